From an optimization exercise on the open Yosys and OpenROAD flow, aimed at small area, a short achievable clock period and few clock cycles per item; shortcuts taken in it are not production practice. At most, simulation tests tie the RTL to the original design; equivalence was not proved. Order is by start time. A run may have started before the one above it ended, and the first run may already hold edits. The series may have gaps, and a smaller design here may also do less where the tests do not look. The RTL of runs 1 to 6, 9, 11 to 13, 18, 19, 25 to 27, 29, 31 and 33 to 35 was laid out without a check of its function. No activity file was given, so power comes from the tool's default toggle rates.

[design/flow/design.v]
`default_nettype none
package alu_pkg;
	typedef enum logic [5:0] {
		ADD   = 6'h20,
		ADDI  = 6'h21,
		SUB   = 6'h22,
		NAND  = 6'h23,
		AND   = 6'h24,
		ANDI  = 6'h25,
		SRL   = 6'h26,
		SLL   = 6'h27,
		XOR   = 6'h28,
		NO_OP = 6'h3F
	} alu_op_e;
	typedef enum logic [1:0] {
		IDLE = 2'd0,
		RUN  = 2'd1,
		DONE = 2'd2
	} lane_state_e;
endpackage
`default_nettype wire
`default_nettype none
module alu_exec (
	input  logic                  clk,
	input  logic                  arst_n,
	input  logic                  in_valid,
	input  logic [5:0]            in_op,
	input  logic [32-1:0] in_a,
	input  logic [32-1:0] in_b,
	output logic                  out_valid,
	output logic [32-1:0] out_result,
	output logic                  flag_n,
	output logic                  flag_z,
	output logic                  flag_v
);
	localparam int W = 32;
	logic [3:0] f;
	logic       legal;
	logic       arith;
	logic       sub;
	logic       shift;
	logic       sll;
	logic       lxor;
	logic       land;
	assign f     = in_op[3:0];
	assign legal = in_valid & (in_op[5:4] == 2'b10) & (~f[3] | (f[2:0] == 3'b000));
	assign arith = ~f[3] & ~f[2] & ~(f[1] & f[0]);    
	assign sub   = f[1] & ~f[2] & ~f[0];              
	assign shift = f[2] & f[1];                       
	assign sll   = f[0];                              
	assign lxor  = f[3];                              
	assign land  = f[2] & ~f[1];                      
	logic [W-1:0] bb;
	logic [W-1:0] p;
	logic [W-1:0] g;
	logic [W-1:0] log_res;
	logic [W-1:0] shf_pre;
	assign bb = sub ? ~in_b : in_b;
	assign p  = in_a ^ bb;
	assign g  = in_a & bb;
	assign log_res = lxor ? p : land ? g : ~g;
	assign shf_pre = sll ? (in_a << {in_b[4:3], 3'b000}) : (in_a >> {in_b[4:3], 3'b000});
	logic         s2_valid;
	logic         s2_arith;
	logic         s2_shift;
	logic         s2_sll;
	logic         s2_cin;
	logic [W-1:0] s2_x;    
	logic [W-1:0] s2_y;    
	always_ff @(posedge clk or negedge arst_n) begin
		if (!arst_n)
			s2_valid <= 1'b0;
		else
			s2_valid <= legal;
	end
	always_ff @(posedge clk) begin
		s2_arith <= arith;
		s2_shift <= shift;
		s2_sll   <= sll;
		s2_cin   <= sub;
		s2_x     <= arith ? p : shift ? shf_pre : log_res;
		s2_y     <= shift ? {{(W-3){1'b0}}, in_b[2:0]} : g;
	end
	logic [W-1:0] gg [0:5];
	logic [W-1:0] pp [0:5];
	logic [W:0]   c;
	logic [W-1:0] sum;
	logic [W-1:0] t;
	logic         z_sum;
	logic         v_sum;
	always_comb begin
		gg[0] = s2_y;
		pp[0] = s2_x;
		gg[0][0] = s2_y[0] | (s2_x[0] & s2_cin);
		for (int l = 0; l < 5; l++) begin
			gg[l+1] = gg[l];
			pp[l+1] = pp[l];
			for (int i = 0; i < W; i++) begin
				if (((i >> l) & 1) == 1) begin
					int j;
					j = ((i >> l) << l) - 1;
					gg[l+1][i] = gg[l][i] | (pp[l][i] & gg[l][j]);
					pp[l+1][i] = pp[l][i] & pp[l][j];
				end
			end
		end
	end
	assign c   = {gg[5], s2_cin};
	assign sum = s2_x ^ c[W-1:0];
	assign t     = s2_x | s2_y;
	assign z_sum = &(~(s2_x ^ {t[W-2:0], s2_cin}));
	assign v_sum = c[W] ^ c[W-1];
	logic [W-1:0] shf_res;
	logic [W-1:0] result;
	assign shf_res = s2_sll ? (s2_x << s2_y[2:0]) : (s2_x >> s2_y[2:0]);
	assign result  = s2_arith ? sum : s2_shift ? shf_res : s2_x;
	always_ff @(posedge clk or negedge arst_n) begin
		if (!arst_n) begin
			out_valid <= 1'b0;
			flag_n    <= 1'b0;
			flag_z    <= 1'b0;
			flag_v    <= 1'b0;
		end else begin
			out_valid <= s2_valid;
			if (s2_valid && !s2_shift) begin
				flag_n <= result[W-1];
				flag_z <= s2_arith ? z_sum : (s2_x == '0);
				flag_v <= s2_arith & v_sum;
			end
		end
	end
	always_ff @(posedge clk) begin
		out_result <= result;
	end
endmodule
`default_nettype wire
[design/flow/run.sh]
#!/bin/bash
# synth_recipe.tcl (not shown) runs the flow's synth.tcl, then flattens the netlist and writes it again
# the make line also repeats each setting of config.mk as NAME=value (left out here)
make -C /OpenROAD-flow-scripts/flow DESIGN_CONFIG=/design/flow/config.mk WORK_HOME=/design/flow/orfs CLKGATE_MAP_FILE= SYNTH_SCRIPT=/design/flow/synth_recipe.tcl finish
[design/flow/config.mk]
export PLATFORM = sky130hd
export DESIGN_NAME = alu_exec
export DESIGN_NICKNAME = alu_exec
export VERILOG_FILES = /design/flow/design.v
export SDC_FILE = /design/flow/constraint.sdc
export NUM_CORES = 4
export LEC_CHECK = 0
export CAP_MARGIN = 20
export CORE_MARGIN = 2
export CORE_UTILIZATION = 40
export SETUP_SLACK_MARGIN = 3.0
export SLEW_MARGIN = 20
[design/flow/constraint.sdc]
create_clock -name core_clock -period 5.5 [get_ports {clk}]
set_input_delay 1.1000 -clock core_clock [delete_from_list [all_inputs] [get_ports {clk}]]
set_output_delay 1.1000 -clock core_clock [all_outputs]
set_load 0.01 [all_outputs]
==> results of run 1 <==
[final timing paths]
path                                          end  slack [ns]  cells past startpoint
min in group asynchronous      flag_n$_DFFE_PN0P_        0.94                      1
hold reg to reg               out_valid$_DFF_PN0_        0.39                      0
setup reg to reg           out_result[26]$_DFF_P_        2.88                     11
hold / removal                out_valid$_DFF_PN0_        0.39                      0
setup / recovery           out_result[26]$_DFF_P_        2.88                     11
max in group asynchronous      s2_valid$_DFF_PN0_        4.37                      1
[area by class of cell]
class | count | share of cell area [%]
multi-input cells | 992 | 58.6
flip-flops and latches | 105 | 18.8
repair buffers | 167 | 15.5
well taps | 285 | 3.11
clock buffers | 9 | 1.97
inverters | 33 | 1.26
clock inverters | 7 | 0.732
repair inverters | 1 | 0.0655
[layout by cell type (no fill, tap or decap), drive strengths merged, types with 21 or more instances in the layout]
cell type        n
xor2            42
clkdlybuf4s50   90
ha              38
o21ai           90
and2            35
buf             59
a211oi          29
xnor2           23
mux2i           31
a21oi          118
nor2           134
dfxtp          100
nand2          112
nor3            21
inv             35
[where the power goes]
group,total [mW],internal [mW],leakage [nW],switching (mW)
logic,1.20,0.557,3.55,0.646
registers,1.05,0.872,0.908,0.179
clock network,0.687,0.331,0.152,0.355
[worst reg2reg max path, stage by stage, from the launching register on]
cell and delay [ns]:
dfxtp_4 0.36, ha_4 0.14, or2_4 0.23, ha_4 0.16, o211ai_2 0.16, a21oi_2 0.09, o211ai_1 0.29, a21o_2 0.25
a21o_4 0.19, a31oi_4 0.11, or4_1 0.39, and3_1 0.16
[through the flow]
stage	hold slack, ns	setup WS (ns)	std cells	util [%]
finish	0.391	2.88	1599	50.6
global route	0.412	2.78	1599	50.6
CTS	0.395	2.90	1579	48.8
detailed placement	0.379	1.31	1541	45.4
global placement	0.378	1.42	1541	45.4
floorplan	0.354	2.84	1250	-
[cell usage after synthesis (15+ instances only)]
cell type / instances / area, sq um
mux2i_1: 31 / 310
buf_2: 24 / 120
xnor2_1: 23 / 201
nor2b_1: 16 / 100
nor3_1: 21 / 105
a211oi_1: 28 / 210
dfxtp_1: 100 / 2000
inv_1: 33 / 124
and2_1: 35 / 219
nand2_1: 112 / 420
xor2_1: 42 / 368
nand3_1: 16 / 80.1
o21ai_0: 87 / 435
clkbuf_1: 71 / 267
o22ai_1: 16 / 100
ha_1: 38 / 475
a222oi_1: 15 / 150
a21oi_1: 118 / 591
nor2_1: 133 / 499
[metal layers]
| layer | up-vias | share of wire [%] | global-route usage [%] |
|---|---|---|---|
| li1 | 4694 | - | - |
| met1 | 4636 | 43 | 37.2 |
| met2 | 483 | 45 | 43.7 |
| met3 | 106 | 6.9 | 3.22 |
| met4 | 0 | 5.5 | 14.7 |
| met5 | - | 0 | 0 |
[flip-flops by register name, indices dropped and copies added, names as in the netlist]
| name | count |
|---|---|
| out_result | 32 |
| s2_x | 32 |
| s2_arith | 1 |
| out_valid | 1 |
| s2_cin | 1 |
| s2_y | 32 |
| flag_z | 1 |
| s2_shift | 1 |
| flag_n | 1 |
| s2_sll | 1 |
| flag_v | 1 |
| s2_valid | 1 |
[cell families after synthesis]
| family | after synthesis |
|---|---|
| mux | 38 |
| compound gates | 443 |
| fa+ha+maj | 38 |
| flops | 105 |
| xor+xnor | 65 |
| buf+inv | 153 |
| simple gates | 408 |
[timing repair]
item	4_1_cts	5_1_grt
cloned	6	1
setup buffers	16	19
resized for setup	76	79
endpoints found under the hold margin	0	0
setup endpoints to repair	94	45
pin swaps	15	28
==> results.ini, run 1 <==
[synth]
netlist_area_sq_um = 9240
syn_inst = 1250
synthXorXnorAreaFrac_pct = 6.16
synth_comb_area_leader = compound AO/OA/AOI/OAI gates
yosys.area_share.adder_pct = 5.15
synth-simple-area-share_pct = 20.9
synth_mux_area_share_pct = 4.45
synth_area_per_cell_sq_um = 7.39
synth_compound_area_share_pct = 32.5
synth-edff-count = 0
synth_warnings = 3
synth_cell_type_count = 75
synth_nets = 1361
synth-async-reset-ratio_pct = 4.76
synth-seq-cells = 105
synth-seq-area-share_pct = 23.0
ys.flop_type = dfxtp_1

[clocking]
numCtsBuffers = 9
clockBufferDepth = 2
clk_pin_slew_worst_paths_ns = 0.08
cts_hold_buf = 0
clock-root-buffer = clkbuf_16
cts_max_level = 3
worstSkewPairLatency_ns = 0.37
clkSinkCount = 105
cts_tree = done

[floorplanning]
initial_utilization_pct = 40.8
die_area_sq_um = 24300
die_w_um = 156
die_h_um = 156
io_pins = 109
core_area_sq_um = 22600
rows = 55

[timing]
hold_viol_final = 0
worst_pin_slew_ns = 0.845
rsz0062_at_grt = yes
skew_ns = 0.0147
period_share_pct = 47.7
slew_headroom_pct = 43.6
finalCriticalPeriod_ns = 2.62
finalMaxSlewViolations = 0
fmax_mhz = 381
setup_viol = 0
fin_setup_tns_ns = 0

[drt]
vias = 9919
wire_per_inst_um = 21.3
antenna_left = 0
routed_wl_um = 34100
drt-pass1-iter-count = 5
viasPerCell = 6.20
drc = 0
drt_iter0_drc = 1024

[grt]
antenna_found_initial = 0
grt_pass1_wl_um = 53000
grt_pass1_vias = 9445
grt_use_total_pct = 27.7
grt_max_degree = 89
grt_overflow = 0

[critical_path]
cp.required_ns = 5.76
worst_path_max_delay_cell = or4_1
cp-end-kind = flip-flop
worst-path-max-fanout = 4
worstReg2RegStart = s2_x[0]$_DFF_P_
path_cells = ha_4 > or2_4 > ha_4 > o211ai_2 > a21oi_2 > o211ai_1 > a21o_2 > a21o_4 > a31oi_4 > or4_1 > and3_1
cp_common_cell = ha_4
cp.arrival_ns = 2.88
worstSetupStartpointType = flip-flop
max_stage_delay_ns = 0.39
critPathLaunch = s2_x[0]$_DFF_P_
timing.critical_path.max_delay_family = compound AO/OA/AOI/OAI gates
path_buf_inv = 0
critPathKind = reg -> reg

[final_layout]
nFillCells = 2216
syn2layout_area_growth_pct = 24.0
antennaDiodeCount = 0
register_area_sq_um = 2150
final_cell_area_sq_um = 11500
drive_above_1_share_pct = 14.1
nets = 1420
multi_input_area_sq_um = 6710

[placement]
numPortBuffers = 108
dpl-instance-area_sq_um = 10300
globalplace.congestion = 0.927
dp_hpwl_um = 24300

[power]
power.total_mw = 2.94
power_per_cell_area_nw_per_um2 = 257
ir_worst_vdd_mv = 0.117
leakage_nw = 4.61

[status]
status = timing/DRC/antenna clean

[job]
cap_violations = 0

[hold_path]
min_from = s2_valid$_DFF_PN0_
hold_path_class = reg -> reg

==> run 2, diff against run 1 <==
--- a/design/flow/config.mk
+++ b/design/flow/config.mk
@@ -8,5 +8,5 @@
 export CAP_MARGIN = 20
 export CORE_MARGIN = 2
 export CORE_UTILIZATION = 40
-export SETUP_SLACK_MARGIN = 3.0
+export SETUP_SLACK_MARGIN = 2.0
 export SLEW_MARGIN = 20
==> run 2 against run 1 <==
Clock-buffer cell count is 1 higher. Synthesized cell count is the same. Global-route usage down 0.78 points. Critical endpoint is now s2_x[0]$_DFF_P_. Via count shrank 3.0%. Critical path depth down 1. Critical path type is now in -> reg. Sequential cell count did not move. Cell count shrank 2.6%. Largest cell class unchanged.
==> results.ini, run 2 <==
[status]
status = timing/DRC/antenna clean  ; unchanged

[power]
power_per_cell_area_nw_per_um2 = 265  ; was 257 nW/um^2
ir_worst_vdd_mv = 0.137  ; was 0.117 mV
leakage_nw = 4.19  ; was 4.61 nW

[synth]
syn_inst = 1250  ; unchanged
synth-async-reset-ratio_pct = 4.76  ; unchanged
synth_cell_type_count = 75  ; unchanged
synth_top_area_cell = dfxtp_1  ; unchanged
synth_warnings = 3  ; unchanged
synth_top_area_share_pct = 21.7  ; unchanged
synth-edff-count = 0  ; unchanged
synth_area_leaders = dfxtp_1 (22%), a21oi_1 (6.4%), nor2_1 (5.4%), ha_1 (5.1%), o21ai_0 (4.7%)  ; unchanged
synth_nets = 1361  ; unchanged
synth_area_per_cell_sq_um = 7.39  ; unchanged
synth-seq-cells = 105  ; unchanged
ys.flop_type = dfxtp_1  ; unchanged
netlist_area_sq_um = 9240  ; unchanged
synth.most_common_cell = nor2_1  ; unchanged
yosys-top-cells-count = nor2_1 (133), a21oi_1 (118), nand2_1 (112)  ; unchanged
synth-seq-area-share_pct = 23.0  ; unchanged

[final_layout]
multi_input_area_sq_um = 6410  ; was 6710 sq um
antennaDiodeCount = 0  ; unchanged
final_cell_mix = nor2_1 (132), a21oi_1 (118), nand2_1 (112), clkdlybuf4s50_1 (108), dfxtp_1 (96)  ; was nor2_1 (127), nand2_1 (111), a21oi_1 (109), clkdlybuf4s50_1 (90), dfxtp_1 (84)
final_cell_area_sq_um = 10500  ; was 11500 sq um
layout_commonest_cell = nor2_1  ; unchanged
drive_above_1_share_pct = 5.74  ; was 14.1%
register_area_sq_um = 2130  ; was 2150 sq um
reg.largest.list = out_result (32), s2_x (32), s2_y (32)  ; unchanged
nFillCells = 2265  ; was 2216
syn2layout_area_growth_pct = 13.9  ; was 24.0%
nets = 1378  ; was 1420
fin_util_pct = 46.5  ; was 50.6%

[drt]
drc = 0  ; unchanged
viasPerCell = 6.18  ; was 6.20
drt-pass1-iter-count = 7  ; was 5
routed_wl_um = 33000  ; was 34100 um
vias = 9626  ; was 9919
drt_iter0_drc = 941  ; was 1024
wire_per_inst_um = 21.2  ; was 21.3 um
antenna_left = 0  ; unchanged

[clocking]
numCtsBuffers = 9  ; unchanged
clkSinkCount = 105  ; unchanged
cts_max_level = 3  ; unchanged
clock-root-buffer = clkbuf_16  ; unchanged
clockBufferDepth = 2  ; unchanged
clk_pin_slew_worst_paths_ns = 0.08  ; about the same
ctsResizeCount = 0  ; was 76
cts_hold_buf = 0  ; unchanged
cts_tree = done  ; unchanged
post-cts-setup-buffer-count = 0  ; was 16
worstSkewPairLatency_ns = 0.36  ; was 0.37 ns

[floorplanning]
initial_utilization_pct = 40.8  ; unchanged
io_pins = 109  ; unchanged
die_h_um = 156  ; unchanged
die_w_um = 156  ; unchanged
core_area_sq_um = 22600  ; unchanged
die_area_sq_um = 24300  ; unchanged
rows = 55  ; unchanged

[hold_path]
min_from = s2_valid$_DFF_PN0_  ; unchanged
min_to = out_valid$_DFF_PN0_  ; unchanged
hold_path_class = reg -> reg  ; unchanged
min_path_cells = 0  ; unchanged

[placement]
dp_slack_ns = 1.93  ; was 1.31 ns
dp_hpwl_um = 24700  ; was 24300 um
globalplace.congestion = 0.942  ; was 0.927
dpl-instance-area_sq_um = 10200  ; was 10300 sq um
numPortBuffers = 108  ; unchanged

[critical_path]
r2r_cells = 11  ; unchanged
max_stage_delay_ns = 0.63  ; was 0.39 ns
r2r_setup_slack_ns = 2.34  ; was 2.88 ns
cp.arrival_ns = 3.56  ; was 2.88 ns
worst-path-max-fanout = 51  ; was 4
path_cells = clkdlybuf4s50_1 > buf_4 > inv_1 > nor2_1 > a2bb2oi_1 > o21ai_0 > nand2_1 > o21ai_0 > a222oi_1 > inv_1  ; was ha_4 > or2_4 > ha_4 > o211ai_2 > a21oi_2 > o211ai_1 > a21o_2 > a21o_4 > a31oi_4 > or4_1 > and3_1
critPathKind = in -> reg  ; was reg -> reg
cp-end-kind = flip-flop  ; unchanged
cp.required_ns = 5.80  ; was 5.76 ns
worstReg2RegStart = s2_x[0]$_DFF_P_  ; unchanged
timing.rr.end = flag_n$_DFFE_PN0P_  ; was out_result[26]$_DFF_P_
worstSetupStartpointType = primary input  ; was flip-flop
worst_path_max_delay_cell = nor2_1  ; was or4_1

[grt]
grt_max_degree = 68  ; was 89
antenna_found_initial = 0  ; unchanged
grt_pass1_wl_um = 51200  ; was 53000 um
grt_pass1_vias = 8882  ; was 9445
grt_use_total_pct = 26.9  ; was 27.7%
grt_overflow = 0  ; unchanged

[timing]
worst_pin_slew_ns = 1.06  ; was 0.845 ns
finalCriticalPeriod_ns = 3.26  ; was 2.62 ns
hold_slack_ns = 0.406  ; was 0.391 ns
rsz0062_at_grt = no  ; was yes
setup_viol = 0  ; unchanged
skew_ns = 0.0121  ; was 0.0147 ns
slew_headroom_pct = 29.0  ; was 43.6%
period_share_pct = 59.3  ; was 47.7%
fmax_mhz = 307  ; was 381 MHz
setup_slack_ns = 2.24  ; was 2.88 ns
finalMaxSlewViolations = 0  ; unchanged
hold_viol_final = 0  ; unchanged
fin_setup_tns_ns = 0  ; unchanged

[job]
cap_violations = 0  ; unchanged

## run 2: cell counts after synthesis
Identical to the previous run, type by type.
## run 2: worst max path at each step
stage | slack, ns | depth (start not counted) | start | to
global placement | 1.94 | 10 | in_b[4] | s2_x[0]$_DFF_P_
floorplan | 2.33 | 8 | in_op[1] | s2_x[10]$_DFF_P_
global route | 2.05 | 10 | in_b[4] | s2_x[4]$_DFF_P_
finish | 2.24 | 10 | in_b[4] | s2_x[0]$_DFF_P_
detailed placement | 1.93 | 6 | in_op[2] | s2_x[19]$_DFF_P_
CTS | 2.29 | 6 | in_op[2] | s2_x[19]$_DFF_P_
## run 2: worst max-delay path: cells and delay by family
family                 cells  cell delay [ns]
buffers and inverters      4             1.18
and+or+nand+nor            2             0.71
AOI/OAI and AO/OA          4             0.56
## run 2: metal layers
layer,wire [um],GRT usage (%),vias up
met5,0,0,-
met4,1220,11.1,0
met3,2360,3.47,73
met2,15000,43.4,480
met1,14500,36.4,4482
li1,-,-,4591
## run 2: per-stage QoR
stage / power (mW) / std cells
6_report: 2.79 / 1557
5_1_grt: 2.96 / 1557
4_1_cts: 2.79 / 1557
3_5_place_dp: 2.14 / 1541
3_3_place_gp: 2.14 / 1541
2_1_floorplan: 1.75 / 1250
## run 2: cells by family after synthesis
kind of cell	share of synthesized area [%]
AOI/OAI and AO/OA	32.5
and+or+nand+nor	20.9
buffers and inverters	7.75
DFF	23.0
xor gates and xnor gates	6.16
muxes	4.45
adders and majority gates	5.15
## run 2: final cells by class
| class | instances | share of cell area (%) |
|---|---|---|
| clock buffers | 10 | 2.17 |
| repair buffers | 126 | 11.6 |
| flip-flops and latches | 105 | 20.2 |
| multi-input cells | 992 | 60.9 |
| well taps | 285 | 3.39 |
| inverters | 33 | 1.18 |
| clock inverters | 6 | 0.582 |
## run 2: report_power, final
part	internal [mW]	switching, mW
logic	0.494	0.601
registers	0.868	0.185
clock network	0.319	0.326
total	1.68	1.11
==> run 3, diff against run 2 <==
--- a/design/flow/design.v
+++ b/design/flow/design.v
@@ -54,12 +54,15 @@
 	logic [W-1:0] p;
 	logic [W-1:0] g;
 	logic [W-1:0] log_res;
-	logic [W-1:0] shf_pre;
+	logic [W-1:0] a_rev;
 	assign bb = sub ? ~in_b : in_b;
 	assign p  = in_a ^ bb;
 	assign g  = in_a & bb;
 	assign log_res = lxor ? p : land ? g : ~g;
-	assign shf_pre = sll ? (in_a << {in_b[4:3], 3'b000}) : (in_a >> {in_b[4:3], 3'b000});
+	always_comb begin
+		for (int i = 0; i < W; i++)
+			a_rev[i] = in_a[W-1-i];
+	end
 	logic         s2_valid;
 	logic         s2_arith;
 	logic         s2_shift;
@@ -67,6 +70,7 @@
 	logic         s2_cin;
 	logic [W-1:0] s2_x;    
 	logic [W-1:0] s2_y;    
+	logic [4:0]   s2_s;    
 	always_ff @(posedge clk or negedge arst_n) begin
 		if (!arst_n)
 			s2_valid <= 1'b0;
@@ -78,8 +82,9 @@
 		s2_shift <= shift;
 		s2_sll   <= sll;
 		s2_cin   <= sub;
-		s2_x     <= arith ? p : shift ? shf_pre : log_res;
-		s2_y     <= shift ? {{(W-3){1'b0}}, in_b[2:0]} : g;
+		s2_x     <= arith ? p : shift ? (sll ? a_rev : in_a) : log_res;
+		s2_y     <= g;
+		s2_s     <= in_b[4:0];
 	end
 	logic [W-1:0] gg [0:5];
 	logic [W-1:0] pp [0:5];
@@ -110,10 +115,15 @@
 	assign t     = s2_x | s2_y;
 	assign z_sum = &(~(s2_x ^ {t[W-2:0], s2_cin}));
 	assign v_sum = c[W] ^ c[W-1];
-	logic [W-1:0] shf_res;
+	logic [W-1:0] shf;
+	logic [W-1:0] shf_rev;
 	logic [W-1:0] result;
-	assign shf_res = s2_sll ? (s2_x << s2_y[2:0]) : (s2_x >> s2_y[2:0]);
-	assign result  = s2_arith ? sum : s2_shift ? shf_res : s2_x;
+	assign shf = s2_x >> s2_s;
+	always_comb begin
+		for (int i = 0; i < W; i++)
+			shf_rev[i] = shf[W-1-i];
+	end
+	assign result = s2_arith ? sum : s2_shift ? (s2_sll ? shf_rev : shf) : s2_x;
 	always_ff @(posedge clk or negedge arst_n) begin
 		if (!arst_n) begin
 			out_valid <= 1'b0;
==> design/flow/flow/run.sh (new file) <==
#!/bin/bash
# Standard layout, with the port buffers made plain buffers rather than
# the delay cells buffer_ports picks by default.
export BUFFER_PORTS_ARGS="-buffer_cell sky130_fd_sc_hd__buf_2"
bash standard.sh > standard.log 2>&1
==> design/flow/standard.sh (new file) <==
#!/bin/bash
# synth_recipe.tcl (not shown) runs the flow's synth.tcl, then flattens the netlist and writes it again
# the make line also repeats each setting of config.mk as NAME=value (left out here)
make -C /OpenROAD-flow-scripts/flow DESIGN_CONFIG=/design/flow/config.mk WORK_HOME=/design/flow/orfs CLKGATE_MAP_FILE= SYNTH_SCRIPT=/design/flow/synth_recipe.tcl "${@:-finish}"
--- a/design/flow/config.mk
+++ b/design/flow/config.mk
@@ -8,5 +8,5 @@
 export CAP_MARGIN = 20
 export CORE_MARGIN = 2
 export CORE_UTILIZATION = 40
-export SETUP_SLACK_MARGIN = 2.0
+export SETUP_SLACK_MARGIN = 3.0
 export SLEW_MARGIN = 20
removed: design/flow/run.sh
==> run 3 against run 2 <==
Still clean on timing, DRC and antenna. Sequential cell count is 5 higher. Clock skew is 0.0012 ns lower. Power is 0.15% lower. Core utilization is 3.3 points higher. Largest cell class unchanged.
==> results.ini, run 3 <==
[final_layout]
nets = 1113  ; was 1378
layout_commonest_cell = buf_2  ; was nor2_1
antennaDiodeCount = 0  ; unchanged
final_cell_mix = buf_2 (106), dfxtp_1 (82), xor2_1 (68), nand2_1 (67), nor2_1 (60)  ; was nor2_1 (132), a21oi_1 (118), nand2_1 (112), clkdlybuf4s50_1 (108), dfxtp_1 (96)
final_cell_area_sq_um = 10100  ; was 10500 sq um
reg.largest.list = out_result (32), s2_x (32), s2_y (32)  ; unchanged
syn2layout_area_growth_pct = 22.1  ; was 13.9%
drive_above_1_share_pct = 31.8  ; was 5.74%

[grt]
grt_pass1_vias = 7268  ; was 8882
met3_usage_pct = 3.61  ; was 3.47%
grt_use_total_pct = 24.7  ; was 26.9%
use_met1_pct = 34.4  ; was 36.4%
grtUsageMet2_pct = 38.8  ; was 43.4%
grt_overflow = 0  ; unchanged
grt_pass1_wl_um = 41600  ; was 51200 um
grt_max_degree = 60  ; was 68
grt-busiest-layer = met2  ; unchanged
antenna_found_initial = 0  ; unchanged

[placement]
numPortBuffers = 108  ; unchanged
dpl-instance-area_sq_um = 8910  ; was 10200 sq um
globalplace.congestion = 0.958  ; was 0.942
dp_hpwl_um = 18500  ; was 24700 um

[synth]
yosys-top-cells-count = dfxtp_1 (105), xor2_1 (75), nand2_1 (68)  ; was nor2_1 (133), a21oi_1 (118), nand2_1 (112)
synth-edff-count = 0  ; unchanged
synth.most_common_cell = dfxtp_1  ; was nor2_1
synth_warnings = 3  ; unchanged
synth_cell_type_count = 74  ; was 75
netlist_area_sq_um = 8290  ; was 9240 sq um
synth-async-reset-ratio_pct = 4.55  ; was 4.76%
synth-seq-area-share_pct = 26.9  ; was 23.0%
synth_nets = 1038  ; was 1361
synth_top_area_share_pct = 25.4  ; was 21.7%
ys.flop_type = dfxtp_1  ; unchanged
synth_area_per_cell_sq_um = 8.94  ; was 7.39 sq um
synth-seq-cells = 110  ; was 105
synth_top_area_cell = dfxtp_1  ; unchanged
syn_inst = 927  ; was 1250
synth_area_leaders = dfxtp_1 (25%), xor2_1 (7.9%), mux2i_1 (7.7%), ha_1 (5.7%), mux4_1 (5.4%)  ; was dfxtp_1 (22%), a21oi_1 (6.4%), nor2_1 (5.4%), ha_1 (5.1%), o21ai_0 (4.7%)

[drt]
viasPerCell = 5.94  ; was 6.18
wire_per_inst_um = 21.2  ; about the same
vias = 7583  ; was 9626
routed_wl_um = 27100  ; was 33000 um
drc = 0  ; unchanged
antenna_left = 0  ; unchanged
drt_iter0_drc = 680  ; was 941
drt-pass1-iter-count = 5  ; was 7

[critical_path]
cp-end-kind = flip-flop  ; unchanged
worst_path_max_delay_cell = a222oi_1  ; was nor2_1
cp.required_ns = 5.73  ; was 5.80 ns
worstSetupStartpointType = flip-flop  ; was primary input
cp_common_cell = ha_4
path_cells = ha_4 > or2_4 > ha_4 > o211ai_1 > a211oi_2 > o2111ai_4 > o211ai_4 > a31o_4 > a21oi_4 > nor2_1 > a222oi_1  ; was clkdlybuf4s50_1 > buf_4 > inv_1 > nor2_1 > a2bb2oi_1 > o21ai_0 > nand2_1 > o21ai_0 > a222oi_1 > inv_1
cp.arrival_ns = 3.00  ; was 3.56 ns
r2r_cells = 11  ; unchanged
max_stage_delay_ns = 0.37  ; was 0.63 ns
critPathKind = reg -> reg  ; was in -> reg
worst-path-max-fanout = 5  ; was 51

[timing]
skew_ns = 0.0109  ; was 0.0121 ns
fin_setup_tns_ns = 0  ; unchanged
finalMaxSlewViolations = 0  ; unchanged
rsz0062_at_grt = yes  ; was no
hold_viol_final = 0  ; unchanged
slew_headroom_pct = 27.9  ; was 29.0%
worst_pin_slew_ns = 1.08  ; was 1.06 ns
setup_viol = 0  ; unchanged
finalCriticalPeriod_ns = 2.76  ; was 3.26 ns
fmax_mhz = 362  ; was 307 MHz
period_share_pct = 50.2  ; was 59.3%

[floorplanning]
rows = 52  ; was 55
core_area_sq_um = 20300  ; was 22600 sq um
initial_utilization_pct = 40.8  ; about the same
die_h_um = 148  ; was 156 um
die_w_um = 148  ; was 156 um
die_area_sq_um = 21900  ; was 24300 sq um
io_pins = 109  ; unchanged

[power]
ir_worst_vdd_mv = 0.138  ; was 0.137 mV
power_per_cell_area_nw_per_um2 = 276  ; was 265 nW/um^2
leakage_nw = 4.28  ; was 4.19 nW
power.total_mw = 2.79  ; about the same

[clocking]
cts_tree = done  ; unchanged
worstSkewPairLatency_ns = 0.37  ; was 0.36 ns
clk_pin_slew_worst_paths_ns = 0.07  ; was 0.08 ns
clock-root-buffer = clkbuf_16  ; unchanged
cts_hold_buf = 0  ; unchanged
clkSinkCount = 110  ; was 105
numCtsBuffers = 9  ; unchanged
clockBufferDepth = 2  ; unchanged
cts_max_level = 3  ; unchanged

[hold_path]
min_path_cells = 0  ; unchanged
hold_path_class = reg -> reg  ; unchanged

[status]
status = timing/DRC/antenna clean  ; unchanged

[job]
cap_violations = 0  ; unchanged

==> run 3: cell types whose count changed after synthesis, sizes merged, moves of 25 or more <==
| cell | change |
|---|---|
| nor2 | -72 |
| a21oi | -69 |
| nand2 | -44 |
| mux2i | +33 |
| xor2 | +33 |
| o21ai | -32 |
| o22ai | +31 |
| mux4 | +30 |
| and2 | -26 |
| a22o | +25 |
==> run 3: final timing paths <==
| check | slack, ns | start | end |
|---|---|---|---|
| max in group asynchronous | 4.84 | arst_n | flag_v$_DFFE_PN0P_ |
| min in group asynchronous | 0.53 | arst_n | s2_valid$_DFF_PN0_ |
| worst min register to register | 0.39 | s2_valid$_DFF_PN0_ | out_valid$_DFF_PN0_ |
| worst max register to register | 2.74 | s2_x[0]$_DFF_P_ | out_result[21]$_DFF_P_ |
| worst max-delay path | 2.74 | s2_x[0]$_DFF_P_ | out_result[21]$_DFF_P_ |
| worst min-delay path | 0.39 | s2_valid$_DFF_PN0_ | out_valid$_DFF_PN0_ |
==> run 3: final cells by class <==
class                           count  area [sq um]
Tap cell                          270           338
Multi-Input combinational cell    713          6090
Clock inverter                      5          51.3
Sequential cell                   110          2260
Fill cell                        1932         10200
Inverter                           15          63.8
Timing Repair Buffer              153          1070
Clock buffer                       11           243
==> run 3: worst max-delay path: cells and delay by family (launching register included) <==
| kind | cells | cell delay, ns |
|---|---|---|
| adders and majority gates | 2 | 0.29 |
| and+or+nand+nor | 2 | 0.29 |
| AOI/OAI and AO/OA | 7 | 1.68 |
| DFF | 1 | 0.36 |
==> run 3: metrics by stage <==
stage	setup WS, ns	util (%)	hold WS, ns	std cells
final	2.74	49.8	0.386	1277
after global routing	2.67	49.8	0.399	1277
after CTS	2.76	48.1	0.387	1270
after detailed placement	1.71	43.9	0.370	1229
after global placement	1.78	43.9	0.362	1229
after floorplan	2.90	-	0.355	927
==> run 3: where the power goes <==
group,switching (mW),leakage (nW),total [mW],internal (mW)
combinational,0.518,3.18,1.01,0.491
clock,0.325,0.145,0.656,0.330
sequential,0.211,0.953,1.12,0.912
==> run 3: repair_timing <==
item / in CTS / in global routing
cloned: 3 / 0
resized for setup: 68 / 80
setup buffers: 22 / 7
pin swaps: 31 / 34
setup endpoints to repair: 67 / 56
==> run 3: cell families after synthesis <==
group	share of synthesized area (%)
AO/OA/AOI/OAI	23.6
XOR/XNOR	8.45
adder cells (fa/ha/maj)	5.74
buffers and inverters	5.51
flip-flops	26.9
multiplexers	18.7
AND/OR/NAND/NOR	11.2
==> run 3: per-layer routing <==
| metal | wire (um) | share of wire (%) |
|---|---|---|
| met4 | 870 | 3.2 |
| met5 | 0 | 0 |
| met2 | 12400 | 46 |
| met3 | 1740 | 6.4 |
| met1 | 12100 | 45 |
==> run 4, diff against run 3 <==
--- a/design/flow/config.mk
+++ b/design/flow/config.mk
@@ -8,5 +8,5 @@
 export CAP_MARGIN = 20
 export CORE_MARGIN = 2
 export CORE_UTILIZATION = 40
-export SETUP_SLACK_MARGIN = 3.0
+export SETUP_SLACK_MARGIN = 3.5
 export SLEW_MARGIN = 20
==> run 4 against run 3 <==
Still clean on timing, DRC and antenna. Combinational power rose by about 20%. Non-clock buffer count rose by 72. Global-route usage rose by 1.8 points. First-iteration DRC count rose by 46%. Power rose by 7.8%. Synthesized area did not move. Clock skew rose by 0.00054 ns. Final area rose by 13%. Maximum frequency fell by 2.1%. Highest routed layer unchanged.
==> results.ini, run 4 <==
[drt]
drt_iter0_drc = 993  ; was 680
highest_layer = met4  ; unchanged
vias = 8311  ; was 7583
wl_met3_um = 2960  ; was 1740 um
antenna_left = 0  ; unchanged
drt-pass1-iter-count = 5  ; unchanged
wl_met1_um = 12300  ; was 12100 um
wire_per_inst_um = 22.9  ; was 21.2 um
routed_wl_um = 30900  ; was 27100 um
drc = 0  ; unchanged
viasPerCell = 6.16  ; was 5.94
dr_wl_met2_um = 14100  ; was 12400 um

[placement]
dpl-instance-area_sq_um = 8900  ; was 8910 sq um
dp_hpwl_um = 19000  ; was 18500 um
globalplace.congestion = 0.927  ; was 0.958
numPortBuffers = 108  ; unchanged

[critical_path]
critPathKind = reg -> reg  ; unchanged
worstReg2RegStart = s2_x[0]$_DFF_P_  ; unchanged
worst-path-max-fanout = 4  ; was 5
cp-end-kind = flip-flop  ; unchanged
r2r_setup_slack_ns = 2.68  ; was 2.74 ns
cp.arrival_ns = 3.04  ; was 3.00 ns
critPathLaunch = s2_x[0]$_DFF_P_  ; unchanged
cp.required_ns = 5.72  ; was 5.73 ns
worstSetupStartpointType = flip-flop  ; unchanged

[timing]
period_share_pct = 51.3  ; was 50.2%
finalMaxSlewViolations = 0  ; unchanged
setup_viol = 0  ; unchanged
rsz0062_at_grt = yes  ; unchanged
fmax_mhz = 355  ; was 362 MHz
skew_ns = 0.0114  ; was 0.0109 ns
fin_setup_tns_ns = 0  ; unchanged
finalCriticalPeriod_ns = 2.82  ; was 2.76 ns
hold_viol_final = 0  ; unchanged
worst_pin_slew_ns = 1.17  ; was 1.08 ns
slew_headroom_pct = 21.7  ; was 27.9%

[power]
leakage_nw = 4.75  ; was 4.28 nW
power.total_mw = 3.01  ; was 2.79 mW
ir_worst_vdd_mv = 0.138  ; about the same
power_per_cell_area_nw_per_um2 = 264  ; was 276 nW/um^2

[floorplanning]
die_area_sq_um = 21900  ; unchanged
die_h_um = 148  ; unchanged
io_pins = 109  ; unchanged
rows = 52  ; unchanged
die_w_um = 148  ; unchanged
initial_utilization_pct = 40.8  ; unchanged
core_area_sq_um = 20300  ; unchanged

[clocking]
clkSinkCount = 110  ; unchanged
clock-root-buffer = clkbuf_16  ; unchanged
numCtsBuffers = 9  ; unchanged
cts_max_level = 3  ; unchanged
clk_pin_slew_worst_paths_ns = 0.08  ; was 0.07 ns
worstSkewPairLatency_ns = 0.36  ; was 0.37 ns
clockBufferDepth = 2  ; unchanged
cts_hold_buf = 0  ; unchanged
cts_tree = done  ; unchanged

[synth]
synth.most_common_cell = dfxtp_1  ; unchanged
syn_inst = 927  ; unchanged
ys.flop_type = dfxtp_1  ; unchanged
synth_area_per_cell_sq_um = 8.94  ; unchanged
synth_cell_type_count = 74  ; unchanged
synth-seq-area-share_pct = 26.9  ; unchanged
synth_nets = 1038  ; unchanged
yosys-top-cells-count = dfxtp_1 (105), xor2_1 (75), nand2_1 (68)  ; unchanged
synth-edff-count = 0  ; unchanged
netlist_area_sq_um = 8290  ; unchanged
synth-seq-cells = 110  ; unchanged
synth_warnings = 3  ; unchanged
synth-async-reset-ratio_pct = 4.55  ; unchanged
synth_area_leaders = dfxtp_1 (25%), xor2_1 (7.9%), mux2i_1 (7.7%), ha_1 (5.7%), mux4_1 (5.4%)  ; unchanged
synth_top_area_share_pct = 25.4  ; unchanged
synth_top_area_cell = dfxtp_1  ; unchanged

[hold_path]
hold_path_class = reg -> reg  ; unchanged
min_from = s2_valid$_DFF_PN0_  ; unchanged

[grt]
grt_pass1_wl_um = 44300  ; was 41600 um
grt_pass1_vias = 7626  ; was 7268
grt_overflow = 0  ; unchanged
grt_max_degree = 60  ; unchanged
antenna_found_initial = 0  ; unchanged
grt_use_total_pct = 26.5  ; was 24.7%

[status]
status = timing/DRC/antenna clean  ; unchanged

[final_layout]
fin_util_pct = 56.1  ; was 49.8%
reg.largest.list = out_result (32), s2_x (32), s2_y (32)  ; unchanged
antennaDiodeCount = 0  ; unchanged
final_cell_mix = buf_2 (105), buf_4 (77), dfxtp_1 (71), nand2_1 (64), nor2_1 (58)  ; was buf_2 (106), dfxtp_1 (82), xor2_1 (68), nand2_1 (67), nor2_1 (60)
syn2layout_area_growth_pct = 37.4  ; was 22.1%
nets = 1185  ; was 1113
final_cell_area_sq_um = 11400  ; was 10100 sq um
drive_above_1_share_pct = 45.7  ; was 31.8%
layout_commonest_cell = buf_2  ; unchanged

[job]
cap_violations = 0  ; unchanged

==> run 4: stage by stage <==
step / hold WS, ns / std cells / worst slack (ns)
after floorplan: 0.355 / 927 / 2.90
after global placement: 0.374 / 1226 / 1.66
after detailed placement: 0.373 / 1226 / 1.60
after CTS: 0.388 / 1313 / 2.79
after global routing: 0.390 / 1349 / 2.62
final: 0.388 / 1349 / 2.68
==> run 4: timing repair <==
item	CTS	global route
setup endpoints to repair	103	75
setup buffers	64	35
pin swaps	126	78
gates resized for setup	144	149
cloned	7	1
==> run 4: logic make-up (layout without fill, tap and decap cells) <==
logic type / after synthesis / after routing / share of synthesized area, %
buf+inv: 104 / 256 / 5.51
mux: 107 / 107 / 18.7
xor+xnor: 80 / 80 / 8.45
simple gates: 204 / 204 / 11.2
compound gates: 284 / 284 / 23.6
fa+ha+maj: 38 / 38 / 5.74
flops: 110 / 110 / 26.9
==> run 4: path summary, 6_finish.rpt <==
check | end | cells after the start
max in group asynchronous | flag_n$_DFFE_PN0P_ | 1
max | out_result[21]$_DFF_P_ | 12
min | out_valid$_DFF_PN0_ | 0
max reg2reg | out_result[21]$_DFF_P_ | 12
min reg2reg | out_valid$_DFF_PN0_ | 0
min in group asynchronous | out_valid$_DFF_PN0_ | 1
==> run 4: area by class of cell <==
cell class	count	area, sq um
clock buffer	12	246
clock inverter	4	40.0
fill	1769	8910
inverter	15	60.1
multi-input combinational	713	6560
sequential	110	2290
tap	270	338
timing repair buffer	225	1860
==> run 4: routing by layer <==
metal  track usage (%)  up-vias
li1                  -     3716
met1              35.8     3942
met2              42.7      537
met3              4.17      116
met4              10.2        0
met5                 0        -
==> run 4: critical path, stage by stage, from the launching register on <==
cell       delay [ns]
dfxtp_4          0.36
ha_4             0.14
or2_4            0.25
ha_4             0.15
o211ai_1         0.22
a211oi_2         0.14
o2111ai_2        0.21
buf_6            0.16
o211ai_4         0.08
a31o_4           0.29
a21oi_4          0.16
nor2_1           0.06
a222oi_1         0.44
==> run 4: power by group <==
part           leakage (nW)  switching [mW]  internal, mW
Sequential            0.956           0.234         0.916
Clock                 0.141           0.320         0.329
Combinational          3.66           0.597         0.611
Total                  4.75            1.15          1.86
==> run 5, diff against run 4 <==
--- a/design/flow/design.v
+++ b/design/flow/design.v
@@ -55,6 +55,9 @@
 	logic [W-1:0] g;
 	logic [W-1:0] log_res;
 	logic [W-1:0] a_rev;
+	logic         gen;
+	logic [W-1:0] x_d;
+	logic [W-1:0] y_d;
 	assign bb = sub ? ~in_b : in_b;
 	assign p  = in_a ^ bb;
 	assign g  = in_a & bb;
@@ -63,11 +66,18 @@
 		for (int i = 0; i < W; i++)
 			a_rev[i] = in_a[W-1-i];
 	end
+	assign gen = legal & arith;
+	always_comb begin
+		x_d = arith ? p : shift ? (sll ? a_rev : in_a) : log_res;
+		y_d = gen ? g : '0;
+		x_d[0] = arith ? (p[0] ^ sub) : x_d[0];
+		y_d[0] = gen & (g[0] | (p[0] & sub));
+	end
 	logic         s2_valid;
 	logic         s2_arith;
 	logic         s2_shift;
 	logic         s2_sll;
-	logic         s2_cin;
+	logic         s2_we;
 	logic [W-1:0] s2_x;    
 	logic [W-1:0] s2_y;    
 	logic [4:0]   s2_s;    
@@ -81,22 +91,18 @@
 		s2_arith <= arith;
 		s2_shift <= shift;
 		s2_sll   <= sll;
-		s2_cin   <= sub;
-		s2_x     <= arith ? p : shift ? (sll ? a_rev : in_a) : log_res;
-		s2_y     <= g;
+		s2_we    <= legal & ~shift;
+		s2_x     <= x_d;
+		s2_y     <= y_d;
 		s2_s     <= in_b[4:0];
 	end
 	logic [W-1:0] gg [0:5];
 	logic [W-1:0] pp [0:5];
 	logic [W:0]   c;
-	logic [W-1:0] sum;
-	logic [W-1:0] t;
-	logic         z_sum;
-	logic         v_sum;
 	always_comb begin
 		gg[0] = s2_y;
 		pp[0] = s2_x;
-		gg[0][0] = s2_y[0] | (s2_x[0] & s2_cin);
+		pp[0][0] = 1'b0;
 		for (int l = 0; l < 5; l++) begin
 			gg[l+1] = gg[l];
 			pp[l+1] = pp[l];
@@ -110,20 +116,22 @@
 			end
 		end
 	end
-	assign c   = {gg[5], s2_cin};
-	assign sum = s2_x ^ c[W-1:0];
-	assign t     = s2_x | s2_y;
-	assign z_sum = &(~(s2_x ^ {t[W-2:0], s2_cin}));
-	assign v_sum = c[W] ^ c[W-1];
+	assign c = {gg[5], 1'b0};
 	logic [W-1:0] shf;
 	logic [W-1:0] shf_rev;
+	logic [W-1:0] m;
 	logic [W-1:0] result;
 	assign shf = s2_x >> s2_s;
 	always_comb begin
 		for (int i = 0; i < W; i++)
 			shf_rev[i] = shf[W-1-i];
 	end
-	assign result = s2_arith ? sum : s2_shift ? (s2_sll ? shf_rev : shf) : s2_x;
+	assign m      = s2_shift ? (s2_sll ? shf_rev : shf) : s2_x;
+	assign result = m ^ c[W-1:0];
+	logic [W-1:0] t;
+	logic         z_sum;
+	assign t     = s2_x | s2_y;
+	assign z_sum = ~s2_x[0] & (s2_x[1] == s2_y[0]) & &(~(s2_x[W-1:2] ^ t[W-2:1]));
 	always_ff @(posedge clk or negedge arst_n) begin
 		if (!arst_n) begin
 			out_valid <= 1'b0;
@@ -132,11 +140,10 @@
 			flag_v    <= 1'b0;
 		end else begin
 			out_valid <= s2_valid;
-			if (s2_valid && !s2_shift) begin
-				flag_n <= result[W-1];
+			flag_n <= (s2_we ? m[W-1] : flag_n) ^ c[W-1];
+			if (s2_we)
 				flag_z <= s2_arith ? z_sum : (s2_x == '0);
-				flag_v <= s2_arith & v_sum;
-			end
+			flag_v <= (s2_we ? 1'b0 : flag_v) ^ c[W] ^ c[W-1];
 		end
 	end
 	always_ff @(posedge clk) begin
--- a/design/flow/config.mk
+++ b/design/flow/config.mk
@@ -8,5 +8,5 @@
 export CAP_MARGIN = 20
 export CORE_MARGIN = 2
 export CORE_UTILIZATION = 40
-export SETUP_SLACK_MARGIN = 3.5
+export SETUP_SLACK_MARGIN = 3.0
 export SLEW_MARGIN = 20
==> run 5 against run 4 <==
Sequential power decreased by 7%. Final area decreased by 15%. Synthesized cell count shrank 2.7%. Sequential cell count is the same. Critical path depth decreased by 3. Die area decreased by 0.90%. Worst setup slack better by 0.28 ns. Routed wire length is 14% lower. Non-clock buffer count fell by 80. Critical path type unchanged. Clock skew down 0.0027 ns.
==> results.ini, run 5 <==
[status]
status = timing/DRC/antenna clean  ; unchanged

[final_layout]
nets = 1081  ; was 1185
antennaDiodeCount = 0  ; unchanged
drive_above_1_share_pct = 29.1  ; was 45.7%
syn2layout_area_growth_pct = 18.4  ; was 37.4%
layout_commonest_cell = buf_2  ; unchanged
final_cell_area_sq_um = 9730  ; was 11400 sq um
final_cell_mix = buf_2 (105), dfxtp_1 (84), xor2_1 (75), mux2i_1 (56)  ; was buf_2 (105), buf_4 (77), dfxtp_1 (71), nand2_1 (64), nor2_1 (58)
fin_util_pct = 48.2  ; was 56.1%
reg.largest.list = out_result (32), s2_x (32), s2_y (32)  ; unchanged

[synth]
synth_nets = 1008  ; was 1038
netlist_area_sq_um = 8210  ; was 8290 sq um
synth_top_area_cell = dfxtp_1  ; unchanged
synth_area_leaders = dfxtp_1 (26%), xor2_1 (9.0%), mux4_2 (7.1%), mux2i_1 (7.1%), ha_1 (5.0%)  ; was dfxtp_1 (25%), xor2_1 (7.9%), mux2i_1 (7.7%), ha_1 (5.7%), mux4_1 (5.4%)
synth-async-reset-ratio_pct = 4.55  ; unchanged
syn_inst = 902  ; was 927
synth_cell_type_count = 68  ; was 74
synth.most_common_cell = dfxtp_1  ; unchanged
synth-seq-area-share_pct = 27.1  ; was 26.9%
synth_area_per_cell_sq_um = 9.11  ; was 8.94 sq um
synth-edff-count = 0  ; unchanged
synth_warnings = 3  ; unchanged
synth-seq-cells = 110  ; unchanged
synth_top_area_share_pct = 25.6  ; was 25.4%
ys.flop_type = dfxtp_1  ; unchanged
yosys-top-cells-count = dfxtp_1 (105), xor2_1 (84), a21oi_1 (58), mux2i_1 (58), nand2_1 (53)  ; was dfxtp_1 (105), xor2_1 (75), nand2_1 (68)

[timing]
fin_setup_tns_ns = 0  ; unchanged
worst_pin_slew_ns = 0.690  ; was 1.17 ns
hold_viol_final = 0  ; unchanged
period_share_pct = 46.2  ; was 51.3%
finalMaxSlewViolations = 0  ; unchanged
setup_slack_ns = 2.96  ; was 2.68 ns
skew_ns = 0.00874  ; was 0.0114 ns
slew_headroom_pct = 53.8  ; was 21.7%
finalCriticalPeriod_ns = 2.54  ; was 2.82 ns
rsz0062_at_grt = yes  ; unchanged
setup_viol = 0  ; unchanged
fmax_mhz = 394  ; was 355 MHz

[power]
power.total_mw = 2.57  ; was 3.01 mW
leakage_nw = 4.15  ; was 4.75 nW
ir_worst_vdd_mv = 0.133  ; was 0.138 mV
power_per_cell_area_nw_per_um2 = 265  ; was 264 nW/um^2

[grt]
use_met1_pct = 33.0  ; was 35.8%
grt_pass1_vias = 7020  ; was 7626
grt_use_total_pct = 23.8  ; was 26.5%
grt_pass1_wl_um = 40400  ; was 44300 um
met3_usage_pct = 3.76  ; was 4.17%
grt_max_degree = 54  ; was 60
grt-busiest-layer = met2  ; unchanged
grt_overflow = 0  ; unchanged
antenna_found_initial = 0  ; unchanged
grtUsageMet2_pct = 37.2  ; was 42.7%

[drt]
drt-pass1-iter-count = 5  ; unchanged
drc = 0  ; unchanged
viasPerCell = 5.88  ; was 6.16
vias = 7345  ; was 8311
wire_per_inst_um = 21.2  ; was 22.9 um
routed_wl_um = 26500  ; was 30900 um
antenna_left = 0  ; unchanged
drt_iter0_drc = 536  ; was 993

[floorplanning]
die_h_um = 147  ; was 148 um
io_pins = 109  ; unchanged
die_area_sq_um = 21700  ; was 21900 sq um
core_area_sq_um = 20200  ; was 20300 sq um
rows = 52  ; unchanged
die_w_um = 147  ; was 148 um
initial_utilization_pct = 40.7  ; was 40.8%

[clocking]
clockBufferDepth = 2  ; unchanged
clkSinkCount = 110  ; unchanged
worstSkewPairLatency_ns = 0.36  ; about the same
cts_tree = done  ; unchanged
clk_pin_slew_worst_paths_ns = 0.07  ; was 0.08 ns
clock-root-buffer = clkbuf_16  ; unchanged
cts_hold_buf = 0  ; unchanged
cts_max_level = 3  ; unchanged
numCtsBuffers = 9  ; unchanged

[placement]
dpl-instance-area_sq_um = 8790  ; was 8900 sq um
numPortBuffers = 108  ; unchanged
globalplace.congestion = 0.957  ; was 0.927
dp_slack_ns = 1.76  ; was 1.60 ns
dp_hpwl_um = 18800  ; was 19000 um

[critical_path]
worstSetupStartpointType = flip-flop  ; unchanged
cp-end-kind = flip-flop  ; unchanged
worst-path-max-fanout = 8  ; was 4
cp.required_ns = 5.76  ; was 5.72 ns
cp.arrival_ns = 2.80  ; was 3.04 ns
critPathKind = reg -> reg  ; unchanged

[hold_path]
hold_path_class = reg -> reg  ; unchanged

[job]
cap_violations = 0  ; unchanged

-- run 5: timing repair --
item | CTS | global route
setup buffers | 8 | 15
endpoints found under the setup margin | 99 | 50
endpoints found under the hold margin | 0 | 0
cloned | 4 | 1
pin swaps | 7 | 12
resized for setup | 41 | 55
-- run 5: final timing paths --
path                                    endpoint  cells after the start          startpoint  slack (ns)
setup reg to reg           out_result[1]$_DFF_P_                      9     s2_s[0]$_DFF_P_        2.96
hold / removal               out_valid$_DFF_PN0_                      0  s2_valid$_DFF_PN0_        0.35
max in group asynchronous     flag_z$_DFFE_PN0P_                      1              arst_n        4.83
setup / recovery           out_result[1]$_DFF_P_                      9     s2_s[0]$_DFF_P_        2.96
min in group asynchronous       flag_n$_DFF_PN0_                      1              arst_n        0.55
hold reg to reg              out_valid$_DFF_PN0_                      0  s2_valid$_DFF_PN0_        0.35
-- run 5: kinds of logic (layout without fill, tap and decap cells) --
group	count (synthesis)	after routing	share of synthesized area (%)
AO/OA/AOI/OAI	248	248	20.7
adder cells (fa/ha/maj)	33	33	5.03
XOR/XNOR	110	110	11.7
flip-flops	110	110	27.1
buffers and inverters	105	182	5.79
AND/OR/NAND/NOR	194	194	11.5
multiplexers	102	102	18.2
-- run 5: stage by stage --
| stage | hold slack, ns | instances |
|---|---|---|
| after floorplan | 0.331 | 902 |
| after CTS | 0.357 | 1233 |
| after global placement | 0.336 | 1206 |
| after detailed placement | 0.341 | 1206 |
| final | 0.355 | 1249 |
| after global routing | 0.370 | 1249 |
-- run 5: report_power, final --
part / switching, mW / internal [mW]
clock: 0.297 / 0.321
sequential: 0.174 / 0.898
combinational: 0.455 / 0.428
-- run 5: layout make-up --
cell class | count | area, sq um
fill | 1976 | 10400
multi-input combinational | 687 | 5750
inverter | 21 | 86.3
clock inverter | 4 | 31.3
sequential | 110 | 2260
timing repair buffer | 145 | 1020
clock buffer | 11 | 243
timing repair inverter | 1 | 5.00
tap | 270 | 338
-- run 5: worst max-delay path, cell delays in order, from the launching register on --
cell	delay, ns
dfxtp_4	0.44
buf_4	0.20
mux4_2	0.58
mux4_2	0.49
nand2_1	0.10
o21ai_2	0.08
nand2_1	0.08
o211ai_1	0.18
o21ai_2	0.13
xnor2_1	0.17
-- run 5: metal layers --
metal / routed length (um) / part of all wire (%)
met3: 1510 / 5.7
met2: 11900 / 45
met1: 11900 / 45
met5: 0 / 0
met4: 1090 / 4.1
==> run 6, diff against run 5 <==
--- a/design/flow/config.mk
+++ b/design/flow/config.mk
@@ -8,5 +8,5 @@
 export CAP_MARGIN = 20
 export CORE_MARGIN = 2
 export CORE_UTILIZATION = 40
-export SETUP_SLACK_MARGIN = 3.0
+export SETUP_SLACK_MARGIN = 3.3
 export SLEW_MARGIN = 20
==> run 6 against run 5 <==
Hold slack better by 0.0016 ns. Worst setup slack better by 0.041 ns. Still clean. Highest routed layer unchanged. Critical endpoint unchanged. Critical path type unchanged. Clock power rose by 6.1%.
==> results.ini, run 6 <==
[drt]
wire_per_inst_um = 21.9  ; was 21.2 um
routed_wl_um = 28600  ; was 26500 um
drc = 0  ; unchanged
drt_iter0_drc = 579  ; was 536
antenna_left = 0  ; unchanged
viasPerCell = 5.88  ; about the same
vias = 7679  ; was 7345
drt-pass1-iter-count = 6  ; was 5

[final_layout]
antennaDiodeCount = 0  ; unchanged
drive_above_1_share_pct = 39.6  ; was 29.1%
layout_commonest_cell = buf_2  ; unchanged
fin_cells = 1305  ; was 1249
syn2layout_area_growth_pct = 30.2  ; was 18.4%
nets = 1136  ; was 1081
reg.largest.list = out_result (32), s2_x (32), s2_y (32)  ; unchanged
fin_util_pct = 53.0  ; was 48.2%
final_cell_mix = buf_2 (105), dfxtp_1 (78), xor2_1 (60), buf_4 (60), mux2i_1 (53)  ; was buf_2 (105), dfxtp_1 (84), xor2_1 (75), mux2i_1 (56)

[synth]
synth_top_area_cell = dfxtp_1  ; unchanged
yosys-top-cells-count = dfxtp_1 (105), xor2_1 (84), a21oi_1 (58), mux2i_1 (58), nand2_1 (53)  ; unchanged
ys.flop_type = dfxtp_1  ; unchanged
synth_warnings = 3  ; unchanged
synth-seq-cells = 110  ; unchanged
netlist_area_sq_um = 8210  ; unchanged
synth_nets = 1008  ; unchanged
synth-seq-area-share_pct = 27.1  ; unchanged
synth_cell_type_count = 68  ; unchanged
synth-async-reset-ratio_pct = 4.55  ; unchanged
synth_area_leaders = dfxtp_1 (26%), xor2_1 (9.0%), mux4_2 (7.1%), mux2i_1 (7.1%), ha_1 (5.0%)  ; unchanged
synth_area_per_cell_sq_um = 9.11  ; unchanged
synth.most_common_cell = dfxtp_1  ; unchanged
synth_top_area_share_pct = 25.6  ; unchanged
synth-edff-count = 0  ; unchanged
syn_inst = 902  ; unchanged

[placement]
globalplace.congestion = 0.895  ; was 0.957
dp.cells = 1207  ; was 1206
dp_hpwl_um = 19000  ; was 18800 um
numPortBuffers = 108  ; unchanged

[grt]
grt-busiest-layer = met2  ; unchanged
grtUsageMet2_pct = 40.5  ; was 37.2%
use_met1_pct = 34.1  ; was 33.0%
antenna_found_initial = 0  ; unchanged
grt_pass1_wl_um = 42800  ; was 40400 um
met3_usage_pct = 4.25  ; was 3.76%
grt_use_total_pct = 25.6  ; was 23.8%
grt_pass1_vias = 7356  ; was 7020
grt_max_degree = 44  ; was 54
grt_overflow = 0  ; unchanged

[critical_path]
cp.required_ns = 5.77  ; was 5.76 ns
max_stage_delay_ns = 0.37  ; was 0.58 ns
path_buf_inv = 4  ; was 1
cp-end-kind = flip-flop  ; unchanged
worstSetupStartpointType = flip-flop  ; unchanged
timing.critical_path.max_delay_family = multiplexers  ; unchanged
path_cells = buf_12 > buf_16 > buf_12 > buf_6 > mux4_2 > mux2i_1 > mux2_4 > o21ai_2 > nand2_1 > o211ai_1 > o21ai_2 > xnor2_2  ; was buf_4 > mux4_2 > mux4_2 > nand2_1 > o21ai_2 > nand2_1 > o211ai_1 > o21ai_2 > xnor2_1
critPathKind = reg -> reg  ; unchanged
worst_path_max_delay_cell = dfxtp_4  ; was mux4_2
cp.arrival_ns = 2.77  ; was 2.80 ns
worst-path-max-fanout = 8  ; unchanged

[hold_path]
hold_path_class = reg -> reg  ; unchanged

[power]
ir_worst_vdd_mv = 0.116  ; was 0.133 mV
power_per_cell_area_nw_per_um2 = 256  ; was 265 nW/um^2
power.total_mw = 2.74  ; was 2.57 mW
leakage_nw = 4.53  ; was 4.15 nW

[job]
cap_violations = 0  ; unchanged

[timing]
finalCriticalPeriod_ns = 2.50  ; was 2.54 ns
worst_pin_slew_ns = 0.655  ; was 0.690 ns
period_share_pct = 45.4  ; was 46.2%
slew_headroom_pct = 56.3  ; was 53.8%
hold_slack_ns = 0.357  ; was 0.355 ns
finalMaxSlewViolations = 0  ; unchanged
skew_ns = 0.00948  ; was 0.00874 ns
hold_viol_final = 0  ; unchanged
rsz0062_at_grt = yes  ; unchanged
fin_setup_tns_ns = 0  ; unchanged
fmax_mhz = 400  ; was 394 MHz
setup_viol = 0  ; unchanged

[clocking]
worstSkewPairLatency_ns = 0.37  ; was 0.36 ns
clkSinkCount = 110  ; unchanged
numCtsBuffers = 9  ; unchanged
clock-root-buffer = clkbuf_16  ; unchanged
clockBufferDepth = 2  ; unchanged
cts_hold_buf = 0  ; unchanged
cts_max_level = 3  ; unchanged
clk_pin_slew_worst_paths_ns = 0.08  ; was 0.07 ns
cts_tree = done  ; unchanged

[floorplanning]
die_w_um = 147  ; unchanged
io_pins = 109  ; unchanged
rows = 52  ; unchanged
die_h_um = 147  ; unchanged
initial_utilization_pct = 40.7  ; unchanged
die_area_sq_um = 21700  ; unchanged
core_area_sq_um = 20200  ; unchanged

[status]
status = timing/DRC/antenna clean  ; unchanged

run 6: timing repair:
item                                    4_1_cts  5_1_grt
setup buffers                                62       14
pin swaps                                    78       78
gates resized for setup                     148       60
endpoints found under the setup margin      100       71
gates cloned                                  5        1
run 6: path summary, 6_finish.rpt:
kind / depth (start not counted) / endpoint / slack [ns] / start
max: 12 / out_result[1]$_DFF_P_ / 3.00 / s2_s[0]$_DFF_P_
min: 0 / out_valid$_DFF_PN0_ / 0.36 / s2_valid$_DFF_PN0_
max reg2reg: 12 / out_result[1]$_DFF_P_ / 3.00 / s2_s[0]$_DFF_P_
min reg2reg: 0 / out_valid$_DFF_PN0_ / 0.36 / s2_valid$_DFF_PN0_
max in group asynchronous: 1 / flag_n$_DFF_PN0_ / 4.83 / arst_n
min in group asynchronous: 1 / out_valid$_DFF_PN0_ / 0.54 / arst_n
run 6: cells by family after synthesis:
kind of cell	Yosys count	share of synthesized area (%)
AOI/OAI and AO/OA	248	20.7
xor gates and xnor gates	110	11.7
adders and majority gates	33	5.03
buffers and inverters	105	5.79
DFF	110	27.1
muxes	102	18.2
and+or+nand+nor	194	11.5
run 6: worst reg2reg max path, stage by stage, from the launching register on:
cell and delay, ns:
dfxtp_4 0.37, buf_12 0.15, buf_16 0.14, buf_12 0.14, buf_6 0.11, mux4_2 0.37
mux2i_1 0.08, mux2_4 0.29, o21ai_2 0.14, nand2_1 0.08, o211ai_1 0.22, o21ai_2 0.13
xnor2_2 0.21
run 6: through the flow:
step           worst slack, ns  cell area [sq um]
2_1_floorplan             2.88               8280
3_3_place_gp              1.69               8800
3_5_place_dp              1.61               8800
4_1_cts                   3.02              10300
5_1_grt                   2.91              10700
6_report                  3.00              10700
run 6: final cells by class:
class                      count  area (sq um)
multi-input combinational    688          6100
timing repair buffer         199          1600
fill                        1859          9480
sequential                   110          2280
tap                          270           338
clock inverter                 6          52.6
clock buffer                  10           239
timing repair inverter         1          5.00
inverter                      21          86.3
run 6: per-layer routing:
metal	part of all wire, %	wire [um]
met1	41	11800
met2	46	13200
met3	7.7	2210
met4	4.6	1320
met5	0	0
run 6: report_power, final:
group | internal (mW) | total, mW | switching (mW)
clock network | 0.328 | 0.656 | 0.329
logic | 0.501 | 1.01 | 0.504
registers | 0.899 | 1.07 | 0.174
total | 1.73 | 2.73 | 1.01
==> run 7, diff against run 6 <==
--- a/design/flow/design.v
+++ b/design/flow/design.v
@@ -42,6 +42,8 @@
 	logic       sll;
 	logic       lxor;
 	logic       land;
+	logic [W-1:0] x_d;
+	logic [W-1:0] y_d;
 	assign f     = in_op[3:0];
 	assign legal = in_valid & (in_op[5:4] == 2'b10) & (~f[3] | (f[2:0] == 3'b000));
 	assign arith = ~f[3] & ~f[2] & ~(f[1] & f[0]);    
@@ -50,28 +52,52 @@
 	assign sll   = f[0];                              
 	assign lxor  = f[3];                              
 	assign land  = f[2] & ~f[1];                      
-	logic [W-1:0] bb;
-	logic [W-1:0] p;
-	logic [W-1:0] g;
-	logic [W-1:0] log_res;
+	logic [W-1:0] ab_x;
+	logic [W-1:0] ab_a;
 	logic [W-1:0] a_rev;
-	logic         gen;
-	logic [W-1:0] x_d;
-	logic [W-1:0] y_d;
-	assign bb = sub ? ~in_b : in_b;
-	assign p  = in_a ^ bb;
-	assign g  = in_a & bb;
-	assign log_res = lxor ? p : land ? g : ~g;
+	logic [W-1:0] a_rev16;
+	logic [W-1:0] a_16;
+	assign ab_x = in_a ^ in_b;
+	assign ab_a = in_a & in_b;
 	always_comb begin
 		for (int i = 0; i < W; i++)
 			a_rev[i] = in_a[W-1-i];
 	end
-	assign gen = legal & arith;
+	assign a_16    = in_a >> 16;
+	assign a_rev16 = a_rev >> 16;
+	logic sel_x;      
+	logic sel_xn;     
+	logic sel_and;    
+	logic sel_nand;   
+	logic sel_r0;     
+	logic sel_r16;    
+	logic sel_l0;     
+	logic sel_l16;    
+	logic gen_add;    
+	logic gen_sub;    
+	assign sel_x    = (arith & ~sub) | lxor;
+	assign sel_xn   = sub;
+	assign sel_and  = land;
+	assign sel_nand = ~arith & ~land & ~shift & ~lxor;
+	assign sel_r0   = shift & ~sll & ~in_b[4];
+	assign sel_r16  = shift & ~sll &  in_b[4];
+	assign sel_l0   = shift &  sll & ~in_b[4];
+	assign sel_l16  = shift &  sll &  in_b[4];
+	assign gen_add  = legal & arith & ~sub;
+	assign gen_sub  = legal & sub;
 	always_comb begin
-		x_d = arith ? p : shift ? (sll ? a_rev : in_a) : log_res;
-		y_d = gen ? g : '0;
-		x_d[0] = arith ? (p[0] ^ sub) : x_d[0];
-		y_d[0] = gen & (g[0] | (p[0] & sub));
+		x_d = ({W{sel_x}}    &  ab_x)
+		    | ({W{sel_xn}}   & ~ab_x)
+		    | ({W{sel_and}}  &  ab_a)
+		    | ({W{sel_nand}} & ~ab_a)
+		    | ({W{sel_r0}}   &  in_a)
+		    | ({W{sel_r16}}  &  a_16)
+		    | ({W{sel_l0}}   &  a_rev)
+		    | ({W{sel_l16}}  &  a_rev16);
+		y_d = ({W{gen_add}} & ab_a)
+		    | ({W{gen_sub}} & in_a & ~in_b);
+		x_d[0] = (arith | lxor) ? ab_x[0] : x_d[0];
+		y_d[0] = gen_add & ab_a[0] | gen_sub & (in_a[0] | ~in_b[0]);
 	end
 	logic         s2_valid;
 	logic         s2_arith;
@@ -80,7 +106,7 @@
 	logic         s2_we;
 	logic [W-1:0] s2_x;    
 	logic [W-1:0] s2_y;    
-	logic [4:0]   s2_s;    
+	logic [3:0]   s2_s;    
 	always_ff @(posedge clk or negedge arst_n) begin
 		if (!arst_n)
 			s2_valid <= 1'b0;
@@ -94,7 +120,7 @@
 		s2_we    <= legal & ~shift;
 		s2_x     <= x_d;
 		s2_y     <= y_d;
-		s2_s     <= in_b[4:0];
+		s2_s     <= in_b[3:0];
 	end
 	logic [W-1:0] gg [0:5];
 	logic [W-1:0] pp [0:5];
--- a/design/flow/config.mk
+++ b/design/flow/config.mk
@@ -7,6 +7,8 @@
 export LEC_CHECK = 0
 export CAP_MARGIN = 20
 export CORE_MARGIN = 2
-export CORE_UTILIZATION = 40
-export SETUP_SLACK_MARGIN = 3.3
+export CORE_UTILIZATION = 60
+export CTS_BUF_LIST = sky130_fd_sc_hd__clkbuf_4 sky130_fd_sc_hd__clkbuf_8
+export PLACE_DENSITY = 0.7
+export SETUP_SLACK_MARGIN = 3.2
 export SLEW_MARGIN = 20
==> run 7 against run 6 <==
Maximum frequency increased by 3.7%. Sequential cell count decreased by 1. Clock power decreased by about 20%. Power decreased by 13%. Global-route usage increased by 13 points. Clock-buffer cell count increased by 1. Hold slack improved by 0.011 ns. Non-clock buffer count decreased by 50. Still clean. Synthesized cell count increased by 5.4%. Worst setup slack improved by 0.088 ns. Via count increased by 11%. Sequential power about the same.
==> results.ini, run 7 <==
[timing]
worst_pin_slew_ns = 0.607  ; was 0.655 ns
fmax_mhz = 415  ; was 400 MHz
finalMaxSlewViolations = 0  ; unchanged
fin_setup_tns_ns = 0  ; unchanged
setup_viol = 0  ; unchanged
slew_headroom_pct = 59.1  ; was 56.3%
period_share_pct = 43.8  ; was 45.4%
rsz0062_at_grt = yes  ; unchanged
finalCriticalPeriod_ns = 2.41  ; was 2.50 ns
hold_viol_final = 0  ; unchanged
hold_slack_ns = 0.368  ; was 0.357 ns
skew_ns = 0.0212  ; was 0.00948 ns

[grt]
grt_overflow = 0  ; unchanged
grt_max_degree = 48  ; was 44
antenna_found_initial = 0  ; unchanged
grt_use_total_pct = 38.5  ; was 25.6%
grt_pass1_wl_um = 43200  ; was 42800 um
grt_pass1_vias = 7943  ; was 7356

[synth]
synth_top_area_cell = dfxtp_1  ; unchanged
ys.flop_type = dfxtp_1  ; unchanged
synth-async-reset-ratio_pct = 4.59  ; was 4.55%
synth_top_area_share_pct = 25.7  ; was 25.6%
synth_area_leaders = dfxtp_1 (26%), mux4_2 (6.1%), nor2_1 (5.9%), ha_1 (5.2%), a221oi_1 (4.0%)  ; was dfxtp_1 (26%), xor2_1 (9.0%), mux4_2 (7.1%), mux2i_1 (7.1%), ha_1 (5.0%)
synthXorXnorAreaFrac_pct = 4.64  ; was 11.7%
synth_cell_type_count = 65  ; was 68
synth-simple-area-share_pct = 14.7  ; was 11.5%
yosys.area_share.adder_pct = 5.25  ; was 5.03%
synth-seq-area-share_pct = 27.2  ; was 27.1%
synth-edff-count = 0  ; unchanged
synth.most_common_cell = nor2_1  ; was dfxtp_1
synth-seq-cells = 109  ; was 110
netlist_area_sq_um = 8110  ; was 8210 sq um
syn_inst = 951  ; was 902
synth_warnings = 3  ; unchanged
synth_nets = 1058  ; was 1008
synth_compound_area_share_pct = 26.7  ; was 20.7%
synth_area_per_cell_sq_um = 8.53  ; was 9.11 sq um
yosys-top-cells-count = nor2_1 (127), dfxtp_1 (104), clkbuf_1 (70)  ; was dfxtp_1 (105), xor2_1 (84), a21oi_1 (58), mux2i_1 (58), nand2_1 (53)
synth_comb_area_leader = compound AO/OA/AOI/OAI gates  ; unchanged
synth_mux_area_share_pct = 14.8  ; was 18.2%

[power]
power.total_mw = 2.39  ; was 2.74 mW
leakage_nw = 3.88  ; was 4.53 nW
power_per_cell_area_nw_per_um2 = 250  ; was 256 nW/um^2
ir_worst_vdd_mv = 0.203  ; was 0.116 mV

[clocking]
worstSkewPairLatency_ns = 0.41  ; was 0.37 ns
cts_max_level = 3  ; unchanged
clock-root-buffer = clkbuf_8  ; was clkbuf_16
clockBufferDepth = 2  ; unchanged
cts_tree = done  ; unchanged
cts_hold_buf = 0  ; unchanged
clkSinkCount = 109  ; was 110
clk_pin_slew_worst_paths_ns = 0.11  ; was 0.08 ns
numCtsBuffers = 9  ; unchanged

[critical_path]
worst_path_max_delay_cell = mux4_2  ; was dfxtp_4
path_cells = buf_12 > mux4_2 > mux2_2 > mux2i_1 > nor2_1 > or3_1 > o21ai_2 > xnor2_1  ; was buf_12 > buf_16 > buf_12 > buf_6 > mux4_2 > mux2i_1 > mux2_4 > o21ai_2 > nand2_1 > o211ai_1 > o21ai_2 > xnor2_2
cp-end-kind = flip-flop  ; unchanged
r2r_setup_slack_ns = 3.09  ; was 3.00 ns
max_stage_delay_ns = 0.52  ; was 0.37 ns
timing.critical_path.max_delay_family = multiplexers  ; unchanged
critPathKind = reg -> reg  ; unchanged
worst-path-max-fanout = 8  ; unchanged
cp.arrival_ns = 2.74  ; was 2.77 ns
worstSetupStartpointType = flip-flop  ; unchanged
path_buf_inv = 1  ; was 4
cp.required_ns = 5.83  ; was 5.77 ns

[final_layout]
antennaDiodeCount = 0  ; unchanged
layout_commonest_cell = nor2_1  ; was buf_2
fin_util_pct = 72.1  ; was 53.0%
final_cell_area_sq_um = 9540  ; was 10700 sq um
reg.largest.list = out_result (32), s2_x (32), s2_y (32)  ; unchanged
syn2layout_area_growth_pct = 17.7  ; was 30.2%
nets = 1134  ; was 1136
final_cell_mix = nor2_1 (121), buf_2 (105), dfxtp_1 (75), nand2_1 (52), inv_1 (46)  ; was buf_2 (105), dfxtp_1 (78), xor2_1 (60), buf_4 (60), mux2i_1 (53)
drive_above_1_share_pct = 30.2  ; was 39.6%

[job]
cap_violations = 0  ; unchanged

[placement]
globalplace.congestion = 0.967  ; was 0.895
dp_hpwl_um = 19700  ; was 19000 um
dpl-instance-area_sq_um = 8620  ; was 8800 sq um
numPortBuffers = 108  ; unchanged

[floorplanning]
initial_utilization_pct = 61.2  ; was 40.7%
rows = 42  ; was 52
die_area_sq_um = 14500  ; was 21700 sq um
die_w_um = 120  ; was 147 um
io_pins = 109  ; unchanged
die_h_um = 120  ; was 147 um
core_area_sq_um = 13200  ; was 20200 sq um

[drt]
antenna_left = 0  ; unchanged
drc = 0  ; unchanged
vias = 8518  ; was 7679
wire_per_inst_um = 23.3  ; was 21.9 um
routed_wl_um = 28200  ; was 28600 um
drt_iter0_drc = 946  ; was 579
viasPerCell = 7.05  ; was 5.88
drt-pass1-iter-count = 7  ; was 6

[hold_path]
hold_path_class = reg -> reg  ; unchanged

[status]
status = timing/DRC/antenna clean  ; unchanged

## run 7: cell types whose count changed in the layout (fill, tap and decap cells not counted), sizes merged, moves of 21 or more
cell,before,now
inv,21,48
a21oi,64,43
and2,35,1
a221oi,1,37
buf,197,148
o22ai,37,4
nand3,5,26
mux2i,60,30
xor2,84,25
nor2,52,127
a32o,0,32
a22o,32,1
## run 7: per-stage QoR
step	std cells	setup WS, ns
after floorplan	951	3.15
after global placement	1161	2.12
after detailed placement	1161	1.98
after CTS	1198	3.11
after global routing	1208	3.02
final	1208	3.09
## run 7: kinds of logic (layout without fill, tap and decap cells)
kind of cell	after synthesis	count (layout)
flip-flops	109	109
adder cells (fa/ha/maj)	34	34
XOR/XNOR	43	43
multiplexers	77	77
AO/OA/AOI/OAI	288	288
buffers and inverters	134	215
AND/OR/NAND/NOR	266	266
## run 7: final cells by class
| class | count | area (sq um) |
|---|---|---|
| multi-input cells | 708 | 5680 |
| inverters | 49 | 193 |
| clock inverters | 5 | 66.3 |
| repair buffers | 149 | 978 |
| clock buffers | 11 | 145 |
| repair inverters | 1 | 7.51 |
| well taps | 176 | 220 |
| fillers | 1043 | 3700 |
| flip-flops and latches | 109 | 2260 |
## run 7: report_power, final
group          internal, mW  total (mW)  switching, mW
registers             0.883        1.05          0.162
logic                 0.383       0.817          0.433
clock network         0.234       0.526          0.292
total                  1.50        2.39          0.888
## run 7: worst register-to-register path: cells and delay by family (launching register included)
family | cells | cell delay [ns]
compound gates | 1 | 0.07
xor+xnor | 1 | 0.13
buf+inv | 1 | 0.15
flops | 1 | 0.47
mux | 3 | 1.07
simple gates | 2 | 0.43
## run 7: path summary, 6_finish.rpt
check	startpoint	to	cells past startpoint
worst max-delay path	s2_s[0]$_DFF_P_	out_result[23]$_DFF_P_	8
worst max register to register	s2_s[0]$_DFF_P_	out_result[23]$_DFF_P_	8
worst min register to register	s2_valid$_DFF_PN0_	out_valid$_DFF_PN0_	0
worst min-delay path	s2_valid$_DFF_PN0_	out_valid$_DFF_PN0_	0
min in group asynchronous	arst_n	s2_valid$_DFF_PN0_	1
max in group asynchronous	arst_n	flag_v$_DFF_PN0_	1
## run 7: per-layer routing
layer  vias up  global-route usage, %  share of wire, %
li1       3751                      -                 -
met1      3972                   49.5                38
met2       686                   61.3                45
met3       109                   8.25                12
met4         0                   19.6               5.1
met5         -                      0                 0
## run 7: repair_timing
action	CTS	global route
setup buffers	18	10
setup endpoints to repair	98	58
cloned	3	0
gates resized for setup	74	63
pin swaps	10	28
Testbench counts for the RTL of run 7, summed over its fixed seeds: cycles 16,008, ops 15,552.
==> run 8, diff against run 7 <==
==> design/flow/config.mk (replaced) <==
export PLATFORM = sky130hd
export DESIGN_NAME = alu_exec
export DESIGN_NICKNAME = alu_exec
export VERILOG_FILES = /design/flow/design.v
export SDC_FILE = /design/flow/constraint.sdc
export NUM_CORES = 4
export LEC_CHECK = 0
export CAP_MARGIN = 20
export CORE_MARGIN = 2
export CORE_UTILIZATION = 40
export SETUP_SLACK_MARGIN = 3.2
export SLEW_MARGIN = 20
==> run 8 against run 7 <==
Clock power rose by 32%. Die area grew 48%. Global-route usage is 12 points lower. Largest cell class unchanged.
==> results.ini, run 8 <==
[status]
status = timing/DRC/antenna clean  ; unchanged

[timing]
skew_ns = 0.0123  ; was 0.0212 ns
worst_pin_slew_ns = 0.873  ; was 0.607 ns
hold_slack_ns = 0.359  ; was 0.368 ns
finalCriticalPeriod_ns = 2.32  ; was 2.41 ns
hold_viol_final = 0  ; unchanged
fin_setup_tns_ns = 0  ; unchanged
fmax_mhz = 431  ; was 415 MHz
slew_headroom_pct = 41.8  ; was 59.1%
setup_viol = 0  ; unchanged
rsz0062_at_grt = yes  ; unchanged
finalMaxSlewViolations = 0  ; unchanged
period_share_pct = 42.2  ; was 43.8%
setup_slack_ns = 3.18  ; was 3.09 ns

[power]
power.total_mw = 2.53  ; was 2.39 mW
clkPwrFrac_pct = 27.4  ; was 22.0%
power_per_cell_area_nw_per_um2 = 261  ; was 250 nW/um^2
combPwrFrac_pct = 31.4  ; was 34.2%
ir_worst_vdd_mv = 0.146  ; was 0.203 mV
pwr-share-seq_pct = 41.2  ; was 43.8%
p_switching_mw = 0.900  ; was 0.888 mW
swShare_pct = 35.5  ; was 37.2%
intPower_mw = 1.63  ; was 1.50 mW
leakage_nw = 3.94  ; was 3.88 nW

[final_layout]
nets = 1137  ; was 1134
syn2layout_area_growth_pct = 19.8  ; was 17.7%
fin_cells = 1305  ; was 1208
reg.largest.list = out_result (32), s2_x (32), s2_y (32)  ; unchanged
final_cell_area_sq_um = 9710  ; was 9540 sq um
final_cell_mix = nor2_1 (122), buf_2 (105), dfxtp_1 (80), nand2_1 (53), inv_1 (46)  ; was nor2_1 (121), buf_2 (105), dfxtp_1 (75), nand2_1 (52), inv_1 (46)
nFillCells = 1976  ; was 1043
layout_commonest_cell = nor2_1  ; unchanged
antennaDiodeCount = 0  ; unchanged
drive_above_1_share_pct = 28.8  ; was 30.2%
fin_util_pct = 48.5  ; was 72.1%

[synth]
synth_warnings = 3  ; unchanged
yosys-top-cells-count = nor2_1 (127), dfxtp_1 (104), clkbuf_1 (70)  ; unchanged
synth-async-reset-ratio_pct = 4.59  ; unchanged
synth_nets = 1058  ; unchanged
synth_top_area_cell = dfxtp_1  ; unchanged
syn_inst = 951  ; unchanged
synth-seq-area-share_pct = 27.2  ; unchanged
synth_area_per_cell_sq_um = 8.53  ; unchanged
netlist_area_sq_um = 8110  ; unchanged
synth.most_common_cell = nor2_1  ; unchanged
synth-edff-count = 0  ; unchanged
synth_area_leaders = dfxtp_1 (26%), mux4_2 (6.1%), nor2_1 (5.9%), ha_1 (5.2%), a221oi_1 (4.0%)  ; unchanged
synth-seq-cells = 109  ; unchanged
ys.flop_type = dfxtp_1  ; unchanged
synth_cell_type_count = 65  ; unchanged
synth_top_area_share_pct = 25.7  ; unchanged

[clocking]
clkSinkCount = 109  ; unchanged
cts_max_level = 3  ; unchanged
cts_hold_buf = 0  ; unchanged
cts_tree = done  ; unchanged
clockBufferDepth = 2  ; unchanged
clk_pin_slew_worst_paths_ns = 0.07  ; was 0.11 ns
clock-root-buffer = clkbuf_16  ; was clkbuf_8
numCtsBuffers = 9  ; unchanged
worstSkewPairLatency_ns = 0.37  ; was 0.41 ns

[floorplanning]
core_area_sq_um = 20000  ; was 13200 sq um
io_pins = 109  ; unchanged
die_w_um = 146  ; was 120 um
rows = 52  ; was 42
die_area_sq_um = 21400  ; was 14500 sq um
initial_utilization_pct = 40.5  ; was 61.2%
die_h_um = 146  ; was 120 um

[drt]
wire_per_inst_um = 21.9  ; was 23.3 um
drt_iter0_drc = 1151  ; was 946
vias = 8139  ; was 8518
drc = 0  ; unchanged
viasPerCell = 6.24  ; was 7.05
drt-pass1-iter-count = 10  ; was 7
routed_wl_um = 28600  ; was 28200 um
antenna_left = 0  ; unchanged

[grt]
antenna_found_initial = 0  ; unchanged
grt_use_total_pct = 26.1  ; was 38.5%
grt_pass1_vias = 7471  ; was 7943
grt_max_degree = 48  ; unchanged
grt_overflow = 0  ; unchanged
grt_pass1_wl_um = 43600  ; was 43200 um

[placement]
dp_hpwl_um = 19900  ; was 19700 um
dp.cells = 1255  ; was 1161
dpl-instance-area_sq_um = 8740  ; was 8620 sq um
globalplace.congestion = 0.899  ; was 0.967
numPortBuffers = 108  ; unchanged
dp_slack_ns = 1.87  ; was 1.98 ns

[hold_path]
min_from = s2_valid$_DFF_PN0_  ; unchanged
hold_path_class = reg -> reg  ; unchanged

[critical_path]
worst-path-max-fanout = 16  ; was 8
cp.arrival_ns = 2.59  ; was 2.74 ns
critPathLaunch = s2_s[0]$_DFF_P_  ; unchanged
cp-end-kind = flip-flop  ; unchanged
worstReg2RegStart = s2_s[0]$_DFF_P_  ; unchanged
worstSetupStartpointType = flip-flop  ; unchanged
critPathKind = reg -> reg  ; unchanged
cp.required_ns = 5.77  ; was 5.83 ns

[job]
cap_violations = 0  ; unchanged

-- run 8: cell counts after synthesis --
Identical to the previous run, type by type.
-- run 8: worst paths after layout --
path	end	slack (ns)	depth (start not counted)
min in group asynchronous	s2_valid$_DFF_PN0_	0.53	1
hold / removal	out_valid$_DFF_PN0_	0.36	0
setup reg to reg	out_result[3]$_DFF_P_	3.18	8
hold reg to reg	out_valid$_DFF_PN0_	0.36	0
setup / recovery	out_result[3]$_DFF_P_	3.18	8
max in group asynchronous	flag_n$_DFF_PN0_	4.84	1
-- run 8: repair_timing --
action | in CTS | in global routing
pin swaps | 15 | 16
endpoints found under the hold margin | 0 | 0
setup endpoints to repair | 98 | 68
cloned | 2 | 0
resized for setup | 73 | 47
setup buffers | 26 | 6
-- run 8: area by class of cell --
| class | instances | area (sq um) | share of cell area [%] |
|---|---|---|---|
| Multi-Input combinational cell | 708 | 5650 | 58.2 |
| Sequential cell | 109 | 2250 | 23.1 |
| Timing Repair Buffer | 152 | 976 | 10.0 |
| Tap cell | 270 | 338 | 3.48 |
| Clock buffer | 12 | 246 | 2.54 |
| Inverter | 49 | 190 | 1.96 |
| Clock inverter | 4 | 57.6 | 0.592 |
| Timing Repair inverter | 1 | 7.51 | 0.0773 |
-- run 8: routing by layer --
layer,vias to the layer above,share of wire [%],GRT usage [%]
li1,3775,-,-
met1,3806,43,36.9
met5,-,0,0
met2,485,44,39.3
met4,0,4.0,12.7
met3,73,8.6,3.34
-- run 8: power groups by stage --
stage               logic [mW]  clock network (mW)  registers [mW]
finish                   0.795               0.694            1.05
global route             0.861               0.739            1.05
CTS                      0.759               0.706            1.03
detailed placement       0.700                   0            1.05
global placement         0.697                   0            1.05
floorplan                0.538                   0           0.955
-- run 8: critical path: stages, from the launching register on --
cell     delay [ns]
dfxtp_4        0.36
buf_6          0.15
buf_16         0.17
mux4_2         0.50
mux4_2         0.50
nand2_1        0.08
a21oi_1        0.08
a21oi_1        0.20
xnor2_1        0.18
-- run 8: kinds of logic (layout without fill, tap and decap cells) --
group	after synthesis	in the layout	share of synthesized area (%)
AOI/OAI and AO/OA	288	288	26.7
muxes	77	77	14.8
DFF	109	109	27.2
xor gates and xnor gates	43	43	4.64
and+or+nand+nor	266	266	14.7
buffers and inverters	134	218	6.77
adders and majority gates	34	34	5.25
==> run 9, diff against run 8 <==
--- a/design/flow/design.v
+++ b/design/flow/design.v
@@ -101,12 +101,14 @@
 	end
 	logic         s2_valid;
 	logic         s2_arith;
-	logic         s2_shift;
-	logic         s2_sll;
+	logic         s2_sel_x;    
+	logic         s2_sel_r;    
+	logic         s2_sel_l;    
 	logic         s2_we;
 	logic [W-1:0] s2_x;    
 	logic [W-1:0] s2_y;    
-	logic [3:0]   s2_s;    
+	logic [3:0]   s2_s4;   
+	logic [3:0]   s2_s1;   
 	always_ff @(posedge clk or negedge arst_n) begin
 		if (!arst_n)
 			s2_valid <= 1'b0;
@@ -115,12 +117,14 @@
 	end
 	always_ff @(posedge clk) begin
 		s2_arith <= arith;
-		s2_shift <= shift;
-		s2_sll   <= sll;
+		s2_sel_x <= ~shift;
+		s2_sel_r <= shift & ~sll;
+		s2_sel_l <= shift & sll;
 		s2_we    <= legal & ~shift;
 		s2_x     <= x_d;
 		s2_y     <= y_d;
-		s2_s     <= in_b[3:0];
+		s2_s4    <= 4'b0001 << in_b[3:2];
+		s2_s1    <= 4'b0001 << in_b[1:0];
 	end
 	logic [W-1:0] gg [0:5];
 	logic [W-1:0] pp [0:5];
@@ -143,16 +147,20 @@
 		end
 	end
 	assign c = {gg[5], 1'b0};
-	logic [W-1:0] shf;
-	logic [W-1:0] shf_rev;
+	logic [W-1:0] sh4;
+	logic [W-1:0] sh1;
 	logic [W-1:0] m;
 	logic [W-1:0] result;
-	assign shf = s2_x >> s2_s;
 	always_comb begin
+		sh4 = '0;
+		sh1 = '0;
+		for (int k = 0; k < 4; k++)
+			sh4 = sh4 | ({W{s2_s4[k]}} & (s2_x >> (4 * k)));
+		for (int k = 0; k < 4; k++)
+			sh1 = sh1 | ({W{s2_s1[k]}} & (sh4 >> k));
 		for (int i = 0; i < W; i++)
-			shf_rev[i] = shf[W-1-i];
+			m[i] = (s2_sel_x & s2_x[i]) | (s2_sel_r & sh1[i]) | (s2_sel_l & sh1[W-1-i]);
 	end
-	assign m      = s2_shift ? (s2_sll ? shf_rev : shf) : s2_x;
 	assign result = m ^ c[W-1:0];
 	logic [W-1:0] t;
 	logic         z_sum;
--- a/design/flow/config.mk
+++ b/design/flow/config.mk
@@ -8,5 +8,5 @@
 export CAP_MARGIN = 20
 export CORE_MARGIN = 2
 export CORE_UTILIZATION = 40
-export SETUP_SLACK_MARGIN = 3.2
+export SETUP_SLACK_MARGIN = 3.3
 export SLEW_MARGIN = 20
==> run 9 against run 8 <==
Combinational power is 14% lower. Critical path type unchanged. Maximum frequency is 3.2% higher. Non-clock buffer count is 9 lower. Clock power is 61% higher. Sequential cell count is 5 higher. Synthesized cell count stayed put. Still clean. Power is 15% higher. Core utilization is 1.6 points higher. Global-route usage is 2.8 points higher. Via count is 2.7% higher. Clock skew hardly changed. Worst setup slack better by 0.073 ns. Largest cell class unchanged.
==> results.ini, run 9 <==
[clocking]
numCtsBuffers = 17  ; was 9
clk_pin_slew_worst_paths_ns = 0.06  ; was 0.07 ns
cts_max_level = 4  ; was 3
clkSinkCount = 114  ; was 109
clockBufferDepth = 2  ; unchanged
clock-root-buffer = clkbuf_16  ; unchanged
worstSkewPairLatency_ns = 0.43  ; was 0.37 ns
cts_hold_buf = 0  ; unchanged
cts_tree = done  ; unchanged

[critical_path]
path_cells = ha_4 > nor2_4 > o21ai_4 > a31oi_4 > o211ai_2 > a311oi_4 > buf_6 > o31ai_4 > a21o_1 > xnor2_1  ; was buf_6 > buf_16 > mux4_2 > mux4_2 > nand2_1 > a21oi_1 > a21oi_1 > xnor2_1
r2r_setup_slack_ns = 3.25  ; was 3.18 ns
worstSetupStartpointType = flip-flop  ; unchanged
critPathKind = reg -> reg  ; unchanged
max_stage_delay_ns = 0.35  ; was 0.50 ns
path_buf_inv = 1  ; was 2
cp-end-kind = flip-flop  ; unchanged
worstReg2RegStart = s2_x[1]$_DFF_P_  ; was s2_s[0]$_DFF_P_
worst-path-max-fanout = 4  ; was 16
cp.required_ns = 5.80  ; was 5.77 ns
cp.arrival_ns = 2.54  ; was 2.59 ns
critPathLaunch = s2_x[1]$_DFF_P_  ; was s2_s[0]$_DFF_P_
worst_path_max_delay_cell = dfxtp_4  ; was mux4_2
timing.rr.end = out_result[31]$_DFF_P_  ; was out_result[3]$_DFF_P_
r2r_cells = 10  ; was 8
timing.critical_path.max_delay_family = compound AO/OA/AOI/OAI gates  ; was multiplexers

[timing]
finalCriticalPeriod_ns = 2.25  ; was 2.32 ns
fmax_mhz = 445  ; was 431 MHz
fin_setup_tns_ns = 0  ; unchanged
setup_viol = 0  ; unchanged
skew_ns = 0.0118  ; was 0.0123 ns
worst_pin_slew_ns = 1.09  ; was 0.873 ns
slew_headroom_pct = 27.0  ; was 41.8%
finalMaxSlewViolations = 0  ; unchanged
rsz0062_at_grt = yes  ; unchanged
period_share_pct = 40.9  ; was 42.2%
hold_viol_final = 0  ; unchanged

[floorplanning]
die_w_um = 143  ; was 146 um
rows = 50  ; was 52
die_area_sq_um = 20400  ; was 21400 sq um
core_area_sq_um = 18800  ; was 20000 sq um
die_h_um = 143  ; was 146 um
initial_utilization_pct = 41.0  ; was 40.5%
io_pins = 109  ; unchanged

[power]
leakage_nw = 4.02  ; was 3.94 nW
pwr-share-seq_pct = 38.0  ; was 41.2%
intPower_mw = 1.93  ; was 1.63 mW
combPwrFrac_pct = 23.6  ; was 31.4%
ir_worst_vdd_mv = 0.231  ; was 0.146 mV
clkPwrFrac_pct = 38.4  ; was 27.4%
swShare_pct = 33.5  ; was 35.5%
p_switching_mw = 0.973  ; was 0.900 mW
power_per_cell_area_nw_per_um2 = 309  ; was 261 nW/um^2

[synth]
synth-seq-area-share_pct = 30.0  ; was 27.2%
synth_area_leaders = dfxtp_1 (28%), a22oi_1 (10%), a221oi_1 (5.7%), ha_1 (5.5%), nor2_1 (5.1%)  ; was dfxtp_1 (26%), mux4_2 (6.1%), nor2_1 (5.9%), ha_1 (5.2%), a221oi_1 (4.0%)
synth-seq-cells = 114  ; was 109
synth_cell_type_count = 61  ; was 65
synth-edff-count = 0  ; unchanged
ys.flop_type = dfxtp_1  ; unchanged
synth_area_per_cell_sq_um = 8.09  ; was 8.53 sq um
synth_warnings = 3  ; unchanged
synth_nets = 1058  ; unchanged
yosys-top-cells-count = dfxtp_1 (109), a22oi_1 (106), nor2_1 (104)  ; was nor2_1 (127), dfxtp_1 (104), clkbuf_1 (70)
synth_top_area_share_pct = 28.4  ; was 25.7%
synth.most_common_cell = dfxtp_1  ; was nor2_1
syn_inst = 951  ; unchanged
netlist_area_sq_um = 7690  ; was 8110 sq um
synth_top_area_cell = dfxtp_1  ; unchanged
synth-async-reset-ratio_pct = 4.39  ; was 4.59%

[grt]
grt_max_degree = 34  ; was 48
met3_usage_pct = 5.97  ; was 3.34%
use_met1_pct = 40.5  ; was 36.9%
grt_overflow = 0  ; unchanged
grt_pass1_wl_um = 44800  ; was 43600 um
grt_pass1_vias = 7507  ; was 7471
antenna_found_initial = 0  ; unchanged
grt-busiest-layer = met2  ; unchanged
grt_use_total_pct = 28.9  ; was 26.1%
grtUsageMet2_pct = 42.5  ; was 39.3%

[hold_path]
min_to = out_valid$_DFF_PN0_  ; unchanged
min_path_cells = 0  ; unchanged
min_from = s2_valid$_DFF_PN0_  ; unchanged
hold_path_class = reg -> reg  ; unchanged

[placement]
dp_hpwl_um = 20200  ; was 19900 um
globalplace.congestion = 0.941  ; was 0.899
numPortBuffers = 108  ; unchanged
dpl-instance-area_sq_um = 8280  ; was 8740 sq um

[final_layout]
final_cell_area_sq_um = 9400  ; was 9710 sq um
layout_commonest_cell = buf_2  ; was nor2_1
reg.largest.list = out_result (32), s2_x (32), s2_y (32)  ; unchanged
drive_above_1_share_pct = 24.1  ; was 28.8%
nFillCells = 1788  ; was 1976
final_cell_mix = buf_2 (106), a22oi_1 (105), nor2_1 (97), nand2_1 (96), dfxtp_1 (78)  ; was nor2_1 (122), buf_2 (105), dfxtp_1 (80), nand2_1 (53), inv_1 (46)
nets = 1131  ; was 1137
syn2layout_area_growth_pct = 22.2  ; was 19.8%
antennaDiodeCount = 0  ; unchanged

[drt]
viasPerCell = 6.58  ; was 6.24
vias = 8359  ; was 8139
wire_per_inst_um = 23.6  ; was 21.9 um
drt_iter0_drc = 1532  ; was 1151
antenna_left = 0  ; unchanged
drt-pass1-iter-count = 9  ; was 10
routed_wl_um = 30000  ; was 28600 um
drc = 0  ; unchanged

[job]
cap_violations = 0  ; unchanged

[status]
status = timing/DRC/antenna clean  ; unchanged

-- run 9: layer usage --
layer	vias up	wire [um]
li1	3781	-
met1	3928	12600
met2	561	13200
met3	89	2950
met4	0	1300
met5	-	0
-- run 9: worst max path at each step --
stage | endpoint | slack (ns) | depth (start not counted)
2_1_floorplan | s2_y[30]$_DFF_P_ | 3.28 | 6
3_3_place_gp | s2_y[4]$_DFF_P_ | 2.45 | 4
3_5_place_dp | s2_y[24]$_DFF_P_ | 2.43 | 4
4_1_cts | flag_v$_DFF_PN0_ | 3.12 | 8
5_1_grt | flag_n$_DFF_PN0_ | 3.20 | 10
6_report | out_result[31]$_DFF_P_ | 3.25 | 10
-- run 9: kinds of logic after synthesis --
logic type / Yosys count / synth area share, %
XOR/XNOR: 54 / 6.15
AND/OR/NAND/NOR: 264 / 14.9
buffers and inverters: 134 / 6.76
AO/OA/AOI/OAI: 336 / 34.7
adder cells (fa/ha/maj): 34 / 5.53
flip-flops: 114 / 30.0
multiplexers: 15 / 1.98
-- run 9: power groups by stage --
stage,combinational [mW],clock [mW],sequential [mW]
after detailed placement,0.623,0,1.11
after CTS,0.637,1.12,1.10
after global routing,0.748,1.16,1.11
after global placement,0.620,0,1.11
after floorplan,0.497,0,0.993
final,0.685,1.12,1.10
-- run 9: repair_timing --
action,4_1_cts,5_1_grt
cloned,2,2
pin swaps,14,17
setup endpoints to repair,81,77
setup buffers,11,16
resized for setup,51,33
-- run 9: metrics by stage --
step / worst slack, ns / util [%] / hold slack, ns / instances / total power [mW]
floorplan: 3.28 / - / 0.331 / 951 / 1.49
global placement: 2.45 / 44.1 / 0.338 / 1208 / 1.73
detailed placement: 2.43 / 44.1 / 0.338 / 1208 / 1.73
CTS: 3.12 / 48.7 / 0.351 / 1252 / 2.85
global route: 3.20 / 50.1 / 0.359 / 1270 / 3.02
finish: 3.25 / 50.1 / 0.349 / 1270 / 2.90
-- run 9: cell type report --
cell class,count,area (sq um),share of cell area [%]
sequential,114,2380,25.3
tap,234,293,3.11
multi-input combinational,707,5120,54.5
timing repair buffer,143,861,9.16
clock buffer,23,488,5.19
clock inverter,8,104,1.10
inverter,41,158,1.68
==> run 10, diff against run 9 <==
--- a/design/flow/design.v
+++ b/design/flow/design.v
@@ -85,6 +85,26 @@
 	assign sel_l16  = shift &  sll &  in_b[4];
 	assign gen_add  = legal & arith & ~sub;
 	assign gen_sub  = legal & sub;
+	logic [W-1:0] grp_add;
+	logic [W-1:0] grp_sub;
+	logic [W-1:0] g_add;
+	logic [W-1:0] g_sub;
+	assign g_add = ab_a;
+	assign g_sub = {in_a[W-1:1] & ~in_b[W-1:1], in_a[0] | ~in_b[0]};
+	always_comb begin
+		for (int i = 0; i < W; i += 4) begin
+			grp_add[i]   = g_add[i];
+			grp_add[i+1] = g_add[i+1] | (ab_x[i+1] & g_add[i]);
+			grp_add[i+2] = g_add[i+2];
+			grp_add[i+3] = g_add[i+3] | (ab_x[i+3] & g_add[i+2])
+			             | (ab_x[i+3] & ab_x[i+2] & grp_add[i+1]);
+			grp_sub[i]   = g_sub[i];
+			grp_sub[i+1] = g_sub[i+1] | (~ab_x[i+1] & g_sub[i]);
+			grp_sub[i+2] = g_sub[i+2];
+			grp_sub[i+3] = g_sub[i+3] | (~ab_x[i+3] & g_sub[i+2])
+			             | (~ab_x[i+3] & ~ab_x[i+2] & grp_sub[i+1]);
+		end
+	end
 	always_comb begin
 		x_d = ({W{sel_x}}    &  ab_x)
 		    | ({W{sel_xn}}   & ~ab_x)
@@ -94,10 +114,9 @@
 		    | ({W{sel_r16}}  &  a_16)
 		    | ({W{sel_l0}}   &  a_rev)
 		    | ({W{sel_l16}}  &  a_rev16);
-		y_d = ({W{gen_add}} & ab_a)
-		    | ({W{gen_sub}} & in_a & ~in_b);
+		y_d = ({W{gen_add}} & grp_add)
+		    | ({W{gen_sub}} & grp_sub);
 		x_d[0] = (arith | lxor) ? ab_x[0] : x_d[0];
-		y_d[0] = gen_add & ab_a[0] | gen_sub & (in_a[0] | ~in_b[0]);
 	end
 	logic         s2_valid;
 	logic         s2_arith;
@@ -126,27 +145,51 @@
 		s2_s4    <= 4'b0001 << in_b[3:2];
 		s2_s1    <= 4'b0001 << in_b[1:0];
 	end
-	logic [W-1:0] gg [0:5];
-	logic [W-1:0] pp [0:5];
-	logic [W:0]   c;
-	always_comb begin
-		gg[0] = s2_y;
-		pp[0] = s2_x;
-		pp[0][0] = 1'b0;
-		for (int l = 0; l < 5; l++) begin
-			gg[l+1] = gg[l];
-			pp[l+1] = pp[l];
-			for (int i = 0; i < W; i++) begin
-				if (((i >> l) & 1) == 1) begin
+	logic [7:0] gq;
+	logic [7:0] pq;
+	logic [7:0] cq;    
+	logic [7:0] gt [0:3];
+	logic [7:0] pt [0:3];
+	always_comb begin
+		for (int q = 0; q < 8; q++) begin
+			gq[q] = s2_y[4*q+3];
+			pq[q] = &s2_x[4*q +: 4];
+		end
+		gt[0] = gq;
+		pt[0] = pq;
+		for (int l = 0; l < 3; l++) begin
+			gt[l+1] = gt[l];
+			pt[l+1] = pt[l];
+			for (int q = 0; q < 8; q++) begin
+				if (((q >> l) & 1) == 1) begin
 					int j;
-					j = ((i >> l) << l) - 1;
-					gg[l+1][i] = gg[l][i] | (pp[l][i] & gg[l][j]);
-					pp[l+1][i] = pp[l][i] & pp[l][j];
+					j = ((q >> l) << l) - 1;
+					gt[l+1][q] = gt[l][q] | (pt[l][q] & gt[l][j]);
+					pt[l+1][q] = pt[l][q] & pt[l][j];
 				end
 			end
 		end
-	end
-	assign c = {gg[5], 1'b0};
+		cq = {gt[3][6:0], 1'b0};
+	end
+	logic [W-1:0] k0;
+	logic [W-1:0] k1;
+	logic [W:0]   c;    
+	always_comb begin
+		for (int q = 0; q < 8; q++) begin
+			for (int cin = 0; cin < 2; cin++) begin
+				logic [3:0] k;
+				k[0] = 1'(cin);
+				k[1] = s2_y[4*q]   | (s2_x[4*q] & k[0]);
+				k[2] = s2_y[4*q+1] | (s2_x[4*q+1] & s2_x[4*q] & k[0]);
+				k[3] = s2_y[4*q+2] | (s2_x[4*q+2] & k[2]);
+				if (cin == 0) k0[4*q +: 4] = k;
+				else          k1[4*q +: 4] = k;
+			end
+		end
+		for (int i = 0; i < W; i++)
+			c[i] = cq[i/4] ? k1[i] : k0[i];
+		c[W] = gq[7] | (pq[7] & cq[7]);
+	end
 	logic [W-1:0] sh4;
 	logic [W-1:0] sh1;
 	logic [W-1:0] m;
@@ -161,7 +204,10 @@
 		for (int i = 0; i < W; i++)
 			m[i] = (s2_sel_x & s2_x[i]) | (s2_sel_r & sh1[i]) | (s2_sel_l & sh1[W-1-i]);
 	end
-	assign result = m ^ c[W-1:0];
+	always_comb begin
+		for (int i = 0; i < W; i++)
+			result[i] = cq[i/4] ? (m[i] ^ k1[i]) : (m[i] ^ k0[i]);
+	end
 	logic [W-1:0] t;
 	logic         z_sum;
 	assign t     = s2_x | s2_y;
--- a/design/flow/config.mk
+++ b/design/flow/config.mk
@@ -8,5 +8,5 @@
 export CAP_MARGIN = 20
 export CORE_MARGIN = 2
 export CORE_UTILIZATION = 40
-export SETUP_SLACK_MARGIN = 3.3
+export SETUP_SLACK_MARGIN = 3.4
 export SLEW_MARGIN = 20
==> run 10 against run 9 <==
Worst setup slack improved by 0.19 ns. Sequential share of layout area decreased by 1.5 points. Synthesized cell count up 7.2%. Clock power down 5%. Maximum frequency rose by 9.5%. Global-route usage decreased by 0.31 points. Via count is 6.3% higher. Critical endpoint is now out_result[21]$_DFF_P_.
==> results.ini, run 10 <==
[status]
status = timing/DRC/antenna clean  ; unchanged

[timing]
finalMaxSlewViolations = 0  ; unchanged
setup_viol = 0  ; unchanged
skew_ns = 0.00979  ; was 0.0118 ns
fin_setup_tns_ns = 0  ; unchanged
fmax_mhz = 487  ; was 445 MHz
worst_pin_slew_ns = 0.716  ; was 1.09 ns
rsz0062_at_grt = yes  ; unchanged
finalCriticalPeriod_ns = 2.05  ; was 2.25 ns
hold_viol_final = 0  ; unchanged
period_share_pct = 37.3  ; was 40.9%
slew_headroom_pct = 52.2  ; was 27.0%

[critical_path]
worstSetupStartpointType = flip-flop  ; unchanged
worst_path_max_delay_cell = dfxtp_4  ; unchanged
worst-path-max-fanout = 6  ; was 4
path_cells = buf_4 > a222oi_1 > buf_4 > o22ai_1 > a221o_1 > a222oi_1 > xor2_1  ; was ha_4 > nor2_4 > o21ai_4 > a31oi_4 > o211ai_2 > a311oi_4 > buf_6 > o31ai_4 > a21o_1 > xnor2_1
cp.arrival_ns = 2.41  ; was 2.54 ns
path_buf_inv = 2  ; was 1
max_stage_delay_ns = 0.37  ; was 0.35 ns
cp-end-kind = flip-flop  ; unchanged
critPathKind = reg -> reg  ; unchanged
timing.critical_path.max_delay_family = compound AO/OA/AOI/OAI gates  ; unchanged
r2r_setup_slack_ns = 3.45  ; was 3.25 ns
cp.required_ns = 5.86  ; was 5.80 ns

[final_layout]
reg.largest.list = out_result (32), s2_x (32), s2_y (32)  ; unchanged
syn2layout_area_growth_pct = 21.5  ; was 22.2%
multi_input_area_sq_um = 5580  ; was 5120 sq um
antennaDiodeCount = 0  ; unchanged
register_area_sq_um = 2380  ; about the same
layout_commonest_cell = buf_2  ; unchanged
drive_above_1_share_pct = 22.5  ; was 24.1%
nets = 1226  ; was 1131
final_cell_mix = buf_2 (103), nor2_1 (77), dfxtp_1 (74), inv_1 (67), nand2_1 (64)  ; was buf_2 (106), a22oi_1 (105), nor2_1 (97), nand2_1 (96), dfxtp_1 (78)
nFillCells = 1935  ; was 1788

[grt]
grt_overflow = 0  ; unchanged
grt_max_degree = 37  ; was 34
grt_use_total_pct = 28.6  ; was 28.9%
grt_pass1_vias = 8067  ; was 7507
grt_pass1_wl_um = 47600  ; was 44800 um
antenna_found_initial = 0  ; unchanged

[clocking]
numCtsBuffers = 17  ; unchanged
cts_tree = done  ; unchanged
cts_max_level = 4  ; unchanged
clock-root-buffer = clkbuf_16  ; unchanged
cts_hold_buf = 0  ; unchanged
clkSinkCount = 114  ; unchanged
clockBufferDepth = 2  ; unchanged
worstSkewPairLatency_ns = 0.44  ; was 0.43 ns
clk_pin_slew_worst_paths_ns = 0.06  ; about the same

[drt]
vias = 8883  ; was 8359
antenna_left = 0  ; unchanged
drt_iter0_drc = 1737  ; was 1532
drc = 0  ; unchanged
viasPerCell = 6.47  ; was 6.58
routed_wl_um = 31600  ; was 30000 um
drt-pass1-iter-count = 10  ; was 9
wire_per_inst_um = 23.0  ; was 23.6 um

[synth]
synth_warnings = 3  ; unchanged
synth_cell_type_count = 53  ; was 61
syn_inst = 1019  ; was 951
synth_top_area_share_pct = 26.5  ; was 28.4%
synth-seq-cells = 114  ; unchanged
synth_area_leaders = dfxtp_1 (27%), ha_1 (9.7%), a22oi_1 (5.7%), a222oi_1 (5.6%), o21ai_0 (3.9%)  ; was dfxtp_1 (28%), a22oi_1 (10%), a221oi_1 (5.7%), ha_1 (5.5%), nor2_1 (5.1%)
ys.flop_type = dfxtp_1  ; unchanged
yosys-top-cells-count = dfxtp_1 (109), nor2_1 (84), clkbuf_1 (72)  ; was dfxtp_1 (109), a22oi_1 (106), nor2_1 (104)
netlist_area_sq_um = 8230  ; was 7690 sq um
synth_nets = 1156  ; was 1058
synth_area_per_cell_sq_um = 8.07  ; was 8.09 sq um
synth_top_area_cell = dfxtp_1  ; unchanged
synth-seq-area-share_pct = 28.0  ; was 30.0%
synth.most_common_cell = dfxtp_1  ; unchanged
synth-async-reset-ratio_pct = 4.39  ; unchanged
synth-edff-count = 0  ; unchanged

[floorplanning]
die_w_um = 147  ; was 143 um
core_area_sq_um = 20200  ; was 18800 sq um
die_h_um = 147  ; was 143 um
rows = 52  ; was 50
die_area_sq_um = 21700  ; was 20400 sq um
io_pins = 109  ; unchanged
initial_utilization_pct = 40.7  ; was 41.0%

[power]
leakage_nw = 4.17  ; was 4.02 nW
ir_worst_vdd_mv = 0.163  ; was 0.231 mV
power_per_cell_area_nw_per_um2 = 290  ; was 309 nW/um^2
power.total_mw = 2.90  ; about the same

[placement]
dp_hpwl_um = 21600  ; was 20200 um
globalplace.congestion = 0.939  ; was 0.941
numPortBuffers = 108  ; unchanged

[job]
cap_violations = 0  ; unchanged

[hold_path]
hold_path_class = reg -> reg  ; unchanged

run 10: changes by cell type in the layout (fill, tap and decap cells not counted), moves of 11 or more:
| cell | delta |
|---|---|
| nand2_1 | -32 |
| a22oi_1 | -48 |
| o21ai_0 | +44 |
| o21bai_1 | +11 |
| o221ai_1 | +13 |
| ha_1 | +30 |
| inv_1 | +27 |
| a32o_1 | -32 |
| a21oi_1 | +27 |
| nor2_1 | -20 |
| a22o_1 | +31 |
| a221oi_1 | -23 |
| a222oi_1 | +14 |
run 10: timing repair:
action,in CTS,in global routing
setup endpoints to repair,88,76
resized for setup,41,40
cloned,3,0
setup buffers,16,8
pin swaps,9,11
run 10: report_power, final:
part / switching [mW] / leakage, nW / internal, mW
Clock: 0.438 / 0.262 / 0.622
Combinational: 0.403 / 2.93 / 0.322
Sequential: 0.191 / 0.975 / 0.926
run 10: cell families (layout without fill, tap and decap cells):
logic type | after synthesis | count (layout) | share of synthesized area [%]
flops | 114 | 114 | 28.0
buf+inv | 158 | 238 | 7.47
mux | 13 | 13 | 1.58
fa+ha+maj | 64 | 64 | 9.73
xor+xnor | 55 | 55 | 5.85
compound gates | 394 | 394 | 35.2
simple gates | 221 | 224 | 12.1
run 10: layout make-up:
cell class	instances	share of cell area, %
sequential	114	23.8
tap	270	3.38
inverter	69	2.63
clock buffer	17	4.26
clock inverter	15	1.35
multi-input combinational	750	55.9
timing repair buffer	137	8.74
run 10: final timing paths:
kind	from	to	cells after the start
worst max register to register	s2_x[22]$_DFF_P_	out_result[21]$_DFF_P_	7
worst min-delay path	s2_valid$_DFF_PN0_	out_valid$_DFF_PN0_	0
worst max-delay path	s2_x[22]$_DFF_P_	out_result[21]$_DFF_P_	7
max in group asynchronous	arst_n	flag_n$_DFF_PN0_	1
worst min register to register	s2_valid$_DFF_PN0_	out_valid$_DFF_PN0_	0
min in group asynchronous	arst_n	flag_v$_DFF_PN0_	1
run 10: layer usage:
metal | share of wire, % | up-vias | global-route usage (%)
met5 | 0 | - | 0
met4 | 4.2 | 0 | 12.1
met3 | 10 | 106 | 4.41
met2 | 44 | 606 | 44.2
met1 | 41 | 4155 | 39.8
li1 | - | 4016 | -
run 10: metrics by stage:
stage	cells	hold slack [ns]	area [sq um]	utilization, %	worst slack, ns
after global routing	1372	0.363	10000	49.4	3.38
after floorplan	1019	0.331	8490	-	3.30
final	1372	0.355	10000	49.4	3.45
after detailed placement	1313	0.343	8920	44.1	2.33
after global placement	1313	0.337	8920	44.1	2.39
after CTS	1364	0.356	9810	48.5	3.40
Testbench counts for the RTL of run 10, summed over its fixed seeds: cycles 16,008, ops 15,552.
==> run 11, diff against run 10 <==
--- a/design/flow/design.v
+++ b/design/flow/design.v
@@ -35,23 +35,19 @@
 );
 	localparam int W = 32;
 	logic [3:0] f;
+	logic       issue;
 	logic       legal;
 	logic       arith;
-	logic       sub;
 	logic       shift;
 	logic       sll;
-	logic       lxor;
-	logic       land;
 	logic [W-1:0] x_d;
 	logic [W-1:0] y_d;
 	assign f     = in_op[3:0];
-	assign legal = in_valid & (in_op[5:4] == 2'b10) & (~f[3] | (f[2:0] == 3'b000));
+	assign issue = in_valid & in_op[5] & ~in_op[4];
+	assign legal = issue & (~f[3] | (f[2:0] == 3'b000));
 	assign arith = ~f[3] & ~f[2] & ~(f[1] & f[0]);    
-	assign sub   = f[1] & ~f[2] & ~f[0];              
 	assign shift = f[2] & f[1];                       
 	assign sll   = f[0];                              
-	assign lxor  = f[3];                              
-	assign land  = f[2] & ~f[1];                      
 	logic [W-1:0] ab_x;
 	logic [W-1:0] ab_a;
 	logic [W-1:0] a_rev;
@@ -75,16 +71,16 @@
 	logic sel_l16;    
 	logic gen_add;    
 	logic gen_sub;    
-	assign sel_x    = (arith & ~sub) | lxor;
-	assign sel_xn   = sub;
-	assign sel_and  = land;
-	assign sel_nand = ~arith & ~land & ~shift & ~lxor;
-	assign sel_r0   = shift & ~sll & ~in_b[4];
-	assign sel_r16  = shift & ~sll &  in_b[4];
-	assign sel_l0   = shift &  sll & ~in_b[4];
-	assign sel_l16  = shift &  sll &  in_b[4];
-	assign gen_add  = legal & arith & ~sub;
-	assign gen_sub  = legal & sub;
+	assign sel_x    = f[3] | (~f[2] & ~f[1]);         
+	assign sel_xn   = ~f[2] & f[1] & ~f[0];           
+	assign sel_and  = f[2] & ~f[1];                   
+	assign sel_nand = ~f[2] & f[1] & f[0];            
+	assign sel_r0   = f[2] & f[1] & ~f[0] & ~in_b[4];
+	assign sel_r16  = f[2] & f[1] & ~f[0] &  in_b[4];
+	assign sel_l0   = f[2] & f[1] &  f[0] & ~in_b[4];
+	assign sel_l16  = f[2] & f[1] &  f[0] &  in_b[4];
+	assign gen_add  = issue & (f[3:1] == 3'b000);
+	assign gen_sub  = issue & (f == 4'd2);
 	logic [W-1:0] grp_add;
 	logic [W-1:0] grp_sub;
 	logic [W-1:0] g_add;
@@ -116,7 +112,7 @@
 		    | ({W{sel_l16}}  &  a_rev16);
 		y_d = ({W{gen_add}} & grp_add)
 		    | ({W{gen_sub}} & grp_sub);
-		x_d[0] = (arith | lxor) ? ab_x[0] : x_d[0];
+		x_d[0] = (sel_x | sel_xn) ? ab_x[0] : x_d[0];
 	end
 	logic         s2_valid;
 	logic         s2_arith;
==> run 11 against run 10 <==
Via count rose by 1.1%. Core utilization is 0.90 points lower. Sequential cell count is the same. Final area grew 1.7%. First-iteration DRC count shrank 27%. Clock-buffer cell count is 3 higher. Die area rose by 3.3%. Critical path type unchanged. Largest power group unchanged.
==> results.ini, run 11 <==
[power]
p_switching_mw = 1.02  ; was 1.03 mW
combPwrFrac_pct = 25.3  ; was 25.0%
intPower_mw = 1.89  ; was 1.87 mW
power_per_cell_area_nw_per_um2 = 286  ; was 290 nW/um^2
clkPwrFrac_pct = 36.4  ; was 36.5%
ir_worst_vdd_mv = 0.163  ; about the same
pwr-share-seq_pct = 38.3  ; was 38.5%
swShare_pct = 35.0  ; was 35.6%
leakage_nw = 4.36  ; was 4.17 nW

[synth]
synth_top_area_cell = dfxtp_1  ; unchanged
ys.flop_type = dfxtp_1  ; unchanged
synth_compound_area_share_pct = 34.1  ; was 35.2%
synth_area_leaders = dfxtp_1 (26%), ha_1 (9.4%), a22oi_1 (6.2%), o21ai_0 (4.7%), a21oi_1 (4.6%)  ; was dfxtp_1 (27%), ha_1 (9.7%), a22oi_1 (5.7%), a222oi_1 (5.6%), o21ai_0 (3.9%)
synth_comb_area_leader = compound AO/OA/AOI/OAI gates  ; unchanged
yosys.area_share.adder_pct = 9.41  ; was 9.73%
synth_warnings = 3  ; unchanged
synth_top_area_share_pct = 25.6  ; was 26.5%
synth_nets = 1205  ; was 1156
synth-seq-area-share_pct = 27.1  ; was 28.0%
synth_mux_area_share_pct = 4.01  ; was 1.58%
syn_inst = 1068  ; was 1019
synth_cell_type_count = 68  ; was 53
synth-async-reset-ratio_pct = 4.39  ; unchanged
synth-edff-count = 0  ; unchanged
synth_area_per_cell_sq_um = 7.97  ; was 8.07 sq um
synth.most_common_cell = dfxtp_1  ; unchanged
synth-seq-cells = 114  ; unchanged
netlist_area_sq_um = 8510  ; was 8230 sq um
yosys-top-cells-count = dfxtp_1 (109), nand2_1 (80), o21ai_0 (80)  ; was dfxtp_1 (109), nor2_1 (84), clkbuf_1 (72)
synth-simple-area-share_pct = 12.7  ; was 12.1%
synthXorXnorAreaFrac_pct = 5.56  ; was 5.85%

[clocking]
clockBufferDepth = 2  ; unchanged
numCtsBuffers = 17  ; unchanged
cts_max_level = 4  ; unchanged
clock-root-buffer = clkbuf_16  ; unchanged
cts_hold_buf = 0  ; unchanged
worstSkewPairLatency_ns = 0.43  ; was 0.44 ns
cts_tree = done  ; unchanged
clk_pin_slew_worst_paths_ns = 0.06  ; about the same
clkSinkCount = 114  ; unchanged

[critical_path]
worstSetupStartpointType = flip-flop  ; unchanged
cp-end-kind = flip-flop  ; unchanged
timing.rr.end = out_result[26]$_DFF_P_  ; was out_result[21]$_DFF_P_
critPathKind = reg -> reg  ; unchanged
cp.arrival_ns = 2.42  ; was 2.41 ns
worstReg2RegStart = s2_x[16]$_DFF_P_  ; was s2_x[22]$_DFF_P_
cp.required_ns = 5.78  ; was 5.86 ns
r2r_cells = 6  ; was 7
r2r_setup_slack_ns = 3.36  ; was 3.45 ns
worst-path-max-fanout = 11  ; was 6

[drt]
routed_wl_um = 32300  ; was 31600 um
drt-pass1-iter-count = 9  ; was 10
wire_per_inst_um = 22.8  ; was 23.0 um
drt_iter0_drc = 1276  ; was 1737
antenna_left = 0  ; unchanged
viasPerCell = 6.32  ; was 6.47
vias = 8980  ; was 8883
drc = 0  ; unchanged

[placement]
dp_hpwl_um = 22000  ; was 21600 um
numPortBuffers = 108  ; unchanged
globalplace.congestion = 0.925  ; was 0.939
dp.cells = 1368  ; was 1313
dp_slack_ns = 2.21  ; was 2.33 ns
dpl-instance-area_sq_um = 9140  ; was 8920 sq um

[floorplanning]
die_w_um = 150  ; was 147 um
die_area_sq_um = 22500  ; was 21700 sq um
die_h_um = 150  ; was 147 um
core_area_sq_um = 21000  ; was 20200 sq um
io_pins = 109  ; unchanged
rows = 53  ; was 52
initial_utilization_pct = 40.6  ; was 40.7%

[grt]
grt_use_total_pct = 27.9  ; was 28.6%
use_met1_pct = 39.3  ; was 39.8%
grt_pass1_vias = 8184  ; was 8067
antenna_found_initial = 0  ; unchanged
grtUsageMet2_pct = 42.1  ; was 44.2%
grt-busiest-layer = met2  ; unchanged
met3_usage_pct = 4.91  ; was 4.41%
grt_pass1_wl_um = 47900  ; was 47600 um
grt_overflow = 0  ; unchanged
grt_max_degree = 41  ; was 37

[final_layout]
fin_cells = 1420  ; was 1372
syn2layout_area_growth_pct = 19.4  ; was 21.5%
final_cell_area_sq_um = 10200  ; was 10000 sq um
drive_above_1_share_pct = 21.5  ; was 22.5%
layout_commonest_cell = buf_2  ; unchanged
antennaDiodeCount = 0  ; unchanged
final_cell_mix = buf_2 (105), dfxtp_1 (79), a21oi_1 (78), nand2_1 (77), nor2_1 (73)  ; was buf_2 (103), nor2_1 (77), dfxtp_1 (74), inv_1 (67), nand2_1 (64)
nets = 1269  ; was 1226
nFillCells = 2078  ; was 1935
reg.largest.list = out_result (32), s2_x (32), s2_y (32)  ; unchanged

[hold_path]
min_from = s2_valid$_DFF_PN0_  ; unchanged
min_to = out_valid$_DFF_PN0_  ; unchanged
min_path_cells = 0  ; unchanged
hold_path_class = reg -> reg  ; unchanged

[timing]
finalCriticalPeriod_ns = 2.14  ; was 2.05 ns
rsz0062_at_grt = yes  ; unchanged
setup_viol = 0  ; unchanged
fin_setup_tns_ns = 0  ; unchanged
fmax_mhz = 467  ; was 487 MHz
slew_headroom_pct = 22.7  ; was 52.2%
setup_slack_ns = 3.36  ; was 3.45 ns
worst_pin_slew_ns = 1.16  ; was 0.716 ns
finalMaxSlewViolations = 0  ; unchanged
skew_ns = 0.00759  ; was 0.00979 ns
hold_viol_final = 0  ; unchanged
period_share_pct = 38.9  ; was 37.3%

[status]
status = timing/DRC/antenna clean  ; unchanged

[job]
cap_violations = 0  ; unchanged

-- run 11: changes by cell type after synthesis, sizes merged, moves of 12 or more --
cell	delta
a21oi	+23
mux2	+17
nand2	+16
o21ai	+21
xnor2	-13
xor2	+12
-- run 11: through the flow --
step                      power (mW)  hold slack, ns  util (%)
after floorplan                 1.54           0.331         -
after CTS                       2.87           0.347      47.3
after global placement          1.79           0.335      43.6
after global routing            3.03           0.373      48.5
after detailed placement        1.80           0.335      43.6
final                           2.91           0.346      48.5
-- run 11: power groups by stage --
stage               Sequential (mW)  Combinational (mW)  Clock, mW
global placement               1.11               0.680          0
global route                   1.12               0.805       1.11
finish                         1.11               0.736       1.06
CTS                            1.10               0.706       1.07
detailed placement             1.11               0.685          0
floorplan                     0.992               0.544          0
-- run 11: area by class of cell --
| cell class | instances | area (sq um) | area share, % |
|---|---|---|---|
| multi-input cells | 801 | 5720 | 56.3 |
| flip-flops and latches | 114 | 2360 | 23.3 |
| repair buffers | 134 | 926 | 9.11 |
| clock buffers | 20 | 457 | 4.49 |
| well taps | 275 | 344 | 3.39 |
| inverters | 64 | 243 | 2.39 |
| clock inverters | 12 | 110 | 1.08 |
-- run 11: worst max path at each step --
stage / to / slack, ns / startpoint
after floorplan: s2_y[7]$_DFF_P_ / 3.31 / in_b[4]
after global placement: s2_x[31]$_DFF_P_ / 2.27 / in_op[2]
after detailed placement: s2_x[31]$_DFF_P_ / 2.21 / in_op[2]
after CTS: out_result[26]$_DFF_P_ / 3.38 / s2_s4[0]$_SDFF_PP0_
after global routing: out_result[26]$_DFF_P_ / 3.32 / s2_x[16]$_DFF_P_
final: out_result[26]$_DFF_P_ / 3.36 / s2_x[16]$_DFF_P_
-- run 11: timing repair --
action,4_1_cts,5_1_grt
pin swaps,6,10
gates cloned,2,3
gates resized for setup,39,36
endpoints found under the setup margin,99,67
endpoints found under the hold margin,0,0
setup buffers,6,9
-- run 11: cells by family (layout without fill, tap and decap cells) --
| kind of cell | after synthesis | after routing |
|---|---|---|
| AO/OA/AOI/OAI | 413 | 413 |
| XOR/XNOR | 54 | 54 |
| adder cells (fa/ha/maj) | 64 | 64 |
| buffers and inverters | 154 | 230 |
| flip-flops | 114 | 114 |
| multiplexers | 32 | 32 |
| AND/OR/NAND/NOR | 237 | 238 |
-- run 11: layer usage --
layer / wire (um) / share of wire [%] / up-vias
met5: 0 / 0 / -
met4: 1000 / 3.1 / 0
met3: 3100 / 9.6 / 76
met2: 14400 / 44 / 535
met1: 13900 / 43 / 4248
li1: - / - / 4121
-- run 11: critical path, stage by stage (launching register included) --
cell and delay [ns]:
dfxtp_1 0.51, a22oi_1 0.27, nand2_1 0.16, a22oi_1 0.20, nand2_1 0.10, a222oi_1 0.60, xor2_1 0.16
==> run 12, diff against run 11 <==
--- a/design/flow/design.v
+++ b/design/flow/design.v
@@ -35,19 +35,23 @@
 );
 	localparam int W = 32;
 	logic [3:0] f;
-	logic       issue;
 	logic       legal;
 	logic       arith;
+	logic       sub;
 	logic       shift;
 	logic       sll;
+	logic       lxor;
+	logic       land;
 	logic [W-1:0] x_d;
 	logic [W-1:0] y_d;
 	assign f     = in_op[3:0];
-	assign issue = in_valid & in_op[5] & ~in_op[4];
-	assign legal = issue & (~f[3] | (f[2:0] == 3'b000));
+	assign legal = in_valid & (in_op[5:4] == 2'b10) & (~f[3] | (f[2:0] == 3'b000));
 	assign arith = ~f[3] & ~f[2] & ~(f[1] & f[0]);    
+	assign sub   = f[1] & ~f[2] & ~f[0];              
 	assign shift = f[2] & f[1];                       
 	assign sll   = f[0];                              
+	assign lxor  = f[3];                              
+	assign land  = f[2] & ~f[1];                      
 	logic [W-1:0] ab_x;
 	logic [W-1:0] ab_a;
 	logic [W-1:0] a_rev;
@@ -71,16 +75,16 @@
 	logic sel_l16;    
 	logic gen_add;    
 	logic gen_sub;    
-	assign sel_x    = f[3] | (~f[2] & ~f[1]);         
-	assign sel_xn   = ~f[2] & f[1] & ~f[0];           
-	assign sel_and  = f[2] & ~f[1];                   
-	assign sel_nand = ~f[2] & f[1] & f[0];            
-	assign sel_r0   = f[2] & f[1] & ~f[0] & ~in_b[4];
-	assign sel_r16  = f[2] & f[1] & ~f[0] &  in_b[4];
-	assign sel_l0   = f[2] & f[1] &  f[0] & ~in_b[4];
-	assign sel_l16  = f[2] & f[1] &  f[0] &  in_b[4];
-	assign gen_add  = issue & (f[3:1] == 3'b000);
-	assign gen_sub  = issue & (f == 4'd2);
+	assign sel_x    = (arith & ~sub) | lxor;
+	assign sel_xn   = sub;
+	assign sel_and  = land;
+	assign sel_nand = ~arith & ~land & ~shift & ~lxor;
+	assign sel_r0   = shift & ~sll & ~in_b[4];
+	assign sel_r16  = shift & ~sll &  in_b[4];
+	assign sel_l0   = shift &  sll & ~in_b[4];
+	assign sel_l16  = shift &  sll &  in_b[4];
+	assign gen_add  = ~f[3] & ~f[2] & ~f[1];          
+	assign gen_sub  = ~f[2] & f[1] & ~f[0];           
 	logic [W-1:0] grp_add;
 	logic [W-1:0] grp_sub;
 	logic [W-1:0] g_add;
@@ -112,7 +116,7 @@
 		    | ({W{sel_l16}}  &  a_rev16);
 		y_d = ({W{gen_add}} & grp_add)
 		    | ({W{gen_sub}} & grp_sub);
-		x_d[0] = (sel_x | sel_xn) ? ab_x[0] : x_d[0];
+		x_d[0] = (arith | lxor) ? ab_x[0] : x_d[0];
 	end
 	logic         s2_valid;
 	logic         s2_arith;
@@ -169,7 +173,7 @@
 	end
 	logic [W-1:0] k0;
 	logic [W-1:0] k1;
-	logic [W:0]   c;    
+	logic [W-1:0] c;    
 	always_comb begin
 		for (int q = 0; q < 8; q++) begin
 			for (int cin = 0; cin < 2; cin++) begin
@@ -184,7 +188,6 @@
 		end
 		for (int i = 0; i < W; i++)
 			c[i] = cq[i/4] ? k1[i] : k0[i];
-		c[W] = gq[7] | (pq[7] & cq[7]);
 	end
 	logic [W-1:0] sh4;
 	logic [W-1:0] sh1;
@@ -208,6 +211,14 @@
 	logic         z_sum;
 	assign t     = s2_x | s2_y;
 	assign z_sum = ~s2_x[0] & (s2_x[1] == s2_y[0]) & &(~(s2_x[W-1:2] ^ t[W-2:1]));
+	logic n0;
+	logic n1;
+	logic v0;
+	logic v1;
+	assign n0 = s2_we ? (m[W-1] ^ k0[W-1]) : flag_n;
+	assign n1 = s2_we ? (m[W-1] ^ k1[W-1]) : flag_n;
+	assign v0 = s2_we ? (gq[7] ^ k0[W-1]) : flag_v;
+	assign v1 = s2_we ? ((gq[7] | pq[7]) ^ k1[W-1]) : flag_v;
 	always_ff @(posedge clk or negedge arst_n) begin
 		if (!arst_n) begin
 			out_valid <= 1'b0;
@@ -216,10 +227,10 @@
 			flag_v    <= 1'b0;
 		end else begin
 			out_valid <= s2_valid;
-			flag_n <= (s2_we ? m[W-1] : flag_n) ^ c[W-1];
+			flag_n <= cq[7] ? n1 : n0;
+			flag_v <= cq[7] ? v1 : v0;
 			if (s2_we)
 				flag_z <= s2_arith ? z_sum : (s2_x == '0);
-			flag_v <= (s2_we ? 1'b0 : flag_v) ^ c[W] ^ c[W-1];
 		end
 	end
 	always_ff @(posedge clk) begin
==> run 12 against run 11 <==
Still clean. First-iteration DRC count rose by 1.6%. Sequential share of layout area fell by 0.84 points. Power rose by 6.0%. Hold slack got worse by 0.0037 ns. Clock-buffer cell count rose by 2. Clock power barely moved. Synthesized cell count fell by 1.9%. Critical endpoint is now s2_x[1]$_DFF_P_. Largest cell class unchanged.
==> results.ini, run 12 <==
[drt]
drt_iter0_drc = 1297  ; was 1276
vias = 9168  ; was 8980
drc = 0  ; unchanged
viasPerCell = 6.49  ; was 6.32
drt-pass1-iter-count = 9  ; unchanged
wire_per_inst_um = 23.0  ; was 22.8 um
routed_wl_um = 32600  ; was 32300 um
antenna_left = 0  ; unchanged

[timing]
hold_viol_final = 0  ; unchanged
fmax_mhz = 476  ; was 467 MHz
hold_slack_ns = 0.342  ; was 0.346 ns
fin_setup_tns_ns = 0  ; unchanged
setup_viol = 0  ; unchanged
slew_headroom_pct = 20.9  ; was 22.7%
skew_ns = 0.0104  ; was 0.00759 ns
period_share_pct = 38.2  ; was 38.9%
rsz0062_at_grt = yes  ; unchanged
finalMaxSlewViolations = 0  ; unchanged
worst_pin_slew_ns = 1.19  ; was 1.16 ns
finalCriticalPeriod_ns = 2.10  ; was 2.14 ns

[grt]
grt_overflow = 0  ; unchanged
grt_pass1_wl_um = 48500  ; was 47900 um
antenna_found_initial = 0  ; unchanged
grt_max_degree = 60  ; was 41
grt_use_total_pct = 28.3  ; was 27.9%
grt_pass1_vias = 8232  ; was 8184

[synth]
synth_area_leaders = dfxtp_1 (25%), ha_1 (9.3%), a222oi_1 (7.0%), a22oi_1 (4.8%), xor2_1 (4.1%)  ; was dfxtp_1 (26%), ha_1 (9.4%), a22oi_1 (6.2%), o21ai_0 (4.7%), a21oi_1 (4.6%)
synth-seq-area-share_pct = 26.8  ; was 27.1%
synth-edff-count = 0  ; unchanged
synth_cell_type_count = 53  ; was 68
synth_nets = 1185  ; was 1205
syn_inst = 1048  ; was 1068
ys.flop_type = dfxtp_1  ; unchanged
synth_top_area_cell = dfxtp_1  ; unchanged
yosys-top-cells-count = dfxtp_1 (109), clkbuf_1 (80), inv_1 (79)  ; was dfxtp_1 (109), nand2_1 (80), o21ai_0 (80)
netlist_area_sq_um = 8590  ; was 8510 sq um
synth_area_per_cell_sq_um = 8.20  ; was 7.97 sq um
synth-seq-cells = 114  ; unchanged
synth_warnings = 3  ; unchanged
synth-async-reset-ratio_pct = 4.39  ; unchanged
synth.most_common_cell = dfxtp_1  ; unchanged
synth_top_area_share_pct = 25.4  ; was 25.6%

[final_layout]
reg.largest.list = out_result (32), s2_x (32), s2_y (32)  ; unchanged
nets = 1262  ; was 1269
final_cell_mix = buf_2 (103), dfxtp_1 (79), inv_1 (73), nand2_1 (69), nor2_1 (68)  ; was buf_2 (105), dfxtp_1 (79), a21oi_1 (78), nand2_1 (77), nor2_1 (73)
antennaDiodeCount = 0  ; unchanged
layout_commonest_cell = buf_2  ; unchanged
syn2layout_area_growth_pct = 22.4  ; was 19.4%
drive_above_1_share_pct = 24.1  ; was 21.5%

[critical_path]
worstSetupStartpointType = primary input  ; was flip-flop
cp_common_cell = mux4_2
cp-end-kind = flip-flop  ; unchanged
path_cells = buf_2 > mux4_2 > mux4_2 > a21o_1  ; was a22oi_1 > nand2_1 > a22oi_1 > nand2_1 > a222oi_1 > xor2_1
critPathKind = in -> reg  ; was reg -> reg
cp.arrival_ns = 2.42  ; about the same
cp.required_ns = 5.82  ; was 5.78 ns
max_stage_delay_ns = 0.51  ; was 0.60 ns
worst_path_max_delay_cell = mux4_2  ; was a222oi_1
worst-path-max-fanout = 5  ; was 11

[floorplanning]
io_pins = 109  ; unchanged
core_area_sq_um = 21100  ; was 21000 sq um
die_w_um = 151  ; was 150 um
die_area_sq_um = 22700  ; was 22500 sq um
die_h_um = 151  ; was 150 um
initial_utilization_pct = 40.8  ; was 40.6%
rows = 53  ; unchanged

[placement]
globalplace.congestion = 0.917  ; was 0.925
numPortBuffers = 108  ; unchanged
dp_hpwl_um = 22200  ; was 22000 um

[clocking]
worstSkewPairLatency_ns = 0.43  ; about the same
numCtsBuffers = 17  ; unchanged
clk_pin_slew_worst_paths_ns = 0.06  ; about the same
cts_tree = done  ; unchanged
cts_max_level = 4  ; unchanged
clock-root-buffer = clkbuf_16  ; unchanged
clockBufferDepth = 2  ; unchanged
clkSinkCount = 114  ; unchanged

[power]
leakage_nw = 4.49  ; was 4.36 nW
ir_worst_vdd_mv = 0.160  ; was 0.163 mV
power_per_cell_area_nw_per_um2 = 293  ; was 286 nW/um^2
power.total_mw = 3.08  ; was 2.91 mW

[status]
status = timing/DRC/antenna clean  ; unchanged

[hold_path]
hold_path_class = reg -> reg  ; unchanged

[job]
cap_violations = 0  ; unchanged

run 12: power by group:
group          switching (mW)  internal, mW
clock network           0.405         0.685
registers               0.192         0.943
logic                   0.466         0.389
run 12: cells by family after synthesis:
family                   share of synthesized area, %
adder cells (fa/ha/maj)                          9.32
flip-flops                                       26.8
XOR/XNOR                                         5.40
multiplexers                                     5.37
AO/OA/AOI/OAI                                    33.1
buffers and inverters                            7.89
AND/OR/NAND/NOR                                  12.1
run 12: layer usage:
metal | up-vias | wire (um) | part of all wire (%) | track usage, %
met2 | 598 | 14400 | 44 | 43.8
met4 | 0 | 1340 | 4.1 | 12.2
met1 | 4343 | 13500 | 41 | 39.0
li1 | 4142 | - | - | -
met5 | - | 0 | 0 | 0
met3 | 85 | 3320 | 10 | 4.27
run 12: final timing paths:
| kind | startpoint | endpoint | slack, ns | cells past startpoint |
|---|---|---|---|---|
| worst min-delay path | s2_valid$_DFF_PN0_ | out_valid$_DFF_PN0_ | 0.34 | 0 |
| min in group asynchronous | arst_n | flag_z$_DFFE_PN0P_ | 0.47 | 1 |
| max in group asynchronous | arst_n | s2_valid$_DFF_PN0_ | 4.89 | 1 |
| worst max-delay path | in_a[14] | s2_x[1]$_DFF_P_ | 3.40 | 4 |
| worst min register to register | s2_valid$_DFF_PN0_ | out_valid$_DFF_PN0_ | 0.34 | 0 |
| worst max register to register | s2_s4[0]$_SDFF_PP0_ | out_result[18]$_DFF_P_ | 3.40 | 7 |
run 12: per-stage QoR:
step / cell area (sq um) / utilization (%) / setup WS [ns] / instances
after floorplan: 8830 / - / 3.08 / 1048
after global placement: 9260 / 43.9 / 2.10 / 1342
after detailed placement: 9260 / 43.9 / 2.05 / 1342
after CTS: 10200 / 48.4 / 3.40 / 1393
after global routing: 10500 / 49.9 / 3.32 / 1413
final: 10500 / 49.9 / 3.40 / 1413
run 12: repair_timing:
action,CTS,global route
cloned,3,1
setup endpoints to repair,89,64
setup buffers,16,19
pin swaps,8,26
hold buffers,0,0
gates resized for setup,49,41
run 12: area by class of cell:
type,count,area (sq um)
Clock buffer,22,464
Timing Repair Buffer,154,1090
Sequential cell,114,2360
Clock inverter,10,109
Inverter,79,297
Multi-Input combinational cell,759,5860
Fill cell,2054,10600
Tap cell,275,344
run 12: worst max-delay path, delay by kind of cell:
kind,cells,cell delay (ns)
AOI/OAI and AO/OA,1,0.17
buffers and inverters,1,0.16
muxes,2,0.99
==> run 13, diff against run 12 <==
--- a/design/flow/design.v
+++ b/design/flow/design.v
@@ -83,8 +83,8 @@
 	assign sel_r16  = shift & ~sll &  in_b[4];
 	assign sel_l0   = shift &  sll & ~in_b[4];
 	assign sel_l16  = shift &  sll &  in_b[4];
-	assign gen_add  = ~f[3] & ~f[2] & ~f[1];          
-	assign gen_sub  = ~f[2] & f[1] & ~f[0];           
+	assign gen_add  = legal & arith & ~sub;
+	assign gen_sub  = legal & sub;
 	logic [W-1:0] grp_add;
 	logic [W-1:0] grp_sub;
 	logic [W-1:0] g_add;
@@ -119,7 +119,6 @@
 		x_d[0] = (arith | lxor) ? ab_x[0] : x_d[0];
 	end
 	logic         s2_valid;
-	logic         s2_arith;
 	logic         s2_sel_x;    
 	logic         s2_sel_r;    
 	logic         s2_sel_l;    
@@ -135,7 +134,6 @@
 			s2_valid <= legal;
 	end
 	always_ff @(posedge clk) begin
-		s2_arith <= arith;
 		s2_sel_x <= ~shift;
 		s2_sel_r <= shift & ~sll;
 		s2_sel_l <= shift & sll;
@@ -173,7 +171,7 @@
 	end
 	logic [W-1:0] k0;
 	logic [W-1:0] k1;
-	logic [W-1:0] c;    
+	logic [W:0]   c;    
 	always_comb begin
 		for (int q = 0; q < 8; q++) begin
 			for (int cin = 0; cin < 2; cin++) begin
@@ -188,6 +186,7 @@
 		end
 		for (int i = 0; i < W; i++)
 			c[i] = cq[i/4] ? k1[i] : k0[i];
+		c[W] = gq[7] | (pq[7] & cq[7]);
 	end
 	logic [W-1:0] sh4;
 	logic [W-1:0] sh1;
@@ -211,14 +210,6 @@
 	logic         z_sum;
 	assign t     = s2_x | s2_y;
 	assign z_sum = ~s2_x[0] & (s2_x[1] == s2_y[0]) & &(~(s2_x[W-1:2] ^ t[W-2:1]));
-	logic n0;
-	logic n1;
-	logic v0;
-	logic v1;
-	assign n0 = s2_we ? (m[W-1] ^ k0[W-1]) : flag_n;
-	assign n1 = s2_we ? (m[W-1] ^ k1[W-1]) : flag_n;
-	assign v0 = s2_we ? (gq[7] ^ k0[W-1]) : flag_v;
-	assign v1 = s2_we ? ((gq[7] | pq[7]) ^ k1[W-1]) : flag_v;
 	always_ff @(posedge clk or negedge arst_n) begin
 		if (!arst_n) begin
 			out_valid <= 1'b0;
@@ -227,10 +218,10 @@
 			flag_v    <= 1'b0;
 		end else begin
 			out_valid <= s2_valid;
-			flag_n <= cq[7] ? n1 : n0;
-			flag_v <= cq[7] ? v1 : v0;
+			flag_n <= (s2_we ? m[W-1] : flag_n) ^ c[W-1];
 			if (s2_we)
-				flag_z <= s2_arith ? z_sum : (s2_x == '0);
+				flag_z <= z_sum;
+			flag_v <= (s2_we ? 1'b0 : flag_v) ^ c[W] ^ c[W-1];
 		end
 	end
 	always_ff @(posedge clk) begin
--- a/design/flow/config.mk
+++ b/design/flow/config.mk
@@ -8,5 +8,8 @@
 export CAP_MARGIN = 20
 export CORE_MARGIN = 2
 export CORE_UTILIZATION = 40
+export CTS_BUF_LIST = sky130_fd_sc_hd__clkbuf_8
+export CTS_CLUSTER_DIAMETER = 100
+export CTS_CLUSTER_SIZE = 30
 export SETUP_SLACK_MARGIN = 3.4
 export SLEW_MARGIN = 20
==> run 13 against run 12 <==
Power fell by 17%. Die area fell by 4.4%. Core utilization fell by 1.4 points. Synthesized area fell by 4.5%. Still clean. Clock skew rose by 0.0051 ns. Register-to-register slack improved by 0.05 ns. Maximum frequency fell by 4.1%. Sequential cell count fell by 1. Routed wire length fell by 4.4%. Sequential share of layout area rose by 1.8 points. Cell count fell by 1.4%. Final area fell by 7.1%.
==> results.ini, run 13 <==
[status]
status = timing/DRC/antenna clean  ; unchanged

[timing]
finalCriticalPeriod_ns = 2.19  ; was 2.10 ns
slew_headroom_pct = 58.4  ; was 20.9%
setup_viol = 0  ; unchanged
fmax_mhz = 456  ; was 476 MHz
setup_slack_ns = 3.31  ; was 3.40 ns
worst_pin_slew_ns = 0.624  ; was 1.19 ns
fin_setup_tns_ns = 0  ; unchanged
hold_viol_final = 0  ; unchanged
period_share_pct = 39.8  ; was 38.2%
skew_ns = 0.0155  ; was 0.0104 ns
finalMaxSlewViolations = 0  ; unchanged
rsz0062_at_grt = yes  ; unchanged

[synth]
synth-seq-area-share_pct = 27.9  ; was 26.8%
ys.flop_type = dfxtp_1  ; unchanged
synth.most_common_cell = dfxtp_1  ; unchanged
synth-async-reset-ratio_pct = 4.42  ; was 4.39%
synth_cell_type_count = 57  ; was 53
synth_top_area_cell = dfxtp_1  ; unchanged
synth-seq-cells = 113  ; was 114
syn_inst = 1033  ; was 1048
synth_warnings = 3  ; unchanged
synth_area_per_cell_sq_um = 7.94  ; was 8.20 sq um
synth-edff-count = 0  ; unchanged
synth_area_leaders = dfxtp_1 (26%), ha_1 (9.8%), a22oi_1 (7.0%), a221oi_1 (5.4%), a222oi_1 (4.6%)  ; was dfxtp_1 (25%), ha_1 (9.3%), a222oi_1 (7.0%), a22oi_1 (4.8%), xor2_1 (4.1%)
synth_nets = 1170  ; was 1185
yosys-top-cells-count = dfxtp_1 (108), nor2_1 (93), nand2_1 (89)  ; was dfxtp_1 (109), clkbuf_1 (80), inv_1 (79)
netlist_area_sq_um = 8210  ; was 8590 sq um
synth_top_area_share_pct = 26.3  ; was 25.4%

[grt]
grt_use_total_pct = 27.8  ; was 28.3%
antenna_found_initial = 0  ; unchanged
grt_max_degree = 33  ; was 60
grt_pass1_vias = 8118  ; was 8232
grt_overflow = 0  ; unchanged
grt_pass1_wl_um = 46500  ; was 48500 um

[final_layout]
syn2layout_area_growth_pct = 19.1  ; was 22.4%
multi_input_area_sq_um = 5490  ; was 5860 sq um
layout_commonest_cell = buf_2  ; unchanged
reg.largest.list = out_result (32), s2_x (32), s2_y (32)  ; unchanged
antennaDiodeCount = 0  ; unchanged
final_cell_mix = buf_2 (104), nor2_1 (90), nand2_1 (89), a22oi_1 (75), dfxtp_1 (71)  ; was buf_2 (103), dfxtp_1 (79), inv_1 (73), nand2_1 (69), nor2_1 (68)
fin_util_pct = 48.4  ; was 49.9%
drive_above_1_share_pct = 21.6  ; was 24.1%
nFillCells = 2034  ; was 2054
fin_cells = 1393  ; was 1413
register_area_sq_um = 2370  ; was 2360 sq um
nets = 1247  ; was 1262

[drt]
drt-pass1-iter-count = 11  ; was 9
viasPerCell = 6.35  ; was 6.49
drt_iter0_drc = 1507  ; was 1297
wire_per_inst_um = 22.3  ; was 23.0 um
vias = 8841  ; was 9168
routed_wl_um = 31100  ; was 32600 um
drc = 0  ; unchanged
antenna_left = 0  ; unchanged

[clocking]
clockBufferDepth = 2  ; unchanged
cts_max_level = 4  ; unchanged
cts_tree = done  ; unchanged
cts_hold_buf = 0  ; unchanged
clk_pin_slew_worst_paths_ns = 0.07  ; was 0.06 ns
clkSinkCount = 113  ; was 114
numCtsBuffers = 17  ; unchanged
clock-root-buffer = clkbuf_8  ; was clkbuf_16
worstSkewPairLatency_ns = 0.47  ; was 0.43 ns

[critical_path]
cp-end-kind = flip-flop  ; unchanged
critPathKind = in -> reg  ; unchanged
worst-path-max-fanout = 8  ; was 5
cp.required_ns = 5.89  ; was 5.82 ns
cp.arrival_ns = 2.58  ; was 2.42 ns
worstSetupStartpointType = primary input  ; unchanged

[floorplanning]
core_area_sq_um = 20200  ; was 21100 sq um
die_area_sq_um = 21700  ; was 22700 sq um
die_h_um = 147  ; was 151 um
rows = 52  ; was 53
die_w_um = 147  ; was 151 um
io_pins = 109  ; unchanged
initial_utilization_pct = 40.7  ; was 40.8%

[job]
cap_violations = 0  ; unchanged

[power]
power_per_cell_area_nw_per_um2 = 261  ; was 293 nW/um^2
clkPwrFrac_pct = 30.5  ; was 35.4%
pwr-share-seq_pct = 42.5  ; was 36.8%
leakage_nw = 4.14  ; was 4.49 nW
ir_worst_vdd_mv = 0.119  ; was 0.160 mV
p_switching_mw = 0.926  ; was 1.06 mW
swShare_pct = 36.4  ; was 34.5%
intPower_mw = 1.62  ; was 2.02 mW
combPwrFrac_pct = 27.0  ; was 27.8%

[placement]
numPortBuffers = 108  ; unchanged
globalplace.congestion = 0.965  ; was 0.917
dp_hpwl_um = 21500  ; was 22200 um
dp_slack_ns = 2.38  ; was 2.05 ns
dp.cells = 1330  ; was 1342

[hold_path]
hold_path_class = reg -> reg  ; unchanged

## run 13: cell count changes after synthesis, sizes merged, moves of 14 or more
| cell | delta |
|---|---|
| a222oi | -22 |
| nor3 | -23 |
| a211oi | -23 |
| nand2 | +17 |
| mux4 | -14 |
| a22oi | +21 |
| buf | +22 |
| nand3 | +15 |
| clkbuf | -31 |
| a221oi | +49 |
| nor2 | +23 |
| xnor2 | +14 |
## run 13: critical path, stage by stage
cell,delay (ns)
buf_16,0.11
o31ai_4,0.22
nand4b_1,0.17
buf_4,0.19
or4_4,0.60
o22ai_1,0.19
## run 13: layout make-up
type | instances | share of cell area (%)
flip-flops and latches | 113 | 24.3
repair buffers | 143 | 9.45
clock buffers | 21 | 2.96
multi-input cells | 768 | 56.2
inverters | 67 | 2.57
well taps | 270 | 3.46
clock inverters | 11 | 1.09
## run 13: cell families after synthesis
kind of cell | after synthesis | share of synthesized area (%)
flip-flops | 113 | 27.9
adder cells (fa/ha/maj) | 64 | 9.76
multiplexers | 2 | 0.244
XOR/XNOR | 55 | 5.87
buffers and inverters | 155 | 7.75
AND/OR/NAND/NOR | 252 | 13.6
AO/OA/AOI/OAI | 392 | 34.9
## run 13: power groups by stage
stage               Combinational (mW)  Clock [mW]  Sequential, mW
CTS                              0.665       0.789            1.07
detailed placement               0.635           0            1.08
finish                           0.688       0.777            1.08
global route                     0.753       0.824            1.09
floorplan                        0.504           0           0.972
global placement                 0.630           0            1.08
## run 13: path summary, 6_finish.rpt
check	startpoint	end	slack, ns	cells after the start
setup / recovery	in_op[1]	s2_y[1]$_DFF_P_	3.31	6
hold / removal	s2_valid$_DFF_PN0_	out_valid$_DFF_PN0_	0.35	0
setup reg to reg	s2_x[23]$_DFF_P_	flag_v$_DFF_PN0_	3.45	6
hold reg to reg	s2_valid$_DFF_PN0_	out_valid$_DFF_PN0_	0.35	0
max in group asynchronous	arst_n	out_valid$_DFF_PN0_	4.94	1
min in group asynchronous	arst_n	flag_z$_DFFE_PN0P_	0.43	1
## run 13: per-layer routing
metal,track usage [%],up-vias,share of wire [%]
met1,37.9,4075,41
met3,4.72,93,10
li1,-,4041,-
met2,42.8,632,45
met5,0,-,0
met4,12.9,0,3.2
## run 13: repair_timing
| action | CTS | global route |
|---|---|---|
| setup buffers | 21 | 4 |
| cloned | 3 | 3 |
| setup endpoints to repair | 100 | 61 |
| gates resized for setup | 67 | 35 |
| pin swaps | 17 | 3 |
## run 13: through the flow
stage	cell area [sq um]	hold WS (ns)	total power [mW]
finish	9770	0.349	2.55
global placement	8790	0.333	1.71
global route	9770	0.362	2.66
detailed placement	8790	0.335	1.71
floorplan	8290	0.331	1.48
CTS	9600	0.351	2.52
==> run 14, diff against run 13 <==
--- a/design/flow/design.v
+++ b/design/flow/design.v
@@ -119,6 +119,7 @@
 		x_d[0] = (arith | lxor) ? ab_x[0] : x_d[0];
 	end
 	logic         s2_valid;
+	logic         s2_arith;
 	logic         s2_sel_x;    
 	logic         s2_sel_r;    
 	logic         s2_sel_l;    
@@ -134,6 +135,7 @@
 			s2_valid <= legal;
 	end
 	always_ff @(posedge clk) begin
+		s2_arith <= arith;
 		s2_sel_x <= ~shift;
 		s2_sel_r <= shift & ~sll;
 		s2_sel_l <= shift & sll;
@@ -220,7 +222,7 @@
 			out_valid <= s2_valid;
 			flag_n <= (s2_we ? m[W-1] : flag_n) ^ c[W-1];
 			if (s2_we)
-				flag_z <= z_sum;
+				flag_z <= s2_arith ? z_sum : (s2_x == '0);
 			flag_v <= (s2_we ? 1'b0 : flag_v) ^ c[W] ^ c[W-1];
 		end
 	end
--- a/design/flow/config.mk
+++ b/design/flow/config.mk
@@ -9,7 +9,5 @@
 export CORE_MARGIN = 2
 export CORE_UTILIZATION = 40
 export CTS_BUF_LIST = sky130_fd_sc_hd__clkbuf_8
-export CTS_CLUSTER_DIAMETER = 100
-export CTS_CLUSTER_SIZE = 30
-export SETUP_SLACK_MARGIN = 3.4
+export SETUP_SLACK_MARGIN = 3.5
 export SLEW_MARGIN = 20
==> run 14 against run 13 <==
Register-to-register slack better by 0.03 ns. Die area up 0.25%. Combinational power up 14%. Via count up 2.5%. Highest routed layer unchanged. Clock-buffer cell count down 3. Non-clock buffer count up 10. Sequential cell count up 1. Critical path depth down 5. Sequential power up 4%.
==> results.ini, run 14 <==
[final_layout]
fin_cells = 1388  ; was 1393
fin_util_pct = 50.4  ; was 48.4%
reg.largest.list = out_result (32), s2_x (32), s2_y (32)  ; unchanged
antennaDiodeCount = 0  ; unchanged
nets = 1242  ; was 1247
multi_input_area_sq_um = 5700  ; was 5490 sq um
nFillCells = 1915  ; was 2034
register_area_sq_um = 2410  ; was 2370 sq um
drive_above_1_share_pct = 26.8  ; was 21.6%
syn2layout_area_growth_pct = 24.0  ; was 19.1%
final_cell_mix = buf_2 (90), nor2_1 (77), inv_1 (64), nand2_1 (62), ha_1 (59)  ; was buf_2 (104), nor2_1 (90), nand2_1 (89), a22oi_1 (75), dfxtp_1 (71)
layout_commonest_cell = buf_2  ; unchanged

[synth]
netlist_area_sq_um = 8230  ; was 8210 sq um
synth_area_per_cell_sq_um = 8.07  ; was 7.94 sq um
synth-seq-cells = 114  ; was 113
synth_warnings = 3  ; unchanged
synth-edff-count = 0  ; unchanged
synth-async-reset-ratio_pct = 4.39  ; was 4.42%
synth.most_common_cell = dfxtp_1  ; unchanged
synth_cell_type_count = 53  ; was 57
synth-seq-area-share_pct = 28.0  ; was 27.9%
yosys-top-cells-count = dfxtp_1 (109), nor2_1 (84), clkbuf_1 (72)  ; was dfxtp_1 (108), nor2_1 (93), nand2_1 (89)
syn_inst = 1019  ; was 1033
synth_top_area_share_pct = 26.5  ; was 26.3%
synth_nets = 1156  ; was 1170
synth_area_leaders = dfxtp_1 (27%), ha_1 (9.7%), a22oi_1 (5.7%), a222oi_1 (5.6%), o21ai_0 (3.9%)  ; was dfxtp_1 (26%), ha_1 (9.8%), a22oi_1 (7.0%), a221oi_1 (5.4%), a222oi_1 (4.6%)
synth_top_area_cell = dfxtp_1  ; unchanged
ys.flop_type = dfxtp_1  ; unchanged

[drt]
antenna_left = 0  ; unchanged
drt_iter0_drc = 1531  ; was 1507
routed_wl_um = 32500  ; was 31100 um
drt-pass1-iter-count = 10  ; was 11
wire_per_inst_um = 23.4  ; was 22.3 um
viasPerCell = 6.53  ; was 6.35
drc = 0  ; unchanged
vias = 9059  ; was 8841

[timing]
hold_slack_ns = 0.350  ; was 0.349 ns
finalMaxSlewViolations = 0  ; unchanged
rsz0062_at_grt = yes  ; unchanged
hold_viol_final = 0  ; unchanged
setup_viol = 0  ; unchanged
finalCriticalPeriod_ns = 2.08  ; was 2.19 ns
slew_headroom_pct = 55.4  ; was 58.4%
worst_pin_slew_ns = 0.669  ; was 0.624 ns
fin_setup_tns_ns = 0  ; unchanged
period_share_pct = 37.9  ; was 39.8%
fmax_mhz = 480  ; was 456 MHz
skew_ns = 0.0194  ; was 0.0155 ns

[critical_path]
timing.rr.end = out_result[19]$_DFF_P_  ; was flag_v$_DFF_PN0_
cp.required_ns = 4.40  ; was 5.89 ns
critPathKind = reg -> out  ; was in -> reg
cp.arrival_ns = 0.98  ; was 2.58 ns
max_stage_delay_ns = 0.38  ; was 0.60 ns
r2r_cells = 6  ; unchanged
path_cells = buf_2  ; was buf_16 > o31ai_4 > nand4b_1 > buf_4 > or4_4 > o22ai_1
r2r_setup_slack_ns = 3.48  ; was 3.45 ns
timing.critical_path.max_delay_family = flip-flops  ; was simple AND/OR/NAND/NOR gates
cp-end-kind = output port  ; was flip-flop
path_buf_inv = 1  ; was 2
worstSetupStartpointType = flip-flop  ; was primary input
worst_path_max_delay_cell = dfrtp_1  ; was or4_4
worst-path-max-fanout = 2  ; was 8
worstReg2RegStart = s2_x[9]$_DFF_P_  ; was s2_x[23]$_DFF_P_

[floorplanning]
initial_utilization_pct = 40.7  ; about the same
die_h_um = 147  ; about the same
core_area_sq_um = 20200  ; about the same
die_w_um = 147  ; about the same
die_area_sq_um = 21700  ; about the same
rows = 52  ; unchanged
io_pins = 109  ; unchanged

[grt]
grt_pass1_vias = 8382  ; was 8118
grt_use_total_pct = 29.3  ; was 27.8%
grt_pass1_wl_um = 49000  ; was 46500 um
antenna_found_initial = 0  ; unchanged
grt_overflow = 0  ; unchanged
grt_max_degree = 37  ; was 33

[power]
intPower_mw = 1.70  ; was 1.62 mW
clkPwrFrac_pct = 29.4  ; was 30.5%
power_per_cell_area_nw_per_um2 = 264  ; was 261 nW/um^2
combPwrFrac_pct = 29.0  ; was 27.0%
ir_worst_vdd_mv = 0.145  ; was 0.119 mV
pwr-share-seq_pct = 41.6  ; was 42.5%
p_switching_mw = 0.993  ; was 0.926 mW
leakage_nw = 4.22  ; was 4.14 nW
swShare_pct = 36.8  ; was 36.4%
power.total_mw = 2.70  ; was 2.55 mW

[clocking]
cts_tree = done  ; unchanged
clk_pin_slew_worst_paths_ns = 0.07  ; about the same
clockBufferDepth = 2  ; unchanged
clkSinkCount = 114  ; was 113
cts_max_level = 4  ; unchanged
worstSkewPairLatency_ns = 0.47  ; about the same
clock-root-buffer = clkbuf_8  ; unchanged
numCtsBuffers = 17  ; unchanged

[job]
cap_violations = 0  ; unchanged

[hold_path]
min_from = s2_valid$_DFF_PN0_  ; unchanged
min_path_cells = 0  ; unchanged
hold_path_class = reg -> reg  ; unchanged
min_to = out_valid$_DFF_PN0_  ; unchanged

[status]
status = timing/DRC/antenna clean  ; unchanged

[placement]
dp.cells = 1311  ; was 1330
globalplace.congestion = 0.894  ; was 0.965
numPortBuffers = 108  ; unchanged
dp_hpwl_um = 22000  ; was 21500 um

run 14: worst max-delay path by stage:
stage                            start                     end  slack, ns  cells after the start
floorplan                     in_op[4]         s2_y[3]$_DFF_P_       3.30                      5
global placement              in_op[1]        s2_x[30]$_DFF_P_       2.35                      6
detailed placement            in_op[1]        s2_x[30]$_DFF_P_       2.31                      6
CTS                   flag_n$_DFF_PN0_                  flag_n       3.40                      1
global route          s2_x[22]$_DFF_P_  out_result[12]$_DFF_P_       3.37                      7
finish              flag_z$_DFFE_PN0P_                  flag_z       3.42                      1
run 14: kinds of logic after synthesis:
group / after synthesis / share of synthesized area, %
adders and majority gates: 64 / 9.73
DFF: 114 / 28.0
muxes: 13 / 1.58
AOI/OAI and AO/OA: 394 / 35.2
and+or+nand+nor: 221 / 12.1
xor gates and xnor gates: 55 / 5.85
buffers and inverters: 158 / 7.47
run 14: metrics by stage:
stage	setup WS [ns]	instance area (sq um)
5_1_grt	3.37	10200
3_3_place_gp	2.35	8960
6_report	3.42	10200
3_5_place_dp	2.31	8970
2_1_floorplan	3.30	8640
4_1_cts	3.40	9840
run 14: per-layer routing:
layer  GRT usage [%]  routed length (um)  vias up  share of wire (%)
met3            5.90                3420      125                 11
li1                -                   -     4049                  -
met2            44.9               14400      659                 44
met1            39.6               13200     4226                 41
met4            13.7                1480        0                4.5
met5               0                   0        -                  0
run 14: cell type report:
| cell class | instances | share of cell area, % |
|---|---|---|
| tap | 270 | 3.31 |
| timing repair buffer | 153 | 10.6 |
| clock buffer | 18 | 2.43 |
| clock inverter | 14 | 1.39 |
| sequential | 114 | 23.7 |
| inverter | 69 | 2.70 |
| multi-input combinational | 750 | 55.9 |
run 14: power groups by stage:
stage | clock, mW | sequential (mW) | combinational [mW]
after floorplan | 0 | 0.993 | 0.537
after global placement | 0 | 1.12 | 0.658
after detailed placement | 0 | 1.12 | 0.663
after CTS | 0.796 | 1.10 | 0.729
after global routing | 0.836 | 1.12 | 0.847
final | 0.791 | 1.12 | 0.782
run 14: timing repair:
item                                    CTS  global route
pin swaps                                10            29
gates resized for setup                  76            56
gates cloned                              3             0
setup buffers                            28            14
hold buffers                              0             0
endpoints found under the setup margin  131           101
Testbench counts for the RTL of run 14, summed over its fixed seeds: cycles 16,008, ops 15,552.
==> run 15, diff against run 14 <==
--- a/design/flow/config.mk
+++ b/design/flow/config.mk
@@ -9,5 +9,5 @@
 export CORE_MARGIN = 2
 export CORE_UTILIZATION = 40
 export CTS_BUF_LIST = sky130_fd_sc_hd__clkbuf_8
-export SETUP_SLACK_MARGIN = 3.5
+export SETUP_SLACK_MARGIN = 3.3
 export SLEW_MARGIN = 20
==> run 15 against run 14 <==
Via count decreased by 1.8%. Synthesized area unchanged. Register-to-register slack got worse by 0.15 ns. Cell count decreased by 1.4%.
==> results.ini, run 15 <==
[drt]
viasPerCell = 6.50  ; was 6.53
antenna_left = 0  ; unchanged
drt_iter0_drc = 1544  ; was 1531
vias = 8892  ; was 9059
routed_wl_um = 31500  ; was 32500 um
drc = 0  ; unchanged
drt-pass1-iter-count = 12  ; was 10
wire_per_inst_um = 23.0  ; was 23.4 um

[critical_path]
worstSetupStartpointType = primary input  ; was flip-flop
cp_num_cells = 5  ; was 1
path_cells = buf_2 > nor2_1 > nand3_2 > o21ai_0 > or3_1  ; was buf_2
critPathKind = in -> reg  ; was reg -> out
cp-end-kind = flip-flop  ; was output port
worst-path-max-fanout = 21  ; was 2
cp.required_ns = 5.84  ; was 4.40 ns
cp.arrival_ns = 2.52  ; was 0.98 ns
timing.critical_path.max_delay_family = simple AND/OR/NAND/NOR gates  ; was flip-flops
path_buf_inv = 1  ; unchanged
worst_path_max_delay_cell = buf_2  ; was dfrtp_1
r2r_cells = 5  ; was 6
max_stage_delay_ns = 0.39  ; was 0.38 ns

[placement]
numPortBuffers = 108  ; unchanged
dp_hpwl_um = 21400  ; was 22000 um
globalplace.congestion = 0.900  ; was 0.894

[floorplanning]
die_h_um = 147  ; unchanged
rows = 52  ; unchanged
io_pins = 109  ; unchanged
die_w_um = 147  ; unchanged
die_area_sq_um = 21700  ; unchanged
initial_utilization_pct = 40.7  ; unchanged
core_area_sq_um = 20200  ; unchanged

[synth]
synth_warnings = 3  ; unchanged
yosys-top-cells-count = dfxtp_1 (109), nor2_1 (84), clkbuf_1 (72)  ; unchanged
synth-async-reset-ratio_pct = 4.39  ; unchanged
synth_top_area_cell = dfxtp_1  ; unchanged
syn_inst = 1019  ; unchanged
synth-seq-area-share_pct = 28.0  ; unchanged
ys.flop_type = dfxtp_1  ; unchanged
synth-seq-cells = 114  ; unchanged
synth_cell_type_count = 53  ; unchanged
synth-edff-count = 0  ; unchanged
synth.most_common_cell = dfxtp_1  ; unchanged
synth_area_per_cell_sq_um = 8.07  ; unchanged
synth_nets = 1156  ; unchanged
netlist_area_sq_um = 8230  ; unchanged
synth_area_leaders = dfxtp_1 (27%), ha_1 (9.7%), a22oi_1 (5.7%), a222oi_1 (5.6%), o21ai_0 (3.9%)  ; unchanged
synth_top_area_share_pct = 26.5  ; unchanged

[job]
cap_violations = 0  ; unchanged

[hold_path]
min_path_cells = 0  ; unchanged
hold_path_class = reg -> reg  ; unchanged

[grt]
antenna_found_initial = 0  ; unchanged
grt_pass1_wl_um = 47700  ; was 49000 um
grt_use_total_pct = 28.4  ; was 29.3%
grt_overflow = 0  ; unchanged
grt_pass1_vias = 8078  ; was 8382
grt_max_degree = 36  ; was 37

[power]
swShare_pct = 35.6  ; was 36.8%
pwr-share-seq_pct = 41.2  ; was 41.6%
ir_worst_vdd_mv = 0.129  ; was 0.145 mV
p_switching_mw = 0.967  ; was 0.993 mW
clkPwrFrac_pct = 33.1  ; was 29.4%
combPwrFrac_pct = 25.7  ; was 29.0%
leakage_nw = 4.08  ; was 4.22 nW
power_per_cell_area_nw_per_um2 = 281  ; was 264 nW/um^2
intPower_mw = 1.75  ; was 1.70 mW

[timing]
hold_viol_final = 0  ; unchanged
period_share_pct = 39.7  ; was 37.9%
rsz0062_at_grt = yes  ; unchanged
skew_ns = 0.0130  ; was 0.0194 ns
fin_setup_tns_ns = 0  ; unchanged
finalCriticalPeriod_ns = 2.18  ; was 2.08 ns
worst_pin_slew_ns = 0.974  ; was 0.669 ns
finalMaxSlewViolations = 0  ; unchanged
slew_headroom_pct = 35.0  ; was 55.4%
setup_viol = 0  ; unchanged
fmax_mhz = 458  ; was 480 MHz

[final_layout]
antennaDiodeCount = 0  ; unchanged
syn2layout_area_growth_pct = 17.5  ; was 24.0%
fin_util_pct = 47.8  ; was 50.4%
nFillCells = 1992  ; was 1915
reg.largest.list = out_result (32), s2_x (32), s2_y (32)  ; unchanged
multi_input_area_sq_um = 5450  ; was 5700 sq um
nets = 1223  ; was 1242
register_area_sq_um = 2350  ; was 2410 sq um
drive_above_1_share_pct = 19.7  ; was 26.8%
layout_commonest_cell = buf_2  ; unchanged
final_cell_mix = buf_2 (105), dfxtp_1 (81), nor2_1 (78), inv_1 (70)  ; was buf_2 (90), nor2_1 (77), inv_1 (64), nand2_1 (62), ha_1 (59)

[clocking]
numCtsBuffers = 17  ; unchanged
worstSkewPairLatency_ns = 0.46  ; was 0.47 ns
clkSinkCount = 114  ; unchanged
clock-root-buffer = clkbuf_8  ; unchanged
cts_tree = done  ; unchanged
clk_pin_slew_worst_paths_ns = 0.07  ; about the same
cts_max_level = 4  ; unchanged
clockBufferDepth = 2  ; unchanged
cts_hold_buf = 0  ; unchanged

[status]
status = timing/DRC/antenna clean  ; unchanged

-- run 15: cell count changes in the layout (fill, tap and decap cells not counted), sizes merged --
cell      before  now
buf          153  134
clkinvlp       6    1
clkinv         4    7
bufinv         2    4
clkbuf        18   19
inv           71   70
nor2          86   87
nor3b          2    1
-- run 15: worst register-to-register path: cells and delay by family (launching register included) --
family | cells | cell delay, ns
flip-flops | 1 | 0.76
AO/OA/AOI/OAI | 3 | 0.74
AND/OR/NAND/NOR | 1 | 0.34
XOR/XNOR | 1 | 0.20
-- run 15: repair_timing --
item / in CTS / in global routing
hold endpoints to repair: 0 / 0
pin swaps: 7 / 7
gates resized for setup: 23 / 22
setup buffers: 11 / 11
endpoints found under the setup margin: 81 / 56
cloned: 3 / 0
-- run 15: area by class of cell --
cell class	instances	share of cell area, %
tap	270	3.49
timing repair buffer	134	8.50
sequential	114	24.3
clock inverter	13	1.92
multi-input combinational	750	56.4
clock buffer	19	2.70
inverter	69	2.68
-- run 15: per-layer routing --
metal	track usage (%)	wire [um]
met1	40.0	13300
met2	43.7	13900
met3	4.63	3270
met4	11.1	1090
met5	0	0
-- run 15: power groups by stage --
stage	clock, mW	combinational [mW]	sequential [mW]
after floorplan	0	0.518	0.993
after global placement	0	0.647	1.12
after detailed placement	0	0.654	1.12
after CTS	0.905	0.670	1.10
after global routing	0.940	0.764	1.12
final	0.898	0.697	1.12
-- run 15: kinds of logic after synthesis --
group / after synthesis / synth area share [%]
muxes: 13 / 1.58
xor gates and xnor gates: 55 / 5.85
and+or+nand+nor: 221 / 12.1
adders and majority gates: 64 / 9.73
buffers and inverters: 158 / 7.47
AOI/OAI and AO/OA: 394 / 35.2
DFF: 114 / 28.0
-- run 15: final timing paths --
kind                                     from                endpoint  slack [ns]
setup reg to reg             s2_x[17]$_DFF_P_  out_result[26]$_DFF_P_        3.33
min in group asynchronous              arst_n      flag_z$_DFFE_PN0P_        0.45
max in group asynchronous              arst_n      s2_valid$_DFF_PN0_        4.92
hold reg to reg            s2_valid$_DFF_PN0_     out_valid$_DFF_PN0_        0.35
setup / recovery                     in_op[3]        s2_x[13]$_DFF_P_        3.32
hold / removal             s2_valid$_DFF_PN0_     out_valid$_DFF_PN0_        0.35
-- run 15: stage by stage --
step	power [mW]	hold WS, ns	instance area [sq um]	setup slack [ns]	instances
6_report	2.72	0.355	9670	3.32	1369
3_5_place_dp	1.77	0.346	8850	2.43	1312
2_1_floorplan	1.51	0.331	8370	3.29	1019
5_1_grt	2.83	0.364	9670	3.26	1369
4_1_cts	2.68	0.356	9480	3.31	1358
3_3_place_gp	1.77	0.336	8840	2.18	1312
==> run 16, diff against run 15 <==
--- a/design/flow/config.mk
+++ b/design/flow/config.mk
@@ -9,5 +9,7 @@
 export CORE_MARGIN = 2
 export CORE_UTILIZATION = 40
 export CTS_BUF_LIST = sky130_fd_sc_hd__clkbuf_8
-export SETUP_SLACK_MARGIN = 3.3
+export CTS_CLUSTER_DIAMETER = 100
+export CTS_CLUSTER_SIZE = 30
+export SETUP_SLACK_MARGIN = 3.4
 export SLEW_MARGIN = 20
==> run 16 against run 15 <==
Still clean on timing, DRC and antenna. Synthesized cell count is the same. Final area grew 1.6%. Critical path depth shrank 4. Combinational power grew 5.2%. Maximum frequency grew 5.0%. Via count is essentially flat. Sequential cell count is the same. Die area is the same. Register-to-register slack gained 0.11 ns. Critical endpoint is now flag_n. Largest cell class unchanged.
==> results.ini, run 16 <==
[synth]
ys.flop_type = dfxtp_1  ; unchanged
synth-seq-cells = 114  ; unchanged
synth_top_area_share_pct = 26.5  ; unchanged
synth.most_common_cell = dfxtp_1  ; unchanged
synth_area_leaders = dfxtp_1 (27%), ha_1 (9.7%), a22oi_1 (5.7%), a222oi_1 (5.6%), o21ai_0 (3.9%)  ; unchanged
synth_top_area_cell = dfxtp_1  ; unchanged
synth-edff-count = 0  ; unchanged
synth_warnings = 3  ; unchanged
synth_cell_type_count = 53  ; unchanged
synth-async-reset-ratio_pct = 4.39  ; unchanged
synth_area_per_cell_sq_um = 8.07  ; unchanged
netlist_area_sq_um = 8230  ; unchanged
yosys-top-cells-count = dfxtp_1 (109), nor2_1 (84), clkbuf_1 (72)  ; unchanged
synth_nets = 1156  ; unchanged
synth-seq-area-share_pct = 28.0  ; unchanged
syn_inst = 1019  ; unchanged

[grt]
met3_usage_pct = 5.37  ; was 4.63%
grt_pass1_wl_um = 47600  ; was 47700 um
grt_max_degree = 37  ; was 36
grt_overflow = 0  ; unchanged
antenna_found_initial = 0  ; unchanged
use_met1_pct = 39.1  ; was 40.0%
grt_pass1_vias = 8077  ; was 8078
grtUsageMet2_pct = 43.5  ; was 43.7%
grt_use_total_pct = 28.7  ; was 28.4%
grt-busiest-layer = met2  ; unchanged

[placement]
dpl-instance-area_sq_um = 8920  ; was 8850 sq um
dp_hpwl_um = 21600  ; was 21400 um
globalplace.congestion = 0.939  ; was 0.900
numPortBuffers = 108  ; unchanged

[power]
power_per_cell_area_nw_per_um2 = 265  ; was 281 nW/um^2
ir_worst_vdd_mv = 0.137  ; was 0.129 mV
leakage_nw = 4.10  ; was 4.08 nW
power.total_mw = 2.61  ; was 2.72 mW

[critical_path]
path_buf_inv = 1  ; unchanged
max_stage_delay_ns = 0.38  ; was 0.39 ns
worst-path-max-fanout = 2  ; was 21
timing.critical_path.max_delay_family = flip-flops  ; was simple AND/OR/NAND/NOR gates
cp.arrival_ns = 0.98  ; was 2.52 ns
cp.required_ns = 4.40  ; was 5.84 ns
worst_path_max_delay_cell = dfrtp_1  ; was buf_2
cp-end-kind = output port  ; was flip-flop
critPathKind = reg -> out  ; was in -> reg
worstSetupStartpointType = flip-flop  ; was primary input
path_cells = buf_2  ; was buf_2 > nor2_1 > nand3_2 > o21ai_0 > or3_1

[timing]
finalCriticalPeriod_ns = 2.08  ; was 2.18 ns
period_share_pct = 37.8  ; was 39.7%
finalMaxSlewViolations = 0  ; unchanged
slew_headroom_pct = 53.9  ; was 35.0%
fmax_mhz = 481  ; was 458 MHz
hold_viol_final = 0  ; unchanged
rsz0062_at_grt = yes  ; unchanged
fin_setup_tns_ns = 0  ; unchanged
worst_pin_slew_ns = 0.692  ; was 0.974 ns
setup_viol = 0  ; unchanged
skew_ns = 0.0127  ; was 0.0130 ns

[status]
status = timing/DRC/antenna clean  ; unchanged

[clocking]
clk_pin_slew_worst_paths_ns = 0.07  ; about the same
numCtsBuffers = 17  ; unchanged
clockBufferDepth = 2  ; unchanged
cts_tree = done  ; unchanged
clkSinkCount = 114  ; unchanged
worstSkewPairLatency_ns = 0.47  ; was 0.46 ns
cts_max_level = 4  ; unchanged
clock-root-buffer = clkbuf_8  ; unchanged

[final_layout]
nets = 1228  ; was 1223
final_cell_mix = buf_2 (103), nor2_1 (77), dfxtp_1 (72), inv_1 (68), nand2_1 (64)  ; was buf_2 (105), dfxtp_1 (81), nor2_1 (78), inv_1 (70)
layout_commonest_cell = buf_2  ; unchanged
reg.largest.list = out_result (32), s2_x (32), s2_y (32)  ; unchanged
syn2layout_area_growth_pct = 19.3  ; was 17.5%
nFillCells = 1963  ; was 1992
final_cell_area_sq_um = 9820  ; was 9670 sq um
antennaDiodeCount = 0  ; unchanged
drive_above_1_share_pct = 22.7  ; was 19.7%

[drt]
drt_iter0_drc = 1527  ; was 1544
vias = 8885  ; was 8892
drc = 0  ; unchanged
drt-pass1-iter-count = 9  ; was 12
wire_per_inst_um = 23.1  ; was 23.0 um
routed_wl_um = 31800  ; was 31500 um
antenna_left = 0  ; unchanged
viasPerCell = 6.47  ; was 6.50

[floorplanning]
io_pins = 109  ; unchanged
die_w_um = 147  ; unchanged
rows = 52  ; unchanged
initial_utilization_pct = 40.7  ; unchanged
die_area_sq_um = 21700  ; unchanged
die_h_um = 147  ; unchanged
core_area_sq_um = 20200  ; unchanged

[hold_path]
hold_path_class = reg -> reg  ; unchanged

[job]
cap_violations = 0  ; unchanged

run 16: layout make-up:
type | count | area (sq um) | area share, %
Clock buffer | 17 | 234 | 2.38
Clock inverter | 15 | 135 | 1.38
Inverter | 69 | 259 | 2.64
Multi-Input combinational cell | 750 | 5600 | 57.0
Sequential cell | 114 | 2370 | 24.1
Tap cell | 270 | 338 | 3.44
Timing Repair Buffer | 139 | 885 | 9.01
run 16: path summary, 6_finish.rpt:
check,startpoint,endpoint,slack [ns],cells after the start
worst max-delay path,flag_n$_DFF_PN0_,flag_n,3.42,1
worst min-delay path,s2_valid$_DFF_PN0_,out_valid$_DFF_PN0_,0.36,0
worst max register to register,s2_x[20]$_DFF_P_,flag_z$_DFFE_PN0P_,3.44,6
worst min register to register,s2_valid$_DFF_PN0_,out_valid$_DFF_PN0_,0.36,0
max in group asynchronous,arst_n,flag_n$_DFF_PN0_,4.94,1
min in group asynchronous,arst_n,out_valid$_DFF_PN0_,0.43,1
run 16: repair_timing:
| item | 4_1_cts | 5_1_grt |
|---|---|---|
| gates cloned | 3 | 0 |
| pin swaps | 9 | 11 |
| setup endpoints to repair | 87 | 66 |
| resized for setup | 40 | 35 |
| hold buffers | 0 | 0 |
| setup buffers | 16 | 10 |
run 16: cell families after synthesis:
family	synth area share, %
AO/OA/AOI/OAI	35.2
buffers and inverters	7.47
adder cells (fa/ha/maj)	9.73
AND/OR/NAND/NOR	12.1
XOR/XNOR	5.85
flip-flops	28.0
multiplexers	1.58
run 16: through the flow:
step / hold WS (ns) / utilization (%) / instances / setup WS [ns]
after floorplan: 0.331 / - / 1019 / 3.30
after detailed placement: 0.343 / 44.1 / 1313 / 2.33
after global routing: 0.368 / 48.5 / 1374 / 3.33
after CTS: 0.360 / 47.4 / 1364 / 3.40
final: 0.361 / 48.5 / 1374 / 3.42
after global placement: 0.337 / 44.1 / 1313 / 2.39
run 16: layer usage:
layer	share of wire, %	routed length [um]
met1	40	12800
met2	44	14000
met3	11	3550
met4	4.4	1400
met5	0	0
run 16: power breakdown:
part	internal, mW	switching [mW]	leakage (nW)	total [mW]
clock network	0.358	0.399	0.175	0.757
logic	0.327	0.406	2.95	0.733
registers	0.924	0.192	0.974	1.12
==> run 17, diff against run 16 <==
--- a/design/flow/config.mk
+++ b/design/flow/config.mk
@@ -7,9 +7,7 @@
 export LEC_CHECK = 0
 export CAP_MARGIN = 20
 export CORE_MARGIN = 2
-export CORE_UTILIZATION = 40
+export CORE_UTILIZATION = 50
 export CTS_BUF_LIST = sky130_fd_sc_hd__clkbuf_8
-export CTS_CLUSTER_DIAMETER = 100
-export CTS_CLUSTER_SIZE = 30
 export SETUP_SLACK_MARGIN = 3.4
 export SLEW_MARGIN = 20
==> run 17 against run 16 <==
First-iteration DRC count increased by 2.1%. Synthesized cell count unchanged. Die area fell by 19%. Global-route usage up 6.6 points. Routed wire length decreased by 0.25%. Synthesized area did not move. Clock power is 11% higher. Worst setup slack worse by 0.040 ns. Sequential share of layout area is 0.099 points lower. Critical path depth is 5 higher. Sequential power barely moved. Cell count is 3.2% lower.
==> results.ini, run 17 <==
[status]
status = timing/DRC/antenna clean  ; unchanged

[floorplanning]
initial_utilization_pct = 51.4  ; was 40.7%
rows = 46  ; was 52
die_w_um = 132  ; was 147 um
core_area_sq_um = 16000  ; was 20200 sq um
die_area_sq_um = 17500  ; was 21700 sq um
die_h_um = 132  ; was 147 um
io_pins = 109  ; unchanged

[timing]
setup_viol = 0  ; unchanged
rsz0062_at_grt = yes  ; unchanged
fmax_mhz = 472  ; was 481 MHz
setup_slack_ns = 3.38  ; was 3.42 ns
hold_slack_ns = 0.349  ; was 0.361 ns
worst_pin_slew_ns = 1.12  ; was 0.692 ns
finalCriticalPeriod_ns = 2.12  ; was 2.08 ns
hold_viol_final = 0  ; unchanged
slew_headroom_pct = 25.4  ; was 53.9%
skew_ns = 0.0168  ; was 0.0127 ns
period_share_pct = 38.5  ; was 37.8%
fin_setup_tns_ns = 0  ; unchanged
finalMaxSlewViolations = 0  ; unchanged

[drt]
drc = 0  ; unchanged
antenna_left = 0  ; unchanged
viasPerCell = 6.80  ; was 6.47
drt_iter0_drc = 1559  ; was 1527
wl_met1_um = 13200  ; was 12800 um
vias = 9049  ; was 8885
wire_per_inst_um = 23.8  ; was 23.1 um
wl_met3_um = 3270  ; was 3550 um
highest_layer = met4  ; unchanged
routed_wl_um = 31700  ; was 31800 um
dr_wl_met2_um = 14000  ; about the same
drt-pass1-iter-count = 12  ; was 9

[critical_path]
path_buf_inv = 0  ; was 1
path_cells = a2bb2oi_2 > a2111o_1 > a211oi_2 > o2111ai_1 > or4_4 > a31oi_4  ; was buf_2
worstSetupStartpointType = flip-flop  ; unchanged
worstReg2RegStart = s2_x[20]$_DFF_P_  ; unchanged
timing.critical_path.max_delay_family = compound AO/OA/AOI/OAI gates  ; was flip-flops
worst-path-max-fanout = 5  ; was 2
cp.required_ns = 5.88  ; was 4.40 ns
timing.rr.end = flag_z$_DFFE_PN0P_  ; unchanged
cp-end-kind = flip-flop  ; was output port
max_stage_delay_ns = 0.55  ; was 0.38 ns
r2r_cells = 6  ; unchanged
critPathKind = reg -> reg  ; was reg -> out
r2r_setup_slack_ns = 3.38  ; was 3.44 ns
cp.arrival_ns = 2.50  ; was 0.98 ns
worst_path_max_delay_cell = or4_4  ; was dfrtp_1

[final_layout]
multi_input_area_sq_um = 5600  ; about the same
syn2layout_area_growth_pct = 19.6  ; was 19.3%
nFillCells = 1502  ; was 1963
fin_util_pct = 61.5  ; was 48.5%
reg.largest.list = out_result (32), s2_x (32), s2_y (32)  ; unchanged
nets = 1238  ; was 1228
antennaDiodeCount = 0  ; unchanged
fin_cells = 1330  ; was 1374
final_cell_area_sq_um = 9840  ; was 9820 sq um
final_cell_mix = buf_2 (103), nor2_1 (77), dfxtp_1 (75), inv_1 (69)  ; was buf_2 (103), nor2_1 (77), dfxtp_1 (72), inv_1 (68), nand2_1 (64)
drive_above_1_share_pct = 23.2  ; was 22.7%
layout_commonest_cell = buf_2  ; unchanged
register_area_sq_um = 2370  ; about the same

[clocking]
cts_max_level = 4  ; unchanged
worstSkewPairLatency_ns = 0.47  ; about the same
cts_tree = done  ; unchanged
clockBufferDepth = 2  ; unchanged
clkSinkCount = 114  ; unchanged
cts_hold_buf = 0  ; unchanged
clock-root-buffer = clkbuf_8  ; unchanged
numCtsBuffers = 17  ; unchanged
clk_pin_slew_worst_paths_ns = 0.08  ; was 0.07 ns

[power]
clkPwrFrac_pct = 31.1  ; was 29.1%
pwr-share-seq_pct = 41.3  ; was 42.8%
ir_worst_vdd_mv = 0.174  ; was 0.137 mV
leakage_nw = 4.17  ; was 4.10 nW
power_per_cell_area_nw_per_um2 = 274  ; was 265 nW/um^2
swShare_pct = 36.5  ; was 38.3%
power.total_mw = 2.70  ; was 2.61 mW
intPower_mw = 1.71  ; was 1.61 mW
combPwrFrac_pct = 27.6  ; was 28.1%
p_switching_mw = 0.987  ; was 0.997 mW

[synth]
synth_nets = 1156  ; unchanged
syn_inst = 1019  ; unchanged
yosys-top-cells-count = dfxtp_1 (109), nor2_1 (84), clkbuf_1 (72)  ; unchanged
synth_top_area_share_pct = 26.5  ; unchanged
synth_area_per_cell_sq_um = 8.07  ; unchanged
synth-async-reset-ratio_pct = 4.39  ; unchanged
synth_warnings = 3  ; unchanged
synth_area_leaders = dfxtp_1 (27%), ha_1 (9.7%), a22oi_1 (5.7%), a222oi_1 (5.6%), o21ai_0 (3.9%)  ; unchanged
synth_cell_type_count = 53  ; unchanged
synth.most_common_cell = dfxtp_1  ; unchanged
synth_top_area_cell = dfxtp_1  ; unchanged
netlist_area_sq_um = 8230  ; unchanged
synth-seq-area-share_pct = 28.0  ; unchanged
synth-edff-count = 0  ; unchanged
ys.flop_type = dfxtp_1  ; unchanged
synth-seq-cells = 114  ; unchanged

[grt]
grt_use_total_pct = 35.3  ; was 28.7%
grt_max_degree = 37  ; unchanged
antenna_found_initial = 0  ; unchanged
grt_pass1_vias = 7982  ; was 8077
grt_overflow = 0  ; unchanged
grt_pass1_wl_um = 47700  ; was 47600 um

[placement]
globalplace.congestion = 0.896  ; was 0.939
numPortBuffers = 108  ; unchanged
dp_slack_ns = 2.27  ; was 2.33 ns
dp_hpwl_um = 21300  ; was 21600 um
dpl-instance-area_sq_um = 8850  ; was 8920 sq um
dp.cells = 1259  ; was 1313

[hold_path]
min_to = out_valid$_DFF_PN0_  ; unchanged
min_path_cells = 0  ; unchanged
hold_path_class = reg -> reg  ; unchanged
min_from = s2_valid$_DFF_PN0_  ; unchanged

[job]
cap_violations = 0  ; unchanged

## run 17: how the worst max path moves through the flow
| stage | startpoint | endpoint | cells past startpoint |
|---|---|---|---|
| after global routing | s2_x[27]$_DFF_P_ | out_result[21]$_DFF_P_ | 6 |
| after detailed placement | in_op[1] | s2_y[0]$_DFF_P_ | 4 |
| final | s2_x[20]$_DFF_P_ | flag_z$_DFFE_PN0P_ | 6 |
| after global placement | in_op[1] | s2_y[1]$_DFF_P_ | 4 |
| after CTS | flag_n$_DFF_PN0_ | flag_n | 1 |
| after floorplan | in_op[4] | s2_y[3]$_DFF_P_ | 5 |
## run 17: layout make-up
cell class / instances / area share, %
inverter: 69 / 2.63
tap: 216 / 2.75
multi-input combinational: 750 / 56.9
clock buffer: 18 / 2.52
timing repair buffer: 149 / 9.52
clock inverter: 14 / 1.66
sequential: 114 / 24.0
## run 17: power by group through the flow
stage | logic, mW | registers (mW) | clock network [mW]
4_1_cts | 0.692 | 1.10 | 0.843
6_report | 0.747 | 1.12 | 0.839
5_1_grt | 0.808 | 1.12 | 0.874
2_1_floorplan | 0.526 | 0.993 | 0
3_3_place_gp | 0.661 | 1.12 | 0
3_5_place_dp | 0.663 | 1.12 | 0
## run 17: kinds of logic after synthesis
logic type	share of synthesized area, %
buf+inv	7.47
simple gates	12.1
mux	1.58
fa+ha+maj	9.73
xor+xnor	5.85
flops	28.0
compound gates	35.2
## run 17: timing repair
item                                    in CTS  in global routing
endpoints found under the setup margin      88                 85
resized for setup                           42                 34
gates cloned                                 3                  0
pin swaps                                   10                 10
setup buffers                               23                 13
## run 17: per-layer routing
layer / vias up / GRT usage, %
met5: - / 0
met4: 0 / 15.2
met3: 97 / 5.84
met2: 638 / 54.3
met1: 4277 / 49.0
li1: 4037 / -
==> run 18, diff against run 17 <==
--- a/design/flow/design.v
+++ b/design/flow/design.v
@@ -85,26 +85,6 @@
 	assign sel_l16  = shift &  sll &  in_b[4];
 	assign gen_add  = legal & arith & ~sub;
 	assign gen_sub  = legal & sub;
-	logic [W-1:0] grp_add;
-	logic [W-1:0] grp_sub;
-	logic [W-1:0] g_add;
-	logic [W-1:0] g_sub;
-	assign g_add = ab_a;
-	assign g_sub = {in_a[W-1:1] & ~in_b[W-1:1], in_a[0] | ~in_b[0]};
-	always_comb begin
-		for (int i = 0; i < W; i += 4) begin
-			grp_add[i]   = g_add[i];
-			grp_add[i+1] = g_add[i+1] | (ab_x[i+1] & g_add[i]);
-			grp_add[i+2] = g_add[i+2];
-			grp_add[i+3] = g_add[i+3] | (ab_x[i+3] & g_add[i+2])
-			             | (ab_x[i+3] & ab_x[i+2] & grp_add[i+1]);
-			grp_sub[i]   = g_sub[i];
-			grp_sub[i+1] = g_sub[i+1] | (~ab_x[i+1] & g_sub[i]);
-			grp_sub[i+2] = g_sub[i+2];
-			grp_sub[i+3] = g_sub[i+3] | (~ab_x[i+3] & g_sub[i+2])
-			             | (~ab_x[i+3] & ~ab_x[i+2] & grp_sub[i+1]);
-		end
-	end
 	always_comb begin
 		x_d = ({W{sel_x}}    &  ab_x)
 		    | ({W{sel_xn}}   & ~ab_x)
@@ -114,12 +94,12 @@
 		    | ({W{sel_r16}}  &  a_16)
 		    | ({W{sel_l0}}   &  a_rev)
 		    | ({W{sel_l16}}  &  a_rev16);
-		y_d = ({W{gen_add}} & grp_add)
-		    | ({W{gen_sub}} & grp_sub);
+		y_d = ({W{gen_add}} & ab_a)
+		    | ({W{gen_sub}} & in_a & ~in_b);
 		x_d[0] = (arith | lxor) ? ab_x[0] : x_d[0];
+		y_d[0] = gen_add & ab_a[0] | gen_sub & (in_a[0] | ~in_b[0]);
 	end
 	logic         s2_valid;
-	logic         s2_arith;
 	logic         s2_sel_x;    
 	logic         s2_sel_r;    
 	logic         s2_sel_l;    
@@ -135,7 +115,6 @@
 			s2_valid <= legal;
 	end
 	always_ff @(posedge clk) begin
-		s2_arith <= arith;
 		s2_sel_x <= ~shift;
 		s2_sel_r <= shift & ~sll;
 		s2_sel_l <= shift & sll;
@@ -145,51 +124,27 @@
 		s2_s4    <= 4'b0001 << in_b[3:2];
 		s2_s1    <= 4'b0001 << in_b[1:0];
 	end
-	logic [7:0] gq;
-	logic [7:0] pq;
-	logic [7:0] cq;    
-	logic [7:0] gt [0:3];
-	logic [7:0] pt [0:3];
+	logic [W-1:0] gg [0:5];
+	logic [W-1:0] pp [0:5];
+	logic [W:0]   c;
 	always_comb begin
-		for (int q = 0; q < 8; q++) begin
-			gq[q] = s2_y[4*q+3];
-			pq[q] = &s2_x[4*q +: 4];
-		end
-		gt[0] = gq;
-		pt[0] = pq;
-		for (int l = 0; l < 3; l++) begin
-			gt[l+1] = gt[l];
-			pt[l+1] = pt[l];
-			for (int q = 0; q < 8; q++) begin
-				if (((q >> l) & 1) == 1) begin
+		gg[0] = s2_y;
+		pp[0] = s2_x;
+		pp[0][0] = 1'b0;
+		for (int l = 0; l < 5; l++) begin
+			gg[l+1] = gg[l];
+			pp[l+1] = pp[l];
+			for (int i = 0; i < W; i++) begin
+				if (((i >> l) & 1) == 1) begin
 					int j;
-					j = ((q >> l) << l) - 1;
-					gt[l+1][q] = gt[l][q] | (pt[l][q] & gt[l][j]);
-					pt[l+1][q] = pt[l][q] & pt[l][j];
+					j = ((i >> l) << l) - 1;
+					gg[l+1][i] = gg[l][i] | (pp[l][i] & gg[l][j]);
+					pp[l+1][i] = pp[l][i] & pp[l][j];
 				end
 			end
 		end
-		cq = {gt[3][6:0], 1'b0};
 	end
-	logic [W-1:0] k0;
-	logic [W-1:0] k1;
-	logic [W:0]   c;    
-	always_comb begin
-		for (int q = 0; q < 8; q++) begin
-			for (int cin = 0; cin < 2; cin++) begin
-				logic [3:0] k;
-				k[0] = 1'(cin);
-				k[1] = s2_y[4*q]   | (s2_x[4*q] & k[0]);
-				k[2] = s2_y[4*q+1] | (s2_x[4*q+1] & s2_x[4*q] & k[0]);
-				k[3] = s2_y[4*q+2] | (s2_x[4*q+2] & k[2]);
-				if (cin == 0) k0[4*q +: 4] = k;
-				else          k1[4*q +: 4] = k;
-			end
-		end
-		for (int i = 0; i < W; i++)
-			c[i] = cq[i/4] ? k1[i] : k0[i];
-		c[W] = gq[7] | (pq[7] & cq[7]);
-	end
+	assign c = {gg[5], 1'b0};
 	logic [W-1:0] sh4;
 	logic [W-1:0] sh1;
 	logic [W-1:0] m;
@@ -204,10 +159,7 @@
 		for (int i = 0; i < W; i++)
 			m[i] = (s2_sel_x & s2_x[i]) | (s2_sel_r & sh1[i]) | (s2_sel_l & sh1[W-1-i]);
 	end
-	always_comb begin
-		for (int i = 0; i < W; i++)
-			result[i] = cq[i/4] ? (m[i] ^ k1[i]) : (m[i] ^ k0[i]);
-	end
+	assign result = m ^ c[W-1:0];
 	logic [W-1:0] t;
 	logic         z_sum;
 	assign t     = s2_x | s2_y;
@@ -222,7 +174,7 @@
 			out_valid <= s2_valid;
 			flag_n <= (s2_we ? m[W-1] : flag_n) ^ c[W-1];
 			if (s2_we)
-				flag_z <= s2_arith ? z_sum : (s2_x == '0);
+				flag_z <= z_sum;
 			flag_v <= (s2_we ? 1'b0 : flag_v) ^ c[W] ^ c[W-1];
 		end
 	end
--- a/design/flow/config.mk
+++ b/design/flow/config.mk
@@ -7,7 +7,7 @@
 export LEC_CHECK = 0
 export CAP_MARGIN = 20
 export CORE_MARGIN = 2
-export CORE_UTILIZATION = 50
+export CORE_UTILIZATION = 40
 export CTS_BUF_LIST = sky130_fd_sc_hd__clkbuf_8
 export SETUP_SLACK_MARGIN = 3.4
 export SLEW_MARGIN = 20
==> run 18 against run 17 <==
Still clean on timing, DRC and antenna. Synthesized area decreased by 5.8%. Sequential cell count decreased by 1. Synthesized cell count decreased by 5.9%. First-iteration DRC count decreased by 11%. Sequential share of layout area increased by 0.69 points. Maximum frequency decreased by 1.1%. Worst setup slack got worse by 0.024 ns. Clock-buffer cell count increased by 2. Sequential power decreased by 5%. Power decreased by 6.4%. Global-route usage decreased by 7.3 points. Via count decreased by 6.7%. Critical path type unchanged. Largest cell class unchanged. Highest routed layer unchanged.
==> results.ini, run 18 <==
[status]
status = timing/DRC/antenna clean  ; unchanged

[floorplanning]
io_pins = 109  ; unchanged
rows = 50  ; was 46
die_h_um = 143  ; was 132 um
die_area_sq_um = 20500  ; was 17500 sq um
die_w_um = 143  ; was 132 um
core_area_sq_um = 18800  ; was 16000 sq um
initial_utilization_pct = 41.2  ; was 51.4%

[power]
p_switching_mw = 0.911  ; was 0.987 mW
leakage_nw = 4.06  ; was 4.17 nW
power_per_cell_area_nw_per_um2 = 264  ; was 274 nW/um^2
pwr-share-seq_pct = 41.8  ; was 41.3%
clkPwrFrac_pct = 29.7  ; was 31.1%
intPower_mw = 1.62  ; was 1.71 mW
power.total_mw = 2.53  ; was 2.70 mW
ir_worst_vdd_mv = 0.163  ; was 0.174 mV
combPwrFrac_pct = 28.4  ; was 27.6%
swShare_pct = 36.0  ; was 36.5%

[drt]
drt-pass1-iter-count = 9  ; was 12
drc = 0  ; unchanged
wl_met1_um = 12300  ; was 13200 um
wire_per_inst_um = 22.1  ; was 23.8 um
antenna_left = 0  ; unchanged
viasPerCell = 6.39  ; was 6.80
highest_layer = met4  ; unchanged
wl_met3_um = 2840  ; was 3270 um
vias = 8443  ; was 9049
drt_iter0_drc = 1392  ; was 1559
dr_wl_met2_um = 13100  ; was 14000 um
routed_wl_um = 29200  ; was 31700 um

[final_layout]
nFillCells = 1840  ; was 1502
nets = 1155  ; was 1238
reg.largest.list = out_result (32), s2_x (32), s2_y (32)  ; unchanged
fin_cells = 1321  ; was 1330
syn2layout_area_growth_pct = 23.5  ; was 19.6%
final_cell_area_sq_um = 9580  ; was 9840 sq um
final_cell_mix = nand2_1 (109), a22oi_1 (104), buf_2 (103), nor2_1 (76), dfxtp_1 (75)  ; was buf_2 (103), nor2_1 (77), dfxtp_1 (75), inv_1 (69)
multi_input_area_sq_um = 5270  ; was 5600 sq um
layout_commonest_cell = nand2_1  ; was buf_2
register_area_sq_um = 2370  ; about the same
antennaDiodeCount = 0  ; unchanged
drive_above_1_share_pct = 27.2  ; was 23.2%

[synth]
synth-seq-cells = 113  ; was 114
syn_inst = 959  ; was 1019
synth.most_common_cell = nand2_1  ; was dfxtp_1
synth_nets = 1066  ; was 1156
synth_cell_type_count = 59  ; was 53
netlist_area_sq_um = 7750  ; was 8230 sq um
synth-edff-count = 0  ; unchanged
yosys-top-cells-count = nand2_1 (112), dfxtp_1 (108), a22oi_1 (105)  ; was dfxtp_1 (109), nor2_1 (84), clkbuf_1 (72)
synth_top_area_cell = dfxtp_1  ; unchanged
synth_area_leaders = dfxtp_1 (28%), a22oi_1 (10%), a222oi_1 (6.3%), ha_1 (5.5%), nand2_1 (5.4%)  ; was dfxtp_1 (27%), ha_1 (9.7%), a22oi_1 (5.7%), a222oi_1 (5.6%), o21ai_0 (3.9%)
synth_warnings = 3  ; unchanged
ys.flop_type = dfxtp_1  ; unchanged
synth-seq-area-share_pct = 29.5  ; was 28.0%
synth_top_area_share_pct = 27.9  ; was 26.5%
synth-async-reset-ratio_pct = 4.42  ; was 4.39%
synth_area_per_cell_sq_um = 8.08  ; was 8.07 sq um

[critical_path]
worstSetupStartpointType = flip-flop  ; unchanged
cp_common_cell = o21ai_4
worst-path-max-fanout = 7  ; was 5
critPathKind = reg -> reg  ; unchanged
cp-end-kind = flip-flop  ; unchanged
cp.arrival_ns = 2.52  ; was 2.50 ns
cp.required_ns = 5.88  ; about the same
worst_path_max_delay_cell = dfxtp_2  ; was or4_4
max_stage_delay_ns = 0.43  ; was 0.55 ns
path_cells = nand2_1 > o21ai_4 > a31oi_4 > o21ai_4 > nand3b_4 > a21oi_4 > o22a_4 > mux2i_1 > xnor2_1  ; was a2bb2oi_2 > a2111o_1 > a211oi_2 > o2111ai_1 > or4_4 > a31oi_4

[clocking]
cts_hold_buf = 0  ; unchanged
clkSinkCount = 113  ; was 114
cts_max_level = 4  ; unchanged
clk_pin_slew_worst_paths_ns = 0.07  ; was 0.08 ns
clockBufferDepth = 2  ; unchanged
numCtsBuffers = 17  ; unchanged
clock-root-buffer = clkbuf_8  ; unchanged
worstSkewPairLatency_ns = 0.45  ; was 0.47 ns
cts_tree = done  ; unchanged

[placement]
numPortBuffers = 108  ; unchanged
dpl-instance-area_sq_um = 8390  ; was 8850 sq um
dp.cells = 1235  ; was 1259
dp_hpwl_um = 19300  ; was 21300 um
globalplace.congestion = 0.912  ; was 0.896

[grt]
grt_use_total_pct = 28.0  ; was 35.3%
antenna_found_initial = 0  ; unchanged
grt_overflow = 0  ; unchanged
grt_pass1_vias = 7581  ; was 7982
grt_max_degree = 42  ; was 37
grt_pass1_wl_um = 43800  ; was 47700 um

[timing]
finalCriticalPeriod_ns = 2.14  ; was 2.12 ns
finalMaxSlewViolations = 0  ; unchanged
rsz0062_at_grt = yes  ; unchanged
fin_setup_tns_ns = 0  ; unchanged
skew_ns = 0.0103  ; was 0.0168 ns
setup_viol = 0  ; unchanged
worst_pin_slew_ns = 1.11  ; was 1.12 ns
fmax_mhz = 467  ; was 472 MHz
period_share_pct = 39.0  ; was 38.5%
slew_headroom_pct = 26.0  ; was 25.4%
hold_viol_final = 0  ; unchanged

[job]
cap_violations = 0  ; unchanged

[hold_path]
hold_path_class = reg -> reg  ; unchanged

run 18: cell types whose count changed after synthesis, sizes merged, moves of 19 or more:
cell,previous run,this run
nand2,64,113
a22oi,63,105
a32o,0,31
ha,64,34
a21oi,55,26
a22o,34,8
inv,69,44
o21ai,64,45
run 18: critical path: cells and delay by family (launching register included):
family,cells,cell delay (ns)
compound gates,5,1.03
xor+xnor,1,0.14
flops,1,0.43
mux,1,0.21
simple gates,2,0.24
run 18: area by class of cell:
class	instances	area share [%]
inverter	44	1.72
clock inverter	12	0.967
tap	260	3.40
sequential	113	24.7
multi-input combinational	708	55.0
timing repair buffer	164	11.3
clock buffer	20	2.87
run 18: cell families (layout without fill, tap and decap cells):
logic type,after synthesis,in the layout,share of synthesized area (%)
muxes,13,13,2.34
DFF,113,113,29.5
and+or+nand+nor,249,253,13.9
adders and majority gates,34,34,5.49
xor gates and xnor gates,46,46,5.20
buffers and inverters,142,240,7.20
AOI/OAI and AO/OA,362,362,36.4
run 18: path summary, 6_finish.rpt:
| check | from | to | slack, ns | cells past startpoint |
|---|---|---|---|---|
| max in group asynchronous | arst_n | s2_valid$_DFF_PN0_ | 4.92 | 1 |
| worst min register to register | s2_valid$_DFF_PN0_ | out_valid$_DFF_PN0_ | 0.34 | 0 |
| min in group asynchronous | arst_n | flag_n$_DFF_PN0_ | 0.45 | 1 |
| worst min-delay path | s2_valid$_DFF_PN0_ | out_valid$_DFF_PN0_ | 0.34 | 0 |
| worst max register to register | s2_x[2]$_DFF_P_ | flag_v$_DFF_PN0_ | 3.36 | 9 |
| worst max-delay path | s2_x[2]$_DFF_P_ | flag_v$_DFF_PN0_ | 3.36 | 9 |
run 18: per-layer routing:
layer	GRT usage (%)	vias up
met2	42.5	571
li1	-	3862
met3	5.77	64
met4	10.3	0
met1	39.3	3946
met5	0	-
run 18: power by group through the flow:
stage | logic (mW) | registers (mW) | clock network (mW)
4_1_cts | 0.674 | 1.06 | 0.762
6_report | 0.719 | 1.06 | 0.752
5_1_grt | 0.780 | 1.06 | 0.805
2_1_floorplan | 0.500 | 0.978 | 0
3_3_place_gp | 0.607 | 1.09 | 0
3_5_place_dp | 0.611 | 1.09 | 0
run 18: stage by stage:
step | utilization (%) | setup WS [ns] | hold slack [ns]
after floorplan | - | 3.22 | 0.331
after CTS | 49.2 | 3.35 | 0.343
after global routing | 50.9 | 3.33 | 0.360
final | 50.9 | 3.36 | 0.341
after global placement | 44.6 | 2.16 | 0.336
after detailed placement | 44.6 | 2.11 | 0.337
run 18: what timing repair did:
action | in CTS | in global routing
setup endpoints to repair | 97 | 65
cloned | 4 | 0
resized for setup | 76 | 36
pin swaps | 15 | 14
setup buffers | 29 | 20
==> run 19, diff against run 18 <==
--- a/design/flow/config.mk
+++ b/design/flow/config.mk
@@ -9,5 +9,5 @@
 export CORE_MARGIN = 2
 export CORE_UTILIZATION = 40
 export CTS_BUF_LIST = sky130_fd_sc_hd__clkbuf_8
-export SETUP_SLACK_MARGIN = 3.4
+export SETUP_SLACK_MARGIN = 3.5
 export SLEW_MARGIN = 20
==> run 19 against run 18 <==
Critical path type unchanged. Non-clock buffer count is 22 higher. Synthesized area stayed put. Register-to-register slack better by 0.03 ns. Worst setup slack better by 0.030 ns. Clock-buffer cell count is 2 lower. Via count is 4.6% higher. Core utilization is 3.3 points higher. Final area is 6.4% higher. Largest power group unchanged. Hold slack better by 0.017 ns. Sequential cell count stayed put. Synthesized cell count stayed put. Clock skew is 0.0096 ns higher.
==> results.ini, run 19 <==
[status]
status = timing/DRC/antenna clean  ; unchanged

[clocking]
clockBufferDepth = 2  ; unchanged
clock-root-buffer = clkbuf_8  ; unchanged
clk_pin_slew_worst_paths_ns = 0.07  ; about the same
cts_tree = done  ; unchanged
clkSinkCount = 113  ; unchanged
numCtsBuffers = 17  ; unchanged
cts_hold_buf = 0  ; unchanged
cts_max_level = 4  ; unchanged
worstSkewPairLatency_ns = 0.47  ; was 0.45 ns

[synth]
synth_area_per_cell_sq_um = 8.08  ; unchanged
synth_top_area_cell = dfxtp_1  ; unchanged
synth_cell_type_count = 59  ; unchanged
synth-edff-count = 0  ; unchanged
yosys-top-cells-count = nand2_1 (112), dfxtp_1 (108), a22oi_1 (105)  ; unchanged
syn_inst = 959  ; unchanged
synth-seq-area-share_pct = 29.5  ; unchanged
synth_area_leaders = dfxtp_1 (28%), a22oi_1 (10%), a222oi_1 (6.3%), ha_1 (5.5%), nand2_1 (5.4%)  ; unchanged
synth_nets = 1066  ; unchanged
synth-async-reset-ratio_pct = 4.42  ; unchanged
synth.most_common_cell = nand2_1  ; unchanged
synth-seq-cells = 113  ; unchanged
netlist_area_sq_um = 7750  ; unchanged
synth_warnings = 3  ; unchanged
synth_top_area_share_pct = 27.9  ; unchanged
ys.flop_type = dfxtp_1  ; unchanged

[critical_path]
worst-path-max-fanout = 3  ; was 7
worstReg2RegStart = s2_y[12]$_DFF_P_  ; was s2_x[2]$_DFF_P_
worst_path_max_delay_cell = dfxtp_4  ; was dfxtp_2
worstSetupStartpointType = flip-flop  ; unchanged
timing.rr.end = out_result[18]$_DFF_P_  ; was flag_v$_DFF_PN0_
critPathKind = reg -> reg  ; unchanged
cp-end-kind = flip-flop  ; unchanged
cp.required_ns = 5.87  ; was 5.88 ns
cp.arrival_ns = 2.49  ; was 2.52 ns
path_cells = a21oi_2 > o21ai_2 > a221oi_2 > o21ai_4 > buf_4 > buf_6 > a21o_1 > a21oi_2 > buf_4 > xor2_1  ; was nand2_1 > o21ai_4 > a31oi_4 > o21ai_4 > nand3b_4 > a21oi_4 > o22a_4 > mux2i_1 > xnor2_1
path_buf_inv = 3  ; was 0
max_stage_delay_ns = 0.37  ; was 0.43 ns
timing.critical_path.max_delay_family = compound AO/OA/AOI/OAI gates  ; unchanged
r2r_cells = 10  ; was 9
r2r_setup_slack_ns = 3.39  ; was 3.36 ns

[hold_path]
hold_path_class = reg -> reg  ; unchanged
min_to = out_valid$_DFF_PN0_  ; unchanged
min_from = s2_valid$_DFF_PN0_  ; unchanged
min_path_cells = 0  ; unchanged

[drt]
wire_per_inst_um = 23.4  ; was 22.1 um
drt_iter0_drc = 1679  ; was 1392
drt-pass1-iter-count = 10  ; was 9
routed_wl_um = 31300  ; was 29200 um
vias = 8834  ; was 8443
viasPerCell = 6.58  ; was 6.39
drc = 0  ; unchanged
antenna_left = 0  ; unchanged

[final_layout]
nFillCells = 1749  ; was 1840
nets = 1176  ; was 1155
antennaDiodeCount = 0  ; unchanged
drive_above_1_share_pct = 33.5  ; was 27.2%
register_area_sq_um = 2390  ; was 2370 sq um
layout_commonest_cell = nand2_1  ; unchanged
multi_input_area_sq_um = 5470  ; was 5270 sq um
fin_cells = 1342  ; was 1321
syn2layout_area_growth_pct = 31.4  ; was 23.5%
reg.largest.list = out_result (32), s2_x (32), s2_y (32)  ; unchanged
final_cell_mix = nand2_1 (100), a22oi_1 (94), buf_2 (94), nor2_1 (76), dfxtp_1 (57)  ; was nand2_1 (109), a22oi_1 (104), buf_2 (103), nor2_1 (76), dfxtp_1 (75)

[timing]
finalMaxSlewViolations = 0  ; unchanged
period_share_pct = 38.4  ; was 39.0%
slew_headroom_pct = 22.8  ; was 26.0%
rsz0062_at_grt = yes  ; unchanged
fin_setup_tns_ns = 0  ; unchanged
fmax_mhz = 473  ; was 467 MHz
finalCriticalPeriod_ns = 2.11  ; was 2.14 ns
hold_viol_final = 0  ; unchanged
worst_pin_slew_ns = 1.16  ; was 1.11 ns
setup_viol = 0  ; unchanged
skew_ns = 0.0199  ; was 0.0103 ns

[power]
intPower_mw = 1.64  ; was 1.62 mW
swShare_pct = 36.6  ; was 36.0%
combPwrFrac_pct = 30.5  ; was 28.4%
clkPwrFrac_pct = 27.9  ; was 29.7%
ir_worst_vdd_mv = 0.158  ; was 0.163 mV
pwr-share-seq_pct = 41.6  ; was 41.8%
leakage_nw = 4.32  ; was 4.06 nW
power_per_cell_area_nw_per_um2 = 254  ; was 264 nW/um^2
p_switching_mw = 0.947  ; was 0.911 mW

[grt]
grt_use_total_pct = 30.1  ; was 28.0%
grt_pass1_wl_um = 46900  ; was 43800 um
grt_overflow = 0  ; unchanged
antenna_found_initial = 0  ; unchanged
grt_max_degree = 42  ; unchanged
grt_pass1_vias = 8055  ; was 7581

[floorplanning]
core_area_sq_um = 18800  ; unchanged
die_area_sq_um = 20500  ; unchanged
initial_utilization_pct = 41.2  ; unchanged
rows = 50  ; unchanged
io_pins = 109  ; unchanged
die_h_um = 143  ; unchanged
die_w_um = 143  ; unchanged

[placement]
globalplace.congestion = 0.925  ; was 0.912
dp.cells = 1234  ; was 1235
numPortBuffers = 108  ; unchanged
dp_hpwl_um = 20200  ; was 19300 um

[job]
cap_violations = 0  ; unchanged

run 19: cell counts after synthesis:
No cell type changed its count.
run 19: final cells by class:
cell class / count / area share (%)
inverters: 44 / 1.62
clock buffers: 18 / 2.43
flip-flops and latches: 113 / 23.5
well taps: 260 / 3.19
clock inverters: 14 / 1.02
repair buffers: 186 / 14.6
multi-input cells: 707 / 53.7
run 19: how the worst max path moves through the flow:
stage | from | cells past startpoint | endpoint
after floorplan | in_op[0] | 3 | s2_x[13]$_DFF_P_
after global placement | in_op[2] | 5 | s2_y[17]$_DFF_P_
after detailed placement | in_op[2] | 5 | s2_y[17]$_DFF_P_
after CTS | s2_y[0]$_DFF_P_ | 11 | out_result[22]$_DFF_P_
after global routing | s2_y[12]$_DFF_P_ | 10 | out_result[18]$_DFF_P_
final | s2_y[12]$_DFF_P_ | 10 | out_result[18]$_DFF_P_
run 19: metrics by stage:
stage          cell area [sq um]  utilization, %  power [mW]  hold WS, ns  setup WS (ns)
5_1_grt                    10200            54.1        2.70        0.384           3.33
2_1_floorplan               8140               -        1.49        0.331           3.22
6_report                   10200            54.1        2.59        0.358           3.39
3_3_place_gp                8440            44.8        1.71        0.333           2.34
4_1_cts                     9590            50.9        2.50        0.363           3.38
3_5_place_dp                8440            44.8        1.71        0.346           2.32
run 19: power groups by stage:
stage	Combinational [mW]	Clock (mW)	Sequential, mW
6_report	0.790	0.722	1.08
5_1_grt	0.856	0.767	1.08
4_1_cts	0.711	0.729	1.06
3_5_place_dp	0.615	0	1.10
3_3_place_gp	0.612	0	1.10
2_1_floorplan	0.509	0	0.978
run 19: cells by family after synthesis:
logic type,after synthesis,synth area share [%]
buf+inv,142,7.20
xor+xnor,46,5.20
simple gates,249,13.9
mux,13,2.34
flops,113,29.5
compound gates,362,36.4
fa+ha+maj,34,5.49
run 19: per-layer routing:
metal	part of all wire (%)	global-route usage, %	vias to the layer above
met4	4.4	12.9	0
met5	0	0	-
met3	11	6.91	109
met1	39	40.3	4116
li1	-	-	3918
met2	45	46.6	691
run 19: timing repair:
action,in CTS,in global routing
setup endpoints to repair,119,91
pin swaps,21,50
gates resized for setup,115,76
cloned,7,1
setup buffers,37,31
==> run 20, diff against run 19 <==
==> design/flow/design.v: back to that of run 10 <==
==> design/flow/flow/run.sh (replaced) <==
#!/bin/bash
# Standard layout, with the port buffers made plain buffers rather than
# the delay cells buffer_ports picks by default.
export BUFFER_PORTS_ARGS="-buffer_cell sky130_fd_sc_hd__buf_1"
bash standard.sh > standard.log 2>&1
--- a/design/flow/config.mk
+++ b/design/flow/config.mk
@@ -8,6 +8,6 @@
 export CAP_MARGIN = 20
 export CORE_MARGIN = 2
 export CORE_UTILIZATION = 40
-export CTS_BUF_LIST = sky130_fd_sc_hd__clkbuf_8
-export SETUP_SLACK_MARGIN = 3.5
+export CTS_BUF_LIST = sky130_fd_sc_hd__clkbuf_4
+export SETUP_SLACK_MARGIN = 3.4
 export SLEW_MARGIN = 20
==> run 20 against run 19 <==
Combinational power shrank 7.7%. Core utilization shrank 6.5 points. Critical endpoint is now flag_z. Clock power shrank 2%. Still clean on timing, DRC and antenna. Critical path type is now reg -> out. Sequential power up 4%. Highest routed layer unchanged. Critical path depth down 9.
==> results.ini, run 20 <==
[status]
status = timing/DRC/antenna clean  ; unchanged

[grt]
grt_use_total_pct = 28.4  ; was 30.1%
antenna_found_initial = 1  ; was 0
grt_overflow = 0  ; unchanged
grt_max_degree = 33  ; was 42
grt_pass1_vias = 8167  ; was 8055
grt_pass1_wl_um = 47600  ; was 46900 um

[synth]
synth-async-reset-ratio_pct = 4.39  ; was 4.42%
yosys-top-cells-count = dfxtp_1 (109), nor2_1 (84), clkbuf_1 (72)  ; was nand2_1 (112), dfxtp_1 (108), a22oi_1 (105)
synth-simple-area-share_pct = 12.1  ; was 13.9%
ys.flop_type = dfxtp_1  ; unchanged
synth-seq-cells = 114  ; was 113
synth_mux_area_share_pct = 1.58  ; was 2.34%
synth_area_leaders = dfxtp_1 (27%), ha_1 (9.7%), a22oi_1 (5.7%), a222oi_1 (5.6%), o21ai_0 (3.9%)  ; was dfxtp_1 (28%), a22oi_1 (10%), a222oi_1 (6.3%), ha_1 (5.5%), nand2_1 (5.4%)
synthXorXnorAreaFrac_pct = 5.85  ; was 5.20%
syn_inst = 1019  ; was 959
synth_cell_type_count = 53  ; was 59
netlist_area_sq_um = 8230  ; was 7750 sq um
synth_comb_area_leader = compound AO/OA/AOI/OAI gates  ; unchanged
synth_top_area_share_pct = 26.5  ; was 27.9%
synth_nets = 1156  ; was 1066
synth_top_area_cell = dfxtp_1  ; unchanged
synth-edff-count = 0  ; unchanged
synth_warnings = 3  ; unchanged
synth_area_per_cell_sq_um = 8.07  ; was 8.08 sq um
synth.most_common_cell = dfxtp_1  ; was nand2_1
yosys.area_share.adder_pct = 9.73  ; was 5.49%
synth_compound_area_share_pct = 35.2  ; was 36.4%
synth-seq-area-share_pct = 28.0  ; was 29.5%

[placement]
dp_hpwl_um = 21600  ; was 20200 um
globalplace.congestion = 0.914  ; was 0.925
dpl-instance-area_sq_um = 8800  ; was 8440 sq um
numPortBuffers = 108  ; unchanged
dp_slack_ns = 2.18  ; was 2.32 ns
dp.cells = 1315  ; was 1234

[timing]
setup_viol = 0  ; unchanged
finalCriticalPeriod_ns = 2.16  ; was 2.11 ns
skew_ns = 0.0273  ; was 0.0199 ns
slew_headroom_pct = 52.9  ; was 22.8%
hold_viol_final = 0  ; unchanged
worst_pin_slew_ns = 0.705  ; was 1.16 ns
setup_slack_ns = 3.34  ; was 3.39 ns
period_share_pct = 39.2  ; was 38.4%
fin_setup_tns_ns = 0  ; unchanged
finalMaxSlewViolations = 0  ; unchanged
rsz0062_at_grt = yes  ; unchanged
hold_slack_ns = 0.342  ; was 0.358 ns
fmax_mhz = 464  ; was 473 MHz

[power]
power_per_cell_area_nw_per_um2 = 266  ; was 254 nW/um^2
leakage_nw = 3.88  ; was 4.32 nW
ir_worst_vdd_mv = 0.109  ; was 0.158 mV

[critical_path]
path_buf_inv = 1  ; was 3
cp.arrival_ns = 1.06  ; was 2.49 ns
worstSetupStartpointType = flip-flop  ; unchanged
critPathKind = reg -> out  ; was reg -> reg
worst_path_max_delay_cell = dfrtp_1  ; was dfxtp_4
worst-path-max-fanout = 2  ; was 3
path_cells = clkbuf_2  ; was a21oi_2 > o21ai_2 > a221oi_2 > o21ai_4 > buf_4 > buf_6 > a21o_1 > a21oi_2 > buf_4 > xor2_1
max_stage_delay_ns = 0.39  ; was 0.37 ns
cp-end-kind = output port  ; was flip-flop
critPathLaunch = flag_z$_DFFE_PN0P_  ; was s2_y[12]$_DFF_P_
worstReg2RegStart = s2_x[20]$_DFF_P_  ; was s2_y[12]$_DFF_P_
cp.required_ns = 4.40  ; was 5.87 ns
timing.critical_path.max_delay_family = flip-flops  ; was compound AO/OA/AOI/OAI gates

[final_layout]
nets = 1227  ; was 1176
nFillCells = 1986  ; was 1749
fin_cells = 1374  ; was 1342
final_cell_area_sq_um = 9630  ; was 10200 sq um
final_cell_mix = nor2_1 (77), buf_1 (69), inv_1 (68), nand2_1 (64), o21ai_0 (64)  ; was nand2_1 (100), a22oi_1 (94), buf_2 (94), nor2_1 (76), dfxtp_1 (57)
reg.largest.list = out_result (32), s2_x (32), s2_y (32)  ; unchanged
layout_commonest_cell = nor2_1  ; was nand2_1
drive_above_1_share_pct = 16.5  ; was 33.5%
syn2layout_area_growth_pct = 17.0  ; was 31.4%

[clocking]
clkSinkCount = 114  ; was 113
cts_max_level = 4  ; unchanged
clk_pin_slew_worst_paths_ns = 0.11  ; was 0.07 ns
numCtsBuffers = 17  ; unchanged
clockBufferDepth = 2  ; unchanged
worstSkewPairLatency_ns = 0.55  ; was 0.47 ns
cts_tree = done  ; unchanged
clock-root-buffer = clkbuf_4  ; was clkbuf_8

[drt]
drt-pass1-iter-count = 9  ; was 10
drt_iter0_drc = 1354  ; was 1679
drc = 0  ; unchanged
wire_per_inst_um = 22.8  ; was 23.4 um
viasPerCell = 6.42  ; was 6.58
antenna_left = 0  ; unchanged
routed_wl_um = 31400  ; was 31300 um
vias = 8818  ; was 8834

[hold_path]
min_from = s2_valid$_DFF_PN0_  ; unchanged
hold_path_class = reg -> reg  ; unchanged

[floorplanning]
die_h_um = 147  ; was 143 um
rows = 52  ; was 50
core_area_sq_um = 20200  ; was 18800 sq um
initial_utilization_pct = 40.7  ; was 41.2%
io_pins = 109  ; unchanged
die_area_sq_um = 21700  ; was 20500 sq um
die_w_um = 147  ; was 143 um

[job]
cap_violations = 0  ; unchanged

## run 20: worst reg2reg max path, cell delays in order, from the launching register on
cell       delay [ns]
dfxtp_4          0.39
a2bb2oi_1        0.20
a2111o_1         0.37
a211oi_1         0.22
o2111ai_1        0.17
or4_4            0.47
a31oi_1          0.18
## run 20: stage by stage
stage	util, %	power [mW]
CTS	46.5	2.51
global route	47.6	2.69
detailed placement	43.5	1.76
floorplan	-	1.52
global placement	43.5	1.76
finish	47.6	2.56
## run 20: kinds of logic (layout without fill, tap and decap cells)
kind of cell	count (synthesis)	in the layout
AND/OR/NAND/NOR	221	224
flip-flops	114	114
adder cells (fa/ha/maj)	64	64
AO/OA/AOI/OAI	394	394
other	0	1
XOR/XNOR	55	55
buffers and inverters	158	239
multiplexers	13	13
## run 20: final timing paths
path / end / depth (start not counted) / slack [ns]
max reg2reg: flag_z$_DFFE_PN0P_ / 6 / 3.43
min in group asynchronous: out_valid$_DFF_PN0_ / 1 / 0.40
min: out_valid$_DFF_PN0_ / 0 / 0.34
max: flag_z / 1 / 3.34
max in group asynchronous: s2_valid$_DFF_PN0_ / 1 / 4.87
min reg2reg: out_valid$_DFF_PN0_ / 0 / 0.34
## run 20: cell type report
cell class	count	area (sq um)	share of cell area, %
timing repair buffer	138	796	8.27
tap	270	338	3.51
inverter	69	259	2.69
clock inverter	12	165	1.72
antenna	1	2.50	0.0260
sequential	114	2390	24.8
clock buffer	20	150	1.56
multi-input combinational	750	5530	57.4
## run 20: where the power goes
part           switching (mW)  internal (mW)  total, mW
clock network           0.337          0.370      0.707
registers               0.196          0.926       1.12
logic                   0.396          0.333      0.729
total                   0.929           1.63       2.56
## run 20: metal layers
| metal | vias up | global-route usage, % | share of wire [%] |
|---|---|---|---|
| met4 | 0 | 12.5 | 4.3 |
| met1 | 4120 | 37.8 | 41 |
| met2 | 575 | 43.6 | 44 |
| met3 | 101 | 6.98 | 11 |
| li1 | 4022 | - | - |
| met5 | - | 0 | 0 |
## run 20: repair_timing
item                                   in CTS  in global routing
pin swaps                                   7                  5
endpoints found under the hold margin       0                  0
hold buffers                                0                  0
gates resized for setup                    79                 49
setup buffers                              16                  7
setup endpoints to repair                 134                100
gates cloned                                3                  0
Testbench counts for the RTL of run 20, summed over its fixed seeds: cycles 16,008, ops 15,552.
==> run 21, diff against run 20 <==
==> design/flow/config.mk (replaced) <==
export PLATFORM = sky130hd
export DESIGN_NAME = alu_exec
export DESIGN_NICKNAME = alu_exec
export VERILOG_FILES = /design/flow/design.v
export SDC_FILE = /design/flow/constraint.sdc
export NUM_CORES = 4
export LEC_CHECK = 0
export CAP_MARGIN = 5
export CORE_MARGIN = 2
export CORE_UTILIZATION = 40
export CTS_BUF_LIST = sky130_fd_sc_hd__clkbuf_8
export SETUP_SLACK_MARGIN = 3.4
export SLEW_MARGIN = 5
==> run 21 against run 20 <==
Still clean on timing, DRC and antenna. Register-to-register slack lost 0.02 ns. First-iteration DRC count grew 9.0%. Hold slack lost 0.0052 ns. Clock power grew 23%. Power grew 5.3%. Critical path depth grew 4. Combinational power shrank 3.6%. Via count shrank 0.15%. Clock skew shrank 0.011 ns. Maximum frequency grew 3.0%. Sequential share of layout area shrank 0.41 points. Synthesized cell count is the same.
==> results.ini, run 21 <==
[timing]
period_share_pct = 38.0  ; was 39.2%
fin_setup_tns_ns = 0  ; unchanged
setup_viol = 0  ; unchanged
skew_ns = 0.0159  ; was 0.0273 ns
rsz0062_at_grt = yes  ; unchanged
worst_pin_slew_ns = 1.20  ; was 0.705 ns
finalCriticalPeriod_ns = 2.09  ; was 2.16 ns
hold_viol_final = 0  ; unchanged
slew_headroom_pct = 20.1  ; was 52.9%
finalMaxSlewViolations = 0  ; unchanged
fmax_mhz = 478  ; was 464 MHz

[grt]
grt_pass1_wl_um = 47100  ; was 47600 um
antenna_found_initial = 0  ; was 1
grt_max_degree = 33  ; unchanged
grt_use_total_pct = 28.1  ; was 28.4%
grt_overflow = 0  ; unchanged
grt_pass1_vias = 8073  ; was 8167

[final_layout]
layout_commonest_cell = buf_1  ; was nor2_1
syn2layout_area_growth_pct = 18.2  ; was 17.0%
nFillCells = 1980  ; was 1986
drive_above_1_share_pct = 13.5  ; was 16.5%
nets = 1232  ; was 1227
final_cell_mix = buf_1 (98), nor2_1 (77), dfxtp_1 (74), inv_1 (71)  ; was nor2_1 (77), buf_1 (69), inv_1 (68), nand2_1 (64), o21ai_0 (64)
reg.largest.list = out_result (32), s2_x (32), s2_y (32)  ; unchanged
final_cell_area_sq_um = 9720  ; was 9630 sq um
antennaDiodeCount = 0  ; was 1

[power]
pwr-share-seq_pct = 41.6  ; was 43.9%
power.total_mw = 2.69  ; was 2.56 mW
power_per_cell_area_nw_per_um2 = 277  ; was 266 nW/um^2
swShare_pct = 35.3  ; was 36.3%
ir_worst_vdd_mv = 0.128  ; was 0.109 mV
p_switching_mw = 0.951  ; was 0.929 mW
intPower_mw = 1.74  ; was 1.63 mW
clkPwrFrac_pct = 32.3  ; was 27.6%
leakage_nw = 3.86  ; was 3.88 nW
combPwrFrac_pct = 26.1  ; was 28.5%

[critical_path]
worst_path_max_delay_cell = dfxtp_1  ; was dfrtp_1
cp.required_ns = 5.88  ; was 4.40 ns
critPathLaunch = s2_x[25]$_DFF_P_  ; was flag_z$_DFFE_PN0P_
worstReg2RegStart = s2_x[25]$_DFF_P_  ; was s2_x[20]$_DFF_P_
critPathKind = reg -> reg  ; was reg -> out
worstSetupStartpointType = flip-flop  ; unchanged
cp.arrival_ns = 2.47  ; was 1.06 ns
path_cells = and3_1 > a31oi_1 > a21oi_1 > mux2i_1 > xnor2_1  ; was clkbuf_2
cp-end-kind = flip-flop  ; was output port
worst-path-max-fanout = 11  ; was 2
max_stage_delay_ns = 0.77  ; was 0.39 ns

[clocking]
cts_max_level = 4  ; unchanged
clkSinkCount = 114  ; unchanged
clk_pin_slew_worst_paths_ns = 0.08  ; was 0.11 ns
numCtsBuffers = 17  ; unchanged
clock-root-buffer = clkbuf_8  ; was clkbuf_4
worstSkewPairLatency_ns = 0.46  ; was 0.55 ns
clockBufferDepth = 2  ; unchanged
cts_tree = done  ; unchanged

[drt]
vias = 8805  ; was 8818
antenna_left = 0  ; unchanged
wire_per_inst_um = 22.8  ; about the same
drt_iter0_drc = 1476  ; was 1354
drt-pass1-iter-count = 11  ; was 9
routed_wl_um = 31500  ; was 31400 um
drc = 0  ; unchanged
viasPerCell = 6.39  ; was 6.42

[floorplanning]
core_area_sq_um = 20200  ; unchanged
die_area_sq_um = 21700  ; unchanged
initial_utilization_pct = 40.7  ; unchanged
die_w_um = 147  ; unchanged
rows = 52  ; unchanged
io_pins = 109  ; unchanged
die_h_um = 147  ; unchanged

[hold_path]
hold_path_class = reg -> reg  ; unchanged
min_from = s2_valid$_DFF_PN0_  ; unchanged

[synth]
ys.flop_type = dfxtp_1  ; unchanged
netlist_area_sq_um = 8230  ; unchanged
synth_cell_type_count = 53  ; unchanged
synth_nets = 1156  ; unchanged
synth-seq-area-share_pct = 28.0  ; unchanged
synth.most_common_cell = dfxtp_1  ; unchanged
synth_top_area_cell = dfxtp_1  ; unchanged
synth_warnings = 3  ; unchanged
yosys-top-cells-count = dfxtp_1 (109), nor2_1 (84), clkbuf_1 (72)  ; unchanged
synth-seq-cells = 114  ; unchanged
synth_area_per_cell_sq_um = 8.07  ; unchanged
syn_inst = 1019  ; unchanged
synth_area_leaders = dfxtp_1 (27%), ha_1 (9.7%), a22oi_1 (5.7%), a222oi_1 (5.6%), o21ai_0 (3.9%)  ; unchanged
synth_top_area_share_pct = 26.5  ; unchanged
synth-async-reset-ratio_pct = 4.39  ; unchanged
synth-edff-count = 0  ; unchanged

[placement]
dpl-instance-area_sq_um = 8800  ; unchanged
globalplace.congestion = 0.914  ; unchanged
dp_hpwl_um = 21600  ; unchanged
numPortBuffers = 108  ; unchanged

[job]
cap_violations = 0  ; unchanged

[status]
status = timing/DRC/antenna clean  ; unchanged

[run 21: repair_timing]
| action | CTS | global route |
|---|---|---|
| pin swaps | 7 | 13 |
| cloned | 2 | 1 |
| gates resized for setup | 44 | 45 |
| hold buffers | 0 | 0 |
| endpoints found under the setup margin | 97 | 77 |
| setup buffers | 10 | 18 |
[run 21: logic make-up after synthesis]
logic type	synth area share [%]
flip-flops	28.0
buffers and inverters	7.47
AND/OR/NAND/NOR	12.1
AO/OA/AOI/OAI	35.2
adder cells (fa/ha/maj)	9.73
multiplexers	1.58
XOR/XNOR	5.85
[run 21: power by group through the flow]
stage	Combinational, mW	Clock, mW	Sequential [mW]
finish	0.703	0.871	1.12
global route	0.770	0.925	1.12
detailed placement	0.637	0	1.12
global placement	0.631	0	1.13
CTS	0.656	0.884	1.11
floorplan	0.526	0	0.993
[run 21: cell type report]
| type | instances | area (sq um) | area share, % |
|---|---|---|---|
| multi-input combinational | 750 | 5570 | 57.2 |
| sequential | 114 | 2370 | 24.4 |
| timing repair buffer | 143 | 756 | 7.77 |
| tap | 270 | 338 | 3.47 |
| clock buffer | 19 | 262 | 2.69 |
| inverter | 69 | 259 | 2.66 |
| clock inverter | 13 | 169 | 1.74 |
[run 21: path summary, 6_finish.rpt]
path                            slack [ns]  depth (start not counted)             endpoint
min in group asynchronous             0.48                          1  out_valid$_DFF_PN0_
max in group asynchronous             4.80                          1   s2_valid$_DFF_PN0_
worst min register to register        0.34                          0  out_valid$_DFF_PN0_
worst min-delay path                  0.34                          0  out_valid$_DFF_PN0_
worst max register to register        3.41                          5     flag_v$_DFF_PN0_
worst max-delay path                  3.41                          5     flag_v$_DFF_PN0_
[run 21: layer usage]
metal  GRT usage (%)  vias up  routed length, um  share of wire, %
li1                -     4028                  -                 -
met1            37.9     4107              13000                41
met2            42.6      569              13800                44
met3            7.07      101               3450                11
met4            12.5        0               1240               3.9
met5               0        -                  0                 0
[run 21: metrics by stage]
step	setup slack (ns)	util [%]	cells	hold slack [ns]
6_report	3.41	48.0	1378	0.337
5_1_grt	3.39	48.0	1378	0.348
4_1_cts	3.16	46.5	1359	0.337
3_5_place_dp	2.18	43.5	1315	0.337
3_3_place_gp	2.27	43.5	1315	0.335
2_1_floorplan	3.30	-	1019	0.331
[run 21: worst max-delay path, delay by kind of cell (launching register included)]
| kind | cells | cell delay (ns) |
|---|---|---|
| compound gates | 2 | 0.54 |
| mux | 1 | 0.25 |
| xor+xnor | 1 | 0.14 |
| simple gates | 1 | 0.31 |
| flops | 1 | 0.77 |
==> run 22, diff against run 21 <==
--- a/design/flow/config.mk
+++ b/design/flow/config.mk
@@ -5,9 +5,9 @@
 export SDC_FILE = /design/flow/constraint.sdc
 export NUM_CORES = 4
 export LEC_CHECK = 0
-export CAP_MARGIN = 5
+export CAP_MARGIN = 20
 export CORE_MARGIN = 2
 export CORE_UTILIZATION = 40
 export CTS_BUF_LIST = sky130_fd_sc_hd__clkbuf_8
 export SETUP_SLACK_MARGIN = 3.4
-export SLEW_MARGIN = 5
+export SLEW_MARGIN = 20
==> run 22 against run 21 <==
Core utilization about the same. Hold slack about the same. Clock-buffer cell count unchanged. Sequential share of layout area about the same. Die area unchanged. Critical path type is now reg -> out. Highest routed layer unchanged.
==> results.ini, run 22 <==
[critical_path]
worst-path-max-fanout = 2  ; was 11
r2r_cells = 6  ; was 5
timing.rr.end = flag_z$_DFFE_PN0P_  ; was flag_v$_DFF_PN0_
worstSetupStartpointType = flip-flop  ; unchanged
cp.arrival_ns = 0.96  ; was 2.47 ns
worstReg2RegStart = s2_x[20]$_DFF_P_  ; was s2_x[25]$_DFF_P_
worst_path_max_delay_cell = dfrtp_1  ; was dfxtp_1
path_cells = clkbuf_2  ; was and3_1 > a31oi_1 > a21oi_1 > mux2i_1 > xnor2_1
max_stage_delay_ns = 0.38  ; was 0.77 ns
cp.required_ns = 4.40  ; was 5.88 ns
cp-end-kind = output port  ; was flip-flop
r2r_setup_slack_ns = 3.44  ; was 3.41 ns
critPathKind = reg -> out  ; was reg -> reg
path_buf_inv = 1  ; was 0
timing.critical_path.max_delay_family = flip-flops  ; unchanged

[final_layout]
antennaDiodeCount = 0  ; unchanged
nets = 1232  ; unchanged
drive_above_1_share_pct = 13.7  ; was 13.5%
multi_input_area_sq_um = 5570  ; unchanged
register_area_sq_um = 2380  ; was 2370 sq um
fin_util_pct = 48.1  ; was 48.0%
layout_commonest_cell = buf_1  ; unchanged
nFillCells = 1983  ; was 1980
syn2layout_area_growth_pct = 18.2  ; about the same
reg.largest.list = out_result (32), s2_x (32), s2_y (32)  ; unchanged
final_cell_mix = buf_1 (98), nor2_1 (77), dfxtp_1 (72), inv_1 (71)  ; was buf_1 (98), nor2_1 (77), dfxtp_1 (74), inv_1 (71)

[drt]
antenna_left = 0  ; unchanged
viasPerCell = 6.48  ; was 6.39
drt_iter0_drc = 1470  ; was 1476
drt-pass1-iter-count = 9  ; was 11
routed_wl_um = 31500  ; about the same
drc = 0  ; unchanged
vias = 8929  ; was 8805
wire_per_inst_um = 22.9  ; was 22.8 um

[clocking]
cts_tree = done  ; unchanged
worstSkewPairLatency_ns = 0.46  ; about the same
cts_max_level = 4  ; unchanged
clock-root-buffer = clkbuf_8  ; unchanged
clockBufferDepth = 2  ; unchanged
clk_pin_slew_worst_paths_ns = 0.07  ; was 0.08 ns
clkSinkCount = 114  ; unchanged
numCtsBuffers = 17  ; unchanged

[synth]
synth_top_area_cell = dfxtp_1  ; unchanged
synth_cell_type_count = 53  ; unchanged
synth_compound_area_share_pct = 35.2  ; unchanged
synth.most_common_cell = dfxtp_1  ; unchanged
synth_mux_area_share_pct = 1.58  ; unchanged
synth-simple-area-share_pct = 12.1  ; unchanged
synthXorXnorAreaFrac_pct = 5.85  ; unchanged
synth-seq-cells = 114  ; unchanged
synth_top_area_share_pct = 26.5  ; unchanged
synth_comb_area_leader = compound AO/OA/AOI/OAI gates  ; unchanged
syn_inst = 1019  ; unchanged
synth-seq-area-share_pct = 28.0  ; unchanged
synth-async-reset-ratio_pct = 4.39  ; unchanged
synth_nets = 1156  ; unchanged
yosys-top-cells-count = dfxtp_1 (109), nor2_1 (84), clkbuf_1 (72)  ; unchanged
synth-edff-count = 0  ; unchanged
ys.flop_type = dfxtp_1  ; unchanged
synth_area_leaders = dfxtp_1 (27%), ha_1 (9.7%), a22oi_1 (5.7%), a222oi_1 (5.6%), o21ai_0 (3.9%)  ; unchanged
yosys.area_share.adder_pct = 9.73  ; unchanged
netlist_area_sq_um = 8230  ; unchanged
synth_warnings = 3  ; unchanged
synth_area_per_cell_sq_um = 8.07  ; unchanged

[timing]
period_share_pct = 37.5  ; was 38.0%
rsz0062_at_grt = yes  ; unchanged
slew_headroom_pct = 53.8  ; was 20.1%
finalMaxSlewViolations = 0  ; unchanged
fmax_mhz = 484  ; was 478 MHz
fin_setup_tns_ns = 0  ; unchanged
skew_ns = 0.0154  ; was 0.0159 ns
finalCriticalPeriod_ns = 2.06  ; was 2.09 ns
hold_slack_ns = 0.337  ; about the same
worst_pin_slew_ns = 0.692  ; was 1.20 ns
setup_viol = 0  ; unchanged
hold_viol_final = 0  ; unchanged

[hold_path]
min_from = s2_valid$_DFF_PN0_  ; unchanged
min_to = out_valid$_DFF_PN0_  ; unchanged
min_path_cells = 0  ; unchanged
hold_path_class = reg -> reg  ; unchanged

[grt]
grt_pass1_wl_um = 47100  ; unchanged
grt_overflow = 0  ; unchanged
grt_use_total_pct = 28.1  ; unchanged
antenna_found_initial = 0  ; unchanged
grt_max_degree = 33  ; unchanged
grt_pass1_vias = 8073  ; unchanged

[status]
status = timing/DRC/antenna clean  ; unchanged

[power]
clkPwrFrac_pct = 32.2  ; was 32.3%
leakage_nw = 3.86  ; about the same
ir_worst_vdd_mv = 0.126  ; was 0.128 mV
power_per_cell_area_nw_per_um2 = 277  ; about the same
intPower_mw = 1.74  ; about the same
p_switching_mw = 0.950  ; was 0.951 mW
swShare_pct = 35.3  ; about the same
pwr-share-seq_pct = 41.6  ; about the same
combPwrFrac_pct = 26.1  ; about the same

[placement]
dp_hpwl_um = 21600  ; unchanged
numPortBuffers = 108  ; unchanged
globalplace.congestion = 0.914  ; unchanged

[floorplanning]
die_w_um = 147  ; unchanged
die_h_um = 147  ; unchanged
rows = 52  ; unchanged
die_area_sq_um = 21700  ; unchanged
io_pins = 109  ; unchanged
initial_utilization_pct = 40.7  ; unchanged
core_area_sq_um = 20200  ; unchanged

[job]
cap_violations = 0  ; unchanged

-- run 22: worst max-delay path by stage --
stage                             startpoint               end  depth (start not counted)
after CTS                           in_op[0]   s2_y[0]$_DFF_P_                          5
after global routing      flag_z$_DFFE_PN0P_            flag_z                          1
after global placement              in_op[1]  s2_x[28]$_DFF_P_                          7
final                     flag_z$_DFFE_PN0P_            flag_z                          1
after floorplan                     in_op[4]   s2_y[3]$_DFF_P_                          5
after detailed placement            in_op[1]  s2_x[19]$_DFF_P_                          7
-- run 22: power groups by stage --
stage          logic [mW]  clock network, mW  registers [mW]
2_1_floorplan       0.526                  0           0.993
3_3_place_gp        0.631                  0            1.13
3_5_place_dp        0.637                  0            1.12
4_1_cts             0.656              0.884            1.11
5_1_grt             0.770              0.925            1.12
6_report            0.703              0.868            1.12
-- run 22: kinds of logic (layout without fill, tap and decap cells) --
kind of cell               after synthesis  count (layout)
adders and majority gates               64              64
buffers and inverters                  158             244
and+or+nand+nor                        221             224
DFF                                    114             114
AOI/OAI and AO/OA                      394             394
muxes                                   13              13
xor gates and xnor gates                55              55
-- run 22: final cells by class --
| class | count | area share (%) |
|---|---|---|
| inverters | 69 | 2.66 |
| clock inverters | 13 | 1.74 |
| clock buffers | 19 | 2.69 |
| well taps | 270 | 3.47 |
| repair buffers | 143 | 7.77 |
| flip-flops and latches | 114 | 24.4 |
| multi-input cells | 750 | 57.2 |
-- run 22: metal layers --
layer	GRT usage (%)	share of wire, %
met1	37.9	41
met2	42.6	44
met3	7.07	11
met4	12.5	4.3
met5	0	0
-- run 22: what timing repair did --
item,CTS,global route
resized for setup,44,45
setup buffers,10,18
cloned,2,1
setup endpoints to repair,97,77
hold buffers,0,0
pin swaps,7,13
-- run 22: through the flow --
stage | cells | worst slack, ns | cell area [sq um] | power (mW)
final | 1378 | 3.44 | 9720 | 2.69
after floorplan | 1019 | 3.30 | 8490 | 1.52
after CTS | 1359 | 3.16 | 9400 | 2.65
after global placement | 1315 | 2.27 | 8800 | 1.76
after global routing | 1378 | 3.39 | 9720 | 2.82
after detailed placement | 1315 | 2.18 | 8800 | 1.76
==> run 23, diff against run 22 <==
--- a/design/flow/config.mk
+++ b/design/flow/config.mk
@@ -11,3 +11,4 @@
 export CTS_BUF_LIST = sky130_fd_sc_hd__clkbuf_8
 export SETUP_SLACK_MARGIN = 3.4
 export SLEW_MARGIN = 20
+export TNS_END_PERCENT = 20
==> run 23 against run 22 <==
Still clean on timing, DRC and antenna. First-iteration DRC count increased by 18%. Final area decreased by 1.4%. Sequential power about the same. Cell count down 0.51%. Synthesized area stayed put. Largest cell class unchanged. Largest power group unchanged.
==> results.ini, run 23 <==
[critical_path]
critPathKind = reg -> out  ; unchanged
cp_num_cells = 1  ; unchanged
max_stage_delay_ns = 0.39  ; was 0.38 ns
setup.worst_path.end = flag_n  ; was flag_z
path_buf_inv = 1  ; unchanged
worstSetupStartpointType = flip-flop  ; unchanged
worst_path_max_delay_cell = dfrtp_1  ; unchanged
worstReg2RegStart = s2_x[5]$_DFF_P_  ; was s2_x[20]$_DFF_P_
cp.arrival_ns = 0.97  ; was 0.96 ns
cp.required_ns = 4.40  ; about the same
worst-path-max-fanout = 2  ; unchanged
cp-end-kind = output port  ; unchanged
critPathLaunch = flag_n$_DFF_PN0_  ; was flag_z$_DFFE_PN0P_
r2r_setup_slack_ns = 3.43  ; was 3.44 ns
path_cells = buf_1  ; was clkbuf_2
timing.critical_path.max_delay_family = flip-flops  ; unchanged
timing.rr.end = out_result[27]$_DFF_P_  ; was flag_z$_DFFE_PN0P_
r2r_cells = 6  ; unchanged

[synth]
synth_area_leaders = dfxtp_1 (27%), ha_1 (9.7%), a22oi_1 (5.7%), a222oi_1 (5.6%), o21ai_0 (3.9%)  ; unchanged
synth-edff-count = 0  ; unchanged
synth-seq-cells = 114  ; unchanged
synth-async-reset-ratio_pct = 4.39  ; unchanged
synth-simple-area-share_pct = 12.1  ; unchanged
synth_nets = 1156  ; unchanged
ys.flop_type = dfxtp_1  ; unchanged
synth_mux_area_share_pct = 1.58  ; unchanged
synth_top_area_cell = dfxtp_1  ; unchanged
synth.most_common_cell = dfxtp_1  ; unchanged
synthXorXnorAreaFrac_pct = 5.85  ; unchanged
synth-seq-area-share_pct = 28.0  ; unchanged
yosys.area_share.adder_pct = 9.73  ; unchanged
synth_cell_type_count = 53  ; unchanged
netlist_area_sq_um = 8230  ; unchanged
synth_top_area_share_pct = 26.5  ; unchanged
synth_area_per_cell_sq_um = 8.07  ; unchanged
synth_compound_area_share_pct = 35.2  ; unchanged
yosys-top-cells-count = dfxtp_1 (109), nor2_1 (84), clkbuf_1 (72)  ; unchanged
synth_warnings = 3  ; unchanged
synth_comb_area_leader = compound AO/OA/AOI/OAI gates  ; unchanged
syn_inst = 1019  ; unchanged

[power]
power_per_cell_area_nw_per_um2 = 277  ; about the same
leakage_nw = 3.79  ; was 3.86 nW
ir_worst_vdd_mv = 0.138  ; was 0.126 mV

[floorplanning]
core_area_sq_um = 20200  ; unchanged
die_w_um = 147  ; unchanged
die_h_um = 147  ; unchanged
rows = 52  ; unchanged
io_pins = 109  ; unchanged
initial_utilization_pct = 40.7  ; unchanged
die_area_sq_um = 21700  ; unchanged

[timing]
skew_ns = 0.0145  ; was 0.0154 ns
slew_headroom_pct = 57.6  ; was 53.8%
fmax_mhz = 483  ; was 484 MHz
hold_viol_final = 0  ; unchanged
hold_slack_ns = 0.345  ; was 0.337 ns
worst_pin_slew_ns = 0.637  ; was 0.692 ns
rsz0062_at_grt = yes  ; unchanged
fin_setup_tns_ns = 0  ; unchanged
finalCriticalPeriod_ns = 2.07  ; was 2.06 ns
period_share_pct = 37.7  ; was 37.5%
finalMaxSlewViolations = 0  ; unchanged
setup_viol = 0  ; unchanged

[grt]
use_met1_pct = 38.5  ; was 37.9%
grt_use_total_pct = 28.1  ; about the same
grt_pass1_wl_um = 47000  ; was 47100 um
grt_max_degree = 33  ; unchanged
grtUsageMet2_pct = 42.9  ; was 42.6%
antenna_found_initial = 0  ; unchanged
grt_pass1_vias = 8002  ; was 8073
grt-busiest-layer = met2  ; unchanged
grt_overflow = 0  ; unchanged
met3_usage_pct = 5.37  ; was 7.07%

[drt]
drc = 0  ; unchanged
drt-pass1-iter-count = 10  ; was 9
drt_iter0_drc = 1731  ; was 1470
antenna_left = 0  ; unchanged
wire_per_inst_um = 22.7  ; was 22.9 um
viasPerCell = 6.42  ; was 6.48
routed_wl_um = 31100  ; was 31500 um
vias = 8801  ; was 8929

[status]
status = timing/DRC/antenna clean  ; unchanged

[final_layout]
nets = 1225  ; was 1232
layout_commonest_cell = buf_1  ; unchanged
final_cell_mix = buf_1 (104), nor2_1 (78), dfxtp_1 (74), inv_1 (70)  ; was buf_1 (98), nor2_1 (77), dfxtp_1 (72), inv_1 (71)
syn2layout_area_growth_pct = 16.5  ; was 18.2%
antennaDiodeCount = 0  ; unchanged
reg.largest.list = out_result (32), s2_x (32), s2_y (32)  ; unchanged
drive_above_1_share_pct = 11.4  ; was 13.7%

[hold_path]
hold_path_class = reg -> reg  ; unchanged

[clocking]
cts_hold_buf = 0  ; unchanged
cts_max_level = 4  ; unchanged
worstSkewPairLatency_ns = 0.46  ; about the same
clockBufferDepth = 2  ; unchanged
numCtsBuffers = 17  ; unchanged
clk_pin_slew_worst_paths_ns = 0.08  ; was 0.07 ns
clock-root-buffer = clkbuf_8  ; unchanged
clkSinkCount = 114  ; unchanged
cts_tree = done  ; unchanged

[placement]
dp_hpwl_um = 21700  ; was 21600 um
globalplace.congestion = 0.909  ; was 0.914
numPortBuffers = 108  ; unchanged

[job]
cap_violations = 0  ; unchanged

[run 23: changes by cell type in the layout (fill, tap and decap cells not counted), sizes merged]
cell	previous run	this run
inv	72	74
clkbuf	26	19
bufinv	4	3
buf	136	135
clkinv	3	4
nor3b	2	1
[run 23: how the worst min path moves through the flow]
| stage | start | endpoint | slack (ns) | cells past startpoint |
|---|---|---|---|---|
| after global routing | s2_valid$_DFF_PN0_ | out_valid$_DFF_PN0_ | 0.35 | 0 |
| after global placement | s2_valid$_DFF_PN0_ | out_valid$_DFF_PN0_ | 0.34 | 0 |
| after detailed placement | s2_valid$_DFF_PN0_ | out_valid$_DFF_PN0_ | 0.33 | 0 |
| final | s2_valid$_DFF_PN0_ | out_valid$_DFF_PN0_ | 0.35 | 0 |
| after CTS | s2_valid$_DFF_PN0_ | out_valid$_DFF_PN0_ | 0.35 | 0 |
| after floorplan | s2_valid$_DFF_PN0_ | out_valid$_DFF_PN0_ | 0.33 | 0 |
[run 23: kinds of logic after synthesis]
kind of cell,count (synthesis)
adder cells (fa/ha/maj),64
flip-flops,114
XOR/XNOR,55
buffers and inverters,158
AO/OA/AOI/OAI,394
AND/OR/NAND/NOR,221
multiplexers,13
[run 23: layer usage]
metal	share of wire (%)	wire length, um
met5	0	0
met2	43	13500
met1	41	12900
met4	4.5	1400
met3	11	3340
[run 23: timing repair]
| item | 4_1_cts | 5_1_grt |
|---|---|---|
| cloned | 2 | 0 |
| setup buffers | 9 | 11 |
| pin swaps | 6 | 6 |
| setup endpoints to repair | 98 | 91 |
| gates resized for setup | 25 | 49 |
[run 23: final cells by class]
class	instances	area [sq um]
fillers	1982	10700
multi-input cells	749	5470
flip-flops and latches	114	2370
repair buffers	137	727
well taps	270	338
inverters	69	259
clock buffers	17	234
clock inverters	15	183
[run 23: metrics by stage]
| stage | power (mW) | util [%] | setup WS (ns) | std cells | instance area [sq um] |
|---|---|---|---|---|---|
| 2_1_floorplan | 1.51 | - | 3.30 | 1019 | 8380 |
| 3_3_place_gp | 1.75 | 43.2 | 2.28 | 1317 | 8740 |
| 3_5_place_dp | 1.76 | 43.2 | 2.21 | 1317 | 8740 |
| 4_1_cts | 2.61 | 46.2 | 3.26 | 1360 | 9350 |
| 5_1_grt | 2.77 | 47.4 | 3.35 | 1371 | 9580 |
| 6_report | 2.66 | 47.4 | 3.43 | 1371 | 9580 |
[run 23: where the power goes]
group	total [mW]	internal [mW]	switching, mW
logic	0.694	0.298	0.395
clock network	0.848	0.452	0.396
registers	1.11	0.924	0.190
total	2.66	1.67	0.981
==> run 24, diff against run 23 <==
==> design/flow/flow/run.sh (replaced) <==
#!/bin/bash
# Standard layout with two changes:
# - the port buffers are plain buf_1 cells rather than the delay cells
#   buffer_ports picks by default;
# - clock tree synthesis runs with its standard arguments but without dummy
#   loads.
export BUFFER_PORTS_ARGS="-buffer_cell sky130_fd_sc_hd__buf_1"
export CTS_ARGS="-sink_clustering_enable -repair_clock_nets -buf_list sky130_fd_sc_hd__clkbuf_8 -dont_use_dummy_load"
bash standard.sh > standard.log 2>&1
==> run 24 against run 23 <==
Worst setup slack worse by 0.078 ns. Critical endpoint is now flag_z$_DFFE_PN0P_. Still clean. First-iteration DRC count is 12% lower. Largest power group unchanged. Register-to-register slack worse by 0.08 ns. Critical path depth is 3 higher. Via count is 0.60% lower. Sequential share of layout area is 0.71 points higher. Highest routed layer unchanged.
==> results.ini, run 24 <==
[drt]
drt-pass1-iter-count = 9  ; was 10
drc = 0  ; unchanged
viasPerCell = 6.49  ; was 6.42
drt_iter0_drc = 1528  ; was 1731
antenna_left = 0  ; unchanged
routed_wl_um = 30900  ; was 31100 um
wire_per_inst_um = 22.9  ; was 22.7 um
vias = 8748  ; was 8801

[power]
ir_worst_vdd_mv = 0.154  ; was 0.138 mV
leakage_nw = 3.64  ; was 3.79 nW
power_per_cell_area_nw_per_um2 = 256  ; was 277 nW/um^2

[clocking]
cts_max_level = 4  ; unchanged
clkSinkCount = 114  ; unchanged
clockBufferDepth = 2  ; unchanged
worstSkewPairLatency_ns = 0.46  ; about the same
numCtsBuffers = 17  ; unchanged
clk_pin_slew_worst_paths_ns = 0.08  ; about the same
cts_tree = done  ; unchanged
clock-root-buffer = clkbuf_8  ; unchanged

[final_layout]
fin_util_pct = 45.7  ; was 47.4%
drive_above_1_share_pct = 8.53  ; was 11.4%
reg.largest.list = out_result (32), s2_x (32), s2_y (32)  ; unchanged
syn2layout_area_growth_pct = 12.3  ; was 16.5%
layout_commonest_cell = buf_1  ; unchanged
antennaDiodeCount = 0  ; unchanged
nFillCells = 2028  ; was 1982
nets = 1217  ; was 1225
final_cell_mix = buf_1 (106), dfxtp_1 (80), nor2_1 (78), inv_1 (69)  ; was buf_1 (104), nor2_1 (78), dfxtp_1 (74), inv_1 (70)

[synth]
synth.most_common_cell = dfxtp_1  ; unchanged
synth_nets = 1156  ; unchanged
synth_top_area_cell = dfxtp_1  ; unchanged
synth_warnings = 3  ; unchanged
synth-seq-area-share_pct = 28.0  ; unchanged
synth_area_leaders = dfxtp_1 (27%), ha_1 (9.7%), a22oi_1 (5.7%), a222oi_1 (5.6%), o21ai_0 (3.9%)  ; unchanged
ys.flop_type = dfxtp_1  ; unchanged
syn_inst = 1019  ; unchanged
synth_top_area_share_pct = 26.5  ; unchanged
synth_area_per_cell_sq_um = 8.07  ; unchanged
synth_cell_type_count = 53  ; unchanged
yosys-top-cells-count = dfxtp_1 (109), nor2_1 (84), clkbuf_1 (72)  ; unchanged
synth-seq-cells = 114  ; unchanged
netlist_area_sq_um = 8230  ; unchanged
synth-async-reset-ratio_pct = 4.39  ; unchanged
synth-edff-count = 0  ; unchanged

[critical_path]
path_cells = o41ai_1 > nand3_1 > or4_1 > a31oi_1  ; was buf_1
critPathKind = reg -> reg  ; was reg -> out
cp-end-kind = flip-flop  ; was output port
max_stage_delay_ns = 0.63  ; was 0.39 ns
worst-path-max-fanout = 11  ; was 2
cp.required_ns = 5.89  ; was 4.40 ns
worstSetupStartpointType = flip-flop  ; unchanged
worst_path_max_delay_cell = o41ai_1  ; was dfrtp_1
cp.arrival_ns = 2.54  ; was 0.97 ns

[timing]
fmax_mhz = 465  ; was 483 MHz
finalMaxSlewViolations = 0  ; unchanged
period_share_pct = 39.1  ; was 37.7%
hold_slack_ns = 0.322  ; was 0.345 ns
worst_pin_slew_ns = 1.12  ; was 0.637 ns
rsz0062_at_grt = yes  ; unchanged
hold_viol_final = 0  ; unchanged
finalCriticalPeriod_ns = 2.15  ; was 2.07 ns
setup_viol = 0  ; unchanged
fin_setup_tns_ns = 0  ; unchanged
slew_headroom_pct = 25.3  ; was 57.6%
skew_ns = 0.0245  ; was 0.0145 ns

[grt]
grt_pass1_vias = 7966  ; was 8002
grt_max_degree = 33  ; unchanged
grt_overflow = 0  ; unchanged
grt_pass1_wl_um = 46500  ; was 47000 um
grt_use_total_pct = 27.9  ; was 28.1%
antenna_found_initial = 0  ; unchanged

[floorplanning]
rows = 52  ; unchanged
die_h_um = 147  ; unchanged
initial_utilization_pct = 40.7  ; unchanged
die_w_um = 147  ; unchanged
io_pins = 109  ; unchanged
core_area_sq_um = 20200  ; unchanged
die_area_sq_um = 21700  ; unchanged

[placement]
numPortBuffers = 108  ; unchanged
globalplace.congestion = 0.909  ; unchanged
dp_hpwl_um = 21700  ; unchanged

[hold_path]
hold_path_class = reg -> reg  ; unchanged

[job]
cap_violations = 0  ; unchanged

[status]
status = timing/DRC/antenna clean  ; unchanged

run 24: path summary, 6_finish.rpt:
check	startpoint	end	slack (ns)	cells past startpoint
hold reg to reg	s2_valid$_DFF_PN0_	out_valid$_DFF_PN0_	0.32	0
setup / recovery	s2_x[25]$_DFF_P_	flag_z$_DFFE_PN0P_	3.35	4
setup reg to reg	s2_x[25]$_DFF_P_	flag_z$_DFFE_PN0P_	3.35	4
max in group asynchronous	arst_n	s2_valid$_DFF_PN0_	4.77	1
min in group asynchronous	arst_n	out_valid$_DFF_PN0_	0.48	1
hold / removal	s2_valid$_DFF_PN0_	out_valid$_DFF_PN0_	0.32	0
run 24: power breakdown:
group	internal, mW	leakage [nW]	switching (mW)	total [mW]
logic	0.284	2.54	0.380	0.664
clock network	0.270	0.122	0.311	0.581
registers	0.923	0.972	0.199	1.12
total	1.48	3.64	0.890	2.37
run 24: routing by layer:
layer,up-vias,global-route usage (%),wire length (um)
met5,-,0,0
met4,0,13.2,1520
met3,111,5.59,3320
met2,598,42.4,13300
met1,4068,38.2,12700
li1,3971,-,-
run 24: area by class of cell:
type	instances	area (sq um)	area share [%]
Multi-Input combinational cell	749	5450	59.0
Sequential cell	114	2350	25.5
Timing Repair Buffer	129	608	6.58
Tap cell	270	338	3.66
Inverter	69	259	2.80
Clock buffer	17	234	2.53
run 24: kinds of logic after synthesis:
logic type / share of synthesized area [%]
simple gates: 12.1
xor+xnor: 5.85
buf+inv: 7.47
compound gates: 35.2
fa+ha+maj: 9.73
mux: 1.58
flops: 28.0
run 24: repair_timing:
| action | in CTS | in global routing |
|---|---|---|
| pin swaps | 5 | 4 |
| endpoints found under the setup margin | 98 | 87 |
| setup buffers | 9 | 3 |
| cloned | 2 | 0 |
| gates resized for setup | 25 | 27 |
| hold buffers | 0 | 0 |
run 24: per-stage QoR:
step,power (mW),instance area (sq um),setup slack [ns],std cells
4_1_cts,2.34,9150,3.25,1345
5_1_grt,2.48,9240,3.27,1348
6_report,2.37,9240,3.35,1348
3_5_place_dp,1.76,8740,2.21,1317
2_1_floorplan,1.51,8380,3.30,1019
3_3_place_gp,1.75,8740,2.28,1317
run 24: worst max-delay path: cells and delay by family, from the launching register on:
kind | cells | cell delay [ns]
compound gates | 2 | 0.82
simple gates | 2 | 0.72
flops | 1 | 0.53
==> run 25, diff against run 24 <==
==> design/flow/design.v: back to that of run 18 <==
--- a/design/flow/config.mk
+++ b/design/flow/config.mk
@@ -11,4 +11,3 @@
 export CTS_BUF_LIST = sky130_fd_sc_hd__clkbuf_8
 export SETUP_SLACK_MARGIN = 3.4
 export SLEW_MARGIN = 20
-export TNS_END_PERCENT = 20
==> run 25 against run 24 <==
Via count decreased by 3.1%. Critical path type unchanged. Hold slack improved by 0.029 ns. Global-route usage decreased by 0.13 points. Clock skew increased by 0.0085 ns. Critical path depth increased by 7.
==> results.ini, run 25 <==
[synth]
synth_warnings = 3  ; unchanged
yosys-top-cells-count = nand2_1 (112), dfxtp_1 (108), a22oi_1 (105)  ; was dfxtp_1 (109), nor2_1 (84), clkbuf_1 (72)
synthXorXnorAreaFrac_pct = 5.20  ; was 5.85%
synth_area_per_cell_sq_um = 8.08  ; was 8.07 sq um
synth_mux_area_share_pct = 2.34  ; was 1.58%
synth_compound_area_share_pct = 36.4  ; was 35.2%
netlist_area_sq_um = 7750  ; was 8230 sq um
syn_inst = 959  ; was 1019
synth-seq-cells = 113  ; was 114
synth-simple-area-share_pct = 13.9  ; was 12.1%
yosys.area_share.adder_pct = 5.49  ; was 9.73%
synth-seq-area-share_pct = 29.5  ; was 28.0%
synth.most_common_cell = nand2_1  ; was dfxtp_1
synth_area_leaders = dfxtp_1 (28%), a22oi_1 (10%), a222oi_1 (6.3%), ha_1 (5.5%), nand2_1 (5.4%)  ; was dfxtp_1 (27%), ha_1 (9.7%), a22oi_1 (5.7%), a222oi_1 (5.6%), o21ai_0 (3.9%)
synth-async-reset-ratio_pct = 4.42  ; was 4.39%
synth_top_area_cell = dfxtp_1  ; unchanged
ys.flop_type = dfxtp_1  ; unchanged
synth_cell_type_count = 59  ; was 53
synth-edff-count = 0  ; unchanged
synth_nets = 1066  ; was 1156
synth_comb_area_leader = compound AO/OA/AOI/OAI gates  ; unchanged
synth_top_area_share_pct = 27.9  ; was 26.5%

[power]
p_switching_mw = 0.847  ; was 0.890 mW
clkPwrFrac_pct = 24.5  ; was 24.6%
ir_worst_vdd_mv = 0.153  ; was 0.154 mV
leakage_nw = 3.71  ; was 3.64 nW
combPwrFrac_pct = 29.8  ; was 28.0%
intPower_mw = 1.49  ; was 1.48 mW
pwr-share-seq_pct = 45.7  ; was 47.4%
power_per_cell_area_nw_per_um2 = 249  ; was 256 nW/um^2
swShare_pct = 36.3  ; was 37.6%

[drt]
viasPerCell = 6.53  ; was 6.49
drc = 0  ; unchanged
vias = 8481  ; was 8748
drt_iter0_drc = 1421  ; was 1528
drt-pass1-iter-count = 11  ; was 9
wire_per_inst_um = 22.3  ; was 22.9 um
antenna_left = 0  ; unchanged
routed_wl_um = 29000  ; was 30900 um

[timing]
worst_pin_slew_ns = 1.12  ; about the same
hold_viol_final = 0  ; unchanged
period_share_pct = 38.7  ; was 39.1%
rsz0062_at_grt = yes  ; unchanged
hold_slack_ns = 0.351  ; was 0.322 ns
slew_headroom_pct = 25.3  ; about the same
finalMaxSlewViolations = 0  ; unchanged
skew_ns = 0.0330  ; was 0.0245 ns
fmax_mhz = 470  ; was 465 MHz
setup_viol = 0  ; unchanged
finalCriticalPeriod_ns = 2.13  ; was 2.15 ns
fin_setup_tns_ns = 0  ; unchanged

[clocking]
numCtsBuffers = 17  ; unchanged
clock-root-buffer = clkbuf_8  ; unchanged
clkSinkCount = 113  ; was 114
cts_tree = done  ; unchanged
clockBufferDepth = 2  ; unchanged
cts_max_level = 4  ; unchanged
cts_hold_buf = 0  ; unchanged
clk_pin_slew_worst_paths_ns = 0.08  ; about the same
worstSkewPairLatency_ns = 0.46  ; about the same

[status]
status = timing/DRC/antenna clean  ; unchanged

[grt]
grt_pass1_vias = 7600  ; was 7966
grt_use_total_pct = 27.8  ; was 27.9%
grt_max_degree = 42  ; was 33
antenna_found_initial = 0  ; unchanged
grt_overflow = 0  ; unchanged
grt_pass1_wl_um = 43700  ; was 46500 um
use_met1_pct = 39.0  ; was 38.2%
grtUsageMet2_pct = 41.8  ; was 42.4%
grt-busiest-layer = met2  ; unchanged
met3_usage_pct = 6.54  ; was 5.59%

[critical_path]
cp-end-kind = flip-flop  ; unchanged
cp.arrival_ns = 2.42  ; was 2.54 ns
worst-path-max-fanout = 4  ; was 11
cp.required_ns = 5.80  ; was 5.89 ns
worstSetupStartpointType = flip-flop  ; unchanged
r2r_setup_slack_ns = 3.37  ; was 3.35 ns
critPathKind = reg -> reg  ; unchanged

[floorplanning]
io_pins = 109  ; unchanged
die_w_um = 143  ; was 147 um
die_area_sq_um = 20500  ; was 21700 sq um
core_area_sq_um = 18800  ; was 20200 sq um
initial_utilization_pct = 41.2  ; was 40.7%
rows = 50  ; was 52
die_h_um = 143  ; was 147 um

[final_layout]
reg.largest.list = out_result (32), s2_x (32), s2_y (32)  ; unchanged
fin_cells = 1298  ; was 1348
fin_util_pct = 49.8  ; was 45.7%
antennaDiodeCount = 0  ; unchanged
syn2layout_area_growth_pct = 21.0  ; was 12.3%
layout_commonest_cell = nand2_1  ; was buf_1
final_cell_mix = nand2_1 (109), a22oi_1 (105), buf_1 (102), nor2_1 (76), dfxtp_1 (74)  ; was buf_1 (106), dfxtp_1 (80), nor2_1 (78), inv_1 (69)
nets = 1147  ; was 1217
drive_above_1_share_pct = 16.3  ; was 8.53%

[hold_path]
hold_path_class = reg -> reg  ; unchanged

[job]
cap_violations = 0  ; unchanged

[placement]
dp_hpwl_um = 19300  ; was 21700 um
globalplace.congestion = 0.847  ; was 0.909
dp.cells = 1236  ; was 1317
numPortBuffers = 108  ; unchanged

[run 25: worst max-delay path, cell delays in order (launching register included)]
cell and delay, ns:
dfxtp_4 0.37, ha_4 0.14, nor2_4 0.04, o21ai_4 0.22, a31oi_4 0.15, o21ai_4 0.30
nand3b_4 0.12, buf_4 0.15, nand2_4 0.05, a31o_4 0.18, a21oi_4 0.06, xor2_2 0.18
[run 25: metal layers]
metal	vias up	part of all wire [%]	wire, um
li1	3824	-	-
met1	3998	43	12400
met2	593	44	12700
met3	66	10	2970
met4	0	3.0	879
met5	-	0	0
[run 25: kinds of logic after synthesis]
| kind of cell | Yosys count |
|---|---|
| AO/OA/AOI/OAI | 362 |
| AND/OR/NAND/NOR | 249 |
| buffers and inverters | 142 |
| flip-flops | 113 |
| XOR/XNOR | 46 |
| adder cells (fa/ha/maj) | 34 |
| multiplexers | 13 |
[run 25: final timing paths]
check,start,depth (start not counted),to
max,s2_x[1]$_DFF_P_,11,out_result[29]$_DFF_P_
min,s2_valid$_DFF_PN0_,0,out_valid$_DFF_PN0_
max reg2reg,s2_x[1]$_DFF_P_,11,out_result[29]$_DFF_P_
min reg2reg,s2_valid$_DFF_PN0_,0,out_valid$_DFF_PN0_
max in group asynchronous,arst_n,1,flag_z$_DFFE_PN0P_
min in group asynchronous,arst_n,1,out_valid$_DFF_PN0_
[run 25: power by group through the flow]
| stage | registers [mW] | logic, mW | clock network [mW] |
|---|---|---|---|
| finish | 1.07 | 0.694 | 0.571 |
| global route | 1.07 | 0.759 | 0.620 |
| CTS | 1.05 | 0.664 | 0.584 |
| detailed placement | 1.09 | 0.587 | 0 |
| global placement | 1.09 | 0.584 | 0 |
| floorplan | 0.978 | 0.500 | 0 |
[run 25: repair_timing]
action	in CTS	in global routing
endpoints found under the hold margin	0	0
cloned	6	0
pin swaps	15	18
resized for setup	76	48
setup endpoints to repair	96	79
setup buffers	25	14
[run 25: cell type report]
class                   count  area, sq um
inverters                  44          165
clock buffers              17          234
well taps                 260          325
flip-flops and latches    113         2370
repair buffers            157          991
fillers                  1847         9450
multi-input cells         707         5300
[run 25: per-stage QoR]
| stage | instance area (sq um) | setup slack, ns | power [mW] |
|---|---|---|---|
| after floorplan | 7970 | 3.22 | 1.48 |
| after global placement | 8260 | 2.31 | 1.68 |
| after detailed placement | 8260 | 2.31 | 1.68 |
| after CTS | 9070 | 3.35 | 2.30 |
| after global routing | 9380 | 3.31 | 2.45 |
| final | 9380 | 3.37 | 2.33 |
==> run 26, diff against run 25 <==
==> design/flow/design.v: back to that of run 13 <==
==> run 26 against run 25 <==
Still clean. Global-route usage is 0.072 points lower. Maximum frequency down 6.2%. Sequential share of layout area shrank 0.94 points. Sequential cell count unchanged. Final area grew 2.9%. Power decreased by 1.1%. Core utilization shrank 2.0 points. Critical endpoint is now s2_y[20]$_DFF_P_.
==> results.ini, run 26 <==
[status]
status = timing/DRC/antenna clean  ; unchanged

[critical_path]
timing.critical_path.max_delay_family = buffers and inverters  ; was compound AO/OA/AOI/OAI gates
cp-end-kind = flip-flop  ; unchanged
worst-path-max-fanout = 16  ; was 4
path_cells = buf_8 > buf_8 > o31ai_4 > nand4b_1 > buf_6 > buf_4 > nor4_2 > buf_6 > a22o_1  ; was ha_4 > nor2_4 > o21ai_4 > a31oi_4 > o21ai_4 > nand3b_4 > buf_4 > nand2_4 > a31o_4 > a21oi_4 > xor2_2
worst_path_max_delay_cell = buf_6  ; was dfxtp_4
max_stage_delay_ns = 0.27  ; was 0.37 ns
path_buf_inv = 5  ; was 1
cp.required_ns = 5.85  ; was 5.80 ns
cp.arrival_ns = 2.62  ; was 2.42 ns
worstSetupStartpointType = primary input  ; was flip-flop
critPathKind = in -> reg  ; was reg -> reg

[final_layout]
nFillCells = 2054  ; was 1847
nets = 1255  ; was 1147
antennaDiodeCount = 0  ; unchanged
multi_input_area_sq_um = 5560  ; was 5300 sq um
final_cell_mix = buf_1 (98), nor2_1 (90), nand2_1 (88), a22oi_1 (76), dfxtp_1 (72)  ; was nand2_1 (109), a22oi_1 (105), buf_1 (102), nor2_1 (76), dfxtp_1 (74)
reg.largest.list = out_result (32), s2_x (32), s2_y (32)  ; unchanged
register_area_sq_um = 2340  ; was 2370 sq um
syn2layout_area_growth_pct = 17.6  ; was 21.0%
drive_above_1_share_pct = 13.3  ; was 16.3%
layout_commonest_cell = buf_1  ; was nand2_1

[synth]
synth_area_per_cell_sq_um = 7.94  ; was 8.08 sq um
synth_top_area_cell = dfxtp_1  ; unchanged
synth_nets = 1170  ; was 1066
ys.flop_type = dfxtp_1  ; unchanged
synth-async-reset-ratio_pct = 4.42  ; unchanged
synth_warnings = 3  ; unchanged
synth-seq-area-share_pct = 27.9  ; was 29.5%
synth.most_common_cell = dfxtp_1  ; was nand2_1
synth_top_area_share_pct = 26.3  ; was 27.9%
synth-seq-cells = 113  ; unchanged
syn_inst = 1033  ; was 959
synth-edff-count = 0  ; unchanged
yosys-top-cells-count = dfxtp_1 (108), nor2_1 (93), nand2_1 (89)  ; was nand2_1 (112), dfxtp_1 (108), a22oi_1 (105)
netlist_area_sq_um = 8210  ; was 7750 sq um
synth_area_leaders = dfxtp_1 (26%), ha_1 (9.8%), a22oi_1 (7.0%), a221oi_1 (5.4%), a222oi_1 (4.6%)  ; was dfxtp_1 (28%), a22oi_1 (10%), a222oi_1 (6.3%), ha_1 (5.5%), nand2_1 (5.4%)
synth_cell_type_count = 57  ; was 59

[timing]
hold_viol_final = 0  ; unchanged
fin_setup_tns_ns = 0  ; unchanged
setup_viol = 0  ; unchanged
fmax_mhz = 441  ; was 470 MHz
worst_pin_slew_ns = 0.614  ; was 1.12 ns
rsz0062_at_grt = yes  ; unchanged
period_share_pct = 41.2  ; was 38.7%
skew_ns = 0.0331  ; was 0.0330 ns
setup_slack_ns = 3.23  ; was 3.37 ns
finalCriticalPeriod_ns = 2.27  ; was 2.13 ns
slew_headroom_pct = 59.1  ; was 25.3%
finalMaxSlewViolations = 0  ; unchanged

[clocking]
cts_max_level = 4  ; unchanged
clk_pin_slew_worst_paths_ns = 0.06  ; was 0.08 ns
cts_tree = done  ; unchanged
clockBufferDepth = 2  ; unchanged
worstSkewPairLatency_ns = 0.45  ; was 0.46 ns
clock-root-buffer = clkbuf_8  ; unchanged
clkSinkCount = 113  ; unchanged
numCtsBuffers = 17  ; unchanged
cts_hold_buf = 0  ; unchanged

[placement]
dp_hpwl_um = 21100  ; was 19300 um
dp_slack_ns = 1.86  ; was 2.31 ns
numPortBuffers = 108  ; unchanged
globalplace.congestion = 0.956  ; was 0.847

[drt]
wire_per_inst_um = 22.5  ; was 22.3 um
drt-pass1-iter-count = 9  ; was 11
viasPerCell = 6.38  ; was 6.53
drt_iter0_drc = 1512  ; was 1421
drc = 0  ; unchanged
vias = 8836  ; was 8481
antenna_left = 0  ; unchanged
routed_wl_um = 31200  ; was 29000 um

[job]
cap_violations = 0  ; unchanged

[grt]
grt_use_total_pct = 27.7  ; was 27.8%
antenna_found_initial = 0  ; unchanged
grt_pass1_wl_um = 46700  ; was 43700 um
grt_max_degree = 33  ; was 42
grt_overflow = 0  ; unchanged
grt_pass1_vias = 8146  ; was 7600

[power]
ir_worst_vdd_mv = 0.111  ; was 0.153 mV
leakage_nw = 3.88  ; was 3.71 nW
power_per_cell_area_nw_per_um2 = 239  ; was 249 nW/um^2

[floorplanning]
die_w_um = 147  ; was 143 um
initial_utilization_pct = 40.7  ; was 41.2%
die_area_sq_um = 21700  ; was 20500 sq um
rows = 52  ; was 50
core_area_sq_um = 20200  ; was 18800 sq um
io_pins = 109  ; unchanged
die_h_um = 147  ; was 143 um

[hold_path]
hold_path_class = reg -> reg  ; unchanged

[run 26: cell count changes after synthesis, moves of 26 or more]
cell	previous run	this run
clkbuf_1	83	49
a21oi_1	24	57
a32o_1	31	0
ha_1	34	64
a22oi_1	105	76
a221oi_1	24	51
buf_2	5	31
[run 26: path summary, 6_finish.rpt]
check | startpoint | endpoint | slack, ns | depth (start not counted)
setup / recovery | in_op[2] | s2_y[20]$_DFF_P_ | 3.23 | 9
hold / removal | s2_valid$_DFF_PN0_ | out_valid$_DFF_PN0_ | 0.34 | 0
setup reg to reg | s2_x[20]$_DFF_P_ | flag_v$_DFF_PN0_ | 3.43 | 6
hold reg to reg | s2_valid$_DFF_PN0_ | out_valid$_DFF_PN0_ | 0.34 | 0
max in group asynchronous | arst_n | s2_valid$_DFF_PN0_ | 4.76 | 1
min in group asynchronous | arst_n | flag_v$_DFF_PN0_ | 0.51 | 1
[run 26: metrics by stage]
stage,cells,hold slack (ns),power (mW),cell area [sq um],utilization (%)
after floorplan,1033,0.331,1.48,8290,-
after global placement,1331,0.334,1.69,8660,42.9
after detailed placement,1331,0.338,1.70,8660,42.9
after CTS,1375,0.338,2.29,9340,46.3
after global routing,1386,0.341,2.44,9650,47.9
final,1386,0.337,2.31,9650,47.9
[run 26: report_power, final]
part | total (mW) | leakage [nW] | internal, mW | switching [mW]
clock network | 0.554 | 0.122 | 0.270 | 0.284
logic | 0.669 | 2.79 | 0.283 | 0.387
registers | 1.08 | 0.968 | 0.913 | 0.170
[run 26: kinds of logic (layout without fill, tap and decap cells)]
| group | count (synthesis) | after routing | synth area share, % |
|---|---|---|---|
| DFF | 113 | 113 | 27.9 |
| AOI/OAI and AO/OA | 392 | 392 | 34.9 |
| muxes | 2 | 2 | 0.244 |
| xor gates and xnor gates | 55 | 55 | 5.87 |
| buffers and inverters | 155 | 235 | 7.75 |
| adders and majority gates | 64 | 64 | 9.76 |
| and+or+nand+nor | 252 | 255 | 13.6 |
[run 26: final cells by class]
class | count | area share, %
Clock buffer | 17 | 2.42
Inverter | 67 | 2.61
Multi-Input combinational cell | 768 | 57.6
Sequential cell | 113 | 24.3
Tap cell | 270 | 3.50
Timing Repair Buffer | 151 | 9.60
[run 26: per-layer routing]
| metal | GRT usage [%] | vias to the layer above | wire (um) |
|---|---|---|---|
| met5 | 0 | - | 0 |
| met4 | 12.2 | 0 | 1250 |
| met3 | 6.06 | 103 | 3280 |
| met2 | 43.1 | 585 | 14000 |
| met1 | 37.1 | 4110 | 12700 |
| li1 | - | 4038 | - |
[run 26: repair_timing]
item	4_1_cts	5_1_grt
cloned	6	3
setup endpoints to repair	86	78
resized for setup	78	55
pin swaps	19	13
setup buffers	21	8
==> run 27, diff against run 26 <==
--- a/design/flow/design.v
+++ b/design/flow/design.v
@@ -119,6 +119,7 @@
 		x_d[0] = (arith | lxor) ? ab_x[0] : x_d[0];
 	end
 	logic         s2_valid;
+	logic         s2_arith;
 	logic         s2_sel_x;    
 	logic         s2_sel_r;    
 	logic         s2_sel_l;    
@@ -134,6 +135,7 @@
 			s2_valid <= legal;
 	end
 	always_ff @(posedge clk) begin
+		s2_arith <= arith;
 		s2_sel_x <= ~shift;
 		s2_sel_r <= shift & ~sll;
 		s2_sel_l <= shift & sll;
@@ -210,19 +212,26 @@
 	logic         z_sum;
 	assign t     = s2_x | s2_y;
 	assign z_sum = ~s2_x[0] & (s2_x[1] == s2_y[0]) & &(~(s2_x[W-1:2] ^ t[W-2:1]));
+	logic flags_ok;
+	logic hold_n;
+	logic hold_z;
+	logic hold_v;
 	always_ff @(posedge clk or negedge arst_n) begin
 		if (!arst_n) begin
 			out_valid <= 1'b0;
-			flag_n    <= 1'b0;
-			flag_z    <= 1'b0;
-			flag_v    <= 1'b0;
+			flags_ok  <= 1'b0;
 		end else begin
 			out_valid <= s2_valid;
-			flag_n <= (s2_we ? m[W-1] : flag_n) ^ c[W-1];
-			if (s2_we)
-				flag_z <= z_sum;
-			flag_v <= (s2_we ? 1'b0 : flag_v) ^ c[W] ^ c[W-1];
-		end
+			flags_ok  <= 1'b1;
+		end
+	end
+	assign hold_n = flags_ok & flag_n;
+	assign hold_z = flags_ok & flag_z;
+	assign hold_v = flags_ok & flag_v;
+	always_ff @(posedge clk) begin
+		flag_n <= (s2_we ? m[W-1] : hold_n) ^ c[W-1];
+		flag_z <= s2_we ? (s2_arith ? z_sum : (s2_x == '0)) : hold_z;
+		flag_v <= (s2_we ? 1'b0 : hold_v) ^ c[W] ^ c[W-1];
 	end
 	always_ff @(posedge clk) begin
 		out_result <= result;
==> run 27 against run 26 <==
Sequential power hardly changed. Still clean on timing, DRC and antenna. Synthesized cell count is 1.9% higher. Register-to-register slack worse by 0.13 ns. Largest power group unchanged. Critical path type unchanged. Sequential share of layout area hardly changed. Global-route usage is 0.50 points lower. Combinational power hardly changed. Clock-buffer cell count stayed put. Critical endpoint is now s2_y[2]$_DFF_P_. Maximum frequency is 2.5% higher. Clock skew is 0.012 ns lower. Routed wire length is 0.19% higher.
==> results.ini, run 27 <==
[synth]
synth_top_area_cell = dfxtp_1  ; unchanged
ys.flop_type = dfxtp_1  ; unchanged
synth-async-reset-ratio_pct = 2.61  ; was 4.42%
synth_compound_area_share_pct = 34.8  ; was 34.9%
synth-simple-area-share_pct = 14.0  ; was 13.6%
synth_area_leaders = dfxtp_1 (27%), ha_1 (9.7%), a22oi_1 (7.3%), o21ai_0 (6.2%), a222oi_1 (6.2%)  ; was dfxtp_1 (26%), ha_1 (9.8%), a22oi_1 (7.0%), a221oi_1 (5.4%), a222oi_1 (4.6%)
yosys-top-cells-count = dfxtp_1 (112), nand2_1 (105), o21ai_0 (103)  ; was dfxtp_1 (108), nor2_1 (93), nand2_1 (89)
synth_warnings = 3  ; unchanged
yosys.area_share.adder_pct = 9.69  ; was 9.76%
synth_cell_type_count = 57  ; unchanged
synth_area_per_cell_sq_um = 7.85  ; was 7.94 sq um
netlist_area_sq_um = 8270  ; was 8210 sq um
synth_comb_area_leader = compound AO/OA/AOI/OAI gates  ; unchanged
synth.most_common_cell = dfxtp_1  ; unchanged
synth_top_area_share_pct = 27.1  ; was 26.3%
synthXorXnorAreaFrac_pct = 5.62  ; was 5.87%
synth-edff-count = 0  ; unchanged
synth_nets = 1190  ; was 1170
synth-seq-area-share_pct = 28.0  ; was 27.9%
synth_mux_area_share_pct = 0.606  ; was 0.244%
synth-seq-cells = 115  ; was 113
syn_inst = 1053  ; was 1033

[critical_path]
max_stage_delay_ns = 0.28  ; was 0.27 ns
cp.required_ns = 5.83  ; was 5.85 ns
timing.critical_path.max_delay_family = buffers and inverters  ; unchanged
worst_path_max_delay_cell = buf_4  ; was buf_6
worstSetupStartpointType = primary input  ; unchanged
cp.arrival_ns = 2.55  ; was 2.62 ns
path_buf_inv = 6  ; was 5
path_cells = buf_4 > o31ai_4 > nand4b_1 > buf_6 > buf_4 > nor2_4 > buf_12 > buf_6 > buf_4 > a22o_1  ; was buf_8 > buf_8 > o31ai_4 > nand4b_1 > buf_6 > buf_4 > nor4_2 > buf_6 > a22o_1
cp-end-kind = flip-flop  ; unchanged
critPathKind = in -> reg  ; unchanged
cp_common_cell = buf_4
worst-path-max-fanout = 20  ; was 16

[floorplanning]
die_w_um = 148  ; was 147 um
initial_utilization_pct = 40.8  ; was 40.7%
die_h_um = 148  ; was 147 um
die_area_sq_um = 21800  ; was 21700 sq um
io_pins = 109  ; unchanged
core_area_sq_um = 20200  ; about the same
rows = 52  ; unchanged

[grt]
grt_overflow = 0  ; unchanged
grt_pass1_vias = 7939  ; was 8146
grt_pass1_wl_um = 46100  ; was 46700 um
grt_max_degree = 33  ; unchanged
antenna_found_initial = 0  ; unchanged
grt_use_total_pct = 27.2  ; was 27.7%

[timing]
skew_ns = 0.0214  ; was 0.0331 ns
period_share_pct = 40.2  ; was 41.2%
slew_headroom_pct = 25.5  ; was 59.1%
setup_slack_ns = 3.29  ; was 3.23 ns
hold_viol_final = 0  ; unchanged
finalMaxSlewViolations = 0  ; unchanged
setup_viol = 0  ; unchanged
worst_pin_slew_ns = 1.12  ; was 0.614 ns
fin_setup_tns_ns = 0  ; unchanged
rsz0062_at_grt = yes  ; unchanged
finalCriticalPeriod_ns = 2.21  ; was 2.27 ns
fmax_mhz = 452  ; was 441 MHz

[clocking]
cts_tree = done  ; unchanged
cts_hold_buf = 0  ; unchanged
clk_pin_slew_worst_paths_ns = 0.06  ; about the same
worstSkewPairLatency_ns = 0.46  ; was 0.45 ns
clockBufferDepth = 2  ; unchanged
cts_max_level = 4  ; unchanged
numCtsBuffers = 17  ; unchanged
clkSinkCount = 115  ; was 113
clock-root-buffer = clkbuf_8  ; unchanged

[drt]
drt_iter0_drc = 1436  ; was 1512
routed_wl_um = 31300  ; was 31200 um
wire_per_inst_um = 22.3  ; was 22.5 um
antenna_left = 0  ; unchanged
vias = 8946  ; was 8836
drt-pass1-iter-count = 10  ; was 9
drc = 0  ; unchanged
viasPerCell = 6.39  ; was 6.38

[placement]
dp_hpwl_um = 21000  ; was 21100 um
numPortBuffers = 108  ; unchanged
dp_slack_ns = 1.85  ; was 1.86 ns
globalplace.congestion = 0.909  ; was 0.956

[status]
status = timing/DRC/antenna clean  ; unchanged

[final_layout]
final_cell_mix = nand2_1 (101), buf_1 (101), dfxtp_1 (85), o21ai_0 (83), a22oi_1 (78)  ; was buf_1 (98), nor2_1 (90), nand2_1 (88), a22oi_1 (76), dfxtp_1 (72)
reg.largest.list = out_result (32), s2_x (32), s2_y (32)  ; unchanged
drive_above_1_share_pct = 11.8  ; was 13.3%
syn2layout_area_growth_pct = 17.5  ; was 17.6%
fin_util_pct = 48.0  ; was 47.9%
antennaDiodeCount = 0  ; unchanged
nets = 1270  ; was 1255

[power]
power_per_cell_area_nw_per_um2 = 242  ; was 239 nW/um^2
ir_worst_vdd_mv = 0.152  ; was 0.111 mV
leakage_nw = 3.91  ; was 3.88 nW

[job]
cap_violations = 0  ; unchanged

[hold_path]
hold_path_class = reg -> reg  ; unchanged

==> run 27: changes by cell type after synthesis, moves of 16 or more <==
cell	previous run	this run
a221oi_1	51	8
o21ai_0	64	103
clkbuf_1	49	85
nand2_1	89	105
buf_2	31	3
nor2_1	93	59
==> run 27: kinds of logic after synthesis <==
group | Yosys count
buf+inv | 154
compound gates | 406
mux | 5
fa+ha+maj | 64
other cells | 1
flops | 115
simple gates | 255
xor+xnor | 53
==> run 27: worst reg2reg max path, delay by kind of cell (launching register included) <==
| kind | cells | cell delay (ns) |
|---|---|---|
| AOI/OAI and AO/OA | 3 | 1.18 |
| DFF | 1 | 0.46 |
| and+or+nand+nor | 2 | 0.26 |
| xor gates and xnor gates | 1 | 0.14 |
==> run 27: layer usage <==
| metal | vias up | part of all wire [%] | global-route usage [%] |
|---|---|---|---|
| met1 | 4080 | 41 | 37.3 |
| met3 | 98 | 10 | 5.03 |
| met5 | - | 0 | 0 |
| met4 | 0 | 4.6 | 13.0 |
| li1 | 4100 | - | - |
| met2 | 668 | 44 | 41.4 |
==> run 27: final timing paths <==
| check | startpoint | to | slack [ns] | depth (start not counted) |
|---|---|---|---|---|
| min | s2_valid$_DFF_PN0_ | out_valid$_DFF_PN0_ | 0.35 | 0 |
| min reg2reg | s2_valid$_DFF_PN0_ | out_valid$_DFF_PN0_ | 0.35 | 0 |
| max reg2reg | s2_x[8]$_DFF_P_ | out_result[27]$_DFF_P_ | 3.30 | 6 |
| max in group asynchronous | arst_n | s2_valid$_DFF_PN0_ | 4.90 | 1 |
| min in group asynchronous | arst_n | out_valid$_DFF_PN0_ | 0.44 | 1 |
| max | in_op[3] | s2_y[2]$_DFF_P_ | 3.29 | 10 |
==> run 27: what timing repair did <==
item,in CTS,in global routing
cloned,4,5
resized for setup,76,53
pin swaps,17,18
setup endpoints to repair,100,87
setup buffers,12,17
==> run 27: layout make-up <==
class / count / area [sq um]
fillers: 1989 / 10500
repair buffers: 149 / 947
well taps: 270 / 338
clock buffers: 17 / 234
multi-input cells: 787 / 5600
inverters: 63 / 236
flip-flops and latches: 115 / 2360
==> run 27: stage by stage <==
step	instances	instance area, sq um	hold slack, ns	power [mW]
after floorplan	1053	8390	0.331	1.49
after global placement	1346	8730	0.332	1.71
after detailed placement	1346	8730	0.340	1.72
after CTS	1379	9380	0.350	2.32
after global routing	1401	9720	0.359	2.46
final	1401	9720	0.348	2.35
==> run 27: where the power goes <==
group          switching (mW)  leakage, nW  internal (mW)  total, mW
logic                   0.385         2.82          0.287      0.672
registers               0.180        0.971          0.922       1.10
clock network           0.308        0.122          0.270      0.579
total                   0.874         3.91           1.48       2.35
==> run 28, diff against run 27 <==
--- a/design/flow/design.v
+++ b/design/flow/design.v
@@ -212,26 +212,19 @@
 	logic         z_sum;
 	assign t     = s2_x | s2_y;
 	assign z_sum = ~s2_x[0] & (s2_x[1] == s2_y[0]) & &(~(s2_x[W-1:2] ^ t[W-2:1]));
-	logic flags_ok;
-	logic hold_n;
-	logic hold_z;
-	logic hold_v;
 	always_ff @(posedge clk or negedge arst_n) begin
 		if (!arst_n) begin
 			out_valid <= 1'b0;
-			flags_ok  <= 1'b0;
+			flag_n    <= 1'b0;
+			flag_z    <= 1'b0;
+			flag_v    <= 1'b0;
 		end else begin
 			out_valid <= s2_valid;
-			flags_ok  <= 1'b1;
-		end
-	end
-	assign hold_n = flags_ok & flag_n;
-	assign hold_z = flags_ok & flag_z;
-	assign hold_v = flags_ok & flag_v;
-	always_ff @(posedge clk) begin
-		flag_n <= (s2_we ? m[W-1] : hold_n) ^ c[W-1];
-		flag_z <= s2_we ? (s2_arith ? z_sum : (s2_x == '0)) : hold_z;
-		flag_v <= (s2_we ? 1'b0 : hold_v) ^ c[W] ^ c[W-1];
+			flag_n <= (s2_we ? m[W-1] : flag_n) ^ c[W-1];
+			if (s2_we)
+				flag_z <= s2_arith ? z_sum : (s2_x == '0);
+			flag_v <= (s2_we ? 1'b0 : flag_v) ^ c[W] ^ c[W-1];
+		end
 	end
 	always_ff @(posedge clk) begin
 		out_result <= result;
==> run 28 against run 27 <==
Register-to-register slack better by 0.13 ns. Sequential power about the same. Cell count down 2.6%. Die area is 0.45% lower. Clock-buffer cell count did not move. First-iteration DRC count increased by 4.5%. Routed wire length is 0.87% higher. Power up 1.7%. Clock skew up 0.0013 ns. Critical path type is now reg -> reg. Critical endpoint is now flag_z$_DFFE_PN0P_. Largest cell class unchanged. Highest routed layer unchanged.
==> results.ini, run 28 <==
[power]
pwr-share-seq_pct = 47.0  ; was 46.8%
ir_worst_vdd_mv = 0.127  ; was 0.152 mV
power.total_mw = 2.39  ; was 2.35 mW
leakage_nw = 3.76  ; was 3.91 nW
clkPwrFrac_pct = 23.8  ; was 24.6%
p_switching_mw = 0.893  ; was 0.874 mW
intPower_mw = 1.50  ; was 1.48 mW
combPwrFrac_pct = 29.2  ; was 28.6%
swShare_pct = 37.3  ; was 37.1%
power_per_cell_area_nw_per_um2 = 251  ; was 242 nW/um^2

[final_layout]
final_cell_mix = buf_1 (101), nor2_1 (77), dfxtp_1 (72), inv_1 (68)  ; was nand2_1 (101), buf_1 (101), dfxtp_1 (85), o21ai_0 (83), a22oi_1 (78)
nets = 1233  ; was 1270
layout_commonest_cell = buf_1
syn2layout_area_growth_pct = 15.8  ; was 17.5%
antennaDiodeCount = 0  ; unchanged
drive_above_1_share_pct = 12.5  ; was 11.8%
reg.largest.list = out_result (32), s2_x (32), s2_y (32)  ; unchanged

[drt]
drc = 0  ; unchanged
wire_per_inst_um = 23.1  ; was 22.3 um
vias = 8818  ; was 8946
drt_iter0_drc = 1501  ; was 1436
viasPerCell = 6.46  ; was 6.39
antenna_left = 0  ; unchanged
routed_wl_um = 31500  ; was 31300 um
drt-pass1-iter-count = 9  ; was 10

[synth]
synth-simple-area-share_pct = 12.1  ; was 14.0%
synth_mux_area_share_pct = 1.58  ; was 0.606%
synth-seq-cells = 114  ; was 115
syn_inst = 1019  ; was 1053
synth_comb_area_leader = compound AO/OA/AOI/OAI gates  ; unchanged
synth.most_common_cell = dfxtp_1  ; unchanged
synth_area_per_cell_sq_um = 8.07  ; was 7.85 sq um
synth_cell_type_count = 53  ; was 57
synth-seq-area-share_pct = 28.0  ; about the same
synth_nets = 1156  ; was 1190
yosys-top-cells-count = dfxtp_1 (109), nor2_1 (84), clkbuf_1 (72)  ; was dfxtp_1 (112), nand2_1 (105), o21ai_0 (103)
synth_top_area_share_pct = 26.5  ; was 27.1%
synth_warnings = 3  ; unchanged
synth_top_area_cell = dfxtp_1  ; unchanged
netlist_area_sq_um = 8230  ; was 8270 sq um
ys.flop_type = dfxtp_1  ; unchanged
synth-edff-count = 0  ; unchanged
synthXorXnorAreaFrac_pct = 5.85  ; was 5.62%
synth_compound_area_share_pct = 35.2  ; was 34.8%
synth_area_leaders = dfxtp_1 (27%), ha_1 (9.7%), a22oi_1 (5.7%), a222oi_1 (5.6%), o21ai_0 (3.9%)  ; was dfxtp_1 (27%), ha_1 (9.7%), a22oi_1 (7.3%), o21ai_0 (6.2%), a222oi_1 (6.2%)
synth-async-reset-ratio_pct = 4.39  ; was 2.61%
yosys.area_share.adder_pct = 9.73  ; was 9.69%

[timing]
skew_ns = 0.0227  ; was 0.0214 ns
setup_viol = 0  ; unchanged
hold_viol_final = 0  ; unchanged
period_share_pct = 37.6  ; was 40.2%
slew_headroom_pct = 51.3  ; was 25.5%
fmax_mhz = 483  ; was 452 MHz
finalMaxSlewViolations = 0  ; unchanged
rsz0062_at_grt = yes  ; unchanged
setup_slack_ns = 3.43  ; was 3.29 ns
fin_setup_tns_ns = 0  ; unchanged
worst_pin_slew_ns = 0.729  ; was 1.12 ns
finalCriticalPeriod_ns = 2.07  ; was 2.21 ns

[floorplanning]
core_area_sq_um = 20200  ; unchanged
die_w_um = 147  ; was 148 um
die_area_sq_um = 21700  ; was 21800 sq um
io_pins = 109  ; unchanged
rows = 52  ; unchanged
initial_utilization_pct = 40.7  ; was 40.8%
die_h_um = 147  ; was 148 um

[clocking]
cts_hold_buf = 0  ; unchanged
clockBufferDepth = 2  ; unchanged
worstSkewPairLatency_ns = 0.45  ; was 0.46 ns
numCtsBuffers = 17  ; unchanged
clk_pin_slew_worst_paths_ns = 0.07  ; was 0.06 ns
clock-root-buffer = clkbuf_8  ; unchanged
clkSinkCount = 114  ; was 115
cts_max_level = 4  ; unchanged
cts_tree = done  ; unchanged

[grt]
grt_pass1_vias = 8107  ; was 7939
met3_usage_pct = 7.19  ; was 5.03%
grt_use_total_pct = 28.3  ; was 27.2%
use_met1_pct = 38.2  ; was 37.3%
antenna_found_initial = 0  ; unchanged
grt-busiest-layer = met2  ; unchanged
grt_pass1_wl_um = 47500  ; was 46100 um
grt_max_degree = 33  ; unchanged
grtUsageMet2_pct = 43.0  ; was 41.4%
grt_overflow = 0  ; unchanged

[critical_path]
cp.required_ns = 5.88  ; was 5.83 ns
cp-end-kind = flip-flop  ; unchanged
cp.arrival_ns = 2.45  ; was 2.55 ns
worst-path-max-fanout = 10  ; was 20
critPathKind = reg -> reg  ; was in -> reg
worstSetupStartpointType = flip-flop  ; was primary input

[hold_path]
hold_path_class = reg -> reg  ; unchanged

[placement]
globalplace.congestion = 0.914  ; was 0.909
numPortBuffers = 108  ; unchanged
dp_hpwl_um = 21600  ; was 21000 um
dp_slack_ns = 2.18  ; was 1.85 ns

[status]
status = timing/DRC/antenna clean  ; unchanged

[job]
cap_violations = 0  ; unchanged

## run 28: per-layer routing
metal / vias up / share of wire, %
met5: - / 0
met4: 0 / 4.0
met3: 98 / 12
met2: 604 / 44
met1: 4099 / 41
li1: 4017 / -
## run 28: power groups by stage
stage / Sequential [mW] / Combinational, mW / Clock, mW
floorplan: 0.993 / 0.526 / 0
finish: 1.12 / 0.699 / 0.570
global placement: 1.13 / 0.631 / 0
CTS: 1.11 / 0.661 / 0.585
global route: 1.12 / 0.765 / 0.622
detailed placement: 1.12 / 0.637 / 0
## run 28: worst paths after layout
kind	end	startpoint	depth (start not counted)	slack [ns]
min	out_valid$_DFF_PN0_	s2_valid$_DFF_PN0_	0	0.32
max in group asynchronous	s2_valid$_DFF_PN0_	arst_n	1	4.75
min in group asynchronous	out_valid$_DFF_PN0_	arst_n	1	0.49
max reg2reg	flag_z$_DFFE_PN0P_	s2_x[20]$_DFF_P_	6	3.43
max	flag_z$_DFFE_PN0P_	s2_x[20]$_DFF_P_	6	3.43
min reg2reg	out_valid$_DFF_PN0_	s2_valid$_DFF_PN0_	0	0.32
## run 28: what timing repair did
action	4_1_cts	5_1_grt
setup buffers	13	16
pin swaps	8	10
hold endpoints to repair	0	0
resized for setup	50	34
endpoints found under the setup margin	98	75
gates cloned	3	0
## run 28: stage by stage
| stage | cells | hold slack, ns | util [%] | cell area, sq um |
|---|---|---|---|---|
| final | 1364 | 0.321 | 47.1 | 9530 |
| after global routing | 1364 | 0.336 | 47.1 | 9530 |
| after CTS | 1348 | 0.322 | 45.8 | 9270 |
| after detailed placement | 1315 | 0.337 | 43.5 | 8800 |
| after global placement | 1315 | 0.335 | 43.5 | 8800 |
| after floorplan | 1019 | 0.331 | - | 8490 |
## run 28: layout make-up
class / count / area (sq um)
fill: 2005 / 10700
tap: 270 / 338
sequential: 114 / 2370
inverter: 69 / 259
timing repair buffer: 144 / 764
multi-input combinational: 750 / 5560
clock buffer: 17 / 234
## run 28: worst max-delay path, stage by stage, from the launching register on
cell and delay (ns):
dfxtp_4 0.41, a2bb2oi_1 0.20, a2111o_1 0.37, a211oi_2 0.20, o2111ai_1 0.17, or4_4 0.46, a31oi_1 0.18
## run 28: cells by family (layout without fill, tap and decap cells)
logic type / Yosys count / in the layout
compound gates: 394 / 394
xor+xnor: 55 / 55
fa+ha+maj: 64 / 64
buf+inv: 158 / 230
flops: 114 / 114
mux: 13 / 13
simple gates: 221 / 224
Testbench counts for the RTL of run 28, summed over its fixed seeds: cycles 16,008, ops 15,552.
==> run 29, diff against run 28 <==
==> design/flow/design.v: back to that of run 9 <==
==> run 29 against run 28 <==
Largest cell class unchanged. Still clean. Cell count shrank 7.9%. Sequential cell count is the same. Sequential share of layout area grew 1.6 points. Sequential power is essentially flat. Critical endpoint is now flag_v$_DFF_PN0_.
==> results.ini, run 29 <==
[critical_path]
r2r_cells = 9  ; was 6
worstSetupStartpointType = flip-flop  ; unchanged
cp-end-kind = flip-flop  ; unchanged
worst-path-max-fanout = 4  ; was 10
worstReg2RegStart = s2_x[1]$_DFF_P_  ; was s2_x[20]$_DFF_P_
timing.rr.end = flag_v$_DFF_PN0_  ; was flag_z$_DFFE_PN0P_
cp.required_ns = 5.81  ; was 5.88 ns
r2r_setup_slack_ns = 3.23  ; was 3.43 ns
critPathKind = reg -> reg  ; unchanged
cp.arrival_ns = 2.58  ; was 2.45 ns

[synth]
synth_cell_type_count = 61  ; was 53
ys.flop_type = dfxtp_1  ; unchanged
synth_area_leaders = dfxtp_1 (28%), a22oi_1 (10%), a221oi_1 (5.7%), ha_1 (5.5%), nor2_1 (5.1%)  ; was dfxtp_1 (27%), ha_1 (9.7%), a22oi_1 (5.7%), a222oi_1 (5.6%), o21ai_0 (3.9%)
synth.most_common_cell = dfxtp_1  ; unchanged
synth-async-reset-ratio_pct = 4.39  ; unchanged
synth-seq-cells = 114  ; unchanged
synth-seq-area-share_pct = 30.0  ; was 28.0%
synth_top_area_cell = dfxtp_1  ; unchanged
synth_top_area_share_pct = 28.4  ; was 26.5%
synth_nets = 1058  ; was 1156
synth_warnings = 3  ; unchanged
synth_area_per_cell_sq_um = 8.09  ; was 8.07 sq um
syn_inst = 951  ; was 1019
synth-edff-count = 0  ; unchanged
yosys-top-cells-count = dfxtp_1 (109), a22oi_1 (106), nor2_1 (104)  ; was dfxtp_1 (109), nor2_1 (84), clkbuf_1 (72)
netlist_area_sq_um = 7690  ; was 8230 sq um

[timing]
finalMaxSlewViolations = 0  ; unchanged
fin_setup_tns_ns = 0  ; unchanged
period_share_pct = 41.3  ; was 37.6%
hold_viol_final = 0  ; unchanged
worst_pin_slew_ns = 0.700  ; was 0.729 ns
fmax_mhz = 440  ; was 483 MHz
finalCriticalPeriod_ns = 2.27  ; was 2.07 ns
rsz0062_at_grt = yes  ; unchanged
slew_headroom_pct = 53.3  ; was 51.3%
skew_ns = 0.0316  ; was 0.0227 ns
setup_viol = 0  ; unchanged

[grt]
grt_pass1_wl_um = 44300  ; was 47500 um
antenna_found_initial = 0  ; unchanged
grt_pass1_vias = 7474  ; was 8107
grt_overflow = 0  ; unchanged
grt_max_degree = 34  ; was 33
grt_use_total_pct = 28.6  ; was 28.3%

[hold_path]
min_from = s2_valid$_DFF_PN0_  ; unchanged
hold_path_class = reg -> reg  ; unchanged
min_path_cells = 0  ; unchanged
min_to = out_valid$_DFF_PN0_  ; unchanged

[drt]
drc = 0  ; unchanged
viasPerCell = 6.58  ; was 6.46
drt_iter0_drc = 1460  ; was 1501
routed_wl_um = 29100  ; was 31500 um
wire_per_inst_um = 23.2  ; was 23.1 um
antenna_left = 0  ; unchanged
drt-pass1-iter-count = 9  ; unchanged
vias = 8267  ; was 8818

[clocking]
cts_hold_buf = 0  ; unchanged
clock-root-buffer = clkbuf_8  ; unchanged
cts_max_level = 4  ; unchanged
cts_tree = done  ; unchanged
clockBufferDepth = 2  ; unchanged
clk_pin_slew_worst_paths_ns = 0.06  ; was 0.07 ns
worstSkewPairLatency_ns = 0.46  ; was 0.45 ns
clkSinkCount = 114  ; unchanged
numCtsBuffers = 17  ; unchanged

[floorplanning]
core_area_sq_um = 18800  ; was 20200 sq um
die_h_um = 143  ; was 147 um
initial_utilization_pct = 41.0  ; was 40.7%
die_area_sq_um = 20400  ; was 21700 sq um
rows = 50  ; was 52
die_w_um = 143  ; was 147 um
io_pins = 109  ; unchanged

[power]
power_per_cell_area_nw_per_um2 = 261  ; was 251 nW/um^2
ir_worst_vdd_mv = 0.160  ; was 0.127 mV
leakage_nw = 3.60  ; was 3.76 nW

[final_layout]
layout_commonest_cell = a22oi_1  ; was buf_1
antennaDiodeCount = 0  ; unchanged
fin_util_pct = 47.9  ; was 47.1%
drive_above_1_share_pct = 14.5  ; was 12.5%
reg.largest.list = out_result (32), s2_x (32), s2_y (32)  ; unchanged
nets = 1131  ; was 1233
final_cell_mix = a22oi_1 (105), buf_1 (104), nand2_1 (96), nor2_1 (94), dfxtp_1 (76)  ; was buf_1 (101), nor2_1 (77), dfxtp_1 (72), inv_1 (68)
syn2layout_area_growth_pct = 16.7  ; was 15.8%

[status]
status = timing/DRC/antenna clean  ; unchanged

[placement]
dp_hpwl_um = 20000  ; was 21600 um
globalplace.congestion = 0.901  ; was 0.914
numPortBuffers = 108  ; unchanged

[job]
cap_violations = 0  ; unchanged

## run 29: cell types whose count changed in the layout (fill, tap and decap cells not counted), moves of 28 or more
cell and delta:
a22o_1 -30, a22oi_1 +47, o21ai_0 -45, a21oi_1 -31
ha_1 -29, inv_1 -28, nand2_1 +32, a32o_1 +32
## run 29: cell families after synthesis
group                      Yosys count  share of synthesized area, %
xor gates and xnor gates            54                          6.15
buffers and inverters              134                          6.76
adders and majority gates           34                          5.53
muxes                               15                          1.98
DFF                                114                          30.0
AOI/OAI and AO/OA                  336                          34.7
and+or+nand+nor                    264                          14.9
## run 29: cell type report
| class | count | area [sq um] |
|---|---|---|
| Clock buffer | 17 | 234 |
| Fill cell | 1861 | 9790 |
| Inverter | 41 | 154 |
| Multi-Input combinational cell | 706 | 5170 |
| Sequential cell | 114 | 2380 |
| Tap cell | 234 | 293 |
| Timing Repair Buffer | 144 | 753 |
## run 29: how the worst max path moves through the flow
stage                           startpoint                     end  slack, ns  depth (start not counted)
final                      s2_x[1]$_DFF_P_        flag_v$_DFF_PN0_       3.23                          9
after global routing      s2_y[17]$_DFF_P_        flag_v$_DFF_PN0_       3.18                          8
after CTS                  s2_x[1]$_DFF_P_  out_result[26]$_DFF_P_       3.18                         10
after detailed placement          in_op[1]        s2_y[30]$_DFF_P_       2.13                          4
after global placement            in_op[1]        s2_y[29]$_DFF_P_       2.19                          4
after floorplan                   in_op[0]        s2_y[30]$_DFF_P_       3.28                          6
## run 29: stage by stage
step / std cells / hold WS, ns / total power [mW] / instance area, sq um / setup WS [ns]
2_1_floorplan: 951 / 0.331 / 1.49 / 7930 / 3.28
5_1_grt: 1256 / 0.357 / 2.46 / 8980 / 3.18
6_report: 1256 / 0.350 / 2.34 / 8980 / 3.23
4_1_cts: 1245 / 0.354 / 2.32 / 8790 / 3.18
3_3_place_gp: 1208 / 0.335 / 1.72 / 8180 / 2.19
3_5_place_dp: 1210 / 0.339 / 1.72 / 8200 / 2.13
## run 29: repair_timing
| action | CTS | global route |
|---|---|---|
| pin swaps | 17 | 13 |
| endpoints found under the hold margin | 0 | 0 |
| cloned | 3 | 0 |
| setup buffers | 15 | 11 |
| resized for setup | 61 | 36 |
| endpoints found under the setup margin | 91 | 64 |
## run 29: metal layers
layer / vias to the layer above / routed length (um) / global-route usage (%)
met1: 3908 / 12500 / 39.9
met2: 542 / 13100 / 44.3
met4: 0 / 849 / 10.4
met3: 54 / 2650 / 4.83
met5: - / 0 / 0
li1: 3763 / - / -
## run 29: worst max-delay path, stage by stage, from the launching register on
cell and delay, ns:
dfxtp_4 0.36, ha_4 0.16, nor2_4 0.15, o21ai_4 0.07, a31oi_4 0.25, o211ai_2 0.13
a311oi_4 0.48, o31ai_4 0.10, a21o_1 0.28, xnor2_1 0.15
## run 29: power by group
group          internal [mW]  switching, mW  total (mW)
combinational          0.274          0.373       0.648
clock                  0.270          0.310       0.580
sequential             0.925          0.190        1.12
==> run 30, diff against run 29 <==
==> design/flow/design.v: back to that of run 10 <==
--- a/design/flow/config.mk
+++ b/design/flow/config.mk
@@ -8,6 +8,5 @@
 export CAP_MARGIN = 20
 export CORE_MARGIN = 2
 export CORE_UTILIZATION = 40
-export CTS_BUF_LIST = sky130_fd_sc_hd__clkbuf_8
-export SETUP_SLACK_MARGIN = 3.4
+export SETUP_SLACK_MARGIN = 3.5
 export SLEW_MARGIN = 20
==> run 30 against run 29 <==
Still clean. Power rose by 6.0%. Global-route usage increased by 0.22 points. Clock power fell by 1%. Synthesized area is 6.9% higher. Register-to-register slack gained 0.15 ns. Cell count rose by 10%. Sequential share of layout area decreased by 2.8 points. Sequential cell count unchanged. Sequential power barely moved. Die area is 6.7% higher. Clock skew fell by 0.0025 ns. Worst setup slack gained 0.15 ns.
==> results.ini, run 30 <==
[drt]
antenna_left = 0  ; unchanged
routed_wl_um = 32600  ; was 29100 um
vias = 9168  ; was 8267
drt_iter0_drc = 1529  ; was 1460
viasPerCell = 6.61  ; was 6.58
drc = 0  ; unchanged
drt-pass1-iter-count = 10  ; was 9
wire_per_inst_um = 23.5  ; was 23.2 um

[power]
combPwrFrac_pct = 31.6  ; was 27.6%
leakage_nw = 4.06  ; was 3.60 nW
power_per_cell_area_nw_per_um2 = 245  ; was 261 nW/um^2
pwr-share-seq_pct = 45.3  ; was 47.6%
swShare_pct = 37.3  ; about the same
clkPwrFrac_pct = 23.1  ; was 24.8%
p_switching_mw = 0.926  ; was 0.873 mW
ir_worst_vdd_mv = 0.141  ; was 0.160 mV
intPower_mw = 1.56  ; was 1.47 mW

[critical_path]
max_stage_delay_ns = 0.49  ; was 0.48 ns
critPathKind = reg -> reg  ; unchanged
worst_path_max_delay_cell = dfxtp_1  ; was a311oi_4
cp_common_cell = a222oi_1
timing.critical_path.max_delay_family = compound AO/OA/AOI/OAI gates  ; unchanged
path_buf_inv = 1  ; was 0
cp.required_ns = 5.85  ; was 5.81 ns
path_cells = a222oi_1 > buf_4 > o22ai_1 > a221o_1 > a222oi_1 > xor2_1  ; was ha_4 > nor2_4 > o21ai_4 > a31oi_4 > o211ai_2 > a311oi_4 > o31ai_4 > a21o_1 > xnor2_1
worst-path-max-fanout = 10  ; was 4
cp.arrival_ns = 2.47  ; was 2.58 ns
cp-end-kind = flip-flop  ; unchanged
worstSetupStartpointType = flip-flop  ; unchanged

[clocking]
clk_pin_slew_worst_paths_ns = 0.07  ; was 0.06 ns
cts_tree = done  ; unchanged
clock-root-buffer = clkbuf_8  ; unchanged
cts_hold_buf = 0  ; unchanged
clockBufferDepth = 2  ; unchanged
clkSinkCount = 114  ; unchanged
worstSkewPairLatency_ns = 0.46  ; about the same
numCtsBuffers = 17  ; unchanged
cts_max_level = 4  ; unchanged

[timing]
rsz0062_at_grt = yes  ; unchanged
fin_setup_tns_ns = 0  ; unchanged
fmax_mhz = 472  ; was 440 MHz
setup_viol = 0  ; unchanged
worst_pin_slew_ns = 0.657  ; was 0.700 ns
setup_slack_ns = 3.38  ; was 3.23 ns
finalCriticalPeriod_ns = 2.12  ; was 2.27 ns
hold_viol_final = 0  ; unchanged
finalMaxSlewViolations = 0  ; unchanged
slew_headroom_pct = 56.2  ; was 53.3%
skew_ns = 0.0291  ; was 0.0316 ns
period_share_pct = 38.6  ; was 41.3%

[final_layout]
layout_commonest_cell = nor2_1  ; was a22oi_1
register_area_sq_um = 2400  ; was 2380 sq um
final_cell_mix = nor2_1 (75), dfxtp_1 (63), inv_1 (62), nand2_1 (61), buf_1 (59)  ; was a22oi_1 (105), buf_1 (104), nand2_1 (96), nor2_1 (94), dfxtp_1 (76)
reg.largest.list = out_result (32), s2_x (32), s2_y (32)  ; unchanged
nFillCells = 1947  ; was 1861
syn2layout_area_growth_pct = 23.1  ; was 16.7%
final_cell_area_sq_um = 10100  ; was 8980 sq um
drive_above_1_share_pct = 22.0  ; was 14.5%
antennaDiodeCount = 0  ; unchanged
nets = 1256  ; was 1131
multi_input_area_sq_um = 5790  ; was 5170 sq um

[job]
cap_violations = 0  ; unchanged

[placement]
dp_slack_ns = 2.15  ; was 2.13 ns
dpl-instance-area_sq_um = 8880  ; was 8200 sq um
globalplace.congestion = 0.914  ; was 0.901
numPortBuffers = 108  ; unchanged
dp_hpwl_um = 21800  ; was 20000 um

[synth]
synth-async-reset-ratio_pct = 4.39  ; unchanged
netlist_area_sq_um = 8230  ; was 7690 sq um
synth_cell_type_count = 53  ; was 61
ys.flop_type = dfxtp_1  ; unchanged
synth_warnings = 3  ; unchanged
yosys-top-cells-count = dfxtp_1 (109), nor2_1 (84), clkbuf_1 (72)  ; was dfxtp_1 (109), a22oi_1 (106), nor2_1 (104)
synth.most_common_cell = dfxtp_1  ; unchanged
synth_top_area_share_pct = 26.5  ; was 28.4%
synth_area_per_cell_sq_um = 8.07  ; was 8.09 sq um
synth_nets = 1156  ; was 1058
syn_inst = 1019  ; was 951
synth-seq-area-share_pct = 28.0  ; was 30.0%
synth_area_leaders = dfxtp_1 (27%), ha_1 (9.7%), a22oi_1 (5.7%), a222oi_1 (5.6%), o21ai_0 (3.9%)  ; was dfxtp_1 (28%), a22oi_1 (10%), a221oi_1 (5.7%), ha_1 (5.5%), nor2_1 (5.1%)
synth-edff-count = 0  ; unchanged
synth-seq-cells = 114  ; unchanged
synth_top_area_cell = dfxtp_1  ; unchanged

[grt]
grt_pass1_wl_um = 48300  ; was 44300 um
antenna_found_initial = 0  ; unchanged
grt_max_degree = 33  ; was 34
grt_use_total_pct = 28.8  ; was 28.6%
grt_overflow = 0  ; unchanged
grt_pass1_vias = 8149  ; was 7474

[floorplanning]
die_h_um = 147  ; was 143 um
rows = 52  ; was 50
die_w_um = 147  ; was 143 um
core_area_sq_um = 20200  ; was 18800 sq um
initial_utilization_pct = 40.7  ; was 41.0%
io_pins = 109  ; unchanged
die_area_sq_um = 21700  ; was 20400 sq um

[status]
status = timing/DRC/antenna clean  ; unchanged

[hold_path]
hold_path_class = reg -> reg  ; unchanged

[run 30: cell types whose count changed after synthesis, moves of 20 or more]
cell,change
a22oi_1,-43
o21ai_0,+38
a32o_1,-32
nand2_1,-32
a22o_1,+30
ha_1,+30
inv_1,+28
a21oi_1,+24
nor2_1,-20
[run 30: logic make-up (layout without fill, tap and decap cells)]
| family | after synthesis | after routing | synth area share, % |
|---|---|---|---|
| flops | 114 | 114 | 28.0 |
| fa+ha+maj | 64 | 64 | 9.73 |
| xor+xnor | 55 | 55 | 5.85 |
| mux | 13 | 13 | 1.58 |
| buf+inv | 158 | 252 | 7.47 |
| compound gates | 394 | 394 | 35.2 |
| simple gates | 221 | 225 | 12.1 |
[run 30: repair_timing]
action	in CTS	in global routing
cloned	3	1
resized for setup	111	86
endpoints found under the setup margin	132	101
setup buffers	34	15
pin swaps	14	37
[run 30: routing by layer]
metal  wire length, um  GRT usage (%)
met1             13300           40.3
met2             14200           43.8
met3              3650           5.49
met4              1470           11.3
met5                 0              0
[run 30: worst register-to-register path, stage by stage (launching register included)]
cell	delay (ns)
dfxtp_1	0.49
a222oi_1	0.45
buf_4	0.20
o22ai_1	0.07
a221o_1	0.33
a222oi_1	0.30
xor2_1	0.19
[run 30: stage by stage]
step | total power [mW] | utilization (%) | instances | hold WS, ns
after floorplan | 1.53 | - | 1019 | 0.331
after global placement | 1.77 | 43.9 | 1317 | 0.344
after detailed placement | 1.77 | 43.9 | 1317 | 0.344
after CTS | 2.40 | 47.7 | 1371 | 0.358
after global routing | 2.59 | 50.0 | 1387 | 0.366
final | 2.48 | 50.0 | 1387 | 0.354
[run 30: cell type report]
type	count	share of cell area (%)
multi-input combinational	751	57.1
timing repair buffer	166	10.8
tap	270	3.34
inverter	69	2.72
clock buffer	17	2.31
sequential	114	23.7
[run 30: final timing paths]
| kind | start | to | slack [ns] | depth (start not counted) |
|---|---|---|---|---|
| max in group asynchronous | arst_n | flag_v$_DFF_PN0_ | 4.81 | 1 |
| min reg2reg | s2_valid$_DFF_PN0_ | out_valid$_DFF_PN0_ | 0.35 | 0 |
| min in group asynchronous | arst_n | flag_n$_DFF_PN0_ | 0.49 | 1 |
| max reg2reg | s2_x[27]$_DFF_P_ | out_result[21]$_DFF_P_ | 3.38 | 6 |
| max | s2_x[27]$_DFF_P_ | out_result[21]$_DFF_P_ | 3.38 | 6 |
| min | s2_valid$_DFF_PN0_ | out_valid$_DFF_PN0_ | 0.35 | 0 |
[run 30: power groups by stage]
stage | registers, mW | logic, mW | clock network (mW)
5_1_grt | 1.13 | 0.847 | 0.612
6_report | 1.12 | 0.785 | 0.573
4_1_cts | 1.10 | 0.711 | 0.591
3_3_place_gp | 1.13 | 0.643 | 0
3_5_place_dp | 1.12 | 0.647 | 0
2_1_floorplan | 0.993 | 0.537 | 0
Testbench counts for the RTL of run 30, summed over its fixed seeds: cycles 16,008, ops 15,552.
==> run 31, diff against run 30 <==
==> design/flow/design.v: back to that of run 9 <==
--- a/design/flow/config.mk
+++ b/design/flow/config.mk
@@ -8,5 +8,6 @@
 export CAP_MARGIN = 20
 export CORE_MARGIN = 2
 export CORE_UTILIZATION = 40
-export SETUP_SLACK_MARGIN = 3.5
+export CTS_BUF_LIST = sky130_fd_sc_hd__clkbuf_8
+export SETUP_SLACK_MARGIN = 3.2
 export SLEW_MARGIN = 20
==> run 31 against run 30 <==
Hold slack worse by 0.0022 ns. Cell count down 9.5%. Worst setup slack worse by 0.16 ns. Sequential power about the same. Die area down 6.3%. Critical path type unchanged. Largest cell class unchanged. Largest power group unchanged.
==> results.ini, run 31 <==
[status]
status = timing/DRC/antenna clean  ; unchanged

[grt]
grtUsageMet2_pct = 45.7  ; was 43.8%
grt_overflow = 0  ; unchanged
grt-busiest-layer = met2  ; unchanged
grt_use_total_pct = 28.9  ; was 28.8%
grt_max_degree = 34  ; was 33
use_met1_pct = 39.0  ; was 40.3%
antenna_found_initial = 0  ; unchanged
grt_pass1_vias = 7473  ; was 8149
met3_usage_pct = 5.13  ; was 5.49%
grt_pass1_wl_um = 44400  ; was 48300 um

[critical_path]
worstReg2RegStart = s2_x[1]$_DFF_P_  ; was s2_x[27]$_DFF_P_
r2r_cells = 10  ; was 6
cp.required_ns = 5.87  ; was 5.85 ns
setup.worst_path.end = out_result[15]$_DFF_P_  ; was out_result[21]$_DFF_P_
r2r_setup_slack_ns = 3.22  ; was 3.38 ns
critPathKind = reg -> reg  ; unchanged
cp-end-kind = flip-flop  ; unchanged
timing.rr.end = out_result[15]$_DFF_P_  ; was out_result[21]$_DFF_P_
critPathLaunch = s2_x[1]$_DFF_P_  ; was s2_x[27]$_DFF_P_
worstSetupStartpointType = flip-flop  ; unchanged
cp.arrival_ns = 2.66  ; was 2.47 ns
worst-path-max-fanout = 3  ; was 10

[final_layout]
nFillCells = 1879  ; was 1947
fin_util_pct = 47.2  ; was 50.0%
drive_above_1_share_pct = 12.5  ; was 22.0%
reg.largest.list = out_result (32), s2_x (32), s2_y (32)  ; unchanged
syn2layout_area_growth_pct = 15.2  ; was 23.1%
layout_commonest_cell = a22oi_1  ; was nor2_1
final_cell_mix = a22oi_1 (106), buf_1 (104), nor2_1 (98), nand2_1 (96), dfxtp_1 (82)  ; was nor2_1 (75), dfxtp_1 (63), inv_1 (62), nand2_1 (61), buf_1 (59)
antennaDiodeCount = 0  ; unchanged
nets = 1130  ; was 1256
final_cell_area_sq_um = 8870  ; was 10100 sq um

[clocking]
clockBufferDepth = 2  ; unchanged
worstSkewPairLatency_ns = 0.44  ; was 0.46 ns
numCtsBuffers = 17  ; unchanged
cts_tree = done  ; unchanged
clock-root-buffer = clkbuf_8  ; unchanged
clkSinkCount = 114  ; unchanged
cts_max_level = 4  ; unchanged
clk_pin_slew_worst_paths_ns = 0.07  ; about the same

[synth]
netlist_area_sq_um = 7690  ; was 8230 sq um
synth_warnings = 3  ; unchanged
yosys.area_share.adder_pct = 5.53  ; was 9.73%
synth_compound_area_share_pct = 34.7  ; was 35.2%
synthXorXnorAreaFrac_pct = 6.15  ; was 5.85%
synth_cell_type_count = 61  ; was 53
yosys-top-cells-count = dfxtp_1 (109), a22oi_1 (106), nor2_1 (104)  ; was dfxtp_1 (109), nor2_1 (84), clkbuf_1 (72)
synth-async-reset-ratio_pct = 4.39  ; unchanged
synth_area_per_cell_sq_um = 8.09  ; was 8.07 sq um
synth_top_area_cell = dfxtp_1  ; unchanged
synth-simple-area-share_pct = 14.9  ; was 12.1%
synth_nets = 1058  ; was 1156
synth_comb_area_leader = compound AO/OA/AOI/OAI gates  ; unchanged
synth_top_area_share_pct = 28.4  ; was 26.5%
synth.most_common_cell = dfxtp_1  ; unchanged
synth_mux_area_share_pct = 1.98  ; was 1.58%
synth-seq-area-share_pct = 30.0  ; was 28.0%
synth-edff-count = 0  ; unchanged
ys.flop_type = dfxtp_1  ; unchanged
synth_area_leaders = dfxtp_1 (28%), a22oi_1 (10%), a221oi_1 (5.7%), ha_1 (5.5%), nor2_1 (5.1%)  ; was dfxtp_1 (27%), ha_1 (9.7%), a22oi_1 (5.7%), a222oi_1 (5.6%), o21ai_0 (3.9%)
syn_inst = 951  ; was 1019
synth-seq-cells = 114  ; unchanged

[drt]
drt_iter0_drc = 1319  ; was 1529
drt-pass1-iter-count = 11  ; was 10
wire_per_inst_um = 23.6  ; was 23.5 um
drc = 0  ; unchanged
antenna_left = 0  ; unchanged
viasPerCell = 6.61  ; about the same
routed_wl_um = 29600  ; was 32600 um
vias = 8294  ; was 9168

[floorplanning]
die_h_um = 143  ; was 147 um
io_pins = 109  ; unchanged
rows = 50  ; was 52
initial_utilization_pct = 41.0  ; was 40.7%
core_area_sq_um = 18800  ; was 20200 sq um
die_area_sq_um = 20400  ; was 21700 sq um
die_w_um = 143  ; was 147 um

[timing]
hold_viol_final = 0  ; unchanged
setup_viol = 0  ; unchanged
worst_pin_slew_ns = 1.09  ; was 0.657 ns
fin_setup_tns_ns = 0  ; unchanged
rsz0062_at_grt = yes  ; unchanged
finalMaxSlewViolations = 0  ; unchanged
slew_headroom_pct = 27.2  ; was 56.2%
finalCriticalPeriod_ns = 2.28  ; was 2.12 ns
fmax_mhz = 438  ; was 472 MHz
skew_ns = 0.0196  ; was 0.0291 ns
period_share_pct = 41.5  ; was 38.6%

[hold_path]
hold_path_class = reg -> reg  ; unchanged
min_from = s2_valid$_DFF_PN0_  ; unchanged

[placement]
dp_hpwl_um = 20200  ; was 21800 um
dpl-instance-area_sq_um = 8150  ; was 8880 sq um
globalplace.congestion = 0.908  ; was 0.914
numPortBuffers = 108  ; unchanged

[power]
power_per_cell_area_nw_per_um2 = 264  ; was 245 nW/um^2
leakage_nw = 3.56  ; was 4.06 nW
ir_worst_vdd_mv = 0.149  ; was 0.141 mV

[job]
cap_violations = 0  ; unchanged

## run 31: report_power, final
group	total (mW)	internal (mW)	leakage, nW	switching [mW]
logic	0.664	0.272	2.46	0.392
registers	1.09	0.924	0.973	0.170
clock network	0.582	0.271	0.122	0.311
total	2.34	1.47	3.56	0.874
## run 31: area by class of cell
class	count	area, sq um	share of cell area (%)
Inverter	41	154	1.74
Sequential cell	114	2360	26.7
Clock buffer	17	234	2.64
Multi-Input combinational cell	707	5120	57.8
Tap cell	234	293	3.30
Timing Repair Buffer	142	698	7.87
## run 31: cells by family after synthesis
logic type,after synthesis
compound gates,336
xor+xnor,54
fa+ha+maj,34
buf+inv,134
flops,114
mux,15
simple gates,264
## run 31: how the worst min path moves through the flow
stage | to | cells past startpoint | slack (ns)
after CTS | out_valid$_DFF_PN0_ | 0 | 0.36
after global routing | out_valid$_DFF_PN0_ | 0 | 0.36
after floorplan | out_valid$_DFF_PN0_ | 0 | 0.33
final | out_valid$_DFF_PN0_ | 0 | 0.35
after detailed placement | out_valid$_DFF_PN0_ | 0 | 0.34
after global placement | out_valid$_DFF_PN0_ | 0 | 0.33
## run 31: timing repair
| action | CTS | global route |
|---|---|---|
| setup buffers | 19 | 5 |
| setup endpoints to repair | 90 | 25 |
| cloned | 3 | 1 |
| gates resized for setup | 55 | 23 |
| pin swaps | 16 | 11 |
| hold buffers | 0 | 0 |
## run 31: layer usage
layer,part of all wire [%],wire length [um],up-vias
li1,-,-,3771
met1,41,12200,3878
met2,46,13600,558
met3,9.1,2690,87
met4,4.0,1170,0
met5,0,0,-
## run 31: critical path, cell delays in order, from the launching register on
cell and delay (ns):
dfxtp_4 0.36, ha_4 0.16, nor2_4 0.15, o21ai_4 0.08, a31oi_4 0.26, buf_6 0.14
nand2b_4 0.12, a21oi_2 0.06, o41a_1 0.53, a31oi_2 0.19, xor2_1 0.15
## run 31: stage by stage
step / std cells / setup WS, ns / hold WS (ns) / power [mW]
finish: 1255 / 3.22 / 0.352 / 2.34
global route: 1255 / 3.19 / 0.364 / 2.45
CTS: 1249 / 3.20 / 0.361 / 2.32
detailed placement: 1210 / 2.15 / 0.336 / 1.71
global placement: 1210 / 2.21 / 0.333 / 1.71
floorplan: 951 / 3.19 / 0.331 / 1.48
==> run 32, diff against run 31 <==
==> design/flow/design.v: back to that of run 10 <==
--- a/design/flow/config.mk
+++ b/design/flow/config.mk
@@ -9,5 +9,5 @@
 export CORE_MARGIN = 2
 export CORE_UTILIZATION = 40
 export CTS_BUF_LIST = sky130_fd_sc_hd__clkbuf_8
-export SETUP_SLACK_MARGIN = 3.2
+export SETUP_SLACK_MARGIN = 3.3
 export SLEW_MARGIN = 20
==> run 32 against run 31 <==
Still clean on timing, DRC and antenna. First-iteration DRC count increased by 13%. Final area increased by 6.3%. Synthesized area increased by 6.9%. Register-to-register slack improved by 0.099 ns. Synthesized cell count increased by 7.2%. Largest cell class unchanged. Highest routed layer unchanged.
==> results.ini, run 32 <==
[drt]
drt_iter0_drc = 1496  ; was 1319
vias = 8888  ; was 8294
viasPerCell = 6.53  ; was 6.61
routed_wl_um = 31300  ; was 29600 um
drc = 0  ; unchanged
drt-pass1-iter-count = 14  ; was 11
antenna_left = 0  ; unchanged
wire_per_inst_um = 23.0  ; was 23.6 um

[grt]
grt_use_total_pct = 28.3  ; was 28.9%
antenna_found_initial = 0  ; unchanged
grt_pass1_vias = 8176  ; was 7473
grt_max_degree = 33  ; was 34
grt_pass1_wl_um = 47400  ; was 44400 um
grt_overflow = 0  ; unchanged

[power]
leakage_nw = 3.72  ; was 3.56 nW
power.total_mw = 2.38  ; was 2.34 mW
power_per_cell_area_nw_per_um2 = 253  ; was 264 nW/um^2
ir_worst_vdd_mv = 0.115  ; was 0.149 mV

[hold_path]
hold_path_class = reg -> reg  ; unchanged
min_from = s2_valid$_DFF_PN0_  ; unchanged
min_to = out_valid$_DFF_PN0_  ; unchanged
min_path_cells = 0  ; unchanged

[critical_path]
timing.rr.end = out_result[27]$_DFF_P_  ; was out_result[15]$_DFF_P_
r2r_cells = 6  ; was 10
worstReg2RegStart = s2_y[7]$_DFF_P_  ; was s2_x[1]$_DFF_P_
cp.required_ns = 5.84  ; was 5.87 ns
path_cells = or3_1 > a31o_2 > a31oi_1 > o21bai_1 > a221oi_1 > xor2_1  ; was ha_4 > nor2_4 > o21ai_4 > a31oi_4 > buf_6 > nand2b_4 > a21oi_2 > o41a_1 > a31oi_2 > xor2_1
worst_path_max_delay_cell = or3_1  ; was o41a_1
critPathKind = reg -> reg  ; unchanged
max_stage_delay_ns = 0.38  ; was 0.53 ns
cp.arrival_ns = 2.53  ; was 2.66 ns
worst-path-max-fanout = 4  ; was 3
cp-end-kind = flip-flop  ; unchanged
worstSetupStartpointType = flip-flop  ; unchanged
critPathLaunch = s2_y[7]$_DFF_P_  ; was s2_x[1]$_DFF_P_
r2r_setup_slack_ns = 3.31  ; was 3.22 ns

[final_layout]
layout_commonest_cell = buf_1  ; was a22oi_1
final_cell_mix = buf_1 (106), dfxtp_1 (80), nor2_1 (78), inv_1 (69)  ; was a22oi_1 (106), buf_1 (104), nor2_1 (98), nand2_1 (96), dfxtp_1 (82)
syn2layout_area_growth_pct = 14.5  ; was 15.2%
nFillCells = 2033  ; was 1879
nets = 1230  ; was 1130
reg.largest.list = out_result (32), s2_x (32), s2_y (32)  ; unchanged
drive_above_1_share_pct = 9.44  ; was 12.5%

[clocking]
clockBufferDepth = 2  ; unchanged
clock-root-buffer = clkbuf_8  ; unchanged
clkSinkCount = 114  ; unchanged
clk_pin_slew_worst_paths_ns = 0.09  ; was 0.07 ns
numCtsBuffers = 17  ; unchanged
cts_max_level = 4  ; unchanged
cts_tree = done  ; unchanged
worstSkewPairLatency_ns = 0.47  ; was 0.44 ns

[floorplanning]
rows = 52  ; was 50
die_area_sq_um = 21700  ; was 20400 sq um
die_w_um = 147  ; was 143 um
initial_utilization_pct = 40.7  ; was 41.0%
die_h_um = 147  ; was 143 um
io_pins = 109  ; unchanged
core_area_sq_um = 20200  ; was 18800 sq um

[synth]
synth_top_area_cell = dfxtp_1  ; unchanged
synth_warnings = 3  ; unchanged
yosys-top-cells-count = dfxtp_1 (109), nor2_1 (84), clkbuf_1 (72)  ; was dfxtp_1 (109), a22oi_1 (106), nor2_1 (104)
synth_top_area_share_pct = 26.5  ; was 28.4%
netlist_area_sq_um = 8230  ; was 7690 sq um
synth-seq-cells = 114  ; unchanged
syn_inst = 1019  ; was 951
synth_area_per_cell_sq_um = 8.07  ; was 8.09 sq um
synth.most_common_cell = dfxtp_1  ; unchanged
synth-edff-count = 0  ; unchanged
synth_nets = 1156  ; was 1058
synth_area_leaders = dfxtp_1 (27%), ha_1 (9.7%), a22oi_1 (5.7%), a222oi_1 (5.6%), o21ai_0 (3.9%)  ; was dfxtp_1 (28%), a22oi_1 (10%), a221oi_1 (5.7%), ha_1 (5.5%), nor2_1 (5.1%)
ys.flop_type = dfxtp_1  ; unchanged
synth-seq-area-share_pct = 28.0  ; was 30.0%
synth-async-reset-ratio_pct = 4.39  ; unchanged
synth_cell_type_count = 53  ; was 61

[timing]
period_share_pct = 39.7  ; was 41.5%
finalMaxSlewViolations = 0  ; unchanged
rsz0062_at_grt = yes  ; unchanged
skew_ns = 0.0395  ; was 0.0196 ns
finalCriticalPeriod_ns = 2.19  ; was 2.28 ns
fmax_mhz = 458  ; was 438 MHz
setup_viol = 0  ; unchanged
slew_headroom_pct = 22.8  ; was 27.2%
worst_pin_slew_ns = 1.16  ; was 1.09 ns
hold_viol_final = 0  ; unchanged
hold_slack_ns = 0.336  ; was 0.352 ns
setup_slack_ns = 3.31  ; was 3.22 ns
fin_setup_tns_ns = 0  ; unchanged

[placement]
dp_hpwl_um = 21300  ; was 20200 um
numPortBuffers = 108  ; unchanged
globalplace.congestion = 0.908  ; about the same
dp_slack_ns = 2.10  ; was 2.15 ns

[status]
status = timing/DRC/antenna clean  ; unchanged

[job]
cap_violations = 0  ; unchanged

==> run 32: stage by stage <==
| stage | cells | util [%] | instance area (sq um) |
|---|---|---|---|
| floorplan | 1019 | - | 8370 |
| global placement | 1316 | 43.2 | 8740 |
| detailed placement | 1316 | 43.2 | 8740 |
| CTS | 1355 | 46.0 | 9310 |
| global route | 1361 | 46.6 | 9420 |
| finish | 1362 | 46.6 | 9420 |
==> run 32: how the worst max path moves through the flow <==
stage               slack, ns                endpoint  cells after the start
detailed placement       2.10        s2_y[11]$_DFF_P_                      6
global route             3.20  out_result[27]$_DFF_P_                      6
global placement         2.16        s2_x[30]$_DFF_P_                      7
CTS                      3.30        flag_n$_DFF_PN0_                      6
floorplan                3.29        s2_x[10]$_DFF_P_                      7
finish                   3.31  out_result[27]$_DFF_P_                      6
==> run 32: cell type report <==
| type | instances | area (sq um) | share of cell area, % |
|---|---|---|---|
| diodes | 1 | 2.50 | 0.0266 |
| clock buffers | 17 | 234 | 2.48 |
| inverters | 69 | 259 | 2.75 |
| multi-input cells | 750 | 5470 | 58.0 |
| flip-flops and latches | 114 | 2360 | 25.0 |
| well taps | 270 | 338 | 3.59 |
| repair buffers | 141 | 768 | 8.15 |
==> run 32: layer usage <==
metal,vias to the layer above,share of wire (%),global-route usage [%]
met5,-,0,0
met4,0,3.6,11.3
met3,102,11,6.88
met2,628,43,43.1
met1,4148,42,38.7
li1,4010,-,-
==> run 32: worst max-delay path, delay by kind of cell, from the launching register on <==
family,cells,cell delay (ns)
AND/OR/NAND/NOR,1,0.38
AO/OA/AOI/OAI,4,1.05
flip-flops,1,0.36
XOR/XNOR,1,0.26
==> run 32: what timing repair did <==
item / 4_1_cts / 5_1_grt
setup buffers: 19 / 6
endpoints found under the setup margin: 87 / 51
pin swaps: 9 / 4
hold buffers: 0 / 0
cloned: 3 / 0
gates resized for setup: 30 / 27
==> run 32: cell families (layout without fill, tap and decap cells) <==
group | Yosys count | count (layout) | synth area share, %
adder cells (fa/ha/maj) | 64 | 64 | 9.73
multiplexers | 13 | 13 | 1.58
other | 0 | 1 | 0
AND/OR/NAND/NOR | 221 | 224 | 12.1
buffers and inverters | 158 | 227 | 7.47
AO/OA/AOI/OAI | 394 | 394 | 35.2
XOR/XNOR | 55 | 55 | 5.85
flip-flops | 114 | 114 | 28.0
==> run 32: power by group <==
| part | switching (mW) | internal (mW) |
|---|---|---|
| Clock | 0.308 | 0.270 |
| Combinational | 0.389 | 0.293 |
| Sequential | 0.197 | 0.924 |
Testbench counts for the RTL of run 32, summed over its fixed seeds: cycles 16,008, ops 15,552.
==> run 33, diff against run 32 <==
--- a/design/flow/design.v
+++ b/design/flow/design.v
@@ -92,17 +92,11 @@
 	assign g_add = ab_a;
 	assign g_sub = {in_a[W-1:1] & ~in_b[W-1:1], in_a[0] | ~in_b[0]};
 	always_comb begin
-		for (int i = 0; i < W; i += 4) begin
+		for (int i = 0; i < W; i += 2) begin
 			grp_add[i]   = g_add[i];
 			grp_add[i+1] = g_add[i+1] | (ab_x[i+1] & g_add[i]);
-			grp_add[i+2] = g_add[i+2];
-			grp_add[i+3] = g_add[i+3] | (ab_x[i+3] & g_add[i+2])
-			             | (ab_x[i+3] & ab_x[i+2] & grp_add[i+1]);
 			grp_sub[i]   = g_sub[i];
 			grp_sub[i+1] = g_sub[i+1] | (~ab_x[i+1] & g_sub[i]);
-			grp_sub[i+2] = g_sub[i+2];
-			grp_sub[i+3] = g_sub[i+3] | (~ab_x[i+3] & g_sub[i+2])
-			             | (~ab_x[i+3] & ~ab_x[i+2] & grp_sub[i+1]);
 		end
 	end
 	always_comb begin
@@ -145,22 +139,22 @@
 		s2_s4    <= 4'b0001 << in_b[3:2];
 		s2_s1    <= 4'b0001 << in_b[1:0];
 	end
-	logic [7:0] gq;
-	logic [7:0] pq;
-	logic [7:0] cq;    
-	logic [7:0] gt [0:3];
-	logic [7:0] pt [0:3];
-	always_comb begin
-		for (int q = 0; q < 8; q++) begin
-			gq[q] = s2_y[4*q+3];
-			pq[q] = &s2_x[4*q +: 4];
+	logic [15:0] gq;
+	logic [15:0] pq;
+	logic [15:0] cq;    
+	logic [15:0] gt [0:4];
+	logic [15:0] pt [0:4];
+	always_comb begin
+		for (int q = 0; q < 16; q++) begin
+			gq[q] = s2_y[2*q+1];
+			pq[q] = s2_x[2*q+1] & s2_x[2*q];
 		end
 		gt[0] = gq;
 		pt[0] = pq;
-		for (int l = 0; l < 3; l++) begin
+		for (int l = 0; l < 4; l++) begin
 			gt[l+1] = gt[l];
 			pt[l+1] = pt[l];
-			for (int q = 0; q < 8; q++) begin
+			for (int q = 0; q < 16; q++) begin
 				if (((q >> l) & 1) == 1) begin
 					int j;
 					j = ((q >> l) << l) - 1;
@@ -169,26 +163,15 @@
 				end
 			end
 		end
-		cq = {gt[3][6:0], 1'b0};
-	end
-	logic [W-1:0] k0;
-	logic [W-1:0] k1;
-	logic [W:0]   c;    
-	always_comb begin
-		for (int q = 0; q < 8; q++) begin
-			for (int cin = 0; cin < 2; cin++) begin
-				logic [3:0] k;
-				k[0] = 1'(cin);
-				k[1] = s2_y[4*q]   | (s2_x[4*q] & k[0]);
-				k[2] = s2_y[4*q+1] | (s2_x[4*q+1] & s2_x[4*q] & k[0]);
-				k[3] = s2_y[4*q+2] | (s2_x[4*q+2] & k[2]);
-				if (cin == 0) k0[4*q +: 4] = k;
-				else          k1[4*q +: 4] = k;
-			end
-		end
-		for (int i = 0; i < W; i++)
-			c[i] = cq[i/4] ? k1[i] : k0[i];
-		c[W] = gq[7] | (pq[7] & cq[7]);
+		cq = {gt[4][14:0], 1'b0};
+	end
+	logic [W:0] c;
+	always_comb begin
+		for (int q = 0; q < 16; q++) begin
+			c[2*q]   = cq[q];
+			c[2*q+1] = s2_y[2*q] | (s2_x[2*q] & cq[q]);
+		end
+		c[W] = gq[15] | (pq[15] & cq[15]);
 	end
 	logic [W-1:0] sh4;
 	logic [W-1:0] sh1;
@@ -204,10 +187,7 @@
 		for (int i = 0; i < W; i++)
 			m[i] = (s2_sel_x & s2_x[i]) | (s2_sel_r & sh1[i]) | (s2_sel_l & sh1[W-1-i]);
 	end
-	always_comb begin
-		for (int i = 0; i < W; i++)
-			result[i] = cq[i/4] ? (m[i] ^ k1[i]) : (m[i] ^ k0[i]);
-	end
+	assign result = m ^ c[W-1:0];
 	logic [W-1:0] t;
 	logic         z_sum;
 	assign t     = s2_x | s2_y;
--- a/design/flow/config.mk
+++ b/design/flow/config.mk
@@ -9,5 +9,5 @@
 export CORE_MARGIN = 2
 export CORE_UTILIZATION = 40
 export CTS_BUF_LIST = sky130_fd_sc_hd__clkbuf_8
-export SETUP_SLACK_MARGIN = 3.3
+export SETUP_SLACK_MARGIN = 3.4
 export SLEW_MARGIN = 20
==> run 33 against run 32 <==
Clock-buffer cell count unchanged. Register-to-register slack better by 0.14 ns. Non-clock buffer count down 4. Die area hardly changed. Power grew 0.35%. Via count down 1.1%. Sequential cell count did not move. Clock skew down 0.019 ns. Worst setup slack improved by 0.092 ns. Maximum frequency is 4.4% higher. Routed wire length rose by 2.5%. Hold slack better by 0.012 ns.
==> results.ini, run 33 <==
[timing]
period_share_pct = 38.1  ; was 39.7%
finalCriticalPeriod_ns = 2.09  ; was 2.19 ns
fin_setup_tns_ns = 0  ; unchanged
skew_ns = 0.0206  ; was 0.0395 ns
hold_viol_final = 0  ; unchanged
finalMaxSlewViolations = 0  ; unchanged
rsz0062_at_grt = yes  ; unchanged
worst_pin_slew_ns = 1.11  ; was 1.16 ns
slew_headroom_pct = 26.2  ; was 22.8%
fmax_mhz = 478  ; was 458 MHz
setup_viol = 0  ; unchanged

[critical_path]
worstReg2RegStart = s2_x[21]$_DFF_P_  ; was s2_y[7]$_DFF_P_
cp-end-kind = flip-flop  ; unchanged
worstSetupStartpointType = primary input  ; was flip-flop
cp.arrival_ns = 2.46  ; was 2.53 ns
cp.required_ns = 5.87  ; was 5.84 ns
worst-path-max-fanout = 16  ; was 4
r2r_setup_slack_ns = 3.45  ; was 3.31 ns
r2r_cells = 8  ; was 6
timing.rr.end = flag_v$_DFF_PN0_  ; was out_result[27]$_DFF_P_
critPathKind = in -> reg  ; was reg -> reg

[floorplanning]
rows = 52  ; unchanged
die_area_sq_um = 21700  ; about the same
initial_utilization_pct = 40.7  ; about the same
die_h_um = 147  ; about the same
die_w_um = 147  ; about the same
io_pins = 109  ; unchanged
core_area_sq_um = 20200  ; unchanged

[power]
clkPwrFrac_pct = 24.5  ; was 24.3%
intPower_mw = 1.48  ; was 1.49 mW
power_per_cell_area_nw_per_um2 = 254  ; was 253 nW/um^2
leakage_nw = 3.71  ; was 3.72 nW
swShare_pct = 38.1  ; was 37.5%
p_switching_mw = 0.911  ; was 0.894 mW
power.total_mw = 2.39  ; was 2.38 mW
ir_worst_vdd_mv = 0.131  ; was 0.115 mV
combPwrFrac_pct = 28.8  ; was 28.6%
pwr-share-seq_pct = 46.7  ; was 47.1%

[clocking]
cts_tree = done  ; unchanged
clock-root-buffer = clkbuf_8  ; unchanged
cts_max_level = 4  ; unchanged
worstSkewPairLatency_ns = 0.46  ; was 0.47 ns
cts_hold_buf = 0  ; unchanged
clk_pin_slew_worst_paths_ns = 0.07  ; was 0.09 ns
clockBufferDepth = 2  ; unchanged
numCtsBuffers = 17  ; unchanged
clkSinkCount = 114  ; unchanged

[synth]
synth-seq-cells = 114  ; unchanged
synth_cell_type_count = 64  ; was 53
synth_area_leaders = dfxtp_1 (27%), a22oi_1 (10%), ha_1 (9.7%), a222oi_1 (4.9%), a221oi_1 (4.8%)  ; was dfxtp_1 (27%), ha_1 (9.7%), a22oi_1 (5.7%), a222oi_1 (5.6%), o21ai_0 (3.9%)
synth-async-reset-ratio_pct = 4.39  ; unchanged
synth_top_area_share_pct = 26.5  ; about the same
synth-seq-area-share_pct = 28.0  ; about the same
yosys-top-cells-count = a22oi_1 (110), dfxtp_1 (109), nand2_1 (95)  ; was dfxtp_1 (109), nor2_1 (84), clkbuf_1 (72)
syn_inst = 1006  ; was 1019
synth-edff-count = 0  ; unchanged
synth_warnings = 3  ; unchanged
netlist_area_sq_um = 8230  ; about the same
synth_top_area_cell = dfxtp_1  ; unchanged
synth_area_per_cell_sq_um = 8.18  ; was 8.07 sq um
synth_nets = 1143  ; was 1156
ys.flop_type = dfxtp_1  ; unchanged
synth.most_common_cell = a22oi_1  ; was dfxtp_1

[drt]
antenna_left = 0  ; unchanged
drt-pass1-iter-count = 14  ; unchanged
drc = 0  ; unchanged
wire_per_inst_um = 23.9  ; was 23.0 um
viasPerCell = 6.55  ; was 6.53
routed_wl_um = 32100  ; was 31300 um
vias = 8790  ; was 8888
drt_iter0_drc = 1470  ; was 1496

[status]
status = timing/DRC/antenna clean  ; unchanged

[final_layout]
nFillCells = 2022  ; was 2033
nets = 1212  ; was 1230
layout_commonest_cell = a22oi_1  ; was buf_1
reg.largest.list = out_result (32), s2_x (32), s2_y (32)  ; unchanged
final_cell_mix = a22oi_1 (109), buf_1 (103), nand2_1 (94), nor2_1 (78), dfxtp_1 (73)  ; was buf_1 (106), dfxtp_1 (80), nor2_1 (78), inv_1 (69)
syn2layout_area_growth_pct = 14.4  ; was 14.5%
fin_util_pct = 46.5  ; was 46.6%
drive_above_1_share_pct = 12.7  ; was 9.44%
antennaDiodeCount = 0  ; was 1

[grt]
grt_pass1_vias = 7984  ; was 8176
grt_max_degree = 34  ; was 33
antenna_found_initial = 0  ; unchanged
grt_use_total_pct = 28.7  ; was 28.3%
grt_overflow = 0  ; unchanged
grt_pass1_wl_um = 47700  ; was 47400 um

[hold_path]
min_path_cells = 0  ; unchanged
min_to = out_valid$_DFF_PN0_  ; unchanged
hold_path_class = reg -> reg  ; unchanged
min_from = s2_valid$_DFF_PN0_  ; unchanged

[placement]
numPortBuffers = 108  ; unchanged
globalplace.congestion = 0.982  ; was 0.908
dp_hpwl_um = 21800  ; was 21300 um

[job]
cap_violations = 0  ; unchanged

run 33: changes by cell type in the layout (fill, tap and decap cells not counted), moves of 7 or more:
cell,change
o21ai_0,-47
a22oi_1,+46
nand2_1,+30
a22o_1,-15
a221oi_1,+13
o21bai_1,-12
dfxtp_4,+10
inv_1,-10
mux2i_1,-9
xnor2_1,-9
dfxtp_1,-7
o22ai_1,+7
run 33: cells by family after synthesis:
logic type,Yosys count,share of synthesized area [%]
simple gates,246,13.2
fa+ha+maj,64,9.73
flops,114,28.0
mux,4,0.487
xor+xnor,51,5.43
buf+inv,154,8.18
compound gates,373,35.0
run 33: what timing repair did:
item,CTS,global route
cloned,4,1
setup endpoints to repair,93,48
pin swaps,6,7
setup buffers,13,4
gates resized for setup,54,42
run 33: worst max path at each step:
stage	cells after the start	to	startpoint
2_1_floorplan	5	s2_y[11]$_DFF_P_	in_op[4]
3_3_place_gp	6	s2_x[8]$_DFF_P_	in_op[2]
3_5_place_dp	5	s2_x[30]$_DFF_P_	in_op[0]
4_1_cts	5	s2_x[11]$_DFF_P_	in_op[1]
5_1_grt	8	flag_v$_DFF_PN0_	s2_x[21]$_DFF_P_
6_report	4	s2_y[11]$_DFF_P_	in_op[2]
run 33: area by class of cell:
| type | count | area (sq um) | share of cell area (%) |
|---|---|---|---|
| Multi-Input combinational cell | 743 | 5520 | 58.6 |
| Tap cell | 270 | 338 | 3.59 |
| Sequential cell | 114 | 2390 | 25.4 |
| Clock buffer | 17 | 234 | 2.49 |
| Timing Repair Buffer | 137 | 697 | 7.40 |
| Inverter | 62 | 235 | 2.50 |
run 33: stage by stage:
stage / cells / setup WS, ns / hold slack [ns] / cell area, sq um
after global routing: 1343 / 3.36 / 0.360 / 9410
after floorplan: 1006 / 3.27 / 0.331 / 8400
after CTS: 1337 / 3.39 / 0.351 / 9200
after detailed placement: 1303 / 2.10 / 0.336 / 8690
final: 1343 / 3.41 / 0.348 / 9410
after global placement: 1302 / 2.14 / 0.343 / 8680
run 33: routing by layer:
metal | up-vias | routed length (um) | GRT usage [%]
met5 | - | 0 | 0
met4 | 0 | 1370 | 11.6
met3 | 102 | 3380 | 5.34
met2 | 618 | 14300 | 45.3
met1 | 4121 | 13100 | 38.7
li1 | 3949 | - | -
run 33: power groups by stage:
stage               combinational (mW)  clock [mW]  sequential, mW
floorplan                        0.528           0           0.994
global placement                 0.626           0            1.12
detailed placement               0.632           0            1.11
CTS                              0.649       0.588            1.10
global route                     0.754       0.619            1.12
finish                           0.688       0.585            1.12
run 33: critical path, stage by stage:
cell and delay [ns]:
buf_2 0.20, buf_4 0.23, or4_4 0.69, o22ai_1 0.23
==> run 34, diff against run 33 <==
--- a/design/flow/config.mk
+++ b/design/flow/config.mk
@@ -9,5 +9,5 @@
 export CORE_MARGIN = 2
 export CORE_UTILIZATION = 40
 export CTS_BUF_LIST = sky130_fd_sc_hd__clkbuf_8
-export SETUP_SLACK_MARGIN = 3.4
+export SETUP_SLACK_MARGIN = 3.3
 export SLEW_MARGIN = 20
==> run 34 against run 33 <==
Highest routed layer unchanged. Register-to-register slack got worse by 0.11 ns. Non-clock buffer count fell by 8. Die area did not move. Final area fell by 3.0%. Clock-buffer cell count did not move. Still clean on timing, DRC and antenna.
==> results.ini, run 34 <==
[status]
status = timing/DRC/antenna clean  ; unchanged

[synth]
synth_area_leaders = dfxtp_1 (27%), a22oi_1 (10%), ha_1 (9.7%), a222oi_1 (4.9%), a221oi_1 (4.8%)  ; unchanged
synth-edff-count = 0  ; unchanged
ys.flop_type = dfxtp_1  ; unchanged
synth_warnings = 3  ; unchanged
synth-async-reset-ratio_pct = 4.39  ; unchanged
netlist_area_sq_um = 8230  ; unchanged
syn_inst = 1006  ; unchanged
synth_nets = 1143  ; unchanged
synth_area_per_cell_sq_um = 8.18  ; unchanged
synth.most_common_cell = a22oi_1  ; unchanged
synth-seq-area-share_pct = 28.0  ; unchanged
synth_top_area_share_pct = 26.5  ; unchanged
synth_cell_type_count = 64  ; unchanged
synth-seq-cells = 114  ; unchanged
yosys-top-cells-count = a22oi_1 (110), dfxtp_1 (109), nand2_1 (95)  ; unchanged
synth_top_area_cell = dfxtp_1  ; unchanged

[critical_path]
cp.arrival_ns = 2.49  ; was 2.46 ns
critPathLaunch = s2_y[1]$_DFF_P_  ; was in_op[2]
critPathKind = reg -> reg  ; was in -> reg
worstReg2RegStart = s2_y[1]$_DFF_P_  ; was s2_x[21]$_DFF_P_
cp-end-kind = flip-flop  ; unchanged
cp.required_ns = 5.84  ; was 5.87 ns
r2r_cells = 7  ; was 8
worstSetupStartpointType = flip-flop  ; was primary input
worst-path-max-fanout = 5  ; was 16

[hold_path]
min_path_cells = 0  ; unchanged
min_from = s2_valid$_DFF_PN0_  ; unchanged
hold_path_class = reg -> reg  ; unchanged

[drt]
routed_wl_um = 30800  ; was 32100 um
antenna_left = 0  ; unchanged
drt-pass1-iter-count = 9  ; was 14
wire_per_inst_um = 23.1  ; was 23.9 um
vias = 8600  ; was 8790
drc = 0  ; unchanged
drt_iter0_drc = 1247  ; was 1470
viasPerCell = 6.46  ; was 6.55

[timing]
finalMaxSlewViolations = 0  ; unchanged
hold_viol_final = 0  ; unchanged
hold_slack_ns = 0.349  ; was 0.348 ns
slew_headroom_pct = 26.9  ; was 26.2%
setup_viol = 0  ; unchanged
fmax_mhz = 463  ; was 478 MHz
fin_setup_tns_ns = 0  ; unchanged
skew_ns = 0.0172  ; was 0.0206 ns
worst_pin_slew_ns = 1.10  ; was 1.11 ns
period_share_pct = 39.2  ; was 38.1%
finalCriticalPeriod_ns = 2.16  ; was 2.09 ns
rsz0062_at_grt = yes  ; unchanged

[final_layout]
nets = 1201  ; was 1212
layout_commonest_cell = a22oi_1  ; unchanged
reg.largest.list = out_result (32), s2_x (32), s2_y (32)  ; unchanged
fin_cells = 1332  ; was 1343
antennaDiodeCount = 0  ; unchanged
final_cell_mix = a22oi_1 (110), buf_1 (106), nand2_1 (94), nor2_1 (82), dfxtp_1 (76)  ; was a22oi_1 (109), buf_1 (103), nand2_1 (94), nor2_1 (78), dfxtp_1 (73)
fin_util_pct = 45.1  ; was 46.5%
syn2layout_area_growth_pct = 10.9  ; was 14.4%
drive_above_1_share_pct = 10.2  ; was 12.7%
nFillCells = 2061  ; was 2022

[grt]
antenna_found_initial = 0  ; unchanged
grt_pass1_vias = 7997  ; was 7984
grt_max_degree = 34  ; unchanged
grt_use_total_pct = 27.9  ; was 28.7%
grt_pass1_wl_um = 46800  ; was 47700 um
grt_overflow = 0  ; unchanged

[power]
power_per_cell_area_nw_per_um2 = 256  ; was 254 nW/um^2
leakage_nw = 3.59  ; was 3.71 nW
clkPwrFrac_pct = 24.8  ; was 24.5%
ir_worst_vdd_mv = 0.138  ; was 0.131 mV
pwr-share-seq_pct = 48.0  ; was 46.7%
swShare_pct = 37.6  ; was 38.1%
p_switching_mw = 0.880  ; was 0.911 mW
intPower_mw = 1.46  ; was 1.48 mW
combPwrFrac_pct = 27.2  ; was 28.8%

[placement]
dp.cells = 1303  ; unchanged
numPortBuffers = 108  ; unchanged
globalplace.congestion = 0.892  ; was 0.982
dp_hpwl_um = 21500  ; was 21800 um

[clocking]
clock-root-buffer = clkbuf_8  ; unchanged
clockBufferDepth = 2  ; unchanged
cts_tree = done  ; unchanged
clkSinkCount = 114  ; unchanged
worstSkewPairLatency_ns = 0.46  ; about the same
clk_pin_slew_worst_paths_ns = 0.06  ; was 0.07 ns
cts_hold_buf = 0  ; unchanged
cts_max_level = 4  ; unchanged
numCtsBuffers = 17  ; unchanged

[floorplanning]
rows = 52  ; unchanged
initial_utilization_pct = 40.7  ; unchanged
die_h_um = 147  ; unchanged
die_area_sq_um = 21700  ; unchanged
die_w_um = 147  ; unchanged
io_pins = 109  ; unchanged
core_area_sq_um = 20200  ; unchanged

[job]
cap_violations = 0  ; unchanged

-- run 34: cell types whose count changed in the layout (fill, tap and decap cells not counted), moves of 4 or more --
cell	previous run	this run
nor2_1	78	82
dfxtp_2	21	30
buf_4	22	18
dfxtp_4	15	3
-- run 34: area by class of cell --
class | instances | area, sq um | share of cell area [%]
Multi-Input combinational cell | 740 | 5380 | 58.9
Sequential cell | 114 | 2360 | 25.8
Timing Repair Buffer | 129 | 594 | 6.51
Tap cell | 270 | 338 | 3.70
Clock buffer | 17 | 234 | 2.56
Inverter | 62 | 233 | 2.55
-- run 34: logic make-up after synthesis --
group,count (synthesis),synth area share [%]
mux,4,0.487
xor+xnor,51,5.43
simple gates,246,13.2
fa+ha+maj,64,9.73
flops,114,28.0
buf+inv,154,8.18
compound gates,373,35.0
-- run 34: power groups by stage --
stage               Clock, mW  Combinational (mW)  Sequential (mW)
finish                  0.580               0.636             1.12
global route            0.618               0.705             1.13
CTS                     0.590               0.627             1.11
detailed placement          0               0.618             1.12
global placement            0               0.611             1.12
floorplan                   0               0.524            0.994
-- run 34: per-stage QoR --
step	power [mW]	cell area (sq um)	setup slack [ns]
floorplan	1.52	8330	3.27
global placement	1.73	8660	2.33
detailed placement	1.74	8680	2.29
CTS	2.33	9040	3.28
global route	2.45	9130	3.29
finish	2.34	9130	3.34
-- run 34: worst paths after layout --
path	slack [ns]	to
worst max register to register	3.34	flag_v$_DFF_PN0_
worst max-delay path	3.34	flag_v$_DFF_PN0_
worst min register to register	0.35	out_valid$_DFF_PN0_
worst min-delay path	0.35	out_valid$_DFF_PN0_
min in group asynchronous	0.48	out_valid$_DFF_PN0_
max in group asynchronous	4.80	flag_v$_DFF_PN0_
-- run 34: critical path, stage by stage (launching register included) --
cell	delay [ns]
dfxtp_1	0.47
a31oi_2	0.17
a211oi_4	0.38
a31oi_2	0.21
a31o_1	0.31
o21ai_4	0.22
o221ai_2	0.15
xnor2_1	0.14
-- run 34: routing by layer --
metal | GRT usage [%] | up-vias | routed length, um
met5 | 0 | - | 0
met4 | 14.3 | 0 | 1420
met3 | 6.36 | 99 | 3090
met2 | 42.0 | 556 | 13500
met1 | 37.6 | 4023 | 12700
li1 | - | 3922 | -
-- run 34: timing repair --
item	CTS	global route
pin swaps	2	5
gates cloned	2	0
gates resized for setup	29	23
setup buffers	5	5
setup endpoints to repair	73	48
==> run 35, diff against run 34 <==
--- a/design/flow/design.v
+++ b/design/flow/design.v
@@ -192,6 +192,9 @@
 	logic         z_sum;
 	assign t     = s2_x | s2_y;
 	assign z_sum = ~s2_x[0] & (s2_x[1] == s2_y[0]) & &(~(s2_x[W-1:2] ^ t[W-2:1]));
+	logic v_pair;
+	assign v_pair = cq[15] ? ((gq[15] | pq[15]) ^ (s2_y[W-2] | s2_x[W-2]))
+	                       : (gq[15] ^ s2_y[W-2]);
 	always_ff @(posedge clk or negedge arst_n) begin
 		if (!arst_n) begin
 			out_valid <= 1'b0;
@@ -203,7 +206,7 @@
 			flag_n <= (s2_we ? m[W-1] : flag_n) ^ c[W-1];
 			if (s2_we)
 				flag_z <= s2_arith ? z_sum : (s2_x == '0);
-			flag_v <= (s2_we ? 1'b0 : flag_v) ^ c[W] ^ c[W-1];
+			flag_v <= (s2_we ? 1'b0 : flag_v) ^ v_pair;
 		end
 	end
 	always_ff @(posedge clk) begin
==> run 35 against run 34 <==
Still clean on timing, DRC and antenna. Cell count grew 4.4%. Clock power decreased by 1%. Core utilization grew 1.7 points. Die area increased by 0.98%. Global-route usage increased by 0.60 points. First-iteration DRC count is 27% higher. Sequential share of layout area fell by 0.87 points. Clock-buffer cell count stayed put. Maximum frequency fell by 4.0%. Critical endpoint is now s2_y[11]$_DFF_P_. Largest power group unchanged. Highest routed layer unchanged.
==> results.ini, run 35 <==
[synth]
ys.flop_type = dfxtp_1  ; unchanged
synth_top_area_cell = dfxtp_1  ; unchanged
synth_area_per_cell_sq_um = 7.89  ; was 8.18 sq um
synth_area_leaders = dfxtp_1 (26%), ha_1 (9.6%), a22oi_1 (7.1%), a222oi_1 (5.1%), a21oi_1 (4.6%)  ; was dfxtp_1 (27%), a22oi_1 (10%), ha_1 (9.7%), a222oi_1 (4.9%), a221oi_1 (4.8%)
syn_inst = 1053  ; was 1006
netlist_area_sq_um = 8310  ; was 8230 sq um
synth-async-reset-ratio_pct = 4.39  ; unchanged
synth_cell_type_count = 61  ; was 64
synth_warnings = 3  ; unchanged
synth-seq-cells = 114  ; unchanged
synth_top_area_share_pct = 26.3  ; was 26.5%
yosys-top-cells-count = dfxtp_1 (109), nand2_1 (101), clkbuf_1 (82)  ; was a22oi_1 (110), dfxtp_1 (109), nand2_1 (95)
synth-seq-area-share_pct = 27.8  ; was 28.0%
synth.most_common_cell = dfxtp_1  ; was a22oi_1
synth-edff-count = 0  ; unchanged
synth_nets = 1190  ; was 1143

[drt]
antenna_left = 0  ; unchanged
drt_iter0_drc = 1589  ; was 1247
wire_per_inst_um = 23.4  ; was 23.1 um
drc = 0  ; unchanged
routed_wl_um = 32500  ; was 30800 um
drt-pass1-iter-count = 11  ; was 9
vias = 9062  ; was 8600
viasPerCell = 6.52  ; was 6.46

[grt]
grt_use_total_pct = 28.5  ; was 27.9%
grt_pass1_wl_um = 48200  ; was 46800 um
grt_pass1_vias = 8168  ; was 7997
grt_overflow = 0  ; unchanged
grt_max_degree = 33  ; was 34
antenna_found_initial = 0  ; unchanged

[critical_path]
cp-end-kind = flip-flop  ; unchanged
critPathLaunch = in_op[0]  ; was s2_y[1]$_DFF_P_
path_cells = clkbuf_4 > nand2b_2 > or4_4 > o22ai_1  ; was a31oi_2 > a211oi_4 > a31oi_2 > a31o_1 > o21ai_4 > o221ai_2 > xnor2_1
max_stage_delay_ns = 0.72  ; was 0.47 ns
cp.arrival_ns = 2.60  ; was 2.49 ns
worst-path-max-fanout = 17  ; was 5
cp.required_ns = 5.85  ; was 5.84 ns
worst_path_max_delay_cell = or4_4  ; was dfxtp_1
critPathKind = in -> reg  ; was reg -> reg
worstReg2RegStart = s2_x[3]$_DFF_P_  ; was s2_y[1]$_DFF_P_
worstSetupStartpointType = primary input  ; was flip-flop

[timing]
hold_viol_final = 0  ; unchanged
hold_slack_ns = 0.346  ; was 0.349 ns
skew_ns = 0.0146  ; was 0.0172 ns
setup_viol = 0  ; unchanged
slew_headroom_pct = 23.3  ; was 26.9%
rsz0062_at_grt = yes  ; unchanged
fin_setup_tns_ns = 0  ; unchanged
worst_pin_slew_ns = 1.15  ; was 1.10 ns
finalCriticalPeriod_ns = 2.25  ; was 2.16 ns
fmax_mhz = 445  ; was 463 MHz
finalMaxSlewViolations = 0  ; unchanged
period_share_pct = 40.9  ; was 39.2%

[floorplanning]
rows = 52  ; unchanged
die_w_um = 148  ; was 147 um
io_pins = 109  ; unchanged
initial_utilization_pct = 40.9  ; was 40.7%
die_area_sq_um = 21900  ; was 21700 sq um
core_area_sq_um = 20300  ; was 20200 sq um
die_h_um = 148  ; was 147 um

[power]
clkPwrFrac_pct = 24.0  ; was 24.8%
combPwrFrac_pct = 28.8  ; was 27.2%
ir_worst_vdd_mv = 0.132  ; was 0.138 mV
leakage_nw = 3.72  ; was 3.59 nW
intPower_mw = 1.49  ; was 1.46 mW
pwr-share-seq_pct = 47.2  ; was 48.0%
swShare_pct = 37.8  ; was 37.6%
p_switching_mw = 0.904  ; was 0.880 mW
power_per_cell_area_nw_per_um2 = 251  ; was 256 nW/um^2

[job]
cap_violations = 0  ; unchanged

[clocking]
clockBufferDepth = 2  ; unchanged
cts_tree = done  ; unchanged
cts_hold_buf = 0  ; unchanged
clk_pin_slew_worst_paths_ns = 0.06  ; about the same
clkSinkCount = 114  ; unchanged
cts_max_level = 4  ; unchanged
numCtsBuffers = 17  ; unchanged
worstSkewPairLatency_ns = 0.45  ; was 0.46 ns
clock-root-buffer = clkbuf_8  ; unchanged

[final_layout]
nFillCells = 2058  ; was 2061
final_cell_area_sq_um = 9510  ; was 9130 sq um
nets = 1259  ; was 1201
layout_commonest_cell = buf_1  ; was a22oi_1
reg.largest.list = out_result (32), s2_x (32), s2_y (32)  ; unchanged
drive_above_1_share_pct = 11.7  ; was 10.2%
register_area_sq_um = 2370  ; was 2360 sq um
antennaDiodeCount = 0  ; unchanged
final_cell_mix = buf_1 (105), nand2_1 (99), a22oi_1 (79), a21oi_1 (76), dfxtp_1 (73)  ; was a22oi_1 (110), buf_1 (106), nand2_1 (94), nor2_1 (82), dfxtp_1 (76)
syn2layout_area_growth_pct = 14.5  ; was 10.9%
multi_input_area_sq_um = 5640  ; was 5380 sq um

[placement]
dp_hpwl_um = 21800  ; was 21500 um
dpl-instance-area_sq_um = 8780  ; was 8680 sq um
numPortBuffers = 108  ; unchanged
globalplace.congestion = 0.909  ; was 0.892

[hold_path]
hold_path_class = reg -> reg  ; unchanged
min_from = s2_valid$_DFF_PN0_  ; unchanged

[status]
status = timing/DRC/antenna clean  ; unchanged

[run 35: kinds of logic (layout without fill, tap and decap cells)]
kind of cell / count (synthesis) / in the layout / synth area share (%)
and+or+nand+nor: 241 / 244 / 13.2
adders and majority gates: 64 / 64 / 9.63
xor gates and xnor gates: 55 / 55 / 5.80
buffers and inverters: 158 / 221 / 7.26
DFF: 114 / 114 / 27.8
muxes: 12 / 12 / 1.45
AOI/OAI and AO/OA: 409 / 410 / 34.9
[run 35: final timing paths]
kind                       slack [ns]  cells after the start                      to
hold / removal                   0.35                      0     out_valid$_DFF_PN0_
min in group asynchronous        0.49                      1      flag_z$_DFFE_PN0P_
setup reg to reg                 3.27                      7  out_result[25]$_DFF_P_
hold reg to reg                  0.35                      0     out_valid$_DFF_PN0_
max in group asynchronous        4.79                      1        flag_n$_DFF_PN0_
setup / recovery                 3.25                      4        s2_y[11]$_DFF_P_
[run 35: repair_timing]
action | in CTS | in global routing
gates resized for setup | 64 | 32
setup endpoints to repair | 87 | 60
gates cloned | 3 | 1
setup buffers | 15 | 12
pin swaps | 8 | 12
hold endpoints to repair | 0 | 0
[run 35: final cells by class]
class,instances,share of cell area (%)
Sequential cell,114,24.9
Timing Repair Buffer,140,7.13
Tap cell,270,3.55
Clock buffer,17,2.46
Multi-Input combinational cell,785,59.3
Inverter,64,2.64
[run 35: stage by stage]
step / util (%) / total power, mW / cells / worst slack, ns
2_1_floorplan: - / 1.52 / 1053 / 3.22
3_3_place_gp: 43.2 / 1.76 / 1342 / 1.82
3_5_place_dp: 43.3 / 1.76 / 1342 / 1.93
4_1_cts: 46.0 / 2.36 / 1377 / 3.28
5_1_grt: 46.9 / 2.50 / 1390 / 3.24
6_report: 46.9 / 2.39 / 1390 / 3.25
[run 35: power by group through the flow]
stage	clock, mW	sequential (mW)	combinational [mW]
final	0.574	1.13	0.689
after global routing	0.613	1.13	0.751
after CTS	0.581	1.11	0.665
after detailed placement	0	1.13	0.633
after global placement	0	1.13	0.626
after floorplan	0	0.995	0.524
[run 35: routing by layer]
| metal | wire length (um) | part of all wire [%] | global-route usage [%] | vias up |
|---|---|---|---|---|
| met5 | 0 | 0 | 0 | - |
| met4 | 1590 | 4.9 | 13.9 | 0 |
| met3 | 3630 | 11 | 6.04 | 116 |
| met2 | 14000 | 43 | 43.1 | 692 |
| met1 | 13300 | 41 | 38.7 | 4176 |
| li1 | - | - | - | 4078 |
[run 35: worst max-delay path: cells and delay by family]
| family | cells | cell delay [ns] |
|---|---|---|
| AND/OR/NAND/NOR | 2 | 1.04 |
| buffers and inverters | 1 | 0.22 |
| AO/OA/AOI/OAI | 1 | 0.23 |

-- afterwards: timing with drivers on the ports --
How much do the figures lean on ideal ports? The routed layouts below were timed once more, with nothing changed but the port constraints.
Step 1, drivers: a clkbuf_16 drives clk and a buf_2 each remaining input, both assumed.
Step 2 adds t to the input delays and takes it off the output delays; t is the mean of the earliest and latest rising clock arrival at the registers after step 1. Input paths then give back, and output paths get back, about the clock's delay inside the block.
Three values: no drivers, after step 1, after step 2; two values: the first two.
run	t (ns)	setup slack, ns	hold WS [ns]	worst setup path after step 2	slew at the worst register clock pin (ns)
run 1	0.408	2.878 / 2.878 / 2.632	0.391 / 0.391 / 0.391	input to register	0.09 / 0.09
run 2	0.408	2.238 / 2.264 / 1.856	0.406 / 0.406 / 0.406	input to register	0.08 / 0.08
run 3	0.407	2.738 / 2.738 / 2.634	0.386 / 0.386 / 0.386	input to register	0.08 / 0.08
run 4	0.407	2.680 / 2.680 / 2.638	0.388 / 0.388 / 0.388	input to register	0.08 / 0.08
run 5	0.397	2.961 / 2.961 / 2.611	0.355 / 0.355 / 0.355	input to register	0.07 / 0.07
run 6	0.409	3.002 / 3.002 / 2.666	0.357 / 0.357 / 0.357	input to register	0.08 / 0.08
run 7	0.430	3.090 / 3.090 / 2.882	0.368 / 0.368 / 0.368	input to register	0.11 / 0.11
run 8	0.403	3.180 / 3.180 / 2.938	0.359 / 0.359 / 0.359	input to register	0.08 / 0.08
run 9	0.468	3.252 / 3.252 / 2.881	0.349 / 0.349 / 0.349	input to register	0.06 / 0.06
run 10	0.476	3.447 / 3.413 / 2.998	0.355 / 0.355 / 0.355	input to register	0.06 / 0.06
run 11	0.471	3.360 / 3.327 / 2.856	0.346 / 0.346 / 0.346	input to register	0.06 / 0.06
run 12	0.472	3.398 / 3.329 / 2.857	0.342 / 0.342 / 0.342	input to register	0.06 / 0.06
run 13	0.502	3.309 / 3.273 / 2.771	0.349 / 0.349 / 0.349	input to register	0.08 / 0.08
run 14	0.504	3.417 / 3.376 / 2.991	0.350 / 0.350 / 0.350	input to register	0.09 / 0.09
run 15	0.494	3.318 / 3.327 / 2.840	0.355 / 0.355 / 0.355	input to register	0.08 / 0.08
run 16	0.506	3.422 / 3.379 / 2.959	0.361 / 0.361 / 0.361	input to register	0.08 / 0.08
run 17	0.491	3.382 / 3.374 / 2.992	0.349 / 0.349 / 0.349	input to register	0.08 / 0.08
run 18	0.490	3.358 / 3.358 / 2.905	0.341 / 0.341 / 0.341	input to register	0.08 / 0.08
run 19	0.498	3.387 / 3.382 / 2.902	0.358 / 0.358 / 0.358	input to register	0.08 / 0.08
run 20	0.573	3.345 / 3.305 / 2.840	0.342 / 0.342 / 0.342	input to register	0.12 / 0.12
run 21	0.492	3.408 / 3.393 / 2.967	0.337 / 0.337 / 0.337	input to register	0.08 / 0.08
run 22	0.488	3.436 / 3.397 / 2.971	0.337 / 0.337 / 0.337	input to register	0.08 / 0.08
run 23	0.491	3.428 / 3.387 / 2.959	0.345 / 0.345 / 0.345	input to register	0.08 / 0.08
run 24	0.494	3.350 / 3.350 / 2.881	0.322 / 0.322 / 0.322	input to register	0.08 / 0.08
run 25	0.485	3.374 / 3.374 / 2.928	0.351 / 0.351 / 0.351	input to register	0.08 / 0.08
run 26	0.469	3.232 / 3.182 / 2.714	0.337 / 0.337 / 0.337	input to register	0.08 / 0.08
run 27	0.492	3.287 / 3.295 / 2.803	0.348 / 0.348 / 0.348	input to register	0.07 / 0.07
run 28	0.481	3.430 / 3.397 / 2.949	0.321 / 0.321 / 0.321	input to register	0.07 / 0.07
run 29	0.485	3.227 / 3.227 / 2.974	0.350 / 0.350 / 0.350	input to register	0.08 / 0.08
run 30	0.485	3.380 / 3.380 / 3.034	0.354 / 0.354 / 0.354	input to register	0.08 / 0.08
run 31	0.475	3.215 / 3.215 / 2.825	0.352 / 0.352 / 0.352	input to register	0.07 / 0.07
run 32	0.497	3.314 / 3.314 / 2.889	0.336 / 0.336 / 0.336	input to register	0.09 / 0.09
run 33	0.490	3.406 / 3.391 / 2.935	0.348 / 0.348 / 0.348	input to register	0.07 / 0.07
run 34	0.495	3.342 / 3.342 / 2.881	0.349 / 0.349 / 0.349	input to register	0.07 / 0.07
run 35	0.488	3.252 / 3.271 / 2.786	0.346 / 0.346 / 0.346	input to register	0.07 / 0.07
After both steps every run listed still meets setup and hold. For run 12, which loses most, drivers alone change the setup slack by -0.069 ns; drivers and shift together by -0.541 ns.
